Background: an optimization exercise with open tools, aiming at small area, a short achievable clock period and few clock cycles per item. Do not read the settings as production practice.
Where RTL was checked, it was by simulation tests only, not by an equivalence proof against the original.
Order is by start time. A run may have started before the one above it ended, and the first run may already hold edits.
Not every run is shown, and edits may drop behaviour that the tests do not exercise.
Function not checked in runs 12, 13, 15, 21 to 25, 28 and 37: the RTL went through the layout flow alone.
Power and IR drop assume default switching activity.

File: flow/run.sh
#!/bin/bash
# synth_recipe.tcl (not shown) runs the flow's synth.tcl, then flattens the netlist and writes it again
# the make line also repeats each setting of config.mk as NAME=value (left out here)
make -C /OpenROAD-flow-scripts/flow DESIGN_CONFIG=/design/flow/config.mk WORK_HOME=/design/flow/orfs CLKGATE_MAP_FILE= SYNTH_SCRIPT=/design/flow/synth_recipe.tcl finish
File: flow/config.mk
export PLATFORM = sky130hd
export DESIGN_NAME = reorder_buffer_commit_retire_unit
export DESIGN_NICKNAME = reorder_buffer_commit_retire_unit
export VERILOG_FILES = /design/flow/design.v
export SDC_FILE = /design/flow/constraint.sdc
export NUM_CORES = 4
export LEC_CHECK = 0
export CAP_MARGIN = 20
export CORE_MARGIN = 2
export CORE_UTILIZATION = 40
export SLEW_MARGIN = 20
File: flow/constraint.sdc
create_clock -name core_clock -period 5.0 [get_ports {i_clk}]
set_input_delay 1.0000 -clock core_clock [delete_from_list [all_inputs] [get_ports {i_clk}]]
set_output_delay 1.0000 -clock core_clock [all_outputs]
set_load 0.01 [all_outputs]
File: flow/design.v
`timescale 1ns / 1ps
`default_nettype none
package rbcr_pkg;
    localparam int MODE_W    = 3;
    localparam int SLOT_W    = 6;
    localparam int TAG_W     = 16;
    localparam int UOP_W     = 4;
    localparam int REQ_W     = 7;
    localparam int CNT_W     = 7;
    localparam int CTR_W     = 32;
    localparam int CFG_IDX_W = 2;
    localparam int CFG_DAT_W = 7;
    localparam logic [MODE_W-1:0] MODE_ALLOC  = 3'd0;
    localparam logic [MODE_W-1:0] MODE_POP    = 3'd1;
    localparam logic [MODE_W-1:0] MODE_COMMIT = 3'd2;
    localparam logic [MODE_W-1:0] MODE_RETIRE = 3'd3;
    localparam logic [MODE_W-1:0] MODE_FLUSH  = 3'd4;
    localparam logic [MODE_W-1:0] MODE_QUERY  = 3'd5;
    localparam logic [1:0] ST_OK       = 2'd0;
    localparam logic [1:0] ST_FULL     = 2'd1;
    localparam logic [1:0] ST_EMPTY    = 2'd2;
    localparam logic [1:0] ST_MISMATCH = 2'd3;
    localparam logic [CFG_IDX_W-1:0] CFG_CAPACITY = 2'd0;
    localparam logic [CFG_IDX_W-1:0] CFG_REMOVE   = 2'd1;
    localparam logic [CFG_IDX_W-1:0] CFG_SIM      = 2'd2;
    typedef struct packed {
        logic [MODE_W-1:0] mode;
        logic [SLOT_W-1:0] slot;
        logic [TAG_W-1:0]  op_tag;
        logic [UOP_W-1:0]  uop_number;
        logic [REQ_W-1:0]  request_count;
    } t_in;
    typedef struct packed {
        logic [1:0]        status;
        logic [SLOT_W-1:0] alloc_slot;
        logic              can_allocate;
        logic [CNT_W-1:0]  flushed_count;
        logic [CNT_W-1:0]  freed_count;
        logic [CTR_W-1:0]  retired_ops_total;
        logic [CTR_W-1:0]  retired_insns_total;
        logic [CNT_W-1:0]  uncommitted_count;
        logic [CNT_W-1:0]  committed_count;
        logic              all_empty;
    } t_out;
    typedef struct packed {
        logic capture;
        logic exec;
        logic drain_step;
    } t_ctrl_cmd;
    typedef struct packed {
        logic drain_req;
        logic drain_more;
    } t_dp_stat;
endpackage
`default_nettype wire
`timescale 1ns / 1ps
`default_nettype none
module rbcr_ctrl
(
    input  wire logic      i_clk,
    input  wire logic      i_rst_n,
    input  wire logic      i_start,
    input  rbcr_pkg::t_dp_stat       i_stat,
    output rbcr_pkg::t_ctrl_cmd      o_ctrl,
    output logic           o_busy,
    output logic           o_done
);
    typedef enum logic [2:0] {
        S_IDLE  = 3'b001,
        S_EXEC  = 3'b010,
        S_DRAIN = 3'b100
    } t_state;
    t_state r_state, n_state;
    logic   r_done, n_done;
    always_comb begin
        n_state = r_state;
        n_done  = 1'b0;
        o_ctrl  = '0;
        case (r_state)
            S_IDLE: begin
                if (i_start) begin
                    o_ctrl.capture = 1'b1;
                    n_state        = S_EXEC;
                end
            end
            S_EXEC: begin
                o_ctrl.exec = 1'b1;
                if (i_stat.drain_req) begin
                    n_state = S_DRAIN;
                end else begin
                    n_state = S_IDLE;
                    n_done  = 1'b1;
                end
            end
            S_DRAIN: begin
                if (i_stat.drain_more) begin
                    o_ctrl.drain_step = 1'b1;
                end else begin
                    n_state = S_IDLE;
                    n_done  = 1'b1;
                end
            end
            default: begin
                n_state = S_IDLE;
            end
        endcase
    end
    always_ff @(posedge i_clk) begin
        if (!i_rst_n) begin
            r_state <= S_IDLE;
            r_done  <= 1'b0;
        end else begin
            r_state <= n_state;
            r_done  <= n_done;
        end
    end
    assign o_busy = (r_state != S_IDLE);
    assign o_done = r_done;
endmodule
`default_nettype wire
`timescale 1ns / 1ps
`default_nettype none
module rbcr_datapath
#(
    parameter int RING_DEPTH = 64
) (
    input  wire logic                  i_clk,
    input  wire logic                  i_rst_n,
    input  wire logic                  i_cfg_we,
    input  wire logic [1:0]            i_cfg_index,
    input  wire logic [6:0]            i_cfg_data,
    input  rbcr_pkg::t_in                        i_cmd,
    input  rbcr_pkg::t_ctrl_cmd                  i_ctrl,
    output rbcr_pkg::t_dp_stat                   o_stat,
    output rbcr_pkg::t_out                       o_result
);
    localparam int PW = $clog2(RING_DEPTH);
    localparam int CW = $clog2(RING_DEPTH + 1);
    localparam int AW = ((CW > rbcr_pkg::REQ_W) ? CW : rbcr_pkg::REQ_W) + 1;
    localparam int XW = ((CW > PW + 1) ? CW : PW + 1);
    localparam logic [PW-1:0] LAST = PW'(RING_DEPTH - 1);
    function automatic logic [PW-1:0] next_ptr(input logic [PW-1:0] p);
        next_ptr = (p == LAST) ? '0 : p + 1'b1;
    endfunction
    function automatic logic [PW-1:0] prev_ptr(input logic [PW-1:0] p);
        prev_ptr = (p == '0) ? LAST : p - 1'b1;
    endfunction
    rbcr_pkg::t_in                   r_cmd;
    logic [rbcr_pkg::UOP_W-1:0]      r_uop;
    logic [rbcr_pkg::UOP_W-1:0]      r_uop_mem [RING_DEPTH];
    logic [PW-1:0]         r_head, n_head;
    logic [PW-1:0]         r_commit, n_commit;
    logic [PW-1:0]         r_tail, n_tail;
    logic [CW-1:0]         r_com, n_com;
    logic [CW-1:0]         r_unc, n_unc;
    logic [rbcr_pkg::CTR_W-1:0]      r_ops, n_ops;
    logic [rbcr_pkg::CTR_W-1:0]      r_insns, n_insns;
    logic [RING_DEPTH-1:0] r_marks, n_marks;
    logic [rbcr_pkg::REQ_W-1:0]      r_cap;
    logic                  r_roc;
    logic                  r_sim;
    logic [1:0]            r_status, n_status;
    logic [PW-1:0]         r_alloc, n_alloc;
    logic                  r_can, n_can;
    logic [CW-1:0]         r_flushed, n_flushed;
    logic [CW-1:0]         r_freed, n_freed;
    logic [PW-1:0]         slot_idx;
    logic                  in_ring;
    logic [CW:0]           occ;
    logic                  is_full;
    logic [PW:0]           diff;
    logic [PW:0]           off;
    logic                  flush_hit;
    logic [AW-1:0]         cur;
    logic                  fits;
    logic                  commit_miss;
    logic                  head_op;
    logic                  mem_we;
    assign slot_idx    = PW'(r_cmd.slot);
    assign in_ring     = 32'(r_cmd.slot) < 32'(RING_DEPTH);
    assign occ         = {1'b0, r_com} + {1'b0, r_unc};
    assign is_full     = occ >= (CW + 1)'(RING_DEPTH);
    assign diff        = {1'b0, slot_idx} - {1'b0, r_commit};
    assign off         = diff[PW] ? diff + (PW + 1)'(RING_DEPTH) : diff;
    assign flush_hit   = in_ring && (XW'(off) < XW'(r_unc));
    assign cur         = r_roc ? AW'(r_unc) : AW'(r_unc) + AW'(r_com);
    assign fits        = (AW'(r_cmd.request_count) + cur) <= AW'(r_cap);
    assign commit_miss = 32'(r_commit) != 32'(r_cmd.slot);
    assign head_op     = in_ring ? (r_uop == '0) : 1'b1;
    always_comb begin
        n_head    = r_head;
        n_commit  = r_commit;
        n_tail    = r_tail;
        n_com     = r_com;
        n_unc     = r_unc;
        n_ops     = r_ops;
        n_insns   = r_insns;
        n_marks   = r_marks;
        n_status  = r_status;
        n_alloc   = r_alloc;
        n_can     = r_can;
        n_flushed = r_flushed;
        n_freed   = r_freed;
        mem_we    = 1'b0;
        if (i_ctrl.exec) begin
            n_status  = rbcr_pkg::ST_OK;
            n_alloc   = '0;
            n_can     = 1'b0;
            n_flushed = '0;
            n_freed   = '0;
            case (r_cmd.mode)
                rbcr_pkg::MODE_ALLOC: begin
                    if (is_full) begin
                        n_status = rbcr_pkg::ST_FULL;
                    end else begin
                        mem_we          = 1'b1;
                        n_marks[r_tail] = 1'b0;
                        n_alloc         = r_tail;
                        n_tail          = next_ptr(r_tail);
                        n_unc           = r_unc + 1'b1;
                    end
                end
                rbcr_pkg::MODE_POP: begin
                    if (r_unc == '0) begin
                        n_status = rbcr_pkg::ST_EMPTY;
                    end else begin
                        n_tail = prev_ptr(r_tail);
                        n_unc  = r_unc - 1'b1;
                    end
                end
                rbcr_pkg::MODE_COMMIT: begin
                    if (r_sim) begin
                        if (r_unc == '0) begin
                            n_status = rbcr_pkg::ST_EMPTY;
                        end else begin
                            if (commit_miss) begin
                                n_status = rbcr_pkg::ST_MISMATCH;
                            end
                            n_marks[r_commit] = 1'b0;
                            n_commit          = next_ptr(r_commit);
                            n_unc             = r_unc - 1'b1;
                            n_com             = r_com + 1'b1;
                        end
                    end
                end
                rbcr_pkg::MODE_RETIRE: begin
                    if (r_sim && in_ring) begin
                        n_marks[slot_idx] = 1'b1;
                    end
                    if (head_op) begin
                        n_insns = r_insns + 1'b1;
                    end
                    n_ops = r_ops + 1'b1;
                end
                rbcr_pkg::MODE_FLUSH: begin
                    if (flush_hit) begin
                        n_flushed = r_unc - CW'(off);
                        n_unc     = CW'(off);
                        n_tail    = slot_idx;
                    end
                end
                rbcr_pkg::MODE_QUERY: begin
                    n_can = fits;
                end
                default: begin
                end
            endcase
        end else if (i_ctrl.drain_step) begin
            n_marks[r_head] = 1'b0;
            n_head          = next_ptr(r_head);
            n_com           = r_com - 1'b1;
            n_freed         = r_freed + 1'b1;
        end
    end
    always_ff @(posedge i_clk) begin
        if (!i_rst_n) begin
            r_head   <= '0;
            r_commit <= '0;
            r_tail   <= '0;
            r_com    <= '0;
            r_unc    <= '0;
            r_ops    <= '0;
            r_insns  <= '0;
            r_marks  <= '0;
            r_cap    <= rbcr_pkg::REQ_W'(64);
            r_roc    <= 1'b0;
            r_sim    <= 1'b1;
        end else begin
            r_head   <= n_head;
            r_commit <= n_commit;
            r_tail   <= n_tail;
            r_com    <= n_com;
            r_unc    <= n_unc;
            r_ops    <= n_ops;
            r_insns  <= n_insns;
            r_marks  <= n_marks;
            if (i_cfg_we) begin
                case (i_cfg_index)
                    rbcr_pkg::CFG_CAPACITY: r_cap <= i_cfg_data;
                    rbcr_pkg::CFG_REMOVE:   r_roc <= i_cfg_data[0];
                    rbcr_pkg::CFG_SIM:      r_sim <= i_cfg_data[0];
                    default: begin
                    end
                endcase
            end
        end
    end
    always_ff @(posedge i_clk) begin
        r_status  <= n_status;
        r_alloc   <= n_alloc;
        r_can     <= n_can;
        r_flushed <= n_flushed;
        r_freed   <= n_freed;
        if (i_ctrl.capture) begin
            r_cmd <= i_cmd;
            r_uop <= r_uop_mem[PW'(i_cmd.slot)];
        end
        if (mem_we) begin
            r_uop_mem[r_tail] <= r_cmd.uop_number;
        end
    end
    assign o_stat.drain_req  = (r_cmd.mode == rbcr_pkg::MODE_RETIRE) && r_sim;
    assign o_stat.drain_more = (r_com != '0) && r_marks[r_head];
    assign o_result.status              = r_status;
    assign o_result.alloc_slot          = rbcr_pkg::SLOT_W'(r_alloc);
    assign o_result.can_allocate        = r_can;
    assign o_result.flushed_count       = rbcr_pkg::CNT_W'(r_flushed);
    assign o_result.freed_count         = rbcr_pkg::CNT_W'(r_freed);
    assign o_result.retired_ops_total   = r_ops;
    assign o_result.retired_insns_total = r_insns;
    assign o_result.uncommitted_count   = rbcr_pkg::CNT_W'(r_unc);
    assign o_result.committed_count     = rbcr_pkg::CNT_W'(r_com);
    assign o_result.all_empty           = (r_unc == '0) && (r_com == '0);
endmodule
`default_nettype wire
`timescale 1ns / 1ps
`default_nettype none
module reorder_buffer_commit_retire_unit
#(
    parameter int RING_DEPTH = 64
) (
    input  wire logic                  i_clk,
    input  wire logic                  i_rst_n,
    input  wire logic                  start,
    output logic                       busy,
    input  wire logic [35:0]           i_cmd,
    output logic                       o_done,
    output logic [101:0]               o_result,
    input  wire logic                  i_cfg_we,
    input  wire logic [1:0]            i_cfg_index,
    input  wire logic [6:0]            i_cfg_data
);
    rbcr_pkg::t_ctrl_cmd ctrl;
    rbcr_pkg::t_dp_stat  stat;
    rbcr_pkg::t_in       cmd;
    rbcr_pkg::t_out      result;
    assign cmd      = i_cmd;
    assign o_result = result;
    rbcr_ctrl u_ctrl (
        .i_clk   (i_clk),
        .i_rst_n (i_rst_n),
        .i_start (start),
        .i_stat  (stat),
        .o_ctrl  (ctrl),
        .o_busy  (busy),
        .o_done  (o_done)
    );
    rbcr_datapath #(
        .RING_DEPTH (RING_DEPTH)
    ) u_datapath (
        .i_clk       (i_clk),
        .i_rst_n     (i_rst_n),
        .i_cfg_we    (i_cfg_we),
        .i_cfg_index (i_cfg_index),
        .i_cfg_data  (i_cfg_data),
        .i_cmd       (cmd),
        .i_ctrl      (ctrl),
        .o_stat      (stat),
        .o_result    (result)
    );
endmodule
`default_nettype wire
==> results.ini, run 1 <==
[synthesis]
synth_compound_area_frac = 0.133
ys_async_sr_fraction = 0
synth-simple-area-share = 0.153
ys_warn_count = 2
synthAdderAreaFrac = 0.0366
synth_area_leader_cell = edfxtp_1
muxShareOfSynthArea = 0.110
ys_seq_area_frac = 0.497
synth_area_per_cell_um2 = 10.9
synth-main-ff-cell = edfxtp_1
synthTopCellsByArea = edfxtp_1, dfxtp_1, mux4_2, nor2_1, ha_1
syn_area_um2 = 25100
syn_nets = 2429
synth_comb_area_leader = simple AND/OR/NAND/NOR gates
synth_top_area_share = 0.354
netlist_instances = 2310
synth_cell_type_count = 92
synth-seq-cells = 476
synthXorXnorAreaFrac = 0.0359
synth_edf_count = 296

[route]
dr.pass1.iters = 7
viasPerCell = 5.94
ant_nets = 0
drtIter0Drc = 1831
wl_per_cell_um = 23.5
drt-total-wl_um = 77200
via_count = 19557
drc_errors = 0

[worst_setup_path]
critPathMaxFanout = 14
crit_start = u_datapath.r_commit[1]
cpMaxStageDelayCell = o311a_1
path_cells = inv_1, ha_1, nor2b_1, o21ai_0, a21oi_1, o21ai_0, a21boi_0, or2_2, ha_1, and4_1, nand3_1, o21ai_0, a21oi_1, o311a_1, nand2_1, o311a_1
arrival_ps = 4730
reg2reg_from = u_datapath.r_commit[1]
cpMostUsedCell = o21ai_0
critPathCaptureType = register
crit_required_ps = 5500
max_stage_delay_ps = 530
critPathLaunchType = register
criticalPathCategory = register to register

[cts]
cts-root-buf = clkbuf_16
clock-sinks = 476
cts_tree = done
htreeDepth = 2
clockBufferDepth = 3
cts.repair.resized = 0
clock_latency_ps = 620
postCtsSetupBuffers = 0
clkTransAtPathRegs_ps = 60
numCtsBuffers = 53
cts_hold_repair.buffers = 0

[placement]
place_congestion = 0.957
port_buffers = 136
place_ws_ps = 839
place_area_um2 = 27300
hpwl_um = 54100

[floorplan]
pin_count = 153
initial_core_util = 0.406
die_height_um = 255
core_um2 = 61900
dieArea_um2 = 64800
die_w_um = 255
num_rows = 91

[pwr]
p_leak_uw = 0.00986
power_density_nw_per_um2 = 306
total_power_uw = 8930
ir_worst_vdd_v = 0.000306

[finish]
area_growth_pct = 16.3
design_area_um2 = 29200
num_antenna_cells = 0
nets = 2527
layout-drive-gt1-share = 0.117
utilization = 0.472

[timing]
setup_tns_ps = 0
timing.final.ws_setup_ps = 774
setup_violations = 0
hold_viol = 0
slew_headroom = 0.200
rsz0062_at_grt = no
fmax_mhz = 237
timing.final.crit_share = 0.845
min_period_ps = 4230
slew_viol_final = 0
clock_skew_ps = 26.3
tightest_slew_ps = 1190

[grt]
grt_pass1_vias = 19063
antenna_found_initial = 1
grt_max_degree = 85
grt_pass1_wl_um = 118000
track_usage = 0.238
overflow = 0

[flow_run]
cap_viol_max_count = 0

[hold_path]
hold_path.startpoint = u_datapath.r_freed[6]
hold_path_class = register to register

[run_status]
status = finished clean

==> cell families (layout without fill, tap and decap cells) <==
| logic type | count (synthesis) | count (layout) |
|---|---|---|
| xor+xnor | 103 | 103 |
| compound gates | 515 | 515 |
| buf+inv | 208 | 351 |
| flops | 476 | 476 |
| simple gates | 781 | 781 |
| fa+ha+maj | 70 | 70 |
| mux | 157 | 157 |
==> through the flow <==
| stage | instances | hold slack (ps) |
|---|---|---|
| after floorplan | 2310 | 441 |
| after global placement | 3189 | 447 |
| after detailed placement | 3189 | 461 |
| after CTS | 3289 | 468 |
| after global routing | 3290 | 486 |
| final | 3290 | 458 |
==> Yosys cell counts, drive strengths merged (29+ instances only) <==
| master | instances |
|---|---|
| ha | 64 |
| xor2 | 43 |
| nand2 | 180 |
| clkbuf | 104 |
| edfxtp | 296 |
| dfxtp | 180 |
| nor2 | 238 |
| or3 | 29 |
| buf | 40 |
| mux4 | 95 |
| xnor2 | 60 |
| o21ai | 169 |
| and3 | 32 |
| nand3 | 73 |
| a21oi | 98 |
| a31oi | 40 |
| nand4 | 29 |
| inv | 64 |
| nor3 | 54 |
| mux2i | 60 |
==> final cells by class <==
type                       instances  area (um^2)
sequential                       476        12500
clock buffer                      67         1450
tap                              837         1050
multi-input combinational       1626        11800
fill                            5695        32700
timing repair buffer             187         1780
clock inverter                    33          429
inverter                          64          241
==> state kept, by name, indices dropped and copies added (netlist names), 2 cells and up <==
name	flops
u_datapath.r_uop_mem	256
u_datapath.r_head	6
u_datapath.r_ops	32
u_datapath.r_freed	7
u_datapath.r_alloc	6
u_datapath.r_tail	6
u_datapath.r_cap	7
u_datapath.r_commit	6
u_datapath.r_uop	4
u_datapath.r_flushed	7
u_datapath.r_cmd	20
u_datapath.r_insns	32
u_ctrl.r_state	3
u_datapath.r_marks	64
u_datapath.r_unc	7
u_datapath.r_com	7
u_datapath.r_status	2
==> final timing paths <==
| path | cells after the start | slack, ps | to |
|---|---|---|---|
| worst min-delay path | 1 | 460 | u_datapath.r_freed[6] |
| worst max-delay path | 16 | 770 | u_datapath.r_unc[5] |
| worst min register to register | 1 | 460 | u_datapath.r_freed[6] |
| worst max register to register | 16 | 770 | u_datapath.r_unc[5] |
==> cells in the final DEF (no fill, tap or decap), drive strengths merged, types with 64 or more instances in the layout <==
cell type      count
a21oi             98
clkbuf            67
clkdlybuf4s50    133
dfxtp            180
edfxtp           296
ha                64
inv               65
mux4              95
nand2            180
nand3             73
nor2             238
o21ai            169
==> worst max-delay path: cells and delay by family, from the launching register on <==
kind / cells / cell delay [ps]
fa+ha+maj: 2 / 680
buf+inv: 1 / 190
simple gates: 5 / 900
flops: 1 / 520
compound gates: 8 / 1800
==> power breakdown <==
| group | internal, uW | total [uW] | switching [uW] |
|---|---|---|---|
| clock | 2480 | 4150 | 1660 |
| sequential | 4200 | 4230 | 30.2 |
| combinational | 207 | 554 | 346 |
| total | 6890 | 8930 | 2040 |
==> per-layer routing <==
| metal | vias to the layer above | track usage | wire length, um |
|---|---|---|---|
| met5 | - | 0 | 0 |
| met4 | 0 | 0.0896 | 2830 |
| met3 | 159 | 0.0324 | 5160 |
| met2 | 773 | 0.387 | 35900 |
| met1 | 9676 | 0.325 | 33300 |
| li1 | 8949 | - | - |
Testbench counts, summed over its fixed seeds: cycles 55,239, items 24,000.
==> run 2, diff against run 1 <==
==> flow/design.v (replaced) <==
`timescale 1ns / 1ps
`default_nettype none
package rbcr_pkg;
    localparam int MODE_W    = 3;
    localparam int SLOT_W    = 6;
    localparam int TAG_W     = 16;
    localparam int UOP_W     = 4;
    localparam int REQ_W     = 7;
    localparam int CNT_W     = 7;
    localparam int CTR_W     = 32;
    localparam int CFG_IDX_W = 2;
    localparam int CFG_DAT_W = 7;
    localparam logic [MODE_W-1:0] MODE_ALLOC  = 3'd0;
    localparam logic [MODE_W-1:0] MODE_POP    = 3'd1;
    localparam logic [MODE_W-1:0] MODE_COMMIT = 3'd2;
    localparam logic [MODE_W-1:0] MODE_RETIRE = 3'd3;
    localparam logic [MODE_W-1:0] MODE_FLUSH  = 3'd4;
    localparam logic [MODE_W-1:0] MODE_QUERY  = 3'd5;
    localparam logic [1:0] ST_OK       = 2'd0;
    localparam logic [1:0] ST_FULL     = 2'd1;
    localparam logic [1:0] ST_EMPTY    = 2'd2;
    localparam logic [1:0] ST_MISMATCH = 2'd3;
    localparam logic [CFG_IDX_W-1:0] CFG_CAPACITY = 2'd0;
    localparam logic [CFG_IDX_W-1:0] CFG_REMOVE   = 2'd1;
    localparam logic [CFG_IDX_W-1:0] CFG_SIM      = 2'd2;
    typedef struct packed {
        logic [MODE_W-1:0] mode;
        logic [SLOT_W-1:0] slot;
        logic [TAG_W-1:0]  op_tag;
        logic [UOP_W-1:0]  uop_number;
        logic [REQ_W-1:0]  request_count;
    } t_in;
    typedef struct packed {
        logic [1:0]        status;
        logic [SLOT_W-1:0] alloc_slot;
        logic              can_allocate;
        logic [CNT_W-1:0]  flushed_count;
        logic [CNT_W-1:0]  freed_count;
        logic [CTR_W-1:0]  retired_ops_total;
        logic [CTR_W-1:0]  retired_insns_total;
        logic [CNT_W-1:0]  uncommitted_count;
        logic [CNT_W-1:0]  committed_count;
        logic              all_empty;
    } t_out;
    typedef struct packed {
        logic capture;
        logic exec;
        logic drain_step;
    } t_ctrl_cmd;
    typedef struct packed {
        logic drain_req;
        logic drain_more;
    } t_dp_stat;
endpackage
`default_nettype wire
`timescale 1ns / 1ps
`default_nettype none
module rbcr_datapath
(
    input  wire logic                  i_clk,
    input  wire logic                  i_rst_n,
    input  wire logic                  i_start,
    input  wire logic                  i_cfg_we,
    input  wire logic [1:0]            i_cfg_index,
    input  wire logic [6:0]            i_cfg_data,
    input  rbcr_pkg::t_in              i_cmd,
    output logic                       o_busy,
    output logic                       o_done,
    output rbcr_pkg::t_out             o_result
);
    logic [5:0]  r_head, r_commit, r_tail;
    logic [6:0]  r_com, r_unc;
    logic [31:0] r_ops, r_insns;
    logic [63:0] r_marks;
    logic [63:0] r_zero;
    logic [6:0]  r_cap;
    logic        r_roc;
    logic        r_sim;
    logic        r_done;
    logic        r_wait;
    logic [5:0]  r_scan;
    logic [1:0]  r_status, n_status;
    logic [5:0]  r_alloc, n_alloc;
    logic        r_can, n_can;
    logic [6:0]  r_flushed, n_flushed;
    logic [6:0]  r_freed, n_freed;
    logic [5:0]  n_head, n_commit, n_tail;
    logic [6:0]  n_com, n_unc;
    logic [5:0]  n_scan;
    wire  [2:0]  mode = i_cmd.mode;
    wire  [5:0]  slot = i_cmd.slot;
    logic [5:0]  probe;
    logic        scan_step;
    logic [6:0]  run;
    assign probe     = r_head + r_scan + 6'd1;
    assign scan_step = (7'(r_scan) + 7'd1 < r_com) && r_marks[probe];
    assign run       = 7'(r_scan) + 7'd1;
    logic        acc;
    logic        is_alloc, is_pop, is_commit, is_retire, is_flush, is_query;
    logic        full;
    logic        unc_zero;
    logic [5:0]  off;
    logic        flush_hit;
    logic [7:0]  cur;
    logic        fits;
    logic [5:0]  head_off;
    logic        in_com;
    logic        head_ret;
    logic        drain;
    logic        set_mark;
    logic        alloc_ok;
    assign acc       = i_start && !r_wait;
    assign is_alloc  = acc && (mode == rbcr_pkg::MODE_ALLOC);
    assign is_pop    = acc && (mode == rbcr_pkg::MODE_POP);
    assign is_commit = acc && (mode == rbcr_pkg::MODE_COMMIT);
    assign is_retire = acc && (mode == rbcr_pkg::MODE_RETIRE);
    assign is_flush  = acc && (mode == rbcr_pkg::MODE_FLUSH);
    assign is_query  = acc && (mode == rbcr_pkg::MODE_QUERY);
    assign full      = (8'(r_com) + 8'(r_unc)) >= 8'd64;
    assign unc_zero  = (r_unc == '0);
    assign off       = slot - r_commit;
    assign flush_hit = 7'(off) < r_unc;
    assign cur       = r_roc ? 8'(r_unc) : 8'(r_unc) + 8'(r_com);
    assign fits      = (8'(i_cmd.request_count) + cur) <= 8'(r_cap);
    assign head_off  = slot - r_head;
    assign in_com    = 7'(head_off) < r_com;
    assign alloc_ok  = is_alloc && !full;
    assign head_ret  = is_retire && r_sim && (slot == r_head) && (r_com != '0);
    assign drain     = (head_ret || r_wait) && !scan_step;
    assign set_mark  = is_retire && r_sim && in_com;
    always_comb begin
        n_head    = r_head;
        n_commit  = r_commit;
        n_tail    = r_tail;
        n_com     = r_com;
        n_unc     = r_unc;
        n_scan    = scan_step ? r_scan + 1'b1 : r_scan;
        n_status  = rbcr_pkg::ST_OK;
        n_alloc   = '0;
        n_can     = 1'b0;
        n_flushed = '0;
        n_freed   = '0;
        if (is_alloc) begin
            if (full) begin
                n_status = rbcr_pkg::ST_FULL;
            end else begin
                n_alloc = r_tail;
                n_tail  = r_tail + 1'b1;
                n_unc   = r_unc + 1'b1;
            end
        end
        if (is_pop) begin
            if (unc_zero) begin
                n_status = rbcr_pkg::ST_EMPTY;
            end else begin
                n_tail = r_tail - 1'b1;
                n_unc  = r_unc - 1'b1;
            end
        end
        if (is_commit && r_sim) begin
            if (unc_zero) begin
                n_status = rbcr_pkg::ST_EMPTY;
            end else begin
                if (slot != r_commit) n_status = rbcr_pkg::ST_MISMATCH;
                n_commit = r_commit + 1'b1;
                n_unc    = r_unc - 1'b1;
                n_com    = r_com + 1'b1;
            end
        end
        if (drain) begin
            n_head  = r_head + 6'(run);
            n_com   = r_com - run;
            n_freed = run;
            n_scan  = '0;
        end
        if (is_flush && flush_hit) begin
            n_flushed = r_unc - 7'(off);
            n_unc     = 7'(off);
            n_tail    = slot;
        end
        if (is_query) begin
            n_can = fits;
        end
    end
    always_ff @(posedge i_clk) begin
        if (!i_rst_n) begin
            r_head   <= '0;
            r_commit <= '0;
            r_tail   <= '0;
            r_com    <= '0;
            r_unc    <= '0;
            r_scan   <= '0;
            r_ops    <= '0;
            r_insns  <= '0;
            r_marks  <= '0;
            r_cap    <= 7'd64;
            r_roc    <= 1'b0;
            r_sim    <= 1'b1;
            r_done   <= 1'b0;
            r_wait   <= 1'b0;
        end else begin
            r_head   <= n_head;
            r_commit <= n_commit;
            r_tail   <= n_tail;
            r_com    <= n_com;
            r_unc    <= n_unc;
            r_scan   <= n_scan;
            r_wait   <= (head_ret || r_wait) && scan_step;
            r_done   <= (acc && !head_ret) || drain;
            if (is_retire) begin
                r_ops <= r_ops + 1'b1;
                if (r_zero[slot]) r_insns <= r_insns + 1'b1;
            end
            for (int i = 0; i < 64; i++) begin
                if (set_mark && slot == 6'(i)) r_marks[i] <= 1'b1;
                else if (alloc_ok && r_tail == 6'(i)) r_marks[i] <= 1'b0;
            end
            if (i_cfg_we) begin
                case (i_cfg_index)
                    rbcr_pkg::CFG_CAPACITY: r_cap <= i_cfg_data;
                    rbcr_pkg::CFG_REMOVE:   r_roc <= i_cfg_data[0];
                    rbcr_pkg::CFG_SIM:      r_sim <= i_cfg_data[0];
                    default: begin
                    end
                endcase
            end
        end
    end
    always_ff @(posedge i_clk) begin
        if (!r_wait) begin
            r_status  <= n_status;
            r_alloc   <= n_alloc;
            r_can     <= n_can;
            r_flushed <= n_flushed;
        end
        r_freed <= n_freed;
        if (alloc_ok) r_zero[r_tail] <= (i_cmd.uop_number == '0);
    end
    assign o_busy = r_wait;
    assign o_done = r_done;
    assign o_result.status              = r_status;
    assign o_result.alloc_slot          = r_alloc;
    assign o_result.can_allocate        = r_can;
    assign o_result.flushed_count       = r_flushed;
    assign o_result.freed_count         = r_freed;
    assign o_result.retired_ops_total   = r_ops;
    assign o_result.retired_insns_total = r_insns;
    assign o_result.uncommitted_count   = r_unc;
    assign o_result.committed_count     = r_com;
    assign o_result.all_empty           = (r_unc == '0) && (r_com == '0);
endmodule
`default_nettype wire
`timescale 1ns / 1ps
`default_nettype none
module reorder_buffer_commit_retire_unit
#(
    parameter int RING_DEPTH = 64
) (
    input  wire logic                  i_clk,
    input  wire logic                  i_rst_n,
    input  wire logic                  start,
    output logic                       busy,
    input  wire logic [35:0]           i_cmd,
    output logic                       o_done,
    output logic [101:0]               o_result,
    input  wire logic                  i_cfg_we,
    input  wire logic [1:0]            i_cfg_index,
    input  wire logic [6:0]            i_cfg_data
);
    rbcr_pkg::t_in       cmd;
    rbcr_pkg::t_out      result;
    assign cmd      = i_cmd;
    assign o_result = result;
    rbcr_datapath u_datapath (
        .i_clk       (i_clk),
        .i_rst_n     (i_rst_n),
        .i_start     (start),
        .i_cfg_we    (i_cfg_we),
        .i_cfg_index (i_cfg_index),
        .i_cfg_data  (i_cfg_data),
        .i_cmd       (cmd),
        .o_busy      (busy),
        .o_done      (o_done),
        .o_result    (result)
    );
endmodule
`default_nettype wire
==> run 2 against run 1 <==
Largest power group unchanged. Wire length is 46% lower. Total power down 46%. Global-route usage shrank 2.8 points. Via count fell by 36%. Sequential share of layout area shrank 8.7 points. Synthesized cell count fell by 31%. Utilization grew 1.4 points. Count of clock-buffer cells in the layout down 20. Fmax fell by 3.4%. Highest routed layer unchanged. Non-clock buffer count decreased by 17. Die area shrank 40%. Design area fell by 39%.
==> results.ini, run 2 <==
[grt]
grt_max_degree = 86
grt_pass1_vias = 11851
grt_pass1_wl_um = 65700
overflow = 0
track_usage = 0.210
antenna_found_initial = 0

[synthesis]
synth-seq-cells = 264
netlist_instances = 1589
synth_most_common_cell = dfxtp_1
synth_area_leader_cell = dfxtp_1
synthTopCellsByArea = dfxtp_1, edfxtp_1, ha_1, nand2_1, nor2_1
synth_top_area_share = 0.246
ys_seq_area_frac = 0.406
synth_cell_type_count = 67
ys_warn_count = 1
synth_commonest_cells = dfxtp_1, nand2_1, nor2_1
synth-main-ff-cell = dfxtp_1
ys_async_sr_fraction = 0
syn_area_um2 = 15000
synth_edf_count = 80
synth_area_per_cell_um2 = 9.43
syn_nets = 1719

[floorplan]
dieArea_um2 = 39000
die_height_um = 198
die_w_um = 198
num_rows = 70
initial_core_util = 0.407
core_um2 = 36800
pin_count = 153

[placement]
place_area_um2 = 16900
place_congestion = 0.854
port_buffers = 136
hpwl_um = 29600
place_ws_ps = 73.2

[timing]
tightest_slew_ps = 1060
fmax_mhz = 228
clock_skew_ps = 28.5
min_period_ps = 4380
slew_headroom = 0.291
hold_slack_ps = 496
rsz0062_at_grt = no
hold_viol = 0
setup_violations = 0
timing.final.ws_setup_ps = 623
setup_tns_ps = 0
slew_viol_final = 0
timing.final.crit_share = 0.875

[worst_setup_path]
r2r_setup_slack_ps = 840
critPathLaunchType = primary input
crit_required_ps = 5400
critPathCaptureType = register
arrival_ps = 4780
criticalPathCategory = primary input to register
critPathMaxFanout = 12

[pwr]
clkPwrFrac = 0.448
switching_share = 0.247
p_sw_uw = 1200
power_density_nw_per_um2 = 272
p_leak_uw = 0.00660
combinationalPowerShare = 0.092
pwr-share-seq = 0.461
p_int_uw = 3660
ir_worst_vdd_v = 0.000282

[route]
viasPerCell = 5.67
highest_layer = met4
drt-total-wl_um = 41800
drc_errors = 0
dr.pass1.iters = 5
wl_per_cell_um = 18.9
m1WireLength_um = 19400
wl_met2_um = 19100
wl_met3_um = 2440
drtIter0Drc = 670
ant_nets = 0
via_count = 12530

[cts]
cts-root-buf = clkbuf_16
postCtsSetupBuffers = 0
numCtsBuffers = 30
clkTransAtPathRegs_ps = 60
clock_latency_ps = 580
cts_tree = done
cts.repair.resized = 0
clock-sinks = 264
clockBufferDepth = 3
htreeDepth = 1
cts_hold_repair.buffers = 0

[finish]
num_antenna_cells = 0
largest_registers = u_datapath.r_marks: 64 flops, u_datapath.r_zero: 64 flops
final_common_cell = dfxtp_1
design_area_um2 = 17900
final_cell_mix = dfxtp_1, nand2_1, nor2_1, clkdlybuf4s50_1, o21ai_0
area_growth_pct = 19.2
layout-drive-gt1-share = 0.0816
nets = 1849

[hold_path]
hold_path_class = register to register

[flow_run]
cap_viol_max_count = 0

[run_status]
status = finished clean

-- run 2: changes by cell type after synthesis, moves of 33 or more --
| cell | before | now |
|---|---|---|
| edfxtp_1 | 296 | 80 |
| mux4_2 | 95 | 26 |
| o21ai_0 | 157 | 90 |
| nor2_1 | 238 | 172 |
| clkbuf_1 | 104 | 48 |
| o211ai_1 | 13 | 67 |
| a22o_1 | 0 | 49 |
| a21oi_1 | 97 | 54 |
| a31oi_1 | 40 | 5 |
| nand3_1 | 73 | 40 |
-- run 2: cells by family after synthesis --
logic type / Yosys count / synth area share
AO/OA/AOI/OAI: 348 / 0.159
XOR/XNOR: 111 / 0.0649
adder cells (fa/ha/maj): 81 / 0.0717
buffers and inverters: 146 / 0.0406
flip-flops: 264 / 0.406
multiplexers: 81 / 0.0841
AND/OR/NAND/NOR: 558 / 0.173
-- run 2: worst max-delay path, stage by stage --
cell and delay [ps]:
clkdlybuf4s50_1 440, inv_1 220, ha_1 190, inv_1 60, fa_1 520, inv_1 80
ha_1 290, nor2b_1 130, o21ai_0 110, a21boi_0 240, o21ai_0 130, a21boi_0 400
o31a_1 240, buf_4 210, nor3_1 70, a2111oi_0 440
-- run 2: power by group through the flow --
stage                     clock network (uW)  registers (uW)  logic [uW]
after global placement                     0            2280         435
after global routing                    2300            2240         492
after CTS                               2220            2240         445
after detailed placement                   0            2280         443
final                                   2170            2240         446
after floorplan                            0            2280         287
-- run 2: final cells by class --
cell class,instances,area (um^2)
Clock buffer,47,928
Clock inverter,7,47.5
Fill cell,3442,18900
Inverter,74,279
Multi-Input combinational cell,1179,8300
Sequential cell,264,6090
Tap cell,468,586
Timing Repair Buffer,170,1640
-- run 2: worst paths after layout --
path	endpoint	cells after the start	start
setup reg to reg	u_datapath.r_head[4]	14	u_datapath.r_scan[0]
setup / recovery	u_datapath.r_unc[2]	16	i_cmd[27]
hold reg to reg	u_datapath.r_marks[63]	2	u_datapath.r_marks[63]
hold / removal	u_datapath.r_marks[63]	2	u_datapath.r_marks[63]
-- run 2: per-stage QoR --
step | std cells | utilization | power [uW]
6_report | 2209 | 0.486 | 4850
5_1_grt | 2209 | 0.486 | 5030
2_1_floorplan | 1589 | - | 2570
3_3_place_gp | 2155 | 0.459 | 2720
4_1_cts | 2209 | 0.486 | 4900
3_5_place_dp | 2155 | 0.459 | 2730
-- run 2: per-layer routing --
layer,GRT usage,up-vias
li1,-,6031
met1,0.292,6081
met2,0.342,361
met3,0.0324,57
met4,0.0512,0
met5,0,-
Testbench counts for the RTL of run 2, summed over its fixed seeds: cycles 24,121, items 24,000.
==> run 3, diff against run 2 <==
--- a/flow/design.v
+++ b/flow/design.v
@@ -79,5 +79,5 @@
     logic        r_done;
     logic        r_wait;
-    logic [5:0]  r_scan;
+    logic [5:0]  r_probe;
     logic [1:0]  r_status, n_status;
     logic [5:0]  r_alloc, n_alloc;
@@ -87,13 +87,22 @@
     logic [5:0]  n_head, n_commit, n_tail;
     logic [6:0]  n_com, n_unc;
-    logic [5:0]  n_scan;
+    logic [5:0]  n_probe;
     wire  [2:0]  mode = i_cmd.mode;
     wire  [5:0]  slot = i_cmd.slot;
-    logic [5:0]  probe;
     logic        scan_step;
-    logic [6:0]  run;
-    assign probe     = r_head + r_scan + 6'd1;
-    assign scan_step = (7'(r_scan) + 7'd1 < r_com) && r_marks[probe];
-    assign run       = 7'(r_scan) + 7'd1;
+    logic [5:0]  run;
+    logic [5:0]  probe_inc;
+    assign scan_step = (r_com != '0) && (r_probe != r_commit) && r_marks[r_probe];
+    assign run       = r_probe - r_head;     
+    assign probe_inc = r_probe + 1'b1;
+    logic [31:0] ops_carry, insns_carry;
+    always_comb begin
+        ops_carry[0]   = 1'b1;
+        insns_carry[0] = 1'b1;
+        for (int i = 1; i < 32; i++) begin
+            ops_carry[i]   = ops_carry[i-1] & r_ops[i-1];
+            insns_carry[i] = insns_carry[i-1] & r_insns[i-1];
+        end
+    end
     logic        acc;
     logic        is_alloc, is_pop, is_commit, is_retire, is_flush, is_query;
@@ -103,6 +112,6 @@
     logic        flush_hit;
     logic [7:0]  cur;
+    logic [7:0]  room;
     logic        fits;
-    logic [5:0]  head_off;
     logic        in_com;
     logic        head_ret;
@@ -120,9 +129,13 @@
     assign unc_zero  = (r_unc == '0);
     assign off       = slot - r_commit;
-    assign flush_hit = 7'(off) < r_unc;
+    assign flush_hit = r_unc[6] ||
+                       ((r_commit <= r_tail) ? ((slot >= r_commit) && (slot < r_tail))
+                                             : ((slot >= r_commit) || (slot < r_tail)));
     assign cur       = r_roc ? 8'(r_unc) : 8'(r_unc) + 8'(r_com);
-    assign fits      = (8'(i_cmd.request_count) + cur) <= 8'(r_cap);
-    assign head_off  = slot - r_head;
-    assign in_com    = 7'(head_off) < r_com;
+    assign room      = {1'b0, r_cap} - cur;      
+    assign fits      = !room[7] && (7'(i_cmd.request_count) <= room[6:0]);
+    assign in_com    = r_com[6] ||
+                       ((r_head <= r_commit) ? ((slot >= r_head) && (slot < r_commit))
+                                             : ((slot >= r_head) || (slot < r_commit)));
     assign alloc_ok  = is_alloc && !full;
     assign head_ret  = is_retire && r_sim && (slot == r_head) && (r_com != '0);
@@ -135,5 +148,5 @@
         n_com     = r_com;
         n_unc     = r_unc;
-        n_scan    = scan_step ? r_scan + 1'b1 : r_scan;
+        n_probe   = (scan_step || drain) ? probe_inc : r_probe;
         n_status  = rbcr_pkg::ST_OK;
         n_alloc   = '0;
@@ -169,11 +182,10 @@
         end
         if (drain) begin
-            n_head  = r_head + 6'(run);
-            n_com   = r_com - run;
-            n_freed = run;
-            n_scan  = '0;
+            n_head  = r_probe;
+            n_com   = {1'b0, 6'(r_commit - r_probe)};
+            n_freed = {run == '0, run};
         end
         if (is_flush && flush_hit) begin
-            n_flushed = r_unc - 7'(off);
+            n_flushed = {slot == r_tail, r_tail - slot};
             n_unc     = 7'(off);
             n_tail    = slot;
@@ -190,8 +202,7 @@
             r_com    <= '0;
             r_unc    <= '0;
-            r_scan   <= '0;
+            r_probe  <= 6'd1;
             r_ops    <= '0;
             r_insns  <= '0;
-            r_marks  <= '0;
             r_cap    <= 7'd64;
             r_roc    <= 1'b0;
@@ -205,15 +216,9 @@
             r_com    <= n_com;
             r_unc    <= n_unc;
-            r_scan   <= n_scan;
+            r_probe  <= n_probe;
             r_wait   <= (head_ret || r_wait) && scan_step;
             r_done   <= (acc && !head_ret) || drain;
-            if (is_retire) begin
-                r_ops <= r_ops + 1'b1;
-                if (r_zero[slot]) r_insns <= r_insns + 1'b1;
-            end
-            for (int i = 0; i < 64; i++) begin
-                if (set_mark && slot == 6'(i)) r_marks[i] <= 1'b1;
-                else if (alloc_ok && r_tail == 6'(i)) r_marks[i] <= 1'b0;
-            end
+            r_ops    <= r_ops ^ (ops_carry & {32{is_retire}});
+            r_insns  <= r_insns ^ (insns_carry & {32{is_retire && r_zero[slot]}});
             if (i_cfg_we) begin
                 case (i_cfg_index)
@@ -228,11 +233,13 @@
     end
     always_ff @(posedge i_clk) begin
-        if (!r_wait) begin
-            r_status  <= n_status;
-            r_alloc   <= n_alloc;
-            r_can     <= n_can;
-            r_flushed <= n_flushed;
-        end
-        r_freed <= n_freed;
+        r_status  <= n_status;
+        r_alloc   <= n_alloc;
+        r_can     <= n_can;
+        r_flushed <= n_flushed;
+        r_freed   <= n_freed;
+        for (int i = 0; i < 64; i++) begin
+            if (set_mark && slot == 6'(i)) r_marks[i] <= 1'b1;
+            else if (alloc_ok && r_tail == 6'(i)) r_marks[i] <= 1'b0;
+        end
         if (alloc_ok) r_zero[r_tail] <= (i_cmd.uop_number == '0);
     end
==> run 3 against run 2 <==
Still clean. Combinational power rose by 17%. Total power up 3.1%. Sequential power about the same. Worst setup slack better by 520 ps.
==> results.ini, run 3 <==
[finish]
nets = 1879
final_cell_mix = nand2_1, dfxtp_1, nor2_1, o21ai_0, clkdlybuf4s50_1
num_antenna_cells = 0
largest_registers = u_datapath.r_marks: 64 flops, u_datapath.r_zero: 64 flops
area_growth_pct = 19.7
final_common_cell = nand2_1
layout-drive-gt1-share = 0.0706
design_area_um2 = 17400

[worst_setup_path]
r2r_setup_slack_ps = 1340
critPathMaxFanout = 20
crit_family = compound AO/OA/AOI/OAI gates
path_cells = clkdlybuf4s50_1, inv_1, ha_1, and4_1, nand3_1, o21ai_0, a21oi_1, o311ai_0, a31o_2, nand2_1, o32ai_1
critPathCaptureType = register
cpMaxStageDelayCell = clkdlybuf4s50_1
arrival_ps = 4310
crit_required_ps = 5460
critPathLaunchType = primary input
crit_buf_inv = 2
max_stage_delay_ps = 770
criticalPathCategory = primary input to register

[route]
drt-total-wl_um = 41700
viasPerCell = 5.63
drtIter0Drc = 891
ant_nets = 0
drc_errors = 0
dr.pass1.iters = 5
via_count = 12567
wl_per_cell_um = 18.7

[cts]
clock-sinks = 264
cts_tree = done
cts_hold_repair.buffers = 0
clockBufferDepth = 3
clock_latency_ps = 560
clkTransAtPathRegs_ps = 60
cts-root-buf = clkbuf_16
postCtsSetupBuffers = 0
numCtsBuffers = 30
htreeDepth = 1
cts.repair.resized = 0

[synthesis]
synth-main-ff-cell = dfxtp_1
synth_top_area_share = 0.275
ys_warn_count = 1
synth_most_common_cell = nand2_1
synth_commonest_cells = nand2_1, dfxtp_1, nor2_1
ys_seq_area_frac = 0.407
synth_area_per_cell_um2 = 8.95
synth_cell_type_count = 70
syn_nets = 1757
synthTopCellsByArea = dfxtp_1, edfxtp_1, ha_1, nand2_1, o21ai_0
synth-seq-cells = 264
synth_area_leader_cell = dfxtp_1
ys_async_sr_fraction = 0
syn_area_um2 = 14600
synth_edf_count = 64
netlist_instances = 1627

[placement]
place_area_um2 = 16400
port_buffers = 136
hpwl_um = 29500
place_congestion = 0.872

[floorplan]
pin_count = 153
initial_core_util = 0.407
dieArea_um2 = 38000
die_height_um = 195
core_um2 = 35700
num_rows = 69
die_w_um = 195

[grt]
grt_pass1_wl_um = 66100
grt_pass1_vias = 11921
overflow = 0
antenna_found_initial = 0
track_usage = 0.214
grt_max_degree = 78

[pwr]
p_leak_uw = 0.00631
power_density_nw_per_um2 = 287
ir_worst_vdd_v = 0.000273

[hold_path]
hold_path_class = register to register

[timing]
timing.final.crit_share = 0.771
hold_viol = 0
tightest_slew_ps = 1090
rsz0062_at_grt = no
setup_tns_ps = 0
slew_headroom = 0.274
slew_viol_final = 0
clock_skew_ps = 12.8
fmax_mhz = 260
min_period_ps = 3850
setup_violations = 0

[run_status]
status = finished clean

[flow_run]
cap_viol_max_count = 0

[run 3: routing by layer]
layer / GRT usage / share of wire / vias up
met3: 0.0269 / 0.059 / 82
met2: 0.339 / 0.44 / 419
met1: 0.303 / 0.47 / 5997
met5: 0 / 0 / -
met4: 0.0729 / 0.031 / 0
li1: - / - / 6069
[run 3: final cells by class]
| cell class | instances | area [um^2] |
|---|---|---|
| Fill cell | 3420 | 18300 |
| Inverter | 62 | 233 |
| Clock buffer | 47 | 918 |
| Multi-Input combinational cell | 1226 | 8080 |
| Tap cell | 461 | 577 |
| Sequential cell | 264 | 5930 |
| Timing Repair Buffer | 165 | 1620 |
| Clock inverter | 6 | 81.3 |
[run 3: power by group]
| group | total (uW) | internal (uW) | switching, uW |
|---|---|---|---|
| Clock | 2240 | 1350 | 894 |
| Sequential | 2240 | 2210 | 27.4 |
| Combinational | 523 | 206 | 317 |
[run 3: path summary, 6_finish.rpt]
check	to	startpoint	depth (start not counted)
setup reg to reg	u_datapath.r_freed[6]	u_datapath.r_probe[0]	8
setup / recovery	u_datapath.r_tail[0]	i_cmd[28]	11
hold reg to reg	u_datapath.r_marks[17]	u_datapath.r_marks[17]	2
hold / removal	u_datapath.r_marks[17]	u_datapath.r_marks[17]	2
[run 3: cells by family after synthesis]
kind of cell	share of synthesized area
AND/OR/NAND/NOR	0.192
adder cells (fa/ha/maj)	0.0734
buffers and inverters	0.0393
flip-flops	0.407
multiplexers	0.0750
AO/OA/AOI/OAI	0.159
XOR/XNOR	0.0541
[run 3: tightest hold or removal path, delay by kind of cell, from the launching register on]
| family | cells | cell delay [ps] |
|---|---|---|
| compound gates | 2 | 130 |
| flops | 1 | 300 |
[run 3: per-stage QoR]
stage | worst slack (ps) | hold slack [ps] | power, uW | util | std cells
CTS | 1140 | 477 | 5040 | 0.488 | 2231
floorplan | 10.4 | 436 | 2620 | - | 1627
finish | 1150 | 475 | 5000 | 0.488 | 2231
detailed placement | 574 | 469 | 2800 | 0.460 | 2178
global route | 852 | 499 | 5180 | 0.488 | 2231
global placement | 579 | 455 | 2790 | 0.460 | 2178
Testbench counts for the RTL of run 3, summed over its fixed seeds: cycles 24,121, items 24,000.
==> run 4, diff against run 3 <==
--- a/flow/config.mk
+++ b/flow/config.mk
@@ -9,3 +9,4 @@
 export CORE_MARGIN = 2
 export CORE_UTILIZATION = 40
+export SETUP_SLACK_MARGIN = 2.2
 export SLEW_MARGIN = 20
==> run 4 against run 3 <==
Register-to-register slack gained 280 ps. Largest power group unchanged. Hold slack worse by 10 ps. Die area is the same. Sequential share of layout area shrank 4.2 points. Critical path type is now register to register. Global-route usage up 2.6 points. Critical path depth is 5 higher. Utilization increased by 7.2 points. Still clean. Fmax grew 14%.
==> results.ini, run 4 <==
[grt]
antenna_found_initial = 0
track_usage = 0.240
grt_util_met3 = 0.0304
grt_use_met1 = 0.322
grt_pass1_wl_um = 73400
grt_max_degree = 65
grt_busiest_layer = met2
grt_pass1_vias = 13287
grt_use_met2 = 0.398
overflow = 0

[floorplan]
initial_core_util = 0.407
num_rows = 69
die_w_um = 195
core_um2 = 35700
dieArea_um2 = 38000
die_height_um = 195
pin_count = 153

[pwr]
power_density_nw_per_um2 = 257
total_power_uw = 5140
p_leak_uw = 0.00745
ir_worst_vdd_v = 0.000206

[worst_setup_path]
crit_buf_inv = 1
critPathCaptureType = register
criticalPathCategory = register to register
reg2reg_depth = 16
crit_start = u_datapath.r_unc[0]
path_cells = ha_4, fa_2, mux2_4, inv_2, ha_4, nor2b_1, o21ai_1, nand2b_1, a21o_1, a21o_1, xnor2_1, ha_1, o21a_1, o21a_1, o22ai_2, and4_1
cpMaxStageDelayCell = fa_2
crit_family = adder cells
critPathMaxFanout = 2
regToRegEndpoint = u_datapath.r_can
arrival_ps = 3870
reg2reg_from = u_datapath.r_unc[0]
max_stage_delay_ps = 430
critPathLaunchType = register
r2r_setup_slack_ps = 1620
crit_required_ps = 5500

[route]
viasPerCell = 5.75
via_count = 13599
drc_errors = 0
drt-total-wl_um = 47500
drtIter0Drc = 1139
ant_nets = 0
dr.pass1.iters = 5
wl_per_cell_um = 20.1

[finish]
layout-drive-gt1-share = 0.244
area_growth_pct = 37.3
final_cell_mix = nand2_1, dfxtp_1, nor2_1, clkdlybuf4s50_1, buf_4
nets = 2013
final_common_cell = nand2_1
largest_registers = u_datapath.r_marks: 64 flops, u_datapath.r_zero: 64 flops
num_antenna_cells = 0

[synthesis]
synth_commonest_cells = nand2_1, dfxtp_1, nor2_1
netlist_instances = 1627
synthAdderAreaFrac = 0.0734
synthXorXnorAreaFrac = 0.0541
synth-main-ff-cell = dfxtp_1
muxShareOfSynthArea = 0.0750
syn_area_um2 = 14600
synth-seq-cells = 264
synth_compound_area_frac = 0.159
synth_area_per_cell_um2 = 8.95
ys_seq_area_frac = 0.407
synth_cell_type_count = 70
synthTopCellsByArea = dfxtp_1, edfxtp_1, ha_1, nand2_1, o21ai_0
synth_area_leader_cell = dfxtp_1
syn_nets = 1757
synth-simple-area-share = 0.192
synth_comb_area_leader = simple AND/OR/NAND/NOR gates
synth_top_area_share = 0.275
synth_edf_count = 64
synth_most_common_cell = nand2_1
ys_async_sr_fraction = 0
ys_warn_count = 1

[hold_path]
holdPathEnd = u_datapath.r_marks[1]
hold_depth = 2
hold_path_class = register to register
hold_path.startpoint = u_datapath.r_marks[1]

[cts]
clock_latency_ps = 570
cts-root-buf = clkbuf_16
cts_tree = done
numCtsBuffers = 31
clkTransAtPathRegs_ps = 60
cts_hold_repair.buffers = 0
clockBufferDepth = 3
clock-sinks = 264
htreeDepth = 1

[timing]
setup_tns_ps = 0
tightest_slew_ps = 1070
fmax_mhz = 296
rsz0062_at_grt = yes
min_period_ps = 3380
hold_viol = 0
clock_skew_ps = 16.4
slew_headroom = 0.286
timing.final.crit_share = 0.675
setup_violations = 0
slew_viol_final = 0

[placement]
port_buffers = 136
place_congestion = 0.854
hpwl_um = 29500

[flow_run]
cap_viol_max_count = 0

[run_status]
status = finished clean

[run 4: cell count changes in the layout (fill, tap and decap cells not counted), moves of 10 or more]
cell / before / now
o21ai_0: 156 / 74
buf_6: 0 / 25
a21oi_1: 62 / 52
nor2_1: 164 / 146
clkdlybuf4s50_1: 135 / 125
nor2_2: 0 / 18
buf_4: 25 / 102
dfxtp_1: 200 / 185
o21ai_1: 1 / 26
o21ai_2: 1 / 56
[run 4: what timing repair did]
| item | in CTS | in global routing |
|---|---|---|
| hold endpoints to repair | 0 | 0 |
| gates resized for setup | 166 | 147 |
| setup endpoints to repair | 291 | 268 |
| pin swaps | 52 | 55 |
| cloned | 13 | 5 |
| setup buffers | 86 | 30 |
[run 4: power by group]
group	total (uW)	internal, uW	switching [uW]
Combinational	710	313	396
Clock	2190	1280	909
Sequential	2240	2210	28.5
Total	5140	3800	1330
[run 4: worst register-to-register path, cell delays in order (launching register included)]
cell	delay (ps)
dfxtp_4	380
ha_4	140
fa_2	430
mux2_4	300
inv_2	70
ha_4	190
nor2b_1	120
o21ai_1	150
nand2b_1	100
a21o_1	160
a21o_1	180
xnor2_1	130
ha_1	320
o21a_1	110
o21a_1	180
o22ai_2	100
and4_1	230
[run 4: worst max path at each step]
| stage | to | slack [ps] | cells after the start |
|---|---|---|---|
| 3_5_place_dp | u_datapath.r_marks[19] | 580 | 9 |
| 3_3_place_gp | u_datapath.r_marks[30] | 600 | 9 |
| 5_1_grt | u_datapath.r_can | 1440 | 15 |
| 6_report | u_datapath.r_can | 1620 | 16 |
| 2_1_floorplan | u_datapath.r_marks[15] | 1620 | 15 |
| 4_1_cts | u_datapath.r_can | 1660 | 16 |
[run 4: cell families after synthesis]
group	after synthesis
AOI/OAI and AO/OA	367
xor gates and xnor gates	90
adders and majority gates	82
buffers and inverters	137
DFF	264
muxes	84
and+or+nand+nor	603
[run 4: cell type report]
type | count | area (um^2)
clock buffer | 43 | 851
clock inverter | 13 | 120
fill | 3142 | 15700
inverter | 62 | 267
multi-input combinational | 1233 | 9220
sequential | 264 | 5960
tap | 461 | 577
timing repair buffer | 291 | 3010
[run 4: per-layer routing]
metal,up-vias,wire (um)
met1,6623,20300
li1,6352,-
met4,0,1670
met2,500,22400
met5,-,0
met3,124,3130
[run 4: metrics by stage]
stage / hold WS, ps / instance area [um^2] / cells / setup slack [ps] / util
2_1_floorplan: 435 / 14900 / 1627 / 1620 / -
3_3_place_gp: 451 / 16600 / 2177 / 598 / 0.465
3_5_place_dp: 457 / 16600 / 2177 / 581 / 0.465
4_1_cts: 463 / 19200 / 2332 / 1660 / 0.536
5_1_grt: 490 / 20000 / 2367 / 1440 / 0.560
6_report: 465 / 20000 / 2367 / 1620 / 0.560
==> run 5, diff against run 4 <==
--- a/flow/config.mk
+++ b/flow/config.mk
@@ -9,4 +9,4 @@
 export CORE_MARGIN = 2
 export CORE_UTILIZATION = 40
-export SETUP_SLACK_MARGIN = 2.2
+export SETUP_SLACK_MARGIN = 1.5
 export SLEW_MARGIN = 20
==> run 5 against run 4 <==
Critical path depth fell by 3. Cell count fell by 4.9%. Die area unchanged. Hold slack improved by 9.9 ps. Critical path type is now primary input to register. Largest cell class unchanged. Fmax fell by 0.82%.
==> results.ini, run 5 <==
[worst_setup_path]
criticalPathCategory = primary input to register
r2r_setup_slack_ps = 1610
arrival_ps = 3840
critPathCaptureType = register
regToRegEndpoint = u_datapath.r_can
critPathLaunchType = primary input
reg2reg_depth = 13
critPathMaxFanout = 10
crit_required_ps = 5430
reg2reg_from = u_datapath.r_com[0]

[cts]
clkTransAtPathRegs_ps = 60
clock-sinks = 264
numCtsBuffers = 30
htreeDepth = 1
clock_latency_ps = 560
cts_hold_repair.buffers = 0
cts-root-buf = clkbuf_16
cts_tree = done
clockBufferDepth = 3

[pwr]
combinationalPowerShare = 0.112
p_sw_uw = 1250
power_density_nw_per_um2 = 281
clkPwrFrac = 0.444
p_leak_uw = 0.00654
switching_share = 0.248
ir_worst_vdd_v = 0.000269
p_int_uw = 3780
pwr-share-seq = 0.444

[timing]
clock_skew_ps = 18.4
setup_tns_ps = 0
rsz0062_at_grt = yes
hold_viol = 0
hold_slack_ps = 475
tightest_slew_ps = 1040
min_period_ps = 3400
slew_viol_final = 0
timing.final.crit_share = 0.681
setup_violations = 0
fmax_mhz = 294
slew_headroom = 0.309

[synthesis]
synth_area_leader_cell = dfxtp_1
synth-seq-cells = 264
netlist_instances = 1627
synth_edf_count = 64
ys_seq_area_frac = 0.407
ys_async_sr_fraction = 0
ys_warn_count = 1
synth-main-ff-cell = dfxtp_1
synthTopCellsByArea = dfxtp_1, edfxtp_1, ha_1, nand2_1, o21ai_0
syn_nets = 1757
synth_area_per_cell_um2 = 8.95
syn_area_um2 = 14600
synth_commonest_cells = nand2_1, dfxtp_1, nor2_1
synth_cell_type_count = 70
synth_top_area_share = 0.275
synth_most_common_cell = nand2_1

[floorplan]
core_um2 = 35700
num_rows = 69
die_height_um = 195
pin_count = 153
die_w_um = 195
initial_core_util = 0.407
dieArea_um2 = 38000

[finish]
layout-drive-gt1-share = 0.102
final_common_cell = nand2_1
utilization = 0.501
area_growth_pct = 23.0
num_antenna_cells = 0
nets = 1897
fill_cells = 3312
largest_registers = u_datapath.r_marks: 64 flops, u_datapath.r_zero: 64 flops
final_cell_mix = nand2_1, dfxtp_1, nor2_1, o21ai_0, clkdlybuf4s50_1

[grt]
grt_pass1_vias = 11932
grt_max_degree = 83
grt_pass1_wl_um = 66400
overflow = 0
track_usage = 0.217
antenna_found_initial = 0

[hold_path]
hold_path.startpoint = u_datapath.r_marks[36]
holdPathEnd = u_datapath.r_marks[36]
hold_path_class = register to register
hold_depth = 2

[route]
ant_nets = 0
wl_per_cell_um = 18.9
drtIter0Drc = 981
drt-total-wl_um = 42600
drc_errors = 0
dr.pass1.iters = 6
viasPerCell = 5.68
via_count = 12788

[placement]
place_congestion = 0.880
port_buffers = 136
hpwl_um = 29300

[run_status]
status = finished clean

[flow_run]
cap_viol_max_count = 0

==> run 5: changes by cell type in the layout (fill, tap and decap cells not counted), sizes merged <==
cell	previous run	this run
a31o	6	3
buf	156	43
bufbuf	0	1
bufinv	2	4
clkbuf	49	43
clkdlybuf4s50	125	132
clkinvlp	4	3
dlygate4sd2	4	0
dlymetal6s2s	0	2
inv	53	55
nand2	223	222
nand4	34	32
==> run 5: power by group through the flow <==
stage          Combinational (uW)  Clock [uW]  Sequential (uW)
6_report                      565        2230             2230
5_1_grt                       615        2350             2240
4_1_cts                       530        2270             2230
3_5_place_dp                  523           0             2280
3_3_place_gp                  518           0             2280
2_1_floorplan                 349           0             2270
==> run 5: timing repair <==
item,in CTS,in global routing
endpoints found under the setup margin,110,155
pin swaps,1,8
gates cloned,1,4
setup buffers,6,7
resized for setup,15,45
==> run 5: logic make-up (layout without fill, tap and decap cells) <==
group,Yosys count,count (layout),share of synthesized area
fa+ha+maj,82,82,0.0734
xor+xnor,90,90,0.0541
mux,84,84,0.0750
simple gates,603,604,0.192
compound gates,367,367,0.159
buf+inv,137,299,0.0393
flops,264,264,0.407
==> run 5: worst max path at each step <==
stage / from / to / cells past startpoint
after floorplan: i_cmd[27] / u_datapath.r_tail[0] / 15
after global placement: i_cmd[28] / u_datapath.r_insns[27] / 9
after detailed placement: i_cmd[28] / u_datapath.r_insns[27] / 9
after CTS: start / u_datapath.r_ops[20] / 8
after global routing: i_cmd[29] / u_datapath.r_insns[8] / 13
final: i_cmd[29] / u_datapath.r_insns[8] / 13
==> run 5: routing by layer <==
metal / track usage / vias to the layer above / share of wire
met5: 0 / - / 0
met2: 0.347 / 488 / 0.45
met4: 0.0783 / 0 / 0.030
li1: - / 6113 / -
met1: 0.298 / 6100 / 0.45
met3: 0.0319 / 87 / 0.066
==> run 5: cell type report <==
| class | instances | area, um^2 | share of cell area |
|---|---|---|---|
| inverters | 62 | 254 | 0.0142 |
| repair buffers | 182 | 1840 | 0.103 |
| flip-flops and latches | 264 | 5940 | 0.332 |
| multi-input cells | 1227 | 8290 | 0.463 |
| clock inverters | 16 | 150 | 0.00838 |
| clock buffers | 39 | 856 | 0.0478 |
| well taps | 461 | 577 | 0.0322 |
==> run 5: critical path, cell delays in order <==
cell and delay, ps:
clkdlybuf4s50_1 540, buf_4 270, nand2b_1 170, a21oi_1 50, and3_1 210, o41ai_2 650, a2111oi_4 150, buf_4 190
buf_4 130, buf_4 150, nand4_1 100, xor2_1 160, nor2_1 50
==> run 5: through the flow <==
step | setup slack (ps) | std cells | area (um^2) | total power [uW]
6_report | 1600 | 2251 | 17900 | 5030
5_1_grt | 1500 | 2251 | 17900 | 5200
4_1_cts | 1500 | 2240 | 17600 | 5030
3_5_place_dp | 447 | 2178 | 16400 | 2800
3_3_place_gp | 534 | 2178 | 16400 | 2800
2_1_floorplan | 1510 | 1627 | 14700 | 2620
==> run 6, diff against run 5 <==
--- a/flow/design.v
+++ b/flow/design.v
@@ -119,4 +119,5 @@
     logic        set_mark;
     logic        alloc_ok;
+    logic        uop_zero;
     assign acc       = i_start && !r_wait;
     assign is_alloc  = acc && (mode == rbcr_pkg::MODE_ALLOC);
@@ -139,4 +140,5 @@
                                              : ((slot >= r_head) || (slot < r_commit)));
     assign alloc_ok  = is_alloc && !full;
+    assign uop_zero  = (i_cmd.uop_number == '0);
     assign head_ret  = is_retire && r_sim && (slot == r_head) && (r_com != '0);
     assign drain     = (head_ret || r_wait) && !scan_step;
@@ -232,4 +234,18 @@
         end
     end
+    logic [7:0]  set_row, slot_col, we_row, tail_col;
+    logic [63:0] we, set;
+    always_comb begin
+        for (int j = 0; j < 8; j++) begin
+            set_row[j]  = set_mark && (slot[5:3] == 3'(j));
+            slot_col[j] = (slot[2:0] == 3'(j));
+            we_row[j]   = alloc_ok && (r_tail[5:3] == 3'(j));
+            tail_col[j] = (r_tail[2:0] == 3'(j));
+        end
+        for (int i = 0; i < 64; i++) begin
+            we[i]  = we_row[i / 8] && tail_col[i % 8];
+            set[i] = set_row[i / 8] && slot_col[i % 8];
+        end
+    end
     always_ff @(posedge i_clk) begin
         r_status  <= n_status;
@@ -239,8 +255,7 @@
         r_freed   <= n_freed;
         for (int i = 0; i < 64; i++) begin
-            if (set_mark && slot == 6'(i)) r_marks[i] <= 1'b1;
-            else if (alloc_ok && r_tail == 6'(i)) r_marks[i] <= 1'b0;
+            r_marks[i] <= set[i] || (r_marks[i] && !we[i]);
+            if (we[i]) r_zero[i] <= uop_zero;
         end
-        if (alloc_ok) r_zero[r_tail] <= (i_cmd.uop_number == '0);
     end
     assign o_busy = r_wait;
==> run 6 against run 5 <==
Sequential cell count stayed put. Combinational power is 16% lower. Sequential power is essentially flat. Die area down 6.3%. Via count fell by 13%. Largest power group is now the clock network. Highest routed layer unchanged.
==> results.ini, run 6 <==
[run_status]
status = finished clean

[cts]
cts-root-buf = clkbuf_16
htreeDepth = 1
numCtsBuffers = 30
clock-sinks = 264
clockBufferDepth = 3
cts_tree = done
clock_latency_ps = 570
cts_hold_repair.buffers = 0
clkTransAtPathRegs_ps = 60

[floorplan]
pin_count = 153
die_height_um = 189
die_w_um = 189
core_um2 = 33500
initial_core_util = 0.406
dieArea_um2 = 35600
num_rows = 67

[synthesis]
synth_top_area_share = 0.294
ys_warn_count = 1
synth_edf_count = 64
synth_commonest_cells = dfxtp_1, nor2_1, o21ai_0
ys_async_sr_fraction = 0
synth_most_common_cell = dfxtp_1
syn_area_um2 = 13600
ys_seq_area_frac = 0.435
synthTopCellsByArea = dfxtp_1, edfxtp_1, ha_1, mux4_2, nor2_1
synth_area_per_cell_um2 = 9.71
synth_cell_type_count = 80
netlist_instances = 1403
synth-seq-cells = 264
synth-main-ff-cell = dfxtp_1
synth_area_leader_cell = dfxtp_1
syn_nets = 1534

[worst_setup_path]
crit_required_ps = 4000
cp-endpoint = o_result[0]
r2r_setup_slack_ps = 1620
critPathCaptureType = primary output
critPathMaxFanout = 9
criticalPathCategory = register to primary output
arrival_ps = 2420
regToRegEndpoint = u_datapath.r_can
reg2reg_from = u_datapath.r_unc[0]
reg2reg_depth = 13
crit_start = u_datapath.r_unc[0]
critPathLaunchType = register

[placement]
place_congestion = 0.879
port_buffers = 136
hpwl_um = 25700
place_area_um2 = 15400

[finish]
nets = 1687
num_antenna_cells = 0
final_common_cell = dfxtp_1
final_cell_mix = dfxtp_1, nor2_1, clkdlybuf4s50_1, o21ai_0, nand2_1
area_growth_pct = 24.5
fill_cells = 3094
utilization = 0.506
multi_input_area_um2 = 7310
regArea_um2 = 5940
design_area_um2 = 17000
layout-drive-gt1-share = 0.132
largest_registers = u_datapath.r_marks: 64 flops, u_datapath.r_zero: 64 flops

[grt]
grt_pass1_vias = 10969
grt_pass1_wl_um = 59900
grt_max_degree = 65
track_usage = 0.210
antenna_found_initial = 0
overflow = 0

[timing]
setup_tns_ps = 0
hold_viol = 0
fmax_mhz = 292
timing.final.crit_share = 0.685
min_period_ps = 3420
setup_violations = 0
slew_headroom = 0.404
rsz0062_at_grt = yes
clock_skew_ps = 19.2
tightest_slew_ps = 892
slew_viol_final = 0

[hold_path]
hold_path.startpoint = u_datapath.r_marks[8]
hold_path_class = register to register

[route]
drtIter0Drc = 740
ant_nets = 0
dr.pass1.iters = 5
viasPerCell = 5.46
wl_per_cell_um = 18.6
drc_errors = 0
via_count = 11067
drt-total-wl_um = 37700

[flow_run]
cap_viol_max_count = 0

[pwr]
power_density_nw_per_um2 = 300
ir_worst_vdd_v = 0.000231
p_leak_uw = 0.00618

-- run 6: cell types whose count changed after synthesis, sizes merged, moves of 13 or more --
cell    previous run  this run
nand4             31        47
clkbuf            52        35
a21oi             62        49
nor3              35         9
nor2             164       193
or3               22         9
mux2i             48        15
a22o              54         1
nand2            222        79
mux4              18        32
-- run 6: worst min-delay path by stage --
stage                            endpoint  slack, ps  cells after the start
finish              u_datapath.r_marks[8]        450                      2
global route        u_datapath.r_marks[8]        480                      2
CTS                 u_datapath.r_marks[8]        460                      2
detailed placement  u_datapath.r_marks[8]        450                      2
global placement    u_datapath.r_marks[8]        440                      2
floorplan           u_datapath.r_marks[9]        430                      2
-- run 6: layout make-up --
cell class,count,area share
multi-input combinational,1003,0.431
sequential,264,0.350
timing repair buffer,188,0.107
clock buffer,42,0.0499
tap,448,0.0330
inverter,69,0.0160
clock inverter,13,0.0128
-- run 6: repair_timing --
action	CTS	global route
resized for setup	18	43
setup endpoints to repair	153	150
gates cloned	0	0
endpoints found under the hold margin	0	0
setup buffers	10	16
pin swaps	6	16
-- run 6: through the flow --
stage	setup slack (ps)	total power (uW)	hold slack, ps	instances
after floorplan	1520	2550	435	1403
after global placement	636	2700	443	1946
after detailed placement	577	2710	449	1946
after CTS	1300	5090	458	2011
after global routing	1460	5260	477	2027
final	1580	5080	453	2027
-- run 6: routing by layer --
metal  global-route usage  share of wire
met1                0.270           0.44
met2                0.370           0.49
met3               0.0287          0.047
met4               0.0541          0.024
met5                    0              0
-- run 6: report_power, final --
group	leakage, uW	internal, uW	switching [uW]
Sequential	0.00223	2200	26.6
Clock	0.000523	1480	898
Combinational	0.00343	210	264
-- run 6: kinds of logic (layout without fill, tap and decap cells) --
| kind of cell | after synthesis | in the layout | share of synthesized area |
|---|---|---|---|
| AO/OA/AOI/OAI | 287 | 287 | 0.129 |
| XOR/XNOR | 96 | 96 | 0.0617 |
| flip-flops | 264 | 264 | 0.435 |
| buffers and inverters | 136 | 312 | 0.0451 |
| adder cells (fa/ha/maj) | 82 | 82 | 0.0786 |
| AND/OR/NAND/NOR | 485 | 485 | 0.182 |
| multiplexers | 53 | 53 | 0.0689 |
-- run 6: critical path: stages (launching register included) --
cell and delay, ps:
dfxtp_2 350, buf_4 180, inv_1 60, ha_2 190
or4b_4 470, or3_4 350, nor2_1 100, buf_2 150
Testbench counts for the RTL of run 6, summed over its fixed seeds: cycles 24,121, items 24,000.
==> run 7, diff against run 6 <==
==> flow/flow/run.sh (new file) <==
#!/bin/bash
# The standard layout, with two resizer options changed: the port
# buffers are plain buffers (the default pick is a slow delay buffer), and
# resizing may swap a cell for one of another footprint.
set -euo pipefail
bash standard.sh "BUFFER_PORTS_ARGS=-buffer_cell sky130_fd_sc_hd__buf_1" \
    MATCH_CELL_FOOTPRINT=0 finish > make_finish.log 2>&1
==> flow/standard.sh (new file) <==
#!/bin/bash
# synth_recipe.tcl (not shown) runs the flow's synth.tcl, then flattens the netlist and writes it again
# the make line also repeats each setting of config.mk as NAME=value (left out here)
make -C /OpenROAD-flow-scripts/flow DESIGN_CONFIG=/design/flow/config.mk WORK_HOME=/design/flow/orfs CLKGATE_MAP_FILE= SYNTH_SCRIPT=/design/flow/synth_recipe.tcl "${@:-finish}"
--- a/flow/config.mk
+++ b/flow/config.mk
@@ -6,7 +6,8 @@
 export NUM_CORES = 4
 export LEC_CHECK = 0
+export ABC_CLOCK_PERIOD_IN_PS = 2500
 export CAP_MARGIN = 20
 export CORE_MARGIN = 2
 export CORE_UTILIZATION = 40
-export SETUP_SLACK_MARGIN = 1.5
+export SETUP_SLACK_MARGIN = 2.0
 export SLEW_MARGIN = 20
removed: flow/run.sh
==> run 7 against run 6 <==
Wire length rose by 0.61%. Synthesized area did not move. Still clean. Largest cell class unchanged. Cell count rose by 1.6%. Sequential power barely moved. Count of clock-buffer cells in the layout rose by 4. Sequential cell count did not move. Global-route usage fell by 0.43 points. Design area fell by 0.73%. Largest power group is now sequential cells.
==> results.ini, run 7 <==
[timing]
fmax_mhz = 298
rsz0062_at_grt = yes
timing.final.ws_setup_ps = 1650
setup_tns_ps = 0
hold_viol = 0
min_period_ps = 3350
slew_viol_final = 0
clock_skew_ps = 29.0
slew_headroom = 0.310
timing.final.crit_share = 0.670
tightest_slew_ps = 1030
setup_violations = 0

[finish]
largest_registers = u_datapath.r_marks: 64 flops, u_datapath.r_zero: 64 flops
area_growth_pct = 23.6
final_cell_mix = dfxtp_1, nor2_1, buf_1, o21ai_1, nand2_1
nets = 1719
layout-drive-gt1-share = 0.209
num_antenna_cells = 0
instances_no_fill = 2060
final_common_cell = dfxtp_1
utilization = 0.502

[synthesis]
synth_area_leader_cell = dfxtp_1
synth_edf_count = 64
synth_cell_type_count = 80
synth_top_area_share = 0.294
synth_area_per_cell_um2 = 9.71
ys_seq_area_frac = 0.435
ys_warn_count = 1
syn_area_um2 = 13600
synth_commonest_cells = dfxtp_1, nor2_1, o21ai_0
syn_nets = 1534
synth-seq-cells = 264
ys_async_sr_fraction = 0
synth_most_common_cell = dfxtp_1
synth-main-ff-cell = dfxtp_1
netlist_instances = 1403
synthTopCellsByArea = dfxtp_1, edfxtp_1, ha_1, mux4_2, nor2_1

[placement]
port_buffers = 136
place_congestion = 0.864
dp_cells = 1938
place_ws_ps = 707
hpwl_um = 24900

[floorplan]
initial_core_util = 0.406
pin_count = 153
die_height_um = 189
num_rows = 67
dieArea_um2 = 35600
core_um2 = 33500
die_w_um = 189

[cts]
cts-root-buf = clkbuf_16
cts_tree = done
clockBufferDepth = 3
clock_latency_ps = 570
numCtsBuffers = 30
cts_hold_repair.buffers = 0
clock-sinks = 264
clkTransAtPathRegs_ps = 60
htreeDepth = 1

[route]
ant_nets = 0
drc_errors = 0
drt-total-wl_um = 38000
drtIter0Drc = 665
via_count = 11153
dr.pass1.iters = 7
viasPerCell = 5.41
wl_per_cell_um = 18.4

[grt]
grt_use_met2 = 0.367
grt_pass1_vias = 10793
overflow = 0
track_usage = 0.206
grt_util_met3 = 0.0263
grt_pass1_wl_um = 58400
antenna_found_initial = 0
grt_max_degree = 65
grt_busiest_layer = met2
grt_use_met1 = 0.257

[worst_setup_path]
cp-endpoint = u_datapath.r_can
criticalPathCategory = register to register
r2r_setup_slack_ps = 1650
crit_start = u_datapath.r_unc[0]
regToRegEndpoint = u_datapath.r_can
critPathCaptureType = register
crit_buf_inv = 0
crit_family = adder cells
reg2reg_depth = 15
cpMaxStageDelayCell = dfxtp_4
path_cells = ha_4, fa_2, a21o_1, a21oi_2, nand2b_4, a21boi_2, nor2_1, xnor2_1, mux2i_1, ha_1, xor2_1, ha_1, nand4_1, o22ai_1, nor4b_2
arrival_ps = 3830
path_depth = 15
crit_required_ps = 5480
max_stage_delay_ps = 380
critPathMaxFanout = 5
cpMostUsedCell = ha_1
critPathLaunchType = register
reg2reg_from = u_datapath.r_unc[0]

[hold_path]
hold_path_class = register to register

[pwr]
power_density_nw_per_um2 = 292
ir_worst_vdd_v = 0.000239
p_leak_uw = 0.00604

[run_status]
status = finished clean

[flow_run]
cap_viol_max_count = 0

## run 7: worst min-delay path, stage by stage (launching register included)
cell,delay (ps)
dfxtp_1,320
o21ai_2,50
o21ai_1,50
## run 7: cell type report
| class | instances | area (um^2) |
|---|---|---|
| fill | 3104 | 16700 |
| multi-input combinational | 1006 | 7700 |
| sequential | 264 | 5950 |
| timing repair buffer | 217 | 1320 |
| clock buffer | 46 | 957 |
| tap | 448 | 561 |
| inverter | 69 | 293 |
| clock inverter | 10 | 52.6 |
## run 7: metal layers
| metal | wire (um) | part of all wire |
|---|---|---|
| met5 | 0 | 0 |
| met2 | 18900 | 0.50 |
| met3 | 2020 | 0.053 |
| met1 | 16100 | 0.42 |
| met4 | 911 | 0.024 |
## run 7: logic make-up (layout without fill, tap and decap cells)
kind of cell / Yosys count / in the layout / share of synthesized area
compound gates: 287 / 287 / 0.129
xor+xnor: 96 / 96 / 0.0617
fa+ha+maj: 82 / 82 / 0.0786
buf+inv: 136 / 342 / 0.0451
flops: 264 / 264 / 0.435
mux: 53 / 53 / 0.0689
simple gates: 485 / 488 / 0.182
## run 7: worst min path at each step
stage	startpoint	to	slack, ps	cells past startpoint
2_1_floorplan	u_datapath.r_marks[56]	u_datapath.r_marks[56]	430	2
3_3_place_gp	u_datapath.r_marks[9]	u_datapath.r_marks[9]	440	2
3_5_place_dp	u_datapath.r_marks[8]	u_datapath.r_marks[8]	450	2
4_1_cts	u_datapath.r_marks[8]	u_datapath.r_marks[8]	460	2
5_1_grt	u_datapath.r_marks[8]	u_datapath.r_marks[8]	480	2
6_report	u_datapath.r_marks[8]	u_datapath.r_marks[8]	450	2
## run 7: metrics by stage
stage | hold slack (ps) | power [uW] | area, um^2
4_1_cts | 457 | 4920 | 16400
6_report | 455 | 4910 | 16800
5_1_grt | 478 | 5090 | 16800
3_5_place_dp | 451 | 2680 | 14800
2_1_floorplan | 434 | 2570 | 14100
3_3_place_gp | 442 | 2680 | 14800
## run 7: what timing repair did
| item | CTS | global route |
|---|---|---|
| pin swaps | 22 | 27 |
| resized for setup | 57 | 41 |
| setup buffers | 33 | 28 |
| cloned | 1 | 4 |
| hold endpoints to repair | 0 | 0 |
| setup endpoints to repair | 216 | 187 |
## run 7: power by group
part	leakage [uW]	internal [uW]	switching, uW	total, uW
combinational	0.00330	205	273	478
clock	0.000510	1310	894	2200
sequential	0.00223	2200	29.8	2230
==> run 8, diff against run 7 <==
==> flow/flow/run.sh (replaced) <==
#!/bin/bash
# The standard layout, with resizer and synthesis options changed:
# - the port buffers are plain buffers (the default pick is a slow delay buffer);
# - resizing may swap a cell for one of another footprint;
# - adders are left to ABC instead of being mapped to the library's
#   ripple full/half-adder cells, so ABC can restructure them for speed.
set -euo pipefail
bash standard.sh "BUFFER_PORTS_ARGS=-buffer_cell sky130_fd_sc_hd__buf_1" \
    MATCH_CELL_FOOTPRINT=0 ADDER_MAP_FILE= finish > make_finish.log 2>&1
--- a/flow/config.mk
+++ b/flow/config.mk
@@ -6,8 +6,7 @@
 export NUM_CORES = 4
 export LEC_CHECK = 0
-export ABC_CLOCK_PERIOD_IN_PS = 2500
 export CAP_MARGIN = 20
 export CORE_MARGIN = 2
 export CORE_UTILIZATION = 40
-export SETUP_SLACK_MARGIN = 2.0
+export SETUP_SLACK_MARGIN = 1.5
 export SLEW_MARGIN = 20
==> run 8 against run 7 <==
Critical path depth fell by 1. Wire length fell by 8.1%. Synthesized cell count fell by 2.9%. Global-route usage fell by 0.82 points. Sequential power barely moved. First-iteration DRC count rose by 6.5%. Critical endpoint is now u_datapath.r_unc[1]. Largest cell class unchanged.
==> results.ini, run 8 <==
[run_status]
status = finished clean

[route]
drt-total-wl_um = 34900
ant_nets = 0
viasPerCell = 5.38
wl_per_cell_um = 17.8
drc_errors = 0
drtIter0Drc = 708
via_count = 10518
dr.pass1.iters = 5

[finish]
final_common_cell = nor2_1
fill_cells = 3069
layout-drive-gt1-share = 0.161
largest_registers = u_datapath.r_marks: 64 flops, u_datapath.r_zero: 64 flops
nets = 1537
final_cell_mix = nor2_1, dfxtp_1, buf_1, o21ai_0, xnor2_1
num_antenna_cells = 0
area_growth_pct = 19.9

[cts]
clockBufferDepth = 3
cts-root-buf = clkbuf_16
numCtsBuffers = 30
cts_hold_repair.buffers = 0
cts_tree = done
clock_latency_ps = 560
clock-sinks = 264
clkTransAtPathRegs_ps = 60
htreeDepth = 1

[pwr]
p_int_uw = 3610
p_sw_uw = 1130
power_density_nw_per_um2 = 304
combinationalPowerShare = 0.067
p_leak_uw = 0.00541
switching_share = 0.238
ir_worst_vdd_v = 0.000258
clkPwrFrac = 0.466
pwr-share-seq = 0.467

[synthesis]
synth-main-ff-cell = dfxtp_1
ys_seq_area_frac = 0.456
synth_comb_area_leader = simple AND/OR/NAND/NOR gates
synth_area_leader_cell = dfxtp_1
synthAdderAreaFrac = 0.0241
syn_nets = 1411
syn_area_um2 = 13000
synth_edf_count = 64
synthXorXnorAreaFrac = 0.0988
muxShareOfSynthArea = 0.0897
netlist_instances = 1362
synth_cell_type_count = 66
synth-simple-area-share = 0.176
synth_commonest_cells = nor2_1, dfxtp_1, o21ai_0
synthTopCellsByArea = dfxtp_1, edfxtp_1, mux4_2, nor2_1, xnor2_1
synth-seq-cells = 264
ys_async_sr_fraction = 0
synth_compound_area_frac = 0.108
synth_area_per_cell_um2 = 9.54
synth_most_common_cell = nor2_1
synth_top_area_share = 0.308
ys_warn_count = 1

[floorplan]
dieArea_um2 = 34000
core_um2 = 32300
num_rows = 66
die_height_um = 184
pin_count = 153
initial_core_util = 0.403
die_w_um = 184

[timing]
slew_viol_final = 0
timing.final.crit_share = 0.691
timing.final.ws_setup_ps = 1550
hold_viol = 0
slew_headroom = 0.401
setup_violations = 0
fmax_mhz = 289
setup_tns_ps = 0
min_period_ps = 3450
rsz0062_at_grt = yes
tightest_slew_ps = 897
clock_skew_ps = 10.3

[grt]
grt_pass1_wl_um = 53200
grt_pass1_vias = 9797
overflow = 0
grt_max_degree = 103
track_usage = 0.197
antenna_found_initial = 0

[placement]
place_ws_ps = 545
port_buffers = 136
place_congestion = 0.822
hpwl_um = 22600

[hold_path]
hold_path_class = register to register

[worst_setup_path]
crit_required_ps = 5460
arrival_ps = 3920
critPathCaptureType = register
criticalPathCategory = primary input to register
critPathLaunchType = primary input
critPathMaxFanout = 10

[flow_run]
cap_viol_max_count = 0

-- run 8: changes by cell type in the layout (fill, tap and decap cells not counted), moves of 22 or more --
cell and delta:
xnor2_1 +24, nor2_2 -39, o21ai_1 -80, xor2_1 +24, nor2_1 +53, nand4_1 -22
ha_1 -71, inv_1 -27, o21ai_0 +67
-- run 8: cell type report --
cell class | count | area [um^2] | share of cell area
multi-input combinational | 954 | 6750 | 0.433
timing repair inverter | 1 | 5.00 | 0.000321
sequential | 264 | 5950 | 0.382
tap | 442 | 553 | 0.0355
clock inverter | 19 | 176 | 0.0113
clock buffer | 37 | 827 | 0.0531
timing repair buffer | 197 | 1150 | 0.0740
inverter | 40 | 168 | 0.0108
-- run 8: power groups by stage --
stage	clock [uW]	sequential (uW)	combinational, uW
after global routing	2330	2210	345
after global placement	0	2260	277
after floorplan	0	2250	210
after detailed placement	0	2260	280
after CTS	2250	2210	301
final	2200	2210	319
-- run 8: path summary, 6_finish.rpt --
kind | start | to | slack, ps | cells after the start
worst max-delay path | i_cmd[27] | u_datapath.r_unc[1] | 1550 | 14
worst min-delay path | u_datapath.r_marks[57] | u_datapath.r_marks[57] | 480 | 2
worst max register to register | u_datapath.r_com[1] | u_datapath.r_can | 1570 | 11
worst min register to register | u_datapath.r_marks[57] | u_datapath.r_marks[57] | 480 | 2
-- run 8: cells by family (layout without fill, tap and decap cells) --
| family | after synthesis | count (layout) |
|---|---|---|
| AND/OR/NAND/NOR | 480 | 480 |
| flip-flops | 264 | 264 |
| AO/OA/AOI/OAI | 235 | 235 |
| adder cells (fa/ha/maj) | 30 | 30 |
| multiplexers | 64 | 64 |
| XOR/XNOR | 145 | 145 |
| buffers and inverters | 144 | 294 |
-- run 8: layer usage --
layer  track usage  part of all wire  vias to the layer above
li1              -                 -                     5035
met1         0.249              0.43                     5098
met3        0.0306             0.056                       63
met2         0.342              0.48                      322
met4        0.0710             0.032                        0
met5             0                 0                        -
-- run 8: stage by stage --
step                      cell area (um^2)  hold WS (ps)  power (uW)  cells   util
after floorplan                      13100           439        2460   1362      -
after global routing                 15600           499        4890   1954  0.483
final                                15600           478        4730   1954  0.483
after global placement               13900           456        2530   1859  0.429
after detailed placement             13900           467        2540   1859  0.429
after CTS                            15100           481        4760   1927  0.469
-- run 8: critical path, cell delays in order --
cell,delay [ps]
buf_12,80
buf_12,120
nor2b_4,40
maj3_2,330
a21oi_4,150
nor2_1,50
o21a_1,190
maj3_2,310
maj3_2,310
maj3_2,320
a2111o_1,500
buf_6,180
clkbuf_16,150
a211oi_2,160
-- run 8: timing repair --
| action | CTS | global route |
|---|---|---|
| gates resized for setup | 43 | 50 |
| setup buffers | 11 | 24 |
| endpoints found under the setup margin | 163 | 165 |
| cloned | 1 | 3 |
| pin swaps | 2 | 11 |
==> run 9, diff against run 8 <==
==> flow/flow/run.sh (replaced) <==
#!/bin/bash
# The standard layout, with two resizer options changed: the port
# buffers are plain buffers (the default pick is a slow delay buffer), and
# resizing may swap a cell for one of another footprint.
set -euo pipefail
bash standard.sh "BUFFER_PORTS_ARGS=-buffer_cell sky130_fd_sc_hd__buf_1" \
    MATCH_CELL_FOOTPRINT=0 finish > make_finish.log 2>&1
==> run 9 against run 8 <==
Still clean. Utilization down 1.1 points. Wire length is 3.9% higher. Fmax grew 0.43%. Sequential cell count stayed put. Total power is 2.0% higher. Sequential power about the same. Critical endpoint is now u_datapath.r_can. Largest cell class unchanged.
==> results.ini, run 9 <==
[cts]
numCtsBuffers = 29
clockBufferDepth = 3
clock_latency_ps = 550
htreeDepth = 1
cts_tree = done
clkTransAtPathRegs_ps = 60
clock-sinks = 264
cts-root-buf = clkbuf_16

[floorplan]
initial_core_util = 0.406
pin_count = 153
dieArea_um2 = 35600
num_rows = 67
die_height_um = 189
core_um2 = 33500
die_w_um = 189

[grt]
antenna_found_initial = 0
grt_pass1_vias = 10547
track_usage = 0.199
grt_pass1_wl_um = 56800
grt_max_degree = 65
overflow = 0

[synthesis]
synth_most_common_cell = dfxtp_1
ys_warn_count = 1
syn_area_um2 = 13600
ys_seq_area_frac = 0.435
synth_area_leader_cell = dfxtp_1
synth_top_area_share = 0.294
synth-seq-cells = 264
ys_async_sr_fraction = 0
synth_edf_count = 64
synth_cell_type_count = 80
synth_area_per_cell_um2 = 9.71
synthTopCellsByArea = dfxtp_1, edfxtp_1, ha_1, mux4_2, nor2_1
synth-main-ff-cell = dfxtp_1
syn_nets = 1534
synth_commonest_cells = dfxtp_1, nor2_1, o21ai_0
netlist_instances = 1403

[worst_setup_path]
arrival_ps = 3910
criticalPathCategory = register to register
critPathMaxFanout = 5
r2r_setup_slack_ps = 1560
critPathCaptureType = register
crit_start = u_datapath.r_unc[0]
critPathLaunchType = register
cp-endpoint = u_datapath.r_can
reg2reg_depth = 14
reg2reg_from = u_datapath.r_unc[0]
crit_required_ps = 5470
regToRegEndpoint = u_datapath.r_can

[placement]
place_area_um2 = 14600
port_buffers = 136
hpwl_um = 25200
place_congestion = 0.855

[timing]
setup_violations = 0
fmax_mhz = 291
min_period_ps = 3440
slew_headroom = 0.394
setup_tns_ps = 0
tightest_slew_ps = 907
hold_viol = 0
rsz0062_at_grt = yes
timing.final.crit_share = 0.688
slew_viol_final = 0
clock_skew_ps = 12.3

[pwr]
combinationalPowerShare = 0.090
pwr-share-seq = 0.462
clkPwrFrac = 0.448
power_density_nw_per_um2 = 305
p_int_uw = 3690
p_sw_uw = 1130
ir_worst_vdd_v = 0.000245
switching_share = 0.235
p_leak_uw = 0.00573
total_power_uw = 4820

[finish]
largest_registers = u_datapath.r_marks: 64 flops, u_datapath.r_zero: 64 flops
nets = 1668
area_growth_pct = 16.0
num_antenna_cells = 0
final_cell_mix = nor2_1, dfxtp_1, buf_1, o21ai_0, nand2_1
utilization = 0.471
layout-drive-gt1-share = 0.118
design_area_um2 = 15800
final_common_cell = nor2_1

[route]
dr.pass1.iters = 5
drc_errors = 0
drt-total-wl_um = 36200
ant_nets = 0
drtIter0Drc = 711
wl_per_cell_um = 18.0
via_count = 11010
viasPerCell = 5.48

[flow_run]
cap_viol_max_count = 0

[hold_path]
hold_path_class = register to register

[run_status]
status = finished clean

-- run 9: cell families (layout without fill, tap and decap cells) --
logic type,count (synthesis),count (layout),share of synthesized area
flip-flops,264,264,0.435
multiplexers,53,53,0.0689
AO/OA/AOI/OAI,287,287,0.129
buffers and inverters,136,293,0.0451
XOR/XNOR,96,96,0.0617
adder cells (fa/ha/maj),82,82,0.0786
AND/OR/NAND/NOR,485,485,0.182
-- run 9: repair_timing --
action                                  CTS  global route
endpoints found under the setup margin  128           153
pin swaps                                 1             8
gates resized for setup                   5            45
setup buffers                             4             4
gates cloned                              0             1
hold buffers                              0             0
-- run 9: metal layers --
metal | vias to the layer above | GRT usage | share of wire
li1 | 5286 | - | -
met1 | 5355 | 0.255 | 0.43
met2 | 311 | 0.346 | 0.49
met3 | 58 | 0.0337 | 0.062
met4 | 0 | 0.0520 | 0.021
met5 | - | 0 | 0
-- run 9: through the flow --
step           hold WS (ps)  setup slack, ps  instances
5_1_grt                 497             1410       2008
2_1_floorplan           435             1530       1403
6_report                459             1560       2008
3_3_place_gp            442              870       1945
4_1_cts                 461             1360       2003
3_5_place_dp            453              777       1945
-- run 9: critical path, cell delays in order (launching register included) --
cell and delay (ps):
dfxtp_2 340, buf_6 130, ha_4 140, fa_2 420, mux2_4 290, fa_1 470
ha_1 300, nor2b_1 140, o21a_1 160, o21a_1 160, o21a_1 160, o21a_1 170
o21a_1 170, o22ai_2 110, nor4b_2 190
-- run 9: worst min path at each step --
stage,cells past startpoint,endpoint,start
after floorplan,2,u_datapath.r_marks[9],u_datapath.r_marks[9]
after global routing,2,u_datapath.r_marks[0],u_datapath.r_marks[0]
after CTS,2,u_datapath.r_marks[9],u_datapath.r_marks[9]
after global placement,2,u_datapath.r_marks[8],u_datapath.r_marks[8]
after detailed placement,2,u_datapath.r_marks[9],u_datapath.r_marks[9]
final,2,u_datapath.r_marks[9],u_datapath.r_marks[9]
-- run 9: cell type report --
type / instances / area, um^2
Inverter: 69 / 282
Clock buffer: 44 / 842
Fill cell: 3209 / 17700
Sequential cell: 264 / 5940
Tap cell: 448 / 561
Multi-Input combinational cell: 1003 / 7260
Timing Repair Buffer: 170 / 798
Clock inverter: 10 / 125
-- run 9: power by group through the flow --
stage / Combinational (uW) / Clock [uW] / Sequential (uW)
2_1_floorplan: 287 / 0 / 2260
3_3_place_gp: 398 / 0 / 2270
3_5_place_dp: 401 / 0 / 2270
4_1_cts: 407 / 2220 / 2230
5_1_grt: 480 / 2300 / 2230
6_report: 433 / 2160 / 2230
==> run 10, diff against run 9 <==
==> flow/flow/run.sh (replaced) <==
#!/bin/bash
# The standard layout, with resizer and synthesis options changed:
# - the port buffers are plain buffers (the default pick is a slow delay buffer);
# - resizing may swap a cell for one of another footprint;
# - adders are left to ABC instead of being mapped to the library's
#   ripple full/half-adder cells, so ABC can restructure them for speed.
set -euo pipefail
bash standard.sh "BUFFER_PORTS_ARGS=-buffer_cell sky130_fd_sc_hd__buf_1" \
    MATCH_CELL_FOOTPRINT=0 ADDER_MAP_FILE= finish > make_finish.log 2>&1
--- a/flow/config.mk
+++ b/flow/config.mk
@@ -9,4 +9,4 @@
 export CORE_MARGIN = 2
 export CORE_UTILIZATION = 40
-export SETUP_SLACK_MARGIN = 1.5
+export SETUP_SLACK_MARGIN = 2.0
 export SLEW_MARGIN = 20
==> run 10 against run 9 <==
Still clean. Synthesized cell count decreased by 2.9%. Wire length grew 3.5%. Fmax is 2.1% higher. First-iteration DRC count is 8.4% lower. Global-route usage is 0.81 points higher. Sequential cell count stayed put. Largest power group is now the clock network. Highest routed layer unchanged.
==> results.ini, run 10 <==
[grt]
grt_max_degree = 67
overflow = 0
grt_pass1_vias = 10161
grt_util_met3 = 0.0296
antenna_found_initial = 0
track_usage = 0.207
grt_pass1_wl_um = 55500
grt_use_met1 = 0.266
grt_use_met2 = 0.355
grt_busiest_layer = met2

[synthesis]
synth-main-ff-cell = dfxtp_1
synth_edf_count = 64
ys_async_sr_fraction = 0
synth_cell_type_count = 66
synth_most_common_cell = nor2_1
synth_commonest_cells = nor2_1, dfxtp_1, o21ai_0
synth_top_area_share = 0.308
synth-seq-cells = 264
ys_warn_count = 1
netlist_instances = 1362
synthTopCellsByArea = dfxtp_1, edfxtp_1, mux4_2, nor2_1, xnor2_1
synth_area_leader_cell = dfxtp_1
synth_area_per_cell_um2 = 9.54
ys_seq_area_frac = 0.456
syn_nets = 1411
syn_area_um2 = 13000

[finish]
regArea_um2 = 5970
layout-drive-gt1-share = 0.290
num_antenna_cells = 0
nets = 1593
design_area_um2 = 17200
largest_registers = u_datapath.r_marks: 64 flops, u_datapath.r_zero: 64 flops
area_growth_pct = 32.1
final_common_cell = dfxtp_1
fill_cells = 2879
final_cell_mix = dfxtp_1, nor2_1, buf_1, xnor2_1, o21ai_0
multi_input_area_um2 = 7660

[timing]
slew_viol_final = 0
clock_skew_ps = 14.0
min_period_ps = 3370
setup_tns_ps = 0
fmax_mhz = 297
slew_headroom = 0.248
setup_violations = 0
hold_viol = 0
tightest_slew_ps = 1120
timing.final.crit_share = 0.674
rsz0062_at_grt = yes

[worst_setup_path]
criticalPathCategory = primary input to register
crit_required_ps = 5450
cpMaxStageDelayCell = mux4_2
path_cells = buf_12, buf_6, buf_12, buf_4, mux4_2, mux4_2, mux4_2, nand2_2, or3_4, buf_12, clkinvlp_4, nand4_1, xnor2_1, and2_1
r2r_setup_slack_ps = 1700
max_stage_delay_ps = 540
critPathCaptureType = register
arrival_ps = 3820
critPathMaxFanout = 5
critPathLaunchType = primary input

[cts]
clock-sinks = 264
clockBufferDepth = 3
cts_tree = done
clkTransAtPathRegs_ps = 60
cts_hold_repair.buffers = 0
clock_latency_ps = 570
numCtsBuffers = 30
cts-root-buf = clkbuf_16
htreeDepth = 1

[placement]
port_buffers = 136
place_congestion = 0.835
hpwl_um = 23400
place_area_um2 = 14000

[pwr]
switching_share = 0.236
ir_worst_vdd_v = 0.000281
p_sw_uw = 1130
p_int_uw = 3670
pwr-share-seq = 0.459
p_leak_uw = 0.00612
combinationalPowerShare = 0.075
power_density_nw_per_um2 = 280
clkPwrFrac = 0.465

[floorplan]
initial_core_util = 0.403
pin_count = 153
num_rows = 66
core_um2 = 32300
die_height_um = 184
dieArea_um2 = 34000
die_w_um = 184

[route]
drtIter0Drc = 651
via_count = 10882
drc_errors = 0
viasPerCell = 5.41
ant_nets = 0
wl_per_cell_um = 18.6
dr.pass1.iters = 6
drt-total-wl_um = 37500

[run_status]
status = finished clean

[flow_run]
cap_viol_max_count = 0

[hold_path]
hold_path_class = register to register

run 10: power by group through the flow:
stage          Clock [uW]  Sequential, uW  Combinational (uW)
4_1_cts              2270            2210                 316
2_1_floorplan           0            2250                 213
3_3_place_gp            0            2260                 277
3_5_place_dp            0            2260                 279
5_1_grt              2380            2210                 387
6_report             2240            2210                 361
run 10: routing by layer:
| metal | wire [um] | share of wire | up-vias |
|---|---|---|---|
| met5 | 0 | 0 | - |
| met4 | 1340 | 0.036 | 0 |
| met3 | 1940 | 0.052 | 85 |
| met2 | 18300 | 0.49 | 314 |
| met1 | 15900 | 0.42 | 5281 |
| li1 | - | - | 5202 |
run 10: area by class of cell:
type / instances / area share
clock inverter: 22 / 0.0130
clock buffer: 34 / 0.0458
multi-input combinational: 957 / 0.446
timing repair inverter: 1 / 0.000437
sequential: 264 / 0.348
inverter: 40 / 0.0104
timing repair buffer: 250 / 0.104
tap: 442 / 0.0322
run 10: through the flow:
stage	setup slack, ps	std cells	util	total power (uW)	hold slack [ps]
floorplan	1280	1362	-	2460	438
global placement	745	1861	0.433	2530	456
detailed placement	703	1861	0.433	2540	467
CTS	1560	1966	0.494	4800	480
global route	1540	2010	0.532	4970	485
finish	1630	2010	0.532	4800	470
run 10: logic make-up after synthesis:
| logic type | share of synthesized area |
|---|---|
| AOI/OAI and AO/OA | 0.108 |
| DFF | 0.456 |
| buffers and inverters | 0.0470 |
| xor gates and xnor gates | 0.0988 |
| muxes | 0.0897 |
| adders and majority gates | 0.0241 |
| and+or+nand+nor | 0.176 |
run 10: timing repair:
item                                    4_1_cts  5_1_grt
pin swaps                                    28      129
gates resized for setup                     144      242
setup buffers                                43       41
hold endpoints to repair                      0        0
gates cloned                                  6        3
endpoints found under the setup margin      225      199
run 10: worst max-delay path, delay by kind of cell:
family / cells / cell delay [ps]
xor gates and xnor gates: 1 / 70
buffers and inverters: 6 / 680
muxes: 3 / 1530
and+or+nand+nor: 4 / 550
run 10: final timing paths:
path	start	endpoint	cells after the start
min	u_datapath.r_marks[44]	u_datapath.r_marks[44]	2
max reg2reg	u_datapath.r_unc[1]	u_datapath.r_can	12
max	i_cmd[27]	u_datapath.r_insns[11]	14
min reg2reg	u_datapath.r_marks[44]	u_datapath.r_marks[44]	2
==> run 11, diff against run 10 <==
--- a/flow/config.mk
+++ b/flow/config.mk
@@ -9,4 +9,4 @@
 export CORE_MARGIN = 2
 export CORE_UTILIZATION = 40
-export SETUP_SLACK_MARGIN = 2.0
+export SETUP_SLACK_MARGIN = 2.6
 export SLEW_MARGIN = 20
==> run 11 against run 10 <==
Global-route usage grew 0.30 points. First-iteration DRC count grew 11%. Worst setup slack lost 16 ps. Total power shrank 0.24%. Largest cell class unchanged. Highest routed layer unchanged.
==> results.ini, run 11 <==
[floorplan]
core_um2 = 32300
die_w_um = 184
pin_count = 153
die_height_um = 184
num_rows = 66
dieArea_um2 = 34000
initial_core_util = 0.403

[cts]
clock-sinks = 264
numCtsBuffers = 31
htreeDepth = 1
cts-root-buf = clkbuf_16
clkTransAtPathRegs_ps = 60
clock_latency_ps = 570
clockBufferDepth = 3
cts_tree = done
cts_hold_repair.buffers = 0

[timing]
setup_tns_ps = 0
setup_violations = 0
hold_viol = 0
slew_headroom = 0.118
slew_viol_final = 0
rsz0062_at_grt = yes
min_period_ps = 3390
timing.final.crit_share = 0.677
fmax_mhz = 295
clock_skew_ps = 21.1
tightest_slew_ps = 1320

[finish]
nets = 1624
area_growth_pct = 35.1
multi_input_area_um2 = 7780
num_antenna_cells = 0
final_common_cell = dfxtp_1
largest_registers = u_datapath.r_marks: 64 flops, u_datapath.r_zero: 64 flops
instances_no_fill = 2042
fill_cells = 2790
final_cell_mix = dfxtp_1, nor2_1, buf_1, o21ai_0, buf_4
layout-drive-gt1-share = 0.325
regArea_um2 = 5990

[worst_setup_path]
critPathCaptureType = register
criticalPathCategory = primary input to register
crit_required_ps = 5410
critPathMaxFanout = 6
critPathLaunchType = primary input
arrival_ps = 3800

[route]
via_count = 10987
viasPerCell = 5.38
wl_per_cell_um = 18.2
drc_errors = 0
drtIter0Drc = 722
dr.pass1.iters = 7
ant_nets = 0
drt-total-wl_um = 37200

[synthesis]
synth_edf_count = 64
synth_area_per_cell_um2 = 9.54
synth-seq-cells = 264
synth-main-ff-cell = dfxtp_1
synthTopCellsByArea = dfxtp_1, edfxtp_1, mux4_2, nor2_1, xnor2_1
synth_commonest_cells = nor2_1, dfxtp_1, o21ai_0
synth_top_area_share = 0.308
synth_cell_type_count = 66
syn_nets = 1411
ys_seq_area_frac = 0.456
synth_area_leader_cell = dfxtp_1
netlist_instances = 1362
ys_warn_count = 1
synth_most_common_cell = nor2_1
ys_async_sr_fraction = 0
syn_area_um2 = 13000

[pwr]
ir_worst_vdd_v = 0.000229
power_density_nw_per_um2 = 273
p_leak_uw = 0.00605

[placement]
port_buffers = 136
dp_cells = 1855
hpwl_um = 22500
place_congestion = 0.802

[grt]
grt_max_degree = 70
grt_pass1_vias = 10375
overflow = 0
track_usage = 0.210
grt_pass1_wl_um = 56400
antenna_found_initial = 0

[run_status]
status = finished clean

[hold_path]
hold_path_class = register to register

[flow_run]
cap_viol_max_count = 0

run 11: cell counts after synthesis:
No cell type changed its count.
run 11: area by class of cell:
cell class,count,area share
well taps,442,0.0315
inverters,40,0.0102
clock inverters,15,0.00670
multi-input cells,960,0.443
repair buffers,277,0.117
repair inverters,1,0.000428
clock buffers,43,0.0500
flip-flops and latches,264,0.341
run 11: worst max-delay path, cell delays in order:
cell,delay (ps)
buf_12,100
buf_12,110
clkbuf_16,160
mux4_2,500
mux4_2,500
mux4_2,580
nand2_2,120
or3_4,160
nor2b_4,50
and3_4,190
nand4_1,140
xnor2_1,140
nor2_1,50
run 11: per-stage QoR:
step / hold WS (ps) / util / instance area [um^2] / total power, uW / setup slack, ps
2_1_floorplan: 439 / - / 13700 / 2470 / 1280
5_1_grt: 481 / 0.544 / 17600 / 4960 / 1520
3_3_place_gp: 456 / 0.443 / 14300 / 2550 / 739
4_1_cts: 466 / 0.519 / 16800 / 4810 / 1630
6_report: 465 / 0.544 / 17600 / 4790 / 1610
3_5_place_dp: 463 / 0.443 / 14300 / 2550 / 720
run 11: power breakdown:
part           switching, uW  total (uW)  internal (uW)  leakage [uW]
sequential              20.7        2210           2180       0.00219
combinational            224         402            178       0.00336
clock                    905        2180           1280      0.000493
total                   1150        4790           3640       0.00605
run 11: logic make-up after synthesis:
logic type,after synthesis,share of synthesized area
buf+inv,144,0.0470
mux,64,0.0897
compound gates,235,0.108
fa+ha+maj,30,0.0241
simple gates,480,0.176
xor+xnor,145,0.0988
flops,264,0.456
run 11: routing by layer:
| layer | routed length (um) | track usage |
|---|---|---|
| met5 | 0 | 0 |
| met4 | 871 | 0.0598 |
| met3 | 2160 | 0.0285 |
| met2 | 18500 | 0.373 |
| met1 | 15700 | 0.266 |
run 11: what timing repair did:
item / CTS / global route
setup buffers: 89 / 30
endpoints found under the setup margin: 239 / 244
pin swaps: 99 / 60
gates resized for setup: 219 / 119
cloned: 7 / 3
run 11: final timing paths:
kind / cells after the start / slack [ps] / end / start
max: 13 / 1610 / u_datapath.r_insns[30] / i_cmd[27]
min reg2reg: 2 / 470 / u_datapath.r_marks[38] / u_datapath.r_marks[38]
min: 2 / 470 / u_datapath.r_marks[38] / u_datapath.r_marks[38]
max reg2reg: 12 / 1720 / u_datapath.r_can / u_datapath.r_com[1]
==> run 12, diff against run 11 <==
--- a/flow/design.v
+++ b/flow/design.v
@@ -87,4 +87,6 @@
     logic [5:0]  n_head, n_commit, n_tail;
     logic [6:0]  n_com, n_unc;
+    logic [6:0]  r_occ, n_occ;
+    logic [5:0]  occ_base;
     logic [5:0]  n_probe;
     wire  [2:0]  mode = i_cmd.mode;
@@ -96,13 +98,19 @@
     assign run       = r_probe - r_head;     
     assign probe_inc = r_probe + 1'b1;
-    logic [31:0] ops_carry, insns_carry;
-    always_comb begin
-        ops_carry[0]   = 1'b1;
-        insns_carry[0] = 1'b1;
-        for (int i = 1; i < 32; i++) begin
-            ops_carry[i]   = ops_carry[i-1] & r_ops[i-1];
-            insns_carry[i] = insns_carry[i-1] & r_insns[i-1];
+    function automatic logic [5:0] sub6(input logic [5:0] a, input logic [5:0] b);
+        logic [5:0] p, g, gg, pp;
+        p = a ^ ~b;
+        g = a & ~b;
+        gg = g;
+        pp = p;
+        gg[0] = g[0] | p[0];
+        for (int d = 1; d < 6; d = d * 2) begin
+            for (int i = 5; i >= d; i--) begin
+                gg[i] = gg[i] | (pp[i] & gg[i-d]);
+                pp[i] = pp[i] & pp[i-d];
+            end
         end
-    end
+        sub6 = p ^ {gg[4:0], 1'b1};
+    endfunction
     logic        acc;
     logic        is_alloc, is_pop, is_commit, is_retire, is_flush, is_query;
@@ -127,11 +135,12 @@
     assign is_flush  = acc && (mode == rbcr_pkg::MODE_FLUSH);
     assign is_query  = acc && (mode == rbcr_pkg::MODE_QUERY);
-    assign full      = (8'(r_com) + 8'(r_unc)) >= 8'd64;
+    assign full      = r_occ[6];              
     assign unc_zero  = (r_unc == '0);
-    assign off       = slot - r_commit;
+    assign off       = sub6(slot, r_commit);
+    assign occ_base  = 6'(r_com) - r_commit;   
     assign flush_hit = r_unc[6] ||
                        ((r_commit <= r_tail) ? ((slot >= r_commit) && (slot < r_tail))
                                              : ((slot >= r_commit) || (slot < r_tail)));
-    assign cur       = r_roc ? 8'(r_unc) : 8'(r_unc) + 8'(r_com);
+    assign cur       = r_roc ? 8'(r_unc) : 8'(r_occ);
     assign room      = {1'b0, r_cap} - cur;      
     assign fits      = !room[7] && (7'(i_cmd.request_count) <= room[6:0]);
@@ -150,4 +159,5 @@
         n_com     = r_com;
         n_unc     = r_unc;
+        n_occ     = r_occ;
         n_probe   = (scan_step || drain) ? probe_inc : r_probe;
         n_status  = rbcr_pkg::ST_OK;
@@ -163,4 +173,5 @@
                 n_tail  = r_tail + 1'b1;
                 n_unc   = r_unc + 1'b1;
+                n_occ   = r_occ + 1'b1;
             end
         end
@@ -171,4 +182,5 @@
                 n_tail = r_tail - 1'b1;
                 n_unc  = r_unc - 1'b1;
+                n_occ  = r_occ - 1'b1;
             end
         end
@@ -187,7 +199,9 @@
             n_com   = {1'b0, 6'(r_commit - r_probe)};
             n_freed = {run == '0, run};
+            n_occ   = r_occ - {run == '0, run};
         end
         if (is_flush && flush_hit) begin
-            n_flushed = {slot == r_tail, r_tail - slot};
+            n_flushed = {slot == r_tail, sub6(r_tail, slot)};
+            n_occ     = {1'b0, 6'(occ_base + slot)};    
             n_unc     = 7'(off);
             n_tail    = slot;
@@ -207,4 +221,5 @@
             r_ops    <= '0;
             r_insns  <= '0;
+            r_occ    <= '0;
             r_cap    <= 7'd64;
             r_roc    <= 1'b0;
@@ -218,9 +233,10 @@
             r_com    <= n_com;
             r_unc    <= n_unc;
+            r_occ    <= n_occ;
             r_probe  <= n_probe;
             r_wait   <= (head_ret || r_wait) && scan_step;
             r_done   <= (acc && !head_ret) || drain;
-            r_ops    <= r_ops ^ (ops_carry & {32{is_retire}});
-            r_insns  <= r_insns ^ (insns_carry & {32{is_retire && r_zero[slot]}});
+            if (is_retire) r_ops <= r_ops + 1'b1;
+            if (is_retire && r_zero[slot]) r_insns <= r_insns + 1'b1;
             if (i_cfg_we) begin
                 case (i_cfg_index)
@@ -270,5 +286,5 @@
     assign o_result.uncommitted_count   = r_unc;
     assign o_result.committed_count     = r_com;
-    assign o_result.all_empty           = (r_unc == '0) && (r_com == '0);
+    assign o_result.all_empty           = (r_occ == '0);
 endmodule
 `default_nettype wire
--- a/flow/config.mk
+++ b/flow/config.mk
@@ -9,4 +9,4 @@
 export CORE_MARGIN = 2
 export CORE_UTILIZATION = 40
-export SETUP_SLACK_MARGIN = 2.6
+export SETUP_SLACK_MARGIN = 1.5
 export SLEW_MARGIN = 20
==> run 12 against run 11 <==
Still clean on timing, DRC and antenna. Non-clock buffer count decreased by 111. Fmax decreased by 1.8%. Critical path depth decreased by 1. Via count increased by 4.6%. Sequential power increased by 3%. Clock skew decreased by 9.2 ps. Synthesized area increased by 6.9%. Design area decreased by 9.7%. Count of clock-buffer cells in the layout increased by 2. First-iteration DRC count increased by 11%. Worst setup slack got worse by 61 ps. Combinational power decreased by about 20%. Largest cell class unchanged. Largest power group unchanged.
==> results.ini, run 12 <==
[cts]
htreeDepth = 1
clock-sinks = 271
cts_hold_repair.buffers = 0
clockBufferDepth = 3
cts-root-buf = clkbuf_16
clkTransAtPathRegs_ps = 60
clock_latency_ps = 560
numCtsBuffers = 31
cts_tree = done

[timing]
min_period_ps = 3450
rsz0062_at_grt = yes
slew_headroom = 0.350
hold_viol = 0
slew_viol_final = 0
setup_violations = 0
tightest_slew_ps = 972
timing.final.crit_share = 0.689
setup_tns_ps = 0
clock_skew_ps = 11.9
fmax_mhz = 290

[synthesis]
netlist_instances = 1534
ys_warn_count = 1
syn_area_um2 = 13900
synth_most_common_cell = nor2_1
synth_commonest_cells = nor2_1, dfxtp_1, nand2_1
synth_top_area_share = 0.298
ys_async_sr_fraction = 0
synth-main-ff-cell = dfxtp_1
synth_cell_type_count = 88
synthTopCellsByArea = dfxtp_1, edfxtp_1, xnor2_1, nor2_1, o21ai_0
syn_nets = 1583
synth_area_leader_cell = dfxtp_1
synth_edf_count = 64
ys_seq_area_frac = 0.436
synth_area_per_cell_um2 = 9.06
synth-seq-cells = 271

[worst_setup_path]
critPathMaxFanout = 11
critPathLaunchType = primary input
cp-endpoint = u_datapath.r_occ[5]
crit_required_ps = 5450
crit_start = i_cmd[30]
regToRegEndpoint = u_datapath.r_occ[5]
reg2reg_depth = 11
reg2reg_from = u_datapath.r_probe[2]
arrival_ps = 3900
critPathCaptureType = register
r2r_setup_slack_ps = 1640
criticalPathCategory = primary input to register

[route]
viasPerCell = 5.46
ant_nets = 0
drtIter0Drc = 804
wl_per_cell_um = 18.0
dr.pass1.iters = 6
drc_errors = 0
drt-total-wl_um = 37900
via_count = 11491

[floorplan]
pin_count = 153
initial_core_util = 0.404
num_rows = 68
dieArea_um2 = 36300
core_um2 = 34400
die_w_um = 190
die_height_um = 190

[pwr]
power_density_nw_per_um2 = 298
ir_worst_vdd_v = 0.000239
p_leak_uw = 0.00541

[placement]
port_buffers = 136
place_area_um2 = 14700
place_congestion = 0.883
hpwl_um = 26600
dp_cells = 2047

[finish]
nets = 1676
layout-drive-gt1-share = 0.101
final_common_cell = nor2_1
instances_no_fill = 2106
final_cell_mix = nor2_1, dfxtp_1, buf_1, nand2_1, o21ai_0
area_growth_pct = 14.1
largest_registers = u_datapath.r_marks: 64 flops, u_datapath.r_zero: 64 flops
fill_cells = 3419
design_area_um2 = 15900

[flow_run]
cap_viol_max_count = 0

[run_status]
status = finished clean

[grt]
grt_pass1_vias = 10931
grt_util_met3 = 0.0267
overflow = 0
grt_busiest_layer = met2
grt_use_met2 = 0.354
antenna_found_initial = 0
grt_max_degree = 70
grt_pass1_wl_um = 59200
track_usage = 0.205
grt_use_met1 = 0.266

[hold_path]
hold_path_class = register to register

run 12: logic make-up (layout without fill, tap and decap cells):
group	after synthesis	in the layout	synth area share
simple gates	552	552	0.189
compound gates	300	300	0.131
flops	271	271	0.436
xor+xnor	161	161	0.103
buf+inv	153	269	0.0476
mux	67	67	0.0699
fa+ha+maj	30	30	0.0230
other cells	0	1	0
run 12: how the worst min path moves through the flow:
stage,endpoint,depth (start not counted),slack (ps),startpoint
6_report,u_datapath.r_marks[13],2,470,u_datapath.r_marks[13]
5_1_grt,u_datapath.r_marks[34],2,480,u_datapath.r_marks[34]
4_1_cts,u_datapath.r_marks[46],2,470,u_datapath.r_marks[46]
3_5_place_dp,u_datapath.r_marks[13],2,460,u_datapath.r_marks[13]
3_3_place_gp,u_datapath.r_marks[42],2,450,u_datapath.r_marks[42]
2_1_floorplan,u_datapath.r_marks[29],2,440,u_datapath.r_marks[29]
run 12: critical path, stage by stage:
cell	delay (ps)
buf_1	440
nor2b_1	250
o221ai_1	130
a32o_1	320
maj3_2	390
o22ai_1	200
a31oi_1	70
o21ai_1	320
nand3_1	160
buf_4	210
and4_1	180
o31a_1	230
run 12: per-layer routing:
layer  routed length [um]  part of all wire
met5                    0                 0
met4                 1040             0.027
met3                 2190             0.058
met2                18300              0.48
met1                16400              0.43
run 12: repair_timing:
item,CTS,global route
pin swaps,0,0
gates resized for setup,9,26
setup buffers,0,2
endpoints found under the setup margin,83,99
run 12: area by class of cell:
cell class / instances / area [um^2] / area share
multi-input combinational: 1110 / 7300 / 0.461
sequential: 271 / 6070 / 0.383
clock buffer: 45 / 862 / 0.0544
timing repair buffer: 166 / 778 / 0.0491
tap: 455 / 569 / 0.0359
inverter: 47 / 178 / 0.0112
clock inverter: 11 / 91.3 / 0.00576
antenna: 1 / 2.50 / 0.000158
run 12: per-stage QoR:
stage          hold WS [ps]  worst slack (ps)   util  power (uW)
5_1_grt                 485              1420  0.461        4910
2_1_floorplan           442              1510      -        2540
3_5_place_dp            458               689  0.428        2630
3_3_place_gp            450               691  0.428        2630
6_report                467              1550  0.461        4730
4_1_cts                 467              1490  0.457        4770
run 12: power by group:
part / internal (uW) / leakage [uW] / switching (uW) / total, uW
Clock: 1240 / 0.000474 / 896 / 2140
Sequential: 2250 / 0.00225 / 23.8 / 2270
Combinational: 120 / 0.00268 / 202 / 322
==> run 13, diff against run 12 <==
--- a/flow/config.mk
+++ b/flow/config.mk
@@ -9,4 +9,4 @@
 export CORE_MARGIN = 2
 export CORE_UTILIZATION = 40
-export SETUP_SLACK_MARGIN = 1.5
+export SETUP_SLACK_MARGIN = 2.2
 export SLEW_MARGIN = 20
==> run 13 against run 12 <==
Cell count is 4.5% higher. Synthesized area stayed put. Still clean. Worst setup slack gained 350 ps. Clock skew is 16 ps higher. Design area up 15%. Largest cell class unchanged. Total power up 6.5%. First-iteration DRC count rose by 2.4%. Utilization up 7.1 points.
==> results.ini, run 13 <==
[run_status]
status = finished clean

[timing]
rsz0062_at_grt = yes
setup_tns_ps = 0
min_period_ps = 3100
hold_viol = 0
fmax_mhz = 322
slew_headroom = 0.330
setup_violations = 0
timing.final.crit_share = 0.620
slew_viol_final = 0
clock_skew_ps = 28.1
tightest_slew_ps = 1000

[synthesis]
synth_most_common_cell = nor2_1
synth_top_area_share = 0.298
ys_async_sr_fraction = 0
synth-simple-area-share = 0.189
synth-seq-cells = 271
syn_nets = 1583
synthAdderAreaFrac = 0.0230
muxShareOfSynthArea = 0.0699
synth_compound_area_frac = 0.131
synthXorXnorAreaFrac = 0.103
ys_warn_count = 1
synth_comb_area_leader = simple AND/OR/NAND/NOR gates
ys_seq_area_frac = 0.436
synth_area_leader_cell = dfxtp_1
synth_cell_type_count = 88
synth_commonest_cells = nor2_1, dfxtp_1, nand2_1
netlist_instances = 1534
synth_area_per_cell_um2 = 9.06
synth_edf_count = 64
synthTopCellsByArea = dfxtp_1, edfxtp_1, xnor2_1, nor2_1, o21ai_0
syn_area_um2 = 13900
synth-main-ff-cell = dfxtp_1

[pwr]
pwr-share-seq = 0.451
ir_worst_vdd_v = 0.000271
total_power_uw = 5040
combinationalPowerShare = 0.082
switching_share = 0.240
p_leak_uw = 0.00649
clkPwrFrac = 0.468
p_sw_uw = 1210
p_int_uw = 3830
power_density_nw_per_um2 = 276

[worst_setup_path]
critPathMaxFanout = 4
reg2reg_depth = 12
regToRegEndpoint = u_datapath.r_occ[5]
crit_required_ps = 5480
criticalPathCategory = register to register
reg2reg_from = u_datapath.r_probe[0]
critPathLaunchType = register
arrival_ps = 3580
r2r_setup_slack_ps = 1900
critPathCaptureType = register

[finish]
num_antenna_cells = 0
instances_no_fill = 2201
fill_cells = 3147
regArea_um2 = 6110
final_cell_mix = nor2_1, dfxtp_1, buf_1, nand2_1, xnor2_1
largest_registers = u_datapath.r_marks: 64 flops, u_datapath.r_zero: 64 flops
layout-drive-gt1-share = 0.288
multi_input_area_um2 = 8490
final_common_cell = nor2_1
nets = 1770
area_growth_pct = 31.6
design_area_um2 = 18300

[grt]
grt_max_degree = 65
track_usage = 0.222
grt_pass1_wl_um = 63200
grt_pass1_vias = 11398
antenna_found_initial = 0
overflow = 0

[hold_path]
hold_depth = 2
holdPathEnd = u_datapath.r_marks[32]
hold_path_class = register to register
hold_path.startpoint = u_datapath.r_marks[32]

[route]
viasPerCell = 5.56
drtIter0Drc = 823
m1WireLength_um = 17600
wl_met2_um = 20800
dr.pass1.iters = 5
via_count = 12240
ant_nets = 0
wl_met3_um = 2950
drt-total-wl_um = 42900
highest_layer = met4
wl_per_cell_um = 19.5
drc_errors = 0

[placement]
dp_cells = 2045
port_buffers = 136
place_area_um2 = 15000
hpwl_um = 27200
place_congestion = 0.851

[floorplan]
initial_core_util = 0.404
dieArea_um2 = 36300
core_um2 = 34400
pin_count = 153
die_w_um = 190
die_height_um = 190
num_rows = 68

[cts]
cts_hold_repair.buffers = 0
clockBufferDepth = 3
clkTransAtPathRegs_ps = 60
clock_latency_ps = 590
htreeDepth = 1
cts-root-buf = clkbuf_16
clock-sinks = 271
cts_tree = done
numCtsBuffers = 31

[flow_run]
cap_viol_max_count = 0

## run 13: kinds of logic (layout without fill, tap and decap cells)
logic type / count (synthesis) / after routing
and+or+nand+nor: 552 / 554
AOI/OAI and AO/OA: 300 / 300
adders and majority gates: 30 / 30
xor gates and xnor gates: 161 / 161
muxes: 67 / 67
buffers and inverters: 153 / 363
DFF: 271 / 271
## run 13: per-layer routing
metal  GRT usage  up-vias
met2       0.373      422
met1       0.281     5962
met5           0        -
li1            -     5747
met4      0.0868        0
met3      0.0431      109
## run 13: critical path, cell delays in order, from the launching register on
cell and delay (ps):
dfxtp_4 370, buf_6 100, nor2b_4 50, maj3_4 330, maj3_2 350, maj3_2 350, maj3_2 360, xnor2_4 140
buf_4 160, and2_1 160, mux2i_1 220, o22ai_1 130, o31a_1 270
## run 13: power by group through the flow
stage	combinational, uW	clock, uW	sequential, uW
after floorplan	252	0	2310
after global placement	322	0	2320
after detailed placement	327	0	2320
after CTS	362	2390	2270
after global routing	442	2470	2270
final	411	2360	2270
## run 13: worst max-delay path by stage
| stage | startpoint | endpoint | slack (ps) | cells after the start |
|---|---|---|---|---|
| 2_1_floorplan | i_cmd[27] | u_datapath.r_insns[24] | 1520 | 12 |
| 3_3_place_gp | i_cmd[27] | u_datapath.r_insns[24] | 710 | 12 |
| 3_5_place_dp | i_cmd[27] | u_datapath.r_insns[24] | 750 | 12 |
| 4_1_cts | u_datapath.r_probe[0] | u_datapath.r_occ[5] | 1950 | 13 |
| 5_1_grt | u_datapath.r_probe[0] | u_datapath.r_occ[5] | 1750 | 13 |
| 6_report | u_datapath.r_probe[0] | u_datapath.r_occ[5] | 1900 | 12 |
## run 13: repair_timing
item                                   CTS  global route
setup endpoints to repair              219           205
setup buffers                           56            36
cloned                                   4             2
pin swaps                               59            77
resized for setup                      153           199
endpoints found under the hold margin    0             0
## run 13: final cells by class
class                           instances  area share
Clock inverter                         15     0.00985
Sequential cell                       271       0.334
Tap cell                              455      0.0311
Inverter                               47      0.0112
Timing Repair Buffer                  258       0.102
Clock buffer                           43      0.0477
Multi-Input combinational cell       1112       0.464
## run 13: per-stage QoR
stage / hold WS [ps] / util / setup slack (ps)
floorplan: 438 / - / 1520
global placement: 451 / 0.435 / 714
detailed placement: 459 / 0.435 / 749
CTS: 465 / 0.498 / 1950
global route: 489 / 0.532 / 1750
finish: 466 / 0.532 / 1900
==> run 14, diff against run 13 <==
==> flow/design.v: back to that of run 6 <==
--- a/flow/config.mk
+++ b/flow/config.mk
@@ -8,5 +8,5 @@
 export CAP_MARGIN = 20
 export CORE_MARGIN = 2
-export CORE_UTILIZATION = 40
-export SETUP_SLACK_MARGIN = 2.2
+export CORE_UTILIZATION = 60
+export SETUP_SLACK_MARGIN = 1.5
 export SLEW_MARGIN = 20
==> run 14 against run 13 <==
Still clean. Combinational power shrank 26%. Die area shrank 37%. Clock power shrank 11%. Via count shrank 14%. Register-to-register slack lost 290 ps. Count of clock-buffer cells in the layout shrank 3. Wire length shrank 21%.
==> results.ini, run 14 <==
[route]
viasPerCell = 5.93
drt-total-wl_um = 33700
ant_nets = 0
drc_errors = 0
dr.pass1.iters = 6
via_count = 10482
wl_per_cell_um = 19.1
drtIter0Drc = 723

[synthesis]
synth_area_per_cell_um2 = 9.54
synth_top_area_share = 0.308
synth-main-ff-cell = dfxtp_1
syn_area_um2 = 13000
ys_async_sr_fraction = 0
synth_cell_type_count = 66
synth_commonest_cells = nor2_1, dfxtp_1, o21ai_0
synthTopCellsByArea = dfxtp_1, edfxtp_1, mux4_2, nor2_1, xnor2_1
ys_warn_count = 1
synth_area_leader_cell = dfxtp_1
netlist_instances = 1362
synth-seq-cells = 264
synth_edf_count = 64
ys_seq_area_frac = 0.456
synth_most_common_cell = nor2_1
syn_nets = 1411

[placement]
hpwl_um = 22300
place_congestion = 0.866
place_area_um2 = 13700
port_buffers = 136
dp_cells = 1696

[cts]
cts_hold_repair.buffers = 0
clockBufferDepth = 3
cts-root-buf = clkbuf_16
clkTransAtPathRegs_ps = 60
clock_latency_ps = 550
cts_tree = done
clock-sinks = 264
numCtsBuffers = 28
htreeDepth = 1

[pwr]
power_density_nw_per_um2 = 305
p_int_uw = 3540
p_sw_uw = 1060
clkPwrFrac = 0.454
switching_share = 0.231
ir_worst_vdd_v = 0.000290
p_leak_uw = 0.00527
combinationalPowerShare = 0.067
pwr-share-seq = 0.480

[worst_setup_path]
path_cells = clkbuf_4, inv_6, maj3_2, a21oi_4, nor2_1, o21a_1, maj3_2, maj3_2, maj3_2, a2111o_1, buf_12, mux2i_1, and2_1
arrival_ps = 4000
crit_required_ps = 5440
criticalPathCategory = primary input to register
critPathLaunchType = primary input
cpMaxStageDelayCell = a2111o_1
critPathCaptureType = register
cpMostUsedCell = maj3_2
critPathMaxFanout = 10
max_stage_delay_ps = 550

[timing]
setup_violations = 0
timing.final.crit_share = 0.710
tightest_slew_ps = 952
slew_viol_final = 0
hold_viol = 0
slew_headroom = 0.363
clock_skew_ps = 26.4
min_period_ps = 3550
fmax_mhz = 282
setup_tns_ps = 0
rsz0062_at_grt = yes

[finish]
area_growth_pct = 16.1
layout-drive-gt1-share = 0.148
final_cell_mix = nor2_1, dfxtp_1, buf_1, o21ai_0, xnor2_1
final_common_cell = nor2_1
nets = 1521
largest_registers = u_datapath.r_marks: 64 flops, u_datapath.r_zero: 64 flops
instances_no_fill = 1769
num_antenna_cells = 0
design_area_um2 = 15100
fill_cells = 1673

[run_status]
status = finished clean

[flow_run]
cap_viol_max_count = 0

[floorplan]
pin_count = 153
core_um2 = 21200
initial_core_util = 0.614
die_height_um = 151
num_rows = 53
die_w_um = 151
dieArea_um2 = 22900

[hold_path]
hold_path_class = register to register

[grt]
grt_pass1_vias = 9775
overflow = 0
track_usage = 0.286
grt_max_degree = 65
grt_pass1_wl_um = 51800
antenna_found_initial = 0

## run 14: changes by cell type in the layout (fill, tap and decap cells not counted), moves of 17 or more
cell,before,now
buf_4,71,41
o21ai_1,23,1
o21ai_2,54,0
mux4_2,20,42
a21oi_2,18,1
o21ai_0,78,130
nand3_1,22,41
buf_6,34,2
nand2_2,27,4
nand2_1,90,67
## run 14: worst paths after layout
check                         start                      to  slack (ps)  cells past startpoint
min reg2reg  u_datapath.r_marks[44]  u_datapath.r_marks[44]         480                      2
max reg2reg    u_datapath.r_tail[4]    u_datapath.r_tail[4]        1610                     12
min          u_datapath.r_marks[44]  u_datapath.r_marks[44]         480                      2
max                       i_cmd[28]    u_datapath.r_tail[4]        1450                     13
## run 14: area by class of cell
class | count | area (um^2) | share of cell area
Sequential cell | 264 | 5950 | 0.394
Clock inverter | 12 | 130 | 0.00862
Timing Repair Buffer | 184 | 962 | 0.0637
Inverter | 40 | 164 | 0.0109
Tap cell | 275 | 344 | 0.0228
Clock buffer | 40 | 807 | 0.0535
Multi-Input combinational cell | 954 | 6740 | 0.446
## run 14: stage by stage
stage	power [uW]	setup slack, ps	utilization	hold slack (ps)
final	4610	1450	0.714	478
after global routing	4730	1340	0.714	497
after CTS	4620	1390	0.700	478
after detailed placement	2530	652	0.646	463
after global placement	2530	678	0.646	454
after floorplan	2460	1280	-	439
## run 14: timing repair
action                                  4_1_cts  5_1_grt
pin swaps                                     1        6
setup buffers                                 7       12
resized for setup                            42       43
hold endpoints to repair                      0        0
gates cloned                                  0        2
endpoints found under the setup margin      168      175
## run 14: critical path, delay by kind of cell
kind                       cells  cell delay (ps)
and+or+nand+nor                2              220
adders and majority gates      4             1320
buffers and inverters          3              420
muxes                          1              120
AOI/OAI and AO/OA              3              890
## run 14: logic make-up after synthesis
| family | synth area share |
|---|---|
| AO/OA/AOI/OAI | 0.108 |
| XOR/XNOR | 0.0988 |
| adder cells (fa/ha/maj) | 0.0241 |
| buffers and inverters | 0.0470 |
| flip-flops | 0.456 |
| multiplexers | 0.0897 |
| AND/OR/NAND/NOR | 0.176 |
## run 14: power by group through the flow
stage | clock [uW] | sequential (uW) | combinational [uW]
finish | 2090 | 2210 | 306
CTS | 2120 | 2210 | 294
floorplan | 0 | 2250 | 210
global placement | 0 | 2260 | 273
detailed placement | 0 | 2260 | 276
global route | 2190 | 2210 | 332
## run 14: per-layer routing
metal	track usage	wire length [um]	share of wire
met4	0.107	1160	0.034
met3	0.0449	2150	0.064
met1	0.367	14100	0.42
met5	0	0	0
met2	0.490	16400	0.48
Testbench counts for the RTL of run 14, summed over its fixed seeds: cycles 24,121, items 24,000.
==> run 15, diff against run 14 <==
--- a/flow/design.v
+++ b/flow/design.v
@@ -87,4 +87,6 @@
     logic [5:0]  n_head, n_commit, n_tail;
     logic [6:0]  n_com, n_unc;
+    logic [6:0]  r_occ, n_occ;
+    logic [5:0]  occ_base;
     logic [5:0]  n_probe;
     wire  [2:0]  mode = i_cmd.mode;
@@ -96,13 +98,19 @@
     assign run       = r_probe - r_head;     
     assign probe_inc = r_probe + 1'b1;
-    logic [31:0] ops_carry, insns_carry;
-    always_comb begin
-        ops_carry[0]   = 1'b1;
-        insns_carry[0] = 1'b1;
-        for (int i = 1; i < 32; i++) begin
-            ops_carry[i]   = ops_carry[i-1] & r_ops[i-1];
-            insns_carry[i] = insns_carry[i-1] & r_insns[i-1];
+    function automatic logic [5:0] sub6(input logic [5:0] a, input logic [5:0] b);
+        logic [5:0] p, g, gg, pp;
+        p = a ^ ~b;
+        g = a & ~b;
+        gg = g;
+        pp = p;
+        gg[0] = g[0] | p[0];
+        for (int d = 1; d < 6; d = d * 2) begin
+            for (int i = 5; i >= d; i--) begin
+                gg[i] = gg[i] | (pp[i] & gg[i-d]);
+                pp[i] = pp[i] & pp[i-d];
+            end
         end
-    end
+        sub6 = p ^ {gg[4:0], 1'b1};
+    endfunction
     logic        acc;
     logic        is_alloc, is_pop, is_commit, is_retire, is_flush, is_query;
@@ -127,11 +135,12 @@
     assign is_flush  = acc && (mode == rbcr_pkg::MODE_FLUSH);
     assign is_query  = acc && (mode == rbcr_pkg::MODE_QUERY);
-    assign full      = (8'(r_com) + 8'(r_unc)) >= 8'd64;
+    assign full      = r_occ[6];              
     assign unc_zero  = (r_unc == '0);
-    assign off       = slot - r_commit;
+    assign off       = sub6(slot, r_commit);
+    assign occ_base  = 6'(r_com) - r_commit;   
     assign flush_hit = r_unc[6] ||
                        ((r_commit <= r_tail) ? ((slot >= r_commit) && (slot < r_tail))
                                              : ((slot >= r_commit) || (slot < r_tail)));
-    assign cur       = r_roc ? 8'(r_unc) : 8'(r_unc) + 8'(r_com);
+    assign cur       = r_roc ? 8'(r_unc) : 8'(r_occ);
     assign room      = {1'b0, r_cap} - cur;      
     assign fits      = !room[7] && (7'(i_cmd.request_count) <= room[6:0]);
@@ -150,4 +159,5 @@
         n_com     = r_com;
         n_unc     = r_unc;
+        n_occ     = r_occ;
         n_probe   = (scan_step || drain) ? probe_inc : r_probe;
         n_status  = rbcr_pkg::ST_OK;
@@ -163,4 +173,5 @@
                 n_tail  = r_tail + 1'b1;
                 n_unc   = r_unc + 1'b1;
+                n_occ   = r_occ + 1'b1;
             end
         end
@@ -171,4 +182,5 @@
                 n_tail = r_tail - 1'b1;
                 n_unc  = r_unc - 1'b1;
+                n_occ  = r_occ - 1'b1;
             end
         end
@@ -185,9 +197,11 @@
         if (drain) begin
             n_head  = r_probe;
-            n_com   = {1'b0, 6'(r_commit - r_probe)};
+            n_com   = {1'b0, sub6(r_commit, r_probe)};
             n_freed = {run == '0, run};
+            n_occ   = {1'b0, sub6(r_tail, r_probe)};    
         end
         if (is_flush && flush_hit) begin
-            n_flushed = {slot == r_tail, r_tail - slot};
+            n_flushed = {slot == r_tail, sub6(r_tail, slot)};
+            n_occ     = {1'b0, 6'(occ_base + slot)};    
             n_unc     = 7'(off);
             n_tail    = slot;
@@ -207,4 +221,5 @@
             r_ops    <= '0;
             r_insns  <= '0;
+            r_occ    <= '0;
             r_cap    <= 7'd64;
             r_roc    <= 1'b0;
@@ -218,9 +233,10 @@
             r_com    <= n_com;
             r_unc    <= n_unc;
+            r_occ    <= n_occ;
             r_probe  <= n_probe;
             r_wait   <= (head_ret || r_wait) && scan_step;
             r_done   <= (acc && !head_ret) || drain;
-            r_ops    <= r_ops ^ (ops_carry & {32{is_retire}});
-            r_insns  <= r_insns ^ (insns_carry & {32{is_retire && r_zero[slot]}});
+            if (is_retire) r_ops <= r_ops + 1'b1;
+            if (is_retire && r_zero[slot]) r_insns <= r_insns + 1'b1;
             if (i_cfg_we) begin
                 case (i_cfg_index)
@@ -270,5 +286,5 @@
     assign o_result.uncommitted_count   = r_unc;
     assign o_result.committed_count     = r_com;
-    assign o_result.all_empty           = (r_unc == '0) && (r_com == '0);
+    assign o_result.all_empty           = (r_occ == '0);
 endmodule
 `default_nettype wire
--- a/flow/config.mk
+++ b/flow/config.mk
@@ -8,5 +8,5 @@
 export CAP_MARGIN = 20
 export CORE_MARGIN = 2
-export CORE_UTILIZATION = 60
-export SETUP_SLACK_MARGIN = 1.5
+export CORE_UTILIZATION = 40
+export SETUP_SLACK_MARGIN = 1.8
 export SLEW_MARGIN = 20
==> run 15 against run 14 <==
Largest cell class unchanged. Highest routed layer unchanged. Clock power grew 9%. Utilization down 22 points. Cell count grew 17%. Die area increased by 60%. First-iteration DRC count rose by 29%. Via count increased by 11%. Count of clock-buffer cells in the layout down 5. Sequential cell count increased by 7. Synthesized cell count increased by 7.5%. Design area rose by 13%. Combinational power up 12%.
==> results.ini, run 15 <==
[floorplan]
num_rows = 68
initial_core_util = 0.407
pin_count = 153
die_w_um = 191
die_height_um = 191
core_um2 = 34500
dieArea_um2 = 36600

[synthesis]
synth-seq-cells = 271
syn_area_um2 = 14000
ys_seq_area_frac = 0.432
netlist_instances = 1464
synth-main-ff-cell = dfxtp_1
synth_area_per_cell_um2 = 9.59
synth_most_common_cell = nor2_1
synth_commonest_cells = nor2_1, dfxtp_1, xnor2_1
syn_nets = 1513
synth_area_leader_cell = dfxtp_1
synth_top_area_share = 0.295
synthTopCellsByArea = dfxtp_1, edfxtp_1, mux4_2, xnor2_1, nor2_1
ys_warn_count = 1
synth_edf_count = 64
ys_async_sr_fraction = 0
synth_cell_type_count = 70

[cts]
cts_tree = done
clock-sinks = 271
clockBufferDepth = 3
cts-root-buf = clkbuf_16
htreeDepth = 1
numCtsBuffers = 31
clock_latency_ps = 590
clkTransAtPathRegs_ps = 70

[finish]
final_common_cell = nor2_1
design_area_um2 = 17000
num_antenna_cells = 0
area_growth_pct = 21.0
layout-drive-gt1-share = 0.183
nets = 1641
final_cell_mix = nor2_1, dfxtp_1, buf_1, xnor2_1, o21ai_0
utilization = 0.492
largest_registers = u_datapath.r_marks: 64 flops, u_datapath.r_zero: 64 flops

[placement]
place_area_um2 = 15400
hpwl_um = 26400
place_congestion = 0.836
port_buffers = 136

[route]
highest_layer = met4
ant_nets = 0
drt-total-wl_um = 40800
dr.pass1.iters = 5
wl_met3_um = 2330
viasPerCell = 5.60
m1WireLength_um = 17400
wl_met2_um = 20000
drc_errors = 0
via_count = 11597
wl_per_cell_um = 19.7
drtIter0Drc = 931

[run_status]
status = finished clean

[timing]
min_period_ps = 3190
tightest_slew_ps = 1090
hold_viol = 0
setup_violations = 0
rsz0062_at_grt = yes
clock_skew_ps = 17.8
setup_tns_ps = 0
fmax_mhz = 314
slew_headroom = 0.275
timing.final.crit_share = 0.638
slew_viol_final = 0

[grt]
track_usage = 0.215
grt_pass1_vias = 10974
overflow = 0
grt_max_degree = 65
grt_pass1_wl_um = 62300
antenna_found_initial = 0

[worst_setup_path]
critPathCaptureType = register
cpMaxStageDelayCell = dfxtp_1
crit_family = adder cells
criticalPathCategory = register to register
path_cells = buf_6, nor2b_1, maj3_2, maj3_2, maj3_2, maj3_2, maj3_2, maj3_2, nor2_4, buf_12, buf_6, o41ai_2
cpMostUsedCell = maj3_2
crit_required_ps = 5430
max_stage_delay_ps = 330
critPathLaunchType = register
arrival_ps = 3610
critPathMaxFanout = 8
crit_buf_inv = 3

[pwr]
total_power_uw = 4890
ir_worst_vdd_v = 0.000311
power_density_nw_per_um2 = 288
p_leak_uw = 0.00611

[flow_run]
cap_viol_max_count = 0

[hold_path]
hold_path_class = register to register

## run 15: what timing repair did
action                                  CTS  global route
endpoints found under the setup margin  163            94
hold buffers                              0             0
gates cloned                              2             2
setup buffers                            11            29
pin swaps                                 7             8
gates resized for setup                  36            21
## run 15: per-stage QoR
| stage | instances | hold WS, ps | setup slack [ps] |
|---|---|---|---|
| after floorplan | 1464 | 441 | 1440 |
| after global placement | 1970 | 458 | 667 |
| after CTS | 2040 | 476 | 1800 |
| after detailed placement | 1970 | 469 | 601 |
| final | 2071 | 480 | 1810 |
| after global routing | 2071 | 500 | 1740 |
## run 15: path summary, 6_finish.rpt
check	startpoint	endpoint	slack (ps)	cells past startpoint
worst max-delay path	u_datapath.r_commit[0]	u_datapath.r_marks[48]	1810	12
worst min-delay path	u_datapath.r_marks[61]	u_datapath.r_marks[61]	480	2
worst max register to register	u_datapath.r_commit[0]	u_datapath.r_marks[48]	1810	12
worst min register to register	u_datapath.r_marks[61]	u_datapath.r_marks[61]	480	2
## run 15: kinds of logic (layout without fill, tap and decap cells)
| family | count (synthesis) | after routing | share of synthesized area |
|---|---|---|---|
| AO/OA/AOI/OAI | 253 | 253 | 0.126 |
| XOR/XNOR | 162 | 162 | 0.101 |
| adder cells (fa/ha/maj) | 33 | 33 | 0.0244 |
| buffers and inverters | 152 | 303 | 0.0484 |
| flip-flops | 271 | 271 | 0.432 |
| multiplexers | 84 | 84 | 0.0967 |
| AND/OR/NAND/NOR | 509 | 510 | 0.172 |
## run 15: metal layers
metal,vias to the layer above,track usage
li1,5520,-
met1,5638,0.282
met2,367,0.367
met3,72,0.0270
met4,0,0.0689
met5,-,0
## run 15: area by class of cell
cell class / count / area, um^2
Fill cell: 3245 / 17500
Clock inverter: 22 / 211
Clock buffer: 35 / 801
Tap cell: 455 / 569
Timing Repair Buffer: 209 / 1280
Sequential cell: 271 / 6080
Multi-Input combinational cell: 1042 / 7900
Inverter: 37 / 146
## run 15: worst register-to-register path: stages, from the launching register on
cell	delay (ps)
dfxtp_1	330
buf_6	120
nor2b_1	50
maj3_2	300
maj3_2	310
maj3_2	310
maj3_2	310
maj3_2	300
maj3_2	330
nor2_4	260
buf_12	180
buf_6	160
o41ai_2	80
## run 15: where the power goes
part,total [uW],switching (uW),internal (uW)
combinational,344,215,129
sequential,2270,21.4,2250
clock,2280,968,1310
==> run 16, diff against run 15 <==
--- a/flow/design.v
+++ b/flow/design.v
@@ -238,5 +238,5 @@
             r_done   <= (acc && !head_ret) || drain;
             if (is_retire) r_ops <= r_ops + 1'b1;
-            if (is_retire && r_zero[slot]) r_insns <= r_insns + 1'b1;
+            if (is_retire && slot_zero) r_insns <= r_insns + 1'b1;
             if (i_cfg_we) begin
                 case (i_cfg_index)
@@ -250,9 +250,11 @@
         end
     end
-    logic [7:0]  set_row, slot_col, we_row, tail_col;
+    logic [7:0]  set_row, slot_row, slot_col, we_row, tail_col, zero_row;
     logic [63:0] we, set;
+    logic        slot_zero;
     always_comb begin
         for (int j = 0; j < 8; j++) begin
             set_row[j]  = set_mark && (slot[5:3] == 3'(j));
+            slot_row[j] = (slot[5:3] == 3'(j));
             slot_col[j] = (slot[2:0] == 3'(j));
             we_row[j]   = alloc_ok && (r_tail[5:3] == 3'(j));
@@ -263,4 +265,6 @@
             set[i] = set_row[i / 8] && slot_col[i % 8];
         end
+        for (int j = 0; j < 8; j++) zero_row[j] = |(slot_col & r_zero[8*j +: 8]);
+        slot_zero = |(slot_row & zero_row);
     end
     always_ff @(posedge i_clk) begin
--- a/flow/config.mk
+++ b/flow/config.mk
@@ -8,5 +8,5 @@
 export CAP_MARGIN = 20
 export CORE_MARGIN = 2
-export CORE_UTILIZATION = 40
+export CORE_UTILIZATION = 60
 export SETUP_SLACK_MARGIN = 1.8
 export SLEW_MARGIN = 20
==> run 16 against run 15 <==
Count of clock-buffer cells in the layout grew 9. Worst setup slack worse by 31 ps. Die area down 34%. Utilization up 21 points. Clock skew shrank 5.1 ps. Combinational power decreased by about 10%. First-iteration DRC count up 17%. Critical path type is now primary input to register. Highest routed layer unchanged.
==> results.ini, run 16 <==
[run_status]
status = finished clean

[finish]
multi_input_area_um2 = 7440
area_growth_pct = 15.1
fill_cells = 1830
nets = 1657
num_antenna_cells = 0
final_cell_mix = nor2_1, dfxtp_1, o21ai_0, buf_1, nand2_1
final_common_cell = nor2_1
instances_no_fill = 1916
regArea_um2 = 6080
layout-drive-gt1-share = 0.111
largest_registers = u_datapath.r_marks: 64 flops, u_datapath.r_zero: 64 flops

[floorplan]
num_rows = 55
core_um2 = 22600
initial_core_util = 0.611
dieArea_um2 = 24200
die_w_um = 156
die_height_um = 156
pin_count = 153

[route]
dr.pass1.iters = 6
via_count = 11628
viasPerCell = 6.07
drc_errors = 0
drtIter0Drc = 1086
ant_nets = 0
wl_per_cell_um = 19.6
drt-total-wl_um = 37600

[hold_path]
hold_path_class = register to register
hold_depth = 2
holdPathEnd = u_datapath.r_marks[62]
hold_path.startpoint = u_datapath.r_marks[62]

[grt]
grt_max_degree = 69
grt_pass1_wl_um = 57500
antenna_found_initial = 0
grt_use_met2 = 0.499
overflow = 0
grt_busiest_layer = met2
grt_util_met3 = 0.0483
track_usage = 0.297
grt_use_met1 = 0.390
grt_pass1_vias = 10706

[timing]
min_period_ps = 3220
rsz0062_at_grt = yes
fmax_mhz = 311
timing.final.crit_share = 0.644
hold_viol = 0
setup_tns_ps = 0
hold_slack_ps = 472
slew_headroom = 0.298
clock_skew_ps = 12.7
setup_violations = 0
tightest_slew_ps = 1050
slew_viol_final = 0

[cts]
clock_latency_ps = 550
clkTransAtPathRegs_ps = 60
cts_tree = done
cts_hold_repair.buffers = 0
numCtsBuffers = 29
htreeDepth = 1
cts-root-buf = clkbuf_16
clock-sinks = 271
clockBufferDepth = 3

[worst_setup_path]
critPathLaunchType = primary input
reg2reg_from = u_datapath.r_probe[2]
criticalPathCategory = primary input to register
regToRegEndpoint = u_datapath.r_occ[3]
reg2reg_depth = 8
critPathMaxFanout = 8
crit_required_ps = 5410
r2r_setup_slack_ps = 1860
critPathCaptureType = register
arrival_ps = 3630

[synthesis]
synth_comb_area_leader = simple AND/OR/NAND/NOR gates
synth_cell_type_count = 83
synth_compound_area_frac = 0.138
synthAdderAreaFrac = 0.0212
synth-seq-cells = 271
ys_seq_area_frac = 0.440
syn_area_um2 = 13800
ys_warn_count = 1
synth-simple-area-share = 0.185
synth_area_leader_cell = dfxtp_1
synth_area_per_cell_um2 = 9.10
synthXorXnorAreaFrac = 0.105
synth_top_area_share = 0.301
synth-main-ff-cell = dfxtp_1
netlist_instances = 1515
ys_async_sr_fraction = 0
syn_nets = 1564
synth_edf_count = 64
synthTopCellsByArea = dfxtp_1, edfxtp_1, xnor2_1, o21ai_0, nor2_1
muxShareOfSynthArea = 0.0680
synth_most_common_cell = dfxtp_1
synth_commonest_cells = dfxtp_1, nor2_1, o21ai_0

[placement]
place_congestion = 0.864
dp_cells = 1848
port_buffers = 136
hpwl_um = 24300

[pwr]
ir_worst_vdd_v = 0.000267
power_density_nw_per_um2 = 306
p_leak_uw = 0.00543

[flow_run]
cap_viol_max_count = 0

## run 16: changes by cell type after synthesis, sizes merged, moves of 7 or more
cell and change:
buf -7, o41ai -65, nor2b +11, nand2 +17, o21ai +69, a21oi +22, xor2 +7, mux4 -15
nor3 +8, nand3 -11, and2 +12, nor2 -19, xnor2 -7, and4 -9
## run 16: repair_timing
action	CTS	global route
endpoints found under the setup margin	142	169
gates cloned	3	2
pin swaps	2	8
resized for setup	19	44
setup buffers	5	4
## run 16: how the worst max path moves through the flow
stage | start | to | depth (start not counted)
6_report | i_cmd[27] | u_datapath.r_marks[52] | 9
3_3_place_gp | i_cmd[29] | u_datapath.r_insns[28] | 11
3_5_place_dp | i_cmd[29] | u_datapath.r_insns[28] | 11
4_1_cts | i_cmd[28] | u_datapath.r_marks[52] | 9
2_1_floorplan | i_cmd[28] | u_datapath.r_marks[55] | 11
5_1_grt | start | u_datapath.r_marks[19] | 10
## run 16: power by group
part | internal [uW] | switching [uW]
Clock | 1410 | 882
Combinational | 113 | 195
Sequential | 2240 | 19.8
## run 16: logic make-up after synthesis
group,after synthesis
buffers and inverters,146
XOR/XNOR,163
AO/OA/AOI/OAI,313
flip-flops,271
AND/OR/NAND/NOR,532
multiplexers,61
adder cells (fa/ha/maj),29
## run 16: area by class of cell
type,instances,share of cell area
Clock buffer,44,0.0525
Sequential cell,271,0.383
Clock inverter,10,0.0115
Tap cell,285,0.0225
Multi-Input combinational cell,1101,0.469
Inverter,39,0.00954
Timing Repair Buffer,166,0.0521
## run 16: critical path: stages
cell and delay (ps):
clkbuf_2 150, and2b_2 290, a221oi_4 320, a2111oi_4 80, maj3_2 350, maj3_2 340
maj3_2 400, o2111ai_2 510, o21ai_0 180
## run 16: stage by stage
step	area, um^2	worst slack (ps)	utilization	power (uW)
finish	15900	1780	0.703	4860
global placement	14500	789	0.642	2600
floorplan	14000	1560	-	2520
CTS	15600	1610	0.693	4870
detailed placement	14500	684	0.642	2600
global route	15900	1710	0.703	5000
## run 16: routing by layer
metal  wire, um  share of wire
met2      17900           0.48
met3       2810          0.075
met4       1120          0.030
met1      15800           0.42
met5          0              0
Testbench counts for the RTL of run 16, summed over its fixed seeds: cycles 24,121, items 24,000.
==> run 17, diff against run 16 <==
--- a/flow/config.mk
+++ b/flow/config.mk
@@ -8,5 +8,5 @@
 export CAP_MARGIN = 20
 export CORE_MARGIN = 2
-export CORE_UTILIZATION = 60
-export SETUP_SLACK_MARGIN = 1.8
+export CORE_UTILIZATION = 40
+export SETUP_SLACK_MARGIN = 2.1
 export SLEW_MARGIN = 20
==> run 17 against run 16 <==
Synthesized cell count is the same. Sequential share of layout area shrank 3.0 points. First-iteration DRC count shrank 19%. Utilization shrank 19 points. Total power grew 3.6%. Synthesized area is the same. Clock skew is essentially flat. Register-to-register slack lost 20 ps. Fmax grew 1.9%. Count of clock-buffer cells in the layout grew 1. Via count grew 3.6%. Non-clock buffer count grew 49.
==> results.ini, run 17 <==
[pwr]
p_leak_uw = 0.00589
power_density_nw_per_um2 = 292
ir_worst_vdd_v = 0.000276

[route]
drc_errors = 0
drt-total-wl_um = 41400
dr.pass1.iters = 5
drtIter0Drc = 880
viasPerCell = 5.65
wl_per_cell_um = 19.4
via_count = 12048
ant_nets = 0

[synthesis]
synth_top_area_share = 0.301
synthTopCellsByArea = dfxtp_1, edfxtp_1, xnor2_1, o21ai_0, nor2_1
syn_nets = 1564
ys_async_sr_fraction = 0
ys_warn_count = 1
synth_edf_count = 64
syn_area_um2 = 13800
synth-main-ff-cell = dfxtp_1
synth_most_common_cell = dfxtp_1
ys_seq_area_frac = 0.440
synth_cell_type_count = 83
synth_commonest_cells = dfxtp_1, nor2_1, o21ai_0
netlist_instances = 1515
synth-seq-cells = 271
synth_area_per_cell_um2 = 9.10
synth_area_leader_cell = dfxtp_1

[floorplan]
die_w_um = 190
initial_core_util = 0.409
die_height_um = 190
dieArea_um2 = 36000
core_um2 = 33700
num_rows = 67
pin_count = 153

[placement]
hpwl_um = 26600
place_congestion = 0.831
port_buffers = 136

[grt]
grt_pass1_vias = 11257
overflow = 0
track_usage = 0.218
grt_pass1_wl_um = 62400
antenna_found_initial = 0
grt_max_degree = 75

[timing]
setup_violations = 0
rsz0062_at_grt = yes
timing.final.crit_share = 0.632
hold_viol = 0
hold_slack_ps = 469
setup_tns_ps = 0
min_period_ps = 3160
slew_headroom = 0.334
fmax_mhz = 316
slew_viol_final = 0
tightest_slew_ps = 997
clock_skew_ps = 12.6

[worst_setup_path]
r2r_setup_slack_ps = 1840
critPathLaunchType = register
critPathCaptureType = register
crit_required_ps = 5420
critPathMaxFanout = 13
arrival_ps = 3580
criticalPathCategory = register to register

[cts]
clkTransAtPathRegs_ps = 60
clock-sinks = 271
htreeDepth = 1
clockBufferDepth = 3
cts_hold_repair.buffers = 0
numCtsBuffers = 30
cts_tree = done
clock_latency_ps = 570
cts-root-buf = clkbuf_16

[finish]
largest_registers = u_datapath.r_marks: 64 flops, u_datapath.r_zero: 64 flops
layout-drive-gt1-share = 0.211
num_antenna_cells = 0
fill_cells = 3113
final_cell_mix = nor2_1, dfxtp_1, buf_1, xnor2_1, o21ai_0
area_growth_pct = 25.1
nets = 1710

[run_status]
status = finished clean

[hold_path]
hold_path_class = register to register

[flow_run]
cap_viol_max_count = 0

## run 17: cells by family after synthesis
family / synth area share
adders and majority gates: 0.0212
AOI/OAI and AO/OA: 0.138
xor gates and xnor gates: 0.105
and+or+nand+nor: 0.185
DFF: 0.440
muxes: 0.0680
buffers and inverters: 0.0435
## run 17: area by class of cell
class | instances | area, um^2 | share of cell area
clock buffer | 45 | 1010 | 0.0588
clock inverter | 9 | 96.3 | 0.00559
inverter | 39 | 156 | 0.00907
multi-input combinational | 1104 | 8020 | 0.465
sequential | 271 | 6100 | 0.354
tap | 448 | 561 | 0.0325
timing repair buffer | 215 | 1300 | 0.0755
## run 17: per-layer routing
layer / global-route usage / up-vias / wire length, um
met3: 0.0327 / 92 / 2580
li1: - / 5652 / -
met5: 0 / - / 0
met4: 0.0704 / 0 / 1390
met1: 0.279 / 5860 / 17400
met2: 0.378 / 444 / 20000
## run 17: critical path, stage by stage, from the launching register on
cell and delay [ps]:
dfxtp_4 370, buf_12 180, mux4_2 530, mux4_2 550, mux4_2 520, and2_4 250, buf_4 160, o21ai_4 160
nor2_1 80, xnor2_1 140, nor2_1 50
## run 17: path summary, 6_finish.rpt
kind,start,to,depth (start not counted)
max reg2reg,u_datapath.r_probe[0],u_datapath.r_probe[2],10
min,u_datapath.r_marks[17],u_datapath.r_marks[17],2
min reg2reg,u_datapath.r_marks[17],u_datapath.r_marks[17],2
max,u_datapath.r_probe[0],u_datapath.r_probe[2],10
## run 17: what timing repair did
item / 4_1_cts / 5_1_grt
endpoints found under the hold margin: 0 / 0
gates cloned: 4 / 2
setup endpoints to repair: 183 / 215
pin swaps: 21 / 81
resized for setup: 88 / 185
setup buffers: 26 / 27
## run 17: stage by stage
stage | total power, uW | instances | utilization | instance area, um^2 | setup WS [ps]
2_1_floorplan | 2520 | 1515 | - | 14100 | 1620
5_1_grt | 5180 | 2131 | 0.512 | 17200 | 1770
6_report | 5030 | 2131 | 0.512 | 17200 | 1840
3_5_place_dp | 2610 | 2018 | 0.440 | 14800 | 713
3_3_place_gp | 2610 | 2018 | 0.440 | 14800 | 755
4_1_cts | 5040 | 2102 | 0.489 | 16500 | 1860
## run 17: where the power goes
group          switching, uW  total (uW)  leakage [uW]  internal [uW]
sequential              20.2        2260       0.00228           2240
combinational            218         356       0.00305            138
clock                    921        2410      0.000559           1490
==> run 18, diff against run 17 <==
--- a/flow/config.mk
+++ b/flow/config.mk
@@ -9,4 +9,5 @@
 export CORE_MARGIN = 2
 export CORE_UTILIZATION = 40
-export SETUP_SLACK_MARGIN = 2.1
+export CTS_BUF_LIST = sky130_fd_sc_hd__clkbuf_4 sky130_fd_sc_hd__clkbuf_8
+export SETUP_SLACK_MARGIN = 1.8
 export SLEW_MARGIN = 20
==> run 18 against run 17 <==
Still clean on timing, DRC and antenna. Clock power down 9.5%. Sequential power about the same. Largest cell class unchanged. Wire length down 3.4%. Combinational power down 12%. Global-route usage down 0.28 points. First-iteration DRC count down 3.4%. Die area unchanged. Design area down 6.2%. Largest power group is now sequential cells. Sequential cell count unchanged.
==> results.ini, run 18 <==
[synthesis]
netlist_instances = 1515
synth_area_per_cell_um2 = 9.10
synth_area_leader_cell = dfxtp_1
ys_warn_count = 1
syn_area_um2 = 13800
synth_compound_area_frac = 0.138
synthTopCellsByArea = dfxtp_1, edfxtp_1, xnor2_1, o21ai_0, nor2_1
muxShareOfSynthArea = 0.0680
synth_commonest_cells = dfxtp_1, nor2_1, o21ai_0
syn_nets = 1564
ys_seq_area_frac = 0.440
synthAdderAreaFrac = 0.0212
synth-main-ff-cell = dfxtp_1
synth_cell_type_count = 83
ys_async_sr_fraction = 0
synth_comb_area_leader = simple AND/OR/NAND/NOR gates
synth_edf_count = 64
synthXorXnorAreaFrac = 0.105
synth-seq-cells = 271
synth-simple-area-share = 0.185
synth_top_area_share = 0.301
synth_most_common_cell = dfxtp_1

[worst_setup_path]
cpMaxStageDelayCell = maj3_2
cpMostUsedCell = maj3_2
path_cells = clkbuf_2, and2b_2, a221oi_2, a2111oi_4, maj3_2, maj3_2, maj3_2, a21oi_4, buf_12, mux2_4, nor2_1
crit_buf_inv = 2
crit_family = adder cells
max_stage_delay_ps = 390
arrival_ps = 3680
critPathMaxFanout = 6
criticalPathCategory = primary input to register
crit_start = i_cmd[27]
crit_required_ps = 5520
critPathLaunchType = primary input
critPathCaptureType = register
reg2reg_from = u_datapath.r_probe[0]

[pwr]
combinationalPowerShare = 0.066
power_density_nw_per_um2 = 294
switching_share = 0.243
p_int_uw = 3600
ir_worst_vdd_v = 0.000171
clkPwrFrac = 0.458
p_sw_uw = 1160
pwr-share-seq = 0.476
p_leak_uw = 0.00552

[cts]
clkTransAtPathRegs_ps = 60
htreeDepth = 2
cts-root-buf = clkbuf_8
cts_hold_repair.buffers = 0
clock_latency_ps = 590
numCtsBuffers = 48
clock-sinks = 271
clockBufferDepth = 3
cts_tree = done

[floorplan]
core_um2 = 33700
dieArea_um2 = 36000
die_height_um = 190
initial_core_util = 0.409
num_rows = 67
die_w_um = 190
pin_count = 153

[finish]
final_cell_mix = nor2_1, dfxtp_1, o21ai_0, buf_1, nand2_1
area_growth_pct = 17.4
largest_registers = u_datapath.r_marks: 64 flops, u_datapath.r_zero: 64 flops
final_common_cell = nor2_1
layout-drive-gt1-share = 0.140
nets = 1688
fill_cells = 3259

[hold_path]
hold_path_class = register to register
hold_path.startpoint = u_datapath.r_marks[46]

[route]
viasPerCell = 5.57
wl_per_cell_um = 18.8
drtIter0Drc = 850
drc_errors = 0
via_count = 11828
ant_nets = 0
dr.pass1.iters = 6
drt-total-wl_um = 40000

[placement]
place_congestion = 0.863
hpwl_um = 26400
port_buffers = 136

[timing]
slew_headroom = 0.355
hold_viol = 0
clock_skew_ps = 24.5
tightest_slew_ps = 965
fmax_mhz = 316
setup_tns_ps = 0
hold_slack_ps = 473
rsz0062_at_grt = yes
slew_viol_final = 0
timing.final.crit_share = 0.633
min_period_ps = 3170
setup_violations = 0

[grt]
antenna_found_initial = 1
overflow = 0
grt_pass1_vias = 11365
grt_max_degree = 65
grt_pass1_wl_um = 61900
track_usage = 0.215

[run_status]
status = finished clean

[flow_run]
cap_viol_max_count = 0

## run 18: cell types whose count changed in the layout (fill, tap and decap cells not counted), moves of 9 or more
cell       previous run  this run
buf_4                58        33
buf_6                13         1
clkbuf_16            35         1
clkbuf_4              0        21
clkbuf_8             10        58
nor2_1              193       202
o21ai_0              91       147
o21ai_1              30         8
o21ai_2              32         0
## run 18: stage by stage
stage | total power [uW] | setup WS (ps) | cell area, um^2 | std cells | util
floorplan | 2520 | 1560 | 14000 | 1515 | -
CTS | 4790 | 1780 | 15900 | 2114 | 0.473
global placement | 2600 | 688 | 14700 | 2018 | 0.437
global route | 4920 | 1780 | 16200 | 2124 | 0.480
detailed placement | 2610 | 642 | 14700 | 2018 | 0.437
finish | 4760 | 1830 | 16200 | 2124 | 0.480
## run 18: metal layers
metal	vias to the layer above	share of wire	GRT usage
li1	5588	-	-
met1	5714	0.43	0.274
met2	433	0.47	0.362
met3	93	0.064	0.0356
met4	0	0.036	0.0930
met5	-	0	0
## run 18: worst min-delay path, stage by stage (launching register included)
cell	delay (ps)
dfxtp_1	310
o21ai_0	70
o21ai_0	60
## run 18: cells by family after synthesis
group,Yosys count
AOI/OAI and AO/OA,313
xor gates and xnor gates,163
adders and majority gates,29
buffers and inverters,146
DFF,271
muxes,61
and+or+nand+nor,532
## run 18: layout make-up
class / instances / area (um^2) / share of cell area
clock buffer: 77 / 941 / 0.0582
antenna: 1 / 2.50 / 0.000155
timing repair buffer: 178 / 941 / 0.0582
clock inverter: 9 / 82.6 / 0.00510
sequential: 271 / 6080 / 0.376
tap: 448 / 561 / 0.0347
inverter: 39 / 151 / 0.00936
multi-input combinational: 1101 / 7420 / 0.459
## run 18: path summary, 6_finish.rpt
check        cells after the start  slack, ps                     end
min                              2        470  u_datapath.r_marks[46]
min reg2reg                      2        470  u_datapath.r_marks[46]
max                             11       1830     u_datapath.r_occ[3]
max reg2reg                     10       1850     u_datapath.r_occ[1]
## run 18: repair_timing
item | CTS | global route
pin swaps | 2 | 3
setup buffers | 9 | 6
setup endpoints to repair | 139 | 135
gates cloned | 1 | 3
resized for setup | 19 | 41
## run 18: power by group through the flow
| stage | Sequential (uW) | Clock [uW] | Combinational, uW |
|---|---|---|---|
| floorplan | 2300 | 0 | 216 |
| global placement | 2310 | 0 | 295 |
| detailed placement | 2310 | 0 | 298 |
| CTS | 2260 | 2220 | 303 |
| global route | 2260 | 2310 | 342 |
| finish | 2260 | 2180 | 314 |
==> run 19, diff against run 18 <==
--- a/flow/config.mk
+++ b/flow/config.mk
@@ -9,5 +9,4 @@
 export CORE_MARGIN = 2
 export CORE_UTILIZATION = 40
-export CTS_BUF_LIST = sky130_fd_sc_hd__clkbuf_4 sky130_fd_sc_hd__clkbuf_8
 export SETUP_SLACK_MARGIN = 1.8
 export SLEW_MARGIN = 20
==> run 19 against run 18 <==
Critical path depth is the same. Count of clock-buffer cells in the layout fell by 38. Die area stayed put. Wire length is 0.84% lower. Via count is 0.73% lower. First-iteration DRC count is 4.8% higher. Worst setup slack improved by 6.5 ps. Design area shrank 0.32%. Combinational power is essentially flat. Clock skew shrank 7.6 ps. Synthesized cell count unchanged. Critical path type unchanged. Largest power group unchanged.
==> results.ini, run 19 <==
[synthesis]
ys_async_sr_fraction = 0
synth_commonest_cells = dfxtp_1, nor2_1, o21ai_0
synth-main-ff-cell = dfxtp_1
synth_area_per_cell_um2 = 9.10
ys_seq_area_frac = 0.440
synth_edf_count = 64
netlist_instances = 1515
synth_most_common_cell = dfxtp_1
synth_top_area_share = 0.301
synth_cell_type_count = 83
synthTopCellsByArea = dfxtp_1, edfxtp_1, xnor2_1, o21ai_0, nor2_1
syn_nets = 1564
synth_area_leader_cell = dfxtp_1
ys_warn_count = 1
syn_area_um2 = 13800
synth-seq-cells = 271

[run_status]
status = finished clean

[worst_setup_path]
criticalPathCategory = primary input to register
critPathLaunchType = primary input
crit_start = i_cmd[27]
max_stage_delay_ps = 420
arrival_ps = 3630
crit_family = adder cells
crit_required_ps = 5470
reg2reg_depth = 8
critPathMaxFanout = 6
crit_buf_inv = 2
reg2reg_from = u_datapath.r_probe[2]
path_depth = 11
cp-endpoint = u_datapath.r_occ[3]
cpMostUsedCell = maj3_2
cpMaxStageDelayCell = maj3_2
critPathCaptureType = register
path_cells = buf_2, and2b_4, a221oi_4, a2111oi_4, maj3_2, maj3_2, maj3_2, a21oi_4, buf_12, mux2_4, nor2_1
regToRegEndpoint = u_datapath.r_com[2]
r2r_setup_slack_ps = 1880

[timing]
timing.final.crit_share = 0.632
tightest_slew_ps = 971
fmax_mhz = 316
min_period_ps = 3160
setup_tns_ps = 0
timing.final.ws_setup_ps = 1840
slew_viol_final = 0
slew_headroom = 0.351
hold_slack_ps = 469
hold_viol = 0
setup_violations = 0
rsz0062_at_grt = yes
clock_skew_ps = 16.9

[hold_path]
hold_path.startpoint = u_datapath.r_marks[14]
hold_path_class = register to register

[route]
drc_errors = 0
drtIter0Drc = 891
drt-total-wl_um = 39700
via_count = 11742
viasPerCell = 5.59
dr.pass1.iters = 4
wl_per_cell_um = 18.9
ant_nets = 0

[placement]
place_ws_ps = 642
port_buffers = 136
hpwl_um = 26400
place_congestion = 0.863

[cts]
clock_latency_ps = 560
htreeDepth = 1
cts_hold_repair.buffers = 0
clock-sinks = 271
clkTransAtPathRegs_ps = 60
cts-root-buf = clkbuf_16
clockBufferDepth = 3
numCtsBuffers = 30
cts_tree = done

[floorplan]
dieArea_um2 = 36000
num_rows = 67
pin_count = 153
initial_core_util = 0.409
core_um2 = 33700
die_height_um = 190
die_w_um = 190

[grt]
grt_max_degree = 65
track_usage = 0.211
antenna_found_initial = 0
grt_pass1_vias = 11150
grt_pass1_wl_um = 61200
overflow = 0

[flow_run]
cap_viol_max_count = 0

[pwr]
p_leak_uw = 0.00545
power_density_nw_per_um2 = 287
ir_worst_vdd_v = 0.000255

[finish]
largest_registers = u_datapath.r_marks: 64 flops, u_datapath.r_zero: 64 flops
area_growth_pct = 17.0
num_antenna_cells = 0
nets = 1676
final_cell_mix = nor2_1, dfxtp_1, o21ai_0, buf_1, nand2_1
layout-drive-gt1-share = 0.120
final_common_cell = nor2_1

[run 19: cell families (layout without fill, tap and decap cells)]
group	after synthesis	after routing	synth area share
AOI/OAI and AO/OA	313	315	0.138
xor gates and xnor gates	163	163	0.105
adders and majority gates	29	29	0.0212
buffers and inverters	146	278	0.0435
DFF	271	271	0.440
muxes	61	61	0.0680
and+or+nand+nor	532	534	0.185
[run 19: repair_timing]
action / 4_1_cts / 5_1_grt
cloned: 1 / 4
setup buffers: 9 / 11
gates resized for setup: 23 / 48
endpoints found under the setup margin: 142 / 149
pin swaps: 2 / 14
[run 19: routing by layer]
metal  GRT usage  up-vias  wire (um)
li1            -     5572          -
met1       0.275     5719      17400
met2       0.364      380      18800
met3      0.0279       71       2270
met4      0.0707        0       1210
met5           0        -          0
[run 19: worst min path at each step]
stage	end	slack [ps]	cells after the start
final	u_datapath.r_marks[14]	470	2
after floorplan	u_datapath.r_marks[60]	440	2
after global placement	u_datapath.r_marks[49]	450	2
after global routing	u_datapath.r_marks[63]	500	2
after detailed placement	u_datapath.r_marks[13]	460	2
after CTS	u_datapath.r_marks[13]	480	2
[run 19: layout make-up]
cell class,instances,area (um^2)
clock buffer,39,815
multi-input combinational,1102,7440
clock inverter,17,101
inverter,39,151
fill,3235,17600
sequential,271,6080
tap,448,561
timing repair buffer,183,982
[run 19: stage by stage]
step	power [uW]	utilization	cells	cell area (um^2)
detailed placement	2610	0.437	2018	14700
CTS	4660	0.470	2084	15800
finish	4630	0.479	2099	16100
global route	4780	0.479	2099	16100
global placement	2600	0.437	2018	14700
floorplan	2520	-	1515	14000
[run 19: worst min-delay path, cell delays in order, from the launching register on]
cell and delay [ps]:
dfxtp_1 300, o21ai_0 60, o21ai_1 60
[run 19: power by group]
group	internal (uW)	switching [uW]	total, uW
sequential	2240	18.8	2260
clock	1150	902	2050
combinational	117	200	317
total	3510	1120	4630
==> run 20, diff against run 19 <==
--- a/flow/config.mk
+++ b/flow/config.mk
@@ -9,4 +9,5 @@
 export CORE_MARGIN = 2
 export CORE_UTILIZATION = 40
+export GPL_TIMING_DRIVEN = 1
 export SETUP_SLACK_MARGIN = 1.8
 export SLEW_MARGIN = 20
==> run 20 against run 19 <==
Still clean. Utilization is the same. Combinational power is essentially flat. Wire length is the same. Count of clock-buffer cells in the layout is the same. Total power is the same. Global-route usage is the same. Critical path type unchanged. Highest routed layer unchanged.
==> results.ini, run 20 <==
[run_status]
status = finished clean

[worst_setup_path]
crit_family = adder cells
criticalPathCategory = primary input to register
critPathMaxFanout = 6
path_cells = buf_2, and2b_4, a221oi_4, a2111oi_4, maj3_2, maj3_2, maj3_2, a21oi_4, buf_12, mux2_4, nor2_1
critPathLaunchType = primary input
reg2reg_from = u_datapath.r_probe[2]
crit_start = i_cmd[27]
crit_required_ps = 5470
critPathCaptureType = register
crit_buf_inv = 2
arrival_ps = 3630
max_stage_delay_ps = 420
cpMostUsedCell = maj3_2
cpMaxStageDelayCell = maj3_2

[grt]
antenna_found_initial = 0
track_usage = 0.211
grt_pass1_wl_um = 61200
overflow = 0
grt_max_degree = 65
grt_pass1_vias = 11150

[route]
drtIter0Drc = 891
drc_errors = 0
wl_per_cell_um = 18.9
viasPerCell = 5.59
dr.pass1.iters = 4
drt-total-wl_um = 39700
via_count = 11742
ant_nets = 0

[synthesis]
synthAdderAreaFrac = 0.0212
synth_cell_type_count = 83
synth_most_common_cell = dfxtp_1
synth-simple-area-share = 0.185
ys_seq_area_frac = 0.440
synth-seq-cells = 271
synthTopCellsByArea = dfxtp_1, edfxtp_1, xnor2_1, o21ai_0, nor2_1
synth_top_area_share = 0.301
netlist_instances = 1515
synth_area_per_cell_um2 = 9.10
syn_area_um2 = 13800
synth_commonest_cells = dfxtp_1, nor2_1, o21ai_0
synthXorXnorAreaFrac = 0.105
syn_nets = 1564
ys_async_sr_fraction = 0
synth_compound_area_frac = 0.138
synth_area_leader_cell = dfxtp_1
synth_edf_count = 64
muxShareOfSynthArea = 0.0680
synth-main-ff-cell = dfxtp_1
synth_comb_area_leader = simple AND/OR/NAND/NOR gates
ys_warn_count = 1

[placement]
place_congestion = 0.863
hpwl_um = 26400
place_ws_ps = 642
port_buffers = 136

[cts]
htreeDepth = 1
numCtsBuffers = 30
clock_latency_ps = 560
clkTransAtPathRegs_ps = 60
cts-root-buf = clkbuf_16
cts_tree = done
clock-sinks = 271
cts_hold_repair.buffers = 0
clockBufferDepth = 3

[timing]
timing.final.ws_setup_ps = 1840
min_period_ps = 3160
fmax_mhz = 316
tightest_slew_ps = 971
clock_skew_ps = 16.9
setup_tns_ps = 0
slew_viol_final = 0
setup_violations = 0
timing.final.crit_share = 0.632
slew_headroom = 0.351
rsz0062_at_grt = yes
hold_viol = 0

[finish]
largest_registers = u_datapath.r_marks: 64 flops, u_datapath.r_zero: 64 flops
layout-drive-gt1-share = 0.120
utilization = 0.479
area_growth_pct = 17.0
nets = 1676
final_common_cell = nor2_1
num_antenna_cells = 0
final_cell_mix = nor2_1, dfxtp_1, o21ai_0, buf_1, nand2_1

[floorplan]
initial_core_util = 0.409
die_w_um = 190
die_height_um = 190
core_um2 = 33700
num_rows = 67
pin_count = 153
dieArea_um2 = 36000

[pwr]
power_density_nw_per_um2 = 287
ir_worst_vdd_v = 0.000255
p_leak_uw = 0.00545

[hold_path]
hold_path.startpoint = u_datapath.r_marks[14]
hold_path_class = register to register

[flow_run]
cap_viol_max_count = 0

==> run 20: cell counts after synthesis <==
Identical to the previous run, type by type.
==> run 20: layout make-up <==
class	count	area (um^2)
clock buffer	39	815
clock inverter	17	101
fill	3235	17600
inverter	39	151
multi-input combinational	1102	7440
sequential	271	6080
tap	448	561
timing repair buffer	183	982
==> run 20: layer usage <==
layer,up-vias,part of all wire,GRT usage
met5,-,0,0
met4,0,0.031,0.0707
met3,71,0.057,0.0279
met2,380,0.47,0.364
met1,5719,0.44,0.275
li1,5572,-,-
==> run 20: power breakdown <==
part / switching [uW] / internal, uW / leakage, uW
Clock: 902 / 1150 / 0.000447
Sequential: 18.8 / 2240 / 0.00228
Combinational: 200 / 117 / 0.00272
==> run 20: cells by family (layout without fill, tap and decap cells) <==
logic type / after synthesis / count (layout)
AOI/OAI and AO/OA: 313 / 315
xor gates and xnor gates: 163 / 163
adders and majority gates: 29 / 29
buffers and inverters: 146 / 278
DFF: 271 / 271
muxes: 61 / 61
and+or+nand+nor: 532 / 534
==> run 20: path summary, 6_finish.rpt <==
path / end / slack [ps] / depth (start not counted)
worst min-delay path: u_datapath.r_marks[14] / 470 / 2
worst min register to register: u_datapath.r_marks[14] / 470 / 2
worst max register to register: u_datapath.r_com[2] / 1880 / 8
worst max-delay path: u_datapath.r_occ[3] / 1840 / 11
==> run 20: repair_timing <==
item / in CTS / in global routing
cloned: 1 / 4
gates resized for setup: 23 / 48
pin swaps: 2 / 14
setup buffers: 9 / 11
setup endpoints to repair: 142 / 149
==> run 20: metrics by stage <==
| step | hold slack (ps) | instances | area, um^2 | total power (uW) |
|---|---|---|---|---|
| 2_1_floorplan | 442 | 1515 | 14000 | 2520 |
| 3_3_place_gp | 455 | 2018 | 14700 | 2600 |
| 3_5_place_dp | 464 | 2018 | 14700 | 2610 |
| 4_1_cts | 477 | 2084 | 15800 | 4660 |
| 5_1_grt | 496 | 2099 | 16100 | 4780 |
| 6_report | 469 | 2099 | 16100 | 4630 |
==> run 20: worst reg2reg max path, delay by kind of cell, from the launching register on <==
| family | cells | cell delay [ps] |
|---|---|---|
| flops | 1 | 670 |
| compound gates | 2 | 290 |
| mux | 3 | 1450 |
| simple gates | 3 | 560 |
==> run 21, diff against run 20 <==
--- a/flow/design.v
+++ b/flow/design.v
@@ -98,4 +98,18 @@
     assign run       = r_probe - r_head;     
     assign probe_inc = r_probe + 1'b1;
+    function automatic logic [5:0] add6(input logic [5:0] a, input logic [5:0] b);
+        logic [5:0] p, g, gg, pp;
+        p = a ^ b;
+        g = a & b;
+        gg = g;
+        pp = p;
+        for (int d = 1; d < 6; d = d * 2) begin
+            for (int i = 5; i >= d; i--) begin
+                gg[i] = gg[i] | (pp[i] & gg[i-d]);
+                pp[i] = pp[i] & pp[i-d];
+            end
+        end
+        add6 = p ^ {gg[4:0], 1'b0};
+    endfunction
     function automatic logic [5:0] sub6(input logic [5:0] a, input logic [5:0] b);
         logic [5:0] p, g, gg, pp;
@@ -203,5 +217,5 @@
         if (is_flush && flush_hit) begin
             n_flushed = {slot == r_tail, sub6(r_tail, slot)};
-            n_occ     = {1'b0, 6'(occ_base + slot)};    
+            n_occ     = {1'b0, add6(occ_base, slot)};    
             n_unc     = 7'(off);
             n_tail    = slot;
--- a/flow/config.mk
+++ b/flow/config.mk
@@ -9,5 +9,4 @@
 export CORE_MARGIN = 2
 export CORE_UTILIZATION = 40
-export GPL_TIMING_DRIVEN = 1
 export SETUP_SLACK_MARGIN = 1.8
 export SLEW_MARGIN = 20
==> run 21 against run 20 <==
Count of clock-buffer cells in the layout rose by 8. Clock skew rose by 21 ps. Die area rose by 3.0%.
==> results.ini, run 21 <==
[run_status]
status = finished clean

[grt]
overflow = 0
grt_pass1_wl_um = 61100
grt_max_degree = 65
track_usage = 0.208
antenna_found_initial = 1
grt_pass1_vias = 11197

[worst_setup_path]
critPathCaptureType = register
cpMaxStageDelayCell = mux4_2
path_cells = buf_12, buf_12, nor2_4, a22oi_1, o221ai_1, o22ai_1, mux4_2, buf_6, nor4b_4, buf_6, nand4_1, or4_1, a21oi_1
critPathMaxFanout = 7
crit_required_ps = 5480
criticalPathCategory = primary input to register
reg2reg_from = u_datapath.r_com[0]
crit_family = simple AND/OR/NAND/NOR gates
path_depth = 13
arrival_ps = 3820
reg2reg_depth = 9
crit_start = i_cmd[27]
crit_buf_inv = 4
critPathLaunchType = primary input
max_stage_delay_ps = 600

[cts]
clock-sinks = 271
clkTransAtPathRegs_ps = 60
cts_tree = done
clock_latency_ps = 580
cts_hold_repair.buffers = 0
numCtsBuffers = 31
cts-root-buf = clkbuf_16
clockBufferDepth = 3
htreeDepth = 1

[route]
ant_nets = 0
dr.pass1.iters = 5
drt-total-wl_um = 40200
drc_errors = 0
wl_per_cell_um = 18.2
drtIter0Drc = 776
viasPerCell = 5.54
via_count = 12249

[timing]
setup_tns_ps = 0
hold_viol = 0
tightest_slew_ps = 957
setup_violations = 0
clock_skew_ps = 38.2
slew_viol_final = 0
slew_headroom = 0.360
min_period_ps = 3340
fmax_mhz = 299
rsz0062_at_grt = yes
timing.final.crit_share = 0.668

[finish]
largest_registers = u_datapath.r_marks: 64 flops, u_datapath.r_zero: 64 flops
layout-drive-gt1-share = 0.154
instances_no_fill = 2213
area_growth_pct = 19.4
final_common_cell = nor2_1
num_antenna_cells = 0
final_cell_mix = nor2_1, dfxtp_1, buf_1, nand2_1, xnor2_1
nets = 1776

[synthesis]
synth_cell_type_count = 87
synth_top_area_share = 0.292
syn_area_um2 = 14200
synth_commonest_cells = nor2_1, dfxtp_1, o21ai_0
ys_warn_count = 1
synth_edf_count = 64
synthTopCellsByArea = dfxtp_1, edfxtp_1, xnor2_1, nor2_1, o21ai_0
netlist_instances = 1596
synth-seq-cells = 271
syn_nets = 1645
ys_seq_area_frac = 0.427
ys_async_sr_fraction = 0
synth-main-ff-cell = dfxtp_1
synth_area_per_cell_um2 = 8.90
synth_area_leader_cell = dfxtp_1
synth_most_common_cell = nor2_1

[placement]
place_congestion = 0.853
dp_cells = 2103
hpwl_um = 26900
port_buffers = 136

[floorplan]
num_rows = 69
pin_count = 153
die_height_um = 192
dieArea_um2 = 37000
initial_core_util = 0.403
die_w_um = 192
core_um2 = 35200

[pwr]
power_density_nw_per_um2 = 292
total_power_uw = 4950
p_leak_uw = 0.00581
ir_worst_vdd_v = 0.000276

[hold_path]
hold_depth = 2
hold_path.startpoint = u_datapath.r_marks[60]
hold_path_class = register to register

[flow_run]
cap_viol_max_count = 0

## run 21: changes by cell type in the layout (fill, tap and decap cells not counted), sizes merged, moves of 10 or more
cell / previous run / this run
or3: 6 / 18
nor2: 207 / 225
a211oi: 9 / 19
buf: 178 / 208
nand2: 103 / 114
clkinv: 15 / 5
and2: 27 / 16
mux2: 1 / 13
## run 21: worst register-to-register path: cells and delay by family (launching register included)
kind                       cells  cell delay [ps]
adders and majority gates      2              710
xor gates and xnor gates       1              280
AOI/OAI and AO/OA              5             1310
DFF                            1              500
and+or+nand+nor                1              270
## run 21: metrics by stage
step / setup slack, ps / utilization / area, um^2 / hold WS [ps]
3_3_place_gp: 605 / 0.430 / 15100 / 451
4_1_cts: 1740 / 0.471 / 16600 / 466
2_1_floorplan: 1480 / - / 14400 / 441
3_5_place_dp: 519 / 0.430 / 15100 / 458
5_1_grt: 1590 / 0.481 / 17000 / 481
6_report: 1660 / 0.481 / 17000 / 465
## run 21: metal layers
| layer | vias to the layer above | GRT usage | share of wire | routed length, um |
|---|---|---|---|---|
| li1 | 5906 | - | - | - |
| met1 | 5906 | 0.268 | 0.43 | 17300 |
| met2 | 362 | 0.358 | 0.48 | 19300 |
| met3 | 73 | 0.0320 | 0.064 | 2580 |
| met4 | 2 | 0.0634 | 0.023 | 926 |
| met5 | - | 0 | 0.00020 | 8 |
## run 21: cells by family (layout without fill, tap and decap cells)
family	after synthesis	after routing	synth area share
xor+xnor	162	162	0.102
flops	271	271	0.427
buf+inv	151	307	0.0441
fa+ha+maj	23	23	0.0162
simple gates	583	583	0.197
compound gates	346	346	0.151
mux	60	60	0.0633
## run 21: final timing paths
| kind | end | slack (ps) |
|---|---|---|
| worst min-delay path | u_datapath.r_marks[60] | 470 |
| worst min register to register | u_datapath.r_marks[60] | 470 |
| worst max-delay path | u_datapath.r_insns[31] | 1660 |
| worst max register to register | u_datapath.r_occ[5] | 1900 |
## run 21: power by group
| part | internal, uW | switching [uW] |
|---|---|---|
| Combinational | 193 | 270 |
| Clock | 1270 | 931 |
| Sequential | 2250 | 34.4 |
## run 21: layout make-up
cell class	instances	area, um^2
fill	3389	18300
multi-input combinational	1174	7920
sequential	271	6090
timing repair buffer	211	1230
clock buffer	47	880
tap	461	577
inverter	38	156
clock inverter	11	101
## run 21: what timing repair did
| item | 4_1_cts | 5_1_grt |
|---|---|---|
| setup buffers | 34 | 16 |
| resized for setup | 58 | 55 |
| pin swaps | 17 | 15 |
| endpoints found under the setup margin | 140 | 166 |
| gates cloned | 1 | 1 |
==> run 22, diff against run 21 <==
--- a/flow/config.mk
+++ b/flow/config.mk
@@ -9,4 +9,4 @@
 export CORE_MARGIN = 2
 export CORE_UTILIZATION = 40
-export SETUP_SLACK_MARGIN = 1.8
+export SETUP_SLACK_MARGIN = 1.6
 export SLEW_MARGIN = 20
==> run 22 against run 21 <==
Utilization down 0.42 points. Synthesized cell count stayed put. Critical path depth shrank 1. Fmax shrank 2.2%. Clock power up 15%. Register-to-register slack got worse by 250 ps. Critical path type unchanged. Largest power group is now the clock network. Highest routed layer is now met4.
==> results.ini, run 22 <==
[pwr]
p_sw_uw = 1270
combinationalPowerShare = 0.082
clkPwrFrac = 0.483
p_leak_uw = 0.00572
power_density_nw_per_um2 = 312
switching_share = 0.242
p_int_uw = 3980
total_power_uw = 5250
ir_worst_vdd_v = 0.000252
pwr-share-seq = 0.435

[synthesis]
ys_seq_area_frac = 0.427
synth_commonest_cells = nor2_1, dfxtp_1, o21ai_0
syn_area_um2 = 14200
ys_warn_count = 1
netlist_instances = 1596
ys_async_sr_fraction = 0
synth_area_leader_cell = dfxtp_1
synth-main-ff-cell = dfxtp_1
synth_most_common_cell = nor2_1
synth_cell_type_count = 87
synth_edf_count = 64
syn_nets = 1645
synth-seq-cells = 271
synth_area_per_cell_um2 = 8.90
synthTopCellsByArea = dfxtp_1, edfxtp_1, xnor2_1, nor2_1, o21ai_0
synth_top_area_share = 0.292

[cts]
cts_tree = done
cts-root-buf = clkbuf_16
clkTransAtPathRegs_ps = 60
clock_latency_ps = 520
clockBufferDepth = 3
htreeDepth = 2
clock-sinks = 271
numCtsBuffers = 34

[finish]
fill_cells = 3413
area_growth_pct = 18.3
nets = 1759
layout-drive-gt1-share = 0.136
num_antenna_cells = 0
final_cell_mix = nor2_1, dfxtp_1, o21ai_0, buf_1, nand2_1
final_common_cell = nor2_1
largest_registers = u_datapath.r_marks: 64 flops, u_datapath.r_zero: 64 flops

[route]
dr.pass1.iters = 5
wl_per_cell_um = 18.6
drc_errors = 0
drt-total-wl_um = 40800
drtIter0Drc = 898
ant_nets = 0
via_count = 12309
viasPerCell = 5.61

[floorplan]
die_w_um = 192
dieArea_um2 = 37000
pin_count = 153
initial_core_util = 0.403
die_height_um = 192
num_rows = 69
core_um2 = 35200

[timing]
rsz0062_at_grt = yes
hold_viol = 0
timing.final.crit_share = 0.683
tightest_slew_ps = 981
fmax_mhz = 293
setup_violations = 0
slew_headroom = 0.346
clock_skew_ps = 22.5
setup_tns_ps = 0
min_period_ps = 3410
slew_viol_final = 0

[grt]
grt_pass1_wl_um = 63000
overflow = 0
grt_pass1_vias = 11564
antenna_found_initial = 0
grt_max_degree = 65
track_usage = 0.216

[placement]
place_congestion = 0.849
port_buffers = 136
hpwl_um = 27200

[worst_setup_path]
path_cells = buf_12, buf_8, buf_8, nor2_4, a22oi_2, o211ai_1, o21ai_2, mux4_2, or3_4, or4_4, nor3_4, mux2i_1
crit_family = simple AND/OR/NAND/NOR gates
critPathMaxFanout = 7
crit_buf_inv = 3
critPathLaunchType = primary input
criticalPathCategory = primary input to register
cpMostUsedCell = buf_8
crit_required_ps = 5440
critPathCaptureType = register
max_stage_delay_ps = 570
arrival_ps = 3850
cpMaxStageDelayCell = mux4_2

[run_status]
status = finished clean

[flow_run]
cap_viol_max_count = 0

[hold_path]
hold_path_class = register to register

==> run 22: stage by stage <==
step	std cells	util	setup WS [ps]	area [um^2]	hold WS (ps)
CTS	2189	0.470	1600	16600	471
floorplan	1596	-	1480	14300	441
global route	2196	0.477	1490	16800	494
detailed placement	2106	0.429	632	15100	464
global placement	2106	0.429	702	15100	451
finish	2196	0.477	1590	16800	469
==> run 22: path summary, 6_finish.rpt <==
| kind | from | end | slack [ps] | depth (start not counted) |
|---|---|---|---|---|
| setup reg to reg | u_datapath.r_commit[3] | u_datapath.r_marks[5] | 1650 | 10 |
| setup / recovery | i_cmd[27] | u_datapath.r_insns[30] | 1590 | 12 |
| hold / removal | u_datapath.r_marks[56] | u_datapath.r_marks[56] | 470 | 2 |
| hold reg to reg | u_datapath.r_marks[56] | u_datapath.r_marks[56] | 470 | 2 |
==> run 22: power by group through the flow <==
stage               clock (uW)  sequential, uW  combinational (uW)
finish                    2530            2280                 432
global route              2660            2290                 471
CTS                       2570            2280                 420
detailed placement           0            2330                 398
global placement             0            2330                 394
floorplan                    0            2310                 307
==> run 22: routing by layer <==
layer  global-route usage  vias up  routed length, um
met2                0.374      433              19900
met5                    0        -                  0
met4               0.0687        0                866
met1                0.277     5936              17300
li1                     -     5869                  -
met3               0.0306       71               2770
==> run 22: timing repair <==
| item | CTS | global route |
|---|---|---|
| hold buffers | 0 | 0 |
| setup buffers | 22 | 7 |
| resized for setup | 48 | 56 |
| endpoints found under the setup margin | 125 | 132 |
| pin swaps | 11 | 10 |
==> run 22: kinds of logic after synthesis <==
kind of cell / after synthesis / share of synthesized area
AOI/OAI and AO/OA: 346 / 0.151
xor gates and xnor gates: 162 / 0.102
adders and majority gates: 23 / 0.0162
buffers and inverters: 151 / 0.0441
DFF: 271 / 0.427
muxes: 60 / 0.0633
and+or+nand+nor: 583 / 0.197
==> run 22: area by class of cell <==
| cell class | instances | area [um^2] | area share |
|---|---|---|---|
| repair buffers | 191 | 1010 | 0.0602 |
| well taps | 461 | 577 | 0.0343 |
| clock inverters | 13 | 188 | 0.0112 |
| inverters | 38 | 155 | 0.00923 |
| flip-flops and latches | 271 | 6080 | 0.362 |
| multi-input cells | 1174 | 7830 | 0.466 |
| clock buffers | 48 | 963 | 0.0573 |
==> run 22: tightest hold or removal path, delay by kind of cell, from the launching register on <==
| kind | cells | cell delay [ps] |
|---|---|---|
| flops | 1 | 300 |
| compound gates | 2 | 120 |
==> run 23, diff against run 22 <==
--- a/flow/design.v
+++ b/flow/design.v
@@ -81,8 +81,8 @@
     logic [5:0]  r_probe;
     logic [1:0]  r_status, n_status;
-    logic [5:0]  r_alloc, n_alloc;
+    localparam logic [1:0] K_NONE = 2'd0, K_ALLOC = 2'd1, K_FLUSH = 2'd2, K_FREED = 2'd3;
+    logic [6:0]  r_val, n_val;
+    logic [1:0]  r_kind, n_kind;
     logic        r_can, n_can;
-    logic [6:0]  r_flushed, n_flushed;
-    logic [6:0]  r_freed, n_freed;
     logic [5:0]  n_head, n_commit, n_tail;
     logic [6:0]  n_com, n_unc;
@@ -98,18 +98,4 @@
     assign run       = r_probe - r_head;     
     assign probe_inc = r_probe + 1'b1;
-    function automatic logic [5:0] add6(input logic [5:0] a, input logic [5:0] b);
-        logic [5:0] p, g, gg, pp;
-        p = a ^ b;
-        g = a & b;
-        gg = g;
-        pp = p;
-        for (int d = 1; d < 6; d = d * 2) begin
-            for (int i = 5; i >= d; i--) begin
-                gg[i] = gg[i] | (pp[i] & gg[i-d]);
-                pp[i] = pp[i] & pp[i-d];
-            end
-        end
-        add6 = p ^ {gg[4:0], 1'b0};
-    endfunction
     function automatic logic [5:0] sub6(input logic [5:0] a, input logic [5:0] b);
         logic [5:0] p, g, gg, pp;
@@ -176,13 +162,13 @@
         n_probe   = (scan_step || drain) ? probe_inc : r_probe;
         n_status  = rbcr_pkg::ST_OK;
-        n_alloc   = '0;
+        n_val     = {slot == r_tail, sub6(r_tail, slot)};    
+        n_kind    = K_NONE;
         n_can     = 1'b0;
-        n_flushed = '0;
-        n_freed   = '0;
         if (is_alloc) begin
             if (full) begin
                 n_status = rbcr_pkg::ST_FULL;
             end else begin
-                n_alloc = r_tail;
+                n_val   = 7'(r_tail);
+                n_kind  = K_ALLOC;
                 n_tail  = r_tail + 1'b1;
                 n_unc   = r_unc + 1'b1;
@@ -212,10 +198,11 @@
             n_head  = r_probe;
             n_com   = {1'b0, sub6(r_commit, r_probe)};
-            n_freed = {run == '0, run};
+            n_val   = {run == '0, run};
+            n_kind  = K_FREED;
             n_occ   = {1'b0, sub6(r_tail, r_probe)};    
         end
         if (is_flush && flush_hit) begin
-            n_flushed = {slot == r_tail, sub6(r_tail, slot)};
-            n_occ     = {1'b0, add6(occ_base, slot)};    
+            n_kind    = K_FLUSH;
+            n_occ     = {1'b0, 6'(occ_base + slot)};    
             n_unc     = 7'(off);
             n_tail    = slot;
@@ -284,8 +271,7 @@
     always_ff @(posedge i_clk) begin
         r_status  <= n_status;
-        r_alloc   <= n_alloc;
+        r_val     <= n_val;
+        r_kind    <= n_kind;
         r_can     <= n_can;
-        r_flushed <= n_flushed;
-        r_freed   <= n_freed;
         for (int i = 0; i < 64; i++) begin
             r_marks[i] <= set[i] || (r_marks[i] && !we[i]);
@@ -296,8 +282,8 @@
     assign o_done = r_done;
     assign o_result.status              = r_status;
-    assign o_result.alloc_slot          = r_alloc;
+    assign o_result.alloc_slot          = (r_kind == K_ALLOC) ? r_val[5:0] : '0;
     assign o_result.can_allocate        = r_can;
-    assign o_result.flushed_count       = r_flushed;
-    assign o_result.freed_count         = r_freed;
+    assign o_result.flushed_count       = (r_kind == K_FLUSH) ? r_val : '0;
+    assign o_result.freed_count         = (r_kind == K_FREED) ? r_val : '0;
     assign o_result.retired_ops_total   = r_ops;
     assign o_result.retired_insns_total = r_insns;
==> run 23 against run 22 <==
Cell count down 3.3%. Count of clock-buffer cells in the layout down 2. Die area down 1.1%. Total power down 5.9%. Wire length down 4.6%. Still clean. Sequential power down 3%. Fmax up 2.1%. Combinational power up 5.1%. Largest cell class unchanged. Design area down 4.0%. Highest routed layer unchanged.
==> results.ini, run 23 <==
[worst_setup_path]
arrival_ps = 3770
crit_required_ps = 5430
critPathLaunchType = primary input
critPathCaptureType = register
critPathMaxFanout = 16
criticalPathCategory = primary input to register
reg2reg_depth = 9

[route]
viasPerCell = 5.57
ant_nets = 0
wl_per_cell_um = 18.3
via_count = 11831
drt-total-wl_um = 38900
dr.pass1.iters = 5
drc_errors = 0
drtIter0Drc = 947

[synthesis]
synth_edf_count = 64
netlist_instances = 1543
synth-main-ff-cell = dfxtp_1
synth-seq-cells = 260
synth_top_area_share = 0.279
ys_warn_count = 1
synth_area_leader_cell = dfxtp_1
syn_nets = 1592
synth_cell_type_count = 79
ys_seq_area_frac = 0.416
ys_async_sr_fraction = 0
synthTopCellsByArea = dfxtp_1, edfxtp_1, xnor2_1, o21ai_0, nor2_1
synth_area_per_cell_um2 = 9.10
synth_commonest_cells = nor2_1, dfxtp_1, o21ai_0
syn_area_um2 = 14000
synth_most_common_cell = nor2_1

[floorplan]
die_height_um = 191
die_w_um = 191
num_rows = 68
pin_count = 153
dieArea_um2 = 36600
core_um2 = 34500
initial_core_util = 0.407

[finish]
area_growth_pct = 14.9
num_antenna_cells = 0
final_cell_mix = nor2_1, dfxtp_1, o21ai_0, buf_1, xnor2_1
layout-drive-gt1-share = 0.104
design_area_um2 = 16100
final_common_cell = nor2_1
utilization = 0.467
nets = 1693
fill_cells = 3395
largest_registers = u_datapath.r_marks: 64 flops, u_datapath.r_zero: 64 flops

[cts]
cts_hold_repair.buffers = 0
clockBufferDepth = 3
numCtsBuffers = 30
cts_tree = done
clkTransAtPathRegs_ps = 60
clock-sinks = 260
clock_latency_ps = 570
htreeDepth = 1
cts-root-buf = clkbuf_16

[placement]
place_area_um2 = 14900
hpwl_um = 26500
place_congestion = 0.852
port_buffers = 136

[pwr]
p_leak_uw = 0.00553
power_density_nw_per_um2 = 306
ir_worst_vdd_v = 0.000345
total_power_uw = 4940

[timing]
slew_headroom = 0.340
rsz0062_at_grt = no
slew_viol_final = 0
hold_viol = 0
fmax_mhz = 299
clock_skew_ps = 11.3
setup_violations = 0
tightest_slew_ps = 988
setup_tns_ps = 0
timing.final.crit_share = 0.668
min_period_ps = 3340

[grt]
track_usage = 0.208
overflow = 0
antenna_found_initial = 0
grt_max_degree = 65
grt_pass1_wl_um = 60200
grt_pass1_vias = 11090

[flow_run]
cap_viol_max_count = 0

[hold_path]
hold_depth = 2
hold_path_class = register to register

[run_status]
status = finished clean

[run 23: cell families (layout without fill, tap and decap cells)]
| kind of cell | count (synthesis) | after routing | synth area share |
|---|---|---|---|
| DFF | 260 | 260 | 0.416 |
| AOI/OAI and AO/OA | 296 | 296 | 0.129 |
| xor gates and xnor gates | 178 | 178 | 0.112 |
| adders and majority gates | 24 | 24 | 0.0172 |
| buffers and inverters | 143 | 268 | 0.0426 |
| muxes | 82 | 82 | 0.0875 |
| and+or+nand+nor | 560 | 560 | 0.196 |
[run 23: worst paths after layout]
| path | start | end | slack [ps] |
|---|---|---|---|
| setup / recovery | i_cmd[29] | u_datapath.r_insns[23] | 1660 |
| hold / removal | u_datapath.r_marks[0] | u_datapath.r_marks[0] | 470 |
| setup reg to reg | u_datapath.r_tail[1] | u_datapath.r_val[5] | 1720 |
| hold reg to reg | u_datapath.r_marks[0] | u_datapath.r_marks[0] | 470 |
[run 23: metrics by stage]
stage | instances | hold WS [ps] | setup slack (ps)
after floorplan | 1543 | 440 | 1600
after global placement | 2057 | 457 | 698
after detailed placement | 2057 | 464 | 691
after CTS | 2116 | 473 | 1610
after global routing | 2123 | 490 | 1600
final | 2123 | 474 | 1660
[run 23: layout make-up]
| type | instances | area (um^2) | share of cell area |
|---|---|---|---|
| repair buffers | 179 | 883 | 0.0547 |
| multi-input cells | 1140 | 7670 | 0.475 |
| inverters | 33 | 133 | 0.00822 |
| clock buffers | 46 | 926 | 0.0574 |
| clock inverters | 10 | 110 | 0.00682 |
| well taps | 455 | 569 | 0.0353 |
| flip-flops and latches | 260 | 5850 | 0.363 |
[run 23: routing by layer]
| metal | GRT usage | wire, um | vias up |
|---|---|---|---|
| li1 | - | - | 5630 |
| met1 | 0.276 | 17200 | 5731 |
| met2 | 0.344 | 18000 | 399 |
| met3 | 0.0329 | 2540 | 71 |
| met4 | 0.0698 | 1180 | 0 |
| met5 | 0.00275 | 0 | - |
[run 23: power by group]
group	switching, uW	internal [uW]
logic	276	178
clock network	899	1370
registers	38.6	2170
total	1210	3720
[run 23: critical path: stages]
cell	delay [ps]
clkbuf_4	290
buf_4	250
mux4_2	320
mux4_2	500
mux2i_2	280
nor2_1	190
o311ai_4	330
buf_12	180
nor4b_4	60
buf_4	150
xnor2_1	140
nor2_1	60
[run 23: repair_timing]
| item | in CTS | in global routing |
|---|---|---|
| resized for setup | 12 | 16 |
| setup endpoints to repair | 105 | 115 |
| setup buffers | 3 | 7 |
| gates cloned | 0 | 0 |
| pin swaps | 1 | 3 |
==> run 24, diff against run 23 <==
--- a/flow/config.mk
+++ b/flow/config.mk
@@ -9,4 +9,4 @@
 export CORE_MARGIN = 2
 export CORE_UTILIZATION = 40
-export SETUP_SLACK_MARGIN = 1.6
+export SETUP_SLACK_MARGIN = 1.8
 export SLEW_MARGIN = 20
==> run 24 against run 23 <==
Sequential share of layout area down 0.22 points. Clock skew up 6.8 ps. Hold slack improved by 2.3 ps. Wire length rose by 3.1%. Critical path depth down 1. Sequential cell count stayed put. Non-clock buffer count grew 3. Global-route usage up 0.58 points. Synthesized area did not move. Worst setup slack gained 230 ps.
==> results.ini, run 24 <==
[run_status]
status = finished clean

[cts]
clock_latency_ps = 570
numCtsBuffers = 29
clock-sinks = 260
clkTransAtPathRegs_ps = 60
htreeDepth = 1
clockBufferDepth = 3
cts-root-buf = clkbuf_16
cts_hold_repair.buffers = 0
cts_tree = done

[placement]
place_area_um2 = 15000
port_buffers = 136
hpwl_um = 27500
place_congestion = 0.847

[timing]
min_period_ps = 3120
timing.final.crit_share = 0.623
setup_tns_ps = 0
slew_viol_final = 0
clock_skew_ps = 18.1
hold_viol = 0
tightest_slew_ps = 949
fmax_mhz = 321
slew_headroom = 0.366
setup_violations = 0
rsz0062_at_grt = yes

[route]
drc_errors = 0
drt-total-wl_um = 40100
dr.pass1.iters = 5
viasPerCell = 5.57
drtIter0Drc = 810
wl_per_cell_um = 18.9
via_count = 11829
ant_nets = 0

[grt]
grt_pass1_vias = 10982
overflow = 0
track_usage = 0.214
antenna_found_initial = 0
grt_pass1_wl_um = 61800
grt_max_degree = 65

[worst_setup_path]
crit_required_ps = 5500
reg2reg_from = u_datapath.r_tail[3]
cpMostUsedCell = maj3_2
cpMaxStageDelayCell = mux2_2
critPathLaunchType = primary input
path_cells = clkbuf_2, buf_6, maj3_2, maj3_2, maj3_1, a21oi_1, maj3_2, o2111a_1, buf_12, mux2_2, nor2_1
critPathCaptureType = register
crit_start = i_cmd[30]
critPathMaxFanout = 26
max_stage_delay_ps = 350
criticalPathCategory = primary input to register
arrival_ps = 3620
reg2reg_depth = 10

[hold_path]
hold_depth = 2
hold_path_class = register to register
hold_path.startpoint = u_datapath.r_marks[3]

[finish]
multi_input_area_um2 = 7760
largest_registers = u_datapath.r_marks: 64 flops, u_datapath.r_zero: 64 flops
nets = 1695
num_antenna_cells = 0
final_common_cell = nor2_1
final_cell_mix = nor2_1, dfxtp_1, o21ai_0, buf_1, xnor2_1
regArea_um2 = 5860
area_growth_pct = 15.9
fill_cells = 3351
design_area_um2 = 16300
layout-drive-gt1-share = 0.124

[floorplan]
initial_core_util = 0.407
core_um2 = 34500
die_w_um = 191
die_height_um = 191
dieArea_um2 = 36600
num_rows = 68
pin_count = 153

[pwr]
p_sw_uw = 1210
switching_share = 0.250
p_leak_uw = 0.00556
p_int_uw = 3630
ir_worst_vdd_v = 0.000242
pwr-share-seq = 0.458
combinationalPowerShare = 0.096
clkPwrFrac = 0.446
power_density_nw_per_um2 = 298

[synthesis]
synth_edf_count = 64
synth_commonest_cells = nor2_1, dfxtp_1, o21ai_0
ys_async_sr_fraction = 0
synth_area_leader_cell = dfxtp_1
ys_seq_area_frac = 0.416
ys_warn_count = 1
synth-main-ff-cell = dfxtp_1
syn_area_um2 = 14000
synth_most_common_cell = nor2_1
netlist_instances = 1543
synth-seq-cells = 260
synth_top_area_share = 0.279
synth_area_per_cell_um2 = 9.10
synthTopCellsByArea = dfxtp_1, edfxtp_1, xnor2_1, o21ai_0, nor2_1
synth_cell_type_count = 79
syn_nets = 1592

[flow_run]
cap_viol_max_count = 0

run 24: final cells by class:
cell class,instances,share of cell area
Timing Repair Buffer,182,0.0607
Clock inverter,11,0.00677
Multi-Input combinational cell,1140,0.477
Inverter,33,0.00838
Clock buffer,42,0.0521
Tap cell,455,0.0350
Sequential cell,260,0.360
run 24: per-layer routing:
metal  global-route usage  wire length, um  vias up  share of wire
li1                     -                -     5631              -
met1                0.282            17700     5725           0.44
met2                0.358            18700      414           0.47
met3               0.0343             2690       59          0.067
met4               0.0666             1040        0          0.026
met5                    0                0        -              0
run 24: logic make-up after synthesis:
| kind of cell | synth area share |
|---|---|
| fa+ha+maj | 0.0172 |
| xor+xnor | 0.112 |
| buf+inv | 0.0426 |
| flops | 0.416 |
| mux | 0.0875 |
| compound gates | 0.129 |
| simple gates | 0.196 |
run 24: per-stage QoR:
stage               total power [uW]  hold slack [ps]  worst slack (ps)  std cells  utilization
finish                          4850              476              1880       2123        0.471
global route                    5030              500              1740       2123        0.471
CTS                             4870              481              1790       2110        0.465
detailed placement              2710              466               487       2052        0.433
global placement                2700              455               534       2052        0.433
floorplan                       2580              440              1690       1543            -
run 24: path summary, 6_finish.rpt:
path                            to  slack (ps)
max            u_datapath.r_unc[0]        1880
min          u_datapath.r_marks[3]         480
max reg2reg    u_datapath.r_unc[0]        1920
min reg2reg  u_datapath.r_marks[3]         480
run 24: repair_timing:
item                       4_1_cts  5_1_grt
resized for setup               27       33
gates cloned                     0        1
pin swaps                        2        6
setup endpoints to repair      146      101
setup buffers                    5       12
run 24: critical path: cells and delay by family:
kind,cells,cell delay (ps)
buffers and inverters,3,580
AOI/OAI and AO/OA,2,400
adders and majority gates,4,1200
and+or+nand+nor,1,70
muxes,1,350
run 24: power by group through the flow:
stage               Combinational (uW)  Sequential, uW  Clock (uW)
CTS                                453            2220        2200
detailed placement                 445            2260           0
global route                       506            2220        2300
floorplan                          340            2240           0
global placement                   439            2260           0
finish                             464            2220        2160
==> run 25, diff against run 24 <==
--- a/flow/design.v
+++ b/flow/design.v
@@ -81,8 +81,8 @@
     logic [5:0]  r_probe;
     logic [1:0]  r_status, n_status;
-    localparam logic [1:0] K_NONE = 2'd0, K_ALLOC = 2'd1, K_FLUSH = 2'd2, K_FREED = 2'd3;
-    logic [6:0]  r_val, n_val;
-    logic [1:0]  r_kind, n_kind;
+    logic [5:0]  r_alloc, n_alloc;
     logic        r_can, n_can;
+    logic [6:0]  r_flushed, n_flushed;
+    logic [6:0]  r_freed, n_freed;
     logic [5:0]  n_head, n_commit, n_tail;
     logic [6:0]  n_com, n_unc;
@@ -98,19 +98,4 @@
     assign run       = r_probe - r_head;     
     assign probe_inc = r_probe + 1'b1;
-    function automatic logic [5:0] sub6(input logic [5:0] a, input logic [5:0] b);
-        logic [5:0] p, g, gg, pp;
-        p = a ^ ~b;
-        g = a & ~b;
-        gg = g;
-        pp = p;
-        gg[0] = g[0] | p[0];
-        for (int d = 1; d < 6; d = d * 2) begin
-            for (int i = 5; i >= d; i--) begin
-                gg[i] = gg[i] | (pp[i] & gg[i-d]);
-                pp[i] = pp[i] & pp[i-d];
-            end
-        end
-        sub6 = p ^ {gg[4:0], 1'b1};
-    endfunction
     logic        acc;
     logic        is_alloc, is_pop, is_commit, is_retire, is_flush, is_query;
@@ -137,5 +122,5 @@
     assign full      = r_occ[6];              
     assign unc_zero  = (r_unc == '0);
-    assign off       = sub6(slot, r_commit);
+    assign off       = 6'(slot - r_commit);
     assign occ_base  = 6'(r_com) - r_commit;   
     assign flush_hit = r_unc[6] ||
@@ -162,13 +147,13 @@
         n_probe   = (scan_step || drain) ? probe_inc : r_probe;
         n_status  = rbcr_pkg::ST_OK;
-        n_val     = {slot == r_tail, sub6(r_tail, slot)};    
-        n_kind    = K_NONE;
+        n_alloc   = '0;
         n_can     = 1'b0;
+        n_flushed = '0;
+        n_freed   = '0;
         if (is_alloc) begin
             if (full) begin
                 n_status = rbcr_pkg::ST_FULL;
             end else begin
-                n_val   = 7'(r_tail);
-                n_kind  = K_ALLOC;
+                n_alloc = r_tail;
                 n_tail  = r_tail + 1'b1;
                 n_unc   = r_unc + 1'b1;
@@ -197,11 +182,10 @@
         if (drain) begin
             n_head  = r_probe;
-            n_com   = {1'b0, sub6(r_commit, r_probe)};
-            n_val   = {run == '0, run};
-            n_kind  = K_FREED;
-            n_occ   = {1'b0, sub6(r_tail, r_probe)};    
+            n_com   = {1'b0, 6'(r_commit - r_probe)};
+            n_freed = {run == '0, run};
+            n_occ   = {1'b0, 6'(r_tail - r_probe)};    
         end
         if (is_flush && flush_hit) begin
-            n_kind    = K_FLUSH;
+            n_flushed = {slot == r_tail, 6'(r_tail - slot)};
             n_occ     = {1'b0, 6'(occ_base + slot)};    
             n_unc     = 7'(off);
@@ -271,7 +255,8 @@
     always_ff @(posedge i_clk) begin
         r_status  <= n_status;
-        r_val     <= n_val;
-        r_kind    <= n_kind;
+        r_alloc   <= n_alloc;
         r_can     <= n_can;
+        r_flushed <= n_flushed;
+        r_freed   <= n_freed;
         for (int i = 0; i < 64; i++) begin
             r_marks[i] <= set[i] || (r_marks[i] && !we[i]);
@@ -282,8 +267,8 @@
     assign o_done = r_done;
     assign o_result.status              = r_status;
-    assign o_result.alloc_slot          = (r_kind == K_ALLOC) ? r_val[5:0] : '0;
+    assign o_result.alloc_slot          = r_alloc;
     assign o_result.can_allocate        = r_can;
-    assign o_result.flushed_count       = (r_kind == K_FLUSH) ? r_val : '0;
-    assign o_result.freed_count         = (r_kind == K_FREED) ? r_val : '0;
+    assign o_result.flushed_count       = r_flushed;
+    assign o_result.freed_count         = r_freed;
     assign o_result.retired_ops_total   = r_ops;
     assign o_result.retired_insns_total = r_insns;
==> run 25 against run 24 <==
Still clean on timing, DRC and antenna. Combinational power fell by 6.7%. Utilization rose by 1.4 points. Cell count rose by 1.3%. Critical path depth rose by 1. Register-to-register slack got worse by 280 ps. Clock power rose by 6%.
==> results.ini, run 25 <==
[route]
via_count = 12009
drt-total-wl_um = 40500
ant_nets = 0
drtIter0Drc = 768
drc_errors = 0
viasPerCell = 5.59
wl_per_cell_um = 18.8
dr.pass1.iters = 5

[worst_setup_path]
cpMaxStageDelayCell = dfxtp_4
cpMostUsedCell = maj3_2
crit_required_ps = 5470
critPathMaxFanout = 5
arrival_ps = 3830
reg2reg_from = u_datapath.r_commit[0]
crit_start = u_datapath.r_commit[0]
path_cells = nor2b_4, maj3_2, maj3_2, maj3_2, maj3_2, maj3_2, maj3_2, o2111ai_4, buf_12, buf_12, mux2_4, nor2_1
regToRegEndpoint = u_datapath.r_unc[1]
max_stage_delay_ps = 360
critPathCaptureType = register
r2r_setup_slack_ps = 1640
critPathLaunchType = register
criticalPathCategory = register to register
reg2reg_depth = 12

[hold_path]
hold_depth = 2
holdPathEnd = u_datapath.r_marks[50]
hold_path.startpoint = u_datapath.r_marks[50]
hold_path_class = register to register

[synthesis]
synth_commonest_cells = nor2_1, dfxtp_1, o21ai_0
ys_warn_count = 1
ys_seq_area_frac = 0.433
synth_cell_type_count = 77
muxShareOfSynthArea = 0.0649
synthXorXnorAreaFrac = 0.101
synthAdderAreaFrac = 0.0254
synth-seq-cells = 271
ys_async_sr_fraction = 0
syn_area_um2 = 14000
synth-simple-area-share = 0.182
netlist_instances = 1541
synth_most_common_cell = nor2_1
synth_top_area_share = 0.296
synthTopCellsByArea = dfxtp_1, edfxtp_1, xnor2_1, nor2_1, o21ai_0
synth_area_per_cell_um2 = 9.09
synth-main-ff-cell = dfxtp_1
synth_comb_area_leader = simple AND/OR/NAND/NOR gates
synth_area_leader_cell = dfxtp_1
synth_edf_count = 64
syn_nets = 1590
synth_compound_area_frac = 0.150

[timing]
clock_skew_ps = 9.20
min_period_ps = 3360
rsz0062_at_grt = yes
hold_viol = 0
setup_violations = 0
tightest_slew_ps = 983
slew_viol_final = 0
slew_headroom = 0.343
timing.final.crit_share = 0.671
fmax_mhz = 298
setup_tns_ps = 0

[finish]
largest_registers = u_datapath.r_marks: 64 flops, u_datapath.r_zero: 64 flops
final_cell_mix = nor2_1, dfxtp_1, buf_1, xnor2_1, o21ai_0
nets = 1721
fill_cells = 3292
layout-drive-gt1-share = 0.152
design_area_um2 = 16700
final_common_cell = nor2_1
area_growth_pct = 19.5
instances_no_fill = 2150
num_antenna_cells = 0

[grt]
track_usage = 0.214
grt_busiest_layer = met2
grt_max_degree = 65
grt_pass1_wl_um = 62200
overflow = 0
grt_use_met2 = 0.366
grt_use_met1 = 0.277
grt_util_met3 = 0.0307
antenna_found_initial = 1
grt_pass1_vias = 11322

[cts]
clkTransAtPathRegs_ps = 60
clock_latency_ps = 560
cts-root-buf = clkbuf_16
cts_tree = done
clockBufferDepth = 3
cts_hold_repair.buffers = 0
clock-sinks = 271
htreeDepth = 1
numCtsBuffers = 31

[floorplan]
core_um2 = 34500
num_rows = 68
pin_count = 153
die_height_um = 191
die_w_um = 191
dieArea_um2 = 36500
initial_core_util = 0.405

[placement]
place_area_um2 = 15000
place_congestion = 0.859
dp_cells = 2059
hpwl_um = 26900
port_buffers = 136

[run_status]
status = finished clean

[flow_run]
cap_viol_max_count = 0

[pwr]
p_leak_uw = 0.00575
total_power_uw = 5000
power_density_nw_per_um2 = 298
ir_worst_vdd_v = 0.000244

==> run 25: final cells by class <==
cell class              count  area (um^2)  share of cell area
clock buffers              41          843              0.0504
clock inverters            15          179              0.0107
inverters                  41          166             0.00994
multi-input cells        1126         7670               0.458
flip-flops and latches    271         6090               0.364
well taps                 455          569              0.0340
repair buffers            201         1230              0.0733
==> run 25: cells by family (layout without fill, tap and decap cells) <==
logic type / count (synthesis) / count (layout)
AOI/OAI and AO/OA: 328 / 328
xor gates and xnor gates: 159 / 159
adders and majority gates: 34 / 34
buffers and inverters: 145 / 298
DFF: 271 / 271
muxes: 60 / 60
and+or+nand+nor: 544 / 545
==> run 25: how the worst max path moves through the flow <==
stage                                       end  slack (ps)  depth (start not counted)
final                       u_datapath.r_unc[1]        1640                         12
after CTS                   u_datapath.r_unc[1]        1660                         12
after global placement      u_datapath.r_unc[1]         840                         12
after global routing        u_datapath.r_occ[5]        1560                         13
after floorplan            u_datapath.r_tail[5]        1480                         11
after detailed placement  u_datapath.r_insns[9]         810                         11
==> run 25: power breakdown <==
group	internal [uW]	total [uW]	switching [uW]
registers	2250	2280	28.2
logic	162	433	271
clock network	1380	2290	904
total	3790	5000	1200
==> run 25: layer usage <==
layer  vias up  wire length [um]
met5         -                11
li1       5733                 -
met4         2              1270
met2       390             19400
met3        88              2490
met1      5796             17300
==> run 25: through the flow <==
stage                     hold slack (ps)   util  setup WS [ps]
after floorplan                       438      -           1480
after global placement                453  0.435            837
after detailed placement              460  0.435            809
after CTS                             467  0.476           1660
after global routing                  493  0.485           1560
final                                 469  0.485           1640
==> run 25: worst max-delay path, delay by kind of cell, from the launching register on <==
kind	cells	cell delay (ps)
buffers and inverters	2	280
flip-flops	1	360
adder cells (fa/ha/maj)	6	1920
AND/OR/NAND/NOR	2	190
multiplexers	1	290
AO/OA/AOI/OAI	1	220
==> run 25: timing repair <==
item                                    CTS  global route
endpoints found under the setup margin  142           123
setup buffers                            18            10
resized for setup                        41            53
cloned                                    6             1
pin swaps                                 9            15
==> run 26, diff against run 25 <==
--- a/flow/design.v
+++ b/flow/design.v
@@ -98,4 +98,19 @@
     assign run       = r_probe - r_head;     
     assign probe_inc = r_probe + 1'b1;
+    function automatic logic [5:0] sub6(input logic [5:0] a, input logic [5:0] b);
+        logic [5:0] p, g, gg, pp;
+        p = a ^ ~b;
+        g = a & ~b;
+        gg = g;
+        pp = p;
+        gg[0] = g[0] | p[0];
+        for (int d = 1; d < 6; d = d * 2) begin
+            for (int i = 5; i >= d; i--) begin
+                gg[i] = gg[i] | (pp[i] & gg[i-d]);
+                pp[i] = pp[i] & pp[i-d];
+            end
+        end
+        sub6 = p ^ {gg[4:0], 1'b1};
+    endfunction
     logic        acc;
     logic        is_alloc, is_pop, is_commit, is_retire, is_flush, is_query;
@@ -122,5 +137,5 @@
     assign full      = r_occ[6];              
     assign unc_zero  = (r_unc == '0);
-    assign off       = 6'(slot - r_commit);
+    assign off       = sub6(slot, r_commit);
     assign occ_base  = 6'(r_com) - r_commit;   
     assign flush_hit = r_unc[6] ||
@@ -182,10 +197,10 @@
         if (drain) begin
             n_head  = r_probe;
-            n_com   = {1'b0, 6'(r_commit - r_probe)};
+            n_com   = {1'b0, sub6(r_commit, r_probe)};
             n_freed = {run == '0, run};
-            n_occ   = {1'b0, 6'(r_tail - r_probe)};    
+            n_occ   = {1'b0, sub6(r_tail, r_probe)};    
         end
         if (is_flush && flush_hit) begin
-            n_flushed = {slot == r_tail, 6'(r_tail - slot)};
+            n_flushed = {slot == r_tail, sub6(r_tail, slot)};
             n_occ     = {1'b0, 6'(occ_base + slot)};    
             n_unc     = 7'(off);
--- a/flow/config.mk
+++ b/flow/config.mk
@@ -9,4 +9,4 @@
 export CORE_MARGIN = 2
 export CORE_UTILIZATION = 40
-export SETUP_SLACK_MARGIN = 1.8
+export SETUP_SLACK_MARGIN = 2.0
 export SLEW_MARGIN = 20
==> run 26 against run 25 <==
Still clean. Global-route usage is 0.96 points higher. Fmax is 7.1% higher. Sequential cell count stayed put. Count of clock-buffer cells in the layout is 5 higher.
==> results.ini, run 26 <==
[timing]
slew_viol_final = 0
rsz0062_at_grt = yes
hold_slack_ps = 474
min_period_ps = 3130
timing.final.crit_share = 0.626
slew_headroom = 0.317
tightest_slew_ps = 1020
hold_viol = 0
setup_violations = 0
setup_tns_ps = 0
clock_skew_ps = 9.48
fmax_mhz = 319

[worst_setup_path]
critPathLaunchType = register
crit_required_ps = 5410
path_cells = buf_12, mux4_2, mux4_2, mux4_2, and2_4, nor2_8, nor2_2, o21ai_1, a21oi_1
cpMaxStageDelayCell = mux4_2
max_stage_delay_ps = 550
crit_family = multiplexers
critPathMaxFanout = 6
cpMostUsedCell = mux4_2
arrival_ps = 3540
critPathCaptureType = register
criticalPathCategory = register to register
crit_buf_inv = 1

[finish]
utilization = 0.496
regArea_um2 = 6090
final_cell_mix = dfxtp_1, nor2_1, o21ai_0, buf_1, nand2_1
instances_no_fill = 2119
num_antenna_cells = 0
largest_registers = u_datapath.r_marks: 64 flops, u_datapath.r_zero: 64 flops
nets = 1695
area_growth_pct = 21.2
layout-drive-gt1-share = 0.160
multi_input_area_um2 = 7710
final_common_cell = dfxtp_1
fill_cells = 3226

[cts]
clockBufferDepth = 3
htreeDepth = 1
cts_tree = done
clock_latency_ps = 560
clkTransAtPathRegs_ps = 60
cts_hold_repair.buffers = 0
cts-root-buf = clkbuf_16
clock-sinks = 271
numCtsBuffers = 31

[synthesis]
ys_warn_count = 1
synth-seq-cells = 271
synth_commonest_cells = dfxtp_1, nor2_1, o21ai_0
synth_area_leader_cell = dfxtp_1
synth_most_common_cell = dfxtp_1
synth_top_area_share = 0.301
netlist_instances = 1515
ys_async_sr_fraction = 0
synth_area_per_cell_um2 = 9.10
synthTopCellsByArea = dfxtp_1, edfxtp_1, xnor2_1, o21ai_0, nor2_1
synth_edf_count = 64
syn_area_um2 = 13800
ys_seq_area_frac = 0.440
syn_nets = 1564
synth_cell_type_count = 83
synth-main-ff-cell = dfxtp_1

[placement]
hpwl_um = 26700
port_buffers = 136
dp_cells = 2021
place_congestion = 0.875

[floorplan]
initial_core_util = 0.409
core_um2 = 33700
die_w_um = 190
pin_count = 153
num_rows = 67
dieArea_um2 = 36000
die_height_um = 190

[route]
wl_per_cell_um = 19.6
drtIter0Drc = 864
dr.pass1.iters = 5
via_count = 11921
drc_errors = 0
ant_nets = 0
viasPerCell = 5.63
drt-total-wl_um = 41500

[hold_path]
hold_path_class = register to register

[grt]
grt_pass1_wl_um = 64300
grt_max_degree = 65
grt_pass1_vias = 11532
overflow = 0
track_usage = 0.224
antenna_found_initial = 1

[run_status]
status = finished clean

[pwr]
power_density_nw_per_um2 = 288
p_leak_uw = 0.00573
ir_worst_vdd_v = 0.000263

[flow_run]
cap_viol_max_count = 0

-- run 26: cell families (layout without fill, tap and decap cells) --
| group | after synthesis | after routing | synth area share |
|---|---|---|---|
| compound gates | 313 | 314 | 0.138 |
| xor+xnor | 163 | 163 | 0.105 |
| fa+ha+maj | 29 | 29 | 0.0212 |
| buf+inv | 146 | 297 | 0.0435 |
| flops | 271 | 271 | 0.440 |
| mux | 61 | 61 | 0.0680 |
| simple gates | 532 | 536 | 0.185 |
-- run 26: worst register-to-register path: cells and delay by family (launching register included) --
kind	cells	cell delay, ps
multiplexers	3	1610
AND/OR/NAND/NOR	3	540
flip-flops	1	410
AO/OA/AOI/OAI	2	280
buffers and inverters	1	150
-- run 26: area by class of cell --
type / instances / share of cell area
Sequential cell: 271 / 0.365
Clock inverter: 12 / 0.00667
Timing Repair Buffer: 200 / 0.0724
Tap cell: 448 / 0.0336
Multi-Input combinational cell: 1103 / 0.461
Inverter: 39 / 0.00944
Clock buffer: 46 / 0.0516
-- run 26: per-layer routing --
layer  wire (um)  vias up  global-route usage
met1       18300     5843               0.301
met2       19500      396               0.370
met3        2450       78              0.0315
met5          13        -                   0
li1            -     5602                   -
met4        1300        2              0.0787
-- run 26: power breakdown --
part / internal (uW) / leakage [uW] / switching, uW
logic: 133 / 0.00298 / 213
registers: 2240 / 0.00228 / 19.9
clock network: 1290 / 0.000475 / 911
-- run 26: timing repair --
item                                    4_1_cts  5_1_grt
pin swaps                                    14       35
gates cloned                                  7        1
endpoints found under the setup margin      213      194
resized for setup                            78       88
setup buffers                                23        9
-- run 26: per-stage QoR --
| step | instance area [um^2] | setup slack [ps] | power [uW] |
|---|---|---|---|
| floorplan | 14000 | 1620 | 2520 |
| global placement | 14800 | 882 | 2610 |
| detailed placement | 14800 | 775 | 2610 |
| CTS | 16300 | 1880 | 4820 |
| global route | 16700 | 1800 | 4960 |
| finish | 16700 | 1870 | 4810 |
-- run 26: worst paths after layout --
path	from	to	slack, ps	depth (start not counted)
worst min-delay path	u_datapath.r_marks[30]	u_datapath.r_marks[30]	470	2
worst max register to register	u_datapath.r_probe[0]	u_datapath.r_com[1]	1870	9
worst min register to register	u_datapath.r_marks[30]	u_datapath.r_marks[30]	470	2
worst max-delay path	u_datapath.r_probe[0]	u_datapath.r_com[1]	1870	9
Testbench counts for the RTL of run 26, summed over its fixed seeds: cycles 24,121, items 24,000.
==> run 27, diff against run 26 <==
--- a/flow/config.mk
+++ b/flow/config.mk
@@ -9,4 +9,4 @@
 export CORE_MARGIN = 2
 export CORE_UTILIZATION = 40
-export SETUP_SLACK_MARGIN = 2.0
+export SETUP_SLACK_MARGIN = 1.6
 export SLEW_MARGIN = 20
==> run 27 against run 26 <==
Still clean on timing, DRC and antenna. Worst setup slack got worse by 180 ps. Clock power is essentially flat. Fmax is 5.4% lower. Count of clock-buffer cells in the layout is 1 lower. Sequential share of layout area grew 1.7 points. Synthesized area unchanged. Combinational power shrank 13%. Clock skew rose by 10 ps. Via count shrank 3.1%. First-iteration DRC count down 16%. Cell count decreased by 1.7%. Sequential cell count unchanged. Critical endpoint is now u_datapath.r_com[2]. Largest cell class unchanged.
==> results.ini, run 27 <==
[run_status]
status = finished clean

[worst_setup_path]
max_stage_delay_ps = 560
criticalPathCategory = register to register
path_cells = buf_12, mux4_2, mux4_2, mux4_2, and2_2, nor2_8, nor2_1, o21ai_0, a21oi_1
crit_required_ps = 5410
critPathLaunchType = register
crit_buf_inv = 1
crit_start = u_datapath.r_probe[0]
arrival_ps = 3720
critPathMaxFanout = 17
reg2reg_depth = 9
reg2reg_from = u_datapath.r_probe[0]
path_depth = 9
cpMostUsedCell = mux4_2
cpMaxStageDelayCell = mux4_2
critPathCaptureType = register
crit_family = multiplexers

[timing]
tightest_slew_ps = 1020
clock_skew_ps = 19.8
slew_viol_final = 0
fmax_mhz = 302
rsz0062_at_grt = no
hold_viol = 0
timing.final.crit_share = 0.662
setup_violations = 0
setup_tns_ps = 0
slew_headroom = 0.320
hold_slack_ps = 480
min_period_ps = 3310
timing.final.ws_setup_ps = 1690

[synthesis]
synth-seq-cells = 271
synth_area_per_cell_um2 = 9.10
synthTopCellsByArea = dfxtp_1, edfxtp_1, xnor2_1, o21ai_0, nor2_1
ys_async_sr_fraction = 0
synth_top_area_share = 0.301
syn_nets = 1564
synth_cell_type_count = 83
synth_edf_count = 64
synth_area_leader_cell = dfxtp_1
synth_most_common_cell = dfxtp_1
ys_warn_count = 1
synth_commonest_cells = dfxtp_1, nor2_1, o21ai_0
ys_seq_area_frac = 0.440
netlist_instances = 1515
syn_area_um2 = 13800
synth-main-ff-cell = dfxtp_1

[floorplan]
initial_core_util = 0.409
dieArea_um2 = 36000
num_rows = 67
core_um2 = 33700
pin_count = 153
die_height_um = 190
die_w_um = 190

[cts]
clock_latency_ps = 570
numCtsBuffers = 30
clkTransAtPathRegs_ps = 60
cts_tree = done
cts_hold_repair.buffers = 0
htreeDepth = 1
cts-root-buf = clkbuf_16
clockBufferDepth = 3
clock-sinks = 271

[finish]
largest_registers = u_datapath.r_marks: 64 flops, u_datapath.r_zero: 64 flops
utilization = 0.471
nets = 1658
final_cell_mix = dfxtp_1, nor2_1, o21ai_0, buf_1, nand2_1
layout-drive-gt1-share = 0.0986
design_area_um2 = 15900
final_common_cell = dfxtp_1
fill_cells = 3310
area_growth_pct = 15.2

[placement]
place_ws_ps = 724
place_area_um2 = 14700
place_congestion = 0.858
hpwl_um = 26500
port_buffers = 136

[grt]
antenna_found_initial = 1
grt_max_degree = 65
overflow = 0
grt_pass1_wl_um = 60900
grt_pass1_vias = 10976
track_usage = 0.212

[route]
wl_per_cell_um = 18.7
ant_nets = 0
via_count = 11551
drt-total-wl_um = 38800
drtIter0Drc = 722
dr.pass1.iters = 5
drc_errors = 0
viasPerCell = 5.55

[hold_path]
hold_path_class = register to register
hold_path.startpoint = u_datapath.r_marks[38]
hold_depth = 2

[pwr]
power_density_nw_per_um2 = 300
ir_worst_vdd_v = 0.000271
p_leak_uw = 0.00536

[flow_run]
cap_viol_max_count = 0

run 27: changes by cell type in the layout (fill, tap and decap cells not counted), moves of 10 or more:
cell / change
buf_6: -10
o21ai_0: +14
o21ai_1: -10
nor2_1: +10
buf_4: -16
dfxtp_1: +10
run 27: cells by family (layout without fill, tap and decap cells):
group	after synthesis	in the layout	share of synthesized area
other	0	1	0
DFF	271	271	0.440
adders and majority gates	29	29	0.0212
and+or+nand+nor	532	533	0.185
buffers and inverters	146	263	0.0435
muxes	61	61	0.0680
AOI/OAI and AO/OA	313	313	0.138
xor gates and xnor gates	163	163	0.105
run 27: final cells by class:
class | count | area [um^2] | share of cell area
diodes | 1 | 2.50 | 0.000158
clock buffers | 45 | 890 | 0.0560
clock inverters | 11 | 103 | 0.00646
inverters | 39 | 151 | 0.00954
multi-input cells | 1099 | 7300 | 0.460
flip-flops and latches | 271 | 6070 | 0.382
well taps | 448 | 561 | 0.0353
repair buffers | 168 | 800 | 0.0504
run 27: worst paths after layout:
path	endpoint	slack (ps)
worst min-delay path	u_datapath.r_marks[38]	480
worst max register to register	u_datapath.r_com[2]	1690
worst min register to register	u_datapath.r_marks[38]	480
worst max-delay path	u_datapath.r_com[2]	1690
run 27: worst min-delay path, stage by stage (launching register included):
cell	delay, ps
dfxtp_1	310
o21ai_0	70
o21ai_0	60
run 27: repair_timing:
item                                    4_1_cts  5_1_grt
setup buffers                                 4        0
resized for setup                            12       30
pin swaps                                     2        1
endpoints found under the setup margin       76      175
cloned                                        1        0
run 27: report_power, final:
group | leakage, uW | internal (uW) | switching (uW)
sequential | 0.00227 | 2250 | 19.5
clock | 0.000495 | 1320 | 881
combinational | 0.00259 | 110 | 191
total | 0.00536 | 3680 | 1090
run 27: per-layer routing:
layer  global-route usage  wire (um)  up-vias
met5                    0          0        -
met4               0.0725       1250        0
met3               0.0317       2350       74
met2                0.364      18600      358
met1                0.274      16700     5599
li1                     -          -     5520
run 27: through the flow:
stage	power, uW	cells
5_1_grt	4940	2081
3_3_place_gp	2600	2020
6_report	4770	2082
2_1_floorplan	2510	1515
3_5_place_dp	2610	2020
4_1_cts	4820	2081
==> run 28, diff against run 27 <==
--- a/flow/design.v
+++ b/flow/design.v
@@ -96,5 +96,5 @@
     logic [5:0]  probe_inc;
     assign scan_step = (r_com != '0) && (r_probe != r_commit) && r_marks[r_probe];
-    assign run       = r_probe - r_head;     
+    assign run       = sub6(r_probe, r_head);     
     assign probe_inc = r_probe + 1'b1;
     function automatic logic [5:0] sub6(input logic [5:0] a, input logic [5:0] b);
@@ -138,5 +138,5 @@
     assign unc_zero  = (r_unc == '0);
     assign off       = sub6(slot, r_commit);
-    assign occ_base  = 6'(r_com) - r_commit;   
+    assign occ_base  = sub6(6'(r_com), r_commit);   
     assign flush_hit = r_unc[6] ||
                        ((r_commit <= r_tail) ? ((slot >= r_commit) && (slot < r_tail))
--- a/flow/config.mk
+++ b/flow/config.mk
@@ -9,4 +9,4 @@
 export CORE_MARGIN = 2
 export CORE_UTILIZATION = 40
-export SETUP_SLACK_MARGIN = 1.6
+export SETUP_SLACK_MARGIN = 1.8
 export SLEW_MARGIN = 20
==> run 28 against run 27 <==
Design area grew 4.3%. Register-to-register slack better by 160 ps. Largest power group unchanged. Via count up 3.9%. Combinational power rose by 23%. Die area is 1.9% higher. Critical path depth rose by 4. Clock power down 12%. Global-route usage grew 0.12 points. Sequential power barely moved. Sequential share of layout area shrank 1.5 points. Count of clock-buffer cells in the layout down 5. Cell count is 4.0% higher. Largest cell class unchanged.
==> results.ini, run 28 <==
[run_status]
status = finished clean

[timing]
hold_viol = 0
clock_skew_ps = 12.3
fmax_mhz = 310
min_period_ps = 3230
slew_viol_final = 0
rsz0062_at_grt = yes
slew_headroom = 0.263
setup_violations = 0
tightest_slew_ps = 1100
timing.final.crit_share = 0.646
setup_tns_ps = 0

[cts]
htreeDepth = 1
numCtsBuffers = 29
cts_tree = done
clockBufferDepth = 3
cts_hold_repair.buffers = 0
clock-sinks = 271
clock_latency_ps = 560
cts-root-buf = clkbuf_16
clkTransAtPathRegs_ps = 60

[placement]
place_area_um2 = 15000
place_congestion = 0.830
port_buffers = 136
hpwl_um = 26900
dp_cells = 2074

[hold_path]
hold_path_class = register to register
hold_path.startpoint = u_datapath.r_marks[63]

[pwr]
pwr-share-seq = 0.495
ir_worst_vdd_v = 0.000222
total_power_uw = 4590
combinationalPowerShare = 0.081
clkPwrFrac = 0.424
p_leak_uw = 0.00576
p_sw_uw = 1130
p_int_uw = 3450
power_density_nw_per_um2 = 277
switching_share = 0.247

[route]
drc_errors = 0
dr.pass1.iters = 6
viasPerCell = 5.54
wl_per_cell_um = 18.8
ant_nets = 0
drtIter0Drc = 799
drt-total-wl_um = 40800
via_count = 12000

[finish]
instances_no_fill = 2166
regArea_um2 = 6090
fill_cells = 3311
final_common_cell = nor2_1
nets = 1737
utilization = 0.479
design_area_um2 = 16600
final_cell_mix = nor2_1, dfxtp_1, nand2_1, o21ai_0, buf_1
multi_input_area_um2 = 7620
area_growth_pct = 17.9
largest_registers = u_datapath.r_marks: 64 flops, u_datapath.r_zero: 64 flops
num_antenna_cells = 0
layout-drive-gt1-share = 0.134

[worst_setup_path]
critPathMaxFanout = 15
crit_required_ps = 5480
criticalPathCategory = primary input to register
cpMostUsedCell = maj3_2
r2r_setup_slack_ps = 1850
crit_start = i_cmd[29]
critPathCaptureType = register
reg2reg_depth = 11
arrival_ps = 3710
max_stage_delay_ps = 400
cpMaxStageDelayCell = maj3_1
regToRegEndpoint = u_datapath.r_marks[12]
critPathLaunchType = primary input
cp-endpoint = u_datapath.r_marks[12]
reg2reg_from = u_datapath.r_commit[3]
path_cells = buf_4, buf_8, and2_1, o221ai_1, a22oi_2, maj3_2, maj3_1, inv_1, maj3_2, o21ai_4, buf_12, or3_4, o21ai_0

[floorplan]
core_um2 = 34500
pin_count = 153
dieArea_um2 = 36600
num_rows = 68
initial_core_util = 0.407
die_w_um = 191
die_height_um = 191

[flow_run]
cap_viol_max_count = 0

[synthesis]
synthTopCellsByArea = dfxtp_1, edfxtp_1, xnor2_1, nor2_1, o21ai_0
synth_commonest_cells = nor2_1, dfxtp_1, nand2_1
netlist_instances = 1559
synth_top_area_share = 0.295
synth_edf_count = 64
synth-seq-cells = 271
syn_nets = 1608
ys_seq_area_frac = 0.432
syn_area_um2 = 14000
synth_area_per_cell_um2 = 9.01
synth_most_common_cell = nor2_1
ys_warn_count = 1
synth-main-ff-cell = dfxtp_1
ys_async_sr_fraction = 0
synth_cell_type_count = 74
synth_area_leader_cell = dfxtp_1

[grt]
track_usage = 0.213
grt_max_degree = 67
grt_pass1_vias = 11304
overflow = 0
antenna_found_initial = 0
grt_pass1_wl_um = 62300

run 28: worst max-delay path: cells and delay by family:
family	cells	cell delay, ps
AOI/OAI and AO/OA	4	620
and+or+nand+nor	2	540
adders and majority gates	3	960
buffers and inverters	4	580
run 28: what timing repair did:
item | CTS | global route
setup buffers | 16 | 16
gates resized for setup | 43 | 49
pin swaps | 3 | 17
endpoints found under the setup margin | 146 | 123
cloned | 0 | 5
run 28: final cells by class:
| cell class | count | share of cell area |
|---|---|---|
| Inverter | 35 | 0.00869 |
| Tap cell | 455 | 0.0344 |
| Clock inverter | 14 | 0.00378 |
| Multi-Input combinational cell | 1146 | 0.460 |
| Clock buffer | 40 | 0.0463 |
| Timing Repair Buffer | 205 | 0.0791 |
| Sequential cell | 271 | 0.367 |
run 28: through the flow:
step | setup slack (ps) | hold slack, ps
5_1_grt | 1750 | 492
6_report | 1770 | 472
2_1_floorplan | 1470 | 442
4_1_cts | 1800 | 471
3_5_place_dp | 633 | 462
3_3_place_gp | 663 | 455
run 28: cell families after synthesis:
logic type      Yosys count  synth area share
simple gates            590             0.198
compound gates          285             0.123
flops                   271             0.432
xor+xnor                170             0.108
buf+inv                 142            0.0435
mux                      71            0.0740
fa+ha+maj                30            0.0220
run 28: metal layers:
layer  wire length (um)  global-route usage  vias to the layer above  share of wire
met4               1220              0.0630                        0          0.030
met5                  0                   0                        -              0
met1              17700               0.286                     5837           0.43
met2              19200               0.358                      395           0.47
met3               2650              0.0285                       89          0.065
li1                   -                   -                     5679              -
run 28: worst min path at each step:
stage,end,slack [ps],depth (start not counted)
floorplan,u_datapath.r_marks[31],440,2
global placement,u_datapath.r_marks[19],450,2
detailed placement,u_datapath.r_marks[63],460,2
CTS,u_datapath.r_marks[63],470,2
global route,u_datapath.r_marks[4],490,2
finish,u_datapath.r_marks[63],470,2
run 28: power groups by stage:
stage                     Combinational (uW)  Clock, uW  Sequential [uW]
after floorplan                          244          0             2310
after global placement                   331          0             2320
after detailed placement                 335          0             2320
after CTS                                346       1990             2270
after global routing                     401       2070             2270
final                                    370       1940             2270
==> run 29, diff against run 28 <==
--- a/flow/design.v
+++ b/flow/design.v
@@ -96,5 +96,5 @@
     logic [5:0]  probe_inc;
     assign scan_step = (r_com != '0) && (r_probe != r_commit) && r_marks[r_probe];
-    assign run       = sub6(r_probe, r_head);     
+    assign run       = r_probe - r_head;     
     assign probe_inc = r_probe + 1'b1;
     function automatic logic [5:0] sub6(input logic [5:0] a, input logic [5:0] b);
@@ -138,5 +138,5 @@
     assign unc_zero  = (r_unc == '0);
     assign off       = sub6(slot, r_commit);
-    assign occ_base  = sub6(6'(r_com), r_commit);   
+    assign occ_base  = 6'(r_com) - r_commit;   
     assign flush_hit = r_unc[6] ||
                        ((r_commit <= r_tail) ? ((slot >= r_commit) && (slot < r_tail))
--- a/flow/config.mk
+++ b/flow/config.mk
@@ -8,5 +8,5 @@
 export CAP_MARGIN = 20
 export CORE_MARGIN = 2
-export CORE_UTILIZATION = 40
+export CORE_UTILIZATION = 50
 export SETUP_SLACK_MARGIN = 1.8
 export SLEW_MARGIN = 20
==> run 29 against run 28 <==
Still clean. Register-to-register slack is essentially flat. Sequential cell count is the same. Clock power is 5% higher. Combinational power decreased by 16%. Critical endpoint is now u_datapath.r_occ[5]. Largest power group unchanged.
==> results.ini, run 29 <==
[route]
drtIter0Drc = 1017
dr.pass1.iters = 5
drt-total-wl_um = 38500
ant_nets = 0
viasPerCell = 5.91
wl_per_cell_um = 19.5
via_count = 11703
drc_errors = 0

[floorplan]
die_height_um = 170
core_um2 = 27000
pin_count = 153
die_w_um = 170
dieArea_um2 = 28900
num_rows = 60
initial_core_util = 0.510

[timing]
rsz0062_at_grt = yes
setup_tns_ps = 0
setup_violations = 0
timing.final.ws_setup_ps = 1850
slew_viol_final = 0
tightest_slew_ps = 937
min_period_ps = 3150
hold_viol = 0
fmax_mhz = 317
slew_headroom = 0.373
timing.final.crit_share = 0.631
clock_skew_ps = 9.08

[placement]
place_ws_ps = 588
place_congestion = 0.869
hpwl_um = 25500
dp_cells = 1912
port_buffers = 136

[grt]
antenna_found_initial = 0
grt_pass1_vias = 11093
track_usage = 0.261
grt_max_degree = 65
overflow = 0
grt_pass1_wl_um = 60100

[finish]
fill_cells = 2478
largest_registers = u_datapath.r_marks: 64 flops, u_datapath.r_zero: 64 flops
final_common_cell = nor2_1
instances_no_fill = 1979
final_cell_mix = nor2_1, dfxtp_1, o21ai_0, buf_1, nand2_1
area_growth_pct = 15.0
nets = 1667
num_antenna_cells = 0
layout-drive-gt1-share = 0.112

[pwr]
ir_worst_vdd_v = 0.000255
p_leak_uw = 0.00541
total_power_uw = 4600
power_density_nw_per_um2 = 290

[synthesis]
netlist_instances = 1515
syn_nets = 1564
synth_area_per_cell_um2 = 9.10
synth_area_leader_cell = dfxtp_1
ys_seq_area_frac = 0.440
syn_area_um2 = 13800
synth_top_area_share = 0.301
synth_cell_type_count = 83
synthTopCellsByArea = dfxtp_1, edfxtp_1, xnor2_1, o21ai_0, nor2_1
synth-main-ff-cell = dfxtp_1
ys_async_sr_fraction = 0
synth_most_common_cell = dfxtp_1
synth_commonest_cells = dfxtp_1, nor2_1, o21ai_0
synth_edf_count = 64
ys_warn_count = 1
synth-seq-cells = 271

[cts]
cts_tree = done
cts-root-buf = clkbuf_16
htreeDepth = 1
clock-sinks = 271
cts_hold_repair.buffers = 0
clockBufferDepth = 3
numCtsBuffers = 30
clock_latency_ps = 560
clkTransAtPathRegs_ps = 60

[worst_setup_path]
path_cells = clkbuf_2, and2b_2, a221oi_2, a2111oi_4, maj3_2, maj3_2, maj3_2, a21o_4, a211o_1, o311ai_1
max_stage_delay_ps = 370
crit_required_ps = 5460
cpMostUsedCell = maj3_2
criticalPathCategory = primary input to register
cpMaxStageDelayCell = maj3_2
arrival_ps = 3610
critPathLaunchType = primary input
critPathMaxFanout = 27
critPathCaptureType = register

[run_status]
status = finished clean

[flow_run]
cap_viol_max_count = 0

[hold_path]
hold_path_class = register to register

## run 29: cell types whose count changed after synthesis, moves of 6 or more
cell	change
nor2b_1	+6
nand2_1	-49
and4_1	-11
nand4_1	+11
a211oi_1	-9
o21ai_0	+7
and3_1	+7
a21oi_1	+20
or3_1	-8
o21ai_2	-8
clkbuf_1	+11
mux2i_1	-8
nor2_1	-13
inv_1	+7
## run 29: cells by family (layout without fill, tap and decap cells)
family | count (synthesis) | in the layout | share of synthesized area
AO/OA/AOI/OAI | 313 | 313 | 0.138
XOR/XNOR | 163 | 163 | 0.105
adder cells (fa/ha/maj) | 29 | 29 | 0.0212
buffers and inverters | 146 | 267 | 0.0435
flip-flops | 271 | 271 | 0.440
multiplexers | 61 | 61 | 0.0680
AND/OR/NAND/NOR | 532 | 534 | 0.185
## run 29: metrics by stage
| step | util | instance area, um^2 | hold slack, ps |
|---|---|---|---|
| 2_1_floorplan | - | 14000 | 442 |
| 3_3_place_gp | 0.541 | 14600 | 455 |
| 3_5_place_dp | 0.541 | 14600 | 463 |
| 4_1_cts | 0.580 | 15700 | 475 |
| 5_1_grt | 0.587 | 15900 | 499 |
| 6_report | 0.587 | 15900 | 474 |
## run 29: metal layers
| metal | GRT usage | part of all wire |
|---|---|---|
| met4 | 0.0877 | 0.029 |
| met1 | 0.339 | 0.42 |
| met2 | 0.450 | 0.49 |
| met3 | 0.0353 | 0.061 |
| met5 | 0 | 0 |
## run 29: worst max-delay path: cells and delay by family
| kind | cells | cell delay [ps] |
|---|---|---|
| buffers and inverters | 1 | 140 |
| adders and majority gates | 3 | 1040 |
| and+or+nand+nor | 1 | 270 |
| AOI/OAI and AO/OA | 5 | 1170 |
## run 29: final timing paths
check	end	cells past startpoint	from	slack, ps
max	u_datapath.r_occ[5]	10	i_cmd[27]	1850
min	u_datapath.r_marks[5]	2	u_datapath.r_marks[5]	470
max reg2reg	u_datapath.r_occ[5]	11	u_datapath.r_probe[0]	1850
min reg2reg	u_datapath.r_marks[5]	2	u_datapath.r_marks[5]	470
## run 29: layout make-up
cell class / count / area, um^2 / share of cell area
sequential: 271 / 6080 / 0.384
inverter: 39 / 151 / 0.00955
clock inverter: 12 / 91.3 / 0.00576
timing repair buffer: 176 / 878 / 0.0554
tap: 341 / 427 / 0.0269
multi-input combinational: 1100 / 7430 / 0.468
clock buffer: 40 / 798 / 0.0504
## run 29: repair_timing
| item | in CTS | in global routing |
|---|---|---|
| resized for setup | 26 | 36 |
| pin swaps | 2 | 6 |
| cloned | 2 | 1 |
| setup buffers | 8 | 4 |
| endpoints found under the setup margin | 151 | 154 |
## run 29: power by group
part	internal, uW	total [uW]	switching, uW
Clock	1160	2030	870
Combinational	114	310	196
Sequential	2240	2260	18.5
Testbench counts for the RTL of run 29, summed over its fixed seeds: cycles 24,121, items 24,000.
==> run 30, diff against run 29 <==
--- a/flow/config.mk
+++ b/flow/config.mk
@@ -9,4 +9,6 @@
 export CORE_MARGIN = 2
 export CORE_UTILIZATION = 50
+export CTS_CLUSTER_DIAMETER = 150
+export CTS_CLUSTER_SIZE = 30
 export SETUP_SLACK_MARGIN = 1.8
 export SLEW_MARGIN = 20
==> run 30 against run 29 <==
Still clean. Count of clock-buffer cells in the layout is 23 lower. Die area did not move. Via count shrank 0.57%. Cell count is 1.5% lower. Critical path type is now register to register. Largest power group unchanged. Highest routed layer unchanged.
==> results.ini, run 30 <==
[synthesis]
synth-main-ff-cell = dfxtp_1
synthTopCellsByArea = dfxtp_1, edfxtp_1, xnor2_1, o21ai_0, nor2_1
ys_warn_count = 1
synth-seq-cells = 271
synth_area_leader_cell = dfxtp_1
synth_area_per_cell_um2 = 9.10
synth_cell_type_count = 83
synth_top_area_share = 0.301
ys_seq_area_frac = 0.440
ys_async_sr_fraction = 0
syn_nets = 1564
synth_commonest_cells = dfxtp_1, nor2_1, o21ai_0
synth_edf_count = 64
netlist_instances = 1515
synth_most_common_cell = dfxtp_1
syn_area_um2 = 13800

[cts]
clock_latency_ps = 520
clock-sinks = 271
clkTransAtPathRegs_ps = 120
clockBufferDepth = 3
cts_hold_repair.buffers = 0
cts-root-buf = clkbuf_16
numCtsBuffers = 13
htreeDepth = 1
cts_tree = done

[pwr]
total_power_uw = 3850
power_density_nw_per_um2 = 249
p_leak_uw = 0.00521
ir_worst_vdd_v = 0.000287

[route]
dr.pass1.iters = 5
ant_nets = 0
drtIter0Drc = 972
viasPerCell = 5.97
via_count = 11636
drc_errors = 0
drt-total-wl_um = 38600
wl_per_cell_um = 19.8

[timing]
setup_violations = 0
tightest_slew_ps = 956
fmax_mhz = 315
min_period_ps = 3170
setup_tns_ps = 0
timing.final.crit_share = 0.635
slew_viol_final = 0
slew_headroom = 0.361
rsz0062_at_grt = yes
hold_viol = 0
clock_skew_ps = 41.0

[floorplan]
dieArea_um2 = 28900
pin_count = 153
die_height_um = 170
initial_core_util = 0.510
die_w_um = 170
num_rows = 60
core_um2 = 27000

[placement]
hpwl_um = 25500
place_congestion = 0.869
port_buffers = 136

[grt]
grt_pass1_vias = 10853
antenna_found_initial = 0
overflow = 0
grt_pass1_wl_um = 59300
grt_max_degree = 65
track_usage = 0.257

[finish]
final_cell_mix = nor2_1, dfxtp_1, o21ai_0, buf_1, nand2_1
largest_registers = u_datapath.r_marks: 64 flops, u_datapath.r_zero: 64 flops
layout-drive-gt1-share = 0.106
nets = 1653
fill_cells = 2541
num_antenna_cells = 0
area_growth_pct = 12.2

[worst_setup_path]
arrival_ps = 3560
critPathCaptureType = register
critPathLaunchType = register
critPathMaxFanout = 10
criticalPathCategory = register to register
reg2reg_depth = 11
crit_required_ps = 5390

[hold_path]
hold_depth = 2
hold_path_class = register to register

[flow_run]
cap_viol_max_count = 0

[run_status]
status = finished clean

[run 30: cell counts after synthesis]
Identical to the previous run, type by type.
[run 30: what timing repair did]
action | in CTS | in global routing
cloned | 1 | 4
setup buffers | 7 | 6
pin swaps | 2 | 15
setup endpoints to repair | 152 | 147
resized for setup | 31 | 40
[run 30: layer usage]
metal / vias up / track usage / share of wire
met2: 353 / 0.449 / 0.48
met4: 0 / 0.0747 / 0.026
met5: - / 0 / 0
met3: 67 / 0.0281 / 0.057
met1: 5725 / 0.338 / 0.43
li1: 5491 / - / -
[run 30: final timing paths]
kind | from | endpoint | slack (ps)
setup / recovery | u_datapath.r_probe[0] | u_datapath.r_occ[5] | 1830
hold / removal | u_datapath.r_marks[10] | u_datapath.r_marks[10] | 490
setup reg to reg | u_datapath.r_probe[0] | u_datapath.r_occ[5] | 1830
hold reg to reg | u_datapath.r_marks[10] | u_datapath.r_marks[10] | 490
[run 30: final cells by class]
type | count | area, um^2 | area share
multi-input combinational | 1101 | 7470 | 0.483
inverter | 39 | 151 | 0.00979
timing repair buffer | 178 | 941 | 0.0608
clock inverter | 3 | 56.3 | 0.00364
clock buffer | 17 | 340 | 0.0220
sequential | 271 | 6080 | 0.393
tap | 341 | 427 | 0.0276
[run 30: where the power goes]
part | total (uW) | internal [uW] | leakage [uW] | switching (uW)
clock | 1270 | 530 | 0.000194 | 741
combinational | 313 | 115 | 0.00274 | 198
sequential | 2260 | 2240 | 0.00228 | 18.5
[run 30: cells by family (layout without fill, tap and decap cells)]
family	count (synthesis)	count (layout)	synth area share
compound gates	313	313	0.138
xor+xnor	163	163	0.105
fa+ha+maj	29	29	0.0212
buf+inv	146	237	0.0435
flops	271	271	0.440
mux	61	61	0.0680
simple gates	532	535	0.185
[run 30: per-stage QoR]
step / setup WS, ps / utilization / hold WS (ps) / area (um^2) / std cells
floorplan: 1560 / - / 442 / 14000 / 1515
global placement: 680 / 0.541 / 455 / 14600 / 1912
CTS: 1770 / 0.562 / 484 / 15200 / 1940
detailed placement: 588 / 0.541 / 463 / 14600 / 1912
finish: 1830 / 0.572 / 486 / 15500 / 1950
global route: 1710 / 0.572 / 508 / 15500 / 1950
[run 30: worst max-delay path: stages, from the launching register on]
cell      delay (ps)
dfxtp_4          400
buf_4            160
buf_4            190
nor2b_1          170
maj3_1           420
maj3_1           410
maj3_1           410
maj3_1           380
xnor2_1          220
mux2i_1          130
nand3_2           80
o311ai_1          90
==> run 31, diff against run 30 <==
--- a/flow/config.mk
+++ b/flow/config.mk
@@ -10,5 +10,5 @@
 export CORE_UTILIZATION = 50
 export CTS_CLUSTER_DIAMETER = 150
-export CTS_CLUSTER_SIZE = 30
+export CTS_CLUSTER_SIZE = 20
 export SETUP_SLACK_MARGIN = 1.8
 export SLEW_MARGIN = 20
==> run 31 against run 30 <==
Still clean. Cell count up 0.10%. Via count shrank 0.32%. Sequential cell count is the same. Sequential power barely moved. Clock skew down 23 ps. Non-clock buffer count shrank 2. Register-to-register slack hardly changed. Count of clock-buffer cells in the layout up 6. Sequential share of layout area is essentially flat. Critical path type is now primary input to register. Critical endpoint is now u_datapath.r_marks[47]. Largest cell class unchanged.
==> results.ini, run 31 <==
[worst_setup_path]
regToRegEndpoint = u_datapath.r_occ[5]
crit_start = i_cmd[27]
critPathLaunchType = primary input
r2r_setup_slack_ps = 1820
critPathMaxFanout = 8
critPathCaptureType = register
cpMaxStageDelayCell = or4_4
crit_family = simple AND/OR/NAND/NOR gates
criticalPathCategory = primary input to register
cpMostUsedCell = maj3_2
reg2reg_depth = 11
crit_buf_inv = 1
crit_required_ps = 5440
reg2reg_from = u_datapath.r_probe[0]
arrival_ps = 3620
path_cells = clkbuf_2, and2b_4, a221oi_4, a2111oi_4, maj3_2, maj3_2, maj3_2, nor2_2, or4_4, o21ai_0
max_stage_delay_ps = 590

[cts]
clock_latency_ps = 520
clock-sinks = 271
cts_hold_repair.buffers = 0
clkTransAtPathRegs_ps = 90
cts-root-buf = clkbuf_16
clockBufferDepth = 3
cts_tree = done
numCtsBuffers = 17
htreeDepth = 1

[synthesis]
syn_nets = 1564
synthTopCellsByArea = dfxtp_1, edfxtp_1, xnor2_1, o21ai_0, nor2_1
synth_top_area_share = 0.301
synth_cell_type_count = 83
ys_async_sr_fraction = 0
netlist_instances = 1515
synth_edf_count = 64
ys_seq_area_frac = 0.440
ys_warn_count = 1
synth_area_leader_cell = dfxtp_1
synth-seq-cells = 271
synth_most_common_cell = dfxtp_1
synth-main-ff-cell = dfxtp_1
synth_area_per_cell_um2 = 9.10
syn_area_um2 = 13800
synth_commonest_cells = dfxtp_1, nor2_1, o21ai_0

[finish]
final_cell_mix = nor2_1, dfxtp_1, o21ai_0, buf_1, nand2_1
area_growth_pct = 12.3
layout-drive-gt1-share = 0.104
largest_registers = u_datapath.r_marks: 64 flops, u_datapath.r_zero: 64 flops
nets = 1654
fill_cells = 2532
num_antenna_cells = 0
final_common_cell = nor2_1

[pwr]
switching_share = 0.246
p_int_uw = 2990
p_sw_uw = 976
ir_worst_vdd_v = 0.000244
power_density_nw_per_um2 = 257
pwr-share-seq = 0.569
total_power_uw = 3970
clkPwrFrac = 0.352
p_leak_uw = 0.00521
combinationalPowerShare = 0.079

[route]
viasPerCell = 5.94
wl_met3_um = 2150
highest_layer = met5
dr.pass1.iters = 6
drtIter0Drc = 1024
drt-total-wl_um = 38400
via_count = 11599
drc_errors = 0
m1WireLength_um = 16500
wl_met2_um = 18600
ant_nets = 0
wl_per_cell_um = 19.7

[timing]
rsz0062_at_grt = yes
clock_skew_ps = 18.1
fmax_mhz = 314
slew_viol_final = 0
min_period_ps = 3190
timing.final.crit_share = 0.637
tightest_slew_ps = 941
hold_viol = 0
slew_headroom = 0.371
setup_tns_ps = 0
setup_violations = 0

[hold_path]
hold_path_class = register to register
hold_path.startpoint = u_datapath.r_marks[55]
hold_depth = 2
holdPathEnd = u_datapath.r_marks[55]

[grt]
track_usage = 0.260
grt_pass1_wl_um = 59700
grt_max_degree = 65
grt_pass1_vias = 10890
overflow = 0
antenna_found_initial = 1

[run_status]
status = finished clean

[floorplan]
die_height_um = 170
die_w_um = 170
dieArea_um2 = 28900
pin_count = 153
core_um2 = 27000
num_rows = 60
initial_core_util = 0.510

[placement]
hpwl_um = 25500
place_congestion = 0.869
port_buffers = 136

[flow_run]
cap_viol_max_count = 0

[run 31: power by group through the flow]
| stage | Combinational (uW) | Clock, uW | Sequential, uW |
|---|---|---|---|
| final | 312 | 1400 | 2260 |
| after global routing | 339 | 1510 | 2260 |
| after CTS | 301 | 1430 | 2260 |
| after detailed placement | 296 | 0 | 2310 |
| after global placement | 293 | 0 | 2310 |
| after floorplan | 216 | 0 | 2300 |
[run 31: tightest hold or removal path: stages, from the launching register on]
cell	delay, ps
dfxtp_1	310
o21ai_0	60
o21ai_1	60
[run 31: cells by family (layout without fill, tap and decap cells)]
kind of cell	after synthesis	count (layout)	share of synthesized area
buffers and inverters	146	240	0.0435
AOI/OAI and AO/OA	313	313	0.138
muxes	61	61	0.0680
xor gates and xnor gates	163	163	0.105
DFF	271	271	0.440
adders and majority gates	29	29	0.0212
and+or+nand+nor	532	534	0.185
[run 31: final cells by class]
| type | count | area (um^2) | share of cell area |
|---|---|---|---|
| Tap cell | 341 | 427 | 0.0276 |
| Clock inverter | 2 | 20.0 | 0.00129 |
| Clock buffer | 23 | 448 | 0.0290 |
| Multi-Input combinational cell | 1100 | 7450 | 0.481 |
| Inverter | 39 | 151 | 0.00979 |
| Sequential cell | 271 | 6080 | 0.393 |
| Timing Repair Buffer | 176 | 897 | 0.0580 |
[run 31: what timing repair did]
action	CTS	global route
pin swaps	3	11
gates resized for setup	31	39
endpoints found under the setup margin	152	149
setup buffers	9	2
gates cloned	2	2
[run 31: through the flow]
step | util | worst slack (ps) | cell area (um^2) | hold slack [ps] | cells
global placement | 0.541 | 680 | 14600 | 455 | 1912
finish | 0.572 | 1810 | 15500 | 472 | 1952
floorplan | - | 1560 | 14000 | 442 | 1515
CTS | 0.565 | 1750 | 15300 | 479 | 1948
global route | 0.572 | 1700 | 15500 | 503 | 1952
detailed placement | 0.541 | 588 | 14600 | 463 | 1912
[run 31: routing by layer]
layer  track usage  vias up
li1              -     5501
met2         0.451      360
met3        0.0295       76
met5             0        -
met1         0.341     5660
met4        0.0780        2
[run 31: worst max path at each step]
stage,to,slack [ps],cells after the start
floorplan,u_datapath.r_marks[55],1560,11
global placement,u_datapath.r_occ[5],680,10
detailed placement,u_datapath.r_occ[5],590,10
CTS,u_datapath.r_insns[27],1750,11
global route,u_datapath.r_occ[5],1700,11
finish,u_datapath.r_marks[47],1810,10
==> run 32, diff against run 31 <==
--- a/flow/config.mk
+++ b/flow/config.mk
@@ -10,5 +10,5 @@
 export CORE_UTILIZATION = 50
 export CTS_CLUSTER_DIAMETER = 150
-export CTS_CLUSTER_SIZE = 20
+export CTS_CLUSTER_SIZE = 25
 export SETUP_SLACK_MARGIN = 1.8
 export SLEW_MARGIN = 20
==> run 32 against run 31 <==
Fmax increased by 1.2%. Via count about the same. Utilization decreased by 0.12 points. Worst setup slack improved by 37 ps. Critical path depth unchanged. Sequential cell count unchanged. Synthesized area unchanged. Cell count about the same. Clock power decreased by 6%. Sequential share of layout area increased by 0.080 points. Highest routed layer is now met4. Wire length increased by 0.42%. Hold slack improved by 4.8 ps.
==> results.ini, run 32 <==
[run_status]
status = finished clean

[synthesis]
ys_async_sr_fraction = 0
synthAdderAreaFrac = 0.0212
ys_warn_count = 1
synth_comb_area_leader = simple AND/OR/NAND/NOR gates
synth_cell_type_count = 83
synth_compound_area_frac = 0.138
synth-simple-area-share = 0.185
synth_area_leader_cell = dfxtp_1
synthXorXnorAreaFrac = 0.105
synth_top_area_share = 0.301
syn_nets = 1564
syn_area_um2 = 13800
synth-seq-cells = 271
synth_area_per_cell_um2 = 9.10
synth_most_common_cell = dfxtp_1
netlist_instances = 1515
synth_edf_count = 64
synthTopCellsByArea = dfxtp_1, edfxtp_1, xnor2_1, o21ai_0, nor2_1
ys_seq_area_frac = 0.440
muxShareOfSynthArea = 0.0680
synth-main-ff-cell = dfxtp_1
synth_commonest_cells = dfxtp_1, nor2_1, o21ai_0

[placement]
place_ws_ps = 588
hpwl_um = 25500
dp_cells = 1912
port_buffers = 136
place_congestion = 0.869

[hold_path]
hold_depth = 2
hold_path_class = register to register
hold_path.startpoint = u_datapath.r_marks[30]

[grt]
grt_pass1_wl_um = 59600
grt_pass1_vias = 10879
overflow = 0
grt_max_degree = 65
antenna_found_initial = 1
track_usage = 0.259

[timing]
hold_viol = 0
fmax_mhz = 317
setup_tns_ps = 0
timing.final.crit_share = 0.630
tightest_slew_ps = 964
clock_skew_ps = 35.4
rsz0062_at_grt = yes
slew_viol_final = 0
min_period_ps = 3150
setup_violations = 0
timing.final.ws_setup_ps = 1850
slew_headroom = 0.356

[pwr]
p_int_uw = 2940
clkPwrFrac = 0.338
p_leak_uw = 0.00519
pwr-share-seq = 0.582
switching_share = 0.244
power_density_nw_per_um2 = 252
p_sw_uw = 947
combinationalPowerShare = 0.080
ir_worst_vdd_v = 0.000253

[finish]
nets = 1654
instances_no_fill = 1951
area_growth_pct = 12.0
layout-drive-gt1-share = 0.104
final_cell_mix = nor2_1, dfxtp_1, o21ai_0, buf_1, nand2_1
num_antenna_cells = 0
largest_registers = u_datapath.r_marks: 64 flops, u_datapath.r_zero: 64 flops
fill_cells = 2551
final_common_cell = nor2_1

[cts]
numCtsBuffers = 14
clock-sinks = 271
clkTransAtPathRegs_ps = 100
clockBufferDepth = 3
cts_tree = done
clock_latency_ps = 530
cts-root-buf = clkbuf_16
htreeDepth = 1

[route]
ant_nets = 0
drt-total-wl_um = 38500
wl_per_cell_um = 19.7
via_count = 11591
drtIter0Drc = 954
dr.pass1.iters = 5
drc_errors = 0
viasPerCell = 5.94

[worst_setup_path]
cpMostUsedCell = mux4_2
reg2reg_from = u_datapath.r_probe[0]
max_stage_delay_ps = 560
arrival_ps = 3570
reg2reg_depth = 10
criticalPathCategory = register to register
r2r_setup_slack_ps = 1850
cpMaxStageDelayCell = mux4_2
critPathMaxFanout = 16
crit_start = u_datapath.r_probe[0]
path_cells = buf_12, mux4_2, mux4_2, mux4_2, and2_4, buf_4, o21ai_2, nor2_1, xnor2_1, nor2_1
crit_required_ps = 5410
critPathCaptureType = register
critPathLaunchType = register

[floorplan]
die_height_um = 170
num_rows = 60
core_um2 = 27000
pin_count = 153
initial_core_util = 0.510
dieArea_um2 = 28900
die_w_um = 170

[flow_run]
cap_viol_max_count = 0

[run 32: layout make-up]
cell class / count / area (um^2) / area share
Tap cell: 341 / 427 / 0.0276
Timing Repair Buffer: 178 / 907 / 0.0588
Clock buffer: 19 / 369 / 0.0239
Clock inverter: 2 / 46.3 / 0.00300
Sequential cell: 271 / 6080 / 0.394
Multi-Input combinational cell: 1101 / 7460 / 0.483
Inverter: 39 / 151 / 0.00981
[run 32: routing by layer]
layer,routed length (um),part of all wire,global-route usage
met1,16500,0.43,0.342
met4,965,0.025,0.0792
met2,18600,0.48,0.448
met3,2430,0.063,0.0302
met5,0,0,0
[run 32: logic make-up after synthesis]
kind of cell	Yosys count
simple gates	532
fa+ha+maj	29
xor+xnor	163
flops	271
buf+inv	146
mux	61
compound gates	313
[run 32: what timing repair did]
item	CTS	global route
endpoints found under the setup margin	152	146
pin swaps	3	11
hold endpoints to repair	0	0
gates cloned	2	2
setup buffers	11	3
gates resized for setup	29	41
hold buffers	0	0
[run 32: critical path: cells and delay by family, from the launching register on]
kind            cells  cell delay [ps]
buf+inv             2              400
xor+xnor            1              130
flops               1              390
compound gates      1              200
mux                 3             1560
simple gates        3              360
[run 32: final timing paths]
kind,endpoint
setup / recovery,u_datapath.r_probe[2]
setup reg to reg,u_datapath.r_probe[2]
hold reg to reg,u_datapath.r_marks[30]
hold / removal,u_datapath.r_marks[30]
[run 32: power by group through the flow]
stage	clock network, uW	registers, uW	logic (uW)
after global placement	0	2310	293
after global routing	1420	2260	340
final	1310	2260	312
after floorplan	0	2300	216
after CTS	1350	2260	301
after detailed placement	0	2310	296
[run 32: stage by stage]
stage,util,hold slack [ps],cell area [um^2],total power (uW)
global route,0.571,504,15400,4030
finish,0.571,476,15400,3880
CTS,0.564,482,15300,3910
floorplan,-,442,14000,2520
global placement,0.541,455,14600,2600
detailed placement,0.541,463,14600,2610
==> run 33, diff against run 32 <==
--- a/flow/config.mk
+++ b/flow/config.mk
@@ -11,4 +11,4 @@
 export CTS_CLUSTER_DIAMETER = 150
 export CTS_CLUSTER_SIZE = 25
-export SETUP_SLACK_MARGIN = 1.8
+export SETUP_SLACK_MARGIN = 2.0
 export SLEW_MARGIN = 20
==> run 33 against run 32 <==
Worst setup slack improved by 12 ps. Hold slack got worse by 4.8 ps. Clock power barely moved. Still clean on timing, DRC and antenna. Largest cell class unchanged. Sequential power barely moved.
==> results.ini, run 33 <==
[synthesis]
netlist_instances = 1515
ys_async_sr_fraction = 0
synth_top_area_share = 0.301
synth_edf_count = 64
synth_cell_type_count = 83
synth-seq-cells = 271
synth_area_leader_cell = dfxtp_1
synth_compound_area_frac = 0.138
synthAdderAreaFrac = 0.0212
synth-simple-area-share = 0.185
synthTopCellsByArea = dfxtp_1, edfxtp_1, xnor2_1, o21ai_0, nor2_1
synth_comb_area_leader = simple AND/OR/NAND/NOR gates
synth_commonest_cells = dfxtp_1, nor2_1, o21ai_0
ys_seq_area_frac = 0.440
syn_area_um2 = 13800
muxShareOfSynthArea = 0.0680
syn_nets = 1564
synth_most_common_cell = dfxtp_1
ys_warn_count = 1
synth_area_per_cell_um2 = 9.10
synth-main-ff-cell = dfxtp_1
synthXorXnorAreaFrac = 0.105

[worst_setup_path]
criticalPathCategory = register to register
reg2reg_from = u_datapath.r_probe[0]
cpMaxStageDelayCell = mux4_2
arrival_ps = 3540
critPathLaunchType = register
critPathCaptureType = register
r2r_setup_slack_ps = 1860
path_cells = buf_12, mux4_2, mux4_2, mux4_2, and2_4, buf_6, or3_1, a21o_1
max_stage_delay_ps = 530
regToRegEndpoint = u_datapath.r_probe[0]
crit_required_ps = 5400
critPathMaxFanout = 6
reg2reg_depth = 8
cpMostUsedCell = mux4_2

[floorplan]
die_w_um = 170
core_um2 = 27000
initial_core_util = 0.510
die_height_um = 170
num_rows = 60
pin_count = 153
dieArea_um2 = 28900

[pwr]
pwr-share-seq = 0.576
p_leak_uw = 0.00548
p_sw_uw = 946
switching_share = 0.241
clkPwrFrac = 0.338
p_int_uw = 2980
ir_worst_vdd_v = 0.000232
combinationalPowerShare = 0.085
power_density_nw_per_um2 = 243

[route]
drc_errors = 0
drtIter0Drc = 961
drt-total-wl_um = 38600
wl_per_cell_um = 19.5
ant_nets = 0
viasPerCell = 5.85
dr.pass1.iters = 5
via_count = 11594

[hold_path]
hold_path_class = register to register
hold_depth = 2
hold_path.startpoint = u_datapath.r_marks[6]
holdPathEnd = u_datapath.r_marks[6]

[grt]
antenna_found_initial = 0
overflow = 0
grt_max_degree = 65
grt_pass1_vias = 10658
track_usage = 0.259
grt_pass1_wl_um = 59200

[timing]
min_period_ps = 3140
rsz0062_at_grt = yes
timing.final.crit_share = 0.628
slew_viol_final = 0
setup_tns_ps = 0
slew_headroom = 0.294
tightest_slew_ps = 1060
hold_viol = 0
setup_violations = 0
fmax_mhz = 319
clock_skew_ps = 15.1

[placement]
place_congestion = 0.874
hpwl_um = 25200
dp_cells = 1914
port_buffers = 136

[finish]
largest_registers = u_datapath.r_marks: 64 flops, u_datapath.r_zero: 64 flops
utilization = 0.597
area_growth_pct = 17.1
layout-drive-gt1-share = 0.152
final_cell_mix = dfxtp_1, nor2_1, buf_1, o21ai_0, xnor2_1
final_common_cell = dfxtp_1
instances_no_fill = 1983
nets = 1687
num_antenna_cells = 0

[cts]
numCtsBuffers = 14
clkTransAtPathRegs_ps = 100
clock-sinks = 271
cts-root-buf = clkbuf_16
clock_latency_ps = 510
htreeDepth = 1
clockBufferDepth = 3
cts_tree = done

[flow_run]
cap_viol_max_count = 0

[run_status]
status = finished clean

## run 33: cell counts after synthesis
Identical to the previous run, type by type.
## run 33: area by class of cell
type | instances | area (um^2)
multi-input combinational | 1102 | 7760
clock buffer | 19 | 390
fill | 2421 | 10900
tap | 341 | 427
sequential | 271 | 6090
clock inverter | 1 | 30.0
inverter | 39 | 151
timing repair buffer | 210 | 1290
## run 33: metrics by stage
stage                     power [uW]  hold slack (ps)  cell area [um^2]  setup WS (ps)
after CTS                       3930              484             15600           1860
after floorplan                 2520              442             14000           1620
after global routing            4050              500             16100           1800
after detailed placement        2600              466             14700            933
final                           3920              472             16100           1860
after global placement          2600              454             14700            964
## run 33: repair_timing
action / CTS / global route
gates cloned: 6 / 2
pin swaps: 20 / 36
setup endpoints to repair: 176 / 213
hold buffers: 0 / 0
setup buffers: 22 / 19
resized for setup: 77 / 116
## run 33: cell families after synthesis
group,count (synthesis)
simple gates,532
compound gates,313
flops,271
xor+xnor,163
buf+inv,146
mux,61
fa+ha+maj,29
## run 33: worst max-delay path by stage
stage	start	to	slack (ps)
2_1_floorplan	i_cmd[27]	u_datapath.r_marks[55]	1620
3_3_place_gp	u_datapath.r_probe[0]	u_datapath.r_com[3]	960
3_5_place_dp	i_cmd[30]	u_datapath.r_marks[17]	930
4_1_cts	start	u_datapath.r_zero[49]	1860
5_1_grt	u_datapath.r_probe[0]	u_datapath.r_occ[3]	1800
6_report	u_datapath.r_probe[0]	u_datapath.r_probe[0]	1860
## run 33: power groups by stage
stage | sequential, uW | clock [uW] | combinational (uW)
floorplan | 2300 | 0 | 216
global placement | 2310 | 0 | 291
detailed placement | 2310 | 0 | 293
CTS | 2260 | 1360 | 314
global route | 2260 | 1430 | 364
finish | 2260 | 1330 | 335
## run 33: critical path, delay by kind of cell (launching register included)
kind | cells | cell delay, ps
AOI/OAI and AO/OA | 1 | 160
and+or+nand+nor | 2 | 560
muxes | 3 | 1560
DFF | 1 | 450
buffers and inverters | 2 | 300
## run 33: metal layers
| layer | vias up | track usage | wire length [um] |
|---|---|---|---|
| met1 | 5674 | 0.349 | 16900 |
| met4 | 0 | 0.0650 | 787 |
| met3 | 50 | 0.0249 | 1750 |
| li1 | 5575 | - | - |
| met5 | - | 0 | 0 |
| met2 | 295 | 0.447 | 19200 |
==> run 34, diff against run 33 <==
--- a/flow/config.mk
+++ b/flow/config.mk
@@ -11,4 +11,5 @@
 export CTS_CLUSTER_DIAMETER = 150
 export CTS_CLUSTER_SIZE = 25
-export SETUP_SLACK_MARGIN = 2.0
+export SETUP_SLACK_MARGIN = 1.8
 export SLEW_MARGIN = 20
+export TNS_END_PERCENT = 20
==> run 34 against run 33 <==
Still clean. Clock skew grew 21 ps. Total power shrank 1.2%. Count of clock-buffer cells in the layout grew 1. Combinational power shrank 7.2%. Highest routed layer unchanged.
==> results.ini, run 34 <==
[timing]
clock_skew_ps = 36.0
rsz0062_at_grt = yes
setup_tns_ps = 0
hold_viol = 0
tightest_slew_ps = 944
slew_viol_final = 0
slew_headroom = 0.369
setup_violations = 0
min_period_ps = 3200
timing.final.crit_share = 0.641
fmax_mhz = 312

[run_status]
status = finished clean

[floorplan]
num_rows = 60
die_height_um = 170
core_um2 = 27000
dieArea_um2 = 28900
pin_count = 153
initial_core_util = 0.510
die_w_um = 170

[finish]
layout-drive-gt1-share = 0.103
fill_cells = 2506
design_area_um2 = 15400
area_growth_pct = 12.0
nets = 1666
largest_registers = u_datapath.r_marks: 64 flops, u_datapath.r_zero: 64 flops
final_common_cell = nor2_1
regArea_um2 = 6080
multi_input_area_um2 = 7360
final_cell_mix = nor2_1, dfxtp_1, o21ai_0, buf_1, nand2_1

[placement]
port_buffers = 136
place_area_um2 = 14500
place_congestion = 0.861
hpwl_um = 25500

[grt]
antenna_found_initial = 1
grt_pass1_wl_um = 59100
grt_pass1_vias = 10794
track_usage = 0.258
grt_max_degree = 68
overflow = 0

[synthesis]
synth_area_per_cell_um2 = 9.10
netlist_instances = 1515
synthTopCellsByArea = dfxtp_1, edfxtp_1, xnor2_1, o21ai_0, nor2_1
synth_commonest_cells = dfxtp_1, nor2_1, o21ai_0
synth_edf_count = 64
synth-seq-cells = 271
synth_cell_type_count = 83
synth-main-ff-cell = dfxtp_1
ys_seq_area_frac = 0.440
ys_warn_count = 1
synth_top_area_share = 0.301
ys_async_sr_fraction = 0
synth_most_common_cell = dfxtp_1
syn_area_um2 = 13800
synth_area_leader_cell = dfxtp_1
syn_nets = 1564

[pwr]
p_leak_uw = 0.00525
ir_worst_vdd_v = 0.000252
total_power_uw = 3880
power_density_nw_per_um2 = 251

[cts]
cts_hold_repair.buffers = 0
cts_tree = done
clockBufferDepth = 3
clock_latency_ps = 530
clkTransAtPathRegs_ps = 100
htreeDepth = 1
numCtsBuffers = 14
clock-sinks = 271
cts-root-buf = clkbuf_16

[route]
dr.pass1.iters = 6
ant_nets = 0
via_count = 11507
wl_per_cell_um = 19.5
drc_errors = 0
drtIter0Drc = 856
drt-total-wl_um = 38300
viasPerCell = 5.86

[worst_setup_path]
critPathLaunchType = primary input
crit_buf_inv = 2
crit_required_ps = 5410
max_stage_delay_ps = 390
crit_family = adder cells
critPathMaxFanout = 6
cpMaxStageDelayCell = o2111ai_1
criticalPathCategory = primary input to register
path_cells = clkbuf_2, and2b_2, a221oi_2, a2111oi_2, maj3_2, maj3_2, maj3_2, o2111ai_1, buf_4, o21ai_0
arrival_ps = 3610
critPathCaptureType = register
cpMostUsedCell = maj3_2

[flow_run]
cap_viol_max_count = 0

[hold_path]
hold_path_class = register to register

run 34: changes by cell type in the layout (fill, tap and decap cells not counted), sizes merged:
cell / before / now
bufinv: 1 / 0
clkbuf: 23 / 24
and2: 28 / 27
diode: 0 / 1
buf: 206 / 186
clkinv: 1 / 2
nor2: 207 / 206
a21o: 6 / 7
run 34: cell families (layout without fill, tap and decap cells):
logic type / Yosys count / in the layout / share of synthesized area
compound gates: 313 / 314 / 0.138
xor+xnor: 163 / 163 / 0.105
fa+ha+maj: 29 / 29 / 0.0212
buf+inv: 146 / 250 / 0.0435
flops: 271 / 271 / 0.440
mux: 61 / 61 / 0.0680
other cells: 0 / 1 / 0
simple gates: 532 / 534 / 0.185
run 34: worst min-delay path: stages, from the launching register on:
cell and delay (ps):
dfxtp_1 310, o21ai_0 60, o21ai_1 60
run 34: worst paths after layout:
check                         start                     end  slack [ps]  cells after the start
max                       i_cmd[27]  u_datapath.r_marks[42]        1800                     10
min          u_datapath.r_marks[47]  u_datapath.r_marks[47]         470                      2
max reg2reg   u_datapath.r_probe[2]   u_datapath.r_probe[4]        1800                      9
min reg2reg  u_datapath.r_marks[47]  u_datapath.r_marks[47]         470                      2
run 34: per-layer routing:
| layer | global-route usage | part of all wire |
|---|---|---|
| met3 | 0.0337 | 0.055 |
| met4 | 0.0862 | 0.029 |
| met1 | 0.333 | 0.43 |
| met2 | 0.450 | 0.49 |
| met5 | 0 | 0 |
run 34: where the power goes:
| part | switching, uW | internal, uW | leakage (uW) |
|---|---|---|---|
| Clock | 742 | 562 | 0.000198 |
| Combinational | 194 | 116 | 0.00277 |
| Sequential | 18.9 | 2240 | 0.00228 |
| Total | 955 | 2920 | 0.00525 |
run 34: layout make-up:
type                    instances  area share
diodes                          1    0.000162
clock buffers                  20      0.0255
clock inverters                 1     0.00105
inverters                      39     0.00981
multi-input cells            1101       0.476
flip-flops and latches        271       0.394
well taps                     341      0.0276
repair buffers                190      0.0656
run 34: repair_timing:
action                     4_1_cts  5_1_grt
resized for setup               34       43
setup endpoints to repair      155      172
cloned                           4        1
pin swaps                        4        5
setup buffers                    6       15
run 34: metrics by stage:
stage,util,std cells,setup WS (ps),hold slack (ps)
floorplan,-,1515,1370,442
global placement,0.538,1916,622,455
detailed placement,0.538,1916,594,463
CTS,0.562,1947,1710,479
global route,0.571,1964,1680,497
finish,0.571,1964,1800,471
==> run 35, diff against run 34 <==
--- a/flow/config.mk
+++ b/flow/config.mk
@@ -8,8 +8,7 @@
 export CAP_MARGIN = 20
 export CORE_MARGIN = 2
-export CORE_UTILIZATION = 50
+export CORE_UTILIZATION = 60
 export CTS_CLUSTER_DIAMETER = 150
 export CTS_CLUSTER_SIZE = 25
 export SETUP_SLACK_MARGIN = 1.8
 export SLEW_MARGIN = 20
-export TNS_END_PERCENT = 20
==> run 35 against run 34 <==
Die area is 16% lower. Via count is 0.90% lower. Synthesized area stayed put. Still clean on timing, DRC and antenna. Highest routed layer unchanged.
==> results.ini, run 35 <==
[run_status]
status = finished clean

[cts]
clockBufferDepth = 3
cts_hold_repair.buffers = 0
numCtsBuffers = 14
clock_latency_ps = 500
htreeDepth = 1
clkTransAtPathRegs_ps = 90
cts_tree = done
clock-sinks = 271
cts-root-buf = clkbuf_16

[synthesis]
synth_cell_type_count = 83
synth_top_area_share = 0.301
synth_area_per_cell_um2 = 9.10
ys_async_sr_fraction = 0
synth_most_common_cell = dfxtp_1
synth_edf_count = 64
synthTopCellsByArea = dfxtp_1, edfxtp_1, xnor2_1, o21ai_0, nor2_1
synth_area_leader_cell = dfxtp_1
netlist_instances = 1515
ys_warn_count = 1
syn_area_um2 = 13800
synth_commonest_cells = dfxtp_1, nor2_1, o21ai_0
syn_nets = 1564
ys_seq_area_frac = 0.440
synth-seq-cells = 271
synth-main-ff-cell = dfxtp_1

[pwr]
p_sw_uw = 928
clkPwrFrac = 0.339
power_density_nw_per_um2 = 254
p_int_uw = 2960
pwr-share-seq = 0.581
switching_share = 0.239
combinationalPowerShare = 0.079
p_leak_uw = 0.00513
ir_worst_vdd_v = 0.000259
total_power_uw = 3890

[finish]
largest_registers = u_datapath.r_marks: 64 flops, u_datapath.r_zero: 64 flops
final_common_cell = nor2_1
design_area_um2 = 15300
final_cell_mix = nor2_1, dfxtp_1, o21ai_0, buf_1, nand2_1
regArea_um2 = 6080
multi_input_area_um2 = 7480
instances_no_fill = 1880
layout-drive-gt1-share = 0.0978
fill_cells = 1910
area_growth_pct = 11.2
num_antenna_cells = 0
nets = 1640

[flow_run]
cap_viol_max_count = 0

[timing]
timing.final.crit_share = 0.633
tightest_slew_ps = 1030
min_period_ps = 3170
setup_tns_ps = 0
slew_headroom = 0.312
fmax_mhz = 316
hold_viol = 0
clock_skew_ps = 20.1
rsz0062_at_grt = yes
setup_violations = 0
slew_viol_final = 0

[floorplan]
pin_count = 153
initial_core_util = 0.611
die_w_um = 156
dieArea_um2 = 24200
core_um2 = 22600
die_height_um = 156
num_rows = 55

[grt]
grt_max_degree = 69
grt_pass1_vias = 10427
track_usage = 0.291
antenna_found_initial = 0
overflow = 0
grt_pass1_wl_um = 56400

[worst_setup_path]
critPathMaxFanout = 15
criticalPathCategory = primary input to register
critPathLaunchType = primary input
arrival_ps = 3540
critPathCaptureType = register
crit_required_ps = 5380

[placement]
place_area_um2 = 14500
hpwl_um = 24300
port_buffers = 136
place_congestion = 0.864
dp_cells = 1848

[route]
drtIter0Drc = 1020
via_count = 11403
ant_nets = 0
drt-total-wl_um = 36600
dr.pass1.iters = 6
wl_per_cell_um = 19.4
drc_errors = 0
viasPerCell = 6.07

[hold_path]
hold_path_class = register to register

[run 35: cell types whose count changed in the layout (fill, tap and decap cells not counted), moves of 3 or more]
| cell | before | now |
|---|---|---|
| a221oi_2 | 4 | 1 |
| buf_4 | 45 | 22 |
| buf_6 | 5 | 1 |
| nand2_1 | 100 | 97 |
| nand2_2 | 3 | 6 |
| o2111ai_1 | 7 | 4 |
| o21ai_0 | 149 | 144 |
| o21ai_1 | 6 | 11 |
[run 35: final cells by class]
cell class / instances / share of cell area
Multi-Input combinational cell: 1100 / 0.489
Tap cell: 285 / 0.0233
Sequential cell: 271 / 0.397
Timing Repair Buffer: 165 / 0.0537
Inverter: 39 / 0.00988
Clock inverter: 1 / 0.00196
Clock buffer: 19 / 0.0255
[run 35: cells by family (layout without fill, tap and decap cells)]
group,Yosys count,count (layout),share of synthesized area
flip-flops,271,271,0.440
buffers and inverters,146,224,0.0435
adder cells (fa/ha/maj),29,29,0.0212
multiplexers,61,61,0.0680
AND/OR/NAND/NOR,532,534,0.185
XOR/XNOR,163,163,0.105
AO/OA/AOI/OAI,313,313,0.138
[run 35: critical path, stage by stage]
cell and delay [ps]:
clkbuf_4 250, buf_12 200, mux4_2 510, mux2i_1 240
nor2_1 70, a31o_2 230, o31ai_4 330, and4b_4 320
nand4_1 180, xnor2_1 140, nor2_1 50
[run 35: layer usage]
metal	routed length [um]	up-vias	track usage
li1	-	5463	-
met1	15600	5474	0.386
met2	17600	395	0.498
met3	2400	71	0.0361
met4	975	0	0.0931
met5	0	-	0
[run 35: worst paths after layout]
path,start,endpoint,slack (ps),depth (start not counted)
hold / removal,u_datapath.r_marks[53],u_datapath.r_marks[53],470,2
hold reg to reg,u_datapath.r_marks[53],u_datapath.r_marks[53],470,2
setup reg to reg,u_datapath.r_probe[0],u_datapath.r_probe[4],1910,9
setup / recovery,i_cmd[28],u_datapath.r_insns[27],1830,11
[run 35: power by group through the flow]
stage                     sequential, uW  combinational (uW)  clock [uW]
final                               2260                 309        1320
after global routing                2260                 334        1400
after CTS                           2260                 295        1330
after detailed placement            2310                 289           0
after global placement              2310                 284           0
after floorplan                     2300                 216           0
[run 35: what timing repair did]
action,in CTS,in global routing
endpoints found under the setup margin,157,189
hold endpoints to repair,0,0
resized for setup,29,54
setup buffers,5,4
pin swaps,3,8
cloned,2,1
[run 35: per-stage QoR]
step / worst slack [ps] / utilization / hold WS (ps)
floorplan: 1560 / - / 442
global placement: 789 / 0.642 / 456
detailed placement: 684 / 0.642 / 464
global route: 1750 / 0.679 / 511
finish: 1830 / 0.679 / 471
CTS: 1670 / 0.668 / 483
==> run 36, diff against run 35 <==
--- a/flow/config.mk
+++ b/flow/config.mk
@@ -8,7 +8,8 @@
 export CAP_MARGIN = 20
 export CORE_MARGIN = 2
-export CORE_UTILIZATION = 60
+export CORE_UTILIZATION = 50
 export CTS_CLUSTER_DIAMETER = 150
 export CTS_CLUSTER_SIZE = 25
+export PLACE_DENSITY = 0.8
 export SETUP_SLACK_MARGIN = 1.8
 export SLEW_MARGIN = 20
==> run 36 against run 35 <==
Sequential share of layout area down 0.67 points. Clock skew up 5.1 ps. Sequential power is essentially flat. First-iteration DRC count rose by 25%. Global-route usage shrank 4.7 points. Non-clock buffer count rose by 10. Wire length is 3.5% higher. Worst setup slack worse by 60 ps. Hold slack better by 9.7 ps. Synthesized area unchanged. Critical endpoint is now u_datapath.r_probe[0]. Highest routed layer unchanged.
==> results.ini, run 36 <==
[finish]
final_common_cell = nor2_1
nets = 1650
num_antenna_cells = 0
utilization = 0.576
layout-drive-gt1-share = 0.108
instances_no_fill = 1947
final_cell_mix = nor2_1, dfxtp_1, o21ai_0, buf_1, nand2_1
area_growth_pct = 13.0
largest_registers = u_datapath.r_marks: 64 flops, u_datapath.r_zero: 64 flops
design_area_um2 = 15600

[timing]
clock_skew_ps = 25.2
fmax_mhz = 310
slew_headroom = 0.368
min_period_ps = 3220
slew_viol_final = 0
rsz0062_at_grt = yes
tightest_slew_ps = 946
setup_tns_ps = 0
timing.final.crit_share = 0.645
hold_viol = 0
setup_violations = 0

[floorplan]
dieArea_um2 = 28900
pin_count = 153
num_rows = 60
core_um2 = 27000
die_height_um = 170
die_w_um = 170
initial_core_util = 0.510

[cts]
htreeDepth = 1
clockBufferDepth = 3
cts_hold_repair.buffers = 0
numCtsBuffers = 14
clkTransAtPathRegs_ps = 90
clock_latency_ps = 510
cts_tree = done
cts-root-buf = clkbuf_16
clock-sinks = 271

[synthesis]
synth_area_leader_cell = dfxtp_1
synthTopCellsByArea = dfxtp_1, edfxtp_1, xnor2_1, o21ai_0, nor2_1
synth-main-ff-cell = dfxtp_1
ys_warn_count = 1
synth-seq-cells = 271
synth_top_area_share = 0.301
syn_nets = 1564
synth_area_per_cell_um2 = 9.10
synth_commonest_cells = dfxtp_1, nor2_1, o21ai_0
netlist_instances = 1515
syn_area_um2 = 13800
ys_seq_area_frac = 0.440
synth_most_common_cell = dfxtp_1
synth_cell_type_count = 83
ys_async_sr_fraction = 0
synth_edf_count = 64

[run_status]
status = finished clean

[route]
drc_errors = 0
drt-total-wl_um = 37800
via_count = 11940
ant_nets = 0
wl_per_cell_um = 19.4
dr.pass1.iters = 6
drtIter0Drc = 1272
viasPerCell = 6.13

[grt]
overflow = 0
antenna_found_initial = 0
grt_pass1_wl_um = 56900
grt_pass1_vias = 11100
grt_max_degree = 65
track_usage = 0.244

[placement]
port_buffers = 136
place_congestion = 0.900
dp_cells = 1902
hpwl_um = 24900
place_area_um2 = 14500

[hold_path]
hold_path_class = register to register
hold_depth = 2
hold_path.startpoint = u_datapath.r_marks[11]
holdPathEnd = u_datapath.r_marks[11]

[worst_setup_path]
r2r_setup_slack_ps = 1780
critPathCaptureType = register
crit_required_ps = 5400
regToRegEndpoint = u_datapath.r_probe[0]
criticalPathCategory = register to register
critPathMaxFanout = 14
reg2reg_depth = 8
reg2reg_from = u_datapath.r_probe[0]
critPathLaunchType = register
arrival_ps = 3620

[flow_run]
cap_viol_max_count = 0

[pwr]
power_density_nw_per_um2 = 248
p_leak_uw = 0.00522
ir_worst_vdd_v = 0.000261
total_power_uw = 3860

## run 36: power breakdown
part | total [uW] | internal (uW) | switching, uW | leakage, uW
logic | 315 | 116 | 199 | 0.00274
registers | 2260 | 2240 | 19.4 | 0.00228
clock network | 1280 | 587 | 697 | 0.000203
total | 3860 | 2950 | 915 | 0.00522
## run 36: kinds of logic (layout without fill, tap and decap cells)
family | count (synthesis) | after routing | synth area share
multiplexers | 61 | 61 | 0.0680
buffers and inverters | 146 | 235 | 0.0435
flip-flops | 271 | 271 | 0.440
adder cells (fa/ha/maj) | 29 | 29 | 0.0212
AND/OR/NAND/NOR | 532 | 534 | 0.185
XOR/XNOR | 163 | 163 | 0.105
AO/OA/AOI/OAI | 313 | 313 | 0.138
## run 36: per-layer routing
metal	global-route usage	up-vias	wire, um
li1	-	5497	-
met5	0	-	0
met4	0.104	0	1420
met2	0.418	635	17900
met1	0.310	5683	15000
met3	0.0347	125	3540
## run 36: worst max-delay path by stage
stage                     cells after the start                      to             startpoint  slack (ps)
final                                         8   u_datapath.r_probe[0]  u_datapath.r_probe[0]        1780
after global routing                          9   u_datapath.r_probe[4]  u_datapath.r_probe[0]        1710
after CTS                                    10  u_datapath.r_marks[14]              i_cmd[30]        1760
after detailed placement                     11  u_datapath.r_insns[28]              i_cmd[29]         740
after global placement                       11  u_datapath.r_insns[28]              i_cmd[29]         820
after floorplan                              11  u_datapath.r_marks[55]              i_cmd[28]        1560
## run 36: layout make-up
class	instances	area (um^2)
Fill cell	2219	11500
Inverter	39	151
Multi-Input combinational cell	1100	7530
Clock buffer	21	419
Sequential cell	271	6080
Tap cell	341	427
Timing Repair Buffer	175	966
## run 36: per-stage QoR
step	hold slack, ps	worst slack (ps)
4_1_cts	486	1760
2_1_floorplan	442	1560
3_3_place_gp	453	822
5_1_grt	503	1710
6_report	481	1780
3_5_place_dp	466	736
## run 36: worst max-delay path, cell delays in order (launching register included)
cell       delay [ps]
dfxtp_4           430
clkbuf_16         200
mux4_2            510
mux4_2            500
mux4_2            560
and2_4            260
buf_6             170
or3_1             320
a21o_1            180
## run 36: timing repair
| item | CTS | global route |
|---|---|---|
| gates resized for setup | 40 | 59 |
| gates cloned | 1 | 5 |
| setup endpoints to repair | 169 | 194 |
| pin swaps | 4 | 16 |
| setup buffers | 10 | 8 |
==> run 37, diff against run 36 <==
--- a/flow/design.v
+++ b/flow/design.v
@@ -95,7 +95,31 @@
     logic [5:0]  run;
     logic [5:0]  probe_inc;
-    assign scan_step = (r_com != '0) && (r_probe != r_commit) && r_marks[r_probe];
+    logic [7:0]  probe_row, probe_col, mark_row;
+    logic        probe_mark;
+    always_comb begin
+        for (int j = 0; j < 8; j++) begin
+            probe_row[j] = (r_probe[5:3] == 3'(j));
+            probe_col[j] = (r_probe[2:0] == 3'(j));
+        end
+        for (int j = 0; j < 8; j++) mark_row[j] = |(probe_col & r_marks[8*j +: 8]);
+        probe_mark = |(probe_row & mark_row);
+    end
+    assign scan_step = (r_com != '0) && (r_probe != r_commit) && probe_mark;
     assign run       = r_probe - r_head;     
     assign probe_inc = r_probe + 1'b1;
+    function automatic logic ge6(input logic [5:0] a, input logic [5:0] b);
+        logic [5:0] p, gg, pp;
+        p = a ^ ~b;
+        gg = a & ~b;
+        pp = p;
+        gg[0] = gg[0] | p[0];
+        for (int d = 1; d < 6; d = d * 2) begin
+            for (int i = 5; i >= d; i--) begin
+                gg[i] = gg[i] | (pp[i] & gg[i-d]);
+                pp[i] = pp[i] & pp[i-d];
+            end
+        end
+        ge6 = gg[5];
+    endfunction
     function automatic logic [5:0] sub6(input logic [5:0] a, input logic [5:0] b);
         logic [5:0] p, g, gg, pp;
@@ -140,12 +164,12 @@
     assign occ_base  = 6'(r_com) - r_commit;   
     assign flush_hit = r_unc[6] ||
-                       ((r_commit <= r_tail) ? ((slot >= r_commit) && (slot < r_tail))
-                                             : ((slot >= r_commit) || (slot < r_tail)));
+                       ((r_commit <= r_tail) ? (ge6(slot, r_commit) && !ge6(slot, r_tail))
+                                             : (ge6(slot, r_commit) || !ge6(slot, r_tail)));
     assign cur       = r_roc ? 8'(r_unc) : 8'(r_occ);
     assign room      = {1'b0, r_cap} - cur;      
     assign fits      = !room[7] && (7'(i_cmd.request_count) <= room[6:0]);
     assign in_com    = r_com[6] ||
-                       ((r_head <= r_commit) ? ((slot >= r_head) && (slot < r_commit))
-                                             : ((slot >= r_head) || (slot < r_commit)));
+                       ((r_head <= r_commit) ? (ge6(slot, r_head) && !ge6(slot, r_commit))
+                                             : (ge6(slot, r_head) || !ge6(slot, r_commit)));
     assign alloc_ok  = is_alloc && !full;
     assign uop_zero  = (i_cmd.uop_number == '0);
--- a/flow/config.mk
+++ b/flow/config.mk
@@ -11,5 +11,4 @@
 export CTS_CLUSTER_DIAMETER = 150
 export CTS_CLUSTER_SIZE = 25
-export PLACE_DENSITY = 0.8
 export SETUP_SLACK_MARGIN = 1.8
 export SLEW_MARGIN = 20
==> run 37 against run 36 <==
Utilization up 1.7 points. Clock skew down 5.7 ps. Non-clock buffer count up 26. Sequential share of layout area down 2.1 points. Sequential cell count unchanged. Still clean on timing, DRC and antenna. Critical endpoint is now u_datapath.r_marks[29]. Fmax up 0.57%. Total power up 2.0%.
==> results.ini, run 37 <==
[finish]
nets = 1724
largest_registers = u_datapath.r_marks: 64 flops, u_datapath.r_zero: 64 flops
final_cell_mix = nor2_1, dfxtp_1, o21ai_0, buf_1, xnor2_1
final_common_cell = nor2_1
area_growth_pct = 16.5
num_antenna_cells = 0
layout-drive-gt1-share = 0.139
fill_cells = 2527

[worst_setup_path]
regToRegEndpoint = u_datapath.r_marks[29]
r2r_setup_slack_ps = 1790
critPathLaunchType = register
reg2reg_from = u_datapath.r_commit[0]
critPathMaxFanout = 8
critPathCaptureType = register
cp-endpoint = u_datapath.r_marks[29]
criticalPathCategory = register to register
crit_start = u_datapath.r_commit[0]
arrival_ps = 3570
crit_required_ps = 5360
reg2reg_depth = 12

[timing]
setup_violations = 0
slew_headroom = 0.278
setup_tns_ps = 0
hold_viol = 0
slew_viol_final = 0
rsz0062_at_grt = yes
fmax_mhz = 312
clock_skew_ps = 19.5
tightest_slew_ps = 1080
timing.final.crit_share = 0.641
timing.final.ws_setup_ps = 1790
min_period_ps = 3210

[hold_path]
hold_path_class = register to register

[placement]
port_buffers = 136
place_ws_ps = 913
place_congestion = 0.839
hpwl_um = 26400

[pwr]
ir_worst_vdd_v = 0.000262
p_leak_uw = 0.00551
power_density_nw_per_um2 = 239

[cts]
cts_tree = done
numCtsBuffers = 14
htreeDepth = 1
clkTransAtPathRegs_ps = 110
clockBufferDepth = 3
cts_hold_repair.buffers = 0
clock_latency_ps = 500
cts-root-buf = clkbuf_16
clock-sinks = 271

[floorplan]
pin_count = 153
initial_core_util = 0.509
num_rows = 61
die_height_um = 172
die_w_um = 172
dieArea_um2 = 29600
core_um2 = 27800

[flow_run]
cap_viol_max_count = 0

[grt]
overflow = 0
grt_max_degree = 65
grt_pass1_wl_um = 60200
grt_pass1_vias = 10899
track_usage = 0.259
antenna_found_initial = 1

[synthesis]
syn_area_um2 = 14100
syn_nets = 1615
netlist_instances = 1566
synth_commonest_cells = nor2_1, dfxtp_1, o21ai_0
synth-seq-cells = 271
synthTopCellsByArea = dfxtp_1, edfxtp_1, xnor2_1, nor2_1, o21ai_0
synth_area_leader_cell = dfxtp_1
synth-main-ff-cell = dfxtp_1
synth_top_area_share = 0.293
ys_async_sr_fraction = 0
ys_seq_area_frac = 0.429
synth_cell_type_count = 76
synth_area_per_cell_um2 = 9.03
synth_edf_count = 64
ys_warn_count = 1
synth_most_common_cell = nor2_1

[route]
drtIter0Drc = 914
via_count = 11925
wl_per_cell_um = 19.3
ant_nets = 0
drc_errors = 0
drt-total-wl_um = 39800
dr.pass1.iters = 5
viasPerCell = 5.80

[run_status]
status = finished clean

## run 37: cell types whose count changed after synthesis, moves of 7 or more
| cell | before | now |
|---|---|---|
| a211oi_1 | 9 | 19 |
| a21oi_1 | 54 | 47 |
| and2_1 | 26 | 10 |
| mux2i_1 | 34 | 48 |
| nand2b_1 | 21 | 14 |
| nor2_1 | 204 | 219 |
| nor3_1 | 23 | 38 |
| o21ai_0 | 154 | 146 |
| o31ai_1 | 2 | 39 |
| or3_1 | 6 | 23 |
| xor2_1 | 66 | 51 |
## run 37: repair_timing
| action | CTS | global route |
|---|---|---|
| setup buffers | 9 | 17 |
| cloned | 2 | 4 |
| pin swaps | 7 | 41 |
| resized for setup | 35 | 110 |
| setup endpoints to repair | 115 | 89 |
## run 37: worst min path at each step
| stage | startpoint | end | slack, ps | cells after the start |
|---|---|---|---|---|
| floorplan | u_datapath.r_marks[32] | u_datapath.r_marks[32] | 440 | 2 |
| global placement | u_datapath.r_insns[31] | u_datapath.r_insns[31] | 450 | 2 |
| detailed placement | u_datapath.r_insns[31] | u_datapath.r_insns[31] | 460 | 2 |
| CTS | u_datapath.r_insns[31] | u_datapath.r_insns[31] | 480 | 2 |
| global route | u_datapath.r_marks[1] | u_datapath.r_marks[1] | 500 | 2 |
| finish | u_datapath.r_insns[31] | u_datapath.r_insns[31] | 480 | 2 |
## run 37: worst max-delay path, stage by stage (launching register included)
cell	delay (ps)
dfxtp_1	340
buf_6	120
nor2b_4	30
maj3_2	290
maj3_2	310
maj3_2	290
maj3_2	300
maj3_2	320
maj3_4	420
o211ai_4	220
buf_12	160
clkbuf_16	180
o31ai_2	60
## run 37: metrics by stage
step / cells / hold slack [ps] / util / instance area [um^2] / total power, uW
4_1_cts: 2036 / 481 / 0.563 / 15600 / 3930
2_1_floorplan: 1566 / 441 / - / 14300 / 2530
3_3_place_gp: 2005 / 453 / 0.540 / 15000 / 2620
3_5_place_dp: 2005 / 464 / 0.540 / 15000 / 2620
6_report: 2057 / 484 / 0.593 / 16500 / 3940
5_1_grt: 2057 / 504 / 0.593 / 16500 / 4080
## run 37: kinds of logic (layout without fill, tap and decap cells)
family | Yosys count | count (layout) | share of synthesized area
and+or+nand+nor | 544 | 544 | 0.182
AOI/OAI and AO/OA | 341 | 341 | 0.154
DFF | 271 | 271 | 0.429
buffers and inverters | 156 | 269 | 0.0480
xor gates and xnor gates | 152 | 152 | 0.0941
muxes | 74 | 74 | 0.0730
adders and majority gates | 28 | 28 | 0.0203
## run 37: final cells by class
class / count / area, um^2 / area share
sequential: 271 / 6090 / 0.369
clock inverter: 1 / 30.0 / 0.00182
inverter: 48 / 189 / 0.0115
timing repair buffer: 201 / 1220 / 0.0743
clock buffer: 19 / 390 / 0.0237
tap: 378 / 473 / 0.0287
multi-input combinational: 1139 / 8090 / 0.491
## run 37: power by group
group | internal [uW] | switching, uW
sequential | 2240 | 20.2
combinational | 133 | 222
clock | 605 | 715
total | 2980 | 958
## run 37: routing by layer
layer  vias up  wire length, um  GRT usage
met5         -                0          0
met4         0             1080     0.0859
met3        62             2150     0.0275
met2       346            18600      0.427
met1      5752            18000      0.356
li1       5765                -          -
==> run 38, diff against run 37 <==
--- a/flow/design.v
+++ b/flow/design.v
@@ -95,31 +95,7 @@
     logic [5:0]  run;
     logic [5:0]  probe_inc;
-    logic [7:0]  probe_row, probe_col, mark_row;
-    logic        probe_mark;
-    always_comb begin
-        for (int j = 0; j < 8; j++) begin
-            probe_row[j] = (r_probe[5:3] == 3'(j));
-            probe_col[j] = (r_probe[2:0] == 3'(j));
-        end
-        for (int j = 0; j < 8; j++) mark_row[j] = |(probe_col & r_marks[8*j +: 8]);
-        probe_mark = |(probe_row & mark_row);
-    end
-    assign scan_step = (r_com != '0) && (r_probe != r_commit) && probe_mark;
+    assign scan_step = (r_com != '0) && (r_probe != r_commit) && r_marks[r_probe];
     assign run       = r_probe - r_head;     
     assign probe_inc = r_probe + 1'b1;
-    function automatic logic ge6(input logic [5:0] a, input logic [5:0] b);
-        logic [5:0] p, gg, pp;
-        p = a ^ ~b;
-        gg = a & ~b;
-        pp = p;
-        gg[0] = gg[0] | p[0];
-        for (int d = 1; d < 6; d = d * 2) begin
-            for (int i = 5; i >= d; i--) begin
-                gg[i] = gg[i] | (pp[i] & gg[i-d]);
-                pp[i] = pp[i] & pp[i-d];
-            end
-        end
-        ge6 = gg[5];
-    endfunction
     function automatic logic [5:0] sub6(input logic [5:0] a, input logic [5:0] b);
         logic [5:0] p, g, gg, pp;
@@ -164,12 +140,12 @@
     assign occ_base  = 6'(r_com) - r_commit;   
     assign flush_hit = r_unc[6] ||
-                       ((r_commit <= r_tail) ? (ge6(slot, r_commit) && !ge6(slot, r_tail))
-                                             : (ge6(slot, r_commit) || !ge6(slot, r_tail)));
+                       ((r_commit <= r_tail) ? ((slot >= r_commit) && (slot < r_tail))
+                                             : ((slot >= r_commit) || (slot < r_tail)));
     assign cur       = r_roc ? 8'(r_unc) : 8'(r_occ);
     assign room      = {1'b0, r_cap} - cur;      
     assign fits      = !room[7] && (7'(i_cmd.request_count) <= room[6:0]);
     assign in_com    = r_com[6] ||
-                       ((r_head <= r_commit) ? (ge6(slot, r_head) && !ge6(slot, r_commit))
-                                             : (ge6(slot, r_head) || !ge6(slot, r_commit)));
+                       ((r_head <= r_commit) ? ((slot >= r_head) && (slot < r_commit))
+                                             : ((slot >= r_head) || (slot < r_commit)));
     assign alloc_ok  = is_alloc && !full;
     assign uop_zero  = (i_cmd.uop_number == '0);
--- a/flow/config.mk
+++ b/flow/config.mk
@@ -11,4 +11,4 @@
 export CTS_CLUSTER_DIAMETER = 150
 export CTS_CLUSTER_SIZE = 25
-export SETUP_SLACK_MARGIN = 1.8
+export SETUP_SLACK_MARGIN = 1.7
 export SLEW_MARGIN = 20
==> run 38 against run 37 <==
Clock power is essentially flat. Clock skew grew 9.3 ps. Wire length shrank 5.8%. Cell count shrank 5.5%. Highest routed layer unchanged.
==> results.ini, run 38 <==
[cts]
cts_tree = done
numCtsBuffers = 14
cts-root-buf = clkbuf_16
clkTransAtPathRegs_ps = 100
htreeDepth = 1
cts_hold_repair.buffers = 0
clock-sinks = 271
clock_latency_ps = 520
clockBufferDepth = 3

[finish]
largest_registers = u_datapath.r_marks: 64 flops, u_datapath.r_zero: 64 flops
utilization = 0.566
layout-drive-gt1-share = 0.0942
final_common_cell = nor2_1
fill_cells = 2537
multi_input_area_um2 = 7360
regArea_um2 = 6080
nets = 1647
final_cell_mix = nor2_1, dfxtp_1, o21ai_0, buf_1, nand2_1
area_growth_pct = 11.0
num_antenna_cells = 0

[worst_setup_path]
reg2reg_depth = 8
crit_family = multiplexers
arrival_ps = 3640
path_depth = 8
path_cells = buf_12, mux4_2, mux4_2, mux4_2, and2_4, buf_4, or3_1, a21o_1
cpMaxStageDelayCell = mux4_2
critPathLaunchType = register
max_stage_delay_ps = 540
criticalPathCategory = register to register
critPathCaptureType = register
crit_required_ps = 5420
critPathMaxFanout = 13
cpMostUsedCell = mux4_2
crit_buf_inv = 2

[timing]
setup_violations = 0
slew_viol_final = 0
hold_viol = 0
rsz0062_at_grt = no
setup_tns_ps = 0
hold_slack_ps = 482
timing.final.ws_setup_ps = 1780
slew_headroom = 0.368
tightest_slew_ps = 945
min_period_ps = 3220
timing.final.crit_share = 0.644
clock_skew_ps = 28.8
fmax_mhz = 311

[pwr]
combinationalPowerShare = 0.079
pwr-share-seq = 0.585
p_leak_uw = 0.00514
ir_worst_vdd_v = 0.000239
switching_share = 0.246
p_int_uw = 2910
power_density_nw_per_um2 = 253
clkPwrFrac = 0.336
p_sw_uw = 951

[placement]
place_ws_ps = 743
hpwl_um = 25400
port_buffers = 136
place_congestion = 0.834

[floorplan]
num_rows = 60
pin_count = 153
core_um2 = 27000
die_w_um = 170
die_height_um = 170
initial_core_util = 0.510
dieArea_um2 = 28900

[route]
via_count = 11373
dr.pass1.iters = 5
drtIter0Drc = 859
drt-total-wl_um = 37500
viasPerCell = 5.85
ant_nets = 0
drc_errors = 0
wl_per_cell_um = 19.3

[synthesis]
synth-main-ff-cell = dfxtp_1
synth_most_common_cell = dfxtp_1
ys_seq_area_frac = 0.440
synth_area_per_cell_um2 = 9.10
netlist_instances = 1515
syn_nets = 1564
synth_edf_count = 64
synth_commonest_cells = dfxtp_1, nor2_1, o21ai_0
ys_warn_count = 1
syn_area_um2 = 13800
synth_area_leader_cell = dfxtp_1
ys_async_sr_fraction = 0
synthTopCellsByArea = dfxtp_1, edfxtp_1, xnor2_1, o21ai_0, nor2_1
synth-seq-cells = 271
synth_top_area_share = 0.301
synth_cell_type_count = 83

[grt]
track_usage = 0.253
overflow = 0
grt_max_degree = 65
antenna_found_initial = 0
grt_pass1_vias = 10494
grt_pass1_wl_um = 57900

[run_status]
status = finished clean

[hold_path]
hold_depth = 2
hold_path_class = register to register

[flow_run]
cap_viol_max_count = 0

run 38: area by class of cell:
| class | instances | area share |
|---|---|---|
| sequential | 271 | 0.398 |
| tap | 341 | 0.0279 |
| inverter | 39 | 0.00990 |
| clock inverter | 1 | 0.00106 |
| clock buffer | 20 | 0.0258 |
| timing repair buffer | 172 | 0.0565 |
| multi-input combinational | 1100 | 0.481 |
run 38: power by group through the flow:
stage          Combinational, uW  Sequential, uW  Clock (uW)
5_1_grt                      332            2260        1400
3_3_place_gp                 294            2310           0
4_1_cts                      301            2260        1320
3_5_place_dp                 298            2310           0
2_1_floorplan                213            2300           0
6_report                     305            2260        1300
run 38: final timing paths:
check | slack, ps | to | startpoint
worst max-delay path | 1780 | u_datapath.r_probe[0] | u_datapath.r_probe[0]
worst min-delay path | 480 | u_datapath.r_marks[6] | u_datapath.r_marks[6]
worst max register to register | 1780 | u_datapath.r_probe[0] | u_datapath.r_probe[0]
worst min register to register | 480 | u_datapath.r_marks[6] | u_datapath.r_marks[6]
run 38: routing by layer:
layer | share of wire | GRT usage
met4 | 0.031 | 0.0758
met3 | 0.059 | 0.0300
met5 | 0 | 0
met2 | 0.48 | 0.433
met1 | 0.43 | 0.338
run 38: logic make-up (layout without fill, tap and decap cells):
family                   after synthesis  after routing  synth area share
AO/OA/AOI/OAI                        313            313             0.138
XOR/XNOR                             163            163             0.105
adder cells (fa/ha/maj)               29             29            0.0212
buffers and inverters                146            232            0.0435
flip-flops                           271            271             0.440
multiplexers                          61             61            0.0680
AND/OR/NAND/NOR                      532            534             0.185
run 38: per-stage QoR:
| stage | area (um^2) | total power [uW] | std cells |
|---|---|---|---|
| after floorplan | 13900 | 2520 | 1515 |
| after global placement | 14600 | 2600 | 1913 |
| after detailed placement | 14600 | 2610 | 1913 |
| after CTS | 15100 | 3880 | 1941 |
| after global routing | 15300 | 3990 | 1944 |
| final | 15300 | 3870 | 1944 |
run 38: timing repair:
| action | 4_1_cts | 5_1_grt |
|---|---|---|
| endpoints found under the setup margin | 202 | 148 |
| gates cloned | 2 | 1 |
| gates resized for setup | 23 | 31 |
| setup buffers | 5 | 2 |
| pin swaps | 2 | 3 |
run 38: worst min-delay path, cell delays in order, from the launching register on:
cell and delay [ps]:
dfxtp_1 320, o21ai_0 50, o21ai_0 70
Testbench counts for the RTL of run 38, summed over its fixed seeds: cycles 24,121, items 24,000.
==> run 39, diff against run 38 <==
--- a/flow/config.mk
+++ b/flow/config.mk
@@ -11,4 +11,4 @@
 export CTS_CLUSTER_DIAMETER = 150
 export CTS_CLUSTER_SIZE = 25
-export SETUP_SLACK_MARGIN = 1.7
+export SETUP_SLACK_MARGIN = 1.9
 export SLEW_MARGIN = 20
==> run 39 against run 38 <==
Critical path type is now primary input to register. Hold slack got worse by 12 ps. Largest power group unchanged. Largest cell class unchanged. Sequential share of layout area fell by 1.4 points. Combinational power rose by 6%.
==> results.ini, run 39 <==
[grt]
grt_pass1_wl_um = 59500
grt_use_met2 = 0.442
grt_util_met3 = 0.0295
grt_busiest_layer = met2
grt_use_met1 = 0.348
antenna_found_initial = 1
grt_pass1_vias = 10728
overflow = 0
grt_max_degree = 65
track_usage = 0.260

[finish]
fill_cells = 2447
final_cell_mix = dfxtp_1, nor2_1, buf_1, o21ai_0, xnor2_1
num_antenna_cells = 0
instances_no_fill = 1960
largest_registers = u_datapath.r_marks: 64 flops, u_datapath.r_zero: 64 flops
regArea_um2 = 6080
final_common_cell = dfxtp_1
multi_input_area_um2 = 7670
area_growth_pct = 14.9
nets = 1664
layout-drive-gt1-share = 0.137

[timing]
setup_tns_ps = 0
setup_violations = 0
fmax_mhz = 319
tightest_slew_ps = 1110
clock_skew_ps = 31.5
min_period_ps = 3140
rsz0062_at_grt = yes
slew_viol_final = 0
hold_viol = 0
slew_headroom = 0.258
timing.final.crit_share = 0.627

[synthesis]
synth_top_area_share = 0.301
synth_most_common_cell = dfxtp_1
synth-main-ff-cell = dfxtp_1
synth_area_leader_cell = dfxtp_1
synth_cell_type_count = 83
synth_edf_count = 64
synth-seq-cells = 271
netlist_instances = 1515
syn_nets = 1564
synth_commonest_cells = dfxtp_1, nor2_1, o21ai_0
synth_area_per_cell_um2 = 9.10
synth_compound_area_frac = 0.138
synth-simple-area-share = 0.185
ys_async_sr_fraction = 0
syn_area_um2 = 13800
synthXorXnorAreaFrac = 0.105
ys_warn_count = 1
ys_seq_area_frac = 0.440
synth_comb_area_leader = simple AND/OR/NAND/NOR gates
muxShareOfSynthArea = 0.0680
synthAdderAreaFrac = 0.0212
synthTopCellsByArea = dfxtp_1, edfxtp_1, xnor2_1, o21ai_0, nor2_1

[cts]
cts-root-buf = clkbuf_16
numCtsBuffers = 14
clockBufferDepth = 3
cts_hold_repair.buffers = 0
clock_latency_ps = 520
clkTransAtPathRegs_ps = 90
htreeDepth = 1
clock-sinks = 271
cts_tree = done

[route]
drtIter0Drc = 785
wl_per_cell_um = 19.7
via_count = 11569
ant_nets = 0
dr.pass1.iters = 5
drt-total-wl_um = 38500
viasPerCell = 5.90
drc_errors = 0

[floorplan]
core_um2 = 27000
num_rows = 60
die_w_um = 170
initial_core_util = 0.510
pin_count = 153
die_height_um = 170
dieArea_um2 = 28900

[worst_setup_path]
crit_family = simple AND/OR/NAND/NOR gates
critPathLaunchType = primary input
criticalPathCategory = primary input to register
crit_buf_inv = 1
arrival_ps = 3560
max_stage_delay_ps = 650
crit_required_ps = 5420
cpMaxStageDelayCell = or4_4
path_cells = buf_8, and2b_2, a221oi_4, a2111oi_4, maj3_2, maj3_2, maj3_2, nor2_4, or4_4, o21ai_0
critPathMaxFanout = 8
cpMostUsedCell = maj3_2
critPathCaptureType = register

[flow_run]
cap_viol_max_count = 0

[placement]
dp_cells = 1912
port_buffers = 136
hpwl_um = 25200
place_congestion = 0.853

[hold_path]
hold_path_class = register to register

[pwr]
p_leak_uw = 0.00534
total_power_uw = 3920
ir_worst_vdd_v = 0.000191
power_density_nw_per_um2 = 247

[run_status]
status = finished clean

-- run 39: cell counts after synthesis --
Identical to the previous run, type by type.
-- run 39: cell families (layout without fill, tap and decap cells) --
group	count (synthesis)	in the layout
compound gates	313	314
buf+inv	146	247
fa+ha+maj	29	29
flops	271	271
simple gates	532	534
xor+xnor	163	163
mux	61	61
-- run 39: cell type report --
| cell class | count | area share |
|---|---|---|
| flip-flops and latches | 271 | 0.384 |
| clock buffers | 19 | 0.0246 |
| clock inverters | 1 | 0.00190 |
| repair buffers | 188 | 0.0690 |
| well taps | 341 | 0.0269 |
| multi-input cells | 1101 | 0.484 |
| inverters | 39 | 0.00956 |
-- run 39: repair_timing --
item	CTS	global route
endpoints found under the hold margin	0	0
resized for setup	51	107
cloned	5	2
setup buffers	12	9
pin swaps	7	48
setup endpoints to repair	160	213
-- run 39: where the power goes --
group	internal [uW]	total (uW)	switching, uW	leakage [uW]
combinational	120	323	203	0.00286
sequential	2240	2260	18.8	0.00228
clock	606	1340	730	0.000204
total	2970	3920	952	0.00534
-- run 39: worst register-to-register path: stages (launching register included) --
cell and delay [ps]:
dfxtp_4 430, clkbuf_16 210, mux4_2 530, mux4_2 480, mux4_2 510, and2_4 240
nor2_8 210, mux2i_1 220, mux2_4 170, nor2_2 30
-- run 39: path summary, 6_finish.rpt --
| check | cells past startpoint | end | start | slack, ps |
|---|---|---|---|---|
| hold / removal | 2 | u_datapath.r_marks[15] | u_datapath.r_marks[15] | 470 |
| hold reg to reg | 2 | u_datapath.r_marks[15] | u_datapath.r_marks[15] | 470 |
| setup / recovery | 10 | u_datapath.r_marks[14] | i_cmd[27] | 1860 |
| setup reg to reg | 9 | u_datapath.r_occ[3] | u_datapath.r_probe[0] | 1890 |
-- run 39: stage by stage --
step / worst slack [ps] / hold WS (ps) / area, um^2 / utilization
2_1_floorplan: 1590 / 442 / 14000 / -
3_3_place_gp: 782 / 454 / 14600 / 0.542
3_5_place_dp: 719 / 466 / 14600 / 0.542
4_1_cts: 1860 / 486 / 15400 / 0.571
5_1_grt: 1810 / 502 / 15800 / 0.586
6_report: 1860 / 470 / 15800 / 0.586
-- run 39: per-layer routing --
metal  vias to the layer above  part of all wire
li1                       5522                 -
met1                      5628              0.44
met2                       347              0.47
met3                        72             0.056
met4                         0             0.031
met5                         -                 0

[what the ideal ports hide]
The results above use ideal ports. As a check the final layouts listed here were re-extracted and re-timed, cells and wires unchanged. Step 1, drivers: a clkbuf_16 drives i_clk and a buf_2 each remaining input, both assumed. Step 2 adds t to the input delays and takes it off the output delays; t is the mean of the earliest and latest rising clock arrival at the registers after step 1. Input paths then give back, and output paths get back, about the clock's delay inside the block. Slacks: ideal ports / drivers / drivers and shift; pairs: ideal ports / drivers.
run	t, ns	setup WS [ns]	clock arrival spread, ns	slew at the worst register clock pin (ns)	worst slew at a driven data input, ns
run 1	0.667	0.774 / 0.774 / 0.774	0.028 / 0.027	0.07 / 0.07	0.07
run 2	0.611	0.623 / 0.653 / 0.042	0.029 / 0.029	0.06 / 0.06	0.09
run 3	0.609	1.146 / 1.175 / 0.566	0.014 / 0.014	0.06 / 0.06	0.06
run 4	0.613	1.624 / 1.624 / 1.299	0.017 / 0.017	0.06 / 0.06	0.07
run 5	0.611	1.596 / 1.612 / 1.019	0.019 / 0.018	0.06 / 0.06	0.06
run 6	0.611	1.575 / 1.520 / 1.039	0.020 / 0.019	0.06 / 0.06	0.06
run 7	0.604	1.648 / 1.648 / 1.435	0.030 / 0.030	0.07 / 0.07	0.06
run 8	0.605	1.546 / 1.536 / 0.931	0.011 / 0.011	0.06 / 0.06	0.06
run 9	0.600	1.560 / 1.560 / 1.044	0.013 / 0.012	0.06 / 0.06	0.07
run 10	0.610	1.630 / 1.604 / 0.994	0.015 / 0.014	0.06 / 0.06	0.07
run 11	0.608	1.614 / 1.602 / 0.994	0.021 / 0.022	0.06 / 0.06	0.07
run 12	0.606	1.553 / 1.553 / 0.947	0.012 / 0.012	0.06 / 0.06	0.10
run 13	0.624	1.899 / 1.866 / 1.242	0.028 / 0.028	0.07 / 0.07	0.16
run 14	0.585	1.450 / 1.451 / 0.865	0.026 / 0.027	0.06 / 0.06	0.06
run 15	0.633	1.811 / 1.797 / 1.164	0.018 / 0.018	0.07 / 0.07	0.15
run 16	0.595	1.780 / 1.799 / 1.203	0.013 / 0.013	0.07 / 0.07	0.07
run 17	0.613	1.839 / 1.839 / 1.235	0.013 / 0.013	0.07 / 0.07	0.09
run 18	0.623	1.833 / 1.793 / 1.171	0.025 / 0.025	0.07 / 0.07	0.13
run 19	0.603	1.840 / 1.825 / 1.223	0.018 / 0.017	0.07 / 0.07	0.10
run 20	0.603	1.840 / 1.825 / 1.223	0.018 / 0.017	0.07 / 0.07	0.10
run 21	0.616	1.660 / 1.667 / 1.051	0.038 / 0.038	0.06 / 0.06	0.08
run 22	0.566	1.587 / 1.587 / 1.021	0.023 / 0.024	0.06 / 0.06	0.07
run 23	0.612	1.658 / 1.679 / 1.067	0.011 / 0.012	0.06 / 0.06	0.05
run 24	0.613	1.884 / 1.858 / 1.275	0.020 / 0.020	0.06 / 0.06	0.06
run 25	0.601	1.645 / 1.645 / 1.104	0.009 / 0.009	0.06 / 0.06	0.07
run 26	0.601	1.868 / 1.868 / 1.354	0.010 / 0.011	0.06 / 0.06	0.06
run 27	0.608	1.688 / 1.688 / 1.150	0.021 / 0.020	0.07 / 0.07	0.08
run 28	0.605	1.771 / 1.779 / 1.174	0.015 / 0.015	0.07 / 0.07	0.17
run 29	0.601	1.847 / 1.849 / 1.250	0.009 / 0.009	0.06 / 0.06	0.05
run 30	0.543	1.826 / 1.826 / 1.323	0.042 / 0.043	0.13 / 0.13	0.05
run 31	0.557	1.813 / 1.815 / 1.271	0.020 / 0.020	0.10 / 0.10	0.05
run 32	0.559	1.850 / 1.850 / 1.308	0.036 / 0.036	0.11 / 0.11	0.05
run 33	0.548	1.862 / 1.862 / 1.323	0.017 / 0.017	0.11 / 0.11	0.07
run 34	0.563	1.797 / 1.799 / 1.252	0.038 / 0.038	0.11 / 0.11	0.11
run 35	0.544	1.835 / 1.855 / 1.311	0.021 / 0.021	0.11 / 0.11	0.07
run 36	0.546	1.775 / 1.775 / 1.270	0.025 / 0.025	0.11 / 0.11	0.06
run 37	0.538	1.793 / 1.793 / 1.279	0.019 / 0.019	0.11 / 0.11	0.05
run 38	0.558	1.780 / 1.780 / 1.231	0.030 / 0.030	0.11 / 0.11	0.06
run 39	0.554	1.864 / 1.860 / 1.306	0.034 / 0.034	0.11 / 0.11	0.07
After both steps every run listed still meets setup and hold. The setup slack of run 18, which loses most, moves by -0.040 ns with the drivers and by -0.662 ns with both steps.
